Background: an optimization exercise with open tools, aiming at small area, a short achievable clock period and few clock cycles. Do not read the settings as production practice.
At most, simulation tests tie the RTL to the original design; equivalence was not proved.
Runs are listed by start time; runs that overlapped did not see each other's results, and the first one shown may already differ from the original design.
Not every run is shown, and edits may drop behaviour that the tests do not exercise.
The RTL of runs 3 to 13, 15, 23 to 26, 31, 32, 41, 42 and 50 was laid out without a check of its function.
Power is estimated from default activity; no workload was simulated.

===== flow/config.mk =====
export PLATFORM = sky130hd
export DESIGN_NAME = keyword_source_lexer
export DESIGN_NICKNAME = keyword_source_lexer
export VERILOG_FILES = /design/flow/design.v
export SDC_FILE = /design/flow/constraint.sdc
export NUM_CORES = 4
export LEC_CHECK = 0
export CAP_MARGIN = 20
export CORE_MARGIN = 2
export CORE_UTILIZATION = 40
export SLEW_MARGIN = 20

===== flow/constraint.sdc =====
create_clock -name core_clock -period 8.5 [get_ports {clock}]
set_input_delay 1.7000 -clock core_clock [delete_from_list [all_inputs] [get_ports {clock}]]
set_output_delay 1.7000 -clock core_clock [all_outputs]
set_load 0.01 [all_outputs]

===== flow/design.v =====
`default_nettype none
module ksl_front #(
   parameter int MAX_TEXT_LEN = 65536
) (
   input  wire logic         clock,
   input  wire logic         reset,
   input  wire logic         accept,
   input  wire logic [8:0]   req_data,
   input  wire logic         csr_we,
   input  wire logic [16:0]  csr_wdata,
   output logic [1:0]        push_num,
   output logic [45:0]       push_w0,
   output logic [45:0]       push_w1
);
   localparam int TOKEN_TEXT_CAP   = 64;
   localparam int NUM_KW           = 31;
   localparam int LIMIT_RESET      = 1024;
   localparam logic [5:0]  LEN_MAX   = 6'(TOKEN_TEXT_CAP - 1);
   localparam logic [16:0] LIMIT_TOP = 17'd65536;
   localparam logic [5:0] KIND_IDENT   = 6'd31;
   localparam logic [5:0] KIND_NUMBER  = 6'd32;
   localparam logic [5:0] KIND_STRING  = 6'd33;
   localparam logic [5:0] KIND_EQ      = 6'd34;
   localparam logic [5:0] KIND_NE      = 6'd35;
   localparam logic [5:0] KIND_LE      = 6'd36;
   localparam logic [5:0] KIND_GE      = 6'd37;
   localparam logic [5:0] KIND_ASSIGN  = 6'd38;
   localparam logic [5:0] KIND_PLUS    = 6'd39;
   localparam logic [5:0] KIND_MINUS   = 6'd40;
   localparam logic [5:0] KIND_ARROW   = 6'd41;
   localparam logic [5:0] KIND_STAR    = 6'd42;
   localparam logic [5:0] KIND_SLASH   = 6'd43;
   localparam logic [5:0] KIND_PERCENT = 6'd44;
   localparam logic [5:0] KIND_LPAREN  = 6'd45;
   localparam logic [5:0] KIND_RPAREN  = 6'd46;
   localparam logic [5:0] KIND_LBRACE  = 6'd47;
   localparam logic [5:0] KIND_RBRACE  = 6'd48;
   localparam logic [5:0] KIND_COMMA   = 6'd49;
   localparam logic [5:0] KIND_SEMI    = 6'd50;
   localparam logic [5:0] KIND_LT      = 6'd51;
   localparam logic [5:0] KIND_GT      = 6'd52;
   localparam logic [5:0] KIND_COLON   = 6'd53;
   localparam logic [5:0] KIND_LBRACK  = 6'd54;
   localparam logic [5:0] KIND_RBRACK  = 6'd55;
   localparam logic [5:0] KIND_DOT     = 6'd56;
   localparam logic [5:0] KIND_END     = 6'd57;
   localparam logic [5:0] KIND_NONE    = 6'd0;
   localparam logic [2:0] LM_IDLE   = 3'd0;
   localparam logic [2:0] LM_IDENT  = 3'd1;
   localparam logic [2:0] LM_NUMBER = 3'd2;
   localparam logic [2:0] LM_STRING = 3'd3;
   localparam logic [2:0] LM_LINE   = 3'd4;
   localparam logic [2:0] LM_BLOCK  = 3'd5;
   localparam logic [2:0] LM_PEND   = 3'd6;
   localparam logic [NUM_KW*96-1:0] KW_TEXT = {
      96'("ring"), 96'("module"), 96'("generators"), 96'("relations"),
      96'("homomorphism"), 96'("in"), 96'h696e7465676572735f6d6f64, 96'("rationals"),
      96'h66726565_5f6d6f64_756c65, 96'("define"), 96'("as"), 96'("where"),
      96'("case"), 96'("of"), 96'("recursive"), 96'h6669786564_5f706f696e74,
      96'("morphism"), 96'("endomorphism"), 96'("kernel"), 96'("image"),
      96'("compose"), 96'("apply"), 96'("map"), 96'("fold"), 96'("unfold"),
      96'("colimit"), 96'("limit"), 96'("filter"), 96'("lambda"),
      96'("with"), 96'("initial")
   };
   localparam logic [NUM_KW*4-1:0] KW_LEN = {
      4'd4, 4'd6, 4'd10, 4'd9, 4'd12, 4'd2, 4'd12, 4'd9, 4'd11, 4'd6,
      4'd2, 4'd5, 4'd4, 4'd2, 4'd9, 4'd11, 4'd8, 4'd12, 4'd6, 4'd5,
      4'd7, 4'd5, 4'd3, 4'd4, 4'd6, 4'd7, 4'd5, 4'd6, 4'd6, 4'd4, 4'd7
   };
   function automatic logic [3:0] kw_len(input logic [4:0] k);
      kw_len = KW_LEN[(NUM_KW - 1 - k) * 4 +: 4];
   endfunction
   function automatic logic [7:0] kw_byte(input logic [4:0] k, input logic [3:0] i);
      logic [3:0]  r;
      logic [95:0] t;
      r = kw_len(k) - 4'd1 - i;
      t = KW_TEXT[(NUM_KW - 1 - k) * 96 +: 96] >> {r, 3'b000};
      kw_byte = t[7:0];
   endfunction
   function automatic logic [5:0] single_kind(input logic [7:0] c);
      logic [5:0] k;
      case (c)
         "=":     k = KIND_ASSIGN;
         "+":     k = KIND_PLUS;
         "-":     k = KIND_MINUS;
         "*":     k = KIND_STAR;
         "/":     k = KIND_SLASH;
         "%":     k = KIND_PERCENT;
         "(":     k = KIND_LPAREN;
         ")":     k = KIND_RPAREN;
         "{":     k = KIND_LBRACE;
         "}":     k = KIND_RBRACE;
         ",":     k = KIND_COMMA;
         ";":     k = KIND_SEMI;
         "<":     k = KIND_LT;
         ">":     k = KIND_GT;
         ":":     k = KIND_COLON;
         "[":     k = KIND_LBRACK;
         "]":     k = KIND_RBRACK;
         ".":     k = KIND_DOT;
         default: k = KIND_NONE;
      endcase
      single_kind = k;
   endfunction
   localparam int PosW = $clog2(MAX_TEXT_LEN + 1);
   logic [2:0]         mode_ff, mode_in;
   logic [7:0]         pend_ff, pend_in;
   logic               star_ff, star_in;
   logic [15:0]        start_ff, start_in;
   logic [5:0]         len_ff, len_in;
   logic [NUM_KW-1:0]  alive_ff, alive_in;
   logic [PosW-1:0]    pos_ff, pos_in;
   logic [15:0]        cnt_ff, cnt_in;
   logic               ovf_ff, ovf_in;
   logic [16:0]        limit_ff, limit_in;
   logic [16:0]        cap;
   logic [PosW+15:0]   pos_wide;
   logic [15:0]        pos16;
   logic [7:0]         c;
   logic               eot;
   logic               is_space, is_digit, is_alpha, is_word;
   logic [NUM_KW-1:0]  step_match, first_match_kw;
   logic [5:0]         ident_kind;
   logic [5:0]         flush_kind;
   logic [5:0]         flush_len;
   logic               flush_emits;
   logic [5:0]         two_kind;
   logic [5:0]         c_kind;
   assign c        = req_data[8:1];
   assign eot      = req_data[0];
   assign pos_wide = {16'd0, pos_ff};
   assign pos16    = pos_wide[15:0];
   assign is_space = ((c >= 8'd9) && (c <= 8'd13)) || (c == 8'd32);
   assign is_digit = (c >= "0") && (c <= "9");
   assign is_alpha = ((c >= "a") && (c <= "z")) || ((c >= "A") && (c <= "Z"));
   assign is_word  = is_alpha || is_digit || (c == "_");
   assign c_kind   = single_kind(c);
   always_comb begin
      if (limit_ff > LIMIT_TOP) begin
         cap = LIMIT_TOP - 17'd1;
      end else if (limit_ff == 17'd0) begin
         cap = 17'd0;
      end else begin
         cap = limit_ff - 17'd1;
      end
   end
   always_comb begin
      ident_kind = KIND_IDENT;
      for (int k = 0; k < NUM_KW; k++) begin
         step_match[k]     = (len_ff < {2'b00, kw_len(5'(k))}) && (kw_byte(5'(k), len_ff[3:0]) == c);
         first_match_kw[k] = (kw_byte(5'(k), 4'd0) == c);
         if (alive_ff[k] && (len_ff == {2'b00, kw_len(5'(k))})) begin
            ident_kind = 6'(k);
         end
      end
   end
   always_comb begin
      flush_emits = 1'b1;
      flush_len   = len_ff;
      case (mode_ff)
         LM_IDENT:  flush_kind = ident_kind;
         LM_NUMBER: flush_kind = KIND_NUMBER;
         LM_STRING: flush_kind = KIND_STRING;
         LM_PEND: begin
            flush_kind  = single_kind(pend_ff);
            flush_len   = 6'd1;
            flush_emits = (pend_ff != "!");
         end
         default: begin
            flush_kind  = KIND_NONE;
            flush_emits = 1'b0;
         end
      endcase
   end
   always_comb begin
      two_kind = KIND_NONE;
      if (c == "=") begin
         case (pend_ff)
            "=":     two_kind = KIND_EQ;
            "!":     two_kind = KIND_NE;
            "<":     two_kind = KIND_LE;
            ">":     two_kind = KIND_GE;
            default: two_kind = KIND_NONE;
         endcase
      end else if ((c == ">") && (pend_ff == "-")) begin
         two_kind = KIND_ARROW;
      end
   end
   logic [16:0]  cnt;
   logic         ovf;
   logic         e0_v, e1_v, do_flush, do_start;
   logic [5:0]   e0_kind, e1_kind;
   logic [15:0]  e0_index, e1_index;
   logic [15:0]  e0_start, e1_start;
   logic [5:0]   e0_len, e1_len;
   logic         e1_ovf;
   always_comb begin
      mode_in  = mode_ff;
      pend_in  = pend_ff;
      star_in  = star_ff;
      start_in = start_ff;
      len_in   = len_ff;
      alive_in = alive_ff;
      pos_in   = pos_ff;
      limit_in = csr_we ? csr_wdata : limit_ff;
      cnt      = {1'b0, cnt_ff};
      ovf      = ovf_ff;
      e0_v     = 1'b0;
      e1_v     = 1'b0;
      do_flush = 1'b0;
      do_start = 1'b0;
      e0_kind  = '0;
      e0_index = '0;
      e0_start = '0;
      e0_len   = '0;
      e1_kind  = '0;
      e1_index = '0;
      e1_start = '0;
      e1_len   = '0;
      e1_ovf   = 1'b0;
      if (accept) begin
         if (eot) begin
            if (!ovf && (cnt < cap) && flush_emits) begin
               e0_v     = 1'b1;
               e0_kind  = flush_kind;
               e0_index = cnt[15:0];
               e0_start = start_ff;
               e0_len   = flush_len;
               cnt      = cnt + 17'd1;
               ovf      = (cnt >= cap);
            end
            e1_v     = 1'b1;
            e1_kind  = KIND_END;
            e1_index = cnt[15:0];
            e1_start = pos16;
            e1_ovf   = ovf || (cnt >= cap);
            mode_in  = LM_IDLE;
            pend_in  = '0;
            star_in  = 1'b0;
            start_in = '0;
            len_in   = '0;
            alive_in = '1;
            pos_in   = '0;
            cnt      = '0;
            ovf      = 1'b0;
         end else if (ovf || (cnt >= cap)) begin
            ovf = 1'b1;
         end else if (pos_ff < PosW'(MAX_TEXT_LEN)) begin
            pos_in = pos_ff + PosW'(1);
            case (mode_ff)
               LM_IDENT: begin
                  if (is_word) begin
                     if (len_ff < LEN_MAX) begin
                        alive_in = alive_ff & step_match;
                        len_in   = len_ff + 6'd1;
                     end
                  end else begin
                     do_flush = 1'b1;
                     do_start = 1'b1;
                  end
               end
               LM_NUMBER: begin
                  if (is_digit) begin
                     if (len_ff < LEN_MAX) len_in = len_ff + 6'd1;
                  end else begin
                     do_flush = 1'b1;
                     do_start = 1'b1;
                  end
               end
               LM_STRING: begin
                  if (c == "\"") begin
                     do_flush = 1'b1;
                  end else if (len_ff < LEN_MAX) begin
                     len_in = len_ff + 6'd1;
                  end
               end
               LM_LINE: begin
                  if (c == 8'd10) mode_in = LM_IDLE;
               end
               LM_BLOCK: begin
                  if (star_ff && (c == "/")) begin
                     mode_in = LM_IDLE;
                  end else begin
                     star_in = (c == "*");
                  end
               end
               LM_PEND: begin
                  if ((pend_ff == "/") && (c == "/")) begin
                     mode_in = LM_LINE;
                  end else if ((pend_ff == "/") && (c == "*")) begin
                     mode_in = LM_BLOCK;
                     star_in = 1'b0;
                  end else if (two_kind != KIND_NONE) begin
                     mode_in  = LM_IDLE;
                     e0_v     = 1'b1;
                     e0_kind  = two_kind;
                     e0_index = cnt[15:0];
                     e0_start = start_ff;
                     e0_len   = 6'd2;
                     cnt      = cnt + 17'd1;
                     ovf      = (cnt >= cap);
                  end else begin
                     do_flush = 1'b1;
                     do_start = 1'b1;
                  end
               end
               default: begin
                  mode_in  = LM_IDLE;
                  do_start = 1'b1;
               end
            endcase
            if (do_flush) begin
               mode_in = LM_IDLE;
               if (flush_emits) begin
                  if (cnt >= cap) begin
                     ovf = 1'b1;
                  end else begin
                     e0_v     = 1'b1;
                     e0_kind  = flush_kind;
                     e0_index = cnt[15:0];
                     e0_start = start_ff;
                     e0_len   = flush_len;
                     cnt      = cnt + 17'd1;
                     ovf      = (cnt >= cap);
                  end
               end
            end
            if (do_start && !ovf) begin
               if (is_space) begin
                  mode_in = mode_in;
               end else if (is_alpha || (c == "_")) begin
                  mode_in  = LM_IDENT;
                  start_in = pos16;
                  len_in   = 6'd1;
                  alive_in = first_match_kw;
               end else if (is_digit) begin
                  mode_in  = LM_NUMBER;
                  start_in = pos16;
                  len_in   = 6'd1;
               end else if (c == "\"") begin
                  mode_in  = LM_STRING;
                  start_in = pos16 + 16'd1;
                  len_in   = 6'd0;
               end else if ((c == "/") || (c == "=") || (c == "!") || (c == "<") || (c == ">") ||
                            (c == "-")) begin
                  mode_in  = LM_PEND;
                  pend_in  = c;
                  start_in = pos16;
               end else if (c_kind != KIND_NONE) begin
                  if (cnt >= cap) begin
                     ovf = 1'b1;
                  end else begin
                     e1_v     = 1'b1;
                     e1_kind  = c_kind;
                     e1_index = cnt[15:0];
                     e1_start = pos16;
                     e1_len   = 6'd1;
                     cnt      = cnt + 17'd1;
                     ovf      = (cnt >= cap);
                  end
               end
            end
         end
      end
      cnt_in = cnt[15:0];
      ovf_in = ovf;
      push_num = {1'b0, e0_v} + {1'b0, e1_v};
      push_w1  = {e1_kind, e1_index, e1_start, e1_len, e1_ovf, 1'b1};
      if (e0_v) begin
         push_w0 = {e0_kind, e0_index, e0_start, e0_len, 1'b0, !e1_v};
      end else begin
         push_w0 = {e1_kind, e1_index, e1_start, e1_len, e1_ovf, 1'b1};
      end
   end
   always_ff @(posedge clock) begin
      if (reset) begin
         mode_ff  <= LM_IDLE;
         pend_ff  <= '0;
         star_ff  <= 1'b0;
         start_ff <= '0;
         len_ff   <= '0;
         alive_ff <= '1;
         pos_ff   <= '0;
         cnt_ff   <= '0;
         ovf_ff   <= 1'b0;
         limit_ff <= 17'(LIMIT_RESET);
      end else begin
         mode_ff  <= mode_in;
         pend_ff  <= pend_in;
         star_ff  <= star_in;
         start_ff <= start_in;
         len_ff   <= len_in;
         alive_ff <= alive_in;
         pos_ff   <= pos_in;
         cnt_ff   <= cnt_in;
         ovf_ff   <= ovf_in;
         limit_ff <= limit_in;
      end
   end
endmodule
`default_nettype wire
`default_nettype none
module ksl_tokq (
   input  wire logic          clock,
   input  wire logic          reset,
   input  wire logic [1:0]    push_num,
   input  wire logic [45:0]   push_w0,
   input  wire logic [45:0]   push_w1,
   output logic              full,
   output logic              rsp_valid,
   input  wire logic          rsp_stall,
   output logic [45:0]       rsp_data
);
   localparam int TQ_DEPTH = 4;
   localparam int TQ_AW    = $clog2(TQ_DEPTH);
   localparam int RSP_W    = 46;
   logic [TQ_DEPTH*RSP_W-1:0]  q_ff, q_in;
   logic [TQ_AW-1:0]  wr_ff, wr_in, rd_ff, rd_in;
   logic [TQ_AW:0]    cnt_ff, cnt_in;
   logic              pop;
   logic [TQ_AW-1:0]  wr_next;
   assign rsp_valid = (cnt_ff != '0);
   assign rsp_data  = q_ff[rd_ff * RSP_W +: RSP_W];
   assign pop       = rsp_valid && !rsp_stall;
   assign full      = (cnt_ff > (TQ_AW+1)'(TQ_DEPTH - 2));
   assign wr_next   = wr_ff + TQ_AW'(1);
   always_comb begin
      for (int i = 0; i < TQ_DEPTH; i++) begin
         if ((push_num != 2'd0) && (wr_ff == TQ_AW'(i))) begin
            q_in[i * RSP_W +: RSP_W] = push_w0;
         end else if ((push_num == 2'd2) && (wr_next == TQ_AW'(i))) begin
            q_in[i * RSP_W +: RSP_W] = push_w1;
         end else begin
            q_in[i * RSP_W +: RSP_W] = q_ff[i * RSP_W +: RSP_W];
         end
      end
      wr_in  = wr_ff + TQ_AW'(push_num);
      rd_in  = rd_ff + TQ_AW'(pop);
      cnt_in = cnt_ff + (TQ_AW+1)'(push_num) - (TQ_AW+1)'(pop);
   end
   always_ff @(posedge clock) begin
      q_ff <= q_in;
      if (reset) begin
         wr_ff  <= '0;
         rd_ff  <= '0;
         cnt_ff <= '0;
      end else begin
         wr_ff  <= wr_in;
         rd_ff  <= rd_in;
         cnt_ff <= cnt_in;
      end
   end
endmodule
`default_nettype wire
`default_nettype none
module keyword_source_lexer #(
   parameter int MAX_TEXT_LEN = 65536
) (
   input  wire logic         clock,
   input  wire logic         reset,
   input  wire logic         req_valid,
   output logic             req_stall,
   input  wire logic [8:0]   req_data,
   output logic             rsp_valid,
   input  wire logic         rsp_stall,
   output logic [45:0]      rsp_data,
   input  wire logic         csr_we,
   input  wire logic [16:0]  csr_wdata
);
   logic [1:0]   push_num;
   logic [45:0]  push_w0;
   logic [45:0]  push_w1;
   logic         full;
   logic         accept;
   assign req_stall = full;
   assign accept    = req_valid && !full;
   ksl_front #(
      .MAX_TEXT_LEN (MAX_TEXT_LEN)
   ) u_front (
      .clock     (clock),
      .reset     (reset),
      .accept    (accept),
      .req_data  (req_data),
      .csr_we    (csr_we),
      .csr_wdata (csr_wdata),
      .push_num  (push_num),
      .push_w0   (push_w0),
      .push_w1   (push_w1)
   );
   ksl_tokq u_tokq (
      .clock     (clock),
      .reset     (reset),
      .push_num  (push_num),
      .push_w0   (push_w0),
      .push_w1   (push_w1),
      .full      (full),
      .rsp_valid (rsp_valid),
      .rsp_stall (rsp_stall),
      .rsp_data  (rsp_data)
   );
endmodule
`default_nettype wire

===== flow/run.sh =====
#!/bin/bash
# synth_recipe.tcl (not shown) runs the flow's synth.tcl, then flattens the netlist and writes it again
# the make line also repeats each setting of config.mk as NAME=value (left out here)
make -C /OpenROAD-flow-scripts/flow DESIGN_CONFIG=/design/flow/config.mk WORK_HOME=/design/flow/orfs CLKGATE_MAP_FILE= SYNTH_SCRIPT=/design/flow/synth_recipe.tcl finish

==> qor.yml, run 1 <==
yosys:
  synth-edff-count: 184
  netlist_area_mm2: 0.0259
  synth_top_area_share_pct: 21.4
  dominantRegCellSynth: "edfxtp_1"
  yosys.area.top_type: "edfxtp_1"
  postSynthCellCount: 3084
  yosysWarnings: 2
  yosysSeqAreaShare_pct: 30.9
  yosys_register_bits: 307
  yosys-top-cells-count: "nand2_1 (378), nor2_1 (279), o21ai_0 (251)"
  syn_area_per_cell_um2: 8.39
  async_flop_share_pct: 0
  yosysMostFrequentCell: "nand2_1"
  synth_cell_type_count: 103
  synth.area.top_cells: "edfxtp_1 (21%), dfxtp_1 (9.5%), ha_1 (7.8%)"
floorplan:
  die_w_um: 258
  start_util_pct: 40.3
  die-area_mm2: 0.0667
  io_pins: 79
  core_area_mm2: 0.0642
  row_count: 93
  die_h_um: 258
sta:
  finClkSkew_ns: 0.0199
  hold_violations: 0
  slew_headroom_pct: 25.7
  min_period_over_period_pct: 95.0
  fmax_ghz: 0.124
  layout_min_cycle_time_ns: 8.07
  tightest_slew_ns: 1.11
  rsz0062_at_grt: "no"
  slew_violations: 0
  setup_viol: 0
critical_path:
  r2r_cells: 39
  r2r_setup_slack_ns: 0.64
  path_max_fanout: 30
  crit_path_start_kind: "input port"
  cpMaxStageDelayCell: "o41ai_4"
  path_class: "in -> reg"
  cp.arrival_ns: 8.48
  cp.required_ns: 8.91
  cp_slowest_stage_delay_ns: 0.42
  end_kind: "register"
cts:
  clkTransAtPathRegs_ns: 0.05
  root_buffer: "clkbuf_16"
  clkLatencyLatePin_ns: 0.57
  cts_max_path_buffers: 3
  clock-sinks: 307
  tritoncts: "done"
  htreeDepth: 2
  cts_buffers: 37
  hold_buffers: 0
place:
  place.gp.congestion: 0.988
  place_area_mm2: 0.0297
  dp.final_hpwl_um: 73700
  portBuffers: 78
routing:
  finalWirelength_um: 99600
  dr.pass1.iters: 6
  drc: 0
  vias: 25800
  ant_nets: 0
  wl_per_cell_um: 23.8
  drt_iter0_drc: 2574
  vias_per_cell: 6.15
pwr:
  p_per_area_mw_per_mm2: 150
  total_power_mw: 4.68
  ir_worst_vdd_v: 0.000121
  power_leakage_nw: 12.1
grt:
  grt_pass1_wl_um: 150000
  grt_pass1_vias: 24300
  grt_overflow: 0
  grt_antenna_before_repair: 0
  track_usage_pct: 29.1
  grt_start_max_net_pins: 63
cells_and_area:
  nets: 3504
  drive_gt1_share_pct: 17.6
  stdcell_area_mm2: 0.0312
  area_delta_synth_final_pct: 20.6
  diodes: 0
worst_hold_path:
  hold_depth: 2
  min_path_type: "reg -> reg"
run_status:
  status: "finished clean"
run:
  max_cap_viol_count: 0
==> sequential cells by signal, indices dropped and copies added, names as in the netlist <==
name              count
u_front.limit_ff     17
u_front.start_ff     16
u_front.mode_ff       3
u_tokq.cnt_ff         3
u_front.len_ff        6
u_front.pend_ff       8
u_front.pos_ff       17
u_front.cnt_ff       16
u_front.ovf_ff        1
u_tokq.wr_ff          2
u_tokq.rd_ff          2
u_front.alive_ff     31
u_front.star_ff       1
u_tokq.q_ff         184
==> routing by layer <==
metal / share of wire, % / up-vias / global-route usage, %
met4: 3.2 / 0 / 9.17
met5: 0 / - / 0
met1: 45 / 12500 / 42.6
met3: 8.6 / 187 / 4.63
met2: 43 / 1225 / 43.7
li1: - / 11900 / -
==> cell usage in the layout, fill, tap and decap left out, types with 33 or more instances in the layout <==
master	n
a21oi_1	206
a31oi_1	40
and3_1	33
buf_4	308
clkbuf_16	38
clkdlybuf4s50_1	69
dfxtp_1	121
edfxtp_1	184
ha_1	156
inv_1	63
mux2i_1	70
mux4_2	46
nand2_1	375
nand3_1	69
nand4_1	58
nor2_1	276
nor3_1	73
o21ai_0	248
xnor2_1	148
xor2_1	48
==> repair_timing <==
action,in CTS,in global routing
setup endpoints to repair,90,367
setup buffers,1,13
gates cloned,0,0
pin swaps,2,20
gates resized for setup,2,40
endpoints found under the hold margin,0,0
==> critical path: cells and delay by family <==
kind / cells / cell delay (ns)
simple gates: 9 / 1.61
compound gates: 9 / 1.73
xor+xnor: 3 / 0.46
buf+inv: 8 / 1.06
fa+ha+maj: 6 / 1.58
mux: 1 / 0.33
==> path summary, 6_finish.rpt <==
path	from	to
hold / removal	u_front.alive_ff[27]	u_front.alive_ff[27]
setup reg to reg	u_front.limit_ff[0]	u_tokq.cnt_ff[2]
hold reg to reg	u_front.alive_ff[27]	u_front.alive_ff[27]
setup / recovery	req_data[2]	u_tokq.cnt_ff[2]
==> final cells by class <==
class                      instances  area (µm²)
fill                            6121       33000
multi-input combinational       2484       17100
sequential                       307        7990
timing repair buffer             407        3490
tap                              855        1070
clock buffer                      55        1050
inverter                          74         283
clock inverter                    13         195
==> stage by stage <==
stage	utilization (%)	hold slack, ns	cells	TNS (ns)	worst slack (ns)
after global routing	48.6	0.481	4195	0	0.0975
after detailed placement	46.2	0.459	4113	-171.64	-0.758
after global placement	46.2	0.448	4113	-138.44	-0.688
after CTS	48.2	0.469	4182	0	0.0224
after floorplan	-	0.423	3089	-76.71	-0.705
final	48.6	0.464	4195	0	0.428
==> cells by family (layout without fill, tap and decap cells) <==
logic type               Yosys count  in the layout  synth area share, %
multiplexers                     147            147                 8.06
other                              1              6               0.0145
AND/OR/NAND/NOR                 1125           1125                 20.9
XOR/XNOR                         212            212                 7.32
adder cells (fa/ha/maj)          163            163                 7.90
AO/OA/AOI/OAI                    831            831                 20.4
buffers and inverters            298            549                 4.55
flip-flops                       307            307                 30.9
==> where the power goes <==
part,leakage [nW],internal (mW),switching (mW)
logic,8.79,0.585,0.684
registers,2.70,1.65,0.106
clock network,0.605,0.989,0.659
Testbench counts, summed over its fixed seeds: cycles 145,386.
--- run 2: outline of the changes from run 1 ---
flow/design.v: 502 -> 618 lines; modules unchanged: 0
  ksl_front: edited, 399 -> 546 lines, shown in part
  ksl_tokq: edited, 51 -> 26 lines
  keyword_source_lexer: edited, 46 -> 40 lines
==> module ksl_front, changes in run 2, first 37 of 868 lines <==
@@ -1,48 +1,18 @@
-module ksl_front #(
-   parameter int MAX_TEXT_LEN = 65536
-) (
+module ksl_front (
    input  wire logic         clock,
    input  wire logic         reset,
-   input  wire logic         accept,
+   input  wire logic         req_valid,
+   output logic              req_stall,
    input  wire logic [8:0]   req_data,
    input  wire logic         csr_we,
    input  wire logic [16:0]  csr_wdata,
-   output logic [1:0]        push_num,
-   output logic [45:0]       push_w0,
-   output logic [45:0]       push_w1
+   input  wire logic         room,
+   output logic              push,
+   output logic [45:0]       push_w
 );
-   localparam int TOKEN_TEXT_CAP   = 64;
-   localparam int NUM_KW           = 31;
-   localparam int LIMIT_RESET      = 1024;
-   localparam logic [5:0]  LEN_MAX   = 6'(TOKEN_TEXT_CAP - 1);
-   localparam logic [16:0] LIMIT_TOP = 17'd65536;
    localparam logic [5:0] KIND_IDENT   = 6'd31;
    localparam logic [5:0] KIND_NUMBER  = 6'd32;
    localparam logic [5:0] KIND_STRING  = 6'd33;
-   localparam logic [5:0] KIND_EQ      = 6'd34;
-   localparam logic [5:0] KIND_NE      = 6'd35;
-   localparam logic [5:0] KIND_LE      = 6'd36;
-   localparam logic [5:0] KIND_GE      = 6'd37;
-   localparam logic [5:0] KIND_ASSIGN  = 6'd38;
-   localparam logic [5:0] KIND_PLUS    = 6'd39;
-   localparam logic [5:0] KIND_MINUS   = 6'd40;
-   localparam logic [5:0] KIND_ARROW   = 6'd41;
-   localparam logic [5:0] KIND_STAR    = 6'd42;
==> module ksl_tokq as of run 2 <==
module ksl_tokq (
   input  wire logic          clock,
   input  wire logic          reset,
   input  wire logic          push,
   input  wire logic [45:0]   push_w,
   output logic              room,
   output logic              rsp_valid,
   input  wire logic          rsp_stall,
   output logic [45:0]       rsp_data
);
   logic         v_ff;
   logic [45:0]  w_ff;
   assign rsp_valid = v_ff;
   assign rsp_data  = w_ff;
   assign room      = !v_ff || !rsp_stall;
   always_ff @(posedge clock) begin
      if (reset) begin
         v_ff <= 1'b0;
      end else if (room) begin
         v_ff <= push;
      end
      if (push) begin
         w_ff <= push_w;
      end
   end
endmodule
==> module keyword_source_lexer as of run 2 <==
module keyword_source_lexer #(
   parameter int MAX_TEXT_LEN = 65536
) (
   input  wire logic         clock,
   input  wire logic         reset,
   input  wire logic         req_valid,
   output logic             req_stall,
   input  wire logic [8:0]   req_data,
   output logic             rsp_valid,
   input  wire logic         rsp_stall,
   output logic [45:0]      rsp_data,
   input  wire logic         csr_we,
   input  wire logic [16:0]  csr_wdata
);
   logic         room;
   logic         push;
   logic [45:0]  push_w;
   ksl_front u_front (
      .clock     (clock),
      .reset     (reset),
      .req_valid (req_valid),
      .req_stall (req_stall),
      .req_data  (req_data),
      .csr_we    (csr_we),
      .csr_wdata (csr_wdata),
      .room      (room),
      .push      (push),
      .push_w    (push_w)
   );
   ksl_tokq u_tokq (
      .clock     (clock),
      .reset     (reset),
      .push      (push),
      .push_w    (push_w),
      .room      (room),
      .rsp_valid (rsp_valid),
      .rsp_stall (rsp_stall),
      .rsp_data  (rsp_data)
   );
endmodule
==> run 2 against run 1 <==
Effect of this change:
- synthesized area shrank 52%
- power shrank 61%
- final cell count shrank 53%
- combinational power shrank 78%
- sequential power shrank 55%
- critical path depth shrank 25
- first-iteration DRC count shrank 36%
- flip-flop and latch count shrank 161
- clock skew is essentially flat
- worst hold slack gained 0.030 ns
- critical endpoint is now req_stall
==> qor.yml, run 2 <==
routing:
  drt_iter0_drc: 1642  # -36%
  vias_per_cell: 6.56  # +6.6%
  ant_nets: 0  # unchanged
  finalWirelength_um: 50100  # -50%
  drc: 0  # unchanged
  vias: 12900  # -50%
  dr.pass1.iters: 8  # +2
  wl_per_cell_um: 25.5  # +7.2%
floorplan:
  row_count: 64  # -31%
  io_pins: 79  # unchanged
  die_h_um: 181  # -30%
  start_util_pct: 40.7  # +0.38 points
  die_w_um: 181  # -30%
  die-area_mm2: 0.0326  # -51%
  core_area_mm2: 0.0307  # -52%
yosys:
  async_flop_share_pct: 0  # unchanged
  syn_area_per_cell_um2: 8.04  # -4.2%
  synth-xor-area-share_pct: 6.11  # -1.2 points
  synth.area.top_cells: "edfxtp_1 (21%), dfxtp_1 (9.6%), nand2_1 (5.1%)"
  dominantRegCellSynth: "edfxtp_1"
  yosys-top-cells-count: "nand2_1 (169), nor2_1 (168), a21oi_1 (111)"
  postSynthCellCount: 1551  # -50%
  yosys_register_bits: 146  # -52%
  synth_top_area_share_pct: 20.7  # -0.65 points
  muxShareOfSynthArea_pct: 1.80  # -6.3 points
  yosysSeqAreaShare_pct: 30.3  # -0.53 points
  synth_comb_area_leader: "simple AND/OR/NAND/NOR gates"
  netlist_area_mm2: 0.0125  # -52%
  synth_compound_area_share_pct: 22.7  # +2.3 points
  yosysWarnings: 2  # unchanged
  yosys.area_share.simple_pct: 31.3  # +10 points
  yosysMostFrequentCell: "nand2_1"
  synth_cell_type_count: 111  # +7.8%
  synth_fa_ha_area_share_pct: 1.51  # -6.4 points
  yosys.area.top_type: "edfxtp_1"
run:
  max_cap_viol_count: 0  # unchanged
critical_path:
  path_class: "reg -> out"
  cp.required_ns: 6.80  # -2.11 ns
  cp.arrival_ns: 4.61  # -3.87 ns
  crit_path_start_kind: "register"
  critPathBufInv: 4  # -4
  r2r_cells: 14  # -64%
  cpMaxStageDelayCell: "edfxtp_1"
  crit_top_cell: "buf_4"
  path_max_fanout: 32  # +6.7%
  crit_family: "simple AND/OR/NAND/NOR gates"
  cp_slowest_stage_delay_ns: 0.97  # +0.55 ns
  r2r_start: "u_front.c[0]"
  r2r_setup_slack_ns: 3.11  # +2.47 ns
  end_kind: "primary output"
grt:
  grt_overflow: 0  # unchanged
  grt_antenna_before_repair: 0  # unchanged
  grt-busiest-layer: "met2"
  track_usage_pct: 30.2  # +1.1 points
  met2_usage_pct: 44.6  # +0.86 points
  use_met3_pct: 8.41  # +3.8 points
  grt_pass1_vias: 12100  # -50%
  use_met1_pct: 41.4  # -1.2 points
  grt_pass1_wl_um: 76400  # -49%
worst_hold_path:
  hold_path_startpoint: "u_front.pos_ff[14]"
  min_to: "u_front.pos_ff[14]"
  min_path_type: "reg -> reg"
  hold_depth: 2  # unchanged
place:
  place_area_mm2: 0.0134  # -55%
  place.gp.congestion: 1.05  # +6.5%
  placed_cells: 1935  # -53%
  dp.final_hpwl_um: 36800  # -50%
  portBuffers: 78  # unchanged
sta:
  tightest_slew_ns: 1.04  # -0.0677 ns
  rsz0062_at_grt: "no"
  min_period_over_period_pct: 74.2  # -21 points
  fmax_ghz: 0.158  # +28%
  slew_headroom_pct: 28.6  # +3.0 points
  layout_min_cycle_time_ns: 6.31  # -1.76 ns
  setup_tns_ns: 0  # unchanged
  setup_viol: 0  # unchanged
  finClkSkew_ns: 0.0204  # +0.000470 ns
cells_and_area:
  layout_commonest_cell: "nand2_1"
  diodes: 0  # unchanged
  largest_reg_flops: 46  # -75%
  nets: 1604  # -54%
  stdcell_area_mm2: 0.0139  # -55%
  drive_gt1_share_pct: 9.04  # -8.5 points
  fill_cells: 3083  # -50%
  top_register: "u_tokq.w_ff"
  fin_cells: 1967  # -53%
  layout_common_cells: "nand2_1 (169), nor2_1 (168), a21oi_1 (111)"
  reg.largest.list: "u_tokq.w_ff x46, u_front.pos_ff x17"
cts:
  htreeDepth: 4  # +2
  clkLatencyLatePin_ns: 0.43  # -0.14 ns
  cts_resized: 0  # -2
  tritoncts: "done"
  cts_buffers: 17  # -54%
  root_buffer: "clkbuf_16"
  clkTransAtPathRegs_ns: 0.07  # +0.02 ns
  hold_buffers: 0  # unchanged
  cts_setup_buffers: 0  # -1
  cts_max_path_buffers: 2  # -1
pwr:
  ir_worst_vdd_v: 0.000122  # +0.57%
  power_leakage_nw: 4.71  # -61%
  p_per_area_mw_per_mm2: 131  # -12%
run_status:
  status: "finished clean"
[run 2: cell count changes after synthesis, sizes merged, moves of 38 or more]
cell | before | now
ha | 161 | 15
a21oi | 210 | 114
nand2 | 379 | 172
clkbuf | 155 | 63
mux4 | 46 | 0
edfxtp | 184 | 86
dfxtp | 123 | 60
inv | 69 | 31
nor2 | 283 | 171
o21ai | 259 | 89
mux2i | 70 | 17
xnor2 | 161 | 41
[run 2: per-stage QoR]
step,setup WS (ns),power [mW],hold WS (ns),util [%]
global route,1.82,1.89,0.532,45.4
finish,2.19,1.83,0.495,45.4
CTS,2.25,1.84,0.496,45.4
global placement,2.83,1.08,0.469,43.6
floorplan,3.78,0.985,0.406,-
detailed placement,2.77,1.08,0.486,43.6
[run 2: metal layers]
| layer | vias up | wire, µm |
|---|---|---|
| met5 | - | 0 |
| met4 | 0 | 2200 |
| met3 | 154 | 5120 |
| met2 | 742 | 21400 |
| met1 | 6192 | 21400 |
| li1 | 5811 | - |
[run 2: worst register-to-register path, delay by kind of cell, from the launching register on]
kind	cells	cell delay, ns
adder cells (fa/ha/maj)	1	0.22
flip-flops	1	0.87
buffers and inverters	2	0.58
multiplexers	2	0.37
AO/OA/AOI/OAI	4	0.78
AND/OR/NAND/NOR	5	2.48
[run 2: report_power, final]
part | total (mW) | leakage [nW] | switching [mW] | internal, mW
Clock | 0.756 | 0.279 | 0.358 | 0.398
Combinational | 0.278 | 3.13 | 0.174 | 0.104
Sequential | 0.797 | 1.31 | 0.0282 | 0.769
Total | 1.83 | 4.71 | 0.561 | 1.27
[run 2: how the worst max path moves through the flow]
stage	from	end	slack, ns	cells past startpoint
after floorplan	u_front.c[6]	req_stall	3.78	9
after global placement	u_front.c[1]	req_stall	2.83	11
after detailed placement	u_front.c[1]	req_stall	2.77	11
after CTS	u_front.c[1]	req_stall	2.25	11
after global routing	u_front.c[1]	req_stall	1.82	11
final	u_front.c[1]	req_stall	2.19	11
[run 2: area by class of cell]
| type | instances | area [µm²] | share of cell area, % |
|---|---|---|---|
| multi-input combinational | 1248 | 7910 | 56.8 |
| sequential | 146 | 3780 | 27.2 |
| timing repair buffer | 114 | 1050 | 7.54 |
| tap | 396 | 495 | 3.56 |
| clock buffer | 18 | 439 | 3.15 |
| clock inverter | 14 | 138 | 0.988 |
| inverter | 31 | 116 | 0.835 |
Testbench counts for the RTL of run 2, summed over its fixed seeds: cycles 146,630.
==> run 3: changes to the inputs <==
==> flow/design.v (replaced) <==
`default_nettype none
module ksl_front (
   input  wire logic         clock,
   input  wire logic         reset,
   input  wire logic         req_valid,
   output logic              req_stall,
   input  wire logic [8:0]   req_data,
   input  wire logic         csr_we,
   input  wire logic [16:0]  csr_wdata,
   input  wire logic         room,
   output logic              push,
   output logic [45:0]       push_w
);
   localparam logic [5:0] KIND_IDENT   = 6'd31;
   localparam logic [5:0] KIND_NUMBER  = 6'd32;
   localparam logic [5:0] KIND_STRING  = 6'd33;
   localparam logic [5:0] KIND_END     = 6'd57;
   localparam logic [2:0] LM_IDLE   = 3'd0;
   localparam logic [2:0] LM_IDENT  = 3'd1;
   localparam logic [2:0] LM_NUMBER = 3'd2;
   localparam logic [2:0] LM_STRING = 3'd3;
   localparam logic [2:0] LM_LINE   = 3'd4;
   localparam logic [2:0] LM_BLOCK  = 3'd5;
   localparam logic [2:0] LM_PEND   = 3'd6;
   localparam logic [2:0] PD_SLASH = 3'd0;
   localparam logic [2:0] PD_EQ    = 3'd1;
   localparam logic [2:0] PD_BANG  = 3'd2;
   localparam logic [2:0] PD_LT    = 3'd3;
   localparam logic [2:0] PD_GT    = 3'd4;
   localparam logic [2:0] PD_MINUS = 3'd5;
   function automatic logic [4:0] kw_first(input logic [7:0] ch);
      case (ch)
         8'h61: kw_first = 5'd10;
         8'h63: kw_first = 5'd12;
         8'h64: kw_first = 5'd9;
         8'h65: kw_first = 5'd17;
         8'h66: kw_first = 5'd8;
         8'h67: kw_first = 5'd2;
         8'h68: kw_first = 5'd4;
         8'h69: kw_first = 5'd5;
         8'h6b: kw_first = 5'd18;
         8'h6c: kw_first = 5'd26;
         8'h6d: kw_first = 5'd1;
         8'h6f: kw_first = 5'd13;
         8'h72: kw_first = 5'd0;
         8'h75: kw_first = 5'd24;
         8'h77: kw_first = 5'd11;
         default: kw_first = 5'd31;
      endcase
   endfunction
   function automatic logic [5:0] kw_exp(input logic [4:0] k, input logic [3:0] n);
      case ({k, n})
         {5'd0, 4'd1}: kw_exp = 6'd41;
         {5'd0, 4'd2}: kw_exp = 6'd46;
         {5'd0, 4'd3}: kw_exp = 6'd39;
         {5'd1, 4'd1}: kw_exp = 6'd47;
         {5'd1, 4'd2}: kw_exp = 6'd36;
         {5'd1, 4'd3}: kw_exp = 6'd53;
         {5'd1, 4'd4}: kw_exp = 6'd44;
         {5'd1, 4'd5}: kw_exp = 6'd37;
         {5'd2, 4'd1}: kw_exp = 6'd37;
         {5'd2, 4'd2}: kw_exp = 6'd46;
         {5'd2, 4'd3}: kw_exp = 6'd37;
         {5'd2, 4'd4}: kw_exp = 6'd50;
         {5'd2, 4'd5}: kw_exp = 6'd33;
         {5'd2, 4'd6}: kw_exp = 6'd52;
         {5'd2, 4'd7}: kw_exp = 6'd47;
         {5'd2, 4'd8}: kw_exp = 6'd50;
         {5'd2, 4'd9}: kw_exp = 6'd51;
         {5'd3, 4'd1}: kw_exp = 6'd37;
         {5'd3, 4'd2}: kw_exp = 6'd44;
         {5'd3, 4'd3}: kw_exp = 6'd33;
         {5'd3, 4'd4}: kw_exp = 6'd52;
         {5'd3, 4'd5}: kw_exp = 6'd41;
         {5'd3, 4'd6}: kw_exp = 6'd47;
         {5'd3, 4'd7}: kw_exp = 6'd46;
         {5'd3, 4'd8}: kw_exp = 6'd51;
         {5'd4, 4'd1}: kw_exp = 6'd47;
         {5'd4, 4'd2}: kw_exp = 6'd45;
         {5'd4, 4'd3}: kw_exp = 6'd47;
         {5'd4, 4'd4}: kw_exp = 6'd45;
         {5'd4, 4'd5}: kw_exp = 6'd47;
         {5'd4, 4'd6}: kw_exp = 6'd50;
         {5'd4, 4'd7}: kw_exp = 6'd48;
         {5'd4, 4'd8}: kw_exp = 6'd40;
         {5'd4, 4'd9}: kw_exp = 6'd41;
         {5'd4, 4'd10}: kw_exp = 6'd51;
         {5'd4, 4'd11}: kw_exp = 6'd45;
         {5'd5, 4'd1}: kw_exp = 6'd46;
         {5'd6, 4'd1}: kw_exp = 6'd46;
         {5'd6, 4'd2}: kw_exp = 6'd52;
         {5'd6, 4'd3}: kw_exp = 6'd37;
         {5'd6, 4'd4}: kw_exp = 6'd39;
         {5'd6, 4'd5}: kw_exp = 6'd37;
         {5'd6, 4'd6}: kw_exp = 6'd50;
         {5'd6, 4'd7}: kw_exp = 6'd51;
         {5'd6, 4'd8}: kw_exp = 6'd63;
         {5'd6, 4'd9}: kw_exp = 6'd45;
         {5'd6, 4'd10}: kw_exp = 6'd47;
         {5'd6, 4'd11}: kw_exp = 6'd36;
         {5'd7, 4'd1}: kw_exp = 6'd33;
         {5'd7, 4'd2}: kw_exp = 6'd52;
         {5'd7, 4'd3}: kw_exp = 6'd41;
         {5'd7, 4'd4}: kw_exp = 6'd47;
         {5'd7, 4'd5}: kw_exp = 6'd46;
         {5'd7, 4'd6}: kw_exp = 6'd33;
         {5'd7, 4'd7}: kw_exp = 6'd44;
         {5'd7, 4'd8}: kw_exp = 6'd51;
         {5'd8, 4'd1}: kw_exp = 6'd50;
         {5'd8, 4'd2}: kw_exp = 6'd37;
         {5'd8, 4'd3}: kw_exp = 6'd37;
         {5'd8, 4'd4}: kw_exp = 6'd63;
         {5'd8, 4'd5}: kw_exp = 6'd45;
         {5'd8, 4'd6}: kw_exp = 6'd47;
         {5'd8, 4'd7}: kw_exp = 6'd36;
         {5'd8, 4'd8}: kw_exp = 6'd53;
         {5'd8, 4'd9}: kw_exp = 6'd44;
         {5'd8, 4'd10}: kw_exp = 6'd37;
         {5'd9, 4'd1}: kw_exp = 6'd37;
         {5'd9, 4'd2}: kw_exp = 6'd38;
         {5'd9, 4'd3}: kw_exp = 6'd41;
         {5'd9, 4'd4}: kw_exp = 6'd46;
         {5'd9, 4'd5}: kw_exp = 6'd37;
         {5'd10, 4'd1}: kw_exp = 6'd51;
         {5'd11, 4'd1}: kw_exp = 6'd40;
         {5'd11, 4'd2}: kw_exp = 6'd37;
         {5'd11, 4'd3}: kw_exp = 6'd50;
         {5'd11, 4'd4}: kw_exp = 6'd37;
         {5'd12, 4'd1}: kw_exp = 6'd33;
         {5'd12, 4'd2}: kw_exp = 6'd51;
         {5'd12, 4'd3}: kw_exp = 6'd37;
         {5'd13, 4'd1}: kw_exp = 6'd38;
         {5'd14, 4'd1}: kw_exp = 6'd37;
         {5'd14, 4'd2}: kw_exp = 6'd35;
         {5'd14, 4'd3}: kw_exp = 6'd53;
         {5'd14, 4'd4}: kw_exp = 6'd50;
         {5'd14, 4'd5}: kw_exp = 6'd51;
         {5'd14, 4'd6}: kw_exp = 6'd41;
         {5'd14, 4'd7}: kw_exp = 6'd54;
         {5'd14, 4'd8}: kw_exp = 6'd37;
         {5'd15, 4'd1}: kw_exp = 6'd41;
         {5'd15, 4'd2}: kw_exp = 6'd56;
         {5'd15, 4'd3}: kw_exp = 6'd37;
         {5'd15, 4'd4}: kw_exp = 6'd36;
         {5'd15, 4'd5}: kw_exp = 6'd63;
         {5'd15, 4'd6}: kw_exp = 6'd48;
         {5'd15, 4'd7}: kw_exp = 6'd47;
         {5'd15, 4'd8}: kw_exp = 6'd41;
         {5'd15, 4'd9}: kw_exp = 6'd46;
         {5'd15, 4'd10}: kw_exp = 6'd52;
         {5'd16, 4'd1}: kw_exp = 6'd47;
         {5'd16, 4'd2}: kw_exp = 6'd50;
         {5'd16, 4'd3}: kw_exp = 6'd48;
         {5'd16, 4'd4}: kw_exp = 6'd40;
         {5'd16, 4'd5}: kw_exp = 6'd41;
         {5'd16, 4'd6}: kw_exp = 6'd51;
         {5'd16, 4'd7}: kw_exp = 6'd45;
         {5'd17, 4'd1}: kw_exp = 6'd46;
         {5'd17, 4'd2}: kw_exp = 6'd36;
         {5'd17, 4'd3}: kw_exp = 6'd47;
         {5'd17, 4'd4}: kw_exp = 6'd45;
         {5'd17, 4'd5}: kw_exp = 6'd47;
         {5'd17, 4'd6}: kw_exp = 6'd50;
         {5'd17, 4'd7}: kw_exp = 6'd48;
         {5'd17, 4'd8}: kw_exp = 6'd40;
         {5'd17, 4'd9}: kw_exp = 6'd41;
         {5'd17, 4'd10}: kw_exp = 6'd51;
         {5'd17, 4'd11}: kw_exp = 6'd45;
         {5'd18, 4'd1}: kw_exp = 6'd37;
         {5'd18, 4'd2}: kw_exp = 6'd50;
         {5'd18, 4'd3}: kw_exp = 6'd46;
         {5'd18, 4'd4}: kw_exp = 6'd37;
         {5'd18, 4'd5}: kw_exp = 6'd44;
         {5'd19, 4'd1}: kw_exp = 6'd45;
         {5'd19, 4'd2}: kw_exp = 6'd33;
         {5'd19, 4'd3}: kw_exp = 6'd39;
         {5'd19, 4'd4}: kw_exp = 6'd37;
         {5'd20, 4'd1}: kw_exp = 6'd47;
         {5'd20, 4'd2}: kw_exp = 6'd45;
         {5'd20, 4'd3}: kw_exp = 6'd48;
         {5'd20, 4'd4}: kw_exp = 6'd47;
         {5'd20, 4'd5}: kw_exp = 6'd51;
         {5'd20, 4'd6}: kw_exp = 6'd37;
         {5'd21, 4'd1}: kw_exp = 6'd48;
         {5'd21, 4'd2}: kw_exp = 6'd48;
         {5'd21, 4'd3}: kw_exp = 6'd44;
         {5'd21, 4'd4}: kw_exp = 6'd57;
         {5'd22, 4'd1}: kw_exp = 6'd33;
         {5'd22, 4'd2}: kw_exp = 6'd48;
         {5'd23, 4'd1}: kw_exp = 6'd47;
         {5'd23, 4'd2}: kw_exp = 6'd44;
         {5'd23, 4'd3}: kw_exp = 6'd36;
         {5'd24, 4'd1}: kw_exp = 6'd46;
         {5'd24, 4'd2}: kw_exp = 6'd38;
         {5'd24, 4'd3}: kw_exp = 6'd47;
         {5'd24, 4'd4}: kw_exp = 6'd44;
         {5'd24, 4'd5}: kw_exp = 6'd36;
         {5'd25, 4'd1}: kw_exp = 6'd47;
         {5'd25, 4'd2}: kw_exp = 6'd44;
         {5'd25, 4'd3}: kw_exp = 6'd41;
         {5'd25, 4'd4}: kw_exp = 6'd45;
         {5'd25, 4'd5}: kw_exp = 6'd41;
         {5'd25, 4'd6}: kw_exp = 6'd52;
         {5'd26, 4'd1}: kw_exp = 6'd41;
         {5'd26, 4'd2}: kw_exp = 6'd45;
         {5'd26, 4'd3}: kw_exp = 6'd41;
         {5'd26, 4'd4}: kw_exp = 6'd52;
         {5'd27, 4'd1}: kw_exp = 6'd41;
         {5'd27, 4'd2}: kw_exp = 6'd44;
         {5'd27, 4'd3}: kw_exp = 6'd52;
         {5'd27, 4'd4}: kw_exp = 6'd37;
         {5'd27, 4'd5}: kw_exp = 6'd50;
         {5'd28, 4'd1}: kw_exp = 6'd33;
         {5'd28, 4'd2}: kw_exp = 6'd45;
         {5'd28, 4'd3}: kw_exp = 6'd34;
         {5'd28, 4'd4}: kw_exp = 6'd36;
         {5'd28, 4'd5}: kw_exp = 6'd33;
         {5'd29, 4'd1}: kw_exp = 6'd41;
         {5'd29, 4'd2}: kw_exp = 6'd52;
         {5'd29, 4'd3}: kw_exp = 6'd40;
         {5'd30, 4'd1}: kw_exp = 6'd46;
         {5'd30, 4'd2}: kw_exp = 6'd41;
         {5'd30, 4'd3}: kw_exp = 6'd52;
         {5'd30, 4'd4}: kw_exp = 6'd41;
         {5'd30, 4'd5}: kw_exp = 6'd33;
         {5'd30, 4'd6}: kw_exp = 6'd44;
         default: kw_exp = 6'd0;
      endcase
   endfunction
   function automatic logic [4:0] kw_alt(input logic [4:0] k, input logic [3:0] n,
                                         input logic [7:0] ch);
      kw_alt = 5'd31;
      if ((k == 5'd10) && (n == 4'd1) && (ch == 8'h70)) kw_alt = 5'd21;
      if ((k == 5'd12) && (n == 4'd1) && (ch == 8'h6f)) kw_alt = 5'd20;
      if ((k == 5'd20) && (n == 4'd2) && (ch == 8'h6c)) kw_alt = 5'd25;
      if ((k == 5'd8) && (n == 4'd1) && (ch == 8'h69)) kw_alt = 5'd15;
      if ((k == 5'd8) && (n == 4'd1) && (ch == 8'h6f)) kw_alt = 5'd23;
      if ((k == 5'd15) && (n == 4'd2) && (ch == 8'h6c)) kw_alt = 5'd27;
      if ((k == 5'd5) && (n == 4'd1) && (ch == 8'h6d)) kw_alt = 5'd19;
      if ((k == 5'd5) && (n == 4'd2) && (ch == 8'h69)) kw_alt = 5'd30;
      if ((k == 5'd5) && (n == 4'd2) && (ch == 8'h74)) kw_alt = 5'd6;
      if ((k == 5'd26) && (n == 4'd1) && (ch == 8'h61)) kw_alt = 5'd28;
      if ((k == 5'd1) && (n == 4'd1) && (ch == 8'h61)) kw_alt = 5'd22;
      if ((k == 5'd1) && (n == 4'd2) && (ch == 8'h72)) kw_alt = 5'd16;
      if ((k == 5'd0) && (n == 4'd1) && (ch == 8'h61)) kw_alt = 5'd7;
      if ((k == 5'd0) && (n == 4'd1) && (ch == 8'h65)) kw_alt = 5'd3;
      if ((k == 5'd3) && (n == 4'd2) && (ch == 8'h63)) kw_alt = 5'd14;
      if ((k == 5'd11) && (n == 4'd1) && (ch == 8'h69)) kw_alt = 5'd29;
   endfunction
   function automatic logic [3:0] kw_len(input logic [4:0] k);
      case (k)
         5'd0: kw_len = 4'd4;
         5'd1: kw_len = 4'd6;
         5'd2: kw_len = 4'd10;
         5'd3: kw_len = 4'd9;
         5'd4: kw_len = 4'd12;
         5'd5: kw_len = 4'd2;
         5'd6: kw_len = 4'd12;
         5'd7: kw_len = 4'd9;
         5'd8: kw_len = 4'd11;
         5'd9: kw_len = 4'd6;
         5'd10: kw_len = 4'd2;
         5'd11: kw_len = 4'd5;
         5'd12: kw_len = 4'd4;
         5'd13: kw_len = 4'd2;
         5'd14: kw_len = 4'd9;
         5'd15: kw_len = 4'd11;
         5'd16: kw_len = 4'd8;
         5'd17: kw_len = 4'd12;
         5'd18: kw_len = 4'd6;
         5'd19: kw_len = 4'd5;
         5'd20: kw_len = 4'd7;
         5'd21: kw_len = 4'd5;
         5'd22: kw_len = 4'd3;
         5'd23: kw_len = 4'd4;
         5'd24: kw_len = 4'd6;
         5'd25: kw_len = 4'd7;
         5'd26: kw_len = 4'd5;
         5'd27: kw_len = 4'd6;
         5'd28: kw_len = 4'd6;
         5'd29: kw_len = 4'd4;
         5'd30: kw_len = 4'd7;
         default: kw_len = 4'd0;
      endcase
   endfunction
   function automatic logic [5:0] single_kind(input logic [7:0] ch);
      case (ch)
         "+":     single_kind = 6'd39;
         "*":     single_kind = 6'd42;
         "%":     single_kind = 6'd44;
         "(":     single_kind = 6'd45;
         ")":     single_kind = 6'd46;
         "{":     single_kind = 6'd47;
         "}":     single_kind = 6'd48;
         ",":     single_kind = 6'd49;
         ";":     single_kind = 6'd50;
         ":":     single_kind = 6'd53;
         "[":     single_kind = 6'd54;
         "]":     single_kind = 6'd55;
         ".":     single_kind = 6'd56;
         default: single_kind = 6'd0;
      endcase
   endfunction
   function automatic logic [15:0] cap1_of(input logic [16:0] l);
      if (l[16]) begin
         cap1_of = 16'hfffe;
      end else if (l[15:1] == 15'd0) begin
         cap1_of = 16'hffff;
      end else begin
         cap1_of = l[15:0] - 16'd2;
      end
   endfunction
   logic         in_v;
   logic [7:0]   c;
   logic         eot;
   logic [2:0]   mode_ff, mode_in;
   logic [2:0]   pend_ff, pend_in;
   logic         star_ff, star_in;
   logic [15:0]  start_ff, start_in;
   logic [5:0]   len_ff, len_in;
   logic [4:0]   kw_ff, kw_in;
   logic [16:0]  pos_ff, pos_in;
   logic [15:0]  cnt_ff, cnt_in;
   logic         ovf_ff, ovf_in;      
   logic         near_ff, near_in;    
   logic [15:0]  cap1_ff;            
   logic [15:0]  cap1_w, cap1_new, pos_inc, cnt_inc;
   logic         is_space, is_digit, is_alpha, is_word, is_pend;
   logic [2:0]   c_pend;
   logic [5:0]   c_kind, two_kind, flush_kind, flush_len;
   logic         flush_emits;
   assign is_space = ((c >= 8'd9) && (c <= 8'd13)) || (c == 8'd32);
   assign is_digit = (c >= "0") && (c <= "9");
   assign is_alpha = ((c >= "a") && (c <= "z")) || ((c >= "A") && (c <= "Z")) || (c == "_");
   assign is_word  = is_alpha || is_digit;
   assign c_kind   = single_kind(c);
   assign cap1_w   = cap1_of(csr_wdata);
   assign cap1_new = csr_we ? cap1_w : cap1_ff;
   assign cnt_inc  = cnt_ff + 16'd1;
   assign pos_inc  = pos_ff[15:0] + 16'd1;
   logic [5:0]   kw_e;
   logic         kw_hit;
   assign kw_e   = kw_exp(kw_ff, len_ff[3:0]);
   assign kw_hit = kw_e[5] && (len_ff[5:4] == 2'b00) && (c[4:0] == kw_e[4:0]) && c[6] &&
                   (c[5] || (kw_e[4:0] == 5'd31));
   always_comb begin
      is_pend = 1'b1;
      c_pend  = PD_SLASH;
      case (c)
         "/":     c_pend = PD_SLASH;
         "=":     c_pend = PD_EQ;
         "!":     c_pend = PD_BANG;
         "<":     c_pend = PD_LT;
         ">":     c_pend = PD_GT;
         "-":     c_pend = PD_MINUS;
         default: is_pend = 1'b0;
      endcase
   end
   always_comb begin
      two_kind = 6'd0;
      if (c == "=") begin
         case (pend_ff)
            PD_EQ:   two_kind = 6'd34;
            PD_BANG: two_kind = 6'd35;
            PD_LT:   two_kind = 6'd36;
            PD_GT:   two_kind = 6'd37;
            default: two_kind = 6'd0;
         endcase
      end else if ((c == ">") && (pend_ff == PD_MINUS)) begin
         two_kind = 6'd41;
      end
   end
   always_comb begin
      flush_emits = 1'b1;
      flush_len   = len_ff;
      case (mode_ff)
         LM_IDENT:  flush_kind = (len_ff == {2'b00, kw_len(kw_ff)}) ? {1'b0, kw_ff} : KIND_IDENT;
         LM_NUMBER: flush_kind = KIND_NUMBER;
         LM_STRING: flush_kind = KIND_STRING;
         LM_PEND: begin
            flush_len = 6'd1;
            case (pend_ff)
               PD_SLASH: flush_kind = 6'd43;
               PD_EQ:    flush_kind = 6'd38;
               PD_LT:    flush_kind = 6'd51;
               PD_GT:    flush_kind = 6'd52;
               PD_MINUS: flush_kind = 6'd40;
               default:  flush_kind = 6'd0;
            endcase
            flush_emits = (pend_ff != PD_BANG);
         end
         default: begin
            flush_kind  = 6'd0;
            flush_emits = 1'b0;
         end
      endcase
   end
   logic         emit, split, take;
   logic [5:0]   w_kind, w_len;
   logic [15:0]  w_start;
   logic         w_ovf, w_last, w_end;
   always_comb begin
      logic do_flush, do_start;
      mode_in  = mode_ff;
      pend_in  = pend_ff;
      star_in  = star_ff;
      start_in = start_ff;
      len_in   = len_ff;
      kw_in    = kw_ff;
      pos_in   = pos_ff;
      emit     = 1'b0;
      split    = 1'b0;
      w_end    = 1'b0;
      w_kind   = flush_kind;
      w_start  = start_ff;
      w_len    = flush_len;
      w_ovf    = 1'b0;
      do_flush = 1'b0;
      do_start = 1'b0;
      if (eot) begin
         mode_in = LM_IDLE;
         emit    = 1'b1;
         if (!ovf_ff && flush_emits) begin
            split = 1'b1;
         end else begin
            w_end   = 1'b1;
            w_kind  = KIND_END;
            w_start = pos_ff[15:0];
            w_len   = 6'd0;
            w_ovf   = ovf_ff;
            pos_in  = '0;
         end
      end else if (!ovf_ff && !pos_ff[16]) begin
         pos_in = pos_ff + 17'd1;
         case (mode_ff)
            LM_IDENT: begin
               if (is_word) begin
                  if (len_ff != 6'd63) len_in = len_ff + 6'd1;
                  if (kw_hit) begin
                     kw_in = kw_ff;
                  end else begin
                     kw_in = kw_alt(kw_ff, len_ff[3:0], c);
                  end
               end else begin
                  do_flush = 1'b1;
                  do_start = 1'b1;
               end
            end
            LM_NUMBER: begin
               if (is_digit) begin
                  if (len_ff != 6'd63) len_in = len_ff + 6'd1;
               end else begin
                  do_flush = 1'b1;
                  do_start = 1'b1;
               end
            end
            LM_STRING: begin
               if (c == "\"") begin
                  do_flush = 1'b1;
               end else if (len_ff != 6'd63) begin
                  len_in = len_ff + 6'd1;
               end
            end
            LM_LINE: begin
               if (c == 8'd10) mode_in = LM_IDLE;
            end
            LM_BLOCK: begin
               if (star_ff && (c == "/")) begin
                  mode_in = LM_IDLE;
               end else begin
                  star_in = (c == "*");
               end
            end
            LM_PEND: begin
               if ((pend_ff == PD_SLASH) && (c == "/")) begin
                  mode_in = LM_LINE;
               end else if ((pend_ff == PD_SLASH) && (c == "*")) begin
                  mode_in = LM_BLOCK;
                  star_in = 1'b0;
               end else if (two_kind != 6'd0) begin
                  mode_in = LM_IDLE;
                  emit    = 1'b1;
                  w_kind  = two_kind;
                  w_len   = 6'd2;
               end else begin
                  do_flush = 1'b1;
                  do_start = 1'b1;
               end
            end
            default: begin
               mode_in  = LM_IDLE;
               do_start = 1'b1;
            end
         endcase
         if (do_flush) begin
            mode_in = LM_IDLE;
            if (flush_emits) begin
               emit = 1'b1;
               if (do_start && !near_ff && !is_pend && (c_kind != 6'd0)) begin
                  split  = 1'b1;
                  pos_in = pos_ff;
               end else if (near_ff) begin
                  do_start = 1'b0;
               end
            end
         end
         if (do_start && !split) begin
            if (is_alpha) begin
               mode_in  = LM_IDENT;
               start_in = pos_ff[15:0];
               len_in   = 6'd1;
               kw_in    = kw_first(c);
            end else if (is_digit) begin
               mode_in  = LM_NUMBER;
               start_in = pos_ff[15:0];
               len_in   = 6'd1;
            end else if (c == "\"") begin
               mode_in  = LM_STRING;
               start_in = pos_inc;
               len_in   = 6'd0;
            end else if (is_pend) begin
               mode_in  = LM_PEND;
               pend_in  = c_pend;
               start_in = pos_ff[15:0];
            end else if (c_kind != 6'd0) begin
               emit    = 1'b1;
               w_kind  = c_kind;
               w_start = pos_ff[15:0];
               w_len   = 6'd1;
            end
         end
      end
      w_last = !split;
      take   = in_v && !split && (room || !emit);
      push   = in_v && emit && room;
   end
   assign push_w    = {w_kind, cnt_ff, w_start, w_len, w_ovf, w_last};
   assign req_stall = in_v && !take;
   always_comb begin
      cnt_in  = cnt_ff;
      ovf_in  = ovf_ff;
      near_in = near_ff;
      if (push && w_end) begin
         cnt_in  = '0;
         ovf_in  = (cap1_new == 16'hffff);
         near_in = (cap1_new == 16'd0);
      end else if (push) begin
         cnt_in  = cnt_inc;
         ovf_in  = near_ff;
         near_in = (cnt_inc == cap1_ff);
      end else if (csr_we && !in_v) begin
         ovf_in  = (cap1_w == 16'hffff);
         near_in = (cap1_w == 16'd0);
      end
   end
   always_ff @(posedge clock) begin
      if (reset) begin
         in_v <= 1'b0;
      end else if (!req_stall) begin
         in_v <= req_valid;
      end
      if (!req_stall) begin
         {c, eot} <= req_data;
      end
   end
   always_ff @(posedge clock) begin
      if (reset) begin
         mode_ff <= LM_IDLE;
         pos_ff  <= '0;
         cnt_ff  <= '0;
         ovf_ff  <= 1'b0;
         near_ff <= 1'b0;
         cap1_ff <= 16'd1022;
      end else begin
         if (csr_we) cap1_ff <= cap1_w;
         cnt_ff  <= cnt_in;
         ovf_ff  <= ovf_in;
         near_ff <= near_in;
         if (in_v && (room || !emit)) begin
            mode_ff <= mode_in;
            pos_ff  <= pos_in;
         end
      end
   end
   always_ff @(posedge clock) begin
      if (in_v && (room || !emit)) begin
         pend_ff  <= pend_in;
         star_ff  <= star_in;
         start_ff <= start_in;
         len_ff   <= len_in;
         kw_ff    <= kw_in;
      end
   end
endmodule
`default_nettype wire
`default_nettype none
module ksl_tokq (
   input  wire logic          clock,
   input  wire logic          reset,
   input  wire logic          push,
   input  wire logic [45:0]   push_w,
   output logic              room,
   output logic              rsp_valid,
   input  wire logic          rsp_stall,
   output logic [45:0]       rsp_data
);
   logic         v_ff;
   logic [45:0]  w_ff;
   assign rsp_valid = v_ff;
   assign rsp_data  = w_ff;
   assign room      = !v_ff || !rsp_stall;
   always_ff @(posedge clock) begin
      if (reset) begin
         v_ff <= 1'b0;
      end else if (room) begin
         v_ff <= push;
      end
      if (push) begin
         w_ff <= push_w;
      end
   end
endmodule
`default_nettype wire
`default_nettype none
module keyword_source_lexer #(
   parameter int MAX_TEXT_LEN = 65536
) (
   input  wire logic         clock,
   input  wire logic         reset,
   input  wire logic         req_valid,
   output logic             req_stall,
   input  wire logic [8:0]   req_data,
   output logic             rsp_valid,
   input  wire logic         rsp_stall,
   output logic [45:0]      rsp_data,
   input  wire logic         csr_we,
   input  wire logic [16:0]  csr_wdata
);
   logic         room;
   logic         push;
   logic [45:0]  push_w;
   ksl_front u_front (
      .clock     (clock),
      .reset     (reset),
      .req_valid (req_valid),
      .req_stall (req_stall),
      .req_data  (req_data),
      .csr_we    (csr_we),
      .csr_wdata (csr_wdata),
      .room      (room),
      .push      (push),
      .push_w    (push_w)
   );
   ksl_tokq u_tokq (
      .clock     (clock),
      .reset     (reset),
      .push      (push),
      .push_w    (push_w),
      .room      (room),
      .rsp_valid (rsp_valid),
      .rsp_stall (rsp_stall),
      .rsp_data  (rsp_data)
   );
endmodule
`default_nettype wire
--- a/flow/config.mk
+++ b/flow/config.mk
@@ -6,6 +6,8 @@
 export NUM_CORES = 4
 export LEC_CHECK = 0
+export ABC_CLOCK_PERIOD_IN_PS = 5000
 export CAP_MARGIN = 20
 export CORE_MARGIN = 2
 export CORE_UTILIZATION = 40
+export SETUP_SLACK_MARGIN = 3
 export SLEW_MARGIN = 20
==> run 3 against run 2 <==
Effect of this change:
- still clean
- flip-flop and latch count increased by 6
- clock skew about the same
- critical path depth increased by 5
- final cell count is 2.8% lower
- fmax up 16%
- largest cell class unchanged
==> qor.yml, run 3 <==
critical_path:
  cp_slowest_stage_delay_ns: 0.60  # -0.37 ns
  end_kind: "register"
  cp.arrival_ns: 5.78  # +1.17 ns
  crit_path_start_kind: "register"
  crit_top_cell: "or4b_4"
  r2r_cells: 16  # +2
  cpMaxStageDelayCell: "or4b_4"
  cp.required_ns: 8.85  # +2.05 ns
  path_max_fanout: 31  # -3.1%
  cp_cell_sequence: "buf_4 -> or4b_4 -> or4b_4 -> nand4_2 -> and3_2 -> a211o_1 -> nand2_2 -> inv_6 -> a21o_1 -> ha_2 -> o21ai_0 -> a211oi_1 -> a31oi_1 -> a221oi_1 -> nand3_1 -> o311ai_1"
  path_class: "reg -> reg"
cts:
  clkTransAtPathRegs_ns: 0.08  # about the same
  clock-sinks: 152
  root_buffer: "clkbuf_16"
  cts_buffers: 17  # unchanged
  htreeDepth: 4  # unchanged
  tritoncts: "done"
  hold_buffers: 0  # unchanged
  clkLatencyLatePin_ns: 0.44  # about the same
  cts_max_path_buffers: 2  # unchanged
floorplan:
  die-area_mm2: 0.0314  # -3.5%
  row_count: 63  # -1.6%
  io_pins: 79  # unchanged
  die_w_um: 177  # -1.8%
  die_h_um: 177  # -1.8%
  start_util_pct: 40.5  # -0.11 points
  core_area_mm2: 0.0296  # -3.4%
yosys:
  yosysSeqAreaShare_pct: 32.5  # +2.1 points
  postSynthCellCount: 1453  # -6.3%
  synth-edff-count: 86
  dominantRegCellSynth: "edfxtp_1"
  yosys-top-cells-count: "nor2_1 (158), nand2_1 (123), a21oi_1 (93)"
  netlist_area_mm2: 0.0120  # -3.6%
  yosysWarnings: 2  # unchanged
  async_flop_share_pct: 0  # unchanged
  synth_top_area_share_pct: 21.5  # +0.78 points
  yosys.area.top_type: "edfxtp_1"
  synth.area.top_cells: "edfxtp_1 (21%), dfxtp_1 (11%), nor2_1 (4.9%)"
  synth_cell_type_count: 108  # -2.7%
  yosysMostFrequentCell: "nor2_1"
  syn_area_per_cell_um2: 8.27  # +2.9%
  yosys_register_bits: 152  # +4.1%
cells_and_area:
  drive_gt1_share_pct: 12.6  # +3.5 points
  area_delta_synth_final_pct: 16.9
  stdcell_area_mm2: 0.0140  # +0.78%
  multiInputGateArea_mm2: 0.00769  # -2.8%
  top_register: "u_tokq.w_ff"
  diodes: 0  # unchanged
  layout_commonest_cell: "nor2_1"
  largest_reg_flops: 46  # unchanged
  fin_cells: 1911  # -2.8%
  layout.area.seq_mm2: 0.00391  # +3.2%
  reg.largest.list: "u_tokq.w_ff x46, u_front.pos_ff x17"
  layout_common_cells: "nor2_1 (157), nand2_1 (122), a21oi_1 (88)"
  fill_cells: 2940  # -4.6%
  nets: 1560  # -2.7%
pwr:
  total_power_mw: 1.96  # +7.2%
  ir_worst_vdd_v: 0.000135  # +11%
  p_per_area_mw_per_mm2: 140  # +6.4%
  power_leakage_nw: 4.86  # +3.0%
sta:
  layout_min_cycle_time_ns: 5.43  # -0.877 ns
  fin_ws_ns: 3.07  # +0.877 ns
  fmax_ghz: 0.184  # +16%
  hold_violations: 0
  setup_viol: 0  # unchanged
  finClkSkew_ns: 0.0204  # +0.0000157 ns
  tightest_slew_ns: 0.897  # -0.146 ns
  rsz0062_at_grt: "yes"
  min_period_over_period_pct: 63.9  # -10 points
  setup_tns_ns: 0  # unchanged
  slew_headroom_pct: 40.0  # +11 points
  slew_violations: 0
place:
  place.gp.congestion: 1.03  # -2.1%
  place_area_mm2: 0.0130  # -2.8%
  portBuffers: 78  # unchanged
  dp.final_hpwl_um: 27600  # -25%
  placed_cells: 1831  # -5.4%
  pre_cts_ws_ns: 2.18  # -0.592 ns
grt:
  grt_pass1_wl_um: 62900  # -18%
  grt_overflow: 0  # unchanged
  grt_start_max_net_pins: 66
  track_usage_pct: 25.3  # -4.9 points
  grt_antenna_before_repair: 0  # unchanged
  grt_pass1_vias: 11100  # -8.1%
run:
  max_cap_viol_count: 0  # unchanged
worst_hold_path:
  hold_depth: 0  # -2
  min_path_type: "reg -> reg"
routing:
  vias_per_cell: 6.40  # -2.4%
  drt_iter0_drc: 1713  # +4.3%
  ant_nets: 0  # unchanged
  drc: 0  # unchanged
  vias: 12200  # -5.1%
  wl_per_cell_um: 21.2  # -17%
  dr.pass1.iters: 7  # -1
  finalWirelength_um: 40500  # -19%
run_status:
  status: "finished clean"
## run 3: cell types whose count changed after synthesis, moves of 9 or more
cell / before / now
o21ai_0: 79 / 64
buf_4: 13 / 4
nor2_1: 168 / 158
nand4bb_1: 14 / 2
xnor2_1: 41 / 56
mux2_2: 1 / 17
a22oi_1: 20 / 10
a21oi_1: 111 / 93
buf_2: 37 / 22
clkbuf_1: 61 / 71
nand3b_1: 13 / 4
buf_6: 10 / 1
nand2_1: 169 / 123
## run 3: final timing paths
check	startpoint	endpoint	slack, ns
worst max-delay path	u_front.c[4]	u_front.kw_e[3]	3.07
worst min-delay path	u_front.cnt_ff[1]	u_tokq.w_ff[25]	0.52
worst max register to register	u_front.c[4]	u_front.kw_e[3]	3.07
worst min register to register	u_front.cnt_ff[1]	u_tokq.w_ff[25]	0.52
## run 3: timing repair
item,CTS,global route
pin swaps,4,8
endpoints found under the hold margin,0,0
endpoints found under the setup margin,8,8
gates cloned,1,0
resized for setup,13,22
setup buffers,23,24
## run 3: layout make-up
class,instances,area share [%]
clock buffer,17,3.03
clock inverter,15,1.09
inverter,30,0.873
multi-input combinational,1167,54.8
sequential,152,27.8
tap,390,3.47
timing repair buffer,140,8.96
## run 3: cell families (layout without fill, tap and decap cells)
kind of cell / count (synthesis) / count (layout) / share of synthesized area [%]
DFF: 152 / 152 / 32.5
muxes: 28 / 28 / 2.61
buffers and inverters: 135 / 202 / 4.63
AOI/OAI and AO/OA: 414 / 415 / 24.9
and+or+nand+nor: 598 / 598 / 25.5
adders and majority gates: 22 / 22 / 2.27
xor gates and xnor gates: 104 / 104 / 7.58
## run 3: critical path: cells and delay by family, from the launching register on
family	cells	cell delay (ns)
and+or+nand+nor	6	1.99
buffers and inverters	2	0.49
AOI/OAI and AO/OA	7	1.96
adders and majority gates	1	0.51
DFF	1	0.39
## run 3: per-stage QoR
stage          hold slack (ns)  utilization, %
3_3_place_gp             0.473            43.8
6_report                 0.521            47.4
4_1_cts                  0.518            46.5
2_1_floorplan            0.448               -
5_1_grt                  0.536            47.4
3_5_place_dp             0.489            43.8
## run 3: power breakdown
part	switching, mW	leakage, nW	internal (mW)
clock network	0.363	0.275	0.392
logic	0.237	3.21	0.142
registers	0.0276	1.37	0.802
## run 3: routing by layer
layer	vias up	GRT usage [%]	part of all wire, %
met1	5764	34.5	42
met4	0	10.3	4.0
met3	163	3.77	8.8
li1	5574	-	-
met2	734	40.1	45
met5	-	0	0
==> run 4: changes to the inputs <==
--- a/flow/config.mk
+++ b/flow/config.mk
@@ -6,8 +6,8 @@
 export NUM_CORES = 4
 export LEC_CHECK = 0
-export ABC_CLOCK_PERIOD_IN_PS = 5000
+export ABC_CLOCK_PERIOD_IN_PS = 3500
 export CAP_MARGIN = 20
 export CORE_MARGIN = 2
 export CORE_UTILIZATION = 40
-export SETUP_SLACK_MARGIN = 3
+export SETUP_SLACK_MARGIN = 4.5
 export SLEW_MARGIN = 20
==> run 4 against run 3 <==
Effect of this change:
- critical path type is now reg -> out
- still clean
- flip-flop and latch count did not move
- synthesized cell count is the same
- count of clock-buffer cells in the layout stayed put
- utilization up 11 points
- sequential share of layout area is 5.3 points lower
- clock skew is 0.0026 ns lower
- register-to-register slack better by 0.81 ns
- via count grew 12%
- wire length is 21% higher
- power is 12% higher
- critical path depth is 4 lower
==> qor.yml, run 4 <==
run_status:
  status: "finished clean"
floorplan:
  start_util_pct: 40.5  # unchanged
  die-area_mm2: 0.0314  # unchanged
  row_count: 63  # unchanged
  die_w_um: 177  # unchanged
  core_area_mm2: 0.0296  # unchanged
  io_pins: 79  # unchanged
  die_h_um: 177  # unchanged
critical_path:
  cp_cell_sequence: "buf_12 -> or4_4 -> a21oi_4 -> o211ai_1 -> o211a_4 -> or4_4 -> o32ai_2 -> nand2b_1 -> o21ai_2 -> nand2_4 -> inv_2 -> buf_6"
  cpMaxStageDelayCell: "or4_4"
  end_kind: "primary output"
  path_max_fanout: 4  # -87%
  cp_slowest_stage_delay_ns: 0.55  # -0.05 ns
  r2r_setup_slack_ns: 3.88  # +0.81 ns
  path_class: "reg -> out"
  crit_path_start_kind: "register"
  cp.required_ns: 6.80  # -2.05 ns
  cp.arrival_ns: 3.26  # -2.52 ns
  r2r-end: "u_front.kw_e[2]"
  r2r_start: "u_front.c[1]"
worst_hold_path:
  min_to: "u_tokq.w_ff[25]"
  hold_path_startpoint: "u_front.cnt_ff[1]"
pwr:
  ir_worst_vdd_v: 0.000127  # -6.0%
  total_power_mw: 2.19  # +12%
  power_leakage_nw: 6.34  # +30%
cts:
  clock-sinks: 152  # unchanged
  cts_buffers: 17  # unchanged
  clkTransAtPathRegs_ns: 0.08  # about the same
  htreeDepth: 4  # unchanged
  tritoncts: "done"
  clkLatencyLatePin_ns: 0.44  # about the same
cells_and_area:
  layout_common_cells: "buf_4 (173), nor2_1 (145), nand2_1 (112)"
  largest_reg_flops: 46  # unchanged
  area_delta_synth_final_pct: 44.7
  top_register: "u_tokq.w_ff"
  diodes: 0  # unchanged
  layout_commonest_cell: "buf_4"
sta:
  slew_violations: 0  # unchanged
  tightest_slew_ns: 0.860  # -0.0370 ns
  hold_violations: 0  # unchanged
  rsz0062_at_grt: "yes"
  layout_min_cycle_time_ns: 4.96  # -0.473 ns
  setup_tns_ns: 0  # unchanged
  hold_slack_ns: 0.504  # -0.0169 ns
  slew_headroom_pct: 42.5  # +2.5 points
yosys:
  synth_cell_type_count: 108  # unchanged
  syn_area_per_cell_um2: 8.27  # unchanged
  yosys-top-cells-count: "nor2_1 (158), nand2_1 (123), a21oi_1 (93)"
  synth-xor-area-share_pct: 7.58  # unchanged
  synth_comb_area_leader: "simple AND/OR/NAND/NOR gates"
  yosys.area_share.simple_pct: 25.5  # unchanged
  dominantRegCellSynth: "edfxtp_1"
  postSynthCellCount: 1453  # unchanged
  yosysMostFrequentCell: "nor2_1"
  yosys.area.top_type: "edfxtp_1"
  yosysWarnings: 2  # unchanged
  synth_top_area_share_pct: 21.5  # unchanged
  synth-edff-count: 86  # unchanged
  yosys_register_bits: 152  # unchanged
grt:
  grt_pass1_vias: 12600  # +13%
  track_usage_pct: 28.6  # +3.3 points
  grt_start_max_net_pins: 66  # unchanged
  grt_antenna_before_repair: 0  # unchanged
  grt_pass1_wl_um: 70700  # +12%
place:
  placed_cells: 1832  # +0.055%
routing:
  drc: 0  # unchanged
  ant_nets: 0  # unchanged
  dr.pass1.iters: 11  # +4
  vias: 13700  # +12%
  drt_iter0_drc: 1848  # +7.9%
run:
  max_cap_viol_count: 0  # unchanged
[run 4: layer usage]
metal	up-vias	share of wire (%)	global-route usage [%]
met4	0	6.0	14.1
met2	1008	44	45.3
met1	6416	39	37.5
met5	-	0	0
li1	5976	-	-
met3	302	11	5.31
[run 4: through the flow]
| step | instance area, µm² | setup WS [ns] | util, % |
|---|---|---|---|
| 2_1_floorplan | 12300 | 4.01 | - |
| 5_1_grt | 17400 | 3.40 | 58.7 |
| 3_3_place_gp | 13100 | 2.50 | 44.3 |
| 4_1_cts | 16000 | 3.50 | 53.9 |
| 6_report | 17400 | 3.54 | 58.7 |
| 3_5_place_dp | 13100 | 2.57 | 44.3 |
[run 4: timing repair]
item	CTS	global route
gates resized for setup	229	161
setup endpoints to repair	126	47
pin swaps	48	76
gates cloned	12	7
setup buffers	135	76
hold buffers	0	0
[run 4: report_power, final]
group	internal, mW	total [mW]	switching, mW
logic	0.242	0.562	0.320
clock network	0.426	0.802	0.375
registers	0.802	0.830	0.0280
[run 4: final cells by class]
type                       count  area [µm²]
clock buffer                  17         425
clock inverter                15         198
fill                        2497       12200
inverter                      30         181
multi-input combinational   1172        9070
sequential                   152        3910
tap                          390         488
timing repair buffer         315        3090
timing repair inverter         3        23.8
[run 4: worst max path at each step]
stage,startpoint,end
after floorplan,u_front.c[0],req_stall
after global placement,rsp_stall,u_front.kw_e[4]
after detailed placement,rsp_stall,u_front.kw_e[4]
after CTS,u_front.c[1],req_stall
after global routing,u_front.c[0],req_stall
final,u_front.c[1],req_stall
[run 4: cell families (layout without fill, tap and decap cells)]
logic type / count (synthesis) / count (layout)
flip-flops: 152 / 152
AND/OR/NAND/NOR: 598 / 600
XOR/XNOR: 104 / 104
AO/OA/AOI/OAI: 414 / 418
adder cells (fa/ha/maj): 22 / 22
buffers and inverters: 135 / 380
multiplexers: 28 / 28
[run 4: worst register-to-register path: stages (launching register included)]
cell       delay [ns]
edfxtp_1         0.43
buf_12           0.16
or4_4            0.55
a21oi_4          0.19
o211ai_1         0.17
buf_4            0.20
buf_6            0.11
buf_6            0.12
o211ai_4         0.10
buf_6            0.15
a41oi_4          0.12
buf_6            0.19
nand2_8          0.09
inv_12           0.05
a21oi_4          0.17
buf_4            0.14
buf_6            0.14
clkinv_8         0.08
clkbuf_4         0.19
ha_4             0.21
a2111oi_4        0.31
a211oi_2         0.10
o41a_1           0.35
a32o_1           0.21
## Run 5: large edit since run 4, in outline
flow/design.v: 665 -> 913 lines; modules unchanged: 1
  ksl_front: edited, 593 -> 840 lines, shown in part
  keyword_source_lexer: edited, 40 -> 41 lines
==> module ksl_front, changes in run 5, first 50 of 909 lines <==
@@ -8,4 +8,5 @@
    input  wire logic [16:0]  csr_wdata,
    input  wire logic         room,
+   input  wire logic [15:0]  last_index,
    output logic              push,
    output logic [45:0]       push_w
@@ -29,283 +30,528 @@
    localparam logic [2:0] PD_MINUS = 3'd5;
    function automatic logic [4:0] kw_first(input logic [7:0] ch);
-      case (ch)
-         8'h61: kw_first = 5'd10;
-         8'h63: kw_first = 5'd12;
-         8'h64: kw_first = 5'd9;
-         8'h65: kw_first = 5'd17;
-         8'h66: kw_first = 5'd8;
-         8'h67: kw_first = 5'd2;
-         8'h68: kw_first = 5'd4;
-         8'h69: kw_first = 5'd5;
-         8'h6b: kw_first = 5'd18;
-         8'h6c: kw_first = 5'd26;
-         8'h6d: kw_first = 5'd1;
-         8'h6f: kw_first = 5'd13;
-         8'h72: kw_first = 5'd0;
-         8'h75: kw_first = 5'd24;
-         8'h77: kw_first = 5'd11;
-         default: kw_first = 5'd31;
-      endcase
+      logic [4:0] r;
+      logic        hit;
+      r   = '0;
+      hit = 1'b0;
+      r   = r | ({5{ch == 8'd97}} & 5'd10);
+      hit = hit | (ch == 8'd97);
+      r   = r | ({5{ch == 8'd99}} & 5'd12);
+      hit = hit | (ch == 8'd99);
+      r   = r | ({5{ch == 8'd100}} & 5'd9);
+      hit = hit | (ch == 8'd100);
+      r   = r | ({5{ch == 8'd101}} & 5'd17);
+      hit = hit | (ch == 8'd101);
+      r   = r | ({5{ch == 8'd102}} & 5'd8);
+      hit = hit | (ch == 8'd102);
+      r   = r | ({5{ch == 8'd103}} & 5'd2);
+      hit = hit | (ch == 8'd103);
+      r   = r | ({5{ch == 8'd104}} & 5'd4);
+      hit = hit | (ch == 8'd104);
+      r   = r | ({5{ch == 8'd105}} & 5'd5);
+      hit = hit | (ch == 8'd105);
+      r   = r | ({5{ch == 8'd107}} & 5'd18);
+      hit = hit | (ch == 8'd107);
+      r   = r | ({5{ch == 8'd108}} & 5'd26);
==> module keyword_source_lexer, changes in run 5 <==
@@ -25,4 +25,5 @@
       .csr_wdata (csr_wdata),
       .room      (room),
+      .last_index(rsp_data[39:24]),
       .push      (push),
       .push_w    (push_w)
--- a/flow/config.mk
+++ b/flow/config.mk
@@ -6,8 +6,7 @@
 export NUM_CORES = 4
 export LEC_CHECK = 0
-export ABC_CLOCK_PERIOD_IN_PS = 3500
 export CAP_MARGIN = 20
 export CORE_MARGIN = 2
 export CORE_UTILIZATION = 40
-export SETUP_SLACK_MARGIN = 4.5
+export SETUP_SLACK_MARGIN = 3
 export SLEW_MARGIN = 20
==> run 5 against run 4 <==
Effect of this change:
- utilization down 12 points
- die area down 5.4%
- synthesized cell count down 3.8%
- sequential power down 15%
- clock skew up 0.0048 ns
- register-to-register slack worse by 0.36 ns
- synthesized area down 5.5%
- fmax down 5.0%
- flip-flop and latch count down 25
- highest routed layer unchanged
==> qor.yml, run 5 <==
run_status:
  status: "finished clean"
cells_and_area:
  nets: 1457
  area_delta_synth_final_pct: 15.2
  largest_reg_flops: 46  # unchanged
  diodes: 0  # unchanged
  stdcell_area_mm2: 0.0131  # -25%
  multiInputGateArea_mm2: 0.00734  # -19%
  fin_cells: 1809
  drive_gt1_share_pct: 12.2
  reg.largest.list: "u_tokq.w_ff x46, u_front.pos_ff x17"
  layout_commonest_cell: "nor2_1"
  top_register: "u_tokq.w_ff"
  fin_util_pct: 46.9  # -12 points
  fill_cells: 2728  # +9.3%
  layout_common_cells: "nor2_1 (114), nand2_1 (104), edfxtp_1 (86)"
  layout.area.seq_mm2: 0.00340  # -13%
place:
  place.gp.congestion: 1.03
  pre_cts_ws_ns: 2.65  # +0.0830 ns
  place_area_mm2: 0.0122  # -7.3%
  placed_cells: 1755  # -4.2%
  dp.final_hpwl_um: 29300
  portBuffers: 78
sta:
  rsz0062_at_grt: "no"
  setup_tns_ns: 0  # unchanged
  setup_viol: 0
  min_period_over_period_pct: 61.4
  fmax_ghz: 0.191
  tightest_slew_ns: 1.06  # +0.198 ns
  hold_slack_ns: 0.514  # +0.0107 ns
  fin_ws_ns: 3.28  # -0.261 ns
  hold_violations: 0  # unchanged
  finClkSkew_ns: 0.0226
  slew_headroom_pct: 28.8  # -14 points
  layout_min_cycle_time_ns: 5.22  # +0.261 ns
  slew_violations: 0  # unchanged
critical_path:
  path_max_fanout: 11  # +7
  cp.arrival_ns: 3.52  # +0.26 ns
  end_kind: "primary output"
  cp.required_ns: 6.80  # about the same
  crit_path_start_kind: "register"
  path_class: "reg -> out"
yosys:
  syn_area_per_cell_um2: 8.12  # -1.8%
  synth.area.top_cells: "edfxtp_1 (23%), dfxtp_1 (7.2%), nor2_1 (3.9%)"
  netlist_area_mm2: 0.0113
  postSynthCellCount: 1398  # -3.8%
  synth_cell_type_count: 104  # -3.7%
  yosys_register_bits: 127  # -16%
  yosysWarnings: 2  # unchanged
  yosys-top-cells-count: "nor2_1 (117), nand2_1 (105), edfxtp_1 (86)"
  async_flop_share_pct: 0
  yosysMostFrequentCell: "nor2_1"
  yosysSeqAreaShare_pct: 30.0
  dominantRegCellSynth: "edfxtp_1"
  synth_top_area_share_pct: 22.8  # +1.3 points
  synth-edff-count: 86  # unchanged
  yosys.area.top_type: "edfxtp_1"
routing:
  vias: 11900  # -13%
  drc: 0  # unchanged
  ant_nets: 0  # unchanged
  vias_per_cell: 6.59
  wl_per_cell_um: 23.5
  drt_iter0_drc: 1723  # -6.8%
  dr.pass1.iters: 9  # -2
  finalWirelength_um: 42500
pwr:
  p_int_mw: 1.22  # -17%
  total_power_mw: 1.74  # -21%
  ir_worst_vdd_v: 0.000122  # -4.2%
  power_leakage_nw: 4.19  # -34%
  power.share.switching_pct: 30.2  # -2.8 points
  clkPwrFrac_pct: 43.2  # +6.6 points
  p_per_area_mw_per_mm2: 133
  pwr-share-comb_pct: 16.4  # -9.2 points
  seqPwrFrac_pct: 40.4  # +2.6 points
  p_switching_mw: 0.527  # -27%
floorplan:
  die_h_um: 172  # -2.8%
  die-area_mm2: 0.0297  # -5.4%
  row_count: 61  # -3.2%
  core_area_mm2: 0.0279  # -6.0%
  die_w_um: 172  # -2.8%
  start_util_pct: 40.7  # +0.20 points
  io_pins: 79  # unchanged
grt:
  track_usage_pct: 28.2  # -0.44 points
  grt_pass1_vias: 11000  # -13%
  grt_antenna_before_repair: 1  # +1
  grt_start_max_net_pins: 67  # +1.5%
  grt_pass1_wl_um: 64500  # -8.8%
  grt_overflow: 0
cts:
  clock-sinks: 127  # -16%
  cts_buffers: 17  # unchanged
  cts_max_path_buffers: 2
  htreeDepth: 4  # unchanged
  tritoncts: "done"
  clkTransAtPathRegs_ns: 0.07  # about the same
  hold_buffers: 0  # unchanged
  clkLatencyLatePin_ns: 0.43  # about the same
  root_buffer: "clkbuf_16"
run:
  max_cap_viol_count: 0  # unchanged
worst_hold_path:
  min_path_type: "reg -> reg"
[run 5: layer usage]
metal / vias to the layer above / share of wire, % / track usage (%)
met3: 148 / 9.7 / 6.45
li1: 5395 / - / -
met2: 678 / 43 / 42.8
met1: 5707 / 43 / 38.7
met5: - / 0 / 0
met4: 0 / 4.0 / 11.0
[run 5: kinds of logic (layout without fill, tap and decap cells)]
kind of cell / count (synthesis) / count (layout) / synth area share (%)
AO/OA/AOI/OAI: 371 / 371 / 22.6
XOR/XNOR: 65 / 65 / 5.02
adder cells (fa/ha/maj): 8 / 8 / 0.882
buffers and inverters: 151 / 184 / 6.25
flip-flops: 127 / 127 / 30.0
multiplexers: 41 / 41 / 3.99
AND/OR/NAND/NOR: 635 / 635 / 31.3
[run 5: power by group through the flow]
stage / registers (mW) / logic [mW] / clock network (mW)
final: 0.704 / 0.286 / 0.753
after global routing: 0.707 / 0.305 / 0.791
after CTS: 0.704 / 0.278 / 0.767
after detailed placement: 0.723 / 0.260 / 0
after global placement: 0.722 / 0.261 / 0
after floorplan: 0.711 / 0.181 / 0
[run 5: worst max-delay path, cell delays in order (launching register included)]
cell and delay, ns:
edfxtp_1 0.53, and4_2 0.36, and3_1 0.19, o21a_1 0.22, nor3_4 0.33, a221oi_4 0.11, buf_12 0.16, a2111oi_4 0.43
a32oi_2 0.19, nand2_1 0.16, nand2_4 0.13, inv_1 0.11, dlymetal6s2s_1 0.16
[run 5: final timing paths]
path                            depth (start not counted)                 to  slack, ns               from
worst max-delay path                                   12          req_stall       3.28       u_front.c[3]
worst min-delay path                                    2  u_front.pos_ff[9]       0.51  u_front.pos_ff[9]
worst max register to register                         12   u_front.kw_ff[1]       3.52  u_front.len_ff[1]
worst min register to register                          2  u_front.pos_ff[9]       0.51  u_front.pos_ff[9]
[run 5: layout make-up]
class                   count  area share, %
multi-input cells        1120           56.1
clock buffers              17           3.25
repair buffers            122           8.64
clock inverters            15           1.51
well taps                 378           3.62
flip-flops and latches    127           26.0
inverters                  30          0.861
[run 5: what timing repair did]
action | CTS | global route
pin swaps | 2 | 4
gates cloned | 0 | 0
gates resized for setup | 13 | 6
endpoints found under the setup margin | 1 | 1
setup buffers | 21 | 1
==> run 6: changes to the inputs <==
--- a/flow/config.mk
+++ b/flow/config.mk
@@ -9,4 +9,4 @@
 export CORE_MARGIN = 2
 export CORE_UTILIZATION = 40
-export SETUP_SLACK_MARGIN = 3
+export SETUP_SLACK_MARGIN = 3.75
 export SLEW_MARGIN = 20
==> run 6 against run 5 <==
Effect of this change:
- still clean
- highest routed layer unchanged
- sequential power hardly changed
- fmax up 8.1%
- critical path type unchanged
- register-to-register slack improved by 0.42 ns
==> qor.yml, run 6 <==
run_status:
  status: "finished clean"
floorplan:
  die_h_um: 172  # unchanged
  core_area_mm2: 0.0279  # unchanged
  io_pins: 79  # unchanged
  die_w_um: 172  # unchanged
  die-area_mm2: 0.0297  # unchanged
  start_util_pct: 40.7  # unchanged
  row_count: 61  # unchanged
sta:
  slew_headroom_pct: 24.5  # -4.4 points
  fin_ws_ns: 3.67  # +0.391 ns
  setup_tns_ns: 0  # unchanged
  finClkSkew_ns: 0.0130  # -0.00965 ns
  hold_slack_ns: 0.512  # -0.00236 ns
  layout_min_cycle_time_ns: 4.83  # -0.391 ns
  min_period_over_period_pct: 56.8  # -4.6 points
  setup_viol: 0  # unchanged
  rsz0062_at_grt: "yes"
  slew_violations: 0  # unchanged
  fmax_ghz: 0.207  # +8.1%
  tightest_slew_ns: 1.12  # +0.0650 ns
  hold_violations: 0  # unchanged
cts:
  cts_buffers: 17  # unchanged
  cts_max_path_buffers: 2  # unchanged
  root_buffer: "clkbuf_16"
  htreeDepth: 4  # unchanged
  tritoncts: "done"
  hold_buffers: 0  # unchanged
  clkTransAtPathRegs_ns: 0.07  # about the same
  clkLatencyLatePin_ns: 0.43  # about the same
  clock-sinks: 127  # unchanged
yosys:
  synth_top_area_share_pct: 22.8  # unchanged
  syn_area_per_cell_um2: 8.12  # unchanged
  yosysMostFrequentCell: "nor2_1"
  postSynthCellCount: 1398  # unchanged
  yosys.area.top_type: "edfxtp_1"
  yosys_register_bits: 127  # unchanged
  yosysWarnings: 2  # unchanged
  async_flop_share_pct: 0  # unchanged
  yosys-top-cells-count: "nor2_1 (117), nand2_1 (105), edfxtp_1 (86)"
  synth.area.top_cells: "edfxtp_1 (23%), dfxtp_1 (7.2%), nor2_1 (3.9%)"
  synth-edff-count: 86  # unchanged
  dominantRegCellSynth: "edfxtp_1"
  yosysSeqAreaShare_pct: 30.0  # unchanged
  synth_cell_type_count: 104  # unchanged
  netlist_area_mm2: 0.0113  # unchanged
grt:
  grt_overflow: 0  # unchanged
  grt_pass1_vias: 11200  # +1.7%
  grt_pass1_wl_um: 65100  # +1.0%
  grt_antenna_before_repair: 1  # unchanged
  grt_start_max_net_pins: 67  # unchanged
  track_usage_pct: 28.4  # +0.27 points
place:
  portBuffers: 78  # unchanged
  dp.final_hpwl_um: 29300  # unchanged
  pre_cts_ws_ns: 2.65  # unchanged
  place.gp.congestion: 1.03  # unchanged
  placed_cells: 1755  # unchanged
  place_area_mm2: 0.0122  # unchanged
routing:
  finalWirelength_um: 43000  # +1.0%
  dr.pass1.iters: 6  # -3
  drc: 0  # unchanged
  vias: 12100  # +1.1%
  wl_per_cell_um: 23.5  # -0.25%
  drt_iter0_drc: 1770  # +2.7%
  ant_nets: 0  # unchanged
  vias_per_cell: 6.58  # -0.20%
pwr:
  power_leakage_nw: 4.35  # +3.9%
  p_per_area_mw_per_mm2: 131  # -1.6%
  total_power_mw: 1.76  # +0.84%
  ir_worst_vdd_v: 0.000124  # +1.9%
cells_and_area:
  fill_cells: 2688  # -1.5%
  diodes: 0  # unchanged
  fin_util_pct: 48.1  # +1.2 points
  nets: 1480  # +1.6%
  drive_gt1_share_pct: 14.8  # +2.6 points
  fin_cells: 1832  # +1.3%
  area_delta_synth_final_pct: 18.1
  top_register: "u_tokq.w_ff"
  layout_common_cells: "nor2_1 (112), nand2_1 (103), edfxtp_1 (86)"
  stdcell_area_mm2: 0.0134  # +2.5%
  reg.largest.list: "u_tokq.w_ff x46, u_front.pos_ff x17"
  layout_commonest_cell: "nor2_1"
  largest_reg_flops: 46  # unchanged
critical_path:
  end_kind: "primary output"
  path_max_fanout: 7  # -4
  path_class: "reg -> out"
  crit_path_start_kind: "register"
  cp.arrival_ns: 3.13  # -0.39 ns
  cp.required_ns: 6.80  # about the same
run:
  max_cap_viol_count: 0  # unchanged
worst_hold_path:
  min_path_type: "reg -> reg"
## run 6: path summary, 6_finish.rpt
path              cells after the start  slack [ns]               from           endpoint
setup reg to reg                     11        3.94   u_front.kw_ff[0]   u_front.kw_ff[1]
hold reg to reg                       2        0.51  u_front.pos_ff[1]  u_front.pos_ff[1]
hold / removal                        2        0.51  u_front.pos_ff[1]  u_front.pos_ff[1]
setup / recovery                     13        3.67       u_front.c[2]          req_stall
## run 6: where the power goes
group | switching, mW | total, mW | internal, mW
Combinational | 0.182 | 0.300 | 0.118
Sequential | 0.0213 | 0.705 | 0.683
Clock | 0.330 | 0.754 | 0.424
Total | 0.533 | 1.76 | 1.23
## run 6: cell type report
type                            instances  area, µm²  share of cell area [%]
Multi-Input combinational cell       1120       7420                    55.4
Clock inverter                         15        198                    1.47
Tap cell                              378        473                    3.53
Timing Repair Buffer                  145       1370                    10.2
Clock buffer                           17        425                    3.17
Sequential cell                       127       3410                    25.4
Inverter                               30        113                   0.840
## run 6: cell families after synthesis
| kind of cell | after synthesis | synth area share [%] |
|---|---|---|
| fa+ha+maj | 8 | 0.882 |
| xor+xnor | 65 | 5.02 |
| flops | 127 | 30.0 |
| compound gates | 371 | 22.6 |
| simple gates | 635 | 31.3 |
| buf+inv | 151 | 6.25 |
| mux | 41 | 3.99 |
## run 6: layer usage
metal,part of all wire [%],GRT usage [%]
met2,43,43.7
met5,0,0
met3,11,6.68
met1,42,38.5
met4,4.4,11.4
## run 6: what timing repair did
item,CTS,global route
gates resized for setup,42,18
endpoints found under the setup margin,8,8
hold endpoints to repair,0,0
pin swaps,16,11
gates cloned,1,0
setup buffers,38,6
## run 6: critical path, cell delays in order (launching register included)
cell       delay, ns
edfxtp_1        0.56
buf_6           0.19
nor2_4          0.10
nand2_1         0.06
o2111a_1        0.28
nor3_4          0.30
a221oi_4        0.11
buf_12          0.17
a2111oi_4       0.38
a32oi_2         0.17
nand2_2         0.13
nand2_4         0.06
inv_2           0.08
buf_6           0.09
==> run 7: changes to the inputs <==
--- a/flow/design.v
+++ b/flow/design.v
@@ -548,16 +548,43 @@
       single_kind = r;
    endfunction
-   function automatic logic [15:0] cap2_of(input logic [16:0] l);
+   localparam int CL_W = 11;
+   localparam int CL_WORD  = 10;    
+   localparam int CL_ALPHA = 9;     
+   localparam int CL_DIGIT = 8;
+   localparam int CL_QUOTE = 7;
+   localparam int CL_NL    = 6;
+   localparam int CL_SLASH = 5;
+   localparam int CL_STAR  = 4;
+   localparam int CL_EQ    = 3;
+   localparam int CL_GT    = 2;
+   localparam int CL_PEND  = 1;     
+   localparam int CL_OP    = 0;     
+   function automatic logic [CL_W-1:0] classify(input logic [7:0] ch);
+      logic alpha, digit;
+      alpha = ((ch >= "a") && (ch <= "z")) || ((ch >= "A") && (ch <= "Z")) || (ch == "_");
+      digit = (ch >= "0") && (ch <= "9");
+      classify = {alpha || digit, alpha, digit, ch == "\"", ch == 8'd10, ch == "/", ch == "*",
+                  ch == "=", ch == ">",
+                  (ch == "/") || (ch == "=") || (ch == "!") || (ch == "<") || (ch == ">") ||
+                  (ch == "-"),
+                  single_kind(ch) != 6'd0};
+   endfunction
+   function automatic logic [15:0] cap4_of(input logic [16:0] l);
       if (l[16]) begin
-         cap2_of = 16'd65533;
+         cap4_of = 16'd65531;
       end else if (l[15:0] == 16'd0) begin
-         cap2_of = 16'hfffe;
+         cap4_of = 16'hfffc;
       end else begin
-         cap2_of = l[15:0] - 16'd3;
+         cap4_of = l[15:0] - 16'd5;
       end
    endfunction
-   logic         in_v;
-   logic [7:0]   c;
-   logic         eot;
+   logic              in_v;
+   logic [7:0]        c;
+   logic              eot;
+   logic [CL_W-1:0]   cl;
+   logic              b_v;
+   logic [8:0]        b_data;
+   logic [8:0]        src;
+   logic              load_a;
    logic [2:0]   mode_ff, mode_in;
    logic [2:0]   pend_ff, pend_in;
@@ -571,17 +598,13 @@
    logic         ovf_ff, ovf_in;      
    logic         near_ff, near_in;    
-   logic [15:0]  cap2_ff;             
-   logic [15:0]  cap2_w, cap2_new;
-   logic         is_space, is_digit, is_alpha, is_word, is_pend;
+   logic         far_ff, far_in;      
+   logic [15:0]  cap4_ff;             
+   logic [15:0]  cap4_w, cap4_new;
    logic [2:0]   c_pend;
    logic [5:0]   c_kind, two_kind, flush_kind, flush_len;
    logic         flush_emits;
-   assign is_space = ((c >= 8'd9) && (c <= 8'd13)) || (c == 8'd32);
-   assign is_digit = (c >= "0") && (c <= "9");
-   assign is_alpha = ((c >= "a") && (c <= "z")) || ((c >= "A") && (c <= "Z")) || (c == "_");
-   assign is_word  = is_alpha || is_digit;
    assign c_kind   = single_kind(c);
-   assign cap2_w   = cap2_of(csr_wdata);
-   assign cap2_new = csr_we ? cap2_w : cap2_ff;
+   assign cap4_w   = cap4_of(csr_wdata);
+   assign cap4_new = csr_we ? cap4_w : cap4_ff;
    assign cnt      = zero_ff ? 16'd0 : last_index + 16'd1;
    logic [5:0]   kw_e;
@@ -591,27 +614,19 @@
                    (c[5] || (kw_e[4:0] == 5'd31));
    always_comb begin
-      is_pend = 1'b1;
-      c_pend  = PD_SLASH;
-      case (c)
-         "/":     c_pend = PD_SLASH;
-         "=":     c_pend = PD_EQ;
-         "!":     c_pend = PD_BANG;
-         "<":     c_pend = PD_LT;
-         ">":     c_pend = PD_GT;
-         "-":     c_pend = PD_MINUS;
-         default: is_pend = 1'b0;
-      endcase
+      c_pend = PD_SLASH;
+      if (c == "=") c_pend = PD_EQ;
+      if (c == "!") c_pend = PD_BANG;
+      if (c == "<") c_pend = PD_LT;
+      if (c == ">") c_pend = PD_GT;
+      if (c == "-") c_pend = PD_MINUS;
    end
    always_comb begin
       two_kind = 6'd0;
-      if (c == "=") begin
-         case (pend_ff)
-            PD_EQ:   two_kind = 6'd34;
-            PD_BANG: two_kind = 6'd35;
-            PD_LT:   two_kind = 6'd36;
-            PD_GT:   two_kind = 6'd37;
-            default: two_kind = 6'd0;
-         endcase
-      end else if ((c == ">") && (pend_ff == PD_MINUS)) begin
+      if (cl[CL_EQ]) begin
+         if (pend_ff == PD_EQ)   two_kind = 6'd34;
+         if (pend_ff == PD_BANG) two_kind = 6'd35;
+         if (pend_ff == PD_LT)   two_kind = 6'd36;
+         if (pend_ff == PD_GT)   two_kind = 6'd37;
+      end else if (cl[CL_GT] && (pend_ff == PD_MINUS)) begin
          two_kind = 6'd41;
       end
@@ -620,27 +635,24 @@
       flush_emits = 1'b1;
       flush_len   = len_ff;
-      case (mode_ff)
-         LM_IDENT:  flush_kind = (len_ff == {2'b00, kw_len(kw_ff)}) ? {1'b0, kw_ff} : KIND_IDENT;
-         LM_NUMBER: flush_kind = KIND_NUMBER;
-         LM_STRING: flush_kind = KIND_STRING;
-         LM_PEND: begin
-            flush_len = 6'd1;
-            case (pend_ff)
-               PD_SLASH: flush_kind = 6'd43;
-               PD_EQ:    flush_kind = 6'd38;
-               PD_LT:    flush_kind = 6'd51;
-               PD_GT:    flush_kind = 6'd52;
-               PD_MINUS: flush_kind = 6'd40;
-               default:  flush_kind = 6'd0;
-            endcase
-            flush_emits = (pend_ff != PD_BANG);
-         end
-         default: begin
-            flush_kind  = 6'd0;
-            flush_emits = 1'b0;
-         end
-      endcase
+      flush_kind  = 6'd0;
+      if (mode_ff == LM_IDENT) begin
+         flush_kind = (len_ff == {2'b00, kw_len(kw_ff)}) ? {1'b0, kw_ff} : KIND_IDENT;
+      end else if (mode_ff == LM_NUMBER) begin
+         flush_kind = KIND_NUMBER;
+      end else if (mode_ff == LM_STRING) begin
+         flush_kind = KIND_STRING;
+      end else if (mode_ff == LM_PEND) begin
+         flush_len = 6'd1;
+         if (pend_ff == PD_SLASH) flush_kind = 6'd43;
+         if (pend_ff == PD_EQ)    flush_kind = 6'd38;
+         if (pend_ff == PD_LT)    flush_kind = 6'd51;
+         if (pend_ff == PD_GT)    flush_kind = 6'd52;
+         if (pend_ff == PD_MINUS) flush_kind = 6'd40;
+         flush_emits = (pend_ff != PD_BANG);
+      end else begin
+         flush_emits = 1'b0;
+      end
    end
-   logic         emit, split, take;
+   logic         emit, split, step, take;
    logic [5:0]   w_kind, w_len;
    logic [15:0]  w_start;
@@ -681,5 +693,5 @@
          case (mode_ff)
             LM_IDENT: begin
-               if (is_word) begin
+               if (cl[CL_WORD]) begin
                   if (len_ff != 6'd63) len_in = len_ff + 6'd1;
                   if (kw_hit) begin
@@ -694,5 +706,5 @@
             end
             LM_NUMBER: begin
-               if (is_digit) begin
+               if (cl[CL_DIGIT]) begin
                   if (len_ff != 6'd63) len_in = len_ff + 6'd1;
                end else begin
@@ -703,5 +715,5 @@
             LM_STRING: begin
                if (len_ff == 6'd0) start_in = pos_ff[15:0];
-               if (c == "\"") begin
+               if (cl[CL_QUOTE]) begin
                   do_flush = 1'b1;
                end else if (len_ff != 6'd63) begin
@@ -710,17 +722,17 @@
             end
             LM_LINE: begin
-               if (c == 8'd10) mode_in = LM_IDLE;
+               if (cl[CL_NL]) mode_in = LM_IDLE;
             end
             LM_BLOCK: begin
-               if (star_ff && (c == "/")) begin
+               if (star_ff && cl[CL_SLASH]) begin
                   mode_in = LM_IDLE;
                end else begin
-                  star_in = (c == "*");
+                  star_in = cl[CL_STAR];
                end
             end
             LM_PEND: begin
-               if ((pend_ff == PD_SLASH) && (c == "/")) begin
+               if ((pend_ff == PD_SLASH) && cl[CL_SLASH]) begin
                   mode_in = LM_LINE;
-               end else if ((pend_ff == PD_SLASH) && (c == "*")) begin
+               end else if ((pend_ff == PD_SLASH) && cl[CL_STAR]) begin
                   mode_in = LM_BLOCK;
                   star_in = 1'b0;
@@ -744,5 +756,5 @@
             if (flush_emits) begin
                emit = 1'b1;
-               if (do_start && !near_ff && !is_pend && (c_kind != 6'd0)) begin
+               if (do_start && !near_ff && cl[CL_OP]) begin
                   split  = 1'b1;
                   pos_in = pos_ff;
@@ -753,22 +765,22 @@
          end
          if (do_start && !split) begin
-            if (is_alpha) begin
+            if (cl[CL_ALPHA]) begin
                mode_in  = LM_IDENT;
                start_in = pos_ff[15:0];
                len_in   = 6'd1;
                kw_in    = kw_first(c);
-            end else if (is_digit) begin
+            end else if (cl[CL_DIGIT]) begin
                mode_in  = LM_NUMBER;
                start_in = pos_ff[15:0];
                len_in   = 6'd1;
-            end else if (c == "\"") begin
+            end else if (cl[CL_QUOTE]) begin
                mode_in  = LM_STRING;
                start_in = pos_ff[15:0];
                len_in   = 6'd0;
-            end else if (is_pend) begin
+            end else if (cl[CL_PEND]) begin
                mode_in  = LM_PEND;
                pend_in  = c_pend;
                start_in = pos_ff[15:0];
-            end else if (c_kind != 6'd0) begin
+            end else if (cl[CL_OP]) begin
                emit    = 1'b1;
                w_kind  = c_kind;
@@ -779,34 +791,49 @@
       end
       w_last = !split;
-      take   = in_v && !split && (room || !emit);
+      step   = in_v && (room || !emit);
+      take   = step && !split;
       push   = in_v && emit && room;
    end
    assign push_w    = {w_kind, cnt, w_start, w_len, w_ovf, w_last};
-   assign req_stall = in_v && !take;
+   assign load_a    = !in_v || take;
+   assign src       = b_v ? b_data : req_data;
+   assign req_stall = b_v || (in_v && eot);
+   always_ff @(posedge clock) begin
+      if (reset) begin
+         in_v <= 1'b0;
+         b_v  <= 1'b0;
+      end else if (load_a) begin
+         in_v <= b_v || (req_valid && !req_stall);
+         b_v  <= 1'b0;
+      end else if (req_valid && !req_stall) begin
+         b_v  <= 1'b1;
+      end
+      if (load_a) begin
+         {c, eot} <= src;
+         cl       <= classify(src[8:1]);
+      end
+      if (!req_stall) begin
+         b_data <= req_data;
+      end
+   end
    always_comb begin
       zero_in = zero_ff;
       ovf_in  = ovf_ff;
       near_in = near_ff;
+      far_in  = far_ff;
       if (push && w_end) begin
          zero_in = 1'b1;
-         ovf_in  = (cap2_new == 16'hfffe);
-         near_in = (cap2_new == 16'hffff);
+         ovf_in  = (cap4_new == 16'hfffc);
+         near_in = (cap4_new == 16'hfffd);
+         far_in  = (cap4_new == 16'hfffe);
       end else if (push) begin
          zero_in = 1'b0;
          ovf_in  = near_ff;
-         near_in = (cnt == cap2_ff);
-      end else if (csr_we && !in_v) begin
-         ovf_in  = (cap2_w == 16'hfffe);
-         near_in = (cap2_w == 16'hffff);
-      end
-   end
-   always_ff @(posedge clock) begin
-      if (reset) begin
-         in_v <= 1'b0;
-      end else if (!req_stall) begin
-         in_v <= req_valid;
-      end
-      if (!req_stall) begin
-         {c, eot} <= req_data;
+         near_in = far_ff;
+         far_in  = zero_ff ? (cap4_ff == 16'hffff) : (last_index == cap4_ff);
+      end else if (csr_we && !in_v && !b_v) begin
+         ovf_in  = (cap4_w == 16'hfffc);
+         near_in = (cap4_w == 16'hfffd);
+         far_in  = (cap4_w == 16'hfffe);
       end
    end
@@ -818,11 +845,13 @@
          ovf_ff  <= 1'b0;
          near_ff <= 1'b0;
-         cap2_ff <= 16'd1021;
+         far_ff  <= 1'b0;
+         cap4_ff <= 16'd1019;
       end else begin
-         if (csr_we) cap2_ff <= cap2_w;
+         if (csr_we) cap4_ff <= cap4_w;
          zero_ff <= zero_in;
          ovf_ff  <= ovf_in;
          near_ff <= near_in;
-         if (in_v && (room || !emit)) begin
+         far_ff  <= far_in;
+         if (step) begin
             mode_ff <= mode_in;
             pos_ff  <= pos_in;
@@ -831,5 +860,5 @@
    end
    always_ff @(posedge clock) begin
-      if (in_v && (room || !emit)) begin
+      if (step) begin
          pend_ff  <= pend_in;
          star_ff  <= star_in;
==> run 7 against run 6 <==
Effect of this change:
- still clean
- clock power down 8.9%
- count of clock-buffer cells in the layout up 1
- utilization down 2.2 points
- non-clock buffer count down 46
- synthesized cell count up 2.1%
- critical path depth unchanged
- power up 2.8%
- setup slack better by 0.24 ns
- via count down 2.7%
- largest cell class unchanged
==> qor.yml, run 7 <==
cells_and_area:
  largest_reg_flops: 46  # unchanged
  layout_common_cells: "nor2_1 (163), nand2_1 (107), edfxtp_1 (106)"
  drive_gt1_share_pct: 8.62  # -6.2 points
  area_delta_synth_final_pct: 12.5
  nets: 1475  # -0.34%
  top_register: "u_tokq.w_ff"
  reg.largest.list: "u_tokq.w_ff x46, u_front.pos_ff x17"
  fill_cells: 2811  # +4.6%
  fin_util_pct: 45.9  # -2.2 points
  multiInputGateArea_mm2: 0.00708  # -4.6%
  layout.area.seq_mm2: 0.00404  # +19%
  layout_commonest_cell: "nor2_1"
run_status:
  status: "finished clean"
critical_path:
  cp.required_ns: 8.66  # +1.86 ns
  path_max_fanout: 20  # +13
  crit_path_start_kind: "register"
  r2r_cells: 13  # +2
  path_class: "reg -> reg"
  end_kind: "register"
  cp.arrival_ns: 4.74  # +1.61 ns
yosys:
  synth-edff-count: 106  # +23%
  synth_cell_type_count: 86  # -17%
  async_flop_share_pct: 0  # unchanged
  yosysWarnings: 2  # unchanged
  netlist_area_mm2: 0.0117  # +3.5%
  synth.area.top_cells: "edfxtp_1 (27%), dfxtp_1 (7.3%), nor2_1 (5.2%)"
  yosysSeqAreaShare_pct: 34.4  # +4.5 points
  postSynthCellCount: 1427  # +2.1%
  yosys_register_bits: 149  # +17%
  dominantRegCellSynth: "edfxtp_1"
  yosys-top-cells-count: "nor2_1 (163), nand2_1 (107), edfxtp_1 (106)"
  yosysMostFrequentCell: "nor2_1"
  synth_top_area_share_pct: 27.1  # +4.4 points
  yosys.area.top_type: "edfxtp_1"
  syn_area_per_cell_um2: 8.23  # +1.4%
sta:
  tightest_slew_ns: 1.13  # +0.00453 ns
  layout_min_cycle_time_ns: 4.59  # -0.244 ns
  slew_headroom_pct: 23.8  # -0.66 points
  rsz0062_at_grt: "no"
  hold_violations: 0  # unchanged
  slew_violations: 0  # unchanged
  fmax_ghz: 0.218  # +5.3%
  setup_tns_ns: 0  # unchanged
  setup_viol: 0  # unchanged
  finClkSkew_ns: 0.0157  # +0.00268 ns
  min_period_over_period_pct: 54.0  # -2.9 points
cts:
  root_buffer: "clkbuf_16"
  cts_buffers: 17  # unchanged
  clock-sinks: 149  # +17%
  htreeDepth: 4  # unchanged
  cts_max_path_buffers: 2  # unchanged
  cts_setup_buffers: 0  # -100%
  clkLatencyLatePin_ns: 0.42  # about the same
  hold_buffers: 0  # unchanged
  clkTransAtPathRegs_ns: 0.06  # about the same
  tritoncts: "done"
floorplan:
  core_area_mm2: 0.0288  # +3.3%
  row_count: 62  # +1.6%
  start_util_pct: 40.8  # +0.060 points
  die-area_mm2: 0.0307  # +3.4%
  io_pins: 79  # unchanged
  die_w_um: 175  # +1.7%
  die_h_um: 175  # +1.7%
place:
  portBuffers: 78  # unchanged
  dp.final_hpwl_um: 28900  # -1.3%
  place.gp.congestion: 0.958  # -7.0%
grt:
  grt_overflow: 0  # unchanged
  grt_pass1_vias: 10700  # -4.3%
  grt_pass1_wl_um: 63000  # -3.2%
  track_usage_pct: 26.2  # -2.3 points
  grt_antenna_before_repair: 3  # +2
  grt_start_max_net_pins: 58  # -13%
routing:
  ant_nets: 0  # unchanged
  vias: 11700  # -2.7%
  drt_iter0_drc: 1429  # -19%
  wl_per_cell_um: 22.4  # -4.4%
  dr.pass1.iters: 6  # unchanged
  vias_per_cell: 6.39  # -2.8%
  finalWirelength_um: 41100  # -4.3%
  drc: 0  # unchanged
worst_hold_path:
  min_path_type: "reg -> reg"
  hold_depth: 1  # -1
pwr:
  power_leakage_nw: 4.33  # -0.46%
  p_per_area_mw_per_mm2: 137  # +4.3%
  ir_worst_vdd_v: 0.0000908  # -27%
run:
  max_cap_viol_count: 0  # unchanged
-- run 7: routing by layer --
metal	vias up	wire, µm	track usage (%)
met3	82	3630	5.50
li1	5422	-	-
met1	5612	18500	37.5
met2	616	17900	38.6
met5	-	13	0
met4	2	1120	10.0
-- run 7: layout make-up --
class,instances,share of cell area (%)
clock inverters,14,0.795
multi-input cells,1136,53.6
inverters,34,0.985
diodes,1,0.0189
flip-flops and latches,149,30.6
clock buffers,18,3.25
well taps,384,3.64
repair buffers,99,7.10
-- run 7: critical path: stages, from the launching register on --
cell,delay (ns)
edfxtp_1,0.49
inv_1,0.13
ha_1,0.21
buf_4,0.22
nor2_1,0.62
o22ai_1,0.17
a32oi_1,0.36
nand4_1,0.12
nor4_1,0.66
nand4_1,0.31
xor2_1,0.22
a311oi_1,0.37
a32o_1,0.32
a211oi_1,0.10
-- run 7: path summary, 6_finish.rpt --
kind	startpoint	end	slack (ns)
setup / recovery	u_front.len_ff[0]	u_front.kw_ff[4]	3.91
hold reg to reg	u_front.zero_ff	u_front.zero_ff	0.46
hold / removal	u_front.zero_ff	u_front.zero_ff	0.46
setup reg to reg	u_front.len_ff[0]	u_front.kw_ff[4]	3.91
-- run 7: kinds of logic (layout without fill, tap and decap cells) --
family | after synthesis | after routing | synth area share (%)
AOI/OAI and AO/OA | 351 | 351 | 20.1
other | 0 | 1 | 0
DFF | 149 | 149 | 34.4
buffers and inverters | 142 | 165 | 5.36
adders and majority gates | 7 | 7 | 0.746
and+or+nand+nor | 660 | 660 | 29.6
muxes | 53 | 53 | 4.92
xor gates and xnor gates | 65 | 65 | 4.85
-- run 7: what timing repair did --
item                                    in CTS  in global routing
hold endpoints to repair                     0                  0
gates resized for setup                      0                  3
endpoints found under the setup margin       0                  1
-- run 7: stage by stage --
stage	cells	total power, mW	setup slack (ns)	hold slack (ns)	area, µm²
after floorplan	1427	1.03	4.46	0.453	11700
after global placement	1801	1.13	3.57	0.439	12700
after detailed placement	1801	1.13	3.47	0.445	12700
after CTS	1833	1.82	3.88	0.458	13200
after global routing	1834	1.88	3.77	0.482	13200
final	1835	1.81	3.91	0.457	13200
-- run 7: where the power goes --
part	switching, mW	internal (mW)
clock network	0.312	0.376
logic	0.170	0.106
registers	0.0346	0.809
==> run 8: changes to the inputs <==
--- a/flow/config.mk
+++ b/flow/config.mk
@@ -9,4 +9,4 @@
 export CORE_MARGIN = 2
 export CORE_UTILIZATION = 40
-export SETUP_SLACK_MARGIN = 3.75
+export SETUP_SLACK_MARGIN = 4.5
 export SLEW_MARGIN = 20
==> run 8 against run 7 <==
Effect of this change:
- still clean on timing, DRC and antenna
- count of clock-buffer cells in the layout down 1
- final cell count up 0.98%
- utilization up 1.4 points
- sequential share of layout area down 0.88 points
- wire length up 1.1%
- synthesized area unchanged
- critical path type unchanged
==> qor.yml, run 8 <==
sta:
  rsz0062_at_grt: "yes"
  tightest_slew_ns: 1.03  # -0.0990 ns
  setup_tns_ns: 0  # unchanged
  hold_violations: 0  # unchanged
  setup_viol: 0  # unchanged
  slew_headroom_pct: 31.2  # +7.4 points
  fmax_ghz: 0.256  # +17%
  layout_min_cycle_time_ns: 3.91  # -0.676 ns
  slew_violations: 0  # unchanged
  min_period_over_period_pct: 46.0  # -7.9 points
  finClkSkew_ns: 0.0124  # -0.00323 ns
critical_path:
  crit_family: "compound AO/OA/AOI/OAI gates"
  cpMaxStageDelayCell: "a221oi_1"
  crit_top_cell: "a21oi_1"
  end_kind: "register"
  worst-path-stages: 12  # -1
  path_max_fanout: 20  # unchanged
  crit_path_start_kind: "register"
  cp.required_ns: 8.76  # +0.10 ns
  path_class: "reg -> reg"
  critPathBufInv: 1  # -1
  r2r_cells: 12  # -1
  cp.arrival_ns: 4.17  # -0.57 ns
  cp_cell_sequence: "ha_1 -> buf_4 -> nand2b_1 -> a21oi_1 -> a221oi_1 -> nand4_1 -> nor4_1 -> nand3_1 -> a21oi_1 -> a31oi_1 -> a32o_2 -> a211oi_1"
  cp_slowest_stage_delay_ns: 0.56  # -0.10 ns
yosys:
  async_flop_share_pct: 0  # unchanged
  synth_cell_type_count: 86  # unchanged
  yosysSeqAreaShare_pct: 34.4  # unchanged
  netlist_area_mm2: 0.0117  # unchanged
  synth_fa_ha_area_share_pct: 0.746  # unchanged
  yosys.area_share.simple_pct: 29.6  # unchanged
  yosysWarnings: 2  # unchanged
  yosys-top-cells-count: "nor2_1 (163), nand2_1 (107), edfxtp_1 (106)"
  muxShareOfSynthArea_pct: 4.92  # unchanged
  yosys.area.top_type: "edfxtp_1"
  synth_compound_area_share_pct: 20.1  # unchanged
  synth-edff-count: 106  # unchanged
  yosysMostFrequentCell: "nor2_1"
  postSynthCellCount: 1427  # unchanged
  synth_top_area_share_pct: 27.1  # unchanged
  synth_comb_area_leader: "simple AND/OR/NAND/NOR gates"
  yosys_register_bits: 149  # unchanged
  syn_area_per_cell_um2: 8.23  # unchanged
  synth-xor-area-share_pct: 4.85  # unchanged
  dominantRegCellSynth: "edfxtp_1"
  synth.area.top_cells: "edfxtp_1 (27%), dfxtp_1 (7.3%), nor2_1 (5.2%)"
routing:
  vias_per_cell: 6.42  # +0.35%
  wl_per_cell_um: 22.4  # +0.10%
  finalWirelength_um: 41600  # +1.1%
  drc: 0  # unchanged
  ant_nets: 0  # unchanged
  dr.pass1.iters: 7  # +1
  drt_iter0_drc: 1580  # +11%
  vias: 11900  # +1.3%
pwr:
  total_power_mw: 1.88  # +4.2%
  power_leakage_nw: 4.54  # +4.9%
  ir_worst_vdd_v: 0.0000966  # +6.3%
  p_per_area_mw_per_mm2: 138  # +1.2%
cells_and_area:
  fill_cells: 2817  # +0.21%
  nets: 1494  # +1.3%
  top_register: "u_tokq.w_ff"
  fin_cells: 1853  # +0.98%
  area_delta_synth_final_pct: 15.8
  stdcell_area_mm2: 0.0136  # +2.9%
  layout_common_cells: "nor2_1 (160), edfxtp_1 (106), nand2_1 (101)"
  largest_reg_flops: 46  # unchanged
  layout_commonest_cell: "nor2_1"
  reg.largest.list: "u_tokq.w_ff x46, u_front.pos_ff x17"
  fin_util_pct: 47.3  # +1.4 points
  diodes: 0  # -1
  drive_gt1_share_pct: 13.1  # +4.4 points
floorplan:
  row_count: 62  # unchanged
  die_h_um: 175  # unchanged
  core_area_mm2: 0.0288  # unchanged
  die_w_um: 175  # unchanged
  io_pins: 79  # unchanged
  start_util_pct: 40.8  # unchanged
  die-area_mm2: 0.0307  # unchanged
grt:
  grt_overflow: 0  # unchanged
  grt_pass1_wl_um: 64500  # +2.3%
  track_usage_pct: 26.5  # +0.37 points
  grt_pass1_vias: 10900  # +1.6%
  grt_start_max_net_pins: 58  # unchanged
  grt_antenna_before_repair: 1  # -2
cts:
  hold_buffers: 0  # unchanged
  htreeDepth: 4  # unchanged
  clkLatencyLatePin_ns: 0.43  # about the same
  clock-sinks: 149  # unchanged
  clkTransAtPathRegs_ns: 0.07  # about the same
  cts_buffers: 17  # unchanged
  root_buffer: "clkbuf_16"
  cts_max_path_buffers: 2  # unchanged
  tritoncts: "done"
run_status:
  status: "finished clean"
place:
  place_area_mm2: 0.0126  # about the same
  portBuffers: 78  # unchanged
  place.gp.congestion: 0.969  # +1.2%
  placed_cells: 1800  # -0.056%
  dp.final_hpwl_um: 29000  # +0.25%
worst_hold_path:
  min_path_type: "reg -> reg"
  hold_depth: 1  # unchanged
run:
  max_cap_viol_count: 0  # unchanged
-- run 8: per-layer routing --
metal | global-route usage [%] | wire length [µm]
met3 | 5.30 | 3450
met2 | 38.9 | 18000
met5 | 0 | 10
met4 | 10.5 | 1590
met1 | 38.2 | 18500
-- run 8: cell type report --
class / instances / area [µm²] / share of cell area (%)
multi-input combinational: 1136 / 7300 / 53.7
sequential: 149 / 4040 / 29.7
timing repair buffer: 118 / 1060 / 7.82
tap: 384 / 480 / 3.53
clock buffer: 17 / 425 / 3.13
clock inverter: 15 / 159 / 1.17
inverter: 34 / 131 / 0.966
-- run 8: kinds of logic (layout without fill, tap and decap cells) --
group           count (synthesis)  count (layout)
xor+xnor                       65              65
buf+inv                       142             184
flops                         149             149
fa+ha+maj                       7               7
compound gates                351             351
mux                            53              53
simple gates                  660             660
-- run 8: path summary, 6_finish.rpt --
path | startpoint | end | slack [ns]
worst max-delay path | u_front.len_ff[0] | u_front.kw_ff[2] | 4.59
worst max register to register | u_front.len_ff[0] | u_front.kw_ff[2] | 4.59
worst min-delay path | u_front.zero_ff | u_front.zero_ff | 0.47
worst min register to register | u_front.zero_ff | u_front.zero_ff | 0.47
-- run 8: timing repair --
action                                  in CTS  in global routing
setup buffers                                8                 13
pin swaps                                   12                 16
endpoints found under the setup margin      28                 25
resized for setup                           43                 57
-- run 8: power by group --
part           leakage, nW  internal (mW)  total, mW  switching [mW]
logic                 2.86          0.111      0.287           0.177
clock network        0.284          0.417      0.754           0.338
registers             1.40          0.808      0.842          0.0334
-- run 8: per-stage QoR --
| step | setup slack [ns] | hold slack [ns] |
|---|---|---|
| floorplan | 4.51 | 0.453 |
| global placement | 3.64 | 0.437 |
| detailed placement | 3.53 | 0.459 |
| CTS | 4.50 | 0.474 |
| global route | 4.47 | 0.481 |
| finish | 4.59 | 0.474 |
-- run 8: worst reg2reg max path: stages (launching register included) --
cell	delay, ns
edfxtp_1	0.52
ha_1	0.25
buf_4	0.23
nand2b_1	0.30
a21oi_1	0.27
a221oi_1	0.56
nand4_1	0.27
nor4_1	0.35
nand3_1	0.22
a21oi_1	0.19
a31oi_1	0.06
a32o_2	0.28
a211oi_1	0.23
==> run 9: changes to the inputs <==
--- a/flow/config.mk
+++ b/flow/config.mk
@@ -9,4 +9,4 @@
 export CORE_MARGIN = 2
 export CORE_UTILIZATION = 40
-export SETUP_SLACK_MARGIN = 4.5
+export SETUP_SLACK_MARGIN = 5
 export SLEW_MARGIN = 20
==> run 9 against run 8 <==
Effect of this change:
- critical path depth down 1
- sequential share of layout area decreased by 1.3 points
- clock skew rose by 0.0080 ns
- wire length increased by 2.5%
- flip-flop and latch count unchanged
- non-clock buffer count up 28
==> qor.yml, run 9 <==
pwr:
  pwr-share-comb_pct: 15.7  # +0.4 points
  p_per_area_mw_per_mm2: 136  # -1.6%
  p_int_mw: 1.40  # +4.9%
  clkPwrFrac_pct: 40.9  # +0.8 points
  power.share.switching_pct: 27.8  # -1.3 points
  ir_worst_vdd_v: 0.000114  # +19%
  seqPwrFrac_pct: 43.4  # -1.3 points
  p_switching_mw: 0.540  # -1.4%
  power_leakage_nw: 4.83  # +6.3%
cts:
  clock-sinks: 149  # unchanged
  cts_buffers: 17  # unchanged
  tritoncts: "done"
  root_buffer: "clkbuf_16"
  htreeDepth: 4  # unchanged
  hold_buffers: 0  # unchanged
  clkLatencyLatePin_ns: 0.44  # about the same
  clkTransAtPathRegs_ns: 0.06  # about the same
  cts_max_path_buffers: 2  # unchanged
critical_path:
  r2r_cells: 12  # unchanged
  startpoint: "csr_wdata[7]"
  crit_end: "u_front.far_ff"
  cp.required_ns: 8.85  # +0.09 ns
  path_max_fanout: 3  # -85%
  end_kind: "register"
  r2r_start: "u_front.len_ff[0]"
  cp.arrival_ns: 4.12  # -0.05 ns
  path_class: "in -> reg"
  r2r-end: "u_front.kw_ff[4]"
  crit_path_start_kind: "input port"
  r2r_setup_slack_ns: 4.95  # +0.36 ns
floorplan:
  row_count: 62  # unchanged
  core_area_mm2: 0.0288  # unchanged
  io_pins: 79  # unchanged
  start_util_pct: 40.8  # unchanged
  die_h_um: 175  # unchanged
  die_w_um: 175  # unchanged
  die-area_mm2: 0.0307  # unchanged
routing:
  m1WireLength_um: 18400  # -0.42%
  met3_length_um: 4080  # +18%
  vias: 12200  # +2.6%
  vias_per_cell: 6.48  # +1.0%
  dr.pass1.iters: 7  # unchanged
  dr_wl_met2_um: 18300  # +1.8%
  finalWirelength_um: 42600  # +2.5%
  route.top_layer_used: "met4"
  drc: 0  # unchanged
  wl_per_cell_um: 22.6  # +0.94%
  ant_nets: 0  # unchanged
  drt_iter0_drc: 1719  # +8.8%
place:
  place.gp.congestion: 1.04  # +7.1%
  dp.final_hpwl_um: 29200  # +0.68%
  place_area_mm2: 0.0127  # +0.24%
  portBuffers: 78  # unchanged
  pre_cts_ws_ns: 3.59  # +0.0558 ns
cells_and_area:
  fill_cells: 2750  # -2.4%
  drive_gt1_share_pct: 18.0  # +4.9 points
  top_register: "u_tokq.w_ff"
  nets: 1522  # +1.9%
  layout_commonest_cell: "nor2_1"
  largest_reg_flops: 46  # unchanged
  layout_common_cells: "nor2_1 (154), edfxtp_1 (106), nand2_1 (99)"
  reg.largest.list: "u_tokq.w_ff x46, u_front.pos_ff x17"
  area_delta_synth_final_pct: 21.3
  stdcell_area_mm2: 0.0142  # +4.7%
  diodes: 0  # unchanged
run:
  max_cap_viol_count: 0  # unchanged
sta:
  tightest_slew_ns: 0.826  # -0.203 ns
  setup_tns_ns: 0  # unchanged
  finClkSkew_ns: 0.0204  # +0.00796 ns
  fin_ws_ns: 4.73  # +0.139 ns
  min_period_over_period_pct: 44.4  # -1.6 points
  setup_viol: 0  # unchanged
  layout_min_cycle_time_ns: 3.77  # -0.139 ns
  rsz0062_at_grt: "yes"
  slew_headroom_pct: 44.8  # +14 points
  slew_violations: 0  # unchanged
  fmax_ghz: 0.265  # +3.7%
  hold_violations: 0  # unchanged
yosys:
  syn_area_per_cell_um2: 8.23  # unchanged
  yosysMostFrequentCell: "nor2_1"
  async_flop_share_pct: 0  # unchanged
  yosys.area.top_type: "edfxtp_1"
  yosys-top-cells-count: "nor2_1 (163), nand2_1 (107), edfxtp_1 (106)"
  synth-edff-count: 106  # unchanged
  yosys_register_bits: 149  # unchanged
  dominantRegCellSynth: "edfxtp_1"
  synth_top_area_share_pct: 27.1  # unchanged
  yosysWarnings: 2  # unchanged
  netlist_area_mm2: 0.0117  # unchanged
  synth.area.top_cells: "edfxtp_1 (27%), dfxtp_1 (7.3%), nor2_1 (5.2%)"
  synth_cell_type_count: 86  # unchanged
  yosysSeqAreaShare_pct: 34.4  # unchanged
  postSynthCellCount: 1427  # unchanged
worst_hold_path:
  hold_path_startpoint: "u_front.zero_ff"
  min_path_type: "reg -> reg"
  hold_depth: 1  # unchanged
grt:
  track_usage_pct: 27.0  # +0.44 points
  grt_start_max_net_pins: 58  # unchanged
  use_met1_pct: 38.6  # +0.40 points
  grt_overflow: 0  # unchanged
  grt_pass1_wl_um: 65200  # +1.1%
  grt-busiest-layer: "met2"
  met2_usage_pct: 40.4  # +1.5 points
  grt_antenna_before_repair: 0  # -1
  use_met3_pct: 4.96  # -0.35 points
  grt_pass1_vias: 11100  # +1.8%
run_status:
  status: "finished clean"
==> run 9: cell counts after synthesis <==
No cell type changed its count.
==> run 9: what timing repair did <==
item | in CTS | in global routing
gates resized for setup | 134 | 71
cloned | 0 | 1
setup buffers | 27 | 17
endpoints found under the setup margin | 155 | 131
pin swaps | 32 | 36
==> run 9: area by class of cell <==
class,instances,area (µm²),area share (%)
clock inverter,14,190,1.33
inverter,34,133,0.931
sequential,149,4050,28.4
tap,384,480,3.37
clock buffer,18,429,3.01
timing repair buffer,146,1370,9.63
multi-input combinational,1136,7600,53.3
==> run 9: worst min-delay path by stage <==
stage,to,slack [ns]
4_1_cts,u_front.zero_ff,0.46
3_3_place_gp,u_front.zero_ff,0.44
6_report,u_front.zero_ff,0.46
2_1_floorplan,u_front.far_ff,0.45
3_5_place_dp,u_front.zero_ff,0.45
5_1_grt,u_front.zero_ff,0.50
==> run 9: power by group through the flow <==
stage               Combinational, mW  Clock, mW  Sequential, mW
floorplan                       0.183          0           0.844
global placement                0.271          0           0.857
detailed placement              0.271          0           0.858
CTS                             0.288      0.813           0.841
global route                    0.327      0.836           0.846
finish                          0.305      0.794           0.842
==> run 9: logic make-up (layout without fill, tap and decap cells) <==
kind of cell	after synthesis	count (layout)	share of synthesized area, %
AOI/OAI and AO/OA	351	351	20.1
xor gates and xnor gates	65	65	4.85
adders and majority gates	7	7	0.746
buffers and inverters	142	212	5.36
DFF	149	149	34.4
muxes	53	53	4.92
and+or+nand+nor	660	660	29.6
==> run 9: metrics by stage <==
step | total power [mW] | hold slack [ns] | utilization (%) | cells
global route | 2.01 | 0.498 | 49.5 | 1881
CTS | 1.94 | 0.465 | 48.2 | 1863
floorplan | 1.03 | 0.453 | - | 1427
finish | 1.94 | 0.459 | 49.5 | 1881
detailed placement | 1.13 | 0.450 | 44.1 | 1804
global placement | 1.13 | 0.437 | 44.1 | 1804
==> run 9: worst max-delay path, cell delays in order <==
cell and delay [ns]:
buf_8 0.09, or4_4 0.53, or2_4 0.27, or3_4 0.34
nor3_2 0.16, a31oi_1 0.07, a2111oi_2 0.22, a21oi_1 0.13
nor3_2 0.23, a31oi_1 0.15, a221oi_2 0.23
==> run 10: changes to the inputs <==
--- a/flow/config.mk
+++ b/flow/config.mk
@@ -8,5 +8,5 @@
 export CAP_MARGIN = 20
 export CORE_MARGIN = 2
-export CORE_UTILIZATION = 40
+export CORE_UTILIZATION = 60
 export SETUP_SLACK_MARGIN = 5
 export SLEW_MARGIN = 20
==> run 10 against run 9 <==
Effect of this change:
- final cell count down 5.4%
- design area up 0.65%
- sequential share of layout area down 0.17 points
- non-clock buffer count up 17
- setup slack worse by 0.12 ns
- worst hold slack better by 0.026 ns
- global-route usage up 14 points
- largest power group unchanged
==> qor.yml, run 10 <==
floorplan:
  die-area_mm2: 0.0207  # -33%
  io_pins: 79  # unchanged
  die_w_um: 144  # -18%
  die_h_um: 144  # -18%
  row_count: 51  # -18%
  start_util_pct: 60.7  # +20 points
  core_area_mm2: 0.0193  # -33%
place:
  pre_cts_ws_ns: 3.59  # -0.00212 ns
  dp.final_hpwl_um: 27600  # -5.3%
  place.gp.congestion: 1.04  # about the same
  portBuffers: 78  # unchanged
routing:
  vias_per_cell: 7.37  # +14%
  dr.pass1.iters: 22  # +15
  vias: 13100  # +7.5%
  drc: 0  # unchanged
  finalWirelength_um: 45800  # +7.4%
  ant_nets: 0  # unchanged
  drt_iter0_drc: 2196  # +28%
  wl_per_cell_um: 25.7  # +14%
cts:
  clkLatencyLatePin_ns: 0.44  # about the same
  tritoncts: "done"
  cts_max_path_buffers: 2  # unchanged
  htreeDepth: 4  # unchanged
  root_buffer: "clkbuf_16"
  clkTransAtPathRegs_ns: 0.06  # about the same
  cts_buffers: 17  # unchanged
  hold_buffers: 0  # unchanged
  clock-sinks: 149  # unchanged
grt:
  grt_pass1_wl_um: 65400  # +0.42%
  grt_start_max_net_pins: 58  # unchanged
  grt_pass1_vias: 11900  # +7.0%
  grt_antenna_before_repair: 0  # unchanged
  track_usage_pct: 40.9  # +14 points
  grt_overflow: 0  # unchanged
pwr:
  power_leakage_nw: 4.93  # +2.1%
  p_int_mw: 1.38  # -1.6%
  seqPwrFrac_pct: 43.2  # -0.2 points
  pwr-share-comb_pct: 16.7  # +1.0 points
  p_per_area_mw_per_mm2: 136  # about the same
  p_switching_mw: 0.574  # +6.4%
  ir_worst_vdd_v: 0.000198  # +73%
  power.share.switching_pct: 29.4  # +1.6 points
  clkPwrFrac_pct: 40.2  # -0.7 points
cells_and_area:
  fill_cells: 1327  # -52%
  largest_reg_flops: 46  # unchanged
  drive_gt1_share_pct: 19.8  # +1.8 points
  diodes: 0  # unchanged
  layout_common_cells: "nor2_1 (153), edfxtp_1 (106), nand2_1 (97)"
  reg.largest.list: "u_tokq.w_ff x46, u_front.pos_ff x17"
  top_register: "u_tokq.w_ff"
  nets: 1539  # +1.1%
  area_delta_synth_final_pct: 22.1
  layout_commonest_cell: "nor2_1"
critical_path:
  cpMaxStageDelayCell: "or4_4"
  critPathBufInv: 1  # unchanged
  crit_path_start_kind: "input port"
  cp_slowest_stage_delay_ns: 0.54  # about the same
  cp.arrival_ns: 4.22  # +0.10 ns
  cp.required_ns: 8.83  # -0.02 ns
  cp_cell_sequence: "buf_8 -> nor4_4 -> nand2_4 -> or4_4 -> nor3_4 -> a31oi_1 -> o311ai_1 -> o21ai_1 -> nor4_4 -> nand3_1 -> a221oi_2"
  crit_family: "simple AND/OR/NAND/NOR gates"
  end_kind: "register"
  r2r-end: "u_front.kw_ff[2]"
  r2r_setup_slack_ns: 4.85  # -0.10 ns
  path_class: "in -> reg"
  r2r_start: "u_front.len_ff[0]"
  path_max_fanout: 3  # unchanged
  r2r_cells: 13  # +1
  crit_top_cell: "nor4_4"
yosys:
  synth_cell_type_count: 86  # unchanged
  yosysWarnings: 2  # unchanged
  synth.area.top_cells: "edfxtp_1 (27%), dfxtp_1 (7.3%), nor2_1 (5.2%)"
  dominantRegCellSynth: "edfxtp_1"
  netlist_area_mm2: 0.0117  # unchanged
  async_flop_share_pct: 0  # unchanged
  synth_top_area_share_pct: 27.1  # unchanged
  yosys_register_bits: 149  # unchanged
  yosys-top-cells-count: "nor2_1 (163), nand2_1 (107), edfxtp_1 (106)"
  yosysSeqAreaShare_pct: 34.4  # unchanged
  yosys.area.top_type: "edfxtp_1"
  syn_area_per_cell_um2: 8.23  # unchanged
  postSynthCellCount: 1427  # unchanged
  yosysMostFrequentCell: "nor2_1"
  synth-edff-count: 106  # unchanged
sta:
  hold_violations: 0  # unchanged
  fmax_ghz: 0.257  # -3.0%
  fin_ws_ns: 4.61  # -0.116 ns
  tightest_slew_ns: 1.07  # +0.240 ns
  slew_violations: 0  # unchanged
  setup_tns_ns: 0  # unchanged
  rsz0062_at_grt: "yes"
  min_period_over_period_pct: 45.7  # +1.4 points
  finClkSkew_ns: 0.0205  # +0.000137 ns
  slew_headroom_pct: 28.7  # -16 points
  setup_viol: 0  # unchanged
  layout_min_cycle_time_ns: 3.89  # +0.116 ns
run_status:
  status: "finished clean"
run:
  max_cap_viol_count: 0  # unchanged
worst_hold_path:
  min_path_type: "reg -> reg"
  hold_path_startpoint: "u_front.zero_ff"
  hold_depth: 1  # unchanged
  min_to: "u_front.zero_ff"
[run 10: cell types whose count changed in the layout (fill, tap and decap cells not counted), moves of 4 or more]
cell / change
buf_4: +11
buf_12: +6
a211oi_1: -5
a211oi_2: +5
a21oi_1: -5
a21oi_2: +4
nand2_2: +4
[run 10: power by group through the flow]
stage	Combinational [mW]	Sequential (mW)	Clock, mW
finish	0.326	0.843	0.784
global route	0.341	0.846	0.807
CTS	0.284	0.841	0.780
detailed placement	0.263	0.859	0
global placement	0.259	0.858	0
floorplan	0.183	0.844	0
[run 10: how the worst max path moves through the flow]
stage	start	to	slack (ns)	cells after the start
after global placement	csr_wdata[7]	u_front.far_ff	3.68	11
after global routing	csr_wdata[5]	u_front.far_ff	4.55	11
after detailed placement	csr_wdata[7]	u_front.far_ff	3.59	11
after floorplan	csr_wdata[7]	u_front.far_ff	4.51	10
after CTS	csr_wdata[8]	u_front.far_ff	4.62	11
final	csr_wdata[5]	u_front.far_ff	4.61	11
[run 10: cell type report]
class	count	area (µm²)	share of cell area, %
Clock buffer	18	429	2.99
Tap cell	265	332	2.31
Timing Repair Buffer	163	1600	11.2
Inverter	34	133	0.925
Multi-Input combinational cell	1136	7630	53.2
Clock inverter	14	166	1.16
Sequential cell	149	4050	28.2
[run 10: logic make-up (layout without fill, tap and decap cells)]
family	after synthesis	in the layout	synth area share [%]
multiplexers	53	53	4.92
XOR/XNOR	65	65	4.85
AO/OA/AOI/OAI	351	351	20.1
adder cells (fa/ha/maj)	7	7	0.746
AND/OR/NAND/NOR	660	660	29.6
flip-flops	149	149	34.4
buffers and inverters	142	229	5.36
[run 10: routing by layer]
metal  GRT usage, %  share of wire (%)  vias up
met1           53.2                 37     6054
li1               -                  -     5560
met4           17.8                6.2        0
met2           64.5                 44     1169
met3           10.4                 13      324
met5              0                  0        -
[run 10: timing repair]
item	in CTS	in global routing
cloned	0	3
setup buffers	36	30
pin swaps	26	43
resized for setup	121	108
setup endpoints to repair	148	95
[run 10: metrics by stage]
stage,power (mW),hold WS [ns],instance area (µm²),utilization [%],cells
final,1.95,0.485,14300,74.2,1779
after global routing,1.99,0.507,14300,74.2,1779
after CTS,1.91,0.480,13700,70.7,1746
after detailed placement,1.12,0.443,12500,64.5,1678
after global placement,1.12,0.437,12500,64.5,1678
after floorplan,1.03,0.453,11700,-,1427
==> run 11: changes to the inputs <==
--- a/flow/design.v
+++ b/flow/design.v
@@ -600,5 +600,5 @@
    logic         far_ff, far_in;      
    logic [15:0]  cap4_ff;             
-   logic [15:0]  cap4_w, cap4_new;
+   logic [15:0]  cap4_w;
    logic [2:0]   c_pend;
    logic [5:0]   c_kind, two_kind, flush_kind, flush_len;
@@ -606,5 +606,8 @@
    assign c_kind   = single_kind(c);
    assign cap4_w   = cap4_of(csr_wdata);
-   assign cap4_new = csr_we ? cap4_w : cap4_ff;
+   logic         w_cap0, w_cap1, w_cap2;
+   assign w_cap0   = (csr_wdata[16:1] == 16'd0);
+   assign w_cap1   = (csr_wdata == 17'd2);
+   assign w_cap2   = (csr_wdata == 17'd3);
    assign cnt      = zero_ff ? 16'd0 : last_index + 16'd1;
    logic [5:0]   kw_e;
@@ -824,7 +827,7 @@
       if (push && w_end) begin
          zero_in = 1'b1;
-         ovf_in  = (cap4_new == 16'hfffc);
-         near_in = (cap4_new == 16'hfffd);
-         far_in  = (cap4_new == 16'hfffe);
+         ovf_in  = csr_we ? w_cap0 : (cap4_ff == 16'hfffc);
+         near_in = csr_we ? w_cap1 : (cap4_ff == 16'hfffd);
+         far_in  = csr_we ? w_cap2 : (cap4_ff == 16'hfffe);
       end else if (push) begin
          zero_in = 1'b0;
@@ -833,7 +836,7 @@
          far_in  = zero_ff ? (cap4_ff == 16'hffff) : (last_index == cap4_ff);
       end else if (csr_we && !in_v && !b_v) begin
-         ovf_in  = (cap4_w == 16'hfffc);
-         near_in = (cap4_w == 16'hfffd);
-         far_in  = (cap4_w == 16'hfffe);
+         ovf_in  = w_cap0;
+         near_in = w_cap1;
+         far_in  = w_cap2;
       end
    end
--- a/flow/config.mk
+++ b/flow/config.mk
@@ -8,5 +8,5 @@
 export CAP_MARGIN = 20
 export CORE_MARGIN = 2
-export CORE_UTILIZATION = 60
+export CORE_UTILIZATION = 40
 export SETUP_SLACK_MARGIN = 5
 export SLEW_MARGIN = 20
==> run 11 against run 10 <==
Effect of this change:
- synthesized area decreased by 0.35%
- utilization decreased by 23 points
- sequential power decreased by 0.7%
- clock skew decreased by 0.010 ns
- global-route usage decreased by 13 points
- combinational power decreased by 8.9%
- largest power group unchanged
- first-iteration DRC count decreased by 20%
- design area increased by 2.8%
- highest routed layer is now met5
- final cell count increased by 8.3%
- power decreased by 3.7%
- sequential share of layout area decreased by 0.78 points
==> qor.yml, run 11 <==
sta:
  layout_min_cycle_time_ns: 3.94  # +0.0521 ns
  fmax_ghz: 0.254  # -1.3%
  slew_violations: 0  # unchanged
  hold_slack_ns: 0.508  # +0.0230 ns
  min_period_over_period_pct: 46.4  # +0.61 points
  hold_violations: 0  # unchanged
  slew_headroom_pct: 38.8  # +10 points
  rsz0062_at_grt: "yes"
  tightest_slew_ns: 0.918  # -0.147 ns
  finClkSkew_ns: 0.0101  # -0.0105 ns
  setup_tns_ns: 0  # unchanged
  setup_viol: 0  # unchanged
critical_path:
  path_max_fanout: 11  # +8
  r2r_cells: 13  # unchanged
  r2r_start: "u_front.kw_ff[2]"
  startpoint: "u_front.kw_ff[2]"
  r2r_setup_slack_ns: 4.56  # -0.29 ns
  r2r-end: "u_front.kw_ff[2]"
  crit_path_start_kind: "register"
  crit_end: "u_front.kw_ff[2]"
  path_class: "reg -> reg"
  end_kind: "register"
  cp.arrival_ns: 4.11  # -0.11 ns
  cp.required_ns: 8.67  # -0.16 ns
cells_and_area:
  diodes: 0  # unchanged
  largest_reg_flops: 46  # unchanged
  area_delta_synth_final_pct: 26.0
  layout_common_cells: "nor2_1 (158), nand2_1 (118), edfxtp_1 (106)"
  drive_gt1_share_pct: 18.9  # -0.88 points
  reg.largest.list: "u_tokq.w_ff x46, u_front.pos_ff x17"
  layout_commonest_cell: "nor2_1"
  nets: 1569  # +1.9%
  top_register: "u_tokq.w_ff"
yosys:
  yosys-top-cells-count: "nor2_1 (161), nand2_1 (125), edfxtp_1 (106)"
  synth-edff-count: 106  # unchanged
  async_flop_share_pct: 0  # unchanged
  yosys.area_share.simple_pct: 29.5  # -0.067 points
  synth_compound_area_share_pct: 20.0  # -0.12 points
  netlist_area_mm2: 0.0117  # -0.35%
  synth_fa_ha_area_share_pct: 1.05  # +0.30 points
  synth_comb_area_leader: "simple AND/OR/NAND/NOR gates"
  postSynthCellCount: 1429  # +0.14%
  yosys_register_bits: 149  # unchanged
  syn_area_per_cell_um2: 8.19  # -0.49%
  synth-xor-area-share_pct: 4.12  # -0.73 points
  dominantRegCellSynth: "edfxtp_1"
  yosysWarnings: 2  # unchanged
  synth_cell_type_count: 89  # +3.5%
  synth_top_area_share_pct: 27.2  # +0.096 points
  yosysSeqAreaShare_pct: 34.6  # +0.12 points
  synth.area.top_cells: "edfxtp_1 (27%), dfxtp_1 (7.4%), nor2_1 (5.2%)"
  muxShareOfSynthArea_pct: 5.07  # +0.15 points
  yosysMostFrequentCell: "nor2_1"
  yosys.area.top_type: "edfxtp_1"
cts:
  clkLatencyLatePin_ns: 0.43  # about the same
  tritoncts: "done"
  root_buffer: "clkbuf_16"
  clock-sinks: 149  # unchanged
  htreeDepth: 4  # unchanged
  cts_buffers: 17  # unchanged
  clkTransAtPathRegs_ns: 0.07  # about the same
  cts_max_path_buffers: 2  # unchanged
floorplan:
  io_pins: 79  # unchanged
  die_w_um: 175  # +22%
  die_h_um: 175  # +22%
  row_count: 62  # +22%
  core_area_mm2: 0.0288  # +49%
  die-area_mm2: 0.0306  # +48%
  start_util_pct: 40.7  # -20 points
worst_hold_path:
  min_path_type: "reg -> reg"
routing:
  drt_iter0_drc: 1767  # -20%
  wl_per_cell_um: 23.8  # -7.5%
  dr_wl_met2_um: 19500  # -3.7%
  m1WireLength_um: 18600  # +11%
  met3_length_um: 4810  # -19%
  drc: 0  # unchanged
  vias_per_cell: 6.54  # -11%
  dr.pass1.iters: 8  # -64%
  finalWirelength_um: 45800  # +0.15%
  ant_nets: 0  # unchanged
  route.top_layer_used: "met5"
  vias: 12600  # -3.9%
run_status:
  status: "finished clean"
pwr:
  ir_worst_vdd_v: 0.000124  # -37%
  power_leakage_nw: 5.02  # +1.7%
  p_per_area_mw_per_mm2: 128  # -6.4%
  total_power_mw: 1.88  # -3.7%
grt:
  grt_pass1_vias: 11200  # -5.7%
  grt_pass1_wl_um: 67100  # +2.6%
  track_usage_pct: 28.3  # -13 points
  grt_overflow: 0  # unchanged
  grt_start_max_net_pins: 58  # unchanged
  grt_antenna_before_repair: 2  # +2
place:
  dp.final_hpwl_um: 29300  # +6.0%
  place.gp.congestion: 0.988  # -4.8%
  portBuffers: 78  # unchanged
run:
  max_cap_viol_count: 0  # unchanged
run 11: worst max-delay path: stages (launching register included):
cell and delay, ns:
edfxtp_1 0.49, buf_6 0.21, buf_4 0.21, nand4b_4 0.14
nor2_1 0.07, nor3_2 0.32, nand4_1 0.27, or4_4 0.65
or3_4 0.42, a2111oi_4 0.29, a31oi_1 0.17, o21ai_4 0.14
mux2i_1 0.22, a21oi_1 0.09
run 11: routing by layer:
metal	vias to the layer above	GRT usage (%)
li1	5597	-
met3	239	6.44
met2	843	42.2
met4	2	15.3
met5	-	0
met1	5913	38.1
run 11: final cells by class:
type                            count  area [µm²]
Fill cell                        2650       14000
Multi-Input combinational cell   1138        7620
Sequential cell                   149        4050
Timing Repair Buffer              187        1880
Tap cell                          384         480
Clock buffer                       18         429
Inverter                           36         141
Clock inverter                     14         140
run 11: power breakdown:
part	leakage [nW]	switching, mW	internal, mW
combinational	3.36	0.173	0.123
clock	0.270	0.336	0.412
sequential	1.39	0.0323	0.805
run 11: logic make-up after synthesis:
kind of cell             after synthesis
buffers and inverters                143
flip-flops                           149
adder cells (fa/ha/maj)               10
XOR/XNOR                              55
AND/OR/NAND/NOR                      657
AO/OA/AOI/OAI                        360
multiplexers                          55
run 11: what timing repair did:
action / in CTS / in global routing
gates resized for setup: 107 / 59
setup endpoints to repair: 150 / 82
setup buffers: 55 / 32
pin swaps: 24 / 30
hold buffers: 0 / 0
gates cloned: 3 / 5
run 11: stage by stage:
stage | utilization, % | setup slack, ns | instance area, µm² | std cells
detailed placement | 43.8 | 3.63 | 12600 | 1798
CTS | 49.0 | 4.66 | 14100 | 1888
global placement | 43.8 | 3.61 | 12600 | 1798
global route | 51.2 | 4.46 | 14700 | 1926
finish | 51.2 | 4.56 | 14700 | 1926
floorplan | - | 4.95 | 11800 | 1429
run 11: how the worst min path moves through the flow:
stage,from,endpoint,slack (ns),depth (start not counted)
global route,u_front.far_ff,u_front.far_ff,0.54,2
floorplan,u_front.pos_ff[7],u_front.pos_ff[7],0.47,2
global placement,u_front.far_ff,u_front.far_ff,0.49,2
detailed placement,u_front.far_ff,u_front.far_ff,0.50,2
finish,u_front.pos_ff[7],u_front.pos_ff[7],0.51,2
CTS,u_front.far_ff,u_front.far_ff,0.51,2
==> run 12: changes to the inputs <==
==> flow/flow/run.sh (new file) <==
#!/bin/bash
# The standard layout, with the smallest buffer on each port instead of the
# default delay-cell buffer; repair still resizes port buffers where timing needs it
set -euo pipefail
export BUFFER_PORTS_ARGS="-buffer_cell sky130_fd_sc_hd__buf_1"
bash standard.sh finish > standard_finish.log 2>&1
==> flow/standard.sh (new file) <==
#!/bin/bash
# synth_recipe.tcl (not shown) runs the flow's synth.tcl, then flattens the netlist and writes it again
# the make line also repeats each setting of config.mk as NAME=value (left out here)
make -C /OpenROAD-flow-scripts/flow DESIGN_CONFIG=/design/flow/config.mk WORK_HOME=/design/flow/orfs CLKGATE_MAP_FILE= SYNTH_SCRIPT=/design/flow/synth_recipe.tcl "${@:-finish}"
removed: flow/run.sh
==> run 12 against run 11 <==
Effect of this change:
- synthesized area unchanged
- count of clock-buffer cells in the layout decreased by 1
- wire length decreased by 3.4%
- die area unchanged
- non-clock buffer count decreased by 24
- utilization decreased by 2.3 points
- design area decreased by 4.6%
- sequential power about the same
- first-iteration DRC count decreased by 6.6%
- register-to-register slack about the same
- global-route usage increased by 0.38 points
==> qor.yml, run 12 <==
run_status:
  status: "finished clean"
sta:
  tightest_slew_ns: 0.863  # -0.0558 ns
  setup_viol: 0  # unchanged
  min_period_over_period_pct: 46.2  # -0.15 points
  hold_slack_ns: 0.503  # -0.00488 ns
  setup_tns_ns: 0  # unchanged
  slew_violations: 0  # unchanged
  rsz0062_at_grt: "yes"
  fin_ws_ns: 4.57  # +0.0131 ns
  slew_headroom_pct: 42.1  # +3.3 points
  hold_violations: 0  # unchanged
  finClkSkew_ns: 0.0215  # +0.0115 ns
  layout_min_cycle_time_ns: 3.93  # -0.0131 ns
  fmax_ghz: 0.255  # +0.33%
yosys:
  muxShareOfSynthArea_pct: 5.07  # unchanged
  synth_cell_type_count: 89  # unchanged
  yosysMostFrequentCell: "nor2_1"
  yosys.area.top_type: "edfxtp_1"
  async_flop_share_pct: 0  # unchanged
  synth_comb_area_leader: "simple AND/OR/NAND/NOR gates"
  yosys_register_bits: 149  # unchanged
  yosysWarnings: 2  # unchanged
  synth_top_area_share_pct: 27.2  # unchanged
  postSynthCellCount: 1429  # unchanged
  netlist_area_mm2: 0.0117  # unchanged
  yosys.area_share.simple_pct: 29.5  # unchanged
  synth-edff-count: 106  # unchanged
  synth.area.top_cells: "edfxtp_1 (27%), dfxtp_1 (7.4%), nor2_1 (5.2%)"
  dominantRegCellSynth: "edfxtp_1"
  synth-xor-area-share_pct: 4.12  # unchanged
  synth_compound_area_share_pct: 20.0  # unchanged
  yosysSeqAreaShare_pct: 34.6  # unchanged
  syn_area_per_cell_um2: 8.19  # unchanged
  synth_fa_ha_area_share_pct: 1.05  # unchanged
  yosys-top-cells-count: "nor2_1 (161), nand2_1 (125), edfxtp_1 (106)"
critical_path:
  cp_cell_sequence: "inv_1 -> ha_4 -> buf_12 -> nand2b_4 -> buf_4 -> a211oi_1 -> o211ai_1 -> nand4b_1 -> nor2_1 -> and4_1 -> a31oi_1 -> o211ai_1 -> o21ai_4 -> mux2i_1 -> a21oi_1"
  cp.required_ns: 8.68  # about the same
  startpoint: "u_front.len_ff[1]"
  r2r_start: "u_front.len_ff[1]"
  r2r_cells: 15  # +2
  path_max_fanout: 7  # -4
  cp_slowest_stage_delay_ns: 0.66  # about the same
  end_kind: "register"
  crit_path_start_kind: "register"
  cp.arrival_ns: 4.10  # about the same
  path_class: "reg -> reg"
  crit_top_cell: "o211ai_1"
  cpMaxStageDelayCell: "a211oi_1"
cts:
  htreeDepth: 4  # unchanged
  root_buffer: "clkbuf_16"
  clock-sinks: 149  # unchanged
  tritoncts: "done"
  cts_buffers: 17  # unchanged
  cts_max_path_buffers: 2  # unchanged
  clkLatencyLatePin_ns: 0.43  # about the same
  clkTransAtPathRegs_ns: 0.07  # about the same
worst_hold_path:
  hold_depth: 2  # unchanged
  hold_path_startpoint: "u_front.far_ff"
  min_path_type: "reg -> reg"
grt:
  grt_antenna_before_repair: 0  # -2
  grt_start_max_net_pins: 51  # -12%
  grt_overflow: 0  # unchanged
  grt_pass1_wl_um: 68300  # +1.7%
  track_usage_pct: 28.7  # +0.38 points
  grt_pass1_vias: 11500  # +3.0%
routing:
  finalWirelength_um: 44300  # -3.4%
  ant_nets: 0  # unchanged
  vias_per_cell: 6.42  # -1.9%
  vias: 12200  # -3.2%
  wl_per_cell_um: 23.3  # -2.1%
  drt_iter0_drc: 1650  # -6.6%
  dr.pass1.iters: 8  # unchanged
  drc: 0  # unchanged
cells_and_area:
  stdcell_area_mm2: 0.0141  # -4.6%
  area_delta_synth_final_pct: 20.2
  layout_commonest_cell: "nor2_1"
  top_register: "u_tokq.w_ff"
  diodes: 0  # unchanged
  fill_cells: 2724  # +2.8%
  largest_reg_flops: 46  # unchanged
  reg.largest.list: "u_tokq.w_ff x46, u_front.pos_ff x17"
  nets: 1544  # -1.6%
  fin_cells: 1901  # -1.3%
  fin_util_pct: 48.9  # -2.3 points
  drive_gt1_share_pct: 17.3  # -1.7 points
  layout_common_cells: "nor2_1 (157), nand2_1 (117), edfxtp_1 (106)"
floorplan:
  die_w_um: 175  # unchanged
  row_count: 62  # unchanged
  die_h_um: 175  # unchanged
  start_util_pct: 40.7  # unchanged
  core_area_mm2: 0.0288  # unchanged
  io_pins: 79  # unchanged
  die-area_mm2: 0.0306  # unchanged
pwr:
  total_power_mw: 1.90  # +0.88%
  p_per_area_mw_per_mm2: 135  # +5.7%
  ir_worst_vdd_v: 0.000128  # +3.5%
  power_leakage_nw: 4.69  # -6.5%
place:
  portBuffers: 78  # unchanged
  placed_cells: 1800  # +0.11%
  dp.final_hpwl_um: 29200  # -0.22%
  place.gp.congestion: 1.02  # +3.2%
  place_area_mm2: 0.0121  # -3.7%
  pre_cts_ws_ns: 3.85  # +0.217 ns
run:
  max_cap_viol_count: 0  # unchanged
run 12: cell counts after synthesis:
No cell type changed its count.
run 12: timing repair:
item	in CTS	in global routing
hold buffers	0	0
setup buffers	60	3
gates cloned	6	0
pin swaps	27	12
endpoints found under the setup margin	131	50
resized for setup	108	37
endpoints found under the hold margin	0	0
run 12: power breakdown:
part	switching (mW)	internal (mW)	total, mW
clock	0.342	0.449	0.791
sequential	0.0306	0.805	0.835
combinational	0.170	0.101	0.272
total	0.543	1.35	1.90
run 12: area by class of cell:
class                   count  area, µm²  share of cell area (%)
flip-flops and latches    149       4050                    28.8
repair buffers            163       1200                    8.56
inverters                  36        141                    1.00
clock inverters            15        190                    1.35
clock buffers              17        425                    3.02
well taps                 384        480                    3.41
multi-input cells        1137       7580                    53.9
run 12: final timing paths:
path                      endpoint  slack (ns)
setup / recovery  u_front.kw_ff[2]        4.57
setup reg to reg  u_front.kw_ff[2]        4.57
hold / removal      u_front.far_ff        0.50
hold reg to reg     u_front.far_ff        0.50
run 12: logic make-up (layout without fill, tap and decap cells):
| logic type | count (synthesis) | in the layout |
|---|---|---|
| and+or+nand+nor | 657 | 657 |
| AOI/OAI and AO/OA | 360 | 360 |
| DFF | 149 | 149 |
| buffers and inverters | 143 | 231 |
| xor gates and xnor gates | 55 | 55 |
| muxes | 55 | 55 |
| adders and majority gates | 10 | 10 |
run 12: critical path, delay by kind of cell, from the launching register on:
kind	cells	cell delay [ns]
AOI/OAI and AO/OA	6	1.71
and+or+nand+nor	4	0.54
buffers and inverters	3	0.47
DFF	1	0.44
adders and majority gates	1	0.27
muxes	1	0.24
run 12: per-layer routing:
| metal | track usage (%) | part of all wire, % | up-vias |
|---|---|---|---|
| met2 | 42.9 | 43 | 706 |
| li1 | - | - | 5550 |
| met5 | 0 | 0 | - |
| met3 | 7.40 | 9.2 | 174 |
| met4 | 13.2 | 5.2 | 0 |
| met1 | 38.9 | 42 | 5766 |
==> run 13: changes to the inputs <==
==> flow/run.sh (new file) <==
#!/bin/bash
# synth_recipe.tcl (not shown) runs the flow's synth.tcl, then flattens the netlist and writes it again
# the make line also repeats each setting of config.mk as NAME=value (left out here)
make -C /OpenROAD-flow-scripts/flow DESIGN_CONFIG=/design/flow/config.mk WORK_HOME=/design/flow/orfs CLKGATE_MAP_FILE= SYNTH_SCRIPT=/design/flow/synth_recipe.tcl finish
--- a/flow/config.mk
+++ b/flow/config.mk
@@ -9,4 +9,5 @@
 export CORE_MARGIN = 2
 export CORE_UTILIZATION = 40
+export CTS_BUF_LIST = sky130_fd_sc_hd__clkbuf_2 sky130_fd_sc_hd__clkbuf_4 sky130_fd_sc_hd__clkbuf_8
 export SETUP_SLACK_MARGIN = 5
 export SLEW_MARGIN = 20
removed: flow/flow/run.sh
removed: flow/standard.sh
==> run 13 against run 12 <==
Effect of this change:
- power down 12%
- clock power down about 30%
- sequential share of layout area down 0.51 points
- flip-flop and latch count unchanged
- setup slack worse by 0.036 ns
- via count up 0.86%
- critical path depth down 3
- combinational power up 6%
- critical path type unchanged
- critical endpoint unchanged
- largest power group unchanged
- highest routed layer unchanged
==> qor.yml, run 13 <==
yosys:
  dominantRegCellSynth: "edfxtp_1"
  synth_cell_type_count: 89  # unchanged
  yosys-top-cells-count: "nor2_1 (161), nand2_1 (125), edfxtp_1 (106)"
  yosysSeqAreaShare_pct: 34.6  # unchanged
  yosysWarnings: 2  # unchanged
  synth_top_area_share_pct: 27.2  # unchanged
  synth-edff-count: 106  # unchanged
  netlist_area_mm2: 0.0117  # unchanged
  syn_area_per_cell_um2: 8.19  # unchanged
  async_flop_share_pct: 0  # unchanged
  yosys_register_bits: 149  # unchanged
  postSynthCellCount: 1429  # unchanged
  synth.area.top_cells: "edfxtp_1 (27%), dfxtp_1 (7.4%), nor2_1 (5.2%)"
  yosysMostFrequentCell: "nor2_1"
  yosys.area.top_type: "edfxtp_1"
grt:
  grt_overflow: 0  # unchanged
  grt_pass1_vias: 11100  # -3.4%
  grt_antenna_before_repair: 1  # +1
  grt_pass1_wl_um: 67100  # -1.7%
  track_usage_pct: 28.4  # -0.35 points
  grt_start_max_net_pins: 58  # +14%
cells_and_area:
  reg.largest.list: "u_tokq.w_ff x46, u_front.pos_ff x17"
  largest_reg_flops: 46  # unchanged
  fin_cells: 1906  # +0.26%
  area_delta_synth_final_pct: 22.4
  layout_commonest_cell: "nor2_1"
  stdcell_area_mm2: 0.0143  # +1.8%
  drive_gt1_share_pct: 17.7  # +0.41 points
  layout_common_cells: "nor2_1 (157), nand2_1 (119), edfxtp_1 (106)"
  nets: 1548  # +0.26%
  top_register: "u_tokq.w_ff"
  fill_cells: 2718  # -0.22%
routing:
  drt_iter0_drc: 1693  # +2.6%
  vias_per_cell: 6.45  # +0.60%
  drc: 0  # unchanged
  wl_per_cell_um: 23.5  # +0.97%
  finalWirelength_um: 44800  # +1.2%
  vias: 12300  # +0.86%
  ant_nets: 0  # unchanged
  dr.pass1.iters: 7  # -1
sta:
  slew_headroom_pct: 37.0  # -5.0 points
  slew_violations: 0  # unchanged
  setup_tns_ns: 0  # unchanged
  finClkSkew_ns: 0.0197  # -0.00184 ns
  setup_viol: 0  # unchanged
  hold_slack_ns: 0.512  # +0.00912 ns
  layout_min_cycle_time_ns: 3.96  # +0.0365 ns
  rsz0062_at_grt: "yes"
  hold_violations: 0  # unchanged
  min_period_over_period_pct: 46.6  # +0.43 points
  tightest_slew_ns: 0.945  # +0.0823 ns
  fmax_ghz: 0.252  # -0.92%
floorplan:
  die_h_um: 175  # unchanged
  die_w_um: 175  # unchanged
  core_area_mm2: 0.0288  # unchanged
  die-area_mm2: 0.0306  # unchanged
  io_pins: 79  # unchanged
  start_util_pct: 40.7  # unchanged
  row_count: 62  # unchanged
critical_path:
  crit_path_start_kind: "register"
  end_kind: "register"
  cp.arrival_ns: 4.17  # +0.07 ns
  path_class: "reg -> reg"
  r2r_setup_slack_ns: 4.54  # -0.04 ns
  path_max_fanout: 44  # +37
  cp.required_ns: 8.71  # +0.03 ns
cts:
  clock-sinks: 149  # unchanged
  root_buffer: "clkbuf_8"
  htreeDepth: 4  # unchanged
  tritoncts: "done"
  cts_max_path_buffers: 2  # unchanged
  clkTransAtPathRegs_ns: 0.10  # +0.03 ns
  clkLatencyLatePin_ns: 0.47  # +0.04 ns
  cts_buffers: 17  # unchanged
  hold_buffers: 0  # unchanged
pwr:
  p_per_area_mw_per_mm2: 117  # -13%
  ir_worst_vdd_v: 0.0000950  # -26%
  power_leakage_nw: 4.82  # +2.9%
place:
  portBuffers: 78  # unchanged
  dp.final_hpwl_um: 29300  # +0.22%
  place.gp.congestion: 0.988  # -3.1%
  place_area_mm2: 0.0126  # +3.9%
  placed_cells: 1798  # -0.11%
worst_hold_path:
  min_path_type: "reg -> reg"
run:
  max_cap_viol_count: 0  # unchanged
run_status:
  status: "finished clean"
==> run 13: cell counts after synthesis <==
Identical to the previous run, type by type.
==> run 13: cells by family after synthesis <==
logic type	Yosys count	share of synthesized area (%)
compound gates	360	20.0
flops	149	34.6
fa+ha+maj	10	1.05
buf+inv	143	5.71
mux	55	5.07
simple gates	657	29.5
xor+xnor	55	4.12
==> run 13: worst max-delay path, stage by stage (launching register included) <==
cell	delay, ns
edfxtp_1	0.37
clkbuf_8	0.38
xor2_1	0.30
nand4_1	0.27
o31a_1	0.17
nand4_1	0.20
or4_4	0.64
or3_4	0.40
a2111oi_2	0.35
a31oi_1	0.17
o21ai_4	0.14
mux2i_1	0.21
a21oi_1	0.09
==> run 13: where the power goes <==
group	switching (mW)	internal [mW]
Combinational	0.171	0.118
Clock	0.312	0.243
Sequential	0.0315	0.804
Total	0.514	1.17
==> run 13: path summary, 6_finish.rpt <==
kind	startpoint	to	cells after the start
max	u_front.len_ff[2]	u_front.kw_ff[2]	12
min	u_front.pos_ff[7]	u_front.pos_ff[7]	2
max reg2reg	u_front.len_ff[2]	u_front.kw_ff[2]	12
min reg2reg	u_front.pos_ff[7]	u_front.pos_ff[7]	2
==> run 13: through the flow <==
stage / power (mW) / util (%) / setup slack [ns]
4_1_cts: 1.68 / 48.6 / 4.67
2_1_floorplan: 1.01 / - / 4.95
6_report: 1.68 / 49.8 / 4.54
5_1_grt: 1.75 / 49.8 / 4.42
3_5_place_dp: 1.09 / 43.8 / 3.63
3_3_place_gp: 1.09 / 43.8 / 3.61
==> run 13: cell type report <==
type | instances | area [µm²] | area share, %
multi-input cells | 1138 | 7600 | 53.1
flip-flops and latches | 149 | 4050 | 28.3
repair buffers | 166 | 1680 | 11.7
well taps | 384 | 480 | 3.35
clock buffers | 18 | 241 | 1.69
clock inverters | 14 | 140 | 0.978
inverters | 36 | 135 | 0.943
diodes | 1 | 2.50 | 0.0175
==> run 13: per-layer routing <==
| layer | track usage, % | wire, µm |
|---|---|---|
| met1 | 38.3 | 18600 |
| met2 | 42.1 | 19100 |
| met3 | 6.42 | 4230 |
| met4 | 15.2 | 2810 |
| met5 | 0 | 0 |
==> run 13: what timing repair did <==
item                                    in CTS  in global routing
endpoints found under the setup margin     145                 78
resized for setup                          108                 49
setup buffers                               58                 12
hold endpoints to repair                     0                  0
gates cloned                                 3                  1
pin swaps                                   23                 29
==> run 14: changes to the inputs <==
--- a/flow/design.v
+++ b/flow/design.v
@@ -664,9 +664,4 @@
       logic do_flush, do_start;
       mode_in  = mode_ff;
-      pend_in  = pend_ff;
-      star_in  = star_ff;
-      start_in = start_ff;
-      len_in   = len_ff;
-      kw_in    = kw_ff;
       pos_in   = pos_ff;
       emit     = 1'b0;
@@ -696,12 +691,5 @@
          case (mode_ff)
             LM_IDENT: begin
-               if (cl[CL_WORD]) begin
-                  if (len_ff != 6'd63) len_in = len_ff + 6'd1;
-                  if (kw_hit) begin
-                     kw_in = kw_ff;
-                  end else begin
-                     kw_in = kw_alt({kw_ff, len_ff[3:0], c});
-                  end
-               end else begin
+               if (!cl[CL_WORD]) begin
                   do_flush = 1'b1;
                   do_start = 1'b1;
@@ -709,7 +697,5 @@
             end
             LM_NUMBER: begin
-               if (cl[CL_DIGIT]) begin
-                  if (len_ff != 6'd63) len_in = len_ff + 6'd1;
-               end else begin
+               if (!cl[CL_DIGIT]) begin
                   do_flush = 1'b1;
                   do_start = 1'b1;
@@ -717,10 +703,5 @@
             end
             LM_STRING: begin
-               if (len_ff == 6'd0) start_in = pos_ff[15:0];
-               if (cl[CL_QUOTE]) begin
-                  do_flush = 1'b1;
-               end else if (len_ff != 6'd63) begin
-                  len_in = len_ff + 6'd1;
-               end
+               if (cl[CL_QUOTE]) do_flush = 1'b1;
             end
             LM_LINE: begin
@@ -728,9 +709,5 @@
             end
             LM_BLOCK: begin
-               if (star_ff && cl[CL_SLASH]) begin
-                  mode_in = LM_IDLE;
-               end else begin
-                  star_in = cl[CL_STAR];
-               end
+               if (star_ff && cl[CL_SLASH]) mode_in = LM_IDLE;
             end
             LM_PEND: begin
@@ -739,5 +716,4 @@
                end else if ((pend_ff == PD_SLASH) && cl[CL_STAR]) begin
                   mode_in = LM_BLOCK;
-                  star_in = 1'b0;
                end else if (two_kind != 6'd0) begin
                   mode_in = LM_IDLE;
@@ -770,19 +746,10 @@
             if (cl[CL_ALPHA]) begin
                mode_in  = LM_IDENT;
-               start_in = pos_ff[15:0];
-               len_in   = 6'd1;
-               kw_in    = kw_first(c);
             end else if (cl[CL_DIGIT]) begin
                mode_in  = LM_NUMBER;
-               start_in = pos_ff[15:0];
-               len_in   = 6'd1;
             end else if (cl[CL_QUOTE]) begin
                mode_in  = LM_STRING;
-               start_in = pos_ff[15:0];
-               len_in   = 6'd0;
             end else if (cl[CL_PEND]) begin
                mode_in  = LM_PEND;
-               pend_in  = c_pend;
-               start_in = pos_ff[15:0];
             end else if (cl[CL_OP]) begin
                emit    = 1'b1;
@@ -799,4 +766,29 @@
    end
    assign push_w    = {w_kind, cnt, w_start, w_len, w_ovf, w_last};
+   logic  tok_cont;
+   assign tok_cont = ((mode_ff == LM_IDENT) && cl[CL_WORD]) || ((mode_ff == LM_NUMBER) && cl[CL_DIGIT]) ||
+                     ((mode_ff == LM_STRING) && !cl[CL_QUOTE]);
+   always_comb begin
+      pend_in  = c_pend;
+      star_in  = (mode_ff == LM_BLOCK) && cl[CL_STAR];
+      start_in = pos_ff[15:0];
+      len_in   = cl[CL_QUOTE] ? 6'd0 : 6'd1;
+      kw_in    = kw_first(c);
+      if (tok_cont) begin
+         len_in = (len_ff == 6'd63) ? len_ff : len_ff + 6'd1;
+      end
+      if (tok_cont && !((mode_ff == LM_STRING) && (len_ff == 6'd0))) begin
+         start_in = start_ff;
+      end
+      if (mode_ff == LM_IDENT) begin
+         kw_in = kw_hit ? kw_ff : kw_alt({kw_ff, len_ff[3:0], c});
+      end
+      if (pos_ff[16]) begin
+         pend_in  = pend_ff;
+         start_in = start_ff;
+         len_in   = len_ff;
+         kw_in    = kw_ff;
+      end
+   end
    assign load_a    = !in_v || take;
    assign src       = b_v ? b_data : req_data;
==> flow/flow/run.sh (new file) <==
#!/bin/bash
# The standard layout, with the smallest buffer on each port instead of the
# default delay-cell buffer; repair still resizes port buffers where timing needs it
set -euo pipefail
export BUFFER_PORTS_ARGS="-buffer_cell sky130_fd_sc_hd__buf_1"
bash standard.sh finish > standard_finish.log 2>&1
==> flow/standard.sh (new file) <==
#!/bin/bash
# synth_recipe.tcl (not shown) runs the flow's synth.tcl, then flattens the netlist and writes it again
# the make line also repeats each setting of config.mk as NAME=value (left out here)
make -C /OpenROAD-flow-scripts/flow DESIGN_CONFIG=/design/flow/config.mk WORK_HOME=/design/flow/orfs CLKGATE_MAP_FILE= SYNTH_SCRIPT=/design/flow/synth_recipe.tcl "${@:-finish}"
--- a/flow/config.mk
+++ b/flow/config.mk
@@ -9,5 +9,4 @@
 export CORE_MARGIN = 2
 export CORE_UTILIZATION = 40
-export CTS_BUF_LIST = sky130_fd_sc_hd__clkbuf_2 sky130_fd_sc_hd__clkbuf_4 sky130_fd_sc_hd__clkbuf_8
 export SETUP_SLACK_MARGIN = 5
 export SLEW_MARGIN = 20
removed: flow/run.sh
==> run 14 against run 13 <==
Effect of this change:
- synthesized area decreased by 1.8%
- sequential power about the same
- fmax grew 5.9%
- critical endpoint is now u_front.kw_ff[3]
- largest cell class unchanged
- largest power group unchanged
==> qor.yml, run 14 <==
place:
  dp.final_hpwl_um: 29200  # -0.29%
  portBuffers: 78  # unchanged
  place.gp.congestion: 1.02  # +3.1%
  pre_cts_ws_ns: 4.19  # +0.562 ns
  placed_cells: 1761  # -2.1%
critical_path:
  path_class: "reg -> reg"
  cp.arrival_ns: 3.90  # -0.27 ns
  crit_end: "u_front.kw_ff[3]"
  r2r_setup_slack_ns: 4.76  # +0.22 ns
  r2r_start: "u_front.len_ff[0]"
  worst-path-stages: 11  # -1
  crit_top_cell: "or4_4"
  cp_cell_sequence: "ha_4 -> buf_12 -> clkinvlp_4 -> buf_6 -> o31a_1 -> o32ai_2 -> or4_4 -> or4_4 -> or4_4 -> a2111oi_4 -> a31oi_4"
  cp_slowest_stage_delay_ns: 0.57  # -0.07 ns
  r2r_cells: 11  # -1
  path_max_fanout: 7  # -84%
  cp.required_ns: 8.66  # -0.05 ns
  critPathBufInv: 3  # +2
  end_kind: "register"
  r2r-end: "u_front.kw_ff[3]"
  crit_path_start_kind: "register"
  cpMaxStageDelayCell: "or4_4"
  startpoint: "u_front.len_ff[0]"
  crit_family: "simple AND/OR/NAND/NOR gates"
grt:
  grt_start_max_net_pins: 54  # -6.9%
  grt_antenna_before_repair: 0  # -1
  grt_pass1_wl_um: 65400  # -2.5%
  track_usage_pct: 27.7  # -0.64 points
  grt_pass1_vias: 10900  # -1.8%
  grt_overflow: 0  # unchanged
yosys:
  yosysSeqAreaShare_pct: 35.2  # +0.65 points
  synth.area.top_cells: "edfxtp_1 (28%), dfxtp_1 (7.5%), a21oi_1 (4.3%)"
  synth_cell_type_count: 80  # -10%
  yosys-top-cells-count: "nand2_1 (129), edfxtp_1 (106), nor2_1 (101)"
  syn_area_per_cell_um2: 8.29  # +1.3%
  async_flop_share_pct: 0  # unchanged
  postSynthCellCount: 1385  # -3.1%
  yosysMostFrequentCell: "nand2_1"
  synth_top_area_share_pct: 27.7  # +0.51 points
  netlist_area_mm2: 0.0115  # -1.8%
  yosys.area.top_type: "edfxtp_1"
  yosysWarnings: 2  # unchanged
  dominantRegCellSynth: "edfxtp_1"
  synth-edff-count: 106  # unchanged
  yosys_register_bits: 149  # unchanged
routing:
  drc: 0  # unchanged
  wl_per_cell_um: 23.6  # +0.40%
  dr.pass1.iters: 5  # -2
  vias_per_cell: 6.46  # about the same
  vias: 11900  # -3.3%
  drt_iter0_drc: 1329  # -22%
  finalWirelength_um: 43500  # -3.0%
  ant_nets: 0  # unchanged
sta:
  finClkSkew_ns: 0.0140  # -0.00565 ns
  fin_ws_ns: 4.76  # +0.221 ns
  tightest_slew_ns: 1.17  # +0.226 ns
  min_period_over_period_pct: 44.0  # -2.6 points
  hold_violations: 0  # unchanged
  setup_tns_ns: 0  # unchanged
  hold_slack_ns: 0.511  # -0.00157 ns
  fmax_ghz: 0.267  # +5.9%
  setup_viol: 0  # unchanged
  slew_headroom_pct: 21.8  # -15 points
  layout_min_cycle_time_ns: 3.74  # -0.221 ns
  slew_violations: 0  # unchanged
  rsz0062_at_grt: "yes"
cells_and_area:
  layout_commonest_cell: "nand2_1"
  drive_gt1_share_pct: 14.6  # -3.1 points
  reg.largest.list: "u_tokq.w_ff x46, u_front.pos_ff x17"
  top_register: "u_tokq.w_ff"
  area_delta_synth_final_pct: 17.2
  fin_cells: 1842  # -3.4%
  largest_reg_flops: 46  # unchanged
  diodes: 0  # -1
  nets: 1485  # -4.1%
  layout_common_cells: "nand2_1 (127), edfxtp_1 (106), nor2_1 (100)"
cts:
  cts_max_path_buffers: 2  # unchanged
  clkLatencyLatePin_ns: 0.43  # -0.04 ns
  cts_buffers: 17  # unchanged
  htreeDepth: 4  # unchanged
  tritoncts: "done"
  clkTransAtPathRegs_ns: 0.06  # -0.04 ns
  clock-sinks: 149  # unchanged
  hold_buffers: 0  # unchanged
  root_buffer: "clkbuf_16"
worst_hold_path:
  min_path_type: "reg -> reg"
run:
  max_cap_viol_count: 0  # unchanged
floorplan:
  io_pins: 79  # unchanged
  die_w_um: 173  # -0.90%
  core_area_mm2: 0.0285  # -1.1%
  row_count: 62  # unchanged
  die-area_mm2: 0.0301  # -1.8%
  start_util_pct: 40.3  # -0.31 points
  die_h_um: 173  # -0.90%
pwr:
  seqPwrFrac_pct: 45.5  # -4.3 points
  total_power_mw: 1.83  # +9.1%
  p_int_mw: 1.31  # +12%
  p_per_area_mw_per_mm2: 136  # +16%
  power.share.switching_pct: 28.6  # -2.1 points
  pwr-share-comb_pct: 15.5  # -1.7 points
  p_switching_mw: 0.523  # +1.8%
  power_leakage_nw: 4.51  # -6.5%
  clkPwrFrac_pct: 39.0  # +6.0 points
  ir_worst_vdd_v: 0.0000958  # +0.81%
run_status:
  status: "finished clean"
## run 14: cell count changes after synthesis, sizes merged, moves of 11 or more
cell    previous run  this run
nor2             161       101
o21ai             80        59
buf               58        41
clkbuf            49        71
o31ai              5        16
or4               10        23
nor2b             20        31
## run 14: power groups by stage
| stage | Clock [mW] | Combinational, mW | Sequential [mW] |
|---|---|---|---|
| final | 0.714 | 0.284 | 0.834 |
| after global routing | 0.754 | 0.304 | 0.837 |
| after CTS | 0.725 | 0.267 | 0.833 |
| after detailed placement | 0 | 0.247 | 0.849 |
| after global placement | 0 | 0.248 | 0.849 |
| after floorplan | 0 | 0.176 | 0.837 |
## run 14: how the worst min path moves through the flow
stage	cells past startpoint	end	start	slack [ns]
floorplan	0	u_front.start_ff[8]	u_front.pos_ff[8]	0.45
global placement	0	u_front.start_ff[5]	u_front.pos_ff[5]	0.49
detailed placement	0	u_front.start_ff[5]	u_front.pos_ff[5]	0.49
CTS	0	u_front.start_ff[5]	u_front.pos_ff[5]	0.52
global route	0	u_front.start_ff[10]	u_front.pos_ff[10]	0.53
finish	0	u_front.start_ff[5]	u_front.pos_ff[5]	0.51
## run 14: layer usage
layer | routed length [µm] | up-vias | global-route usage (%)
li1 | - | 5411 | -
met1 | 18900 | 5724 | 38.4
met3 | 3650 | 144 | 5.11
met4 | 2290 | 0 | 14.2
met2 | 18600 | 613 | 41.3
met5 | 0 | - | 0
## run 14: timing repair
action,4_1_cts,5_1_grt
gates cloned,1,4
setup endpoints to repair,114,92
resized for setup,56,37
pin swaps,16,20
setup buffers,32,12
## run 14: kinds of logic after synthesis
logic type                 Yosys count  share of synthesized area [%]
and+or+nand+nor                    631                           30.0
adders and majority gates            9                          0.980
AOI/OAI and AO/OA                  368                           21.5
xor gates and xnor gates            46                           3.51
DFF                                149                           35.2
buffers and inverters              143                           5.14
muxes                               39                           3.66
## run 14: through the flow
step / cell area [µm²] / utilization [%]
final: 13500 / 47.3
after global routing: 13500 / 47.3
after CTS: 13100 / 46.1
after detailed placement: 12000 / 42.3
after global placement: 12000 / 42.3
after floorplan: 11500 / -
## run 14: final cells by class
type	count	area [µm²]
well taps	384	480
fillers	2815	15000
clock buffers	18	429
clock inverters	14	125
flip-flops and latches	149	4050
repair buffers	152	1020
multi-input cells	1094	7230
inverters	31	131
Testbench counts for the RTL of run 14, summed over its fixed seeds: cycles 146,983.
--- run 15: outline of the changes from run 14 ---
flow/design.v: 937 -> 861 lines; modules unchanged: 2
  ksl_front: edited, 864 -> 788 lines, shown in part
==> module ksl_front, changes in run 15, first 43 of 765 lines <==
@@ -29,40 +29,40 @@
    localparam logic [2:0] PD_GT    = 3'd4;
    localparam logic [2:0] PD_MINUS = 3'd5;
-   function automatic logic [4:0] kw_first(input logic [7:0] ch);
-      logic [4:0] r;
+   function automatic logic [10:0] kw_first(input logic [7:0] ch);
+      logic [10:0] r;
       logic        hit;
       r   = '0;
       hit = 1'b0;
-      r   = r | ({5{ch == 8'd97}} & 5'd10);
+      r   = r | ({11{ch == 8'd97}} & 11'd691);
       hit = hit | (ch == 8'd97);
-      r   = r | ({5{ch == 8'd99}} & 5'd12);
+      r   = r | ({11{ch == 8'd99}} & 11'd801);
       hit = hit | (ch == 8'd99);
-      r   = r | ({5{ch == 8'd100}} & 5'd9);
+      r   = r | ({11{ch == 8'd100}} & 11'd613);
       hit = hit | (ch == 8'd100);
-      r   = r | ({5{ch == 8'd101}} & 5'd17);
+      r   = r | ({11{ch == 8'd101}} & 11'd1134);
       hit = hit | (ch == 8'd101);
-      r   = r | ({5{ch == 8'd102}} & 5'd8);
+      r   = r | ({11{ch == 8'd102}} & 11'd562);
       hit = hit | (ch == 8'd102);
-      r   = r | ({5{ch == 8'd103}} & 5'd2);
+      r   = r | ({11{ch == 8'd103}} & 11'd165);
       hit = hit | (ch == 8'd103);
-      r   = r | ({5{ch == 8'd104}} & 5'd4);
+      r   = r | ({11{ch == 8'd104}} & 11'd303);
       hit = hit | (ch == 8'd104);
-      r   = r | ({5{ch == 8'd105}} & 5'd5);
+      r   = r | ({11{ch == 8'd105}} & 11'd366);
       hit = hit | (ch == 8'd105);
-      r   = r | ({5{ch == 8'd107}} & 5'd18);
+      r   = r | ({11{ch == 8'd107}} & 11'd1189);
       hit = hit | (ch == 8'd107);
-      r   = r | ({5{ch == 8'd108}} & 5'd26);
+      r   = r | ({11{ch == 8'd108}} & 11'd1705);
       hit = hit | (ch == 8'd108);
-      r   = r | ({5{ch == 8'd109}} & 5'd1);
+      r   = r | ({11{ch == 8'd109}} & 11'd111);
       hit = hit | (ch == 8'd109);
==> run 15 against run 14 <==
Effect of this change:
- synthesized cell count decreased by 5.8%
- first-iteration DRC count is 10% lower
- flip-flop and latch count decreased by 5
- combinational power down 29%
- clock power is 11% higher
- largest power group unchanged
- highest routed layer unchanged
==> qor.yml, run 15 <==
cells_and_area:
  layout_common_cells: "nor2_1 (132), nand2_1 (104), edfxtp_1 (103)"
  stdcell_area_mm2: 0.0123  # -8.3%
  reg.largest.list: "u_tokq.w_ff x46, u_front.pos_ff x17"
  area_delta_synth_final_pct: 15.3
  nets: 1407  # -5.3%
  drive_gt1_share_pct: 11.0  # -3.6 points
  largest_reg_flops: 46  # unchanged
  layout_commonest_cell: "nor2_1"
  diodes: 0  # unchanged
  top_register: "u_tokq.w_ff"
  fin_util_pct: 47.1  # -0.17 points
floorplan:
  start_util_pct: 40.9  # +0.52 points
  row_count: 59  # -4.8%
  die_w_um: 168  # -3.4%
  die-area_mm2: 0.0281  # -6.6%
  core_area_mm2: 0.0262  # -8.0%
  die_h_um: 168  # -3.4%
  io_pins: 79  # unchanged
routing:
  vias: 11000  # -7.6%
  drt_iter0_drc: 1196  # -10%
  finalWirelength_um: 37700  # -13%
  ant_nets: 0  # unchanged
  drc: 0  # unchanged
  wl_per_cell_um: 22.0  # -6.9%
  vias_per_cell: 6.40  # -0.84%
  dr.pass1.iters: 5  # unchanged
yosys:
  synth_cell_type_count: 84  # +5.0%
  synth.area.top_cells: "edfxtp_1 (29%), dfxtp_1 (7.7%), nor2_1 (4.9%)"
  yosys.area_share.simple_pct: 30.3  # +0.32 points
  yosysWarnings: 2  # unchanged
  synth-edff-count: 103  # -2.8%
  postSynthCellCount: 1305  # -5.8%
  yosys_register_bits: 144  # -3.4%
  async_flop_share_pct: 0  # unchanged
  dominantRegCellSynth: "edfxtp_1"
  yosys.area.top_type: "edfxtp_1"
  synth_fa_ha_area_share_pct: 0.935  # -0.046 points
  synth_comb_area_leader: "simple AND/OR/NAND/NOR gates"
  yosys-top-cells-count: "nor2_1 (139), nand2_1 (106), edfxtp_1 (103)"
  synth-xor-area-share_pct: 4.83  # +1.3 points
  synth_compound_area_share_pct: 20.9  # -0.58 points
  netlist_area_mm2: 0.0107  # -6.8%
  yosysMostFrequentCell: "nor2_1"
  syn_area_per_cell_um2: 8.21  # -1.0%
  synth_top_area_share_pct: 28.9  # +1.2 points
  muxShareOfSynthArea_pct: 1.78  # -1.9 points
  yosysSeqAreaShare_pct: 36.5  # +1.3 points
grt:
  track_usage_pct: 26.0  # -1.7 points
  grt_overflow: 0  # unchanged
  grt_pass1_wl_um: 58000  # -11%
  grt_antenna_before_repair: 0  # unchanged
  grt_start_max_net_pins: 46  # -15%
  grt_pass1_vias: 10300  # -5.3%
cts:
  clkLatencyLatePin_ns: 0.42  # about the same
  htreeDepth: 4  # unchanged
  tritoncts: "done"
  clock-sinks: 144  # -3.4%
  hold_buffers: 0  # unchanged
  clkTransAtPathRegs_ns: 0.07  # about the same
  root_buffer: "clkbuf_16"
  cts_max_path_buffers: 2  # unchanged
  cts_buffers: 17  # unchanged
place:
  dp.final_hpwl_um: 26300  # -10%
  place.gp.congestion: 0.979  # -3.9%
  portBuffers: 78  # unchanged
  pre_cts_ws_ns: 3.60  # -0.591 ns
  place_area_mm2: 0.0112  # -6.7%
critical_path:
  path_class: "reg -> out"
  cp.arrival_ns: 2.64  # -1.26 ns
  path_max_fanout: 6  # -1
  crit_path_start_kind: "register"
  cp.required_ns: 6.80  # -1.86 ns
  end_kind: "primary output"
sta:
  slew_headroom_pct: 30.9  # +9.1 points
  setup_tns_ns: 0  # unchanged
  rsz0062_at_grt: "yes"
  hold_violations: 0  # unchanged
  min_period_over_period_pct: 51.0  # +7.0 points
  layout_min_cycle_time_ns: 4.34  # +0.596 ns
  slew_violations: 0  # unchanged
  fin_ws_ns: 4.16  # -0.596 ns
  tightest_slew_ns: 1.03  # -0.142 ns
  finClkSkew_ns: 0.0161  # +0.00204 ns
  setup_viol: 0  # unchanged
  fmax_ghz: 0.230  # -14%
run:
  max_cap_viol_count: 0  # unchanged
run_status:
  status: "finished clean"
worst_hold_path:
  min_path_type: "reg -> reg"
pwr:
  p_per_area_mw_per_mm2: 145  # +6.5%
  ir_worst_vdd_v: 0.000127  # +33%
  power_leakage_nw: 4.07  # -9.8%
  total_power_mw: 1.79  # -2.3%
## run 15: path summary, 6_finish.rpt
check                         end  cells past startpoint  slack [ns]               start
min          u_front.start_ff[10]                      0        0.51  u_front.pos_ff[10]
max reg2reg     u_front.kwe_ff[5]                      9        5.08   u_front.len_ff[0]
min reg2reg  u_front.start_ff[10]                      0        0.51  u_front.pos_ff[10]
max                     req_stall                      9        4.16  u_front.pend_ff[0]
## run 15: routing by layer
layer  global-route usage, %  up-vias  part of all wire, %  wire (µm)
met5                       0        -                    0          0
met4                    8.36        0                  2.3        871
met3                    4.44       67                  7.4       2790
met2                    41.6      590                   46      17200
met1                    35.9     5287                   45      16800
li1                        -     5042                    -          -
## run 15: timing repair
item	in CTS	in global routing
endpoints found under the setup margin	20	10
gates cloned	0	1
gates resized for setup	26	27
setup buffers	21	14
hold endpoints to repair	0	0
pin swaps	3	7
## run 15: logic make-up after synthesis
family	Yosys count
AOI/OAI and AO/OA	346
buffers and inverters	118
and+or+nand+nor	613
adders and majority gates	8
xor gates and xnor gates	59
muxes	17
DFF	144
## run 15: power breakdown
part	leakage, nW	internal [mW]	switching [mW]
Sequential	1.33	0.773	0.0253
Clock	0.300	0.453	0.336
Combinational	2.43	0.0694	0.132
## run 15: area by class of cell
type                    instances  area (µm²)
fillers                      2561       13900
multi-input cells            1043        6530
flip-flops and latches        144        3930
repair buffers                134         753
clock buffers                  18         439
well taps                     335         419
clock inverters                14         170
inverters                      28         105
## run 15: critical path, stage by stage, from the launching register on
cell and delay (ns):
edfxtp_1 0.44, and3b_1 0.23, o21a_1 0.22, or3_4 0.35, a21o_4 0.24, o41ai_4 0.31, o21bai_4 0.13, buf_12 0.15
inv_2 0.04, buf_2 0.11
## run 15: per-stage QoR
step                instances  hold slack (ns)
global route             1716            0.537
finish                   1716            0.513
detailed placement       1648            0.495
global placement         1648            0.485
floorplan                1305            0.457
CTS                      1701            0.508
==> run 16: changes to the inputs <==
--- a/flow/design.v
+++ b/flow/design.v
@@ -508,11 +508,11 @@
                   single_kind(ch) != 6'd0};
    endfunction
-   function automatic logic [15:0] cap3_of(input logic [16:0] l);
+   function automatic logic [15:0] cap4_of(input logic [16:0] l);
       if (l[16]) begin
-         cap3_of = 16'd65532;
+         cap4_of = 16'd65531;
       end else if (l[15:0] == 16'd0) begin
-         cap3_of = 16'hfffd;
+         cap4_of = 16'hfffc;
       end else begin
-         cap3_of = l[15:0] - 16'd4;
+         cap4_of = l[15:0] - 16'd5;
       end
    endfunction
@@ -521,4 +521,7 @@
    logic              eot;
    logic [CL_W-1:0]   cl;
+   logic              b_v;
+   logic [8:0]        b_data;
+   logic [8:0]        src;
    logic              load_a;
    logic [2:0]   mode_ff, mode_in;
@@ -534,14 +537,16 @@
    logic         ovf_ff, ovf_in;      
    logic         near_ff, near_in;    
-   logic [15:0]  cap3_ff;             
-   logic [15:0]  cap3_w;
+   logic         far_ff, far_in;      
+   logic [15:0]  cap4_ff;             
+   logic [15:0]  cap4_w;
    logic [2:0]   c_pend;
    logic [5:0]   c_kind, two_kind, flush_kind, flush_len;
    logic         flush_emits;
    assign c_kind   = single_kind(c);
-   assign cap3_w   = cap3_of(csr_wdata);
-   logic         w_cap0, w_cap1;
+   assign cap4_w   = cap4_of(csr_wdata);
+   logic         w_cap0, w_cap1, w_cap2;
    assign w_cap0   = (csr_wdata[16:1] == 16'd0);
    assign w_cap1   = (csr_wdata == 17'd2);
+   assign w_cap2   = (csr_wdata == 17'd3);
    assign cnt      = zero_ff ? 16'd0 : last_index + 16'd1;
    logic         kw_hit;
@@ -729,14 +734,22 @@
    end
    assign load_a    = !in_v || take;
-   assign req_stall = in_v && !take;
+   assign src       = b_v ? b_data : req_data;
+   assign req_stall = b_v || (in_v && eot);
    always_ff @(posedge clock) begin
       if (reset) begin
          in_v <= 1'b0;
+         b_v  <= 1'b0;
       end else if (load_a) begin
-         in_v <= req_valid;
+         in_v <= b_v || (req_valid && !req_stall);
+         b_v  <= 1'b0;
+      end else if (req_valid && !req_stall) begin
+         b_v  <= 1'b1;
       end
       if (load_a) begin
-         {c, eot} <= req_data;
-         cl       <= classify(req_data[8:1]);
+         {c, eot} <= src;
+         cl       <= classify(src[8:1]);
+      end
+      if (!req_stall) begin
+         b_data <= req_data;
       end
    end
@@ -745,15 +758,19 @@
       ovf_in  = ovf_ff;
       near_in = near_ff;
+      far_in  = far_ff;
       if (push && w_end) begin
          zero_in = 1'b1;
-         ovf_in  = csr_we ? w_cap0 : (cap3_ff == 16'hfffd);
-         near_in = csr_we ? w_cap1 : (cap3_ff == 16'hfffe);
+         ovf_in  = csr_we ? w_cap0 : (cap4_ff == 16'hfffc);
+         near_in = csr_we ? w_cap1 : (cap4_ff == 16'hfffd);
+         far_in  = csr_we ? w_cap2 : (cap4_ff == 16'hfffe);
       end else if (push) begin
          zero_in = 1'b0;
          ovf_in  = near_ff;
-         near_in = zero_ff ? (cap3_ff == 16'hffff) : (last_index == cap3_ff);
-      end else if (csr_we && !in_v) begin
+         near_in = far_ff;
+         far_in  = zero_ff ? (cap4_ff == 16'hffff) : (last_index == cap4_ff);
+      end else if (csr_we && !in_v && !b_v) begin
          ovf_in  = w_cap0;
          near_in = w_cap1;
+         far_in  = w_cap2;
       end
    end
@@ -765,10 +782,12 @@
          ovf_ff  <= 1'b0;
          near_ff <= 1'b0;
-         cap3_ff <= 16'd1020;
+         far_ff  <= 1'b0;
+         cap4_ff <= 16'd1019;
       end else begin
-         if (csr_we) cap3_ff <= cap3_w;
+         if (csr_we) cap4_ff <= cap4_w;
          zero_ff <= zero_in;
          ovf_ff  <= ovf_in;
          near_ff <= near_in;
+         far_ff  <= far_in;
          if (step) begin
             mode_ff <= mode_in;
==> flow/flow/run.sh (replaced) <==
#!/bin/bash
# The standard layout, with the smallest buffer on each port instead of the
# default delay-cell buffer, and timing repair aiming 6 ns below the clock period
set -euo pipefail
export BUFFER_PORTS_ARGS="-buffer_cell sky130_fd_sc_hd__buf_1"
export SETUP_SLACK_MARGIN=6
bash standard.sh finish > standard_finish.log 2>&1
--- a/flow/config.mk
+++ b/flow/config.mk
@@ -9,4 +9,3 @@
 export CORE_MARGIN = 2
 export CORE_UTILIZATION = 40
-export SETUP_SLACK_MARGIN = 5
 export SLEW_MARGIN = 20
==> run 16 against run 15 <==
Effect of this change:
- still clean
- largest cell class unchanged
- clock skew increased by 0.0072 ns
- worst hold slack worse by 0.013 ns
- critical endpoint is now u_front.ovf_ff
- non-clock buffer count increased by 175
- setup slack better by 1.0 ns
- flip-flop and latch count up 11
- synthesized cell count is 7.6% higher
==> qor.yml, run 16 <==
pwr:
  p_per_area_mw_per_mm2: 123  # -15%
  p_int_mw: 1.42  # +9.9%
  p_switching_mw: 0.593  # +20%
  seqPwrFrac_pct: 43.4  # -1.2 points
  power.share.switching_pct: 29.4  # +1.8 points
  pwr-share-comb_pct: 20.6  # +9.3 points
  power_leakage_nw: 5.93  # +46%
  ir_worst_vdd_v: 0.000137  # +7.7%
  clkPwrFrac_pct: 36.0  # -8.1 points
cells_and_area:
  multiInputGateArea_mm2: 0.00841  # +29%
  fill_cells: 2520  # -1.6%
  fin_cells: 2026  # +18%
  fin_util_pct: 57.0  # +9.9 points
  layout.area.seq_mm2: 0.00425  # +8.1%
  nets: 1669  # +19%
  layout_common_cells: "buf_4 (171), nor2_1 (135), edfxtp_1 (112)"
  top_register: "u_tokq.w_ff"
  reg.largest.list: "u_tokq.w_ff x46, u_front.pos_ff x17"
  area_delta_synth_final_pct: 39.4
  layout_commonest_cell: "buf_4"
  diodes: 0  # unchanged
  drive_gt1_share_pct: 35.7  # +25 points
  stdcell_area_mm2: 0.0165  # +33%
  largest_reg_flops: 46  # unchanged
worst_hold_path:
  min_path_type: "reg -> reg"
grt:
  grt_overflow: 0  # unchanged
  grt_start_max_net_pins: 46  # unchanged
  grt_pass1_wl_um: 67900  # +17%
  track_usage_pct: 28.0  # +2.0 points
  grt_antenna_before_repair: 0  # unchanged
  grt_pass1_vias: 11900  # +15%
place:
  dp.final_hpwl_um: 27800  # +5.8%
  place.gp.congestion: 1.07  # +9.0%
  place_area_mm2: 0.0126  # +13%
  portBuffers: 78  # unchanged
  placed_cells: 1772  # +7.5%
cts:
  cts_max_path_buffers: 2  # unchanged
  cts_buffers: 17  # unchanged
  htreeDepth: 4  # unchanged
  hold_buffers: 0  # unchanged
  cts_setup_buffers: 135  # +540%
  clock-sinks: 155  # +7.6%
  root_buffer: "clkbuf_16"
  clkLatencyLatePin_ns: 0.44  # +0.02 ns
  tritoncts: "done"
  clkTransAtPathRegs_ns: 0.06  # about the same
  cts_resized: 180  # +590%
run:
  max_cap_viol_count: 0  # unchanged
yosys:
  dominantRegCellSynth: "edfxtp_1"
  postSynthCellCount: 1404  # +7.6%
  yosysSeqAreaShare_pct: 35.8  # -0.76 points
  yosysMostFrequentCell: "nor2_1"
  async_flop_share_pct: 0  # unchanged
  netlist_area_mm2: 0.0118  # +10%
  synth-edff-count: 112  # +8.7%
  yosys-top-cells-count: "nor2_1 (147), nand2_1 (114), edfxtp_1 (112)"
  yosys.area.top_type: "edfxtp_1"
  yosysWarnings: 2  # unchanged
  synth_top_area_share_pct: 28.5  # -0.39 points
  syn_area_per_cell_um2: 8.41  # +2.5%
  yosys_register_bits: 155  # +7.6%
  synth.area.top_cells: "edfxtp_1 (28%), dfxtp_1 (7.3%), nor2_1 (4.7%)"
  synth_cell_type_count: 100  # +19%
critical_path:
  cp_slowest_stage_delay_ns: 0.55  # +0.11 ns
  path_class: "in -> reg"
  crit_path_start_kind: "input port"
  cp.required_ns: 8.83  # +2.03 ns
  crit_top_cell: "buf_6"
  crit_family: "simple AND/OR/NAND/NOR gates"
  path_max_fanout: 2  # -4
  critPathBufInv: 3  # unchanged
  cpMaxStageDelayCell: "or4_4"
  end_kind: "register"
  cp.arrival_ns: 3.66  # +1.02 ns
  cp_cell_sequence: "buf_6 -> or4_4 -> nor4_4 -> nand3b_1 -> buf_6 -> buf_4 -> o41ai_1 -> o21ai_1 -> a221oi_1"
sta:
  setup_tns_ns: 0  # unchanged
  layout_min_cycle_time_ns: 3.33  # -1.01 ns
  slew_violations: 0  # unchanged
  slew_headroom_pct: 27.0  # -3.8 points
  setup_viol: 0  # unchanged
  fmax_ghz: 0.301  # +30%
  hold_violations: 0  # unchanged
  tightest_slew_ns: 1.09  # +0.0635 ns
  finClkSkew_ns: 0.0233  # +0.00721 ns
  min_period_over_period_pct: 39.1  # -12 points
  hold_slack_ns: 0.500  # -0.0127 ns
  rsz0062_at_grt: "yes"
floorplan:
  die_w_um: 176  # +4.9%
  die-area_mm2: 0.0309  # +10%
  row_count: 62  # +5.1%
  core_area_mm2: 0.0289  # +10%
  die_h_um: 176  # +4.9%
  io_pins: 79  # unchanged
  start_util_pct: 40.9  # about the same
routing:
  wl_per_cell_um: 22.8  # +3.9%
  drt_iter0_drc: 1611  # +35%
  drc: 0  # unchanged
  vias: 13000  # +18%
  vias_per_cell: 6.41  # +0.13%
  finalWirelength_um: 46300  # +23%
  dr.pass1.iters: 8  # +3
  ant_nets: 0  # unchanged
run_status:
  status: "finished clean"
-- run 16: changes by cell type after synthesis, moves of 13 or more --
| cell | change |
|---|---|
| clkbuf_1 | +16 |
| mux2_1 | -16 |
| mux2_2 | +13 |
| nor3_1 | -18 |
| o21ai_0 | +15 |
| xor2_1 | -15 |
-- run 16: worst paths after layout --
path	startpoint	end	slack, ns	cells after the start
setup / recovery	csr_wdata[11]	u_front.ovf_ff	5.17	9
hold / removal	u_front.pos_ff[7]	u_front.start_ff[7]	0.50	0
setup reg to reg	u_front.kw_ff[0]	u_front.kwe_ff[2]	5.60	8
hold reg to reg	u_front.pos_ff[7]	u_front.start_ff[7]	0.50	0
-- run 16: final cells by class --
| cell class | instances | share of cell area [%] |
|---|---|---|
| Multi-Input combinational cell | 1109 | 51.1 |
| Tap cell | 384 | 2.92 |
| Sequential cell | 155 | 25.8 |
| Clock inverter | 14 | 0.738 |
| Timing Repair Buffer | 309 | 15.7 |
| Inverter | 32 | 0.852 |
| Timing Repair inverter | 5 | 0.213 |
| Clock buffer | 18 | 2.61 |
-- run 16: per-layer routing --
metal | track usage [%] | routed length (µm)
met5 | 0 | 0
met4 | 13.2 | 2560
met3 | 5.48 | 4130
met2 | 45.7 | 21500
met1 | 35.7 | 18000
-- run 16: power by group through the flow --
stage,clock network (mW),registers (mW),logic [mW]
after CTS,0.735,0.876,0.356
after global placement,0,0.902,0.269
after floorplan,0,0.883,0.214
after detailed placement,0,0.903,0.268
final,0.726,0.875,0.416
after global routing,0.769,0.878,0.439
-- run 16: per-stage QoR --
step | power [mW] | setup slack [ns]
after floorplan | 1.10 | 4.91
after global placement | 1.17 | 4.68
after detailed placement | 1.17 | 4.64
after CTS | 1.97 | 5.23
after global routing | 2.09 | 5.10
final | 2.02 | 5.17
-- run 16: worst register-to-register path: cells and delay by family, from the launching register on --
kind,cells,cell delay (ns)
AND/OR/NAND/NOR,4,1.47
flip-flops,1,0.50
AO/OA/AOI/OAI,2,0.41
buffers and inverters,2,0.38
-- run 16: cell families (layout without fill, tap and decap cells) --
| family | count (synthesis) | count (layout) | synth area share (%) |
|---|---|---|---|
| compound gates | 372 | 375 | 21.5 |
| xor+xnor | 48 | 48 | 3.56 |
| fa+ha+maj | 10 | 10 | 1.04 |
| buf+inv | 143 | 378 | 5.29 |
| flops | 155 | 155 | 35.8 |
| mux | 34 | 34 | 3.44 |
| simple gates | 642 | 642 | 29.4 |
Testbench counts for the RTL of run 16, summed over its fixed seeds: cycles 146,983.
==> run 17: changes to the inputs <==
==> flow/flow/run.sh (replaced) <==
#!/bin/bash
# The standard layout, with the smallest buffer on each port instead of the
# default delay-cell buffer; repair still resizes port buffers where timing needs it
set -euo pipefail
export BUFFER_PORTS_ARGS="-buffer_cell sky130_fd_sc_hd__buf_1"
bash standard.sh finish > standard_finish.log 2>&1
--- a/flow/config.mk
+++ b/flow/config.mk
@@ -9,3 +9,4 @@
 export CORE_MARGIN = 2
 export CORE_UTILIZATION = 40
+export SETUP_SLACK_MARGIN = 5
 export SLEW_MARGIN = 20
==> run 17 against run 16 <==
Effect of this change:
- critical path type unchanged
- final cell count shrank 10%
- register-to-register slack worse by 0.51 ns
- sequential share of layout area increased by 6.6 points
==> qor.yml, run 17 <==
pwr:
  power_leakage_nw: 4.33  # -27%
  total_power_mw: 1.91  # -5.1%
  p_per_area_mw_per_mm2: 147  # +19%
  ir_worst_vdd_v: 0.000113  # -17%
yosys:
  yosys.area.top_type: "edfxtp_1"
  syn_area_per_cell_um2: 8.41  # unchanged
  yosysWarnings: 2  # unchanged
  yosysSeqAreaShare_pct: 35.8  # unchanged
  synth_cell_type_count: 100  # unchanged
  postSynthCellCount: 1404  # unchanged
  yosys_register_bits: 155  # unchanged
  synth.area.top_cells: "edfxtp_1 (28%), dfxtp_1 (7.3%), nor2_1 (4.7%)"
  synth_top_area_share_pct: 28.5  # unchanged
  netlist_area_mm2: 0.0118  # unchanged
  dominantRegCellSynth: "edfxtp_1"
  yosys-top-cells-count: "nor2_1 (147), nand2_1 (114), edfxtp_1 (112)"
  yosysMostFrequentCell: "nor2_1"
  synth-edff-count: 112  # unchanged
  async_flop_share_pct: 0  # unchanged
critical_path:
  crit_path_start_kind: "input port"
  crit_top_cell: "a21oi_1"
  cp_cell_sequence: "buf_1 -> or4_4 -> nor4_4 -> nand3b_1 -> or3b_4 -> a21oi_1 -> a21oi_1 -> or2_2"
  path_class: "in -> reg"
  cp.required_ns: 8.81  # -0.02 ns
  cp.arrival_ns: 3.74  # +0.08 ns
  critPathBufInv: 1  # -2
  crit_family: "simple AND/OR/NAND/NOR gates"
  end_kind: "register"
  cp_slowest_stage_delay_ns: 0.58  # +0.03 ns
  cpMaxStageDelayCell: "or4_4"
  path_max_fanout: 4  # +2
routing:
  vias: 11700  # -9.8%
  wl_per_cell_um: 21.8  # -4.5%
  ant_nets: 0  # unchanged
  drc: 0  # unchanged
  drt_iter0_drc: 1442  # -10%
  finalWirelength_um: 39600  # -14%
  dr.pass1.iters: 6  # -2
  vias_per_cell: 6.44  # +0.53%
cells_and_area:
  diodes: 0  # unchanged
  largest_reg_flops: 46  # unchanged
  reg.largest.list: "u_tokq.w_ff x46, u_front.pos_ff x17"
  layout_common_cells: "nor2_1 (147), nand2_1 (114), edfxtp_1 (112)"
  nets: 1460  # -13%
  layout_commonest_cell: "nor2_1"
  drive_gt1_share_pct: 11.5  # -24 points
  top_register: "u_tokq.w_ff"
  area_delta_synth_final_pct: 10.7
cts:
  root_buffer: "clkbuf_16"
  tritoncts: "done"
  htreeDepth: 4  # unchanged
  cts_max_path_buffers: 2  # unchanged
  clkLatencyLatePin_ns: 0.43  # about the same
  clkTransAtPathRegs_ns: 0.07  # about the same
  cts_buffers: 17  # unchanged
  clock-sinks: 155  # unchanged
sta:
  setup_tns_ns: 0  # unchanged
  setup_viol: 0  # unchanged
  hold_violations: 0  # unchanged
  layout_min_cycle_time_ns: 3.43  # +0.0983 ns
  fin_ws_ns: 5.07  # -0.0983 ns
  min_period_over_period_pct: 40.3  # +1.2 points
  tightest_slew_ns: 1.05  # -0.0415 ns
  rsz0062_at_grt: "yes"
  slew_violations: 0  # unchanged
  finClkSkew_ns: 0.0156  # -0.00770 ns
  slew_headroom_pct: 28.1  # +1.1 points
  hold_slack_ns: 0.495  # -0.00559 ns
  fmax_ghz: 0.292  # -2.9%
floorplan:
  start_util_pct: 40.9  # unchanged
  die-area_mm2: 0.0309  # unchanged
  io_pins: 79  # unchanged
  row_count: 62  # unchanged
  core_area_mm2: 0.0289  # unchanged
  die_h_um: 176  # unchanged
  die_w_um: 176  # unchanged
grt:
  grt_pass1_vias: 10800  # -8.9%
  grt_overflow: 0  # unchanged
  grt_antenna_before_repair: 0  # unchanged
  grt_start_max_net_pins: 48  # +4.3%
  track_usage_pct: 25.6  # -2.5 points
  grt_pass1_wl_um: 62400  # -8.1%
place:
  place.gp.congestion: 1.04  # -2.8%
  pre_cts_ws_ns: 4.61  # -0.0305 ns
  portBuffers: 78  # unchanged
  dp.final_hpwl_um: 27600  # -0.53%
run:
  max_cap_viol_count: 0  # unchanged
run_status:
  status: "finished clean"
worst_hold_path:
  min_path_type: "reg -> reg"
run 17: final timing paths:
check             slack (ns)               from             endpoint  cells after the start
setup / recovery        5.07      csr_wdata[10]   u_front.cap4_ff[0]                      8
hold / removal          0.49  u_front.pos_ff[7]  u_front.start_ff[7]                      0
setup reg to reg        5.09  u_front.len_ff[0]    u_front.kwe_ff[2]                      9
hold reg to reg         0.49  u_front.pos_ff[7]  u_front.start_ff[7]                      0
run 17: timing repair:
item	4_1_cts	5_1_grt
pin swaps	1	2
endpoints found under the setup margin	108	63
hold endpoints to repair	0	0
setup buffers	1	10
hold buffers	0	0
resized for setup	15	12
run 17: power by group:
group	internal, mW	total [mW]	switching [mW]
clock network	0.392	0.760	0.369
logic	0.0938	0.270	0.176
registers	0.845	0.883	0.0382
total	1.33	1.91	0.583
run 17: per-layer routing:
| metal | track usage, % | share of wire (%) | wire length, µm | vias to the layer above |
|---|---|---|---|---|
| met5 | 0 | 0 | 0 | - |
| met3 | 3.64 | 7.8 | 3080 | 127 |
| li1 | - | - | - | 5354 |
| met4 | 10.3 | 4.0 | 1570 | 0 |
| met1 | 36.2 | 44 | 17400 | 5623 |
| met2 | 39.2 | 45 | 17600 | 605 |
run 17: area by class of cell:
cell class | count | area [µm²]
flip-flops and latches | 155 | 4230
repair buffers | 108 | 538
clock inverters | 15 | 156
multi-input cells | 1106 | 7110
clock buffers | 17 | 425
fillers | 2880 | 15800
well taps | 384 | 480
inverters | 32 | 123
run 17: metrics by stage:
step	instance area [µm²]	cells	utilization, %
5_1_grt	13100	1817	45.3
3_3_place_gp	12300	1774	42.5
4_1_cts	12900	1807	44.8
3_5_place_dp	12300	1774	42.5
6_report	13100	1817	45.3
2_1_floorplan	11900	1404	-
run 17: kinds of logic after synthesis:
logic type               synth area share [%]
multiplexers                             3.44
XOR/XNOR                                 3.56
AND/OR/NAND/NOR                          29.4
flip-flops                               35.8
adder cells (fa/ha/maj)                  1.04
buffers and inverters                    5.29
AO/OA/AOI/OAI                            21.5
run 17: worst reg2reg max path, stage by stage (launching register included):
cell and delay [ns]:
edfxtp_1 0.52, buf_4 0.18, ha_2 0.39, nor3b_1 0.77, nand2_1 0.22, a211oi_1 0.49
a211oi_1 0.17, o21ai_0 0.15, nor4_2 0.10, o221ai_1 0.23
==> run 18: changes to the inputs <==
--- a/flow/config.mk
+++ b/flow/config.mk
@@ -9,4 +9,5 @@
 export CORE_MARGIN = 2
 export CORE_UTILIZATION = 40
+export CTS_BUF_LIST = sky130_fd_sc_hd__clkbuf_8
 export SETUP_SLACK_MARGIN = 5
 export SLEW_MARGIN = 20
==> run 18 against run 17 <==
Effect of this change:
- design area decreased by 1.6%
- global-route usage decreased by 0.11 points
- critical endpoint is now u_front.kwe_ff[2]
- sequential power about the same
- first-iteration DRC count decreased by 7.8%
- largest cell class unchanged
- setup slack improved by 0.028 ns
- synthesized area unchanged
- via count decreased by 0.54%
==> qor.yml, run 18 <==
cells_and_area:
  drive_gt1_share_pct: 11.4  # -0.13 points
  fill_cells: 2909  # +1.0%
  multiInputGateArea_mm2: 0.00710  # -0.23%
  top_register: "u_tokq.w_ff"
  diodes: 0  # unchanged
  layout_common_cells: "nor2_1 (147), nand2_1 (114), edfxtp_1 (112)"
  layout_commonest_cell: "nor2_1"
  nets: 1459  # -0.068%
  reg.largest.list: "u_tokq.w_ff x46, u_front.pos_ff x17"
  layout.area.seq_mm2: 0.00423  # unchanged
  fin_cells: 1816  # -0.055%
  area_delta_synth_final_pct: 8.84
  largest_reg_flops: 46  # unchanged
floorplan:
  row_count: 62  # unchanged
  core_area_mm2: 0.0289  # unchanged
  io_pins: 79  # unchanged
  die_h_um: 176  # unchanged
  die_w_um: 176  # unchanged
  start_util_pct: 40.9  # unchanged
  die-area_mm2: 0.0309  # unchanged
critical_path:
  crit_path_start_kind: "register"
  r2r_setup_slack_ns: 5.10  # about the same
  worst-path-stages: 9  # +1
  cp_slowest_stage_delay_ns: 0.75  # +0.17 ns
  crit_family: "simple AND/OR/NAND/NOR gates"
  end_kind: "register"
  path_max_fanout: 17  # +13
  cp.required_ns: 8.78  # -0.03 ns
  r2r-end: "u_front.kwe_ff[2]"
  cp_cell_sequence: "buf_4 -> ha_2 -> nor3b_1 -> nand2_1 -> a211oi_1 -> a211oi_1 -> o21ai_0 -> nor4_2 -> o221ai_1"
  r2r_start: "u_front.len_ff[0]"
  critPathBufInv: 1  # unchanged
  r2r_cells: 9  # unchanged
  cpMaxStageDelayCell: "nor3b_1"
  cp.arrival_ns: 3.68  # -0.06 ns
  crit_top_cell: "a211oi_1"
  path_class: "reg -> reg"
pwr:
  p_per_area_mw_per_mm2: 133  # -8.9%
  power_leakage_nw: 4.23  # -2.4%
  ir_worst_vdd_v: 0.0000983  # -13%
routing:
  ant_nets: 0  # unchanged
  vias_per_cell: 6.41  # -0.48%
  drc: 0  # unchanged
  drt_iter0_drc: 1330  # -7.8%
  wl_per_cell_um: 21.8  # about the same
  dr.pass1.iters: 5  # -1
  finalWirelength_um: 39600  # about the same
  vias: 11600  # -0.54%
yosys:
  synth_compound_area_share_pct: 21.5  # unchanged
  postSynthCellCount: 1404  # unchanged
  yosys.area_share.simple_pct: 29.4  # unchanged
  yosys_register_bits: 155  # unchanged
  yosys-top-cells-count: "nor2_1 (147), nand2_1 (114), edfxtp_1 (112)"
  syn_area_per_cell_um2: 8.41  # unchanged
  synth_cell_type_count: 100  # unchanged
  synth_fa_ha_area_share_pct: 1.04  # unchanged
  yosys.area.top_type: "edfxtp_1"
  yosysSeqAreaShare_pct: 35.8  # unchanged
  synth_top_area_share_pct: 28.5  # unchanged
  synth-edff-count: 112  # unchanged
  synth-xor-area-share_pct: 3.56  # unchanged
  yosysMostFrequentCell: "nor2_1"
  dominantRegCellSynth: "edfxtp_1"
  synth_comb_area_leader: "simple AND/OR/NAND/NOR gates"
  muxShareOfSynthArea_pct: 3.44  # unchanged
  netlist_area_mm2: 0.0118  # unchanged
  async_flop_share_pct: 0  # unchanged
  synth.area.top_cells: "edfxtp_1 (28%), dfxtp_1 (7.3%), nor2_1 (4.7%)"
  yosysWarnings: 2  # unchanged
cts:
  tritoncts: "done"
  clkTransAtPathRegs_ns: 0.11  # +0.04 ns
  htreeDepth: 4  # unchanged
  clkLatencyLatePin_ns: 0.48  # +0.05 ns
  cts_buffers: 17  # unchanged
  cts_max_path_buffers: 2  # unchanged
  hold_buffers: 0  # unchanged
  clock-sinks: 155  # unchanged
  root_buffer: "clkbuf_8"
sta:
  tightest_slew_ns: 0.934  # -0.117 ns
  rsz0062_at_grt: "yes"
  hold_slack_ns: 0.503  # +0.00812 ns
  min_period_over_period_pct: 40.0  # -0.33 points
  setup_viol: 0  # unchanged
  hold_violations: 0  # unchanged
  slew_violations: 0  # unchanged
  fmax_ghz: 0.294  # +0.82%
  finClkSkew_ns: 0.0240  # +0.00843 ns
  slew_headroom_pct: 36.1  # +8.0 points
  setup_tns_ns: 0  # unchanged
  layout_min_cycle_time_ns: 3.40  # -0.0277 ns
grt:
  grt_overflow: 0  # unchanged
  grt_antenna_before_repair: 0  # unchanged
  grt_pass1_wl_um: 62100  # -0.42%
  track_usage_pct: 25.4  # -0.11 points
  grt_start_max_net_pins: 48  # unchanged
  grt_pass1_vias: 10800  # -0.42%
run:
  max_cap_viol_count: 0  # unchanged
place:
  dp.final_hpwl_um: 27600  # unchanged
  place.gp.congestion: 1.04  # unchanged
  placed_cells: 1774  # unchanged
  portBuffers: 78  # unchanged
worst_hold_path:
  min_path_type: "reg -> reg"
  min_to: "u_front.start_ff[7]"
  hold_path_startpoint: "u_front.pos_ff[7]"
  hold_depth: 0  # unchanged
run_status:
  status: "finished clean"
-- run 18: cell counts after synthesis --
No cell type changed its count.
-- run 18: cell families (layout without fill, tap and decap cells) --
logic type      count (synthesis)  count (layout)
buf+inv                       143             171
mux                            34              34
fa+ha+maj                      10              10
xor+xnor                       48              48
simple gates                  642             642
flops                         155             155
compound gates                372             372
-- run 18: stage by stage --
| step | area, µm² | total power, mW | utilization, % | worst slack [ns] |
|---|---|---|---|---|
| floorplan | 11900 | 1.08 | - | 4.91 |
| global placement | 12300 | 1.16 | 42.5 | 4.61 |
| detailed placement | 12300 | 1.16 | 42.5 | 4.61 |
| CTS | 12700 | 1.72 | 44.1 | 4.82 |
| global route | 12800 | 1.79 | 44.5 | 4.97 |
| finish | 12800 | 1.71 | 44.5 | 5.10 |
-- run 18: final cells by class --
cell class / instances / area share [%]
repair buffers: 107 / 4.13
flip-flops and latches: 155 / 32.9
clock buffers: 17 / 1.82
clock inverters: 15 / 1.22
inverters: 32 / 0.954
multi-input cells: 1106 / 55.2
well taps: 384 / 3.74
-- run 18: timing repair --
item,CTS,global route
hold endpoints to repair,0,0
pin swaps,1,1
resized for setup,14,10
setup buffers,1,9
endpoints found under the setup margin,108,62
-- run 18: per-layer routing --
layer	vias to the layer above	wire [µm]	global-route usage [%]
met5	-	0	0
met4	0	1480	9.50
met3	124	3070	4.16
met2	586	17500	39.0
met1	5582	17500	36.0
li1	5354	-	-
-- run 18: power breakdown --
part           internal, mW  leakage [nW]  switching (mW)  total [mW]
sequential            0.845          1.45          0.0381       0.883
combinational        0.0937          2.58           0.176       0.269
clock                 0.219         0.199           0.344       0.563
-- run 18: worst max-delay path by stage --
stage                        from  slack [ns]              endpoint
2_1_floorplan       csr_wdata[10]        4.91    u_front.cap4_ff[0]
3_3_place_gp   u_front.mode_ff[0]        4.61  u_front.start_ff[13]
3_5_place_dp   u_front.mode_ff[0]        4.61  u_front.start_ff[13]
4_1_cts               u_front.eot        4.82             req_stall
5_1_grt          u_front.kw_ff[1]        4.97       u_tokq.w_ff[40]
6_report        u_front.len_ff[0]        5.10     u_front.kwe_ff[2]
==> run 19: changes to the inputs <==
--- a/flow/config.mk
+++ b/flow/config.mk
@@ -9,5 +9,4 @@
 export CORE_MARGIN = 2
 export CORE_UTILIZATION = 40
-export CTS_BUF_LIST = sky130_fd_sc_hd__clkbuf_8
-export SETUP_SLACK_MARGIN = 5
+export SETUP_SLACK_MARGIN = 4.5
 export SLEW_MARGIN = 20
==> run 19 against run 18 <==
Effect of this change:
- synthesized cell count unchanged
- design area barely moved
- clock skew is 0.0078 ns lower
- synthesized area unchanged
- die area unchanged
==> qor.yml, run 19 <==
floorplan:
  core_area_mm2: 0.0289  # unchanged
  io_pins: 79  # unchanged
  row_count: 62  # unchanged
  die_w_um: 176  # unchanged
  die-area_mm2: 0.0309  # unchanged
  die_h_um: 176  # unchanged
  start_util_pct: 40.9  # unchanged
cts:
  cts_setup_buffers: 0  # -1
  clkLatencyLatePin_ns: 0.44  # -0.04 ns
  cts_buffers: 17  # unchanged
  clock-sinks: 155  # unchanged
  hold_buffers: 0  # unchanged
  cts_resized: 0  # -14
  root_buffer: "clkbuf_16"
  tritoncts: "done"
  htreeDepth: 4  # unchanged
  clkTransAtPathRegs_ns: 0.07  # -0.04 ns
  cts_max_path_buffers: 2  # unchanged
sta:
  setup_viol: 0  # unchanged
  hold_slack_ns: 0.512  # +0.00871 ns
  tightest_slew_ns: 1.06  # +0.121 ns
  slew_violations: 0  # unchanged
  finClkSkew_ns: 0.0162  # -0.00785 ns
  slew_headroom_pct: 29.1  # -7.0 points
  rsz0062_at_grt: "no"
  fmax_ghz: 0.270  # -8.2%
  hold_violations: 0  # unchanged
  layout_min_cycle_time_ns: 3.70  # +0.304 ns
  min_period_over_period_pct: 43.5  # +3.6 points
  setup_tns_ns: 0  # unchanged
place:
  portBuffers: 78  # unchanged
  place_area_mm2: 0.0122  # -0.28%
  place.gp.congestion: 0.989  # -4.6%
  dp.final_hpwl_um: 27300  # -1.2%
cells_and_area:
  layout.area.seq_mm2: 0.00423  # about the same
  nets: 1450  # -0.62%
  stdcell_area_mm2: 0.0128  # about the same
  top_register: "u_tokq.w_ff"
  fill_cells: 2916  # +0.24%
  drive_gt1_share_pct: 9.21  # -2.2 points
  diodes: 0  # unchanged
  area_delta_synth_final_pct: 8.79  # about the same
  layout_commonest_cell: "nor2_1"
  multiInputGateArea_mm2: 0.00698  # -1.6%
  largest_reg_flops: 46  # unchanged
  reg.largest.list: "u_tokq.w_ff x46, u_front.pos_ff x17"
  layout_common_cells: "nor2_1 (147), nand2_1 (114), edfxtp_1 (112)"
critical_path:
  end_kind: "register"
  cpMaxStageDelayCell: "nor2b_1"
  cp.required_ns: 8.65  # -0.13 ns
  cp.arrival_ns: 3.85  # +0.17 ns
  path_max_fanout: 40  # +23
  critPathBufInv: 1  # unchanged
  crit_path_start_kind: "register"
  cp_cell_sequence: "buf_4 -> nor2b_1 -> a221oi_1 -> or4_1 -> a221oi_1 -> nand4_1 -> o311ai_0 -> a22oi_1"
  crit_top_cell: "a221oi_1"
  path_class: "reg -> reg"
  crit_family: "simple AND/OR/NAND/NOR gates"
  cp_slowest_stage_delay_ns: 0.70  # -0.05 ns
yosys:
  yosysMostFrequentCell: "nor2_1"
  synth.area.top_cells: "edfxtp_1 (28%), dfxtp_1 (7.3%), nor2_1 (4.7%)"
  yosys.area.top_type: "edfxtp_1"
  async_flop_share_pct: 0  # unchanged
  synth_top_area_share_pct: 28.5  # unchanged
  yosys-top-cells-count: "nor2_1 (147), nand2_1 (114), edfxtp_1 (112)"
  postSynthCellCount: 1404  # unchanged
  yosys_register_bits: 155  # unchanged
  synth_cell_type_count: 100  # unchanged
  netlist_area_mm2: 0.0118  # unchanged
  dominantRegCellSynth: "edfxtp_1"
  yosysWarnings: 2  # unchanged
  synth-edff-count: 112  # unchanged
  yosysSeqAreaShare_pct: 35.8  # unchanged
  syn_area_per_cell_um2: 8.41  # unchanged
run:
  max_cap_viol_count: 0  # unchanged
grt:
  grt_start_max_net_pins: 48  # unchanged
  grt-busiest-layer: "met2"
  grt_pass1_wl_um: 60700  # -2.4%
  met2_usage_pct: 37.9  # -1.1 points
  grt_antenna_before_repair: 0  # unchanged
  grt_pass1_vias: 10600  # -1.7%
  use_met1_pct: 34.7  # -1.3 points
  use_met3_pct: 4.59  # +0.43 points
  track_usage_pct: 25.0  # -0.49 points
  grt_overflow: 0  # unchanged
routing:
  wl_per_cell_um: 21.6  # -0.86%
  ant_nets: 0  # unchanged
  dr.pass1.iters: 6  # +1
  vias_per_cell: 6.33  # -1.3%
  vias: 11400  # -1.7%
  drc: 0  # unchanged
  drt_iter0_drc: 1272  # -4.4%
  finalWirelength_um: 39100  # -1.4%
pwr:
  total_power_mw: 1.91  # +12%
  power_leakage_nw: 4.24  # +0.33%
  p_per_area_mw_per_mm2: 149  # +12%
  ir_worst_vdd_v: 0.000163  # +66%
run_status:
  status: "finished clean"
worst_hold_path:
  min_path_type: "reg -> reg"
run 19: final cells by class:
cell class	instances	area share, %
Multi-Input combinational cell	1106	54.4
Sequential cell	155	32.9
Tap cell	384	3.74
Timing Repair Buffer	98	3.45
Clock buffer	18	3.34
Clock inverter	14	1.24
Inverter	32	0.935
run 19: path summary, 6_finish.rpt:
kind	startpoint	endpoint	slack (ns)	cells past startpoint
worst min register to register	u_front.pos_ff[7]	u_front.pos_ff[7]	0.51	2
worst max register to register	u_front.kw_ff[1]	u_tokq.w_ff[42]	4.80	8
worst max-delay path	u_front.kw_ff[1]	u_tokq.w_ff[42]	4.80	8
worst min-delay path	u_front.pos_ff[7]	u_front.pos_ff[7]	0.51	2
run 19: logic make-up after synthesis:
group	count (synthesis)	share of synthesized area (%)
and+or+nand+nor	642	29.4
AOI/OAI and AO/OA	372	21.5
DFF	155	35.8
buffers and inverters	143	5.29
xor gates and xnor gates	48	3.56
muxes	34	3.44
adders and majority gates	10	1.04
run 19: worst min-delay path, stage by stage (launching register included):
cell and delay [ns]:
dfxtp_1 0.34, nand2_1 0.07, mux2i_1 0.06
run 19: where the power goes:
part	switching, mW	total (mW)	internal [mW]
Combinational	0.173	0.262	0.0897
Clock	0.327	0.766	0.439
Sequential	0.0387	0.884	0.846
run 19: layer usage:
metal / vias to the layer above / wire length (µm)
met5: - / 0
li1: 5317 / -
met3: 109 / 2960
met4: 0 / 1390
met1: 5477 / 17300
met2: 540 / 17400
run 19: stage by stage:
stage / setup WS (ns) / util (%) / std cells
floorplan: 4.83 / - / 1404
global placement: 4.62 / 42.4 / 1775
detailed placement: 4.53 / 42.4 / 1775
CTS: 4.58 / 44.4 / 1807
global route: 4.55 / 44.5 / 1807
finish: 4.80 / 44.5 / 1807
==> run 20: changes to the inputs <==
--- a/flow/design.v
+++ b/flow/design.v
@@ -399,73 +399,4 @@
       kw_alt = hit ? r : 11'd1984;
    endfunction
-   function automatic logic [3:0] kw_len(input logic [4:0] k);
-      logic [3:0] r;
-      logic        hit;
-      r   = '0;
-      hit = 1'b0;
-      r   = r | ({4{k == 5'd0}} & 4'd4);
-      hit = hit | (k == 5'd0);
-      r   = r | ({4{k == 5'd1}} & 4'd6);
-      hit = hit | (k == 5'd1);
-      r   = r | ({4{k == 5'd2}} & 4'd10);
-      hit = hit | (k == 5'd2);
-      r   = r | ({4{k == 5'd3}} & 4'd9);
-      hit = hit | (k == 5'd3);
-      r   = r | ({4{k == 5'd4}} & 4'd12);
-      hit = hit | (k == 5'd4);
-      r   = r | ({4{k == 5'd5}} & 4'd2);
-      hit = hit | (k == 5'd5);
-      r   = r | ({4{k == 5'd6}} & 4'd12);
-      hit = hit | (k == 5'd6);
-      r   = r | ({4{k == 5'd7}} & 4'd9);
-      hit = hit | (k == 5'd7);
-      r   = r | ({4{k == 5'd8}} & 4'd11);
-      hit = hit | (k == 5'd8);
-      r   = r | ({4{k == 5'd9}} & 4'd6);
-      hit = hit | (k == 5'd9);
-      r   = r | ({4{k == 5'd10}} & 4'd2);
-      hit = hit | (k == 5'd10);
-      r   = r | ({4{k == 5'd11}} & 4'd5);
-      hit = hit | (k == 5'd11);
-      r   = r | ({4{k == 5'd12}} & 4'd4);
-      hit = hit | (k == 5'd12);
-      r   = r | ({4{k == 5'd13}} & 4'd2);
-      hit = hit | (k == 5'd13);
-      r   = r | ({4{k == 5'd14}} & 4'd9);
-      hit = hit | (k == 5'd14);
-      r   = r | ({4{k == 5'd15}} & 4'd11);
-      hit = hit | (k == 5'd15);
-      r   = r | ({4{k == 5'd16}} & 4'd8);
-      hit = hit | (k == 5'd16);
-      r   = r | ({4{k == 5'd17}} & 4'd12);
-      hit = hit | (k == 5'd17);
-      r   = r | ({4{k == 5'd18}} & 4'd6);
-      hit = hit | (k == 5'd18);
-      r   = r | ({4{k == 5'd19}} & 4'd5);
-      hit = hit | (k == 5'd19);
-      r   = r | ({4{k == 5'd20}} & 4'd7);
-      hit = hit | (k == 5'd20);
-      r   = r | ({4{k == 5'd21}} & 4'd5);
-      hit = hit | (k == 5'd21);
-      r   = r | ({4{k == 5'd22}} & 4'd3);
-      hit = hit | (k == 5'd22);
-      r   = r | ({4{k == 5'd23}} & 4'd4);
-      hit = hit | (k == 5'd23);
-      r   = r | ({4{k == 5'd24}} & 4'd6);
-      hit = hit | (k == 5'd24);
-      r   = r | ({4{k == 5'd25}} & 4'd7);
-      hit = hit | (k == 5'd25);
-      r   = r | ({4{k == 5'd26}} & 4'd5);
-      hit = hit | (k == 5'd26);
-      r   = r | ({4{k == 5'd27}} & 4'd6);
-      hit = hit | (k == 5'd27);
-      r   = r | ({4{k == 5'd28}} & 4'd6);
-      hit = hit | (k == 5'd28);
-      r   = r | ({4{k == 5'd29}} & 4'd4);
-      hit = hit | (k == 5'd29);
-      r   = r | ({4{k == 5'd30}} & 4'd7);
-      hit = hit | (k == 5'd30);
-      kw_len = hit ? r : 4'd0;
-   endfunction
    function automatic logic [5:0] single_kind(input logic [7:0] ch);
       logic [5:0] r;
@@ -579,5 +510,5 @@
       flush_kind  = 6'd0;
       if (mode_ff == LM_IDENT) begin
-         flush_kind = (len_ff == {2'b00, kw_len(kw_ff)}) ? {1'b0, kw_ff} : KIND_IDENT;
+         flush_kind = kwe_ff[5] ? KIND_IDENT : {1'b0, kw_ff};
       end else if (mode_ff == LM_NUMBER) begin
          flush_kind = KIND_NUMBER;
--- a/flow/config.mk
+++ b/flow/config.mk
@@ -9,4 +9,5 @@
 export CORE_MARGIN = 2
 export CORE_UTILIZATION = 40
-export SETUP_SLACK_MARGIN = 4.5
+export CTS_BUF_LIST = sky130_fd_sc_hd__clkbuf_8
+export SETUP_SLACK_MARGIN = 5
 export SLEW_MARGIN = 20
==> run 20 against run 19 <==
Effect of this change:
- largest cell class unchanged
- register-to-register slack better by 0.27 ns
- final cell count fell by 1.2%
- highest routed layer unchanged
- flip-flop and latch count did not move
==> qor.yml, run 20 <==
run_status:
  status: "finished clean"
yosys:
  muxShareOfSynthArea_pct: 4.84  # +1.4 points
  dominantRegCellSynth: "edfxtp_1"
  netlist_area_mm2: 0.0115  # -2.2%
  yosysSeqAreaShare_pct: 36.6  # +0.79 points
  yosys_register_bits: 155  # unchanged
  synth-edff-count: 112  # unchanged
  yosysWarnings: 2  # unchanged
  synth-xor-area-share_pct: 3.56  # about the same
  yosysMostFrequentCell: "nand2_1"
  async_flop_share_pct: 0  # unchanged
  synth_fa_ha_area_share_pct: 0.975  # -0.064 points
  synth_cell_type_count: 87  # -13%
  postSynthCellCount: 1353  # -3.6%
  synth.area.top_cells: "edfxtp_1 (29%), dfxtp_1 (7.5%), a21oi_1 (4.4%)"
  syn_area_per_cell_um2: 8.54  # +1.5%
  yosys.area.top_type: "edfxtp_1"
  synth_compound_area_share_pct: 20.2  # -1.2 points
  yosys-top-cells-count: "nand2_1 (131), nor2_1 (128), edfxtp_1 (112)"
  synth_top_area_share_pct: 29.1  # +0.63 points
  synth_comb_area_leader: "simple AND/OR/NAND/NOR gates"
  yosys.area_share.simple_pct: 29.0  # -0.43 points
cts:
  htreeDepth: 4  # unchanged
  hold_buffers: 0  # unchanged
  tritoncts: "done"
  cts_buffers: 17  # unchanged
  clkTransAtPathRegs_ns: 0.09  # +0.02 ns
  clkLatencyLatePin_ns: 0.46  # +0.02 ns
  cts_max_path_buffers: 2  # unchanged
  root_buffer: "clkbuf_8"
  clock-sinks: 155  # unchanged
routing:
  dr.pass1.iters: 7  # +1
  finalWirelength_um: 37000  # -5.3%
  wl_per_cell_um: 20.7  # -4.1%
  drt_iter0_drc: 1544  # +21%
  vias: 11200  # -2.1%
  ant_nets: 0  # unchanged
  vias_per_cell: 6.28  # -0.86%
  drc: 0  # unchanged
floorplan:
  die-area_mm2: 0.0302  # -2.1%
  io_pins: 79  # unchanged
  row_count: 62  # unchanged
  die_w_um: 174  # -1.1%
  core_area_mm2: 0.0285  # -1.1%
  start_util_pct: 40.5  # -0.45 points
  die_h_um: 174  # -1.1%
place:
  place.gp.congestion: 0.960  # -2.9%
  dp.final_hpwl_um: 26100  # -4.4%
  place_area_mm2: 0.0121  # -0.89%
  portBuffers: 78  # unchanged
pwr:
  p_int_mw: 1.16  # -16%
  seqPwrFrac_pct: 52.8  # +6.6 points
  power_leakage_nw: 4.20  # -0.86%
  p_switching_mw: 0.478  # -11%
  ir_worst_vdd_v: 0.0000912  # -44%
  clkPwrFrac_pct: 34.7  # -5.4 points
  power.share.switching_pct: 29.2  # +1.0 points
  pwr-share-comb_pct: 12.4  # -1.3 points
  p_per_area_mw_per_mm2: 129  # -13%
cells_and_area:
  top_register: "u_tokq.w_ff"
  largest_reg_flops: 46  # unchanged
  fin_util_pct: 44.5  # about the same
  area_delta_synth_final_pct: 10.0
  nets: 1428  # -1.5%
  drive_gt1_share_pct: 10.4  # +1.2 points
  reg.largest.list: "u_tokq.w_ff x46, u_front.pos_ff x17"
  diodes: 0  # unchanged
  layout_commonest_cell: "nand2_1"
  layout_common_cells: "nand2_1 (131), nor2_1 (125), edfxtp_1 (112)"
  fill_cells: 2904  # -0.41%
  stdcell_area_mm2: 0.0127  # -1.1%
sta:
  setup_viol: 0  # unchanged
  rsz0062_at_grt: "yes"
  setup_tns_ns: 0  # unchanged
  min_period_over_period_pct: 40.3  # -3.2 points
  finClkSkew_ns: 0.0247  # +0.00849 ns
  tightest_slew_ns: 1.15  # +0.0901 ns
  slew_violations: 0  # unchanged
  slew_headroom_pct: 22.6  # -6.5 points
  hold_violations: 0  # unchanged
  fmax_ghz: 0.292  # +7.9%
  layout_min_cycle_time_ns: 3.43  # -0.272 ns
critical_path:
  cp.required_ns: 8.66  # about the same
  crit_path_start_kind: "register"
  r2r_cells: 10  # +2
  cp.arrival_ns: 3.59  # -0.26 ns
  path_max_fanout: 22  # -45%
  path_class: "reg -> reg"
  end_kind: "register"
grt:
  grt_start_max_net_pins: 49  # +2.1%
  grt_pass1_wl_um: 58400  # -3.8%
  grt_pass1_vias: 10300  # -2.6%
  track_usage_pct: 23.9  # -1.0 points
  grt_overflow: 0  # unchanged
  grt_antenna_before_repair: 0  # unchanged
worst_hold_path:
  hold_depth: 2  # unchanged
  min_path_type: "reg -> reg"
run:
  max_cap_viol_count: 0  # unchanged
-- run 20: cell types whose count changed in the layout (fill, tap and decap cells not counted), moves of 14 or more --
cell	delta
clkbuf_16	-17
nand3b_1	-14
clkbuf_8	+17
nor2_1	-22
buf_4	+19
nand2_1	+17
-- run 20: critical path: stages, from the launching register on --
cell      delay (ns)
edfxtp_1        0.47
inv_1           0.12
ha_1            0.15
buf_4           0.27
nor4b_1         0.57
nand3_1         0.35
or3_1           0.48
nand4b_1        0.16
or4_1           0.18
and2_1          0.23
a41oi_1         0.18
-- run 20: cell type report --
class	instances	area (µm²)	area share, %
Clock buffer	17	234	1.84
Clock inverter	15	179	1.41
Inverter	29	109	0.857
Tap cell	384	480	3.78
Timing Repair Buffer	119	617	4.86
Multi-Input combinational cell	1066	6860	54.0
Sequential cell	155	4230	33.3
-- run 20: power by group through the flow --
stage	logic (mW)	registers, mW	clock network, mW
final	0.204	0.866	0.569
after global routing	0.223	0.870	0.613
after CTS	0.195	0.868	0.589
after detailed placement	0.192	0.885	0
after global placement	0.191	0.885	0
after floorplan	0.147	0.870	0
-- run 20: layer usage --
layer  global-route usage (%)  part of all wire [%]  up-vias
li1                         -                     -     5231
met1                     34.5                    46     5358
met2                     36.2                    44      525
met3                     4.27                   7.0       92
met4                     8.12                   2.8        0
met5                        0                     0        -
-- run 20: through the flow --
step	total power [mW]	cells	hold WS (ns)	setup slack, ns
floorplan	1.02	1353	0.454	5.10
detailed placement	1.08	1741	0.499	4.69
global route	1.71	1785	0.534	4.99
CTS	1.65	1775	0.518	4.79
global placement	1.08	1741	0.490	4.42
finish	1.64	1785	0.516	5.07
-- run 20: path summary, 6_finish.rpt --
kind | startpoint | to | slack, ns
max | u_front.len_ff[1] | u_front.kw_ff[3] | 5.07
min | u_front.pos_ff[12] | u_front.pos_ff[12] | 0.52
max reg2reg | u_front.len_ff[1] | u_front.kw_ff[3] | 5.07
min reg2reg | u_front.pos_ff[12] | u_front.pos_ff[12] | 0.52
-- run 20: what timing repair did --
item | CTS | global route
setup buffers | 2 | 10
pin swaps | 2 | 0
endpoints found under the hold margin | 0 | 0
endpoints found under the setup margin | 82 | 67
gates resized for setup | 4 | 11
Testbench counts for the RTL of run 20, summed over its fixed seeds: cycles 146,983.
==> run 21: changes to the inputs <==
--- a/flow/config.mk
+++ b/flow/config.mk
@@ -6,4 +6,5 @@
 export NUM_CORES = 4
 export LEC_CHECK = 0
+export ABC_AREA = 1
 export CAP_MARGIN = 20
 export CORE_MARGIN = 2
==> run 21 against run 20 <==
Effect of this change:
- setup slack improved by 0.096 ns
- power rose by 3.6%
- sequential share of layout area fell by 0.53 points
- non-clock buffer count fell by 29
- wire length rose by 13%
- die area rose by 2.3%
- final cell count rose by 23%
- synthesized cell count rose by 27%
- count of clock-buffer cells in the layout did not move
- clock skew fell by 0.0089 ns
- via count rose by 11%
- largest cell class unchanged
- largest power group unchanged
==> qor.yml, run 21 <==
run_status:
  status: "finished clean"
cells_and_area:
  diodes: 0  # unchanged
  top_register: "u_tokq.w_ff"
  reg.largest.list: "u_tokq.w_ff x46, u_front.pos_ff x17"
  layout_commonest_cell: "nand2_1"
  fin_util_pct: 44.7  # +0.19 points
  nets: 1838  # +29%
  layout_common_cells: "nand2_1 (349), nor2_1 (295), inv_1 (212)"
  drive_gt1_share_pct: 6.24  # -4.2 points
  area_delta_synth_final_pct: 9.16
  largest_reg_flops: 46  # unchanged
  fill_cells: 3046  # +4.9%
cts:
  clkLatencyLatePin_ns: 0.47  # about the same
  clock-sinks: 155  # unchanged
  tritoncts: "done"
  root_buffer: "clkbuf_8"
  htreeDepth: 4  # unchanged
  cts_max_path_buffers: 2  # unchanged
  hold_buffers: 0  # unchanged
  clkTransAtPathRegs_ns: 0.09  # about the same
  cts_buffers: 17  # unchanged
yosys:
  netlist_area_mm2: 0.0118  # +2.3%
  synth_cell_type_count: 61  # -30%
  synth_top_area_share_pct: 28.5  # -0.66 points
  postSynthCellCount: 1724  # +27%
  async_flop_share_pct: 0  # unchanged
  yosysWarnings: 2  # unchanged
  dominantRegCellSynth: "edfxtp_1"
  yosysMostFrequentCell: "nand2_1"
  yosys-top-cells-count: "nand2_1 (350), nor2_1 (296), inv_1 (213)"
  yosys_register_bits: 155  # unchanged
  synth-edff-count: 112  # unchanged
  yosysSeqAreaShare_pct: 35.8  # -0.83 points
  syn_area_per_cell_um2: 6.85  # -20%
  synth.area.top_cells: "edfxtp_1 (28%), nand2_1 (11%), nor2_1 (9.4%)"
  yosys.area.top_type: "edfxtp_1"
pwr:
  clkPwrFrac_pct: 29.7  # -5.0 points
  total_power_mw: 1.70  # +3.6%
  ir_worst_vdd_v: 0.000122  # +34%
  p_per_area_mw_per_mm2: 132  # +2.1%
  power_leakage_nw: 5.38  # +28%
  pwr-share-comb_pct: 17.8  # +5.4 points
  p_switching_mw: 0.550  # +15%
  seqPwrFrac_pct: 52.5  # -0.3 points
  power.share.switching_pct: 32.4  # +3.2 points
  p_int_mw: 1.15  # -1.1%
routing:
  wl_per_cell_um: 19.1  # -7.9%
  vias: 12400  # +11%
  drt_iter0_drc: 1280  # -17%
  drc: 0  # unchanged
  vias_per_cell: 5.66  # -9.8%
  dr_wl_met2_um: 17700  # +7.7%
  dr.pass1.iters: 5  # -2
  ant_nets: 0  # unchanged
  m1WireLength_um: 19700  # +17%
  finalWirelength_um: 41900  # +13%
  met3_length_um: 3320  # +28%
  route.top_layer_used: "met4"
sta:
  hold_violations: 0  # unchanged
  slew_violations: 0  # unchanged
  tightest_slew_ns: 1.04  # -0.107 ns
  layout_min_cycle_time_ns: 3.33  # -0.0960 ns
  finClkSkew_ns: 0.0158  # -0.00886 ns
  setup_viol: 0  # unchanged
  min_period_over_period_pct: 39.2  # -1.1 points
  rsz0062_at_grt: "no"
  setup_tns_ns: 0  # unchanged
  slew_headroom_pct: 30.5  # +7.9 points
  fmax_ghz: 0.300  # +2.9%
critical_path:
  path_class: "reg -> reg"
  cp.arrival_ns: 3.55  # -0.04 ns
  cp_slowest_stage_delay_ns: 0.46  # -0.11 ns
  cpMaxStageDelayCell: "o21ai_0"
  end_kind: "register"
  crit_path_start_kind: "register"
  cp.required_ns: 8.71  # +0.05 ns
  cp_cell_sequence: "buf_4 -> inv_1 -> buf_4 -> nor2_1 -> o21ai_0 -> nand4_1 -> nor2_1 -> nand4_1 -> nor2_1 -> nand4_1 -> nand3_1 -> nand2_1 -> nand2_1 -> nand2_1"
  path_max_fanout: 32  # +45%
run:
  max_cap_viol_count: 0  # unchanged
grt:
  grt_overflow: 0  # unchanged
  grt_antenna_before_repair: 0  # unchanged
  grt_start_max_net_pins: 48  # -2.0%
  grt_pass1_vias: 11800  # +14%
  track_usage_pct: 27.5  # +3.5 points
  grt_pass1_wl_um: 66500  # +14%
floorplan:
  die_w_um: 176  # +1.1%
  start_util_pct: 40.9  # +0.49 points
  io_pins: 79  # unchanged
  die_h_um: 176  # +1.1%
  row_count: 62  # unchanged
  core_area_mm2: 0.0289  # +1.1%
  die-area_mm2: 0.0309  # +2.3%
place:
  portBuffers: 78  # unchanged
  place.gp.congestion: 1.04  # +8.6%
  dp.final_hpwl_um: 32900  # +26%
worst_hold_path:
  min_path_type: "reg -> reg"
run 21: worst paths after layout:
check,from,end,slack [ns],depth (start not counted)
setup / recovery,u_front.kw_ff[4],u_front.kwe_ff[3],5.17,14
hold / removal,u_front.pos_ff[16],u_front.pos_ff[16],0.49,2
setup reg to reg,u_front.kw_ff[4],u_front.kwe_ff[3],5.17,14
hold reg to reg,u_front.pos_ff[16],u_front.pos_ff[16],0.49,2
run 21: kinds of logic (layout without fill, tap and decap cells):
logic type               count (synthesis)  in the layout  synth area share, %
AND/OR/NAND/NOR                        945            945                 35.7
flip-flops                             155            155                 35.8
AO/OA/AOI/OAI                          311            311                 15.8
multiplexers                             1              1               0.0847
adder cells (fa/ha/maj)                  9              9                0.953
buffers and inverters                  263            350                 8.66
XOR/XNOR                                40             40                 2.97
run 21: critical path, delay by kind of cell (launching register included):
family / cells / cell delay, ns
AO/OA/AOI/OAI: 1 / 0.46
flip-flops: 1 / 0.37
buffers and inverters: 3 / 0.68
AND/OR/NAND/NOR: 10 / 1.54
run 21: power by group through the flow:
stage | Clock, mW | Combinational, mW | Sequential, mW
after floorplan | 0 | 0.205 | 0.904
after global placement | 0 | 0.295 | 0.909
after detailed placement | 0 | 0.296 | 0.909
after CTS | 0.515 | 0.297 | 0.891
after global routing | 0.544 | 0.338 | 0.898
final | 0.505 | 0.302 | 0.892
run 21: cell type report:
class	count	area (µm²)	share of cell area [%]
multi-input cells	1306	6600	51.1
clock buffers	17	234	1.81
flip-flops and latches	155	4220	32.8
inverters	228	867	6.72
clock inverters	15	113	0.873
well taps	384	480	3.73
repair buffers	90	383	2.97
run 21: metrics by stage:
step / setup WS [ns] / std cells / hold slack (ns) / cell area, µm²
floorplan: 5.06 / 1724 / 0.452 / 11800
global placement: 4.90 / 2162 / 0.471 / 12500
CTS: 5.00 / 2194 / 0.489 / 12900
detailed placement: 4.81 / 2162 / 0.473 / 12500
global route: 5.02 / 2195 / 0.523 / 12900
finish: 5.17 / 2195 / 0.488 / 12900
run 21: what timing repair did:
| item | in CTS | in global routing |
|---|---|---|
| setup buffers | 0 | 1 |
| pin swaps | 0 | 0 |
| gates resized for setup | 1 | 8 |
| setup endpoints to repair | 47 | 108 |
run 21: metal layers:
layer  vias to the layer above  global-route usage [%]
met5                         -                       0
met4                         0                    9.33
li1                       6031                       -
met2                       535                    40.6
met3                        83                    4.46
met1                      5781                    40.5
==> run 22: changes to the inputs <==
--- a/flow/config.mk
+++ b/flow/config.mk
@@ -11,4 +11,5 @@
 export CORE_UTILIZATION = 40
 export CTS_BUF_LIST = sky130_fd_sc_hd__clkbuf_8
+export PLACE_DENSITY = 0.8
 export SETUP_SLACK_MARGIN = 5
 export SLEW_MARGIN = 20
==> run 22 against run 21 <==
Effect of this change:
- via count grew 4.2%
- synthesized cell count is the same
- design area grew 0.49%
- synthesized area is the same
- final cell count is essentially flat
- fmax shrank 1.0%
- non-clock buffer count shrank 2
- critical path depth grew 2
- setup slack lost 0.035 ns
- wire length grew 0.61%
- critical path type unchanged
==> qor.yml, run 22 <==
pwr:
  total_power_mw: 1.79  # +5.4%
  p_switching_mw: 0.548  # -0.28%
  ir_worst_vdd_v: 0.000115  # -5.8%
  power_leakage_nw: 5.42  # +0.63%
  power.share.switching_pct: 30.6  # -1.7 points
  pwr-share-comb_pct: 17.0  # -0.8 points
  p_int_mw: 1.24  # +8.1%
  clkPwrFrac_pct: 33.1  # +3.4 points
  p_per_area_mw_per_mm2: 138  # +4.9%
sta:
  hold_violations: 0  # unchanged
  hold_slack_ns: 0.489  # +0.00130 ns
  slew_violations: 0  # unchanged
  setup_tns_ns: 0  # unchanged
  layout_min_cycle_time_ns: 3.37  # +0.0352 ns
  fmax_ghz: 0.297  # -1.0%
  rsz0062_at_grt: "yes"
  tightest_slew_ns: 1.15  # +0.114 ns
  finClkSkew_ns: 0.0201  # +0.00433 ns
  min_period_over_period_pct: 39.6  # +0.41 points
  setup_viol: 0  # unchanged
  slew_headroom_pct: 22.6  # -7.9 points
  fin_ws_ns: 5.13  # -0.0352 ns
critical_path:
  r2r-end: "u_front.kwe_ff[5]"
  path_class: "reg -> reg"
  startpoint: "u_front.len_ff[1]"
  cp.required_ns: 8.71  # about the same
  r2r_start: "u_front.len_ff[1]"
  end_kind: "register"
  r2r_setup_slack_ns: 5.13  # -0.04 ns
  crit_path_start_kind: "register"
  r2r_cells: 16  # +2
  crit_end: "u_front.kwe_ff[5]"
  path_max_fanout: 14  # -56%
yosys:
  muxShareOfSynthArea_pct: 0.0847  # unchanged
  yosysMostFrequentCell: "nand2_1"
  yosysSeqAreaShare_pct: 35.8  # unchanged
  postSynthCellCount: 1724  # unchanged
  yosys_register_bits: 155  # unchanged
  dominantRegCellSynth: "edfxtp_1"
  synth_fa_ha_area_share_pct: 0.953  # unchanged
  yosys.area.top_type: "edfxtp_1"
  yosysWarnings: 2  # unchanged
  synth-xor-area-share_pct: 2.97  # unchanged
  synth_top_area_share_pct: 28.5  # unchanged
  synth.area.top_cells: "edfxtp_1 (28%), nand2_1 (11%), nor2_1 (9.4%)"
  synth_comb_area_leader: "simple AND/OR/NAND/NOR gates"
  synth-edff-count: 112  # unchanged
  synth_compound_area_share_pct: 15.8  # unchanged
  netlist_area_mm2: 0.0118  # unchanged
  yosys-top-cells-count: "nand2_1 (350), nor2_1 (296), inv_1 (213)"
  syn_area_per_cell_um2: 6.85  # unchanged
  async_flop_share_pct: 0  # unchanged
  yosys.area_share.simple_pct: 35.7  # unchanged
routing:
  drc: 0  # unchanged
  finalWirelength_um: 42200  # +0.61%
  vias_per_cell: 5.91  # +4.3%
  dr.pass1.iters: 8  # +3
  drt_iter0_drc: 1292  # +0.94%
  vias: 13000  # +4.2%
  ant_nets: 0  # unchanged
  wl_per_cell_um: 19.2  # +0.70%
grt:
  grt_overflow: 0  # unchanged
  grt_start_max_net_pins: 48  # unchanged
  track_usage_pct: 26.9  # -0.53 points
  grt_antenna_before_repair: 0  # unchanged
  grt_pass1_wl_um: 65600  # -1.3%
  grt_pass1_vias: 12000  # +2.1%
cells_and_area:
  nets: 1836  # -0.11%
  largest_reg_flops: 46  # unchanged
  layout_common_cells: "nand2_1 (349), nor2_1 (295), inv_1 (213)"
  top_register: "u_tokq.w_ff"
  diodes: 0  # unchanged
  fin_util_pct: 44.9  # +0.22 points
  stdcell_area_mm2: 0.0130  # +0.49%
  reg.largest.list: "u_tokq.w_ff x46, u_front.pos_ff x17"
  fin_cells: 2193  # -0.091%
  area_delta_synth_final_pct: 9.70
  drive_gt1_share_pct: 6.08  # -0.16 points
  layout_commonest_cell: "nand2_1"
floorplan:
  io_pins: 79  # unchanged
  die_w_um: 176  # unchanged
  start_util_pct: 40.9  # unchanged
  die-area_mm2: 0.0309  # unchanged
  core_area_mm2: 0.0289  # unchanged
  row_count: 62  # unchanged
place:
  pre_cts_ws_ns: 4.71  # -0.102 ns
  placed_cells: 2157  # -0.23%
  place.gp.congestion: 1.06  # +2.1%
  place_area_mm2: 0.0125  # -0.30%
  portBuffers: 78  # unchanged
  dp.final_hpwl_um: 32500  # -1.2%
cts:
  root_buffer: "clkbuf_8"
  tritoncts: "done"
  cts_buffers: 17  # unchanged
  clock-sinks: 155  # unchanged
  hold_buffers: 0  # unchanged
  clkLatencyLatePin_ns: 0.47  # about the same
  cts_max_path_buffers: 2  # unchanged
  clkTransAtPathRegs_ns: 0.09  # about the same
run:
  max_cap_viol_count: 0  # unchanged
run_status:
  status: "finished clean"
worst_hold_path:
  min_path_type: "reg -> reg"
run 22: cell counts after synthesis:
Identical to the previous run, type by type.
run 22: power groups by stage:
| stage | combinational [mW] | clock (mW) | sequential, mW |
|---|---|---|---|
| 5_1_grt | 0.334 | 0.629 | 0.899 |
| 4_1_cts | 0.294 | 0.600 | 0.893 |
| 3_5_place_dp | 0.291 | 0 | 0.911 |
| 2_1_floorplan | 0.205 | 0 | 0.904 |
| 6_report | 0.303 | 0.593 | 0.893 |
| 3_3_place_gp | 0.290 | 0 | 0.910 |
run 22: critical path, cell delays in order (launching register included):
cell and delay, ns:
edfxtp_1 0.42, inv_1 0.08, ha_1 0.22, nand2_2 0.29, inv_1 0.35, nand2_1 0.28
inv_1 0.17, nand2_1 0.17, nand3_1 0.12, nor3_1 0.40, nand3_1 0.16, nor2_1 0.13
nand2_1 0.07, nand3_1 0.07, nand2_1 0.05, nand2_1 0.06, nand2_1 0.07
run 22: how the worst min path moves through the flow:
stage / to / cells after the start / slack (ns) / from
after floorplan: u_front.start_ff[3] / 0 / 0.45 / u_front.pos_ff[3]
after global placement: u_front.start_ff[3] / 0 / 0.47 / u_front.pos_ff[3]
after detailed placement: u_front.start_ff[3] / 0 / 0.47 / u_front.pos_ff[3]
after CTS: u_front.pos_ff[16] / 2 / 0.49 / u_front.pos_ff[16]
after global routing: u_front.start_ff[3] / 0 / 0.50 / u_front.pos_ff[3]
final: u_front.pos_ff[16] / 2 / 0.49 / u_front.pos_ff[16]
run 22: layout make-up:
class	instances	area (µm²)
clock buffer	21	289
clock inverter	11	131
fill	2975	15900
inverter	228	890
multi-input combinational	1306	6580
sequential	155	4220
tap	384	480
timing repair buffer	88	368
run 22: cells by family (layout without fill, tap and decap cells):
family | after synthesis | count (layout)
multiplexers | 1 | 1
adder cells (fa/ha/maj) | 9 | 9
XOR/XNOR | 40 | 40
AND/OR/NAND/NOR | 945 | 945
AO/OA/AOI/OAI | 311 | 311
flip-flops | 155 | 155
buffers and inverters | 263 | 348
run 22: per-layer routing:
layer | track usage [%] | part of all wire, % | vias up
met5 | 0 | 0 | -
met2 | 42.0 | 44 | 747
met4 | 12.1 | 4.6 | 0
met3 | 5.71 | 9.7 | 152
met1 | 36.0 | 41 | 6031
li1 | - | - | 6022
run 22: repair_timing:
item                                   in CTS  in global routing
pin swaps                                   0                  1
resized for setup                           3                  6
endpoints found under the hold margin       0                  0
setup endpoints to repair                  54                112
setup buffers                               1                  3
==> run 23: changes to the inputs <==
--- a/flow/design.v
+++ b/flow/design.v
@@ -429,13 +429,24 @@
    localparam int CL_PEND  = 1;     
    localparam int CL_OP    = 0;     
-   function automatic logic [CL_W-1:0] classify(input logic [7:0] ch);
+   function automatic logic [3:0] class_code(input logic [7:0] ch);
       logic alpha, digit;
       alpha = ((ch >= "a") && (ch <= "z")) || ((ch >= "A") && (ch <= "Z")) || (ch == "_");
       digit = (ch >= "0") && (ch <= "9");
-      classify = {alpha || digit, alpha, digit, ch == "\"", ch == 8'd10, ch == "/", ch == "*",
-                  ch == "=", ch == ">",
-                  (ch == "/") || (ch == "=") || (ch == "!") || (ch == "<") || (ch == ">") ||
-                  (ch == "-"),
-                  single_kind(ch) != 6'd0};
+      class_code = 4'b1100;
+      if (alpha) class_code = 4'b0000;
+      if (digit) class_code = 4'b0001;
+      if (ch == "/") class_code = 4'b0100;
+      if (ch == "=") class_code = 4'b0101;
+      if (ch == ">") class_code = 4'b0110;
+      if ((ch == "!") || (ch == "<") || (ch == "-")) class_code = 4'b0111;
+      if (single_kind(ch) != 6'd0) class_code = 4'b1000;
+      if (ch == "*") class_code = 4'b1001;
+      if (ch == "\"") class_code = 4'b1101;
+      if (ch == 8'd10) class_code = 4'b1110;
+   endfunction
+   function automatic logic [CL_W-1:0] classes(input logic [3:0] cc);
+      classes = {cc[3:2] == 2'b00, cc[3:2] == 2'b00 && !cc[0], cc[3:2] == 2'b00 && cc[0],
+                 cc == 4'b1101, cc == 4'b1110, cc == 4'b0100, cc == 4'b1001,
+                 cc == 4'b0101, cc == 4'b0110, cc[3:2] == 2'b01, cc[3:2] == 2'b10};
    endfunction
    function automatic logic [15:0] cap4_of(input logic [16:0] l);
@@ -451,4 +462,5 @@
    logic [7:0]        c;
    logic              eot;
+   logic [3:0]        cc;
    logic [CL_W-1:0]   cl;
    logic              b_v;
@@ -475,4 +487,5 @@
    logic         flush_emits;
    assign c_kind   = single_kind(c);
+   assign cl       = classes(cc);
    assign cap4_w   = cap4_of(csr_wdata);
    logic         w_cap0, w_cap1, w_cap2;
@@ -679,5 +692,5 @@
       if (load_a) begin
          {c, eot} <= src;
-         cl       <= classify(src[8:1]);
+         cc       <= class_code(src[8:1]);
       end
       if (!req_stall) begin
--- a/flow/config.mk
+++ b/flow/config.mk
@@ -11,5 +11,4 @@
 export CORE_UTILIZATION = 40
 export CTS_BUF_LIST = sky130_fd_sc_hd__clkbuf_8
-export PLACE_DENSITY = 0.8
 export SETUP_SLACK_MARGIN = 5
 export SLEW_MARGIN = 20
==> run 23 against run 22 <==
Effect of this change:
- fmax up 2.2%
- synthesized area shrank 1.2%
- synthesized cell count rose by 1.3%
==> qor.yml, run 23 <==
grt:
  grt_pass1_wl_um: 67200  # +2.5%
  grt_start_max_net_pins: 48  # unchanged
  track_usage_pct: 28.0  # +1.0 points
  grt_overflow: 0  # unchanged
  grt_pass1_vias: 11700  # -2.5%
  grt_antenna_before_repair: 0  # unchanged
place:
  place.gp.congestion: 1.00  # -5.7%
  portBuffers: 78  # unchanged
  place_area_mm2: 0.0123  # -1.1%
  dp.final_hpwl_um: 33300  # +2.5%
pwr:
  power.share.switching_pct: 33.7  # +3.1 points
  power_leakage_nw: 5.30  # -2.3%
  largestPowerGroup: "sequential cells"
  ir_worst_vdd_v: 0.0000993  # -14%
  clkPwrFrac_pct: 32.1  # -1.0 points
  pg_comb_mw: 0.350  # +16%
  powerClk_mw: 0.575  # -3%
  p_int_mw: 1.19  # -4.4%
  p_switching_mw: 0.604  # +10%
  pwr-share-comb_pct: 19.6  # +2.6 points
  total_power_mw: 1.79  # about the same
  p_per_area_mw_per_mm2: 140  # +1.7%
  p_seq_mw: 0.864  # -3.2%
yosys:
  synth_comb_area_leader: "simple AND/OR/NAND/NOR gates"
  yosys-top-cells-count: "nand2_1 (375), nor2_1 (297), inv_1 (195)"
  yosysMostFrequentCell: "nand2_1"
  synth.area.top_cells: "edfxtp_1 (27%), nand2_1 (12%), nor2_1 (9.6%)"
  yosysWarnings: 2  # unchanged
  postSynthCellCount: 1747  # +1.3%
  yosys.area.top_type: "edfxtp_1"
  synth_top_area_share_pct: 27.0  # -1.5 points
  yosys_register_bits: 148  # -4.5%
  muxShareOfSynthArea_pct: 0.172  # +0.087 points
  synth-edff-count: 105  # -6.3%
  synth_compound_area_share_pct: 15.8  # -0.062 points
  yosys.area_share.simple_pct: 37.4  # +1.7 points
  yosysSeqAreaShare_pct: 34.4  # -1.4 points
  synth_fa_ha_area_share_pct: 0.965  # +0.012 points
  netlist_area_mm2: 0.0117  # -1.2%
  dominantRegCellSynth: "edfxtp_1"
  synth-xor-area-share_pct: 3.00  # +0.037 points
sta:
  fmax_ghz: 0.304  # +2.2%
  rsz0062_at_grt: "no"
  slew_violations: 0  # unchanged
  tightest_slew_ns: 0.969  # -0.184 ns
  finClkSkew_ns: 0.0203  # +0.000170 ns
  layout_min_cycle_time_ns: 3.29  # -0.0741 ns
  setup_viol: 0  # unchanged
  hold_violations: 0  # unchanged
  slew_headroom_pct: 35.3  # +13 points
  min_period_over_period_pct: 38.8  # -0.87 points
  setup_tns_ns: 0  # unchanged
  hold_slack_ns: 0.500  # +0.0104 ns
floorplan:
  start_util_pct: 40.7  # -0.28 points
  die_w_um: 175  # -0.60%
  die-area_mm2: 0.0306  # -1.2%
  row_count: 62  # unchanged
  core_area_mm2: 0.0287  # -0.54%
  io_pins: 79  # unchanged
critical_path:
  crit_top_cell: "nand2_1"
  cp_slowest_stage_delay_ns: 0.48  # +0.06 ns
  crit_path_start_kind: "register"
  r2r_cells: 15  # -1
  cpMaxStageDelayCell: "edfxtp_1"
  r2r_setup_slack_ns: 5.21  # +0.07 ns
  cp.required_ns: 8.71  # about the same
  r2r_start: "u_front.len_ff[0]"
  r2r-end: "u_front.kwe_ff[5]"
  end_kind: "register"
  path_max_fanout: 18  # +4
  path_class: "reg -> reg"
  cp_cell_sequence: "ha_1 -> nand2_2 -> inv_1 -> nand2_2 -> nor2_1 -> a21oi_1 -> nand3b_1 -> nor2_1 -> nand2_1 -> nor2_1 -> nand3_1 -> nand3_1 -> nand2_1 -> nand2_1 -> nand2_1"
cells_and_area:
  fill_cells: 3081  # +3.6%
  reg.largest.list: "u_tokq.w_ff x46, u_front.pos_ff x17"
  diodes: 0  # unchanged
  layout_common_cells: "nand2_1 (372), nor2_1 (296), inv_1 (196)"
  multiInputGateArea_mm2: 0.00670  # +1.8%
  stdcell_area_mm2: 0.0128  # -1.6%
  layout_commonest_cell: "nand2_1"
  layout.area.seq_mm2: 0.00401  # -5.0%
  nets: 1857  # +1.1%
  area_delta_synth_final_pct: 9.25
  drive_gt1_share_pct: 7.49  # +1.4 points
  top_register: "u_tokq.w_ff"
routing:
  ant_nets: 0  # unchanged
  drc: 0  # unchanged
  vias_per_cell: 5.76  # -2.5%
  wl_per_cell_um: 19.4  # +1.1%
  dr.pass1.iters: 5  # -3
  vias: 12800  # -1.5%
  finalWirelength_um: 43100  # +2.1%
  drt_iter0_drc: 1173  # -9.2%
cts:
  clkTransAtPathRegs_ns: 0.10  # about the same
  tritoncts: "done"
  clkLatencyLatePin_ns: 0.46  # about the same
  cts_buffers: 17  # unchanged
  root_buffer: "clkbuf_8"
run:
  max_cap_viol_count: 0  # unchanged
worst_hold_path:
  min_path_type: "reg -> reg"
  hold_depth: 2  # unchanged
  hold_path_startpoint: "u_front.pos_ff[16]"
run_status:
  status: "finished clean"
-- run 23: cell count changes in the layout (fill, tap and decap cells not counted), sizes merged, moves of 9 or more --
cell | previous run | this run
inv | 227 | 218
nand2 | 366 | 392
nand3 | 114 | 101
nand4 | 59 | 49
nor2 | 303 | 317
nor3 | 56 | 68
o221ai | 16 | 6
-- run 23: layout make-up --
class                      count  area share (%)
timing repair buffer          87            2.83
tap                          384            3.77
sequential                   148            31.5
multi-input combinational   1348            52.5
clock buffer                  17            1.83
inverter                     215            6.34
clock inverter                15            1.22
-- run 23: logic make-up (layout without fill, tap and decap cells) --
family | after synthesis | after routing
multiplexers | 2 | 2
AND/OR/NAND/NOR | 982 | 982
flip-flops | 148 | 148
buffers and inverters | 251 | 334
AO/OA/AOI/OAI | 315 | 315
adder cells (fa/ha/maj) | 9 | 9
XOR/XNOR | 40 | 40
-- run 23: how the worst max path moves through the flow --
| stage | startpoint | to | slack, ns |
|---|---|---|---|
| floorplan | rsp_stall | u_front.start_ff[0] | 5.10 |
| global placement | u_front.kw_ff[4] | u_front.kwe_ff[5] | 4.84 |
| detailed placement | u_front.kw_ff[4] | u_front.kwe_ff[5] | 4.83 |
| CTS | u_front.kw_ff[4] | u_front.kwe_ff[5] | 5.03 |
| global route | u_front.mode_ff[2] | u_front.cc[2] | 5.01 |
| finish | u_front.len_ff[0] | u_front.kwe_ff[5] | 5.21 |
-- run 23: what timing repair did --
action,CTS,global route
setup buffers,0,2
hold buffers,0,0
endpoints found under the setup margin,22,10
gates resized for setup,2,3
-- run 23: worst max-delay path, delay by kind of cell (launching register included) --
family,cells,cell delay (ns)
buffers and inverters,1,0.35
AOI/OAI and AO/OA,1,0.15
DFF,1,0.48
and+or+nand+nor,12,1.77
adders and majority gates,1,0.28
-- run 23: metrics by stage --
step | cells | utilization, % | worst slack [ns]
after floorplan | 1747 | - | 5.10
after global placement | 2180 | 43.0 | 4.84
after detailed placement | 2180 | 43.0 | 4.83
after CTS | 2212 | 44.3 | 5.03
after global routing | 2214 | 44.4 | 5.01
final | 2214 | 44.4 | 5.21
-- run 23: routing by layer --
metal  track usage (%)  share of wire (%)  vias up
li1                  -                  -     6073
met1              39.7                 45     5959
met2              44.1                 45      632
met3              3.59                7.0       90
met4              9.34                3.0        0
met5                 0                  0        -
==> run 24: too many edits to list; what changed since run 23 <==
flow/design.v: 824 -> 824 lines; modules unchanged: 2
  ksl_front: edited, 751 -> 751 lines, shown in part
==> module ksl_front, changes in run 24, first 42 of 597 lines <==
@@ -29,372 +29,372 @@
    localparam logic [2:0] PD_GT    = 3'd4;
    localparam logic [2:0] PD_MINUS = 3'd5;
-   function automatic logic [10:0] kw_first(input logic [7:0] ch);
-      logic [10:0] r;
+   function automatic logic [9:0] kw_first(input logic [7:0] ch);
+      logic [9:0] r;
       logic        hit;
       r   = '0;
       hit = 1'b0;
-      r   = r | ({11{ch == 8'd97}} & 11'd691);
+      r   = r | ({10{ch == 8'd97}} & 10'd339);
       hit = hit | (ch == 8'd97);
-      r   = r | ({11{ch == 8'd99}} & 11'd801);
+      r   = r | ({10{ch == 8'd99}} & 10'd385);
       hit = hit | (ch == 8'd99);
-      r   = r | ({11{ch == 8'd100}} & 11'd613);
+      r   = r | ({10{ch == 8'd100}} & 10'd293);
       hit = hit | (ch == 8'd100);
-      r   = r | ({11{ch == 8'd101}} & 11'd1134);
+      r   = r | ({10{ch == 8'd101}} & 10'd558);
       hit = hit | (ch == 8'd101);
-      r   = r | ({11{ch == 8'd102}} & 11'd562);
+      r   = r | ({10{ch == 8'd102}} & 10'd274);
       hit = hit | (ch == 8'd102);
-      r   = r | ({11{ch == 8'd103}} & 11'd165);
+      r   = r | ({10{ch == 8'd103}} & 10'd69);
       hit = hit | (ch == 8'd103);
-      r   = r | ({11{ch == 8'd104}} & 11'd303);
+      r   = r | ({10{ch == 8'd104}} & 10'd143);
       hit = hit | (ch == 8'd104);
-      r   = r | ({11{ch == 8'd105}} & 11'd366);
+      r   = r | ({10{ch == 8'd105}} & 10'd174);
       hit = hit | (ch == 8'd105);
-      r   = r | ({11{ch == 8'd107}} & 11'd1189);
+      r   = r | ({10{ch == 8'd107}} & 10'd581);
       hit = hit | (ch == 8'd107);
-      r   = r | ({11{ch == 8'd108}} & 11'd1705);
+      r   = r | ({10{ch == 8'd108}} & 10'd841);
       hit = hit | (ch == 8'd108);
-      r   = r | ({11{ch == 8'd109}} & 11'd111);
+      r   = r | ({10{ch == 8'd109}} & 10'd47);
==> run 24 against run 23 <==
Effect of this change:
- first-iteration DRC count up 22%
- sequential power barely moved
- critical path depth is 9 lower
- setup slack got worse by 0.085 ns
- largest cell class unchanged
- critical endpoint is now u_front.cap4_ff[4]
- synthesized area shrank 0.60%
- still clean on timing, DRC and antenna
- wire length is 1.4% lower
- global-route usage is essentially flat
==> qor.yml, run 24 <==
run_status:
  status: "finished clean"
cts:
  hold_buffers: 0  # unchanged
  clock-sinks: 147
  htreeDepth: 4
  cts_max_path_buffers: 2
  clkLatencyLatePin_ns: 0.47  # about the same
  cts_buffers: 17  # unchanged
  tritoncts: "done"
  clkTransAtPathRegs_ns: 0.12  # +0.02 ns
  cts_resized: 0  # -2
  root_buffer: "clkbuf_8"
  cts_setup_buffers: 0  # unchanged
critical_path:
  cp_slowest_stage_delay_ns: 0.64  # +0.16 ns
  critPathBufInv: 2  # +1
  crit_path_start_kind: "input port"
  r2r_setup_slack_ns: 5.22  # about the same
  r2r_cells: 14  # -1
  path_max_fanout: 22  # +4
  cp_cell_sequence: "buf_1 -> clkinv_1 -> nor2_1 -> nand3_1 -> o21ai_0 -> nand2_1"
  worst-path-stages: 6  # -9
  end_kind: "register"
  path_class: "in -> reg"
  cp.arrival_ns: 3.70
  cpMaxStageDelayCell: "buf_1"
  cp.required_ns: 8.82  # +0.11 ns
  crit_family: "buffers and inverters"
sta:
  slew_headroom_pct: 35.7  # +0.42 points
  min_period_over_period_pct: 39.8  # +1.0 points
  setup_viol: 0  # unchanged
  layout_min_cycle_time_ns: 3.38  # +0.0852 ns
  slew_violations: 0  # unchanged
  hold_violations: 0  # unchanged
  tightest_slew_ns: 0.961  # -0.00851 ns
  rsz0062_at_grt: "no"
  setup_tns_ns: 0  # unchanged
  finClkSkew_ns: 0.0302  # +0.00989 ns
  fmax_ghz: 0.296  # -2.5%
  fin_ws_ns: 5.12  # -0.0852 ns
grt:
  track_usage_pct: 27.9  # about the same
  grt_overflow: 0  # unchanged
  grt_pass1_wl_um: 66300  # -1.3%
  grt_antenna_before_repair: 0  # unchanged
  grt_pass1_vias: 11500  # -1.7%
  grt_start_max_net_pins: 32  # -33%
routing:
  vias_per_cell: 5.62  # -2.4%
  drt_iter0_drc: 1428  # +22%
  wl_per_cell_um: 19.3  # -0.99%
  ant_nets: 0  # unchanged
  dr.pass1.iters: 6  # +1
  drc: 0  # unchanged
  vias: 12400  # -2.8%
  finalWirelength_um: 42500  # -1.4%
floorplan:
  row_count: 62  # unchanged
  die_h_um: 174
  die_w_um: 174  # -0.29%
  die-area_mm2: 0.0304  # -0.59%
  io_pins: 79  # unchanged
  start_util_pct: 40.5  # -0.13 points
  core_area_mm2: 0.0286  # -0.27%
cells_and_area:
  fill_cells: 3070  # -0.36%
  layout.area.seq_mm2: 0.00398  # -0.75%
  drive_gt1_share_pct: 5.55  # -1.9 points
  nets: 1848  # -0.48%
  diodes: 0  # unchanged
  top_register: "u_tokq.w_ff"
  layout_commonest_cell: "nand2_1"
  area_delta_synth_final_pct: 8.78
  largest_reg_flops: 46
  multiInputGateArea_mm2: 0.00660  # -1.4%
  layout_common_cells: "nand2_1 (403), nor2_1 (271), inv_1 (200)"
  reg.largest.list: "u_tokq.w_ff x46, u_front.pos_ff x17"
yosys:
  yosysMostFrequentCell: "nand2_1"
  yosysWarnings: 2  # unchanged
  syn_area_per_cell_um2: 6.64
  synth.area.top_cells: "edfxtp_1 (27%), nand2_1 (13%), nor2_1 (8.8%)"
  synth-edff-count: 104  # -0.95%
  postSynthCellCount: 1746  # -0.057%
  dominantRegCellSynth: "edfxtp_1"
  yosys-top-cells-count: "nand2_1 (404), nor2_1 (271), inv_1 (200)"
  synth_top_area_share_pct: 26.9  # -0.096 points
  yosys_register_bits: 147  # -0.68%
  async_flop_share_pct: 0
  yosys.area.top_type: "edfxtp_1"
  synth_cell_type_count: 56
  yosysSeqAreaShare_pct: 34.3  # -0.051 points
  netlist_area_mm2: 0.0116  # -0.60%
pwr:
  power_leakage_nw: 5.50  # +3.9%
  ir_worst_vdd_v: 0.0000899  # -9.4%
  p_per_area_mw_per_mm2: 139  # -1.0%
worst_hold_path:
  min_path_type: "reg -> reg"
  hold_depth: 2  # unchanged
place:
  place.gp.congestion: 1.02  # +1.2%
  pre_cts_ws_ns: 4.71  # -0.114 ns
  portBuffers: 78  # unchanged
  dp.final_hpwl_um: 33300  # -0.13%
run:
  max_cap_viol_count: 0  # unchanged
==> run 24: logic make-up after synthesis <==
kind of cell / count (synthesis) / share of synthesized area [%]
AOI/OAI and AO/OA: 288 / 14.0
adders and majority gates: 9 / 0.971
xor gates and xnor gates: 37 / 2.79
muxes: 16 / 1.38
and+or+nand+nor: 988 / 37.8
DFF: 147 / 34.3
buffers and inverters: 261 / 8.76
==> run 24: worst min-delay path: stages (launching register included) <==
cell	delay, ns
dfxtp_1	0.35
nand2_1	0.07
a21oi_1	0.06
==> run 24: layer usage <==
layer | part of all wire [%] | up-vias | track usage (%)
li1 | - | 6005 | -
met2 | 42 | 567 | 41.1
met3 | 8.6 | 61 | 6.41
met5 | 0 | - | 0
met4 | 2.3 | 0 | 7.32
met1 | 47 | 5758 | 41.0
==> run 24: worst paths after layout <==
check,start,to
worst min register to register,u_front.pos_ff[16],u_front.pos_ff[16]
worst min-delay path,u_front.pos_ff[16],u_front.pos_ff[16]
worst max register to register,u_front.len_ff[0],u_front.kwe_ff[3]
worst max-delay path,csr_we,u_front.cap4_ff[4]
==> run 24: area by class of cell <==
type	instances	share of cell area (%)
clock buffers	17	1.85
clock inverters	15	1.11
inverters	217	6.47
multi-input cells	1338	52.3
flip-flops and latches	147	31.6
well taps	384	3.81
repair buffers	87	2.86
==> run 24: power by group <==
group	internal [mW]	switching [mW]
clock network	0.217	0.318
registers	0.822	0.0399
logic	0.0954	0.261
==> run 24: through the flow <==
| stage | hold slack [ns] | utilization [%] | std cells | instance area [µm²] | power, mW |
|---|---|---|---|---|---|
| 3_5_place_dp | 0.489 | 42.8 | 2173 | 12200 | 1.23 |
| 2_1_floorplan | 0.406 | - | 1746 | 11600 | 1.11 |
| 4_1_cts | 0.508 | 44.1 | 2205 | 12600 | 1.76 |
| 3_3_place_gp | 0.475 | 42.8 | 2173 | 12200 | 1.23 |
| 5_1_grt | 0.552 | 44.1 | 2205 | 12600 | 1.85 |
| 6_report | 0.511 | 44.1 | 2205 | 12600 | 1.75 |
==> run 25: changes to the inputs <==
--- a/flow/config.mk
+++ b/flow/config.mk
@@ -11,4 +11,5 @@
 export CORE_UTILIZATION = 40
 export CTS_BUF_LIST = sky130_fd_sc_hd__clkbuf_8
+export CTS_CLUSTER_SIZE = 30
 export SETUP_SLACK_MARGIN = 5
 export SLEW_MARGIN = 20
==> run 25 against run 24 <==
Effect of this change:
- still clean on timing, DRC and antenna
- critical path depth did not move
- design area did not move
- flip-flop and latch count did not move
- first-iteration DRC count did not move
- wire length did not move
- non-clock buffer count did not move
- synthesized cell count did not move
- fmax did not move
- via count did not move
- worst hold slack did not move
==> qor.yml, run 25 <==
yosys:
  syn_area_per_cell_um2: 6.64  # unchanged
  netlist_area_mm2: 0.0116  # unchanged
  synth_cell_type_count: 56  # unchanged
  synth_top_area_share_pct: 26.9  # unchanged
  synth_comb_area_leader: "simple AND/OR/NAND/NOR gates"
  yosys_register_bits: 147  # unchanged
  postSynthCellCount: 1746  # unchanged
  yosysWarnings: 2  # unchanged
  synth_fa_ha_area_share_pct: 0.971  # unchanged
  yosys.area.top_type: "edfxtp_1"
  synth.area.top_cells: "edfxtp_1 (27%), nand2_1 (13%), nor2_1 (8.8%)"
  muxShareOfSynthArea_pct: 1.38  # unchanged
  synth-xor-area-share_pct: 2.79  # unchanged
  yosysMostFrequentCell: "nand2_1"
  yosys.area_share.simple_pct: 37.8  # unchanged
  async_flop_share_pct: 0  # unchanged
  dominantRegCellSynth: "edfxtp_1"
  synth-edff-count: 104  # unchanged
  synth_compound_area_share_pct: 14.0  # unchanged
pwr:
  p_per_area_mw_per_mm2: 139  # unchanged
  total_power_mw: 1.75  # unchanged
  power_leakage_nw: 5.50  # unchanged
grt:
  grt_overflow: 0  # unchanged
  track_usage_pct: 27.9  # unchanged
  grt_start_max_net_pins: 32  # unchanged
  grt_pass1_wl_um: 66300  # unchanged
  grt_antenna_before_repair: 0  # unchanged
  grt_pass1_vias: 11500  # unchanged
cells_and_area:
  diodes: 0  # unchanged
  largest_reg_flops: 46  # unchanged
  reg.largest.list: "u_tokq.w_ff x46, u_front.pos_ff x17"
  layout.area.seq_mm2: 0.00398  # unchanged
  multiInputGateArea_mm2: 0.00660  # unchanged
  layout_common_cells: "nand2_1 (403), nor2_1 (271), inv_1 (200)"
  area_delta_synth_final_pct: 8.78  # unchanged
  top_register: "u_tokq.w_ff"
  nets: 1848  # unchanged
  stdcell_area_mm2: 0.0126  # unchanged
  drive_gt1_share_pct: 5.55  # unchanged
  fill_cells: 3070  # unchanged
sta:
  slew_headroom_pct: 35.7  # unchanged
  fin_ws_ns: 5.12  # unchanged
  setup_tns_ns: 0  # unchanged
  setup_viol: 0  # unchanged
  fmax_ghz: 0.296  # unchanged
  slew_violations: 0  # unchanged
  finClkSkew_ns: 0.0302  # unchanged
  tightest_slew_ns: 0.961  # unchanged
  layout_min_cycle_time_ns: 3.38  # unchanged
  min_period_over_period_pct: 39.8  # unchanged
  rsz0062_at_grt: "no"
  hold_violations: 0  # unchanged
critical_path:
  cp_cell_sequence: "buf_1 -> clkinv_1 -> nor2_1 -> nand3_1 -> o21ai_0 -> nand2_1"
  r2r_start: "u_front.len_ff[0]"
  r2r_cells: 14  # unchanged
  path_max_fanout: 22  # unchanged
  path_class: "in -> reg"
  r2r_setup_slack_ns: 5.22  # about the same
  cp.arrival_ns: 3.70  # about the same
  cp.required_ns: 8.82  # about the same
  crit_path_start_kind: "input port"
  cpMaxStageDelayCell: "buf_1"
  critPathBufInv: 2  # unchanged
  crit_family: "buffers and inverters"
  r2r-end: "u_front.kwe_ff[3]"
  end_kind: "register"
  cp_slowest_stage_delay_ns: 0.64  # about the same
routing:
  vias: 12400  # unchanged
  drt_iter0_drc: 1428  # unchanged
  finalWirelength_um: 42500  # unchanged
  drc: 0  # unchanged
  dr.pass1.iters: 6  # unchanged
  wl_per_cell_um: 19.3  # unchanged
  ant_nets: 0  # unchanged
  vias_per_cell: 5.62  # unchanged
worst_hold_path:
  hold_path_startpoint: "u_front.pos_ff[16]"
  hold_depth: 2  # unchanged
  min_path_type: "reg -> reg"
  min_to: "u_front.pos_ff[16]"
cts:
  hold_buffers: 0  # unchanged
  clock-sinks: 147  # unchanged
  clkLatencyLatePin_ns: 0.47  # about the same
  clkTransAtPathRegs_ns: 0.12  # about the same
  root_buffer: "clkbuf_8"
  cts_setup_buffers: 0  # unchanged
  htreeDepth: 4  # unchanged
  tritoncts: "done"
  cts_max_path_buffers: 2  # unchanged
floorplan:
  die_w_um: 174  # unchanged
  core_area_mm2: 0.0286  # unchanged
  start_util_pct: 40.5  # unchanged
  io_pins: 79  # unchanged
  die_h_um: 174  # unchanged
  row_count: 62  # unchanged
  die-area_mm2: 0.0304  # unchanged
place:
  portBuffers: 78  # unchanged
  place_area_mm2: 0.0122  # unchanged
  dp.final_hpwl_um: 33300  # unchanged
  pre_cts_ws_ns: 4.71  # unchanged
  place.gp.congestion: 1.02  # unchanged
run:
  max_cap_viol_count: 0  # unchanged
run_status:
  status: "finished clean"
==> run 25: cell counts after synthesis <==
No cell type changed its count.
==> run 25: worst max path at each step <==
stage	endpoint	depth (start not counted)	slack, ns
finish	u_front.cap4_ff[4]	6	5.12
global route	u_front.cap4_ff[4]	6	5.01
CTS	u_front.c[1]	14	5.08
detailed placement	u_front.cap4_ff[4]	6	4.71
global placement	u_front.cap4_ff[4]	6	4.76
floorplan	u_front.start_ff[0]	7	5.11
==> run 25: power by group <==
group | total (mW) | switching [mW] | leakage, nW | internal (mW)
registers | 0.862 | 0.0399 | 1.35 | 0.822
clock network | 0.535 | 0.318 | 0.192 | 0.217
logic | 0.356 | 0.261 | 3.96 | 0.0954
total | 1.75 | 0.619 | 5.50 | 1.13
==> run 25: per-stage QoR <==
stage / utilization [%] / cells
6_report: 44.1 / 2205
5_1_grt: 44.1 / 2205
4_1_cts: 44.1 / 2205
3_5_place_dp: 42.8 / 2173
3_3_place_gp: 42.8 / 2173
2_1_floorplan: - / 1746
==> run 25: area by class of cell <==
class | count | area share, %
Multi-Input combinational cell | 1338 | 52.3
Sequential cell | 147 | 31.6
Inverter | 217 | 6.47
Tap cell | 384 | 3.81
Timing Repair Buffer | 87 | 2.86
Clock buffer | 17 | 1.85
Clock inverter | 15 | 1.11
==> run 25: cells by family after synthesis <==
logic type,Yosys count
DFF,147
adders and majority gates,9
buffers and inverters,261
muxes,16
and+or+nand+nor,988
AOI/OAI and AO/OA,288
xor gates and xnor gates,37
==> run 25: per-layer routing <==
layer | GRT usage (%) | vias to the layer above | share of wire, %
li1 | - | 6005 | -
met1 | 41.0 | 5758 | 47
met2 | 41.1 | 567 | 42
met3 | 6.41 | 61 | 8.6
met4 | 7.32 | 0 | 2.3
met5 | 0 | - | 0
==> run 25: worst register-to-register path, cell delays in order, from the launching register on <==
cell and delay (ns):
edfxtp_1 0.47, inv_1 0.10, ha_1 0.24, nand2_1 0.37
inv_1 0.20, o21ai_0 0.48, nand3b_1 0.14, nor2_1 0.18
nand3_1 0.10, nor2b_1 0.36, nand3_1 0.18, nand3_1 0.10
nand2_1 0.06, nand2_1 0.06, nand2_1 0.05
==> run 25: timing repair <==
| action | CTS | global route |
|---|---|---|
| gates resized for setup | 0 | 3 |
| endpoints found under the hold margin | 0 | 0 |
| endpoints found under the setup margin | 0 | 17 |
==> run 26: changes to the inputs <==
--- a/flow/design.v
+++ b/flow/design.v
@@ -775,5 +775,9 @@
       end
       if (push) begin
-         w_ff <= push_w;
+         w_ff[39:24] <= push_w[39:24];
+      end
+      if (room) begin
+         w_ff[45:40] <= push_w[45:40];
+         w_ff[23:0]  <= push_w[23:0];
       end
    end
--- a/flow/config.mk
+++ b/flow/config.mk
@@ -11,5 +11,4 @@
 export CORE_UTILIZATION = 40
 export CTS_BUF_LIST = sky130_fd_sc_hd__clkbuf_8
-export CTS_CLUSTER_SIZE = 30
 export SETUP_SLACK_MARGIN = 5
 export SLEW_MARGIN = 20
==> run 26 against run 25 <==
Effect of this change:
- global-route usage decreased by 1.4 points
- design area about the same
- fmax increased by 1.1%
- flip-flop and latch count unchanged
- via count decreased by 1.5%
- wire length decreased by 4.5%
- utilization increased by 0.076 points
- largest power group unchanged
- critical path depth increased by 8
- clock power increased by 18%
- clock skew decreased by 0.011 ns
- still clean
- synthesized cell count decreased by 2.7%
- sequential share of layout area about the same
==> qor.yml, run 26 <==
run_status:
  status: "finished clean"
pwr:
  seqPwrFrac_pct: 46.7  # -2.5 points
  power_leakage_nw: 5.41  # -1.7%
  p_int_mw: 1.29  # +14%
  p_switching_mw: 0.591  # -4.5%
  power.share.switching_pct: 31.4  # -3.9 points
  pwr-share-comb_pct: 19.7  # -0.6 points
floorplan:
  die_w_um: 174  # -0.21%
  row_count: 62  # unchanged
  io_pins: 79  # unchanged
  start_util_pct: 40.5  # -0.065 points
  die_h_um: 174  # -0.21%
grt:
  grt_overflow: 0  # unchanged
  grt_pass1_vias: 11500  # -0.0087%
  met2_usage_pct: 41.1  # about the same
  grt_start_max_net_pins: 35  # +9.4%
  use_met1_pct: 37.7  # -3.3 points
  grt_antenna_before_repair: 0  # unchanged
  grt-busiest-layer: "met2"
cts:
  htreeDepth: 4  # unchanged
  root_buffer: "clkbuf_8"
  cts_setup_buffers: 0  # unchanged
  clkLatencyLatePin_ns: 0.46  # about the same
  tritoncts: "done"
  clock-sinks: 147  # unchanged
worst_hold_path:
  min_path_type: "reg -> reg"
  hold_depth: 0  # -2
place:
  place.gp.congestion: 1.07  # +5.4%
  portBuffers: 78  # unchanged
  placed_cells: 2127  # -2.1%
  pre_cts_ws_ns: 4.67  # -0.0415 ns
  place_area_mm2: 0.0121  # -0.86%
  dp.final_hpwl_um: 31700  # -4.8%
cells_and_area:
  reg.largest.list: "u_tokq.w_ff x46, u_front.pos_ff x17"
  diodes: 0  # unchanged
  area_delta_synth_final_pct: 9.14
  stdcell_area_mm2: 0.0126  # about the same
  nets: 1803  # -2.4%
sta:
  layout_min_cycle_time_ns: 3.34  # -0.0369 ns
  tightest_slew_ns: 1.01  # +0.0492 ns
  slew_violations: 0  # unchanged
  min_period_over_period_pct: 39.3  # -0.43 points
  setup_viol: 0  # unchanged
  rsz0062_at_grt: "no"
  setup_tns_ns: 0  # unchanged
  slew_headroom_pct: 32.4  # -3.3 points
critical_path:
  cpMaxStageDelayCell: "edfxtp_1"
  path_class: "reg -> reg"
  r2r-end: "u_front.kwe_ff[4]"
  cp.required_ns: 8.72  # -0.10 ns
  crit_family: "simple AND/OR/NAND/NOR gates"
  path_max_fanout: 8  # -64%
  r2r_setup_slack_ns: 5.16  # -0.06 ns
  cp_slowest_stage_delay_ns: 0.44  # -0.20 ns
  r2r_start: "u_front.len_ff[0]"
  crit_path_start_kind: "register"
  cp_cell_sequence: "inv_1 -> ha_1 -> nand2_1 -> inv_1 -> nand2_1 -> a21oi_1 -> nor3_1 -> nand2_1 -> nor2_1 -> nand2_1 -> nor2_1 -> nand3_1 -> nand3_1 -> a21oi_1"
  end_kind: "register"
yosys:
  yosysWarnings: 2  # unchanged
  syn_area_per_cell_um2: 6.80  # +2.3%
  yosys_register_bits: 147  # unchanged
  synth-edff-count: 104  # unchanged
  synth_top_area_share_pct: 27.0  # +0.12 points
  async_flop_share_pct: 0  # unchanged
routing:
  route.top_layer_used: "met4"
  finalWirelength_um: 40600  # -4.5%
  m1WireLength_um: 18500  # -7.2%
  wl_per_cell_um: 18.8  # -2.5%
  dr_wl_met2_um: 17500  # -2.2%
  ant_nets: 0  # unchanged
  dr.pass1.iters: 6  # unchanged
==> run 26: cell count changes after synthesis, sizes merged, moves of 8 or more <==
cell	change
a21oi	-11
mux2i	-12
nand2	-36
nand3	-27
nand4	+8
nor2	+24
nor3	-22
o211ai	+8
o22ai	+9
==> run 26: power by group through the flow <==
stage               Clock, mW  Sequential, mW  Combinational, mW
global placement            0           0.895              0.364
floorplan                   0           0.898              0.247
finish                  0.632           0.879              0.370
detailed placement          0           0.896              0.365
CTS                     0.645           0.879              0.367
global route            0.671           0.888              0.410
==> run 26: worst max path at each step <==
stage	from	end	slack, ns	cells after the start
2_1_floorplan	rsp_stall	u_front.len_ff[0]	5.14	6
5_1_grt	rsp_stall	u_front.len_ff[0]	5.03	7
4_1_cts	u_front.mode_ff[0]	u_front.c[6]	5.13	13
3_3_place_gp	rsp_stall	u_front.len_ff[2]	4.73	7
6_report	u_front.len_ff[0]	u_front.kwe_ff[4]	5.16	14
3_5_place_dp	rsp_stall	u_front.len_ff[0]	4.67	7
==> run 26: worst reg2reg max path, stage by stage (launching register included) <==
cell	delay, ns
edfxtp_1	0.44
inv_1	0.11
ha_1	0.27
nand2_1	0.29
inv_1	0.23
nand2_1	0.42
a21oi_1	0.25
nor3_1	0.31
nand2_1	0.13
nor2_1	0.10
nand2_1	0.09
nor2_1	0.11
nand3_1	0.16
nand3_1	0.13
a21oi_1	0.08
==> run 26: final cells by class <==
cell class              instances  area [µm²]
clock buffers                  17         234
clock inverters                15         214
fillers                      3069       15900
inverters                     221         830
multi-input cells            1293        6530
flip-flops and latches        147        3980
well taps                     384         480
repair buffers                 83         334
==> run 26: cell families (layout without fill, tap and decap cells) <==
family | count (synthesis) | after routing | synth area share, %
AND/OR/NAND/NOR | 943 | 943 | 36.8
buffers and inverters | 259 | 336 | 9.24
multiplexers | 4 | 4 | 0.347
flip-flops | 147 | 147 | 34.5
adder cells (fa/ha/maj) | 9 | 9 | 0.975
AO/OA/AOI/OAI | 304 | 304 | 15.6
XOR/XNOR | 33 | 33 | 2.50
==> run 26: stage by stage <==
stage / utilization, % / power (mW)
2_1_floorplan: - / 1.15
3_3_place_gp: 42.5 / 1.26
3_5_place_dp: 42.5 / 1.26
4_1_cts: 44.1 / 1.89
5_1_grt: 44.2 / 1.97
6_report: 44.2 / 1.88
==> run 26: what timing repair did <==
item / 4_1_cts / 5_1_grt
setup endpoints to repair: 13 / 32
gates resized for setup: 2 / 2
cloned: 0 / 0
==> run 27: changes to the inputs <==
--- a/flow/design.v
+++ b/flow/design.v
@@ -677,20 +677,34 @@
       end
    end
+   logic  in_v_in, b_v_in, eot_in, stall_ff;
    assign load_a    = !in_v || take;
    assign src       = b_v ? b_data : req_data;
-   assign req_stall = b_v || (in_v && eot);
+   assign req_stall = stall_ff;
+   always_comb begin
+      in_v_in = in_v;
+      b_v_in  = b_v;
+      eot_in  = eot;
+      if (load_a) begin
+         in_v_in = b_v || (req_valid && !req_stall);
+         b_v_in  = 1'b0;
+         eot_in  = src[0];
+      end else if (req_valid && !req_stall) begin
+         b_v_in  = 1'b1;
+      end
+   end
    always_ff @(posedge clock) begin
       if (reset) begin
-         in_v <= 1'b0;
-         b_v  <= 1'b0;
-      end else if (load_a) begin
-         in_v <= b_v || (req_valid && !req_stall);
-         b_v  <= 1'b0;
-      end else if (req_valid && !req_stall) begin
-         b_v  <= 1'b1;
+         in_v     <= 1'b0;
+         b_v      <= 1'b0;
+         stall_ff <= 1'b0;
+      end else begin
+         in_v     <= in_v_in;
+         b_v      <= b_v_in;
+         stall_ff <= b_v_in || (in_v_in && eot_in);
       end
+      eot <= eot_in;
       if (load_a) begin
-         {c, eot} <= src;
-         cc       <= class_code(src[8:1]);
+         c  <= src[8:1];
+         cc <= class_code(src[8:1]);
       end
       if (!req_stall) begin
==> run 27 against run 26 <==
Effect of this change:
- clock skew increased by 0.00068 ns
- sequential share of layout area increased by 0.40 points
- die area decreased by 1.9%
- critical path depth increased by 1
==> qor.yml, run 27 <==
run_status:
  status: "finished clean"
routing:
  m1WireLength_um: 17400  # -5.8%
  wl_per_cell_um: 17.9  # -4.7%
  vias: 11800
  ant_nets: 0  # unchanged
  route.top_layer_used: "met4"
  drc: 0
  vias_per_cell: 5.57
  dr_wl_met2_um: 16700  # -4.5%
  finalWirelength_um: 37800  # -6.8%
  dr.pass1.iters: 6  # unchanged
  drt_iter0_drc: 1047
  met3_length_um: 2400
yosys:
  yosysMostFrequentCell: "nand2_1"
  synth.area.top_cells: "edfxtp_1 (27%), nand2_1 (11%), nor2_1 (9.8%)"
  yosys.area.top_type: "edfxtp_1"
  yosys-top-cells-count: "nand2_1 (336), nor2_1 (297), inv_1 (204)"
  postSynthCellCount: 1649
  synth_cell_type_count: 59
  synth_top_area_share_pct: 27.3  # +0.27 points
  synth-edff-count: 103  # -0.96%
  yosysSeqAreaShare_pct: 35.3
  syn_area_per_cell_um2: 6.87  # +1.0%
  async_flop_share_pct: 0  # unchanged
  yosysWarnings: 2  # unchanged
  dominantRegCellSynth: "edfxtp_1"
  yosys_register_bits: 148  # +0.68%
  netlist_area_mm2: 0.0113
sta:
  layout_min_cycle_time_ns: 3.36  # +0.0189 ns
  finClkSkew_ns: 0.0194
  rsz0062_at_grt: "yes"
  min_period_over_period_pct: 39.5  # +0.22 points
  tightest_slew_ns: 0.955  # -0.0545 ns
  slew_headroom_pct: 36.2  # +3.8 points
  hold_violations: 0
  slew_violations: 0  # unchanged
  setup_viol: 0  # unchanged
  setup_tns_ns: 0  # unchanged
  fmax_ghz: 0.298
floorplan:
  row_count: 61  # -1.6%
  die-area_mm2: 0.0297
  die_h_um: 172  # -0.96%
  start_util_pct: 40.7  # +0.19 points
  die_w_um: 172  # -0.96%
  core_area_mm2: 0.0279
  io_pins: 79  # unchanged
cts:
  root_buffer: "clkbuf_8"
  tritoncts: "done"
  clkTransAtPathRegs_ns: 0.09
  cts_buffers: 17
  cts_max_path_buffers: 2
  htreeDepth: 4  # unchanged
  clkLatencyLatePin_ns: 0.47  # about the same
  clock-sinks: 148  # +0.68%
critical_path:
  critPathBufInv: 4
  crit_top_cell: "inv_1"
  cpMaxStageDelayCell: "edfxtp_1"
  path_max_fanout: 7  # -1
  cp_slowest_stage_delay_ns: 0.49  # +0.05 ns
  cp_cell_sequence: "inv_1 -> ha_1 -> nand2_2 -> nor2_1 -> buf_4 -> inv_1 -> o21ai_0 -> nor3_1 -> nand4_1 -> nor2_1 -> nand3_1 -> nand2_1 -> nand3_1 -> nand2_1 -> inv_1"
  cp.arrival_ns: 3.59
  crit_path_start_kind: "register"
  end_kind: "register"
  path_class: "reg -> reg"
  crit_family: "simple AND/OR/NAND/NOR gates"
  cp.required_ns: 8.73  # about the same
pwr:
  pwr-share-comb_pct: 20.2  # +0.5 points
  p_seq_mw: 0.886  # +0.8%
  p_int_mw: 1.26  # -2.0%
  p_per_area_mw_per_mm2: 151
  pg_comb_mw: 0.379  # +2%
  powerClk_mw: 0.615  # -3%
  power_leakage_nw: 5.15  # -4.8%
  clkPwrFrac_pct: 32.7
  ir_worst_vdd_v: 0.0000876
  largestPowerGroup: "sequential cells"
  p_switching_mw: 0.616  # +4.2%
  seqPwrFrac_pct: 47.1  # +0.4 points
  power.share.switching_pct: 32.7  # +1.3 points
place:
  portBuffers: 78  # unchanged
  placed_cells: 2075  # -2.4%
  dp.final_hpwl_um: 28800  # -9.2%
  place.gp.congestion: 0.984  # -8.1%
run:
  max_cap_viol_count: 0
cells_and_area:
  top_register: "u_tokq.w_ff"
  reg.largest.list: "u_tokq.w_ff x46, u_front.pos_ff x17"
  fin_cells: 2111
  drive_gt1_share_pct: 7.62
  layout_common_cells: "nand2_1 (335), nor2_1 (295), inv_1 (204)"
  nets: 1760  # -2.4%
  largest_reg_flops: 46
  layout_commonest_cell: "nand2_1"
  diodes: 0  # unchanged
  area_delta_synth_final_pct: 10.2
  fill_cells: 2913  # -5.1%
grt:
  grt_pass1_vias: 11000  # -4.1%
  track_usage_pct: 25.7
  grt_overflow: 0  # unchanged
  grt_pass1_wl_um: 59300
  grt_antenna_before_repair: 0  # unchanged
  grt_start_max_net_pins: 34  # -2.9%
worst_hold_path:
  min_path_type: "reg -> reg"
[run 27: cell count changes in the layout (fill, tap and decap cells not counted), moves of 6 or more]
cell and change:
a22oi_1 -6, a31oi_1 +6, nand2_1 -20, nand3_1 -8, nand4_1 -22, nor4_1 +12
o211ai_2 +8, o221ai_1 +11, o22ai_1 -12, o31ai_1 +6
[run 27: worst paths after layout]
kind | start | to | slack, ns | depth (start not counted)
worst min-delay path | u_front.pos_ff[3] | u_front.start_ff[3] | 0.51 | 0
worst max register to register | u_front.len_ff[0] | u_front.kwe_ff[0] | 5.14 | 15
worst min register to register | u_front.pos_ff[3] | u_front.start_ff[3] | 0.51 | 0
worst max-delay path | u_front.len_ff[0] | u_front.kwe_ff[0] | 5.14 | 15
[run 27: per-layer routing]
layer	vias up	GRT usage [%]
met3	89	4.17
met2	471	40.5
met4	0	9.83
met1	5458	35.4
li1	5733	-
met5	-	0
[run 27: what timing repair did]
| action | in CTS | in global routing |
|---|---|---|
| endpoints found under the setup margin | 27 | 9 |
| setup buffers | 1 | 3 |
| gates resized for setup | 2 | 4 |
| endpoints found under the hold margin | 0 | 0 |
| hold buffers | 0 | 0 |
| pin swaps | 0 | 0 |
[run 27: layout make-up]
class	count	area [µm²]	share of cell area [%]
multi-input cells	1247	6370	51.1
clock inverters	13	173	1.38
flip-flops and latches	148	3990	32.0
well taps	378	473	3.79
inverters	219	835	6.69
clock buffers	19	262	2.10
repair buffers	87	373	2.99
[run 27: stage by stage]
stage / power [mW] / hold slack [ns] / worst slack, ns / util [%] / cell area [µm²]
floorplan: 1.16 / 0.406 / 5.01 / - / 11300
global placement: 1.27 / 0.503 / 4.39 / 43.0 / 12000
detailed placement: 1.27 / 0.504 / 4.29 / 43.0 / 12000
CTS: 1.89 / 0.501 / 5.13 / 44.7 / 12400
global route: 1.98 / 0.523 / 4.97 / 44.8 / 12500
finish: 1.88 / 0.506 / 5.14 / 44.8 / 12500
[run 27: logic make-up (layout without fill, tap and decap cells)]
family                   count (synthesis)  after routing  synth area share, %
adder cells (fa/ha/maj)                  9              9                0.994
flip-flops                             148            148                 35.3
AO/OA/AOI/OAI                          306            306                 16.8
AND/OR/NAND/NOR                        894            894                 35.2
multiplexers                             1              1               0.0884
XOR/XNOR                                37             37                 2.86
buffers and inverters                  254            338                 8.78
Testbench counts for the RTL of run 27, summed over its fixed seeds: cycles 146,983.
==> run 28: changes to the inputs <==
--- a/flow/design.v
+++ b/flow/design.v
@@ -644,5 +644,5 @@
       end
       w_last = !split;
-      step   = in_v && (room || !emit);
+      step   = in_v && room;
       take   = step && !split;
       push   = in_v && emit && room;
==> run 28 against run 27 <==
Effect of this change:
- final cell count shrank 1.7%
- critical path depth down 7
- setup slack improved by 0.079 ns
- worst hold slack got worse by 0.044 ns
- sequential share of layout area rose by 0.95 points
- clock skew down 0.0022 ns
- fmax increased by 2.4%
- global-route usage decreased by 0.61 points
- clock power shrank 2%
- critical path type is now in -> reg
- count of clock-buffer cells in the layout is 1 lower
- via count down 1.3%
- wire length fell by 4.6%
==> qor.yml, run 28 <==
routing:
  drc: 0  # unchanged
  wl_per_cell_um: 17.4  # -3.0%
  finalWirelength_um: 36000  # -4.6%
  ant_nets: 0  # unchanged
  dr.pass1.iters: 6  # unchanged
  vias: 11600  # -1.3%
  drt_iter0_drc: 1118  # +6.8%
  vias_per_cell: 5.59  # +0.38%
yosys:
  yosys_register_bits: 148  # unchanged
  yosysSeqAreaShare_pct: 36.2  # +0.89 points
  yosysWarnings: 2  # unchanged
  synth_compound_area_share_pct: 14.5  # -2.3 points
  postSynthCellCount: 1651  # +0.12%
  synth.area.top_cells: "edfxtp_1 (28%), nand2_1 (12%), nor2_1 (9.1%)"
  synth-edff-count: 103  # unchanged
  synth_cell_type_count: 58  # -1.7%
  syn_area_per_cell_um2: 6.69  # -2.6%
  synth_fa_ha_area_share_pct: 1.02  # +0.025 points
  synth_top_area_share_pct: 28.0  # +0.69 points
  yosys.area_share.simple_pct: 37.0  # +1.9 points
  async_flop_share_pct: 0  # unchanged
  muxShareOfSynthArea_pct: 0.0906  # +0.0022 points
  synth_comb_area_leader: "simple AND/OR/NAND/NOR gates"
  dominantRegCellSynth: "edfxtp_1"
  yosys.area.top_type: "edfxtp_1"
  netlist_area_mm2: 0.0110  # -2.5%
  yosys-top-cells-count: "nand2_1 (367), nor2_1 (267), inv_1 (207)"
  yosysMostFrequentCell: "nand2_1"
  synth-xor-area-share_pct: 2.06  # -0.80 points
cells_and_area:
  layout_commonest_cell: "nand2_1"
  top_register: "u_tokq.w_ff"
  largest_reg_flops: 46  # unchanged
  drive_gt1_share_pct: 5.59  # -2.0 points
  nets: 1761  # +0.057%
  layout_common_cells: "nand2_1 (365), nor2_1 (266), inv_1 (209)"
  fin_cells: 2076  # -1.7%
  area_delta_synth_final_pct: 9.71
  reg.largest.list: "u_tokq.w_ff x46, u_front.pos_ff x17"
cts:
  clkLatencyLatePin_ns: 0.45  # -0.02 ns
  clock-sinks: 148  # unchanged
  cts_buffers: 17  # unchanged
  tritoncts: "done"
  htreeDepth: 4  # unchanged
  hold_buffers: 0  # unchanged
  cts_max_path_buffers: 2  # unchanged
  clkTransAtPathRegs_ns: 0.09  # about the same
  root_buffer: "clkbuf_8"
sta:
  tightest_slew_ns: 0.887  # -0.0678 ns
  rsz0062_at_grt: "no"
  setup_viol: 0  # unchanged
  finClkSkew_ns: 0.0173  # -0.00219 ns
  min_period_over_period_pct: 38.6  # -0.93 points
  slew_violations: 0  # unchanged
  fmax_ghz: 0.305  # +2.4%
  hold_violations: 0  # unchanged
  slew_headroom_pct: 40.6  # +4.4 points
  setup_tns_ns: 0  # unchanged
  layout_min_cycle_time_ns: 3.28  # -0.0794 ns
place:
  portBuffers: 78  # unchanged
  place.gp.congestion: 0.992  # +0.83%
  placed_cells: 2042  # -1.6%
  dp.final_hpwl_um: 27400  # -4.8%
grt:
  grt_pass1_vias: 10900  # -1.4%
  track_usage_pct: 25.1  # -0.61 points
  grt_antenna_before_repair: 1  # +1
  grt_overflow: 0  # unchanged
  grt_pass1_wl_um: 57400  # -3.2%
  grt_start_max_net_pins: 33  # -2.9%
pwr:
  power_leakage_nw: 5.23  # +1.6%
  p_per_area_mw_per_mm2: 163  # +8.2%
  ir_worst_vdd_v: 0.000109  # +24%
critical_path:
  cp.required_ns: 8.86  # +0.13 ns
  cp_cell_sequence: "buf_1 -> nor2_1 -> inv_1 -> nor4_1 -> nand3_1 -> nand2_1 -> nor2_1 -> a221oi_1"
  crit_family: "simple AND/OR/NAND/NOR gates"
  path_class: "in -> reg"
  critPathBufInv: 2  # -2
  end_kind: "register"
  cpMaxStageDelayCell: "nor4_1"
  crit_top_cell: "nor2_1"
  cp_slowest_stage_delay_ns: 0.59  # +0.10 ns
  path_max_fanout: 5  # -2
  cp.arrival_ns: 3.64  # +0.05 ns
  crit_path_start_kind: "input port"
floorplan:
  die_h_um: 170  # -1.2%
  io_pins: 79  # unchanged
  core_area_mm2: 0.0270  # -3.0%
  start_util_pct: 40.9  # +0.22 points
  die_w_um: 170  # -1.2%
  row_count: 60  # -1.6%
  die-area_mm2: 0.0290  # -2.4%
worst_hold_path:
  min_path_type: "reg -> reg"
run_status:
  status: "finished clean"
run:
  max_cap_viol_count: 0  # unchanged
==> run 28: changes by cell type in the layout (fill, tap and decap cells not counted), moves of 12 or more <==
cell,change
a21oi_1,+30
nand2_1,+30
nand2_2,-12
nand3_1,+30
nor2_1,-29
o221ai_1,-14
==> run 28: metal layers <==
layer / routed length (µm) / vias up / track usage (%)
met5: 13 / - / 0
li1: - / 5682 / -
met3: 2880 / 83 / 4.37
met4: 1000 / 2 / 8.55
met1: 16500 / 5308 / 35.9
met2: 15600 / 525 / 38.4
==> run 28: logic make-up after synthesis <==
logic type,after synthesis
compound gates,288
fa+ha+maj,9
xor+xnor,26
buf+inv,252
mux,1
flops,148
simple gates,927
==> run 28: worst paths after layout <==
check	from	endpoint	slack, ns	cells after the start
setup / recovery	csr_wdata[8]	u_front.cap4_ff[14]	5.22	8
hold / removal	u_front.pos_ff[3]	u_front.start_ff[3]	0.46	0
setup reg to reg	u_front.len_ff[0]	u_front.kw_ff[0]	5.34	16
hold reg to reg	u_front.pos_ff[3]	u_front.start_ff[3]	0.46	0
==> run 28: layout make-up <==
class	instances	area, µm²
antenna	1	2.50
tap	341	427
clock buffer	18	248
multi-input combinational	1251	6090
clock inverter	14	185
fill	2858	14900
timing repair buffer	85	345
inverter	218	830
sequential	148	3990
==> run 28: report_power, final <==
| part | switching (mW) | total [mW] | internal [mW] |
|---|---|---|---|
| clock | 0.279 | 0.605 | 0.326 |
| sequential | 0.0578 | 0.930 | 0.872 |
| combinational | 0.319 | 0.441 | 0.121 |
| total | 0.656 | 1.98 | 1.32 |
==> run 28: timing repair <==
action / in CTS / in global routing
setup endpoints to repair: 0 / 33
endpoints found under the hold margin: 0 / 0
resized for setup: 0 / 5
setup buffers: 0 / 1
==> run 28: per-stage QoR <==
step	setup slack [ns]	hold slack (ns)	cell area (µm²)	power, mW	utilization (%)
after floorplan	5.14	0.406	11100	1.24	-
after global placement	4.55	0.447	11600	1.38	43.1
after detailed placement	4.51	0.441	11600	1.38	43.1
after CTS	5.02	0.462	12100	1.99	44.7
after global routing	5.06	0.488	12100	2.09	44.8
final	5.22	0.462	12100	1.98	44.8
Testbench counts for the RTL of run 28, summed over its fixed seeds: cycles 148,692.
==> run 29: changes to the inputs <==
--- a/flow/config.mk
+++ b/flow/config.mk
@@ -6,5 +6,4 @@
 export NUM_CORES = 4
 export LEC_CHECK = 0
-export ABC_AREA = 1
 export CAP_MARGIN = 20
 export CORE_MARGIN = 2
==> run 29 against run 28 <==
Effect of this change:
- still clean on timing, DRC and antenna
- fmax decreased by 3.0%
- combinational power decreased by about 40%
- synthesized cell count decreased by 20%
- via count decreased by 7.0%
- synthesized area increased by 2.5%
- register-to-register slack got worse by 0.21 ns
- non-clock buffer count increased by 16
- flip-flop and latch count unchanged
- critical endpoint is now u_front.pos_ff[15]
==> qor.yml, run 29 <==
worst_hold_path:
  hold_depth: 0  # unchanged
  min_to: "u_front.start_ff[4]"
  min_path_type: "reg -> reg"
  hold_path_startpoint: "u_front.pos_ff[4]"
critical_path:
  cp.arrival_ns: 3.77  # +0.13 ns
  cp.required_ns: 8.89  # +0.03 ns
  cp_cell_sequence: "buf_1 -> nand2_8 -> nand2_1 -> inv_1 -> o21ai_2 -> a31oi_1 -> o21a_2 -> nand4_1 -> or4_1 -> a21oi_1"
  r2r-end: "u_front.kw_ff[2]"
  end_kind: "register"
  cp_slowest_stage_delay_ns: 0.48  # -0.11 ns
  path_class: "in -> reg"
  r2r_start: "u_front.len_ff[1]"
  crit_path_start_kind: "input port"
  r2r_setup_slack_ns: 5.13  # -0.21 ns
  cpMaxStageDelayCell: "or4_1"
  r2r_cells: 9  # -7
  startpoint: "rsp_stall"
  path_max_fanout: 16  # +11
yosys:
  synth.area.top_cells: "edfxtp_1 (27%), dfxtp_1 (8.0%), nor2_1 (5.6%)"
  yosysMostFrequentCell: "nor2_1"
  yosys.area.top_type: "edfxtp_1"
  yosysSeqAreaShare_pct: 35.3  # -0.89 points
  dominantRegCellSynth: "edfxtp_1"
  synth-edff-count: 103  # unchanged
  yosysWarnings: 2  # unchanged
  async_flop_share_pct: 0  # unchanged
  yosys-top-cells-count: "nor2_1 (169), edfxtp_1 (103), nand2_1 (97)"
  synth_top_area_share_pct: 27.3  # -0.69 points
  postSynthCellCount: 1325  # -20%
  yosys_register_bits: 148  # unchanged
  syn_area_per_cell_um2: 8.55  # +28%
  netlist_area_mm2: 0.0113  # +2.5%
  synth_cell_type_count: 105  # +81%
cts:
  hold_buffers: 0  # unchanged
  clock-sinks: 148  # unchanged
  clkTransAtPathRegs_ns: 0.10  # about the same
  root_buffer: "clkbuf_8"
  tritoncts: "done"
  clkLatencyLatePin_ns: 0.46  # about the same
  htreeDepth: 4  # unchanged
  cts_buffers: 17  # unchanged
  cts_max_path_buffers: 2  # unchanged
routing:
  drc: 0  # unchanged
  finalWirelength_um: 34900  # -3.0%
  drt_iter0_drc: 1200  # +7.3%
  wl_per_cell_um: 20.1  # +16%
  ant_nets: 0  # unchanged
  vias: 10800  # -7.0%
  vias_per_cell: 6.20  # +11%
  dr.pass1.iters: 6  # unchanged
cells_and_area:
  layout_commonest_cell: "nor2_1"
  top_register: "u_tokq.w_ff"
  largest_reg_flops: 46  # unchanged
  area_delta_synth_final_pct: 8.35
  diodes: 0  # -1
  fill_cells: 2740  # -4.1%
  nets: 1390  # -21%
  drive_gt1_share_pct: 9.90  # +4.3 points
  layout_common_cells: "nor2_1 (169), edfxtp_1 (103), nand2_1 (96)"
  reg.largest.list: "u_tokq.w_ff x46, u_front.pos_ff x17"
floorplan:
  die-area_mm2: 0.0297  # +2.5%
  die_h_um: 172  # +1.2%
  start_util_pct: 40.7  # -0.22 points
  io_pins: 79  # unchanged
  row_count: 61  # +1.7%
  core_area_mm2: 0.0279  # +3.1%
  die_w_um: 172  # +1.2%
grt:
  grt_antenna_before_repair: 0  # -1
  grt_pass1_wl_um: 53500  # -6.7%
  grt_start_max_net_pins: 51  # +55%
  track_usage_pct: 22.9  # -2.2 points
  grt_overflow: 0  # unchanged
  grt_pass1_vias: 9576  # -12%
sta:
  min_period_over_period_pct: 39.8  # +1.2 points
  slew_violations: 0  # unchanged
  rsz0062_at_grt: "yes"
  setup_viol: 0  # unchanged
  finClkSkew_ns: 0.0232  # +0.00597 ns
  setup_tns_ns: 0  # unchanged
  fmax_ghz: 0.296  # -3.0%
  hold_violations: 0  # unchanged
  tightest_slew_ns: 1.11  # +0.220 ns
  hold_slack_ns: 0.525  # +0.0626 ns
  layout_min_cycle_time_ns: 3.38  # +0.101 ns
  slew_headroom_pct: 26.0  # -15 points
pwr:
  seqPwrFrac_pct: 49.8  # +2.7 points
  pwr-share-comb_pct: 15.4  # -6.9 points
  p_switching_mw: 0.528  # -19%
  ir_worst_vdd_v: 0.0000961  # -12%
  power_leakage_nw: 4.06  # -22%
  p_per_area_mw_per_mm2: 139  # -14%
  power.share.switching_pct: 30.9  # -2.3 points
  p_int_mw: 1.18  # -10%
  clkPwrFrac_pct: 34.8  # +4.2 points
place:
  dp.final_hpwl_um: 24400  # -11%
  place.gp.congestion: 0.988  # -0.40%
  portBuffers: 78  # unchanged
run:
  max_cap_viol_count: 0  # unchanged
run_status:
  status: "finished clean"
## run 29: timing repair
action / in CTS / in global routing
endpoints found under the setup margin: 20 / 41
setup buffers: 2 / 2
gates resized for setup: 3 / 7
cloned: 0 / 1
pin swaps: 0 / 2
## run 29: final cells by class
class,count,area [µm²],share of cell area [%]
repair buffers,101,465,3.79
clock buffers,17,234,1.91
well taps,378,473,3.85
flip-flops and latches,148,3990,32.5
clock inverters,15,180,1.47
inverters,33,128,1.04
multi-input cells,1049,6800,55.4
## run 29: critical path: cells and delay by family
| kind | cells | cell delay [ns] |
|---|---|---|
| simple gates | 4 | 0.94 |
| compound gates | 4 | 0.75 |
| buf+inv | 2 | 0.36 |
## run 29: per-layer routing
layer | vias to the layer above | track usage [%] | share of wire, %
li1 | 5069 | - | -
met1 | 5134 | 33.3 | 46
met2 | 501 | 34.0 | 43
met3 | 85 | 3.80 | 7.4
met4 | 0 | 8.95 | 3.2
met5 | - | 0 | 0
## run 29: how the worst max path moves through the flow
stage	end	slack, ns	depth (start not counted)
CTS	u_tokq.w_ff[27]	5.06	8
finish	u_front.pos_ff[15]	5.12	10
global route	u_front.pos_ff[15]	4.95	10
detailed placement	u_front.pos_ff[15]	4.32	10
floorplan	u_front.pos_ff[15]	5.10	9
global placement	u_front.pos_ff[15]	4.35	10
## run 29: power groups by stage
stage               logic (mW)  clock network (mW)  registers, mW
global route             0.288               0.637          0.858
floorplan                0.187                   0          0.861
global placement         0.255                   0          0.866
CTS                      0.260               0.610          0.851
detailed placement       0.257                   0          0.867
finish                   0.264               0.596          0.851
## run 29: stage by stage
| step | instance area [µm²] | utilization [%] | std cells | total power, mW | setup WS (ns) |
|---|---|---|---|---|---|
| 2_1_floorplan | 11300 | - | 1325 | 1.05 | 5.10 |
| 3_3_place_gp | 11800 | 42.3 | 1704 | 1.12 | 4.35 |
| 6_report | 12300 | 44.0 | 1741 | 1.71 | 5.12 |
| 5_1_grt | 12300 | 44.0 | 1741 | 1.78 | 4.95 |
| 4_1_cts | 12200 | 43.8 | 1738 | 1.72 | 5.06 |
| 3_5_place_dp | 11800 | 42.3 | 1704 | 1.12 | 4.32 |
## run 29: logic make-up after synthesis
kind of cell	share of synthesized area, %
xor+xnor	4.41
buf+inv	5.41
fa+ha+maj	0.994
flops	35.3
mux	3.17
simple gates	30.7
compound gates	20.0
==> run 30: changes to the inputs <==
--- a/flow/config.mk
+++ b/flow/config.mk
@@ -6,7 +6,8 @@
 export NUM_CORES = 4
 export LEC_CHECK = 0
+export ABC_AREA = 1
 export CAP_MARGIN = 20
 export CORE_MARGIN = 2
-export CORE_UTILIZATION = 40
+export CORE_UTILIZATION = 48
 export CTS_BUF_LIST = sky130_fd_sc_hd__clkbuf_8
 export SETUP_SLACK_MARGIN = 5
==> run 30 against run 29 <==
Effect of this change:
- fmax rose by 0.66%
- sequential share of layout area increased by 0.62 points
- synthesized cell count up 25%
- still clean
- critical endpoint is now u_front.len_ff[5]
- highest routed layer unchanged
- critical path type unchanged
==> qor.yml, run 30 <==
cts:
  htreeDepth: 4  # unchanged
  clkTransAtPathRegs_ns: 0.10  # about the same
  cts_buffers: 17  # unchanged
  hold_buffers: 0  # unchanged
  clkLatencyLatePin_ns: 0.46  # about the same
  cts_max_path_buffers: 2  # unchanged
  tritoncts: "done"
  root_buffer: "clkbuf_8"
  clock-sinks: 148  # unchanged
critical_path:
  cpMaxStageDelayCell: "a31oi_1"
  path_class: "in -> reg"
  cp_cell_sequence: "buf_1 -> nand2_8 -> nand2_1 -> nor2_2 -> inv_1 -> a31oi_1"
  cp_slowest_stage_delay_ns: 0.52  # +0.04 ns
  crit_path_start_kind: "input port"
  crit_family: "simple AND/OR/NAND/NOR gates"
  r2r_setup_slack_ns: 5.20  # +0.07 ns
  cp.arrival_ns: 3.45  # -0.32 ns
  r2r-end: "u_front.kwe_ff[3]"
  critPathBufInv: 2  # unchanged
  cp.required_ns: 8.59  # -0.30 ns
  path_max_fanout: 32  # +16
  r2r_cells: 10  # +1
  r2r_start: "u_front.kw_ff[4]"
  end_kind: "register"
sta:
  layout_min_cycle_time_ns: 3.36  # -0.0222 ns
  fin_ws_ns: 5.14  # +0.0222 ns
  setup_viol: 0  # unchanged
  setup_tns_ns: 0  # unchanged
  min_period_over_period_pct: 39.5  # -0.26 points
  finClkSkew_ns: 0.0193  # -0.00397 ns
  slew_violations: 0  # unchanged
  hold_violations: 0  # unchanged
  tightest_slew_ns: 0.972  # -0.136 ns
  hold_slack_ns: 0.491  # -0.0342 ns
  rsz0062_at_grt: "yes"
  fmax_ghz: 0.298  # +0.66%
  slew_headroom_pct: 34.9  # +9.0 points
cells_and_area:
  fin_cells: 2019  # +16%
  nets: 1761  # +27%
  reg.largest.list: "u_tokq.w_ff x46, u_front.pos_ff x17"
  area_delta_synth_final_pct: 8.99
  layout_commonest_cell: "nand2_1"
  drive_gt1_share_pct: 5.77  # -4.1 points
  diodes: 0  # unchanged
  top_register: "u_tokq.w_ff"
  largest_reg_flops: 46  # unchanged
  layout_common_cells: "nand2_1 (365), nor2_1 (265), inv_1 (206)"
worst_hold_path:
  hold_path_startpoint: "u_front.pos_ff[2]"
  min_path_type: "reg -> reg"
  hold_depth: 0  # unchanged
  min_to: "u_front.start_ff[2]"
floorplan:
  die_w_um: 156  # -9.6%
  die-area_mm2: 0.0242  # -18%
  core_area_mm2: 0.0226  # -19%
  die_h_um: 156  # -9.6%
  start_util_pct: 48.8  # +8.1 points
  row_count: 55  # -9.8%
  io_pins: 79  # unchanged
yosys:
  yosysWarnings: 2  # unchanged
  yosysMostFrequentCell: "nand2_1"
  postSynthCellCount: 1651  # +25%
  synth-edff-count: 103  # unchanged
  synth_top_area_share_pct: 28.0  # +0.69 points
  yosys_register_bits: 148  # unchanged
  synth.area.top_cells: "edfxtp_1 (28%), nand2_1 (12%), nor2_1 (9.1%)"
  async_flop_share_pct: 0  # unchanged
  yosys-top-cells-count: "nand2_1 (367), nor2_1 (267), inv_1 (207)"
  yosys.area.top_type: "edfxtp_1"
  synth_cell_type_count: 58  # -45%
  syn_area_per_cell_um2: 6.69  # -22%
  yosysSeqAreaShare_pct: 36.2  # +0.89 points
  netlist_area_mm2: 0.0110  # -2.5%
  dominantRegCellSynth: "edfxtp_1"
pwr:
  p_per_area_mw_per_mm2: 163  # +17%
  ir_worst_vdd_v: 0.000143  # +49%
  power_leakage_nw: 5.22  # +28%
  total_power_mw: 1.96  # +15%
grt:
  grt_pass1_vias: 10700  # +12%
  grt_start_max_net_pins: 33  # -35%
  track_usage_pct: 29.1  # +6.2 points
  grt_overflow: 0  # unchanged
  grt_pass1_wl_um: 55900  # +4.4%
  grt_antenna_before_repair: 0  # unchanged
routing:
  vias_per_cell: 5.75  # -7.2%
  ant_nets: 0  # unchanged
  dr.pass1.iters: 7  # +1
  vias: 11600  # +7.7%
  wl_per_cell_um: 17.5  # -13%
  dr_wl_met2_um: 15500  # +3.3%
  route.top_layer_used: "met4"
  m1WireLength_um: 15900  # -1.7%
  drc: 0  # unchanged
  finalWirelength_um: 35200  # +0.84%
  met3_length_um: 2620  # +1.3%
  drt_iter0_drc: 1033  # -14%
place:
  pre_cts_ws_ns: 4.54  # +0.219 ns
  portBuffers: 78  # unchanged
  dp.final_hpwl_um: 27100  # +11%
  place.gp.congestion: 1.03  # +4.5%
  placed_cells: 1986  # +17%
run:
  max_cap_viol_count: 0  # unchanged
run_status:
  status: "finished clean"
run 30: power breakdown:
group	switching [mW]	internal (mW)
Sequential	0.0658	0.872
Combinational	0.312	0.123
Clock	0.316	0.274
Total	0.695	1.27
run 30: worst max path at each step:
stage,end,from,slack (ns),cells past startpoint
after CTS,u_front.len_ff[5],rsp_stall,5.03,6
after global placement,u_front.len_ff[2],rsp_stall,4.60,6
after detailed placement,u_front.len_ff[2],rsp_stall,4.54,6
after global routing,u_front.len_ff[5],rsp_stall,4.96,6
after floorplan,u_front.len_ff[0],rsp_stall,5.14,5
final,u_front.len_ff[5],rsp_stall,5.14,6
run 30: timing repair:
action / CTS / global route
resized for setup: 0 / 5
setup buffers: 0 / 1
setup endpoints to repair: 0 / 57
run 30: metrics by stage:
step           util, %  area, µm²
2_1_floorplan        -      11100
5_1_grt           53.2      12000
6_report          53.2      12000
3_3_place_gp      51.1      11600
3_5_place_dp      51.1      11600
4_1_cts           53.0      12000
run 30: logic make-up (layout without fill, tap and decap cells):
| logic type | Yosys count | count (layout) | synth area share (%) |
|---|---|---|---|
| simple gates | 927 | 927 | 37.0 |
| compound gates | 288 | 288 | 14.5 |
| buf+inv | 252 | 335 | 9.13 |
| flops | 148 | 148 | 36.2 |
| xor+xnor | 26 | 26 | 2.06 |
| fa+ha+maj | 9 | 9 | 1.02 |
| mux | 1 | 1 | 0.0906 |
run 30: per-layer routing:
layer / up-vias / global-route usage, %
li1: 5700 / -
met4: 0 / 10.8
met3: 93 / 5.78
met5: - / 0
met1: 5333 / 40.4
met2: 489 / 45.1
run 30: final cells by class:
class / count / area, µm²
clock buffers: 17 / 234
clock inverters: 15 / 186
fillers: 2308 / 10600
inverters: 218 / 832
multi-input cells: 1251 / 6080
flip-flops and latches: 148 / 3990
well taps: 285 / 357
repair buffers: 85 / 358
==> run 31: changes to the inputs <==
--- a/flow/design.v
+++ b/flow/design.v
@@ -734,7 +734,9 @@
    end
    always_ff @(posedge clock) begin
+      if (step || reset) begin
+         mode_ff <= mode_in & {3{!reset}};
+         pos_ff  <= pos_in & {17{!reset}};
+      end
       if (reset) begin
-         mode_ff <= LM_IDLE;
-         pos_ff  <= '0;
          zero_ff <= 1'b1;
          ovf_ff  <= 1'b0;
@@ -748,8 +750,4 @@
          near_ff <= near_in;
          far_ff  <= far_in;
-         if (step) begin
-            mode_ff <= mode_in;
-            pos_ff  <= pos_in;
-         end
       end
    end
--- a/flow/config.mk
+++ b/flow/config.mk
@@ -9,5 +9,5 @@
 export CAP_MARGIN = 20
 export CORE_MARGIN = 2
-export CORE_UTILIZATION = 48
+export CORE_UTILIZATION = 40
 export CTS_BUF_LIST = sky130_fd_sc_hd__clkbuf_8
 export SETUP_SLACK_MARGIN = 5
==> run 31 against run 30 <==
Effect of this change:
- still clean
- largest power group unchanged
- critical endpoint is now u_front.pos_ff[12]
- sequential share of layout area rose by 0.41 points
- synthesized cell count decreased by 0.48%
- critical path depth fell by 3
- flip-flop and latch count unchanged
- critical path type unchanged
- fmax decreased by 1.4%
==> qor.yml, run 31 <==
cells_and_area:
  nets: 1751  # -0.57%
  layout_commonest_cell: "nand2_1"
  multiInputGateArea_mm2: 0.00621  # +2.2%
  layout_common_cells: "nand2_1 (350), nor2_1 (266), inv_1 (203)"
  reg.largest.list: "u_tokq.w_ff x46, u_front.pos_ff x17"
  fill_cells: 2904  # +26%
  area_delta_synth_final_pct: 10.5
  top_register: "u_tokq.w_ff"
  diodes: 0  # unchanged
  largest_reg_flops: 46  # unchanged
  stdcell_area_mm2: 0.0125  # +3.7%
  layout.area.seq_mm2: 0.00419  # +5.0%
  fin_util_pct: 45.0  # -8.2 points
  drive_gt1_share_pct: 6.03  # +0.27 points
grt:
  grt_antenna_before_repair: 0  # unchanged
  grt_pass1_wl_um: 59200  # +6.0%
  track_usage_pct: 25.8  # -3.3 points
  grt_overflow: 0  # unchanged
  grt_start_max_net_pins: 33  # unchanged
  grt_pass1_vias: 10600  # -1.4%
place:
  dp.final_hpwl_um: 28800  # +6.3%
  portBuffers: 78  # unchanged
  place.gp.congestion: 1.08  # +4.6%
  place_area_mm2: 0.0120  # +3.4%
  pre_cts_ws_ns: 4.44  # -0.105 ns
yosys:
  synth.area.top_cells: "edfxtp_1 (33%), nand2_1 (12%), nor2_1 (9.0%)"
  dominantRegCellSynth: "edfxtp_1"
  yosys-top-cells-count: "nand2_1 (352), nor2_1 (270), inv_1 (205)"
  postSynthCellCount: 1643  # -0.48%
  yosysWarnings: 2  # unchanged
  yosys_register_bits: 148  # unchanged
  yosysMostFrequentCell: "nand2_1"
  synth_cell_type_count: 56  # -3.4%
  synth_top_area_share_pct: 32.7  # +4.7 points
  syn_area_per_cell_um2: 6.88  # +2.9%
  synth-edff-count: 123  # +19%
  async_flop_share_pct: 0  # unchanged
  netlist_area_mm2: 0.0113  # +2.4%
  yosysSeqAreaShare_pct: 37.1  # +0.94 points
  yosys.area.top_type: "edfxtp_1"
sta:
  setup_tns_ns: 0  # unchanged
  tightest_slew_ns: 0.986  # +0.0137 ns
  fmax_ghz: 0.293  # -1.4%
  min_period_over_period_pct: 40.1  # +0.58 points
  rsz0062_at_grt: "no"
  hold_slack_ns: 0.512  # +0.0212 ns
  fin_ws_ns: 5.09  # -0.0491 ns
  layout_min_cycle_time_ns: 3.41  # +0.0491 ns
  finClkSkew_ns: 0.0162  # -0.00308 ns
  hold_violations: 0  # unchanged
  slew_headroom_pct: 34.0  # -0.91 points
  setup_viol: 0  # unchanged
  slew_violations: 0  # unchanged
cts:
  clock-sinks: 148  # unchanged
  cts_max_path_buffers: 2  # unchanged
  clkLatencyLatePin_ns: 0.46  # about the same
  htreeDepth: 4  # unchanged
  cts_buffers: 17  # unchanged
  root_buffer: "clkbuf_8"
  clkTransAtPathRegs_ns: 0.09  # about the same
  tritoncts: "done"
routing:
  drt_iter0_drc: 1272  # +23%
  vias_per_cell: 5.66  # -1.6%
  drc: 0  # unchanged
  vias: 11900  # +2.5%
  ant_nets: 0  # unchanged
  dr.pass1.iters: 6  # -1
  wl_per_cell_um: 18.1  # +3.8%
  finalWirelength_um: 38100  # +8.1%
critical_path:
  cp_cell_sequence: "buf_1 -> clkinvlp_4 -> nand2_2"
  cp.required_ns: 8.59  # about the same
  cp.arrival_ns: 3.50  # +0.05 ns
  cpMaxStageDelayCell: "buf_1"
  path_class: "in -> reg"
  path_max_fanout: 20  # -38%
  critPathBufInv: 2  # unchanged
  crit_path_start_kind: "input port"
  crit_family: "buffers and inverters"
  end_kind: "register"
  cp_slowest_stage_delay_ns: 0.69  # +0.17 ns
pwr:
  ir_worst_vdd_v: 0.0000987  # -31%
  p_per_area_mw_per_mm2: 186  # +14%
  power_leakage_nw: 5.29  # +1.4%
floorplan:
  die_h_um: 172  # +11%
  core_area_mm2: 0.0278  # +23%
  row_count: 61  # +11%
  start_util_pct: 40.7  # -8.1 points
  die-area_mm2: 0.0296  # +22%
  die_w_um: 172  # +11%
  io_pins: 79  # unchanged
run:
  max_cap_viol_count: 0  # unchanged
worst_hold_path:
  min_path_type: "reg -> reg"
run_status:
  status: "finished clean"
[run 31: cell count changes after synthesis, sizes merged, moves of 12 or more]
cell,previous run,this run
a21oi,124,81
buf,18,6
dfxtp,45,25
edfxtp,103,123
nand2,373,360
nand4,41,56
nor4,28,16
o22ai,7,25
[run 31: logic make-up after synthesis]
logic type	synth area share, %
flops	37.1
simple gates	36.2
fa+ha+maj	0.996
xor+xnor	1.94
compound gates	14.7
buf+inv	8.45
mux	0.708
[run 31: area by class of cell]
class	count	share of cell area, %
well taps	378	3.79
repair buffers	81	2.52
flip-flops and latches	148	33.6
clock buffers	19	2.09
repair inverters	1	0.0401
clock inverters	13	1.57
inverters	217	6.64
multi-input cells	1245	49.8
[run 31: worst paths after layout]
path                                         start              endpoint  slack, ns  cells past startpoint
worst max-delay path                         reset    u_front.pos_ff[12]       5.09                      3
worst min-delay path            u_front.pos_ff[15]  u_front.start_ff[15]       0.51                      0
worst max register to register   u_front.len_ff[0]     u_front.kwe_ff[0]       5.27                     14
worst min register to register  u_front.pos_ff[15]  u_front.start_ff[15]       0.51                      0
[run 31: power by group]
group          total [mW]  leakage, nW  switching (mW)  internal (mW)
logic               0.658         3.63           0.471          0.187
clock network       0.634        0.217           0.294          0.340
registers            1.03         1.45          0.0915          0.941
[run 31: repair_timing]
| action | 4_1_cts | 5_1_grt |
|---|---|---|
| hold buffers | 0 | 0 |
| pin swaps | 0 | 0 |
| resized for setup | 5 | 7 |
| setup endpoints to repair | 47 | 54 |
| setup buffers | 0 | 1 |
| cloned | 0 | 1 |
[run 31: metal layers]
| layer | GRT usage, % | routed length, µm | vias up |
|---|---|---|---|
| li1 | - | - | 5751 |
| met1 | 38.5 | 17700 | 5442 |
| met2 | 37.3 | 15900 | 629 |
| met3 | 5.47 | 3500 | 78 |
| met4 | 6.94 | 945 | 0 |
| met5 | 0 | 0 | - |
[run 31: per-stage QoR]
step | std cells | total power, mW
after CTS | 2100 | 2.33
after detailed placement | 2068 | 1.69
after floorplan | 1643 | 1.48
after global placement | 2068 | 1.69
final | 2102 | 2.32
after global routing | 2102 | 2.46
==> run 32: changes to the inputs <==
--- a/flow/design.v
+++ b/flow/design.v
@@ -712,20 +712,19 @@
       end
    end
+   logic  flag_en;
+   assign flag_en = push || (csr_we && !in_v && !b_v) || reset;
    always_comb begin
-      zero_in = zero_ff;
-      ovf_in  = ovf_ff;
-      near_in = near_ff;
-      far_in  = far_ff;
-      if (push && w_end) begin
+      if (in_v && emit && w_end) begin
          zero_in = 1'b1;
          ovf_in  = csr_we ? w_cap0 : (cap4_ff == 16'hfffc);
          near_in = csr_we ? w_cap1 : (cap4_ff == 16'hfffd);
          far_in  = csr_we ? w_cap2 : (cap4_ff == 16'hfffe);
-      end else if (push) begin
+      end else if (in_v && emit) begin
          zero_in = 1'b0;
          ovf_in  = near_ff;
          near_in = far_ff;
          far_in  = zero_ff ? (cap4_ff == 16'hffff) : (last_index == cap4_ff);
-      end else if (csr_we && !in_v && !b_v) begin
+      end else begin
+         zero_in = zero_ff;
          ovf_in  = w_cap0;
          near_in = w_cap1;
@@ -738,16 +737,14 @@
          pos_ff  <= pos_in & {17{!reset}};
       end
+      if (flag_en) begin
+         zero_ff <= zero_in || reset;
+         ovf_ff  <= ovf_in && !reset;
+         near_ff <= near_in && !reset;
+         far_ff  <= far_in && !reset;
+      end
       if (reset) begin
-         zero_ff <= 1'b1;
-         ovf_ff  <= 1'b0;
-         near_ff <= 1'b0;
-         far_ff  <= 1'b0;
          cap4_ff <= 16'd1019;
-      end else begin
-         if (csr_we) cap4_ff <= cap4_w;
-         zero_ff <= zero_in;
-         ovf_ff  <= ovf_in;
-         near_ff <= near_in;
-         far_ff  <= far_in;
+      end else if (csr_we) begin
+         cap4_ff <= cap4_w;
       end
    end
==> run 32 against run 31 <==
Effect of this change:
- critical path depth grew 1
- worst hold slack improved by 0.0035 ns
- die area is 2.9% higher
- clock power down 5.8%
- via count rose by 2.2%
- power decreased by 4.6%
- setup slack better by 0.079 ns
- global-route usage decreased by 0.16 points
- count of clock-buffer cells in the layout is 2 lower
- sequential share of layout area down 0.58 points
- final cell count rose by 3.5%
==> qor.yml, run 32 <==
run_status:
  status: "finished clean"
critical_path:
  r2r_start: "u_front.kw_ff[4]"
  cpMaxStageDelayCell: "nand2_1"
  cp_cell_sequence: "buf_1 -> buf_4 -> inv_1 -> nand2_1"
  crit_path_start_kind: "input port"
  r2r_setup_slack_ns: 5.35  # +0.08 ns
  critPathBufInv: 3  # +1
  r2r_cells: 15  # +1
  cp_slowest_stage_delay_ns: 0.75  # +0.06 ns
  path_max_fanout: 23  # +15%
  end_kind: "register"
  cp.required_ns: 8.48  # -0.11 ns
  cp.arrival_ns: 3.31  # -0.19 ns
  crit_family: "buffers and inverters"
  path_class: "in -> reg"
  r2r-end: "u_front.kwe_ff[0]"
sta:
  finClkSkew_ns: 0.0235  # +0.00736 ns
  fmax_ghz: 0.300  # +2.4%
  slew_violations: 0  # unchanged
  hold_slack_ns: 0.515  # +0.00355 ns
  layout_min_cycle_time_ns: 3.33  # -0.0788 ns
  rsz0062_at_grt: "no"
  hold_violations: 0  # unchanged
  slew_headroom_pct: 39.1  # +5.1 points
  tightest_slew_ns: 0.911  # -0.0746 ns
  fin_ws_ns: 5.17  # +0.0788 ns
  setup_tns_ns: 0  # unchanged
  setup_viol: 0  # unchanged
  min_period_over_period_pct: 39.2  # -0.93 points
cells_and_area:
  nets: 1818  # +3.8%
  multiInputGateArea_mm2: 0.00649  # +4.4%
  largest_reg_flops: 46  # unchanged
  fill_cells: 3060  # +5.4%
  fin_util_pct: 44.7  # -0.25 points
  layout.area.seq_mm2: 0.00423  # +0.95%
  layout_commonest_cell: "nand2_1"
  area_delta_synth_final_pct: 10.2
  reg.largest.list: "u_tokq.w_ff x46, u_front.pos_ff x17"
  drive_gt1_share_pct: 7.26  # +1.2 points
  stdcell_area_mm2: 0.0128  # +2.7%
  top_register: "u_tokq.w_ff"
  diodes: 0  # unchanged
  fin_cells: 2175  # +3.5%
  layout_common_cells: "nand2_1 (398), nor2_1 (261), inv_1 (191)"
routing:
  drc: 0  # unchanged
  drt_iter0_drc: 1225  # -3.7%
  vias: 12200  # +2.2%
  dr.pass1.iters: 8  # +2
  wl_per_cell_um: 18.0  # -0.43%
  vias_per_cell: 5.59  # -1.2%
  finalWirelength_um: 39200  # +3.0%
  ant_nets: 0  # unchanged
grt:
  grt_antenna_before_repair: 0  # unchanged
  grt_pass1_wl_um: 61900  # +4.5%
  grt_start_max_net_pins: 33  # unchanged
  grt_overflow: 0  # unchanged
  grt_pass1_vias: 11100  # +5.6%
  track_usage_pct: 25.6  # -0.16 points
yosys:
  syn_area_per_cell_um2: 6.83  # -0.69%
  postSynthCellCount: 1704  # +3.7%
  synth.area.top_cells: "edfxtp_1 (33%), nand2_1 (13%), nor2_1 (8.4%)"
  netlist_area_mm2: 0.0116  # +3.0%
  async_flop_share_pct: 0  # unchanged
  yosysMostFrequentCell: "nand2_1"
  dominantRegCellSynth: "edfxtp_1"
  yosysWarnings: 2  # unchanged
  yosys-top-cells-count: "nand2_1 (399), nor2_1 (262), inv_1 (189)"
  yosysSeqAreaShare_pct: 36.4  # -0.74 points
  synth_top_area_share_pct: 32.7  # +0.080 points
  synth-edff-count: 127  # +3.3%
  synth_cell_type_count: 62  # +11%
  yosys_register_bits: 148  # unchanged
  yosys.area.top_type: "edfxtp_1"
floorplan:
  die_h_um: 175  # +1.5%
  die-area_mm2: 0.0305  # +2.9%
  die_w_um: 175  # +1.5%
  io_pins: 79  # unchanged
  row_count: 62  # +1.6%
  core_area_mm2: 0.0287  # +3.3%
  start_util_pct: 40.6  # -0.12 points
cts:
  cts_buffers: 17  # unchanged
  clock-sinks: 148  # unchanged
  clkLatencyLatePin_ns: 0.46  # about the same
  hold_buffers: 0  # unchanged
  cts_max_path_buffers: 2  # unchanged
  htreeDepth: 4  # unchanged
  tritoncts: "done"
  clkTransAtPathRegs_ns: 0.10  # about the same
  root_buffer: "clkbuf_8"
pwr:
  power_leakage_nw: 5.53  # +4.5%
  ir_worst_vdd_v: 0.000115  # +16%
  p_per_area_mw_per_mm2: 173  # -7.2%
  total_power_mw: 2.22  # -4.6%
place:
  pre_cts_ws_ns: 4.26  # -0.170 ns
  place_area_mm2: 0.0124  # +3.2%
  dp.final_hpwl_um: 30300  # +5.3%
  portBuffers: 78  # unchanged
  place.gp.congestion: 0.974  # -9.8%
  placed_cells: 2141  # +3.5%
worst_hold_path:
  hold_path_startpoint: "u_front.pos_ff[3]"
  hold_depth: 0  # unchanged
  min_path_type: "reg -> reg"
  min_to: "u_front.start_ff[3]"
run:
  max_cap_viol_count: 0  # unchanged
## run 32: worst max path at each step
| stage | start | end | slack (ns) | cells after the start |
|---|---|---|---|---|
| global route | csr_we | u_front.ovf_ff | 5.02 | 11 |
| CTS | csr_we | u_front.ovf_ff | 5.03 | 3 |
| finish | reset | u_front.pos_ff[7] | 5.17 | 4 |
| floorplan | rsp_stall | u_front.start_ff[0] | 5.03 | 7 |
| detailed placement | rsp_stall | u_front.start_ff[8] | 4.26 | 8 |
| global placement | rsp_stall | u_front.start_ff[8] | 4.32 | 8 |
## run 32: worst register-to-register path: stages, from the launching register on
cell and delay, ns:
edfxtp_1 0.53, buf_4 0.28, inv_2 0.36, nor2_2 0.21, inv_1 0.22, nand2_1 0.14, nand2_1 0.12, inv_1 0.07
nor3_1 0.22, nand2_1 0.08, nor2_1 0.16, nand3_1 0.17, nand2_1 0.11, nand2_1 0.05, nand2_1 0.06, nand2_1 0.08
## run 32: metal layers
| metal | global-route usage [%] | wire length, µm | up-vias |
|---|---|---|---|
| met4 | 5.49 | 601 | 0 |
| met5 | 0 | 0 | - |
| li1 | - | - | 5949 |
| met1 | 39.1 | 18800 | 5664 |
| met2 | 37.9 | 16800 | 503 |
| met3 | 4.20 | 3040 | 44 |
## run 32: kinds of logic after synthesis
group | Yosys count | synth area share (%)
and+or+nand+nor | 964 | 37.3
DFF | 148 | 36.4
buffers and inverters | 249 | 8.35
adders and majority gates | 9 | 0.967
xor gates and xnor gates | 22 | 1.65
AOI/OAI and AO/OA | 312 | 15.4
## run 32: area by class of cell
cell class                      instances  share of cell area [%]
Multi-Input combinational cell       1307                    50.6
Timing Repair Buffer                   88                    2.96
Inverter                              216                    6.43
Tap cell                              384                    3.74
Clock inverter                         15                    1.49
Sequential cell                       148                    33.0
Clock buffer                           17                    1.82
## run 32: timing repair
action | in CTS | in global routing
setup buffers | 2 | 0
setup endpoints to repair | 22 | 12
resized for setup | 1 | 4
## run 32: where the power goes
part	total [mW]	internal [mW]	leakage [nW]	switching, mW
registers	1.00	0.923	1.46	0.0790
clock network	0.597	0.318	0.216	0.279
logic	0.616	0.175	3.86	0.441
total	2.22	1.42	5.53	0.800
==> run 33: changes to the inputs <==
--- a/flow/design.v
+++ b/flow/design.v
@@ -712,19 +712,20 @@
       end
    end
-   logic  flag_en;
-   assign flag_en = push || (csr_we && !in_v && !b_v) || reset;
    always_comb begin
-      if (in_v && emit && w_end) begin
+      zero_in = zero_ff;
+      ovf_in  = ovf_ff;
+      near_in = near_ff;
+      far_in  = far_ff;
+      if (push && w_end) begin
          zero_in = 1'b1;
          ovf_in  = csr_we ? w_cap0 : (cap4_ff == 16'hfffc);
          near_in = csr_we ? w_cap1 : (cap4_ff == 16'hfffd);
          far_in  = csr_we ? w_cap2 : (cap4_ff == 16'hfffe);
-      end else if (in_v && emit) begin
+      end else if (push) begin
          zero_in = 1'b0;
          ovf_in  = near_ff;
          near_in = far_ff;
          far_in  = zero_ff ? (cap4_ff == 16'hffff) : (last_index == cap4_ff);
-      end else begin
-         zero_in = zero_ff;
+      end else if (csr_we && !in_v && !b_v) begin
          ovf_in  = w_cap0;
          near_in = w_cap1;
@@ -733,18 +734,22 @@
    end
    always_ff @(posedge clock) begin
-      if (step || reset) begin
-         mode_ff <= mode_in & {3{!reset}};
-         pos_ff  <= pos_in & {17{!reset}};
-      end
-      if (flag_en) begin
-         zero_ff <= zero_in || reset;
-         ovf_ff  <= ovf_in && !reset;
-         near_ff <= near_in && !reset;
-         far_ff  <= far_in && !reset;
-      end
       if (reset) begin
+         mode_ff <= LM_IDLE;
+         pos_ff  <= '0;
+         zero_ff <= 1'b1;
+         ovf_ff  <= 1'b0;
+         near_ff <= 1'b0;
+         far_ff  <= 1'b0;
          cap4_ff <= 16'd1019;
-      end else if (csr_we) begin
-         cap4_ff <= cap4_w;
+      end else begin
+         if (csr_we) cap4_ff <= cap4_w;
+         zero_ff <= zero_in;
+         ovf_ff  <= ovf_in;
+         near_ff <= near_in;
+         far_ff  <= far_in;
+         if (step) begin
+            mode_ff <= mode_in;
+            pos_ff  <= pos_in;
+         end
       end
    end
==> flow/flow/run.sh (replaced) <==
#!/bin/bash
# The standard layout, with the smallest buffer on each port instead of the
# default delay-cell buffer, and timing repair aiming 5.25 ns below the clock period
set -euo pipefail
export BUFFER_PORTS_ARGS="-buffer_cell sky130_fd_sc_hd__buf_1"
export SETUP_SLACK_MARGIN=5.25
bash standard.sh finish > standard_finish.log 2>&1
--- a/flow/config.mk
+++ b/flow/config.mk
@@ -11,4 +11,3 @@
 export CORE_UTILIZATION = 40
 export CTS_BUF_LIST = sky130_fd_sc_hd__clkbuf_8
-export SETUP_SLACK_MARGIN = 5
 export SLEW_MARGIN = 20
==> run 33 against run 32 <==
Effect of this change:
- global-route usage is 0.21 points lower
- worst hold slack worse by 0.042 ns
- count of clock-buffer cells in the layout grew 1
- sequential share of layout area decreased by 0.074 points
- largest power group unchanged
- highest routed layer unchanged
==> qor.yml, run 33 <==
run_status:
  status: "finished clean"
place:
  place.gp.congestion: 1.01  # +4.1%
  dp.final_hpwl_um: 28100  # -7.3%
  portBuffers: 78  # unchanged
routing:
  dr.pass1.iters: 6  # -2
  vias: 11600  # -4.8%
  vias_per_cell: 5.58  # -0.26%
  drc: 0  # unchanged
  drt_iter0_drc: 1228  # +0.24%
  finalWirelength_um: 36500  # -7.0%
  ant_nets: 0  # unchanged
  wl_per_cell_um: 17.6  # -2.6%
grt:
  grt_start_max_net_pins: 33  # unchanged
  grt-busiest-layer: "met2"
  use_met3_pct: 4.77  # +0.57 points
  grt_pass1_vias: 10800  # -2.7%
  grt_pass1_wl_um: 57500  # -7.1%
  grt_overflow: 0  # unchanged
  met2_usage_pct: 38.6  # +0.74 points
  use_met1_pct: 36.3  # -2.8 points
  track_usage_pct: 25.4  # -0.21 points
  grt_antenna_before_repair: 0  # unchanged
sta:
  finClkSkew_ns: 0.0181  # -0.00540 ns
  hold_violations: 0  # unchanged
  setup_viol: 0  # unchanged
  tightest_slew_ns: 0.978  # +0.0672 ns
  slew_violations: 0  # unchanged
  rsz0062_at_grt: "yes"
  layout_min_cycle_time_ns: 3.20  # -0.130 ns
  fmax_ghz: 0.312  # +4.1%
  slew_headroom_pct: 34.5  # -4.6 points
  min_period_over_period_pct: 37.7  # -1.5 points
critical_path:
  cpMaxStageDelayCell: "clkinvlp_4"
  cp.arrival_ns: 3.55  # +0.24 ns
  crit_end: "u_front.far_ff"
  path_class: "in -> reg"
  end_kind: "register"
  r2r_start: "u_front.len_ff[2]"
  cp_slowest_stage_delay_ns: 0.44  # -0.31 ns
  crit_path_start_kind: "input port"
  r2r_cells: 15  # unchanged
  startpoint: "rsp_stall"
  path_max_fanout: 32  # +39%
  cp_cell_sequence: "buf_1 -> nand2_8 -> nand2_1 -> nor2_1 -> nand2_1 -> clkinvlp_4 -> nand2_1 -> nand3_1 -> nor2_1 -> nor2_1"
  cp.required_ns: 8.85  # +0.37 ns
  r2r-end: "u_front.kw_ff[0]"
  r2r_setup_slack_ns: 5.46  # +0.11 ns
yosys:
  dominantRegCellSynth: "edfxtp_1"
  yosys-top-cells-count: "nand2_1 (367), nor2_1 (267), inv_1 (207)"
  synth_top_area_share_pct: 28.0  # -4.7 points
  async_flop_share_pct: 0  # unchanged
  yosys.area_share.simple_pct: 37.0  # -0.26 points
  yosysSeqAreaShare_pct: 36.2  # -0.20 points
  yosys_register_bits: 148  # unchanged
  yosysMostFrequentCell: "nand2_1"
  yosysWarnings: 2  # unchanged
  synth.area.top_cells: "edfxtp_1 (28%), nand2_1 (12%), nor2_1 (9.1%)"
  synth_compound_area_share_pct: 14.5  # -0.86 points
  synth-xor-area-share_pct: 2.06  # +0.41 points
  postSynthCellCount: 1651  # -3.1%
  synth_comb_area_leader: "simple AND/OR/NAND/NOR gates"
  yosys.area.top_type: "edfxtp_1"
  synth_cell_type_count: 58  # -6.5%
  muxShareOfSynthArea_pct: 0.0906  # +0.091 points
  syn_area_per_cell_um2: 6.69  # -2.1%
cells_and_area:
  layout_common_cells: "nand2_1 (364), nor2_1 (265), inv_1 (207)"
  fill_cells: 2911  # -4.9%
  layout_commonest_cell: "nand2_1"
  nets: 1762  # -3.1%
  reg.largest.list: "u_tokq.w_ff x46, u_front.pos_ff x17"
  top_register: "u_tokq.w_ff"
  drive_gt1_share_pct: 5.99  # -1.3 points
  area_delta_synth_final_pct: 9.81
  largest_reg_flops: 46  # unchanged
  layout.area.seq_mm2: 0.00399  # -5.7%
  multiInputGateArea_mm2: 0.00611  # -5.8%
  diodes: 0  # unchanged
pwr:
  pwr-share-comb_pct: 23.0  # -4.8 points
  clkPwrFrac_pct: 28.9  # +1.9 points
  ir_worst_vdd_v: 0.0000805  # -30%
  power_leakage_nw: 5.22  # -5.7%
  p_int_mw: 1.27  # -10%
  seqPwrFrac_pct: 48.1  # +2.9 points
  p_per_area_mw_per_mm2: 160  # -7.5%
  p_switching_mw: 0.669  # -16%
  power.share.switching_pct: 34.5  # -1.5 points
floorplan:
  die-area_mm2: 0.0290  # -5.0%
  core_area_mm2: 0.0270  # -5.8%
  io_pins: 79  # unchanged
  row_count: 60  # -3.2%
  die_w_um: 170  # -2.5%
  die_h_um: 170  # -2.5%
  start_util_pct: 40.9  # +0.30 points
cts:
  htreeDepth: 4  # unchanged
  clock-sinks: 148  # unchanged
  cts_buffers: 17  # unchanged
  root_buffer: "clkbuf_8"
  cts_max_path_buffers: 2  # unchanged
  clkTransAtPathRegs_ns: 0.09  # about the same
  clkLatencyLatePin_ns: 0.46  # about the same
worst_hold_path:
  min_path_type: "reg -> reg"
run:
  max_cap_viol_count: 0  # unchanged
-- run 33: metal layers --
layer  vias to the layer above  routed length, µm  share of wire (%)
met2                       481              15700                 43
li1                       5698                  -                  -
met1                      5339              17100                 47
met3                        58               2720                7.5
met5                         -                  0                  0
met4                         0                925                2.5
-- run 33: worst max-delay path, delay by kind of cell --
family | cells | cell delay [ns]
buf+inv | 2 | 0.62
simple gates | 8 | 1.17
-- run 33: worst min path at each step --
| stage | depth (start not counted) | start | end | slack [ns] |
|---|---|---|---|---|
| 2_1_floorplan | 0 | u_front.pos_ff[14] | u_front.start_ff[14] | 0.41 |
| 3_3_place_gp | 0 | u_front.pos_ff[3] | u_front.start_ff[3] | 0.44 |
| 3_5_place_dp | 0 | u_front.pos_ff[3] | u_front.start_ff[3] | 0.46 |
| 4_1_cts | 0 | u_front.pos_ff[3] | u_front.start_ff[3] | 0.48 |
| 5_1_grt | 0 | u_front.pos_ff[2] | u_front.start_ff[2] | 0.49 |
| 6_report | 0 | u_front.pos_ff[3] | u_front.start_ff[3] | 0.47 |
-- run 33: cell type report --
class | instances | area share [%]
Clock buffer | 18 | 2.04
Clock inverter | 14 | 1.25
Inverter | 218 | 6.86
Multi-Input combinational cell | 1251 | 50.4
Sequential cell | 148 | 32.9
Tap cell | 341 | 3.52
Timing Repair Buffer | 86 | 3.02
-- run 33: power by group through the flow --
| stage | Combinational [mW] | Clock (mW) | Sequential (mW) |
|---|---|---|---|
| floorplan | 0.292 | 0 | 0.949 |
| global placement | 0.432 | 0 | 0.947 |
| detailed placement | 0.436 | 0 | 0.948 |
| CTS | 0.440 | 0.574 | 0.931 |
| global route | 0.500 | 0.600 | 0.942 |
| finish | 0.446 | 0.560 | 0.931 |
-- run 33: through the flow --
stage / power [mW] / area, µm² / instances / setup slack (ns) / util (%)
floorplan: 1.24 / 11100 / 1651 / 5.20 / -
detailed placement: 1.38 / 11700 / 2042 / 4.51 / 43.1
CTS: 1.94 / 12100 / 2075 / 5.26 / 44.7
global placement: 1.38 / 11700 / 2042 / 4.59 / 43.1
global route: 2.04 / 12100 / 2076 / 5.12 / 44.9
finish: 1.94 / 12100 / 2076 / 5.30 / 44.9
-- run 33: repair_timing --
| action | CTS | global route |
|---|---|---|
| hold buffers | 0 | 0 |
| gates resized for setup | 3 | 8 |
| setup endpoints to repair | 35 | 55 |
| setup buffers | 1 | 1 |
Testbench counts for the RTL of run 33, summed over its fixed seeds: cycles 148,692.
==> run 34: changes to the inputs <==
==> flow/flow/run.sh (replaced) <==
#!/bin/bash
# The standard layout, with the smallest buffer on each port instead of the
# default delay-cell buffer, and timing repair aiming 6 ns below the clock period
set -euo pipefail
export BUFFER_PORTS_ARGS="-buffer_cell sky130_fd_sc_hd__buf_1"
export SETUP_SLACK_MARGIN=6.0
bash standard.sh finish > standard_finish.log 2>&1
==> run 34 against run 33 <==
Effect of this change:
- still clean
- design area grew 20%
- utilization grew 9.2 points
- combinational power grew 39%
- register-to-register slack gained 0.47 ns
- fmax grew 16%
- first-iteration DRC count grew 0.33%
- clock power grew 1%
- synthesized area is the same
- global-route usage grew 0.81 points
- sequential power is essentially flat
- largest cell class unchanged
- highest routed layer unchanged
==> qor.yml, run 34 <==
place:
  dp.final_hpwl_um: 27500  # -2.0%
  pre_cts_ws_ns: 4.80  # +0.293 ns
  portBuffers: 78  # unchanged
  placed_cells: 2043  # +0.049%
  place.gp.congestion: 1.04  # +2.3%
grt:
  track_usage_pct: 26.2  # +0.81 points
  grt_antenna_before_repair: 0  # unchanged
  grt_overflow: 0  # unchanged
  grt_start_max_net_pins: 33  # unchanged
  grt_pass1_wl_um: 59700  # +3.7%
  grt_pass1_vias: 11200  # +3.2%
routing:
  wl_per_cell_um: 17.8  # +1.6%
  drt_iter0_drc: 1232  # +0.33%
  finalWirelength_um: 39300  # +7.8%
  vias: 12400  # +7.4%
  vias_per_cell: 5.64  # +1.2%
  drc: 0  # unchanged
  dr.pass1.iters: 7  # +1
  ant_nets: 0  # unchanged
floorplan:
  row_count: 60  # unchanged
  die_h_um: 170  # unchanged
  io_pins: 79  # unchanged
  die-area_mm2: 0.0290  # unchanged
  core_area_mm2: 0.0270  # unchanged
  die_w_um: 170  # unchanged
  start_util_pct: 40.9  # unchanged
sta:
  hold_slack_ns: 0.469
  fin_ws_ns: 5.75  # +0.448 ns
  min_period_over_period_pct: 32.4  # -5.3 points
  rsz0062_at_grt: "yes"
  fmax_ghz: 0.363  # +16%
  setup_tns_ns: 0
  hold_violations: 0  # unchanged
  layout_min_cycle_time_ns: 2.75  # -0.448 ns
  slew_violations: 0  # unchanged
  finClkSkew_ns: 0.0203  # +0.00214 ns
  setup_viol: 0  # unchanged
  slew_headroom_pct: 58.3  # +24 points
  tightest_slew_ns: 0.625  # -0.354 ns
cts:
  htreeDepth: 4  # unchanged
  tritoncts: "done"
  clkLatencyLatePin_ns: 0.47  # about the same
  cts_max_path_buffers: 2  # unchanged
  clkTransAtPathRegs_ns: 0.09  # about the same
  clock-sinks: 148  # unchanged
  root_buffer: "clkbuf_8"
  cts_buffers: 17  # unchanged
yosys:
  yosys.area.top_type: "edfxtp_1"
  async_flop_share_pct: 0  # unchanged
  synth_cell_type_count: 58  # unchanged
  netlist_area_mm2: 0.0110
  yosys_register_bits: 148  # unchanged
  yosysSeqAreaShare_pct: 36.2  # unchanged
  yosys-top-cells-count: "nand2_1 (367), nor2_1 (267), inv_1 (207)"
  yosysWarnings: 2  # unchanged
  postSynthCellCount: 1651  # unchanged
  synth_top_area_share_pct: 28.0  # unchanged
  synth.area.top_cells: "edfxtp_1 (28%), nand2_1 (12%), nor2_1 (9.1%)"
  syn_area_per_cell_um2: 6.69  # unchanged
  yosysMostFrequentCell: "nand2_1"
  synth-edff-count: 103
  dominantRegCellSynth: "edfxtp_1"
cells_and_area:
  top_register: "u_tokq.w_ff"
  area_delta_synth_final_pct: 32.3
  layout_commonest_cell: "nand2_1"
  layout_common_cells: "nand2_1 (315), nor2_1 (194), inv_1 (171)"
  fin_util_pct: 54.1  # +9.2 points
  drive_gt1_share_pct: 28.7  # +23 points
  nets: 1890  # +7.3%
  diodes: 0  # unchanged
  largest_reg_flops: 46  # unchanged
  fin_cells: 2203  # +6.1%
  reg.largest.list: "u_tokq.w_ff x46, u_front.pos_ff x17"
critical_path:
  cpMaxStageDelayCell: "edfxtp_1"
  crit_family: "flip-flops"
  cp_cell_sequence: "clkbuf_2"
  crit_path_start_kind: "register"
  cp.arrival_ns: 1.05  # -2.50 ns
  path_class: "reg -> out"
  r2r_cells: 14  # -1
  worst-path-stages: 1  # -9
  end_kind: "primary output"
  cp_slowest_stage_delay_ns: 0.43  # about the same
  path_max_fanout: 2  # -94%
  cp.required_ns: 6.80  # -2.05 ns
  critPathBufInv: 1  # -1
pwr:
  p_per_area_mw_per_mm2: 145  # -9.2%
  power_leakage_nw: 6.32  # +21%
  ir_worst_vdd_v: 0.0000910  # +13%
worst_hold_path:
  min_path_type: "reg -> reg"
  hold_depth: 0  # unchanged
run:
  max_cap_viol_count: 0  # unchanged
run_status:
  status: "finished clean"
-- run 34: metrics by stage --
stage / instance area (µm²) / power [mW]
after floorplan: 11300 / 1.26
after global routing: 14600 / 2.22
final: 14600 / 2.12
after detailed placement: 11900 / 1.40
after global placement: 11900 / 1.39
after CTS: 13400 / 2.03
-- run 34: where the power goes --
part	internal, mW	switching [mW]
Sequential	0.872	0.0577
Combinational	0.227	0.395
Clock	0.291	0.277
Total	1.39	0.730
-- run 34: what timing repair did --
action                                  CTS  global route
resized for setup                       164           259
cloned                                    3             1
endpoints found under the setup margin  180           143
hold buffers                              0             0
setup buffers                            63            62
pin swaps                                44            84
-- run 34: cells by family after synthesis --
group                      count (synthesis)  share of synthesized area, %
and+or+nand+nor                          927                          37.0
AOI/OAI and AO/OA                        288                          14.5
buffers and inverters                    252                          9.13
DFF                                      148                          36.2
xor gates and xnor gates                  26                          2.06
adders and majority gates                  9                          1.02
muxes                                      1                        0.0906
-- run 34: area by class of cell --
type	instances	area [µm²]
clock buffer	18	248
clock inverter	13	146
fill	2620	12400
inverter	218	895
multi-input combinational	1254	7270
sequential	148	4010
tap	341	427
timing repair buffer	210	1610
timing repair inverter	1	7.51
-- run 34: final timing paths --
path / startpoint / end / slack (ns)
setup reg to reg: u_front.len_ff[0] / u_front.kwe_ff[2] / 5.93
hold reg to reg: u_front.pos_ff[3] / u_front.start_ff[3] / 0.47
hold / removal: u_front.pos_ff[3] / u_front.start_ff[3] / 0.47
setup / recovery: u_tokq.w_ff[25] / rsp_data[25] / 5.75
-- run 34: layer usage --
metal | routed length (µm) | vias to the layer above | global-route usage, % | part of all wire [%]
li1 | - | 5973 | - | -
met1 | 17200 | 5757 | 37.0 | 44
met2 | 17600 | 585 | 40.4 | 45
met3 | 3070 | 119 | 3.77 | 7.8
met4 | 1370 | 0 | 10.3 | 3.5
met5 | 0 | - | 0 | 0
==> run 35: changes to the inputs <==
==> flow/flow/run.sh (replaced) <==
#!/bin/bash
# The standard layout, with the smallest buffer on each port instead of the
# default delay-cell buffer, and timing repair aiming 6.25 ns below the clock period
set -euo pipefail
export BUFFER_PORTS_ARGS="-buffer_cell sky130_fd_sc_hd__buf_1"
export SETUP_SLACK_MARGIN=6.25
bash standard.sh finish > standard_finish.log 2>&1
==> run 35 against run 34 <==
Effect of this change:
- combinational power is 29% higher
- fmax is 1.9% lower
- sequential power is 0.4% higher
- non-clock buffer count is 111 higher
- die area stayed put
- synthesized cell count stayed put
- critical endpoint is now u_front.near_ff
- largest power group unchanged
==> qor.yml, run 35 <==
routing:
  dr.pass1.iters: 5  # -2
  ant_nets: 0  # unchanged
  vias_per_cell: 5.74  # +1.6%
  drt_iter0_drc: 1323  # +7.4%
  drc: 0  # unchanged
  finalWirelength_um: 43500  # +11%
  wl_per_cell_um: 18.8  # +5.1%
  vias: 13300  # +6.9%
cells_and_area:
  nets: 2005  # +6.1%
  drive_gt1_share_pct: 43.1  # +14 points
  layout_commonest_cell: "nand2_1"
  diodes: 0  # unchanged
  largest_reg_flops: 46  # unchanged
  area_delta_synth_final_pct: 53.7
  top_register: "u_tokq.w_ff"
  reg.largest.list: "u_tokq.w_ff x46, u_front.pos_ff x17"
  stdcell_area_mm2: 0.0170  # +16%
  layout_common_cells: "nand2_1 (254), buf_4 (196), nor2_1 (168)"
yosys:
  yosysMostFrequentCell: "nand2_1"
  netlist_area_mm2: 0.0110  # unchanged
  synth-edff-count: 103  # unchanged
  async_flop_share_pct: 0  # unchanged
  dominantRegCellSynth: "edfxtp_1"
  yosys.area.top_type: "edfxtp_1"
  yosys-top-cells-count: "nand2_1 (367), nor2_1 (267), inv_1 (207)"
  yosysSeqAreaShare_pct: 36.2  # unchanged
  postSynthCellCount: 1651  # unchanged
  synth.area.top_cells: "edfxtp_1 (28%), nand2_1 (12%), nor2_1 (9.1%)"
  syn_area_per_cell_um2: 6.69  # unchanged
  yosys_register_bits: 148  # unchanged
  synth_top_area_share_pct: 28.0  # unchanged
  yosysWarnings: 2  # unchanged
  synth_cell_type_count: 58  # unchanged
grt:
  grt_antenna_before_repair: 0  # unchanged
  grt_start_max_net_pins: 33  # unchanged
  grt_pass1_wl_um: 64200  # +7.6%
  grt_overflow: 0  # unchanged
  track_usage_pct: 28.0  # +1.8 points
  grt_pass1_vias: 12200  # +9.1%
place:
  portBuffers: 78  # unchanged
  place.gp.congestion: 1.03  # -0.95%
  place_area_mm2: 0.0119  # about the same
  pre_cts_ws_ns: 4.80  # +0.0000500 ns
  dp.final_hpwl_um: 27500  # about the same
floorplan:
  core_area_mm2: 0.0270  # unchanged
  die-area_mm2: 0.0290  # unchanged
  die_h_um: 170  # unchanged
  start_util_pct: 40.9  # unchanged
  row_count: 60  # unchanged
  die_w_um: 170  # unchanged
  io_pins: 79  # unchanged
sta:
  fmax_ghz: 0.356  # -1.9%
  min_period_over_period_pct: 33.0  # +0.63 points
  tightest_slew_ns: 0.755  # +0.131 ns
  setup_viol: 0  # unchanged
  rsz0062_at_grt: "yes"
  layout_min_cycle_time_ns: 2.81  # +0.0533 ns
  hold_violations: 0  # unchanged
  finClkSkew_ns: 0.0196  # -0.000693 ns
  fin_ws_ns: 5.69  # -0.0533 ns
  slew_headroom_pct: 49.6  # -8.7 points
  setup_tns_ns: 0  # unchanged
  slew_violations: 0  # unchanged
  hold_slack_ns: 0.472  # +0.00264 ns
cts:
  root_buffer: "clkbuf_8"
  clkLatencyLatePin_ns: 0.45  # -0.02 ns
  htreeDepth: 4  # unchanged
  clkTransAtPathRegs_ns: 0.09  # about the same
  cts_buffers: 17  # unchanged
  tritoncts: "done"
  clock-sinks: 148  # unchanged
  cts_max_path_buffers: 2  # unchanged
pwr:
  p_per_area_mw_per_mm2: 138  # -4.6%
  ir_worst_vdd_v: 0.0000916  # +0.73%
  power_leakage_nw: 7.21  # +14%
  total_power_mw: 2.35  # +11%
critical_path:
  crit_path_start_kind: "input port"
  path_max_fanout: 3  # +1
  r2r_setup_slack_ns: 5.99  # +0.06 ns
  r2r_cells: 10  # -4
  path_class: "in -> reg"
  end_kind: "register"
  r2r_start: "u_front.zero_ff"
  cp.required_ns: 8.88  # +2.08 ns
  r2r-end: "u_front.far_ff"
  cp.arrival_ns: 3.18  # +2.13 ns
worst_hold_path:
  hold_depth: 0  # unchanged
  min_path_type: "reg -> reg"
  hold_path_startpoint: "u_front.pos_ff[3]"
  min_to: "u_front.start_ff[3]"
run_status:
  status: "finished clean"
run:
  max_cap_viol_count: 0  # unchanged
## run 35: cell counts after synthesis
No cell type changed its count.
## run 35: worst max path at each step
stage	endpoint	cells after the start	startpoint
after floorplan	u_front.start_ff[0]	5	rsp_stall
after global placement	u_front.pos_ff[3]	10	rsp_stall
after detailed placement	u_front.pos_ff[3]	10	rsp_stall
after CTS	rsp_data[41]	1	u_tokq.w_ff[41]
after global routing	u_front.near_ff	10	csr_wdata[13]
final	u_front.near_ff	10	csr_wdata[13]
## run 35: worst max-delay path, stage by stage
cell	delay [ns]
buf_4	0.13
nor2_4	0.13
nand2_2	0.10
nor4_4	0.39
nand4_1	0.23
o21ai_2	0.19
nand2_1	0.06
nand2_1	0.06
nand2_1	0.06
a21oi_2	0.12
## run 35: timing repair
action | CTS | global route
resized for setup | 390 | 394
pin swaps | 116 | 173
gates cloned | 8 | 1
endpoints found under the setup margin | 201 | 187
setup buffers | 158 | 78
hold buffers | 0 | 0
## run 35: layout make-up
type | instances | area, µm²
clock buffers | 19 | 262
fillers | 2310 | 10000
multi-input cells | 1256 | 8490
flip-flops and latches | 148 | 4000
well taps | 341 | 427
repair inverters | 3 | 23.8
clock inverters | 12 | 179
repair buffers | 321 | 2660
inverters | 218 | 938
## run 35: logic make-up (layout without fill, tap and decap cells)
group | count (synthesis) | count (layout) | share of synthesized area, %
buffers and inverters | 252 | 573 | 9.13
xor gates and xnor gates | 26 | 26 | 2.06
and+or+nand+nor | 927 | 930 | 37.0
DFF | 148 | 148 | 36.2
muxes | 1 | 1 | 0.0906
AOI/OAI and AO/OA | 288 | 290 | 14.5
adders and majority gates | 9 | 9 | 1.02
## run 35: report_power, final
part | total, mW | switching, mW | leakage [nW] | internal [mW]
logic | 0.801 | 0.488 | 5.58 | 0.313
clock network | 0.617 | 0.281 | 0.220 | 0.335
registers | 0.933 | 0.0616 | 1.41 | 0.872
## run 35: per-layer routing
layer	wire, µm	share of wire [%]	up-vias	track usage [%]
met4	1780	4.1	0	11.5
met3	3190	7.3	143	4.37
li1	-	-	6222	-
met1	18000	41	6281	37.6
met2	20500	47	649	44.9
met5	0	0	-	0
## run 35: stage by stage
step	instances	util, %
floorplan	1651	-
global placement	2042	44.2
detailed placement	2042	44.2
CTS	2239	55.6
global route	2318	62.8
finish	2318	62.8
==> run 36: changes to the inputs <==
==> flow/flow/run.sh (replaced) <==
#!/bin/bash
# The standard layout, with the smallest buffer on each port instead of the
# default delay-cell buffer, and timing repair aiming 5.5 ns below the clock period
set -euo pipefail
export BUFFER_PORTS_ARGS="-buffer_cell sky130_fd_sc_hd__buf_1"
export SETUP_SLACK_MARGIN=5.5
bash standard.sh finish > standard_finish.log 2>&1
==> run 36 against run 35 <==
Effect of this change:
- sequential power hardly changed
- global-route usage is 3.4 points lower
- worst hold slack worse by 0.0082 ns
- largest power group unchanged
- clock power is 13% lower
- count of clock-buffer cells in the layout is 2 lower
- critical path depth is 9 lower
- synthesized cell count stayed put
- flip-flop and latch count stayed put
- fmax is 4.1% lower
- critical endpoint is now rsp_valid
- still clean
==> qor.yml, run 36 <==
run_status:
  status: "finished clean"
yosys:
  yosys.area.top_type: "edfxtp_1"
  syn_area_per_cell_um2: 6.69  # unchanged
  async_flop_share_pct: 0  # unchanged
  yosysSeqAreaShare_pct: 36.2  # unchanged
  postSynthCellCount: 1651  # unchanged
  synth.area.top_cells: "edfxtp_1 (28%), nand2_1 (12%), nor2_1 (9.1%)"
  yosys_register_bits: 148  # unchanged
  synth_cell_type_count: 58  # unchanged
  dominantRegCellSynth: "edfxtp_1"
  yosysWarnings: 2  # unchanged
  synth-edff-count: 103  # unchanged
  netlist_area_mm2: 0.0110  # unchanged
  yosys-top-cells-count: "nand2_1 (367), nor2_1 (267), inv_1 (207)"
  synth_top_area_share_pct: 28.0  # unchanged
  yosysMostFrequentCell: "nand2_1"
cts:
  tritoncts: "done"
  hold_buffers: 0  # unchanged
  clock-sinks: 148  # unchanged
  clkTransAtPathRegs_ns: 0.09  # about the same
  clkLatencyLatePin_ns: 0.46  # about the same
  htreeDepth: 4  # unchanged
  cts_max_path_buffers: 2  # unchanged
  cts_buffers: 17  # unchanged
  root_buffer: "clkbuf_8"
critical_path:
  critPathBufInv: 1  # unchanged
  cp.arrival_ns: 1.22  # -1.96 ns
  cp.required_ns: 6.80  # -2.08 ns
  cp_slowest_stage_delay_ns: 0.57  # +0.18 ns
  crit_family: "flip-flops"
  path_class: "reg -> out"
  path_max_fanout: 3  # unchanged
  cp_cell_sequence: "buf_1"
  cpMaxStageDelayCell: "dfxtp_1"
  crit_path_start_kind: "register"
  end_kind: "primary output"
sta:
  layout_min_cycle_time_ns: 2.92  # +0.119 ns
  finClkSkew_ns: 0.0160  # -0.00361 ns
  rsz0062_at_grt: "yes"
  hold_slack_ns: 0.463  # -0.00816 ns
  fin_ws_ns: 5.58  # -0.119 ns
  setup_tns_ns: 0  # unchanged
  slew_headroom_pct: 45.9  # -3.7 points
  setup_viol: 0  # unchanged
  fmax_ghz: 0.342  # -4.1%
  hold_violations: 0  # unchanged
  min_period_over_period_pct: 34.4  # +1.4 points
  slew_violations: 0  # unchanged
  tightest_slew_ns: 0.808  # +0.0530 ns
place:
  dp.final_hpwl_um: 27200  # -1.4%
  portBuffers: 78  # unchanged
  place.gp.congestion: 1.03  # -0.23%
  pre_cts_ws_ns: 4.80  # -0.00154 ns
floorplan:
  io_pins: 79  # unchanged
  die_h_um: 170  # unchanged
  start_util_pct: 40.9  # unchanged
  die-area_mm2: 0.0290  # unchanged
  core_area_mm2: 0.0270  # unchanged
  die_w_um: 170  # unchanged
  row_count: 60  # unchanged
grt:
  grt_pass1_vias: 10800  # -12%
  use_met3_pct: 3.98  # -0.40 points
  track_usage_pct: 24.5  # -3.4 points
  grt_start_max_net_pins: 33  # unchanged
  grt_antenna_before_repair: 0  # unchanged
  grt_pass1_wl_um: 56200  # -12%
  grt_overflow: 0  # unchanged
  met2_usage_pct: 36.4  # -8.5 points
  use_met1_pct: 35.5  # -2.1 points
  grt-busiest-layer: "met2"
pwr:
  p_per_area_mw_per_mm2: 157  # +13%
  ir_worst_vdd_v: 0.0000956  # +4.4%
  power_leakage_nw: 5.26  # -27%
routing:
  wl_per_cell_um: 17.2  # -8.3%
  vias_per_cell: 5.60  # -2.4%
  ant_nets: 0  # unchanged
  finalWirelength_um: 35800  # -18%
  dr.pass1.iters: 6  # +1
  drt_iter0_drc: 1205  # -8.9%
  vias: 11600  # -12%
  drc: 0  # unchanged
cells_and_area:
  top_register: "u_tokq.w_ff"
  drive_gt1_share_pct: 7.30  # -36 points
  fill_cells: 2859  # +24%
  layout.area.seq_mm2: 0.00399  # -0.22%
  nets: 1767  # -12%
  area_delta_synth_final_pct: 10.9
  diodes: 0  # unchanged
  layout_commonest_cell: "nand2_1"
  layout_common_cells: "nand2_1 (359), nor2_1 (259), inv_1 (206)"
  multiInputGateArea_mm2: 0.00621  # -27%
  reg.largest.list: "u_tokq.w_ff x46, u_front.pos_ff x17"
  fin_util_pct: 45.3  # -18 points
  largest_reg_flops: 46  # unchanged
worst_hold_path:
  min_path_type: "reg -> reg"
run:
  max_cap_viol_count: 0  # unchanged
run 36: cell counts after synthesis:
No cell type changed its count.
run 36: what timing repair did:
| action | CTS | global route |
|---|---|---|
| pin swaps | 0 | 3 |
| setup buffers | 4 | 2 |
| resized for setup | 6 | 23 |
| setup endpoints to repair | 46 | 47 |
| gates cloned | 1 | 1 |
| hold endpoints to repair | 0 | 0 |
run 36: stage by stage:
step                      std cells  area [µm²]  total power, mW
after floorplan                1651       11100             1.24
after global placement         2041       11700             1.38
after detailed placement       2041       11700             1.38
after CTS                      2078       12200             1.93
after global routing           2081       12300             2.03
final                          2081       12300             1.92
run 36: final cells by class:
class                           count  share of cell area (%)
Multi-Input combinational cell   1252                    50.7
Inverter                          218                    6.85
Sequential cell                   148                    32.6
Clock buffer                       17                    1.91
Timing Repair inverter              1                  0.0613
Tap cell                          341                    3.48
Clock inverter                     15                    1.16
Timing Repair Buffer               89                    3.28
run 36: report_power, final:
group,switching [mW],total (mW),internal [mW]
Combinational,0.327,0.457,0.130
Sequential,0.0587,0.930,0.871
Clock,0.279,0.538,0.258
Total,0.665,1.92,1.26
run 36: path summary, 6_finish.rpt:
path | start | end | slack (ns) | cells after the start
setup / recovery | u_tokq.v_ff | rsp_valid | 5.58 | 1
hold / removal | u_front.pos_ff[3] | u_front.start_ff[3] | 0.46 | 0
setup reg to reg | u_front.len_ff[1] | u_front.kwe_ff[3] | 5.62 | 11
hold reg to reg | u_front.pos_ff[3] | u_front.start_ff[3] | 0.46 | 0
run 36: per-layer routing:
metal,routed length (µm),up-vias
li1,-,5714
met1,16500,5319
met2,15100,533
met3,3070,82
met4,1120,0
met5,0,-
run 36: cell families after synthesis:
family | Yosys count | synth area share [%]
XOR/XNOR | 26 | 2.06
AO/OA/AOI/OAI | 288 | 14.5
flip-flops | 148 | 36.2
multiplexers | 1 | 0.0906
AND/OR/NAND/NOR | 927 | 37.0
buffers and inverters | 252 | 9.13
adder cells (fa/ha/maj) | 9 | 1.02
==> run 37: changes to the inputs <==
--- a/flow/design.v
+++ b/flow/design.v
@@ -644,5 +644,5 @@
       end
       w_last = !split;
-      step   = in_v && room;
+      step   = in_v && (room || !emit);
       take   = step && !split;
       push   = in_v && emit && room;
==> run 37 against run 36 <==
Effect of this change:
- global-route usage grew 0.92 points
- fmax increased by 0.75%
- first-iteration DRC count shrank 1.5%
- register-to-register slack worse by 0.02 ns
- combinational power down 16%
- synthesized cell count decreased by 0.12%
- sequential power shrank 4.7%
- power fell by 3.8%
- synthesized area up 2.5%
- final cell count is 1.8% higher
==> qor.yml, run 37 <==
run_status:
  status: "finished clean"
pwr:
  power_leakage_nw: 5.19  # -1.3%
  ir_worst_vdd_v: 0.0000938  # -1.9%
  total_power_mw: 1.85  # -3.8%
  p_per_area_mw_per_mm2: 146  # -6.8%
routing:
  met3_length_um: 2770  # -10%
  drc: 0  # unchanged
  ant_nets: 0  # unchanged
  dr.pass1.iters: 6  # unchanged
  m1WireLength_um: 17000  # +3.0%
  finalWirelength_um: 37600  # +5.2%
  wl_per_cell_um: 17.8  # +3.3%
  vias: 12000  # +2.6%
  drt_iter0_drc: 1187  # -1.5%
  vias_per_cell: 5.64  # +0.81%
  route.top_layer_used: "met4"
  dr_wl_met2_um: 16600  # +10%
floorplan:
  start_util_pct: 40.7  # -0.22 points
  die-area_mm2: 0.0297  # +2.5%
  row_count: 61  # +1.7%
  die_h_um: 172  # +1.2%
  die_w_um: 172  # +1.2%
  core_area_mm2: 0.0279  # +3.1%
  io_pins: 79  # unchanged
cts:
  root_buffer: "clkbuf_8"
  hold_buffers: 0  # unchanged
  cts_max_path_buffers: 2  # unchanged
  cts_buffers: 17  # unchanged
  clock-sinks: 148  # unchanged
  clkTransAtPathRegs_ns: 0.09  # about the same
  htreeDepth: 4  # unchanged
  clkLatencyLatePin_ns: 0.47  # about the same
  tritoncts: "done"
critical_path:
  crit_path_start_kind: "register"
  path_max_fanout: 7  # +4
  cp_slowest_stage_delay_ns: 0.46  # -0.11 ns
  end_kind: "register"
  path_class: "reg -> reg"
  crit_top_cell: "nor2_1"
  cpMaxStageDelayCell: "edfxtp_1"
  cp_cell_sequence: "inv_1 -> ha_1 -> inv_1 -> nor2_2 -> inv_1 -> nor2_1 -> a21oi_1 -> nand2_1 -> nor4_2 -> nand3_1 -> nor2_1 -> nor2_1 -> nor2_1 -> nor2_1"
  cp.arrival_ns: 3.13  # +1.91 ns
  cp.required_ns: 8.73  # +1.93 ns
cells_and_area:
  drive_gt1_share_pct: 9.77  # +2.5 points
  layout_commonest_cell: "nand2_1"
  reg.largest.list: "u_tokq.w_ff x46, u_front.pos_ff x17"
  largest_reg_flops: 46  # unchanged
  layout_common_cells: "nand2_1 (333), nor2_1 (285), inv_1 (197)"
  area_delta_synth_final_pct: 11.7
  diodes: 0  # unchanged
  nets: 1767  # unchanged
  fin_cells: 2118  # +1.8%
  top_register: "u_tokq.w_ff"
yosys:
  async_flop_share_pct: 0  # unchanged
  syn_area_per_cell_um2: 6.87  # +2.7%
  synth-edff-count: 103  # unchanged
  netlist_area_mm2: 0.0113  # +2.5%
  yosysMostFrequentCell: "nand2_1"
  synth.area.top_cells: "edfxtp_1 (27%), nand2_1 (11%), nor2_1 (9.8%)"
  yosysWarnings: 2  # unchanged
  yosysSeqAreaShare_pct: 35.3  # -0.89 points
  synth_cell_type_count: 59  # +1.7%
  yosys.area.top_type: "edfxtp_1"
  postSynthCellCount: 1649  # -0.12%
  yosys_register_bits: 148  # unchanged
  synth_top_area_share_pct: 27.3  # -0.69 points
  dominantRegCellSynth: "edfxtp_1"
  yosys-top-cells-count: "nand2_1 (336), nor2_1 (297), inv_1 (204)"
place:
  pre_cts_ws_ns: 4.76  # -0.0430 ns
  dp.final_hpwl_um: 28700  # +5.7%
  portBuffers: 78  # unchanged
  placed_cells: 2074  # +1.6%
  place.gp.congestion: 1.06  # +3.0%
worst_hold_path:
  min_path_type: "reg -> reg"
grt:
  track_usage_pct: 25.4  # +0.92 points
  grt_antenna_before_repair: 0  # unchanged
  grt_pass1_wl_um: 58700  # +4.5%
  grt_pass1_vias: 10900  # +1.2%
  grt_start_max_net_pins: 34  # +3.0%
  grt_overflow: 0  # unchanged
sta:
  fmax_ghz: 0.344  # +0.75%
  fin_ws_ns: 5.60  # +0.0217 ns
  slew_headroom_pct: 32.5  # -13 points
  rsz0062_at_grt: "yes"
  layout_min_cycle_time_ns: 2.90  # -0.0217 ns
  hold_violations: 0  # unchanged
  finClkSkew_ns: 0.0186  # +0.00267 ns
  slew_violations: 0  # unchanged
  setup_tns_ns: 0  # unchanged
  tightest_slew_ns: 1.01  # +0.204 ns
  setup_viol: 0  # unchanged
  min_period_over_period_pct: 34.2  # -0.25 points
run:
  max_cap_viol_count: 0  # unchanged
[run 37: cell types whose count changed after synthesis, moves of 13 or more]
cell	change
nand2_1	-31
a21oi_1	-30
nand3_1	-30
nor2_1	+30
o221ai_1	+14
nand2_2	+13
[run 37: power by group]
group	leakage, nW	total [mW]	internal [mW]	switching (mW)
registers	1.41	0.886	0.843	0.0434
logic	3.57	0.386	0.114	0.272
clock network	0.206	0.579	0.269	0.310
total	5.19	1.85	1.23	0.625
[run 37: kinds of logic (layout without fill, tap and decap cells)]
family / Yosys count / after routing / synth area share (%)
simple gates: 894 / 894 / 35.2
buf+inv: 254 / 345 / 8.78
xor+xnor: 37 / 37 / 2.86
flops: 148 / 148 / 35.3
compound gates: 306 / 306 / 16.8
fa+ha+maj: 9 / 9 / 0.994
mux: 1 / 1 / 0.0884
[run 37: metrics by stage]
stage,hold slack [ns],instance area [µm²],util (%)
6_report,0.523,12600,45.4
5_1_grt,0.548,12600,45.4
4_1_cts,0.521,12500,44.8
3_5_place_dp,0.509,12000,43.1
3_3_place_gp,0.504,12000,43.1
2_1_floorplan,0.406,11400,-
[run 37: area by class of cell]
cell class	instances	area (µm²)
Fill cell	2964	15200
Multi-Input combinational cell	1247	6510
Sequential cell	148	3990
Inverter	219	837
Tap cell	378	473
Timing Repair Buffer	93	420
Clock buffer	17	234
Clock inverter	15	170
Timing Repair inverter	1	5.00
[run 37: critical path: cells and delay by family (launching register included)]
kind                     cells  cell delay (ns)
flip-flops                   1             0.46
buffers and inverters        3             0.35
AO/OA/AOI/OAI                1             0.32
AND/OR/NAND/NOR              9             1.30
adder cells (fa/ha/maj)      1             0.23
[run 37: what timing repair did]
item                                    4_1_cts  5_1_grt
setup buffers                                 2        9
resized for setup                             8       35
pin swaps                                     0        4
endpoints found under the setup margin       60       95
cloned                                        0        1
[run 37: final timing paths]
check / from / endpoint / slack, ns / depth (start not counted)
hold reg to reg: u_front.cap4_ff[2] / u_front.cap4_ff[2] / 0.52 / 2
hold / removal: u_front.cap4_ff[2] / u_front.cap4_ff[2] / 0.52 / 2
setup reg to reg: u_front.len_ff[0] / u_front.kwe_ff[3] / 5.60 / 14
setup / recovery: u_front.len_ff[0] / u_front.kwe_ff[3] / 5.60 / 14
[run 37: routing by layer]
metal | global-route usage (%) | vias up
met4 | 8.70 | 0
met1 | 35.7 | 5537
met5 | 0 | -
met3 | 4.23 | 112
met2 | 39.7 | 541
li1 | - | 5761
Testbench counts for the RTL of run 37, summed over its fixed seeds: cycles 146,983.
==> run 38: changes to the inputs <==
--- a/flow/design.v
+++ b/flow/design.v
@@ -644,5 +644,5 @@
       end
       w_last = !split;
-      step   = in_v && (room || !emit);
+      step   = in_v && room;
       take   = step && !split;
       push   = in_v && emit && room;
--- a/flow/config.mk
+++ b/flow/config.mk
@@ -6,5 +6,4 @@
 export NUM_CORES = 4
 export LEC_CHECK = 0
-export ABC_AREA = 1
 export CAP_MARGIN = 20
 export CORE_MARGIN = 2
==> run 38 against run 37 <==
Effect of this change:
- utilization increased by 0.53 points
- sequential power fell by 4.0%
- critical path type is now in -> reg
- wire length is 8.0% lower
- register-to-register slack got worse by 0.06 ns
- sequential share of layout area down 0.35 points
- flip-flop and latch count unchanged
- largest cell class unchanged
- synthesized cell count shrank 20%
==> qor.yml, run 38 <==
grt:
  use_met1_pct: 34.0  # -1.7 points
  use_met3_pct: 3.50  # -0.73 points
  track_usage_pct: 23.2  # -2.3 points
  grt_pass1_wl_um: 54200  # -7.7%
  met2_usage_pct: 34.4  # -5.3 points
  grt_pass1_vias: 9737  # -11%
  grt_antenna_before_repair: 0  # unchanged
  grt_start_max_net_pins: 51  # +50%
  grt_overflow: 0  # unchanged
  grt-busiest-layer: "met2"
pwr:
  p_per_area_mw_per_mm2: 138  # -5.5%
  ir_worst_vdd_v: 0.0000808  # -14%
  power_leakage_nw: 4.30  # -17%
cells_and_area:
  layout.area.seq_mm2: 0.00400  # about the same
  largest_reg_flops: 46  # unchanged
  nets: 1413  # -20%
  top_register: "u_tokq.w_ff"
  area_delta_synth_final_pct: 13.0
  layout_commonest_cell: "nor2_1"
  multiInputGateArea_mm2: 0.00707  # +8.6%
  fin_cells: 1764  # -17%
  fill_cells: 2687  # -9.3%
  reg.largest.list: "u_tokq.w_ff x46, u_front.pos_ff x17"
  layout_common_cells: "nor2_1 (167), edfxtp_1 (103), nand2_1 (94)"
  drive_gt1_share_pct: 14.4  # +4.6 points
  diodes: 0  # unchanged
sta:
  hold_violations: 0  # unchanged
  tightest_slew_ns: 1.09  # +0.0735 ns
  setup_viol: 0  # unchanged
  slew_headroom_pct: 27.4  # -5.1 points
  layout_min_cycle_time_ns: 2.97  # +0.0644 ns
  finClkSkew_ns: 0.0267  # +0.00808 ns
  fmax_ghz: 0.337  # -2.2%
  setup_tns_ns: 0  # unchanged
  slew_violations: 0  # unchanged
  min_period_over_period_pct: 34.9  # +0.76 points
  rsz0062_at_grt: "yes"
  fin_ws_ns: 5.53  # -0.0644 ns
yosys:
  yosysMostFrequentCell: "nor2_1"
  synth.area.top_cells: "edfxtp_1 (27%), dfxtp_1 (8.0%), nor2_1 (5.6%)"
  dominantRegCellSynth: "edfxtp_1"
  yosys_register_bits: 148  # unchanged
  synth-edff-count: 103  # unchanged
  synth_cell_type_count: 105  # +78%
  netlist_area_mm2: 0.0113  # about the same
  yosysWarnings: 2  # unchanged
  async_flop_share_pct: 0  # unchanged
  synth_top_area_share_pct: 27.3  # about the same
  syn_area_per_cell_um2: 8.55  # +24%
  yosys-top-cells-count: "nor2_1 (169), edfxtp_1 (103), nand2_1 (97)"
  yosysSeqAreaShare_pct: 35.3  # about the same
  postSynthCellCount: 1325  # -20%
  yosys.area.top_type: "edfxtp_1"
cts:
  cts_max_path_buffers: 2  # unchanged
  clock-sinks: 148  # unchanged
  cts_buffers: 17  # unchanged
  htreeDepth: 4  # unchanged
  tritoncts: "done"
  root_buffer: "clkbuf_8"
  clkTransAtPathRegs_ns: 0.10  # about the same
  clkLatencyLatePin_ns: 0.46  # about the same
critical_path:
  crit_path_start_kind: "input port"
  cp_slowest_stage_delay_ns: 0.33  # -0.13 ns
  cp.arrival_ns: 3.17  # +0.04 ns
  end_kind: "register"
  cp.required_ns: 8.70  # -0.03 ns
  path_class: "in -> reg"
  path_max_fanout: 6  # -1
  crit_top_cell: "nor4_1"
  cpMaxStageDelayCell: "nor4_1"
  critPathBufInv: 2  # -1
  cp_cell_sequence: "buf_1 -> mux2i_4 -> inv_1 -> nor4_1 -> a211oi_1 -> nor4_1 -> a211o_1 -> o21ai_0"
  crit_family: "simple AND/OR/NAND/NOR gates"
routing:
  finalWirelength_um: 34600  # -8.0%
  vias_per_cell: 6.14  # +8.7%
  vias: 10800  # -9.4%
  drc: 0  # unchanged
  drt_iter0_drc: 1132  # -4.6%
  wl_per_cell_um: 19.6  # +10%
  ant_nets: 0  # unchanged
  dr.pass1.iters: 5  # -1
place:
  dp.final_hpwl_um: 24000  # -16%
  place.gp.congestion: 0.998  # -5.5%
  placed_cells: 1704  # -18%
  portBuffers: 78  # unchanged
  pre_cts_ws_ns: 4.61  # -0.149 ns
worst_hold_path:
  min_path_type: "reg -> reg"
run:
  max_cap_viol_count: 0  # unchanged
floorplan:
  start_util_pct: 40.7  # about the same
  io_pins: 79  # unchanged
  row_count: 61  # unchanged
  die_w_um: 172  # about the same
  core_area_mm2: 0.0279  # unchanged
  die_h_um: 172  # about the same
  die-area_mm2: 0.0297  # about the same
run_status:
  status: "finished clean"
run 38: cell types whose count changed in the layout (fill, tap and decap cells not counted), moves of 23 or more:
cell	change
buf_4	+29
inv_1	-169
nand2_1	-239
nand2b_1	+23
nand3_1	-42
nor2_1	-118
o21ai_0	-25
run 38: cell families after synthesis:
logic type	Yosys count	share of synthesized area, %
compound gates	335	20.0
xor+xnor	57	4.41
fa+ha+maj	9	0.994
buf+inv	129	5.41
flops	148	35.3
mux	30	3.17
simple gates	617	30.7
run 38: tightest hold or removal path, cell delays in order (launching register included):
cell and delay [ns]:
dfxtp_1 0.35, nor2_1 0.10, a211oi_1 0.05
run 38: final cells by class:
type	count	share of cell area (%)
repair buffers	124	5.18
flip-flops and latches	148	31.2
multi-input cells	1049	55.3
clock inverters	15	1.61
well taps	378	3.70
clock buffers	17	1.83
inverters	33	1.16
run 38: repair_timing:
action,CTS,global route
hold buffers,0,0
pin swaps,2,8
resized for setup,14,26
cloned,1,0
setup buffers,5,22
endpoints found under the setup margin,61,65
run 38: report_power, final:
part | switching [mW] | leakage (nW) | internal [mW]
combinational | 0.179 | 2.68 | 0.107
sequential | 0.0370 | 1.40 | 0.814
clock | 0.329 | 0.222 | 0.306
total | 0.545 | 4.30 | 1.23
run 38: path summary, 6_finish.rpt:
check	start	end	slack [ns]	cells after the start
worst max-delay path	req_data[2]	u_front.cc[2]	5.53	8
worst min-delay path	u_front.cap4_ff[10]	u_front.cap4_ff[10]	0.54	2
worst max register to register	u_front.len_ff[0]	u_front.kwe_ff[1]	5.54	10
worst min register to register	u_front.cap4_ff[10]	u_front.cap4_ff[10]	0.54	2
run 38: stage by stage:
step	util, %	cell area (µm²)	total power, mW	hold slack (ns)
finish	45.9	12800	1.77	0.540
global route	45.9	12800	1.84	0.551
CTS	44.8	12500	1.77	0.538
detailed placement	42.9	11900	1.13	0.513
global placement	42.9	11900	1.13	0.511
floorplan	-	11500	1.05	0.458
run 38: metal layers:
layer	part of all wire, %	vias up
met4	2.7	0
met1	47	5111
met2	44	510
met5	0	-
li1	-	5131
met3	6.8	72
Testbench counts for the RTL of run 38, summed over its fixed seeds: cycles 148,692.
==> run 39: changes to the inputs <==
==> flow/flow/run.sh (replaced) <==
#!/bin/bash
# The standard layout, with the smallest buffer on each port instead of the
# default delay-cell buffer, and timing repair aiming 5.75 ns below the clock period
set -euo pipefail
export BUFFER_PORTS_ARGS="-buffer_cell sky130_fd_sc_hd__buf_1"
export SETUP_SLACK_MARGIN=5.75
bash standard.sh finish > standard_finish.log 2>&1
--- a/flow/config.mk
+++ b/flow/config.mk
@@ -6,4 +6,5 @@
 export NUM_CORES = 4
 export LEC_CHECK = 0
+export ABC_AREA = 1
 export CAP_MARGIN = 20
 export CORE_MARGIN = 2
==> run 39 against run 38 <==
Effect of this change:
- register-to-register slack better by 0.32 ns
- largest power group unchanged
- largest cell class unchanged
- synthesized area decreased by 2.5%
- highest routed layer unchanged
- still clean
- wire length grew 7.9%
- clock power is 13% lower
- worst hold slack worse by 0.063 ns
==> qor.yml, run 39 <==
grt:
  grt_pass1_vias: 11300  # +16%
  grt_overflow: 0  # unchanged
  grt_start_max_net_pins: 33  # -35%
  grt_antenna_before_repair: 0  # unchanged
  grt_pass1_wl_um: 59100  # +9.0%
  track_usage_pct: 25.7  # +2.5 points
critical_path:
  cp.required_ns: 6.80  # -1.90 ns
  crit_path_start_kind: "register"
  path_class: "reg -> out"
  cpMaxStageDelayCell: "edfxtp_1"
  path_max_fanout: 1  # -5
  crit_family: "flip-flops"
  critPathBufInv: 1  # -1
  cp_cell_sequence: "buf_1"
  cp.arrival_ns: 1.04  # -2.13 ns
  cp_slowest_stage_delay_ns: 0.44  # +0.11 ns
  end_kind: "primary output"
cells_and_area:
  diodes: 0  # unchanged
  drive_gt1_share_pct: 14.7  # +0.38 points
  nets: 1818  # +29%
  reg.largest.list: "u_tokq.w_ff x46, u_front.pos_ff x17"
  layout_commonest_cell: "nand2_1"
  fin_util_pct: 48.4  # +2.5 points
  layout_common_cells: "nand2_1 (351), nor2_1 (229), inv_1 (195)"
  fin_cells: 2132  # +21%
  largest_reg_flops: 46  # unchanged
  top_register: "u_tokq.w_ff"
  area_delta_synth_final_pct: 18.5
pwr:
  ir_worst_vdd_v: 0.0000833  # +3.1%
  pwr-share-comb_pct: 26.1  # +10 points
  clkPwrFrac_pct: 27.5  # -8.3 points
  power_leakage_nw: 5.60  # +30%
  seqPwrFrac_pct: 46.4  # -1.7 points
  p_per_area_mw_per_mm2: 153  # +10%
  p_switching_mw: 0.694  # +27%
  p_int_mw: 1.31  # +6.4%
  power.share.switching_pct: 34.7  # +4.0 points
place:
  pre_cts_ws_ns: 4.79  # +0.182 ns
  place.gp.congestion: 0.998  # about the same
  portBuffers: 78  # unchanged
  dp.final_hpwl_um: 27500  # +14%
  placed_cells: 2041  # +20%
sta:
  slew_headroom_pct: 49.4  # +22 points
  min_period_over_period_pct: 32.3  # -2.7 points
  rsz0062_at_grt: "yes"
  hold_slack_ns: 0.477  # -0.0635 ns
  slew_violations: 0  # unchanged
  tightest_slew_ns: 0.751  # -0.335 ns
  layout_min_cycle_time_ns: 2.74  # -0.225 ns
  finClkSkew_ns: 0.0208  # -0.00593 ns
  setup_tns_ns: 0  # unchanged
  setup_viol: 0  # unchanged
  hold_violations: 0  # unchanged
  fin_ws_ns: 5.76  # +0.225 ns
  fmax_ghz: 0.365  # +8.2%
yosys:
  postSynthCellCount: 1651  # +25%
  synth.area.top_cells: "edfxtp_1 (28%), nand2_1 (12%), nor2_1 (9.1%)"
  yosys-top-cells-count: "nand2_1 (367), nor2_1 (267), inv_1 (207)"
  syn_area_per_cell_um2: 6.69  # -22%
  dominantRegCellSynth: "edfxtp_1"
  yosysMostFrequentCell: "nand2_1"
  yosysWarnings: 2  # unchanged
  yosysSeqAreaShare_pct: 36.2  # +0.89 points
  netlist_area_mm2: 0.0110  # -2.5%
  yosys.area.top_type: "edfxtp_1"
  synth-edff-count: 103  # unchanged
  synth_cell_type_count: 58  # -45%
  yosys_register_bits: 148  # unchanged
  async_flop_share_pct: 0  # unchanged
  synth_top_area_share_pct: 28.0  # +0.69 points
floorplan:
  die_h_um: 170  # -1.2%
  die_w_um: 170  # -1.2%
  row_count: 60  # -1.6%
  die-area_mm2: 0.0290  # -2.4%
  core_area_mm2: 0.0270  # -3.0%
  io_pins: 79  # unchanged
  start_util_pct: 40.9  # +0.22 points
cts:
  root_buffer: "clkbuf_8"
  cts_buffers: 17  # unchanged
  clkTransAtPathRegs_ns: 0.08  # -0.02 ns
  htreeDepth: 4  # unchanged
  hold_buffers: 0  # unchanged
  cts_max_path_buffers: 2  # unchanged
  tritoncts: "done"
  clkLatencyLatePin_ns: 0.46  # about the same
  clock-sinks: 148  # unchanged
routing:
  vias_per_cell: 5.58  # -9.1%
  drc: 0  # unchanged
  drt_iter0_drc: 1016  # -10%
  wl_per_cell_um: 17.5  # -11%
  ant_nets: 0  # unchanged
  finalWirelength_um: 37300  # +7.9%
  dr.pass1.iters: 7  # +2
  vias: 11900  # +9.9%
run_status:
  status: "finished clean"
worst_hold_path:
  min_path_type: "reg -> reg"
run:
  max_cap_viol_count: 0  # unchanged
## run 39: kinds of logic (layout without fill, tap and decap cells)
kind of cell,count (synthesis),after routing,synth area share (%)
AOI/OAI and AO/OA,288,289,14.5
xor gates and xnor gates,26,26,2.06
adders and majority gates,9,9,1.02
buffers and inverters,252,390,9.13
DFF,148,148,36.2
muxes,1,1,0.0906
and+or+nand+nor,927,928,37.0
## run 39: power by group through the flow
stage               Combinational, mW  Clock (mW)  Sequential (mW)
global route                    0.578       0.590            0.939
floorplan                       0.301           0            0.950
detailed placement              0.445           0            0.949
global placement                0.441           0            0.947
CTS                             0.480       0.559            0.928
finish                          0.521       0.550            0.929
## run 39: stage by stage
stage,instance area (µm²),power [mW]
after floorplan,11300,1.25
after global placement,11800,1.39
after detailed placement,11800,1.39
after CTS,12500,1.97
after global routing,13100,2.11
final,13100,2.00
## run 39: what timing repair did
action                                  4_1_cts  5_1_grt
gates resized for setup                      29       96
setup buffers                                27       29
gates cloned                                  2        1
endpoints found under the setup margin      112       72
pin swaps                                     6       26
## run 39: final cells by class
class                   instances  area (µm²)
flip-flops and latches        148        4000
repair inverters                1        7.51
well taps                     341         427
repair buffers                139         842
fillers                      2788       13900
clock buffers                  18         248
inverters                     218         861
multi-input cells            1253        6560
clock inverters                14         139
## run 39: path summary, 6_finish.rpt
| check | startpoint | to | slack, ns | cells after the start |
|---|---|---|---|---|
| worst max-delay path | u_tokq.w_ff[42] | rsp_data[42] | 5.76 | 1 |
| worst min-delay path | u_front.pos_ff[3] | u_front.start_ff[3] | 0.48 | 0 |
| worst max register to register | u_front.len_ff[0] | u_front.kwe_ff[1] | 5.86 | 12 |
| worst min register to register | u_front.pos_ff[3] | u_front.start_ff[3] | 0.48 | 0 |
## run 39: layer usage
| layer | global-route usage (%) | part of all wire (%) | up-vias |
|---|---|---|---|
| met4 | 8.92 | 3.1 | 0 |
| met2 | 39.8 | 44 | 505 |
| met5 | 0 | 0 | - |
| li1 | - | - | 5816 |
| met3 | 3.67 | 7.1 | 87 |
| met1 | 36.7 | 46 | 5488 |
==> run 40: changes to the inputs <==
==> flow/flow/run.sh (replaced) <==
#!/bin/bash
# The standard layout, with the smallest buffer on each port instead of the
# default delay-cell buffer, and timing repair aiming 5.5 ns below the clock period
set -euo pipefail
export BUFFER_PORTS_ARGS="-buffer_cell sky130_fd_sc_hd__buf_1"
export SETUP_SLACK_MARGIN=5.5
bash standard.sh finish > standard_finish.log 2>&1
--- a/flow/config.mk
+++ b/flow/config.mk
@@ -9,5 +9,5 @@
 export CAP_MARGIN = 20
 export CORE_MARGIN = 2
-export CORE_UTILIZATION = 40
+export CORE_UTILIZATION = 35
 export CTS_BUF_LIST = sky130_fd_sc_hd__clkbuf_8
 export SLEW_MARGIN = 20
==> run 40 against run 39 <==
Effect of this change:
- design area fell by 6.0%
- non-clock buffer count fell by 50
- worst hold slack got worse by 0.0025 ns
- clock power fell by 0.9%
- global-route usage fell by 3.0 points
- sequential power barely moved
==> qor.yml, run 40 <==
worst_hold_path:
  hold_depth: 0  # unchanged
  min_to: "u_front.start_ff[3]"
  hold_path_startpoint: "u_front.pos_ff[3]"
  min_path_type: "reg -> reg"
sta:
  hold_slack_ns: 0.474  # -0.00247 ns
  slew_violations: 0  # unchanged
  setup_tns_ns: 0  # unchanged
  slew_headroom_pct: 41.5  # -8.0 points
  fmax_ghz: 0.332  # -9.1%
  rsz0062_at_grt: "yes"
  fin_ws_ns: 5.48  # -0.273 ns
  finClkSkew_ns: 0.0226  # +0.00182 ns
  setup_viol: 0  # unchanged
  layout_min_cycle_time_ns: 3.02  # +0.273 ns
  hold_violations: 0  # unchanged
  min_period_over_period_pct: 35.5  # +3.2 points
  tightest_slew_ns: 0.875  # +0.123 ns
cts:
  cts_max_path_buffers: 2  # unchanged
  clkTransAtPathRegs_ns: 0.09  # about the same
  cts_buffers: 17  # unchanged
  clock-sinks: 148  # unchanged
  htreeDepth: 4  # unchanged
  clkLatencyLatePin_ns: 0.47  # about the same
  root_buffer: "clkbuf_8"
  tritoncts: "done"
floorplan:
  start_util_pct: 35.3  # -5.6 points
  die_w_um: 182  # +6.7%
  core_area_mm2: 0.0313  # +16%
  row_count: 65  # +8.3%
  die_h_um: 182  # +6.7%
  io_pins: 79  # unchanged
  die-area_mm2: 0.0330  # +14%
yosys:
  yosys_register_bits: 148  # unchanged
  muxShareOfSynthArea_pct: 0.0906  # unchanged
  synth-xor-area-share_pct: 2.06  # unchanged
  yosys.area_share.simple_pct: 37.0  # unchanged
  synth.area.top_cells: "edfxtp_1 (28%), nand2_1 (12%), nor2_1 (9.1%)"
  synth_fa_ha_area_share_pct: 1.02  # unchanged
  yosysSeqAreaShare_pct: 36.2  # unchanged
  yosysMostFrequentCell: "nand2_1"
  yosys.area.top_type: "edfxtp_1"
  synth_top_area_share_pct: 28.0  # unchanged
  synth_cell_type_count: 58  # unchanged
  yosysWarnings: 2  # unchanged
  synth_comb_area_leader: "simple AND/OR/NAND/NOR gates"
  dominantRegCellSynth: "edfxtp_1"
  postSynthCellCount: 1651  # unchanged
  synth-edff-count: 103  # unchanged
  yosys-top-cells-count: "nand2_1 (367), nor2_1 (267), inv_1 (207)"
  netlist_area_mm2: 0.0110  # unchanged
  async_flop_share_pct: 0  # unchanged
  syn_area_per_cell_um2: 6.69  # unchanged
  synth_compound_area_share_pct: 14.5  # unchanged
critical_path:
  r2r_cells: 13  # +1
  worst-path-stages: 10  # +9
  end_kind: "register"
  crit_path_start_kind: "input port"
  path_max_fanout: 21  # +20
  r2r_start: "u_front.kw_ff[2]"
  cp.required_ns: 8.86  # +2.06 ns
  cp_cell_sequence: "buf_1 -> nand2_8 -> nand2_2 -> nor2_2 -> nand2_1 -> clkinvlp_4 -> nand2_1 -> nand3_1 -> nor2_1 -> nor2_1"
  path_class: "in -> reg"
  cp.arrival_ns: 3.38  # +2.34 ns
  r2r-end: "u_front.kwe_ff[4]"
  cpMaxStageDelayCell: "clkinvlp_4"
  cp_slowest_stage_delay_ns: 0.43  # about the same
  r2r_setup_slack_ns: 5.60  # -0.26 ns
  critPathBufInv: 2  # +1
  crit_family: "simple AND/OR/NAND/NOR gates"
cells_and_area:
  reg.largest.list: "u_tokq.w_ff x46, u_front.pos_ff x17"
  diodes: 0  # unchanged
  largest_reg_flops: 46  # unchanged
  drive_gt1_share_pct: 7.30  # -7.4 points
  layout_commonest_cell: "nand2_1"
  layout_common_cells: "nand2_1 (358), nor2_1 (258), inv_1 (204)"
  nets: 1766  # -2.9%
  fin_cells: 2141  # +0.42%
  top_register: "u_tokq.w_ff"
  area_delta_synth_final_pct: 11.4
routing:
  dr.pass1.iters: 5  # -2
  finalWirelength_um: 37500  # +0.36%
  wl_per_cell_um: 17.5  # about the same
  drc: 0  # unchanged
  vias_per_cell: 5.43  # -2.6%
  vias: 11600  # -2.2%
  drt_iter0_drc: 1121  # +10%
  ant_nets: 0  # unchanged
pwr:
  ir_worst_vdd_v: 0.0000728  # -13%
  p_per_area_mw_per_mm2: 157  # +2.8%
  power_leakage_nw: 5.24  # -6.4%
  total_power_mw: 1.93  # -3.4%
run:
  max_cap_viol_count: 0  # unchanged
grt:
  grt_pass1_wl_um: 59700  # +1.0%
  grt_overflow: 0  # unchanged
  grt_pass1_vias: 11000  # -2.1%
  grt_start_max_net_pins: 33  # unchanged
  track_usage_pct: 22.8  # -3.0 points
  grt_antenna_before_repair: 0  # unchanged
place:
  place.gp.congestion: 0.946  # -5.2%
  placed_cells: 2104  # +3.1%
  portBuffers: 78  # unchanged
  dp.final_hpwl_um: 28700  # +4.5%
  pre_cts_ws_ns: 4.78  # -0.00778 ns
run_status:
  status: "finished clean"
[run 40: cell types whose count changed in the layout (fill, tap and decap cells not counted), moves of 7 or more]
cell,previous run,this run
nor2_1,229,258
inv_1,195,204
buf_4,55,10
nor2_2,28,16
clkbuf_2,11,0
nand2_1,351,358
nor2_4,23,6
buf_1,61,78
[run 40: cell families after synthesis]
| kind of cell | after synthesis |
|---|---|
| simple gates | 927 |
| compound gates | 288 |
| buf+inv | 252 |
| flops | 148 |
| xor+xnor | 26 |
| fa+ha+maj | 9 |
| mux | 1 |
[run 40: how the worst max path moves through the flow]
| stage | start | to |
|---|---|---|
| after CTS | rsp_stall | u_front.far_ff |
| after global placement | rsp_stall | u_front.pos_ff[3] |
| after detailed placement | rsp_stall | u_front.pos_ff[3] |
| after global routing | rsp_stall | u_front.far_ff |
| after floorplan | req_data[4] | u_front.cc[1] |
| final | rsp_stall | u_front.far_ff |
[run 40: through the flow]
| step | utilization [%] | instance area, µm² |
|---|---|---|
| after CTS | 39.1 | 12200 |
| after detailed placement | 37.6 | 11800 |
| after floorplan | - | 11100 |
| after global routing | 39.3 | 12300 |
| after global placement | 37.6 | 11800 |
| final | 39.3 | 12300 |
[run 40: worst register-to-register path: stages, from the launching register on]
cell      delay [ns]
edfxtp_1        0.45
inv_1           0.13
nand2_1         0.12
nor2_1          0.69
inv_1           0.22
o21ai_0         0.44
inv_1           0.08
nand4_1         0.14
nor2_1          0.09
nand3_1         0.13
nand3_1         0.08
nand2_1         0.08
nand2_1         0.05
nand2_1         0.06
[run 40: power breakdown]
part,switching (mW),internal (mW),total [mW]
clock,0.288,0.258,0.545
sequential,0.0603,0.872,0.932
combinational,0.327,0.128,0.455
total,0.674,1.26,1.93
[run 40: metal layers]
metal,vias up,wire (µm),part of all wire [%],GRT usage [%]
met5,-,0,0,0
met4,0,853,2.3,6.89
met3,61,2370,6.3,3.01
met2,431,16500,44,35.8
met1,5429,17700,47,32.5
li1,5712,-,-,-
[run 40: final cells by class]
class                      instances  area [µm²]
fill                            3413       19000
inverter                         218         840
sequential                       148        3990
tap                              402         503
clock buffer                      17         234
clock inverter                    15         144
multi-input combinational       1252        6200
timing repair buffer              89         388
[run 40: repair_timing]
action,4_1_cts,5_1_grt
pin swaps,1,1
gates cloned,1,0
gates resized for setup,8,25
hold buffers,0,0
setup buffers,3,1
setup endpoints to repair,61,64
==> run 41: changes to the inputs <==
--- a/flow/design.v
+++ b/flow/design.v
@@ -540,4 +540,5 @@
       end
    end
+   logic         quiet, tok_cont;
    logic         emit, split, step, take;
    logic [5:0]   w_kind, w_len;
@@ -644,12 +645,13 @@
       end
       w_last = !split;
-      step   = in_v && room;
+      step   = in_v && (room || quiet);
       take   = step && !split;
       push   = in_v && emit && room;
    end
    assign push_w    = {w_kind, cnt, w_start, w_len, w_ovf, w_last};
-   logic  tok_cont;
    assign tok_cont = ((mode_ff == LM_IDENT) && cl[CL_WORD]) || ((mode_ff == LM_NUMBER) && cl[CL_DIGIT]) ||
                      ((mode_ff == LM_STRING) && !cl[CL_QUOTE]);
+   assign quiet = !eot && (ovf_ff || pos_ff[16] || tok_cont || (mode_ff == LM_LINE) ||
+                           (mode_ff == LM_BLOCK) || ((mode_ff == LM_IDLE) && !cl[CL_OP]));
    always_comb begin
       pend_in  = c_pend;
--- a/flow/config.mk
+++ b/flow/config.mk
@@ -9,5 +9,5 @@
 export CAP_MARGIN = 20
 export CORE_MARGIN = 2
-export CORE_UTILIZATION = 35
+export CORE_UTILIZATION = 40
 export CTS_BUF_LIST = sky130_fd_sc_hd__clkbuf_8
 export SLEW_MARGIN = 20
==> run 41 against run 40 <==
Effect of this change:
- largest cell class unchanged
- final cell count down 0.14%
- sequential share of layout area down 1.1 points
- fmax up 3.0%
- clock skew down 0.0053 ns
- via count up 4.8%
- global-route usage up 2.9 points
- register-to-register slack about the same
- design area up 3.5%
- setup slack better by 0.088 ns
- synthesized area up 3.7%
- flip-flop and latch count unchanged
==> qor.yml, run 41 <==
critical_path:
  cpMaxStageDelayCell: "dfxtp_1"
  r2r-end: "u_front.kwe_ff[4]"
  cp.arrival_ns: 1.23  # -2.15 ns
  crit_family: "flip-flops"
  cp_cell_sequence: "buf_1"
  r2r_setup_slack_ns: 5.60  # about the same
  end_kind: "primary output"
  critPathBufInv: 1  # -1
  crit_path_start_kind: "register"
  path_class: "reg -> out"
  path_max_fanout: 3  # -86%
  cp_slowest_stage_delay_ns: 0.57  # +0.14 ns
  r2r_cells: 13  # unchanged
  cp.required_ns: 6.80  # -2.06 ns
pwr:
  clkPwrFrac_pct: 30.3  # +2.1 points
  p_per_area_mw_per_mm2: 160  # +2.1%
  pg_comb_mw: 0.496  # +9.0%
  power_leakage_nw: 5.49  # +4.8%
  total_power_mw: 2.04  # +5.7%
  pwr-share-comb_pct: 24.3  # +0.8 points
  p_seq_mw: 0.928  # -0.4%
  seqPwrFrac_pct: 45.5  # -2.7 points
  ir_worst_vdd_v: 0.0000776  # +6.6%
  p_switching_mw: 0.708  # +5.0%
  powerClk_mw: 0.618  # +13%
  p_int_mw: 1.33  # +6.0%
  power.share.switching_pct: 34.7  # -0.23 points
cts:
  root_buffer: "clkbuf_8"
  hold_buffers: 0  # unchanged
  clkTransAtPathRegs_ns: 0.09  # about the same
  cts_max_path_buffers: 2  # unchanged
  htreeDepth: 4  # unchanged
  cts_buffers: 17  # unchanged
  clkLatencyLatePin_ns: 0.46  # about the same
  tritoncts: "done"
  clock-sinks: 148  # unchanged
yosys:
  dominantRegCellSynth: "edfxtp_1"
  synth-edff-count: 103  # unchanged
  postSynthCellCount: 1672  # +1.3%
  yosysSeqAreaShare_pct: 34.9  # -1.3 points
  async_flop_share_pct: 0  # unchanged
  yosys-top-cells-count: "nand2_1 (362), nor2_1 (238), inv_1 (206)"
  synth_cell_type_count: 61  # +5.2%
  synth_top_area_share_pct: 27.0  # -1.0 points
  syn_area_per_cell_um2: 6.85  # +2.4%
  yosys_register_bits: 148  # unchanged
  yosys.area.top_type: "edfxtp_1"
  yosysMostFrequentCell: "nand2_1"
  synth.area.top_cells: "edfxtp_1 (27%), nand2_1 (12%), dfxtp_1 (7.9%)"
routing:
  drt_iter0_drc: 1296  # +16%
  dr_wl_met2_um: 17000  # +3.2%
  m1WireLength_um: 18300  # +3.3%
  dr.pass1.iters: 8  # +3
  vias_per_cell: 5.70  # +4.9%
  ant_nets: 0  # unchanged
  wl_per_cell_um: 18.4  # +5.2%
  vias: 12200  # +4.8%
  route.top_layer_used: "met4"
grt:
  use_met1_pct: 38.3  # +5.8 points
  met2_usage_pct: 38.8  # +2.9 points
  grt_pass1_vias: 11200  # +1.6%
  grt_antenna_before_repair: 0  # unchanged
  track_usage_pct: 25.7  # +2.9 points
  grt_start_max_net_pins: 27  # -18%
  grt-busiest-layer: "met2"
  use_met3_pct: 3.57  # +0.57 points
  grt_overflow: 0  # unchanged
  grt_pass1_wl_um: 61900  # +3.7%
floorplan:
  die_h_um: 173  # -4.6%
  io_pins: 79  # unchanged
  die-area_mm2: 0.0300  # -9.1%
  row_count: 61  # -6.2%
  core_area_mm2: 0.0280  # -11%
run_status:
  status: "finished clean"
place:
  place.gp.congestion: 0.994  # +5.1%
  portBuffers: 78  # unchanged
  place_area_mm2: 0.0121  # +2.8%
  dp.final_hpwl_um: 29600  # +3.0%
  pre_cts_ws_ns: 4.74  # -0.0435 ns
run:
  max_cap_viol_count: 0  # unchanged
cells_and_area:
  drive_gt1_share_pct: 8.41  # +1.1 points
  reg.largest.list: "u_tokq.w_ff x46, u_front.pos_ff x17"
  diodes: 0  # unchanged
  fill_cells: 2950  # -14%
  layout_common_cells: "nand2_1 (356), nor2_1 (230), inv_1 (200)"
  stdcell_area_mm2: 0.0127  # +3.5%
  area_delta_synth_final_pct: 11.2
  largest_reg_flops: 46  # unchanged
sta:
  rsz0062_at_grt: "yes"
  fmax_ghz: 0.342  # +3.0%
  setup_viol: 0  # unchanged
  finClkSkew_ns: 0.0173  # -0.00528 ns
  hold_violations: 0  # unchanged
  fin_ws_ns: 5.57  # +0.0877 ns
  slew_violations: 0  # unchanged
  slew_headroom_pct: 47.4  # +5.9 points
  min_period_over_period_pct: 34.4  # -1.0 points
  layout_min_cycle_time_ns: 2.93  # -0.0877 ns
  tightest_slew_ns: 0.786  # -0.0886 ns
worst_hold_path:
  hold_depth: 2  # +2
  min_to: "u_front.cap4_ff[9]"
  min_path_type: "reg -> reg"
-- run 41: changes by cell type after synthesis, sizes merged, moves of 5 or more --
cell / delta
nor2: -33
a21oi: -29
nand4: +26
o21ai: +17
mux2i: +15
o221ai: +12
xor2: +8
nor3b: -7
and3: +6
o211ai: +6
clkbuf: +5
-- run 41: cells by family (layout without fill, tap and decap cells) --
group / Yosys count / count (layout) / synth area share (%)
and+or+nand+nor: 906 / 907 / 35.2
AOI/OAI and AO/OA: 298 / 298 / 15.7
buffers and inverters: 258 / 345 / 9.02
DFF: 148 / 148 / 34.9
xor gates and xnor gates: 37 / 37 / 2.83
muxes: 16 / 16 / 1.40
adders and majority gates: 9 / 9 / 0.983
-- run 41: area by class of cell --
class	count	area, µm²	share of cell area, %
Clock buffer	17	234	1.84
Clock inverter	15	201	1.58
Inverter	219	843	6.62
Multi-Input combinational cell	1267	6560	51.5
Sequential cell	148	3990	31.4
Tap cell	378	473	3.71
Timing Repair Buffer	92	419	3.29
Timing Repair inverter	2	10.0	0.0786
-- run 41: what timing repair did --
item | in CTS | in global routing
pin swaps | 2 | 2
gates resized for setup | 15 | 21
cloned | 3 | 0
setup endpoints to repair | 94 | 71
setup buffers | 2 | 6
-- run 41: worst max path at each step --
| stage | start | end | slack, ns | cells past startpoint |
|---|---|---|---|---|
| floorplan | rsp_stall | u_front.start_ff[0] | 5.31 | 7 |
| global placement | rsp_stall | u_front.start_ff[3] | 4.79 | 8 |
| detailed placement | rsp_stall | u_front.start_ff[6] | 4.74 | 8 |
| CTS | req_data[1] | u_front.cc[2] | 5.51 | 8 |
| global route | u_front.kw_ff[1] | u_front.kwe_ff[3] | 5.45 | 12 |
| finish | u_tokq.v_ff | rsp_valid | 5.57 | 1 |
-- run 41: through the flow --
step	utilization, %	hold WS (ns)	std cells
global route	45.5	0.535	2138
global placement	43.2	0.484	2095
floorplan	-	0.403	1672
finish	45.5	0.492	2138
CTS	45.1	0.498	2132
detailed placement	43.2	0.484	2095
-- run 41: worst reg2reg max path, stage by stage (launching register included) --
cell and delay, ns:
edfxtp_1 0.46, inv_1 0.14, nand2_1 0.19, nor2_1 0.21
inv_1 0.21, nor2_1 0.07, a21oi_1 0.43, nand3_1 0.22
nor4_1 0.26, nand3_1 0.19, nand3_1 0.11, nand2_1 0.06
nand2_1 0.06, nand2_1 0.07
==> run 42: changes to the inputs <==
==> flow/flow/run.sh (replaced) <==
#!/bin/bash
# The standard layout, with the smallest buffer on each port instead of the
# default delay-cell buffer, and timing repair aiming 5.75 ns below the clock period
set -euo pipefail
export BUFFER_PORTS_ARGS="-buffer_cell sky130_fd_sc_hd__buf_1"
export SETUP_SLACK_MARGIN=5.75
bash standard.sh finish > standard_finish.log 2>&1
==> run 42 against run 41 <==
Effect of this change:
- still clean
- setup slack improved by 0.20 ns
- count of clock-buffer cells in the layout grew 1
- via count is 1.7% higher
- clock power down 8.1%
- non-clock buffer count grew 51
- global-route usage grew 0.50 points
- largest power group unchanged
==> qor.yml, run 42 <==
run_status:
  status: "finished clean"
yosys:
  synth_top_area_share_pct: 27.0  # unchanged
  yosysWarnings: 2
  yosys-top-cells-count: "nand2_1 (362), nor2_1 (238), inv_1 (206)"
  syn_area_per_cell_um2: 6.85  # unchanged
  synth_cell_type_count: 61  # unchanged
  postSynthCellCount: 1672  # unchanged
  synth-edff-count: 103  # unchanged
  yosys_register_bits: 148  # unchanged
  yosysSeqAreaShare_pct: 34.9  # unchanged
  yosys.area.top_type: "edfxtp_1"
  dominantRegCellSynth: "edfxtp_1"
  async_flop_share_pct: 0  # unchanged
  yosysMostFrequentCell: "nand2_1"
  synth.area.top_cells: "edfxtp_1 (27%), nand2_1 (12%), dfxtp_1 (7.9%)"
  netlist_area_mm2: 0.0115
grt:
  grt_overflow: 0  # unchanged
  grt_pass1_vias: 11600  # +3.9%
  grt_pass1_wl_um: 62900  # +1.5%
  grt_antenna_before_repair: 0  # unchanged
  track_usage_pct: 26.2  # +0.50 points
  grt_start_max_net_pins: 27  # unchanged
critical_path:
  cp_slowest_stage_delay_ns: 0.42  # -0.15 ns
  end_kind: "primary output"
  path_class: "reg -> out"
  cp_cell_sequence: "buf_1"
  r2r_cells: 10  # -3
  crit_end: "rsp_data[25]"
  critPathBufInv: 1  # unchanged
  crit_path_start_kind: "register"
  cp.arrival_ns: 1.02  # -0.21 ns
  startpoint: "u_tokq.w_ff[25]"
  cp.required_ns: 6.80  # about the same
  cpMaxStageDelayCell: "edfxtp_1"
  path_max_fanout: 2  # -1
  crit_family: "flip-flops"
  worst-path-stages: 1  # unchanged
  r2r-end: "u_front.kwe_ff[1]"
  r2r_setup_slack_ns: 5.86  # +0.26 ns
  r2r_start: "u_front.kw_ff[0]"
floorplan:
  io_pins: 79  # unchanged
  start_util_pct: 40.9
  row_count: 61  # unchanged
  core_area_mm2: 0.0280  # unchanged
  die-area_mm2: 0.0300  # unchanged
  die_h_um: 173  # unchanged
  die_w_um: 173
place:
  portBuffers: 78  # unchanged
  place.gp.congestion: 1.01  # +1.3%
  dp.final_hpwl_um: 29800  # +0.63%
sta:
  fmax_ghz: 0.367  # +7.5%
  slew_headroom_pct: 49.4  # +2.0 points
  slew_violations: 0  # unchanged
  layout_min_cycle_time_ns: 2.72  # -0.203 ns
  hold_violations: 0  # unchanged
  tightest_slew_ns: 0.758  # -0.0278 ns
  finClkSkew_ns: 0.0167  # -0.000582 ns
  setup_viol: 0  # unchanged
  setup_tns_ns: 0
  min_period_over_period_pct: 32.1  # -2.4 points
  rsz0062_at_grt: "yes"
cells_and_area:
  top_register: "u_tokq.w_ff"
  largest_reg_flops: 46  # unchanged
  fill_cells: 2878  # -2.4%
  area_delta_synth_final_pct: 18.8
  nets: 1838
  layout_commonest_cell: "nand2_1"
  layout_common_cells: "nand2_1 (334), nor2_1 (210), inv_1 (191)"
  reg.largest.list: "u_tokq.w_ff x46, u_front.pos_ff x17"
  diodes: 0  # unchanged
  drive_gt1_share_pct: 16.0  # +7.5 points
cts:
  tritoncts: "done"
  cts_buffers: 17  # unchanged
  root_buffer: "clkbuf_8"
  htreeDepth: 4  # unchanged
  cts_max_path_buffers: 2  # unchanged
  clock-sinks: 148  # unchanged
  clkLatencyLatePin_ns: 0.46  # about the same
  clkTransAtPathRegs_ns: 0.09  # about the same
  hold_buffers: 0  # unchanged
worst_hold_path:
  min_path_type: "reg -> reg"
  min_to: "u_front.cap4_ff[9]"
  hold_path_startpoint: "u_front.cap4_ff[9]"
  hold_depth: 2  # unchanged
routing:
  finalWirelength_um: 40100
  vias_per_cell: 5.66  # -0.65%
  drc: 0
  dr.pass1.iters: 8  # unchanged
  vias: 12400  # +1.7%
  wl_per_cell_um: 18.3  # -0.57%
  ant_nets: 0  # unchanged
  drt_iter0_drc: 1223  # -5.6%
pwr:
  total_power_mw: 2.06  # +1.1%
  p_per_area_mw_per_mm2: 152  # -5.3%
  ir_worst_vdd_v: 0.0000909  # +17%
  power_leakage_nw: 5.99  # +9.0%
run:
  max_cap_viol_count: 0  # unchanged
==> run 42: changes by cell type in the layout (fill, tap and decap cells not counted), sizes merged <==
cell / change
buf: +40
clkbuf: +13
clkinvlp: +4
clkinv: -3
bufinv: -2
clkdlybuf4s15: -1
==> run 42: what timing repair did <==
item,4_1_cts,5_1_grt
setup buffers,31,26
setup endpoints to repair,126,135
gates cloned,3,0
pin swaps,2,11
gates resized for setup,39,87
==> run 42: worst register-to-register path: stages (launching register included) <==
cell	delay, ns
edfxtp_1	0.52
inv_1	0.12
nor2_1	0.08
nand2_2	0.24
inv_1	0.15
o21ai_0	0.40
nand4_1	0.18
nor4_1	0.23
nand4_1	0.25
nand3_1	0.16
nand2_1	0.07
==> run 42: area by class of cell <==
cell class | count | area [µm²] | area share, %
Multi-Input combinational cell | 1267 | 6970 | 51.2
Sequential cell | 148 | 4000 | 29.4
Inverter | 219 | 887 | 6.52
Timing Repair Buffer | 143 | 866 | 6.36
Tap cell | 378 | 473 | 3.48
Clock buffer | 18 | 248 | 1.82
Clock inverter | 14 | 150 | 1.10
Timing Repair inverter | 2 | 10.0 | 0.0736
==> run 42: metal layers <==
metal / global-route usage [%] / vias up / routed length (µm)
met1: 37.0 / 5675 / 17900
met5: 0 / - / 0
met2: 39.7 / 642 / 17400
met4: 10.6 / 0 / 1430
li1: - / 5981 / -
met3: 4.45 / 102 / 3380
==> run 42: cells by family after synthesis <==
logic type,share of synthesized area (%)
AOI/OAI and AO/OA,15.7
xor gates and xnor gates,2.83
adders and majority gates,0.983
buffers and inverters,9.02
DFF,34.9
muxes,1.40
and+or+nand+nor,35.2
==> run 42: power by group <==
| group | switching [mW] | total (mW) | internal [mW] |
|---|---|---|---|
| sequential | 0.0484 | 0.920 | 0.872 |
| clock | 0.296 | 0.568 | 0.272 |
| combinational | 0.393 | 0.577 | 0.184 |
==> run 42: per-stage QoR <==
stage / area, µm² / hold slack, ns / setup WS, ns / std cells / utilization (%)
2_1_floorplan: 11700 / 0.403 / 5.31 / 1672 / -
3_3_place_gp: 12300 / 0.479 / 4.73 / 2097 / 44.1
3_5_place_dp: 12300 / 0.478 / 4.73 / 2097 / 44.1
4_1_cts: 13200 / 0.490 / 5.74 / 2163 / 47.0
5_1_grt: 13600 / 0.534 / 5.65 / 2189 / 48.6
6_report: 13600 / 0.489 / 5.78 / 2189 / 48.6
==> run 43: changes to the inputs <==
--- a/flow/design.v
+++ b/flow/design.v
@@ -540,5 +540,4 @@
       end
    end
-   logic         quiet, tok_cont;
    logic         emit, split, step, take;
    logic [5:0]   w_kind, w_len;
@@ -645,13 +644,12 @@
       end
       w_last = !split;
-      step   = in_v && (room || quiet);
+      step   = in_v && room;
       take   = step && !split;
       push   = in_v && emit && room;
    end
    assign push_w    = {w_kind, cnt, w_start, w_len, w_ovf, w_last};
+   logic  tok_cont;
    assign tok_cont = ((mode_ff == LM_IDENT) && cl[CL_WORD]) || ((mode_ff == LM_NUMBER) && cl[CL_DIGIT]) ||
                      ((mode_ff == LM_STRING) && !cl[CL_QUOTE]);
-   assign quiet = !eot && (ovf_ff || pos_ff[16] || tok_cont || (mode_ff == LM_LINE) ||
-                           (mode_ff == LM_BLOCK) || ((mode_ff == LM_IDLE) && !cl[CL_OP]));
    always_comb begin
       pend_in  = c_pend;
--- a/flow/config.mk
+++ b/flow/config.mk
@@ -7,7 +7,7 @@
 export LEC_CHECK = 0
 export ABC_AREA = 1
-export CAP_MARGIN = 20
+export CAP_MARGIN = 5
 export CORE_MARGIN = 2
 export CORE_UTILIZATION = 40
 export CTS_BUF_LIST = sky130_fd_sc_hd__clkbuf_8
-export SLEW_MARGIN = 20
+export SLEW_MARGIN = 5
==> run 43 against run 42 <==
Effect of this change:
- fmax down 0.65%
- wire length down 6.8%
- flip-flop and latch count unchanged
- clock skew up 0.0040 ns
- clock power down 3%
- sequential power up 1%
- still clean
- final cell count down 2.6%
- critical path type unchanged
- count of clock-buffer cells in the layout unchanged
- non-clock buffer count down 4
- utilization down 0.14 points
- first-iteration DRC count down 17%
==> qor.yml, run 43 <==
cts:
  cts_max_path_buffers: 2  # unchanged
  htreeDepth: 4  # unchanged
  clock-sinks: 148  # unchanged
  clkTransAtPathRegs_ns: 0.08  # about the same
  root_buffer: "clkbuf_8"
  tritoncts: "done"
  cts_buffers: 17  # unchanged
  clkLatencyLatePin_ns: 0.46  # about the same
  hold_buffers: 0  # unchanged
place:
  dp.final_hpwl_um: 27500  # -7.7%
  portBuffers: 78  # unchanged
  place.gp.congestion: 0.998  # -0.86%
  placed_cells: 2041  # -2.7%
floorplan:
  io_pins: 79  # unchanged
  row_count: 60  # -1.6%
  die-area_mm2: 0.0290  # -3.5%
  die_w_um: 170  # -1.8%
  core_area_mm2: 0.0270  # -3.5%
  die_h_um: 170  # -1.8%
  start_util_pct: 40.9  # about the same
grt:
  grt_pass1_vias: 11300  # -3.2%
  met2_usage_pct: 39.8  # +0.15 points
  use_met1_pct: 36.7  # -0.32 points
  grt_antenna_before_repair: 0  # unchanged
  use_met3_pct: 3.67  # -0.78 points
  grt_overflow: 0  # unchanged
  grt_start_max_net_pins: 33  # +22%
  grt-busiest-layer: "met2"
  grt_pass1_wl_um: 59100  # -6.0%
  track_usage_pct: 25.7  # -0.46 points
cells_and_area:
  top_register: "u_tokq.w_ff"
  reg.largest.list: "u_tokq.w_ff x46, u_front.pos_ff x17"
  area_delta_synth_final_pct: 18.5
  fin_cells: 2132  # -2.6%
  layout_common_cells: "nand2_1 (351), nor2_1 (229), inv_1 (195)"
  layout_commonest_cell: "nand2_1"
  drive_gt1_share_pct: 14.7  # -1.2 points
  diodes: 0  # unchanged
  fill_cells: 2788  # -3.1%
  largest_reg_flops: 46  # unchanged
  nets: 1818  # -1.1%
sta:
  tightest_slew_ns: 0.751  # -0.00700 ns
  fmax_ghz: 0.365  # -0.65%
  hold_violations: 0  # unchanged
  setup_tns_ns: 0  # unchanged
  slew_headroom_pct: 49.4  # +0.074 points
  finClkSkew_ns: 0.0208  # +0.00404 ns
  min_period_over_period_pct: 32.3  # +0.21 points
  rsz0062_at_grt: "yes"
  slew_violations: 0  # unchanged
  layout_min_cycle_time_ns: 2.74  # +0.0178 ns
  setup_viol: 0  # unchanged
yosys:
  yosys_register_bits: 148  # unchanged
  yosysMostFrequentCell: "nand2_1"
  synth-edff-count: 103  # unchanged
  yosys-top-cells-count: "nand2_1 (367), nor2_1 (267), inv_1 (207)"
  yosys.area.top_type: "edfxtp_1"
  syn_area_per_cell_um2: 6.69  # -2.3%
  synth_top_area_share_pct: 28.0  # +1.0 points
  netlist_area_mm2: 0.0110  # -3.6%
  yosysSeqAreaShare_pct: 36.2  # +1.3 points
  dominantRegCellSynth: "edfxtp_1"
  postSynthCellCount: 1651  # -1.3%
  async_flop_share_pct: 0  # unchanged
  synth_cell_type_count: 58  # -4.9%
  synth.area.top_cells: "edfxtp_1 (28%), nand2_1 (12%), nor2_1 (9.1%)"
  yosysWarnings: 2  # unchanged
routing:
  vias: 11900  # -4.1%
  ant_nets: 0  # unchanged
  vias_per_cell: 5.58  # -1.5%
  finalWirelength_um: 37300  # -6.8%
  dr.pass1.iters: 7  # -1
  wl_per_cell_um: 17.5  # -4.4%
  drc: 0  # unchanged
  drt_iter0_drc: 1016  # -17%
worst_hold_path:
  min_path_type: "reg -> reg"
critical_path:
  cpMaxStageDelayCell: "edfxtp_1"
  cp.required_ns: 6.80  # about the same
  end_kind: "primary output"
  crit_path_start_kind: "register"
  crit_family: "flip-flops"
  critPathBufInv: 1  # unchanged
  path_max_fanout: 1  # -1
  cp_slowest_stage_delay_ns: 0.44  # +0.02 ns
  path_class: "reg -> out"
  cp.arrival_ns: 1.04  # +0.02 ns
  cp_cell_sequence: "buf_1"
pwr:
  total_power_mw: 2.00  # -3.1%
  ir_worst_vdd_v: 0.0000833  # -8.4%
  power_leakage_nw: 5.60  # -6.5%
  p_per_area_mw_per_mm2: 153  # +0.69%
run:
  max_cap_viol_count: 0  # unchanged
run_status:
  status: "finished clean"
==> run 43: routing by layer <==
layer / up-vias / routed length [µm] / part of all wire [%]
met2: 505 / 16300 / 44
met4: 0 / 1140 / 3.1
li1: 5816 / - / -
met3: 87 / 2660 / 7.1
met1: 5488 / 17300 / 46
met5: - / 0 / 0
==> run 43: what timing repair did <==
action,4_1_cts,5_1_grt
setup buffers,27,29
gates cloned,2,1
pin swaps,6,26
setup endpoints to repair,112,72
resized for setup,29,96
==> run 43: power by group <==
part / internal, mW / total (mW) / switching (mW)
Clock: 0.267 / 0.550 / 0.283
Sequential: 0.871 / 0.929 / 0.0570
Combinational: 0.167 / 0.521 / 0.355
Total: 1.31 / 2.00 / 0.694
==> run 43: final timing paths <==
path / start / depth (start not counted) / endpoint / slack (ns)
worst max register to register: u_front.len_ff[0] / 12 / u_front.kwe_ff[1] / 5.86
worst min register to register: u_front.pos_ff[3] / 0 / u_front.start_ff[3] / 0.48
worst max-delay path: u_tokq.w_ff[42] / 1 / rsp_data[42] / 5.76
worst min-delay path: u_front.pos_ff[3] / 0 / u_front.start_ff[3] / 0.48
==> run 43: kinds of logic after synthesis <==
family,after synthesis,share of synthesized area (%)
AND/OR/NAND/NOR,927,37.0
XOR/XNOR,26,2.06
flip-flops,148,36.2
buffers and inverters,252,9.13
multiplexers,1,0.0906
adder cells (fa/ha/maj),9,1.02
AO/OA/AOI/OAI,288,14.5
==> run 43: per-stage QoR <==
| step | util [%] | hold slack [ns] | worst slack (ns) | instance area, µm² |
|---|---|---|---|---|
| after global placement | 43.8 | 0.446 | 4.84 | 11800 |
| after floorplan | - | 0.406 | 5.54 | 11300 |
| final | 48.4 | 0.477 | 5.76 | 13100 |
| after detailed placement | 43.8 | 0.455 | 4.79 | 11800 |
| after CTS | 46.4 | 0.471 | 5.73 | 12500 |
| after global routing | 48.4 | 0.487 | 5.66 | 13100 |
==> run 43: area by class of cell <==
class,instances,area [µm²],area share [%]
multi-input combinational,1253,6560,50.1
sequential,148,4000,30.6
inverter,218,861,6.58
timing repair buffer,139,842,6.43
tap,341,427,3.26
clock buffer,18,248,1.89
clock inverter,14,139,1.06
timing repair inverter,1,7.51,0.0574
Testbench counts for the RTL of run 43, summed over its fixed seeds: cycles 148,692.
==> run 44: changes to the inputs <==
==> flow/flow/run.sh (replaced) <==
#!/bin/bash
# The standard layout with three changes to how it is made:
#  - after the standard synthesis, OpenROAD's restructure re-maps the combinational
#    logic for area (registers are left as synthesis made them);
#  - the smallest buffer on each port instead of the default delay-cell buffer;
#  - timing repair aiming 5.5 ns below the clock period.
# Each tool writes its full output to a log of its own in this folder.
set -euo pipefail
export BUFFER_PORTS_ARGS="-buffer_cell sky130_fd_sc_hd__buf_1"
export SETUP_SLACK_MARGIN=5.5
bash standard.sh synth > standard_synth.log 2>&1
R=orfs/results/${FLOW_PLATFORM}/keyword_source_lexer/base
P=${FLOW_HOME}/platforms/${FLOW_PLATFORM}
LIB=${P}/lib/sky130_fd_sc_hd__tt_025C_1v80.lib
DONT_USE=$(sed -n '/^export DONT_USE_CELLS/,/^$/p' "${P}/config.mk" | grep -o 'sky130_fd_sc_hd__[A-Za-z0-9_]*' | tr '\n' ' ')
mkdir -p rmp_work
# restructure maps to every cell of the liberty file it is given: give it one without
# the platform's don't-use cells
python3 flow/libfilter.py "${LIB}" rmp_lib.lib ${DONT_USE} > libfilter.log 2>&1
cat > restructure.tcl <<EOT
read_lef ${P}/lef/sky130_fd_sc_hd.tlef
read_lef ${P}/lef/sky130_fd_sc_hd_merged.lef
read_liberty ${LIB}
read_db ${R}/1_synth.odb
read_sdc ${R}/1_synth.sdc
foreach c {${DONT_USE}} { set_dont_use [get_lib_cells */\$c] }
puts "before"
report_design_area
restructure -target area -liberty_file rmp_lib.lib -tielo_port sky130_fd_sc_hd__conb_1/LO -tiehi_port sky130_fd_sc_hd__conb_1/HI -work_dir rmp_work
puts "after"
report_design_area
write_db ${R}/1_synth.odb
EOT
openroad -no_init -exit restructure.tcl > restructure.log 2>&1
touch ${R}/1_synth.sdc
bash standard.sh finish > standard_finish.log 2>&1
==> flow/flow/libfilter.py (new file) <==
#!/usr/bin/env python3
# Copies a liberty file without the cells named on the command line.
# usage: libfilter.py IN OUT CELL...
import re
import sys

src, dst, drop = sys.argv[1], sys.argv[2], set(sys.argv[3:])
text = open(src).read()
out = []
pos = 0
pat = re.compile(r'\n(\s*)cell\s*\(\s*"?([A-Za-z0-9_]+)"?\s*\)\s*\{')
while True:
    m = pat.search(text, pos)
    if not m:
        out.append(text[pos:])
        break
    out.append(text[pos:m.start()])
    depth, i = 1, m.end()
    while depth:
        ch = text[i]
        if ch == '{':
            depth += 1
        elif ch == '}':
            depth -= 1
        i += 1
    if m.group(2) not in drop:
        out.append(text[m.start():i])
    pos = i
open(dst, 'w').write(''.join(out))
--- a/flow/config.mk
+++ b/flow/config.mk
@@ -7,7 +7,7 @@
 export LEC_CHECK = 0
 export ABC_AREA = 1
-export CAP_MARGIN = 5
+export CAP_MARGIN = 20
 export CORE_MARGIN = 2
 export CORE_UTILIZATION = 40
 export CTS_BUF_LIST = sky130_fd_sc_hd__clkbuf_8
-export SLEW_MARGIN = 5
+export SLEW_MARGIN = 20
==> run 44 against run 43 <==
Effect of this change:
- sequential share of layout area increased by 0.055 points
- register-to-register slack lost 0.63 ns
- wire length decreased by 4.4%
- clock power up 8.4%
- power grew 5.4%
- first-iteration DRC count is 6.6% higher
- critical path type is now in -> reg
- fmax decreased by 26%
- synthesized cell count is 29% lower
- flip-flop and latch count is the same
- highest routed layer unchanged
- clock skew fell by 0.0058 ns
==> qor.yml, run 44 <==
run_status:
  status: "finished clean"
cells_and_area:
  layout_common_cells: "nor2_1 (146), buf_4 (123), clkinv_1 (122)"
  largest_reg_flops: 46  # unchanged
  drive_gt1_share_pct: 30.1  # +15 points
  area_delta_synth_final_pct: 38.4
  diodes: 0  # unchanged
  nets: 1445  # -21%
  fill_cells: 2131  # -24%
  stdcell_area_mm2: 0.0131  # +0.16%
  reg.largest.list: "u_tokq.w_ff x46, u_front.pos_ff x17"
  fin_util_pct: 56.2  # +7.8 points
  top_register: "u_tokq.w_ff"
  layout_commonest_cell: "nor2_1"
  fin_cells: 1746  # -18%
grt:
  grt_pass1_wl_um: 52600  # -11%
  grt_antenna_before_repair: 0  # unchanged
  grt_start_max_net_pins: 38  # +15%
  track_usage_pct: 27.1  # +1.3 points
  grt_overflow: 0  # unchanged
  grt_pass1_vias: 9673  # -14%
place:
  pre_cts_ws_ns: 3.98  # -0.806 ns
  placed_cells: 1579  # -23%
  place_area_mm2: 0.0105  # -11%
  dp.final_hpwl_um: 23600  # -14%
  portBuffers: 78  # unchanged
  place.gp.congestion: 0.973  # -2.5%
pwr:
  ir_worst_vdd_v: 0.000115  # +37%
  p_per_area_mw_per_mm2: 161  # +5.3%
  power_leakage_nw: 4.37  # -22%
  total_power_mw: 2.11  # +5.4%
yosys:
  yosysWarnings: 2  # unchanged
  netlist_area_mm2: 0.00947  # -14%
  syn_area_per_cell_um2: 8.06  # +20%
  postSynthCellCount: 1175  # -29%
cts:
  clkTransAtPathRegs_ns: 0.09  # about the same
  root_buffer: "clkbuf_8"
  clkLatencyLatePin_ns: 0.46  # about the same
  cts_max_path_buffers: 2  # unchanged
  cts_buffers: 17  # unchanged
  htreeDepth: 4  # unchanged
  clock-sinks: 148  # unchanged
  hold_buffers: 0  # unchanged
  tritoncts: "done"
sta:
  fin_ws_ns: 4.82  # -0.942 ns
  layout_min_cycle_time_ns: 3.68  # +0.942 ns
  min_period_over_period_pct: 43.4  # +11 points
  tightest_slew_ns: 0.868  # +0.116 ns
  finClkSkew_ns: 0.0150  # -0.00580 ns
  setup_viol: 0  # unchanged
  slew_headroom_pct: 41.4  # -8.0 points
  setup_tns_ns: 0  # unchanged
  hold_violations: 0  # unchanged
  fmax_ghz: 0.271  # -26%
  slew_violations: 0  # unchanged
  hold_slack_ns: 0.488  # +0.0112 ns
  rsz0062_at_grt: "yes"
routing:
  vias_per_cell: 6.14  # +10%
  vias: 10700  # -9.9%
  finalWirelength_um: 35700  # -4.4%
  wl_per_cell_um: 20.4  # +17%
  drt_iter0_drc: 1083  # +6.6%
  dr.pass1.iters: 5  # -2
  drc: 0  # unchanged
  ant_nets: 0  # unchanged
floorplan:
  row_count: 56  # -6.7%
  die-area_mm2: 0.0249  # -14%
  core_area_mm2: 0.0233  # -14%
  die_w_um: 158  # -7.2%
  start_util_pct: 40.6  # -0.28 points
  io_pins: 79  # unchanged
  die_h_um: 158  # -7.2%
critical_path:
  path_class: "in -> reg"
  crit_path_start_kind: "input port"
  end_kind: "register"
  cp.arrival_ns: 4.09  # +3.05 ns
  cp.required_ns: 8.91  # +2.11 ns
  path_max_fanout: 3  # +2
run:
  max_cap_viol_count: 0  # unchanged
worst_hold_path:
  min_path_type: "reg -> reg"
[run 44: timing repair]
action / CTS / global route
pin swaps: 34 / 61
hold endpoints to repair: 0 / 0
cloned: 1 / 3
gates resized for setup: 172 / 153
endpoints found under the setup margin: 111 / 83
setup buffers: 62 / 69
[run 44: worst max-delay path, cell delays in order]
cell and delay (ns):
buf_6 0.10, nor2_4 0.16, nor2b_4 0.07, nor2_4 0.13, inv_4 0.05, nor2_4 0.08, nand2_2 0.08, nor2_4 0.14
inv_4 0.05, nor2_4 0.10, inv_4 0.05, nor2_4 0.13, inv_4 0.05, nor2_4 0.12, nand2_2 0.07, or2_4 0.26
nor2_4 0.14, nand2_4 0.08, nor2_4 0.14, clkinv_2 0.08, o221ai_2 0.14, o21ai_1 0.08, nor2_1 0.08
[run 44: final cells by class]
class / count / area, µm² / area share, %
Clock buffer: 17 / 234 / 1.78
Inverter: 189 / 858 / 6.55
Timing Repair Buffer: 216 / 1440 / 10.9
Tap cell: 319 / 399 / 3.04
Clock inverter: 15 / 191 / 1.46
Timing Repair inverter: 3 / 22.5 / 0.172
Sequential cell: 148 / 4020 / 30.6
Multi-Input combinational cell: 839 / 5950 / 45.4
[run 44: metal layers]
metal  wire (µm)  GRT usage [%]  vias to the layer above
li1            -              -                     4969
met1       15400           38.3                     5042
met2       16100           41.6                      590
met3        2910           3.91                      112
met4        1260           10.6                        0
met5           0              0                        -
[run 44: final timing paths]
path,cells past startpoint,slack (ns),endpoint,from
min reg2reg,0,0.49,u_front.start_ff[3],u_front.pos_ff[3]
max reg2reg,14,5.23,u_front.kw_ff[0],u_front.len_ff[0]
max,23,4.82,u_front.cap4_ff[15],csr_wdata[0]
min,0,0.49,u_front.start_ff[3],u_front.pos_ff[3]
[run 44: power by group]
part	switching (mW)	internal, mW	leakage [nW]	total (mW)
sequential	0.0653	0.874	1.41	0.939
clock	0.296	0.299	0.218	0.596
combinational	0.368	0.206	2.73	0.574
==> run 45: changes to the inputs <==
--- a/flow/flow/run.sh
+++ b/flow/flow/run.sh
@@ -4,9 +4,9 @@
 #    logic for area (registers are left as synthesis made them);
 #  - the smallest buffer on each port instead of the default delay-cell buffer;
-#  - timing repair aiming 5.5 ns below the clock period.
+#  - timing repair aiming 5.75 ns below the clock period.
 # Each tool writes its full output to a log of its own in this folder.
 set -euo pipefail
 export BUFFER_PORTS_ARGS="-buffer_cell sky130_fd_sc_hd__buf_1"
-export SETUP_SLACK_MARGIN=5.5
+export SETUP_SLACK_MARGIN=5.75
 bash standard.sh synth > standard_synth.log 2>&1
 R=orfs/results/${FLOW_PLATFORM}/keyword_source_lexer/base
==> run 45 against run 44 <==
Effect of this change:
- still clean
- synthesized area unchanged
- worst hold slack got worse by 0.012 ns
- register-to-register slack about the same
- non-clock buffer count up 161
- flip-flop and latch count unchanged
- utilization up 11 points
- final cell count up 9.3%
- global-route usage rose by 3.4 points
- via count grew 10%
- die area did not move
- critical path type unchanged
- largest cell class unchanged
==> qor.yml, run 45 <==
sta:
  finClkSkew_ns: 0.0330  # +0.0181 ns
  setup_tns_ns: 0  # unchanged
  rsz0062_at_grt: "yes"
  hold_violations: 0  # unchanged
  slew_headroom_pct: 59.9  # +19 points
  fmax_ghz: 0.278  # +2.5%
  setup_viol: 0  # unchanged
  hold_slack_ns: 0.475  # -0.0123 ns
  tightest_slew_ns: 0.596  # -0.271 ns
  layout_min_cycle_time_ns: 3.60  # -0.0884 ns
  slew_violations: 0  # unchanged
  min_period_over_period_pct: 42.3  # -1.0 points
grt:
  track_usage_pct: 30.5  # +3.4 points
  grt_pass1_wl_um: 58900  # +12%
  grt_antenna_before_repair: 0  # unchanged
  grt_overflow: 0  # unchanged
  grt_start_max_net_pins: 25  # -34%
  grt_pass1_vias: 10700  # +11%
cts:
  clock-sinks: 148  # unchanged
  cts_buffers: 17  # unchanged
  clkLatencyLatePin_ns: 0.47  # about the same
  htreeDepth: 4  # unchanged
  tritoncts: "done"
  clkTransAtPathRegs_ns: 0.11  # +0.02 ns
  root_buffer: "clkbuf_8"
  cts_max_path_buffers: 2  # unchanged
cells_and_area:
  diodes: 0  # unchanged
  fin_cells: 1909  # +9.3%
  stdcell_area_mm2: 0.0157  # +20%
  reg.largest.list: "u_tokq.w_ff x46, u_front.pos_ff x17"
  fin_util_pct: 67.2  # +11 points
  nets: 1608  # +11%
  drive_gt1_share_pct: 46.7  # +17 points
  fill_cells: 1779  # -17%
  layout_commonest_cell: "buf_4"
  layout_common_cells: "buf_4 (215), nor2_1 (130), edfxtp_1 (103)"
  area_delta_synth_final_pct: 65.7
  largest_reg_flops: 46  # unchanged
  top_register: "u_tokq.w_ff"
routing:
  wl_per_cell_um: 21.4  # +4.5%
  vias_per_cell: 6.19  # +0.85%
  drt_iter0_drc: 1137  # +5.0%
  dr.pass1.iters: 7  # +2
  drc: 0  # unchanged
  ant_nets: 0  # unchanged
  vias: 11800  # +10%
  finalWirelength_um: 40800  # +14%
yosys:
  syn_area_per_cell_um2: 8.06  # unchanged
  netlist_area_mm2: 0.00947  # unchanged
  yosysWarnings: 2  # unchanged
  postSynthCellCount: 1175  # unchanged
floorplan:
  start_util_pct: 40.6  # unchanged
  io_pins: 79  # unchanged
  row_count: 56  # unchanged
  die_h_um: 158  # unchanged
  die_w_um: 158  # unchanged
  die-area_mm2: 0.0249  # unchanged
  core_area_mm2: 0.0233  # unchanged
worst_hold_path:
  min_path_type: "reg -> reg"
place:
  dp.final_hpwl_um: 23900  # +1.1%
  place.gp.congestion: 1.01  # +3.6%
  placed_cells: 1581  # +0.13%
  place_area_mm2: 0.0108  # +2.9%
  portBuffers: 78  # unchanged
critical_path:
  cp.required_ns: 8.91  # about the same
  crit_top_cell: "nor2_4"
  crit_family: "simple AND/OR/NAND/NOR gates"
  path_class: "in -> reg"
  cpMaxStageDelayCell: "or2_4"
  cp_cell_sequence: "buf_8 -> nor2_4 -> nor2b_2 -> nor2_2 -> inv_2 -> nor2_4 -> nand2_2 -> nor2_4 -> inv_4 -> nor2_4 -> inv_4 -> nor2_4 -> inv_4 -> nor2_4 -> nand2_2 -> or2_4 -> nor2_4 -> nand2_2 -> nor2_4 -> inv_4 -> o221ai_2 -> o21ai_1 -> nor2_1"
  crit_path_start_kind: "input port"
  cp.arrival_ns: 4.01  # -0.08 ns
  cp_slowest_stage_delay_ns: 0.25  # about the same
  end_kind: "register"
  critPathBufInv: 6  # unchanged
  path_max_fanout: 3  # unchanged
pwr:
  p_per_area_mw_per_mm2: 147  # -8.5%
  power_leakage_nw: 5.64  # +29%
  ir_worst_vdd_v: 0.000103  # -9.7%
run_status:
  status: "finished clean"
run:
  max_cap_viol_count: 0  # unchanged
run 45: cell types whose count changed in the layout (fill, tap and decap cells not counted), sizes merged:
cell / before / now
clkinv: 159 / 160
clkbuf: 18 / 33
buf: 215 / 361
bufinv: 3 / 1
inv: 41 / 46
clkinvlp: 4 / 2
run 45: power by group:
part / internal (mW) / leakage, nW / switching [mW]
registers: 0.873 / 1.42 / 0.0631
clock network: 0.252 / 0.209 / 0.339
logic: 0.331 / 4.01 / 0.452
run 45: worst paths after layout:
check             slack [ns]               from  cells after the start                   to
setup / recovery        4.90       csr_wdata[0]                     23  u_front.cap4_ff[15]
hold / removal          0.48  u_front.pos_ff[1]                      0  u_front.start_ff[1]
setup reg to reg        5.23  u_front.len_ff[1]                     14     u_front.kw_ff[0]
hold reg to reg         0.48  u_front.pos_ff[1]                      0  u_front.start_ff[1]
run 45: area by class of cell:
class	count	area (µm²)	share of cell area [%]
clock inverter	15	189	1.20
tap	319	399	2.54
multi-input combinational	839	6780	43.2
timing repair buffer	377	3030	19.3
inverter	189	948	6.04
timing repair inverter	5	77.6	0.494
clock buffer	17	234	1.49
sequential	148	4030	25.7
run 45: worst register-to-register path, delay by kind of cell, from the launching register on:
| family | cells | cell delay, ns |
|---|---|---|
| buf+inv | 3 | 0.28 |
| compound gates | 3 | 0.32 |
| simple gates | 8 | 1.98 |
| flops | 1 | 0.44 |
run 45: metrics by stage:
step           total power, mW  worst slack [ns]
2_1_floorplan             1.24              4.42
3_3_place_gp              1.39              4.06
3_5_place_dp              1.39              3.99
4_1_cts                   2.18              4.80
5_1_grt                   2.40              4.76
6_report                  2.31              4.90
run 45: per-layer routing:
metal | part of all wire (%) | GRT usage [%] | routed length, µm
met1 | 41 | 41.2 | 16700
met2 | 47 | 49.3 | 19000
met3 | 8.8 | 4.57 | 3580
met4 | 3.8 | 11.7 | 1530
met5 | 0 | 0 | 0
run 45: timing repair:
| action | CTS | global route |
|---|---|---|
| cloned | 8 | 0 |
| pin swaps | 82 | 121 |
| hold endpoints to repair | 0 | 0 |
| hold buffers | 0 | 0 |
| setup buffers | 200 | 88 |
| resized for setup | 322 | 230 |
| endpoints found under the setup margin | 148 | 145 |
==> run 46: changes to the inputs <==
==> flow/flow/run.sh (replaced) <==
#!/bin/bash
# The standard layout, with the smallest buffer on each port instead of the
# default delay-cell buffer, and timing repair aiming 5.75 ns below the clock period
set -euo pipefail
export BUFFER_PORTS_ARGS="-buffer_cell sky130_fd_sc_hd__buf_1"
export SETUP_SLACK_MARGIN=5.75
bash standard.sh finish > standard_finish.log 2>&1
--- a/flow/config.mk
+++ b/flow/config.mk
@@ -10,4 +10,3 @@
 export CORE_MARGIN = 2
 export CORE_UTILIZATION = 40
-export CTS_BUF_LIST = sky130_fd_sc_hd__clkbuf_8
 export SLEW_MARGIN = 20
removed: flow/flow/libfilter.py
==> run 46 against run 45 <==
Effect of this change:
- still clean
- fmax grew 32%
- synthesized cell count up 41%
- design area decreased by 15%
- sequential power about the same
- global-route usage down 4.4 points
- clock power grew 27%
- wire length down 7.9%
- via count up 1.3%
- non-clock buffer count decreased by 240
- largest cell class unchanged
- largest power group unchanged
- highest routed layer unchanged
==> qor.yml, run 46 <==
run_status:
  status: "finished clean"
cts:
  cts_max_path_buffers: 2  # unchanged
  hold_buffers: 0  # unchanged
  clkLatencyLatePin_ns: 0.43  # -0.04 ns
  clock-sinks: 148  # unchanged
  tritoncts: "done"
  cts_buffers: 17  # unchanged
  root_buffer: "clkbuf_16"
  htreeDepth: 4  # unchanged
  clkTransAtPathRegs_ns: 0.06  # -0.05 ns
cells_and_area:
  fin_cells: 2130  # +12%
  multiInputGateArea_mm2: 0.00663  # -2.2%
  layout_commonest_cell: "nand2_1"
  drive_gt1_share_pct: 15.3  # -31 points
  diodes: 0  # unchanged
  fin_util_pct: 49.4  # -18 points
  reg.largest.list: "u_tokq.w_ff x46, u_front.pos_ff x17"
  fill_cells: 2748  # +54%
  top_register: "u_tokq.w_ff"
  nets: 1816  # +13%
  largest_reg_flops: 46  # unchanged
  layout_common_cells: "nand2_1 (349), nor2_1 (226), inv_1 (191)"
  layout.area.seq_mm2: 0.00400  # -0.81%
  stdcell_area_mm2: 0.0134  # -15%
  area_delta_synth_final_pct: 20.9
yosys:
  synth.area.top_cells: "edfxtp_1 (28%), nand2_1 (12%), nor2_1 (9.1%)"
  netlist_area_mm2: 0.0110  # +17%
  dominantRegCellSynth: "edfxtp_1"
  async_flop_share_pct: 0
  synth-edff-count: 103
  yosysWarnings: 2  # unchanged
  synth_cell_type_count: 58
  yosys-top-cells-count: "nand2_1 (367), nor2_1 (267), inv_1 (207)"
  yosysSeqAreaShare_pct: 36.2
  yosysMostFrequentCell: "nand2_1"
  syn_area_per_cell_um2: 6.69  # -17%
  yosys_register_bits: 148
  postSynthCellCount: 1651  # +41%
  yosys.area.top_type: "edfxtp_1"
  synth_top_area_share_pct: 28.0
grt:
  grt_start_max_net_pins: 33  # +32%
  track_usage_pct: 26.1  # -4.4 points
  grt_overflow: 0  # unchanged
  grt_pass1_wl_um: 59800  # +1.5%
  grt_pass1_vias: 11400  # +5.8%
  grt_antenna_before_repair: 0  # unchanged
sta:
  slew_headroom_pct: 49.5  # -10 points
  tightest_slew_ns: 0.750  # +0.154 ns
  layout_min_cycle_time_ns: 2.73  # -0.864 ns
  hold_violations: 0  # unchanged
  rsz0062_at_grt: "yes"
  slew_violations: 0  # unchanged
  min_period_over_period_pct: 32.1  # -10 points
  fmax_ghz: 0.366  # +32%
  setup_tns_ns: 0  # unchanged
  setup_viol: 0  # unchanged
  finClkSkew_ns: 0.0173  # -0.0157 ns
critical_path:
  r2r_cells: 15  # +1
  cpMaxStageDelayCell: "edfxtp_1"
  r2r_setup_slack_ns: 5.82  # +0.59 ns
  path_class: "reg -> out"
  cp_cell_sequence: "buf_1"
  cp.required_ns: 6.80  # -2.11 ns
  path_max_fanout: 4  # +1
  r2r-end: "u_front.kwe_ff[2]"
  cp.arrival_ns: 1.03  # -2.98 ns
  r2r_start: "u_front.len_ff[3]"
  critPathBufInv: 1  # -5
  crit_end: "rsp_data[24]"
  worst-path-stages: 1  # -96%
  crit_family: "flip-flops"
  end_kind: "primary output"
  cp_slowest_stage_delay_ns: 0.45  # +0.20 ns
  startpoint: "u_tokq.w_ff[24]"
  crit_path_start_kind: "register"
place:
  portBuffers: 78  # unchanged
  dp.final_hpwl_um: 27500  # +15%
  placed_cells: 2041  # +29%
  place_area_mm2: 0.0118  # +9.3%
  place.gp.congestion: 0.998  # -1.0%
floorplan:
  row_count: 60  # +7.1%
  start_util_pct: 40.9  # +0.28 points
  core_area_mm2: 0.0270  # +16%
  io_pins: 79  # unchanged
  die_h_um: 170  # +7.8%
  die_w_um: 170  # +7.8%
  die-area_mm2: 0.0290  # +16%
routing:
  finalWirelength_um: 37600  # -7.9%
  drt_iter0_drc: 1073  # -5.6%
  vias_per_cell: 5.62  # -9.2%
  drc: 0  # unchanged
  dr.pass1.iters: 6  # -1
  wl_per_cell_um: 17.6  # -17%
  ant_nets: 0  # unchanged
  vias: 12000  # +1.3%
pwr:
  p_per_area_mw_per_mm2: 165  # +12%
  power_leakage_nw: 5.70  # +1.0%
  ir_worst_vdd_v: 0.0000873  # -16%
  total_power_mw: 2.21  # -4.4%
run:
  max_cap_viol_count: 0  # unchanged
worst_hold_path:
  min_path_type: "reg -> reg"
[run 46: layer usage]
metal  GRT usage, %  up-vias  share of wire, %
met1           36.8     5537                45
li1               -     5821                 -
met2           40.2      517                44
met4           9.33        0               3.3
met3           4.49       90               7.8
met5              0        -                 0
[run 46: repair_timing]
action | CTS | global route
gates resized for setup | 32 | 122
setup buffers | 22 | 32
pin swaps | 12 | 33
cloned | 3 | 0
endpoints found under the setup margin | 102 | 72
[run 46: how the worst min path moves through the flow]
stage	to	start	cells after the start	slack [ns]
finish	u_front.start_ff[3]	u_front.pos_ff[3]	0	0.47
global route	u_front.start_ff[3]	u_front.pos_ff[3]	0	0.48
CTS	u_front.start_ff[3]	u_front.pos_ff[3]	0	0.47
detailed placement	u_front.start_ff[3]	u_front.pos_ff[3]	0	0.45
global placement	u_front.start_ff[3]	u_front.pos_ff[3]	0	0.45
floorplan	u_front.start_ff[14]	u_front.pos_ff[14]	0	0.41
[run 46: area by class of cell]
type                            count  area share, %
Timing Repair Buffer              137           6.35
Clock buffer                       21           3.37
Multi-Input combinational cell   1253           49.6
Timing Repair inverter              1         0.0562
Clock inverter                     11          0.956
Inverter                          218           6.45
Sequential cell                   148           30.0
Tap cell                          341           3.20
[run 46: cell families (layout without fill, tap and decap cells)]
logic type	Yosys count	after routing	synth area share, %
multiplexers	1	1	0.0906
XOR/XNOR	26	26	2.06
buffers and inverters	252	388	9.13
AO/OA/AOI/OAI	288	289	14.5
AND/OR/NAND/NOR	927	928	37.0
flip-flops	148	148	36.2
adder cells (fa/ha/maj)	9	9	1.02
[run 46: metrics by stage]
stage | hold WS, ns | setup slack [ns]
final | 0.465 | 5.77
after global routing | 0.481 | 5.62
after CTS | 0.468 | 5.73
after detailed placement | 0.455 | 4.79
after global placement | 0.446 | 4.84
after floorplan | 0.406 | 5.54
[run 46: power by group]
group,internal [mW],switching (mW)
sequential,0.873,0.0599
clock,0.442,0.310
combinational,0.168,0.354
total,1.48,0.724
==> run 47: changes to the inputs <==
--- a/flow/design.v
+++ b/flow/design.v
@@ -644,5 +644,5 @@
       end
       w_last = !split;
-      step   = in_v && room;
+      step   = in_v && (room || !emit);
       take   = step && !split;
       push   = in_v && emit && room;
--- a/flow/config.mk
+++ b/flow/config.mk
@@ -10,3 +10,4 @@
 export CORE_MARGIN = 2
 export CORE_UTILIZATION = 40
+export CTS_BUF_LIST = sky130_fd_sc_hd__clkbuf_8
 export SLEW_MARGIN = 20
==> run 47 against run 46 <==
Effect of this change:
- still clean on timing, DRC and antenna
- design area up 1.2%
- worst hold slack better by 0.055 ns
- global-route usage grew 0.46 points
- sequential share of layout area fell by 0.37 points
- clock skew down 0.0025 ns
- synthesized cell count is 0.12% lower
- final cell count increased by 2.0%
- critical path type is now in -> reg
- largest cell class unchanged
- highest routed layer unchanged
==> qor.yml, run 47 <==
grt:
  grt_start_max_net_pins: 33  # unchanged
  grt_pass1_vias: 11200  # -1.6%
  track_usage_pct: 26.5  # +0.46 points
  grt_overflow: 0  # unchanged
  grt_pass1_wl_um: 61400  # +2.7%
  grt_antenna_before_repair: 0  # unchanged
routing:
  drt_iter0_drc: 1206  # +12%
  vias_per_cell: 5.64  # +0.36%
  wl_per_cell_um: 18.2  # +2.9%
  ant_nets: 0  # unchanged
  vias: 12300  # +2.4%
  dr.pass1.iters: 6  # unchanged
  finalWirelength_um: 39500  # +5.0%
  drc: 0  # unchanged
pwr:
  power.share.switching_pct: 33.1  # +0.31 points
  pwr-share-comb_pct: 23.6  # about the same
  p_per_area_mw_per_mm2: 138  # -16%
  total_power_mw: 1.87  # -15%
  power_leakage_nw: 5.60  # -1.8%
  ir_worst_vdd_v: 0.0000986  # +13%
  seqPwrFrac_pct: 47.2  # +4.9 points
  p_int_mw: 1.25  # -16%
  p_switching_mw: 0.619  # -14%
  clkPwrFrac_pct: 29.2  # -4.9 points
floorplan:
  die_h_um: 172  # +1.2%
  die-area_mm2: 0.0297  # +2.5%
  core_area_mm2: 0.0279  # +3.1%
  die_w_um: 172  # +1.2%
  row_count: 61  # +1.7%
  start_util_pct: 40.7  # -0.22 points
sta:
  fin_ws_ns: 5.74  # -0.0255 ns
  rsz0062_at_grt: "yes"
  slew_violations: 0  # unchanged
  hold_violations: 0  # unchanged
  layout_min_cycle_time_ns: 2.76  # +0.0255 ns
  hold_slack_ns: 0.521  # +0.0552 ns
  min_period_over_period_pct: 32.4  # +0.30 points
  finClkSkew_ns: 0.0148  # -0.00251 ns
  slew_headroom_pct: 29.4  # -20 points
  setup_tns_ns: 0  # unchanged
  tightest_slew_ns: 1.06  # +0.309 ns
  fmax_ghz: 0.363  # -0.92%
  setup_viol: 0  # unchanged
critical_path:
  cp_slowest_stage_delay_ns: 0.30  # -0.15 ns
  cp.required_ns: 8.76  # +1.96 ns
  r2r_start: "u_front.len_ff[1]"
  r2r-end: "u_front.kw_ff[4]"
  critPathBufInv: 2  # +1
  path_max_fanout: 5  # +1
  end_kind: "register"
  cp_cell_sequence: "buf_1 -> o21ai_4 -> nand2_2 -> inv_1 -> nand2_1 -> nor2_4 -> nand3_1 -> o31ai_1 -> o21ai_1 -> nand3_1 -> a211oi_2"
  worst-path-stages: 11  # +10
  cp.arrival_ns: 3.02  # +1.99 ns
  path_class: "in -> reg"
  crit_family: "compound AO/OA/AOI/OAI gates"
  r2r_cells: 14  # -1
yosys:
  syn_area_per_cell_um2: 6.87  # +2.7%
  synth.area.top_cells: "edfxtp_1 (27%), nand2_1 (11%), nor2_1 (9.8%)"
  yosys-top-cells-count: "nand2_1 (336), nor2_1 (297), inv_1 (204)"
  postSynthCellCount: 1649  # -0.12%
  yosys.area.top_type: "edfxtp_1"
  synth_top_area_share_pct: 27.3  # -0.69 points
  dominantRegCellSynth: "edfxtp_1"
  yosysSeqAreaShare_pct: 35.3  # -0.89 points
  async_flop_share_pct: 0  # unchanged
  synth-edff-count: 103  # unchanged
  netlist_area_mm2: 0.0113  # +2.5%
  yosysMostFrequentCell: "nand2_1"
  yosys_register_bits: 148  # unchanged
cts:
  root_buffer: "clkbuf_8"
  clkLatencyLatePin_ns: 0.46  # +0.03 ns
  clkTransAtPathRegs_ns: 0.08  # +0.02 ns
  cts_buffers: 17  # unchanged
  cts_max_path_buffers: 2  # unchanged
  htreeDepth: 4  # unchanged
  clock-sinks: 148  # unchanged
  hold_buffers: 0  # unchanged
cells_and_area:
  stdcell_area_mm2: 0.0135  # +1.2%
  fin_cells: 2173  # +2.0%
  fill_cells: 2858  # +4.0%
  nets: 1822  # +0.33%
  layout_commonest_cell: "nand2_1"
  drive_gt1_share_pct: 17.2  # +1.8 points
  reg.largest.list: "u_tokq.w_ff x46, u_front.pos_ff x17"
  fin_util_pct: 48.5  # -0.91 points
  layout_common_cells: "nand2_1 (319), nor2_1 (261), inv_1 (185)"
  area_delta_synth_final_pct: 19.3
  diodes: 0  # unchanged
  top_register: "u_tokq.w_ff"
  largest_reg_flops: 46  # unchanged
worst_hold_path:
  min_path_type: "reg -> reg"
  hold_depth: 2  # +2
  hold_path_startpoint: "u_front.cap4_ff[2]"
  min_to: "u_front.cap4_ff[2]"
run:
  max_cap_viol_count: 0  # unchanged
run_status:
  status: "finished clean"
place:
  portBuffers: 78  # unchanged
  pre_cts_ws_ns: 4.72  # -0.0700 ns
  place.gp.congestion: 1.05  # +5.0%
  place_area_mm2: 0.0122  # +2.7%
  placed_cells: 2073  # +1.6%
  dp.final_hpwl_um: 29100  # +6.0%
[run 47: changes by cell type after synthesis, sizes merged, moves of 6 or more]
cell     before  now
o2111ai       5   11
nand4        41   32
o31ai         1    8
o221ai        1   15
nor2        281  313
o21ai       106   96
o211ai        9   26
a21oi       124   99
nand3       117   89
xor2         20   26
nand2       373  353
[run 47: cell families after synthesis]
group	share of synthesized area, %
flip-flops	35.3
multiplexers	0.0884
adder cells (fa/ha/maj)	0.994
AND/OR/NAND/NOR	35.2
AO/OA/AOI/OAI	16.8
XOR/XNOR	2.86
buffers and inverters	8.78
[run 47: layout make-up]
class	instances	area, µm²	share of cell area, %
Tap cell	378	473	3.50
Timing Repair Buffer	144	868	6.43
Clock buffer	18	248	1.83
Inverter	219	887	6.57
Multi-Input combinational cell	1249	6880	50.9
Sequential cell	148	4000	29.6
Clock inverter	14	134	0.991
Timing Repair inverter	3	20.0	0.148
[run 47: worst max-delay path by stage]
stage / to / slack [ns] / startpoint
final: u_front.cc[2] / 5.74 / req_data[7]
after global routing: u_front.kw_ff[4] / 5.65 / u_front.len_ff[1]
after CTS: u_front.kw_ff[4] / 5.59 / u_front.len_ff[3]
after detailed placement: u_front.start_ff[8] / 4.72 / rsp_stall
after global placement: u_front.start_ff[7] / 4.79 / rsp_stall
after floorplan: u_front.start_ff[0] / 5.36 / rsp_stall
[run 47: power by group through the flow]
stage	logic, mW	clock network, mW	registers [mW]
2_1_floorplan	0.256	0	0.907
3_3_place_gp	0.379	0	0.902
3_5_place_dp	0.379	0	0.903
4_1_cts	0.403	0.557	0.883
5_1_grt	0.489	0.585	0.891
6_report	0.442	0.545	0.882
[run 47: worst reg2reg max path, delay by kind of cell, from the launching register on]
family,cells,cell delay [ns]
DFF,1,0.48
AOI/OAI and AO/OA,1,0.25
buffers and inverters,5,0.55
and+or+nand+nor,7,1.01
adders and majority gates,1,0.18
[run 47: what timing repair did]
action / CTS / global route
resized for setup: 49 / 86
setup buffers: 22 / 41
setup endpoints to repair: 119 / 118
pin swaps: 5 / 19
gates cloned: 4 / 1
[run 47: per-layer routing]
metal,vias up,GRT usage (%),routed length [µm]
li1,5872,-,-
met1,5738,37.8,17800
met2,545,40.5,17400
met3,96,4.74,3080
met4,0,9.06,1180
met5,-,0,0
Testbench counts for the RTL of run 47, summed over its fixed seeds: cycles 146,983.
==> run 48: changes to the inputs <==
--- a/flow/design.v
+++ b/flow/design.v
@@ -644,5 +644,5 @@
       end
       w_last = !split;
-      step   = in_v && (room || !emit);
+      step   = in_v && room;
       take   = step && !split;
       push   = in_v && emit && room;
--- a/flow/config.mk
+++ b/flow/config.mk
@@ -9,5 +9,5 @@
 export CAP_MARGIN = 20
 export CORE_MARGIN = 2
-export CORE_UTILIZATION = 40
+export CORE_UTILIZATION = 45
 export CTS_BUF_LIST = sky130_fd_sc_hd__clkbuf_8
 export SLEW_MARGIN = 20
==> run 48 against run 47 <==
Effect of this change:
- still clean on timing, DRC and antenna
- synthesized area shrank 2.5%
- design area shrank 3.0%
- fmax shrank 0.67%
- critical path type is now reg -> out
==> qor.yml, run 48 <==
run_status:
  status: "finished clean"
routing:
  vias: 12100  # -1.4%
  vias_per_cell: 5.71  # +1.2%
  ant_nets: 0  # unchanged
  wl_per_cell_um: 17.8  # -1.9%
  dr.pass1.iters: 6  # unchanged
  drc: 0  # unchanged
  finalWirelength_um: 37700  # -4.4%
  drt_iter0_drc: 1243  # +3.1%
worst_hold_path:
  min_path_type: "reg -> reg"
yosys:
  syn_area_per_cell_um2: 6.69  # -2.6%
  synth_cell_type_count: 58
  netlist_area_mm2: 0.0110  # -2.5%
  dominantRegCellSynth: "edfxtp_1"
  yosys-top-cells-count: "nand2_1 (367), nor2_1 (267), inv_1 (207)"
  yosysMostFrequentCell: "nand2_1"
  postSynthCellCount: 1651  # +0.12%
  synth-edff-count: 103  # unchanged
  async_flop_share_pct: 0  # unchanged
  yosys.area.top_type: "edfxtp_1"
  yosys_register_bits: 148  # unchanged
  yosysSeqAreaShare_pct: 36.2  # +0.89 points
  synth.area.top_cells: "edfxtp_1 (28%), nand2_1 (12%), nor2_1 (9.1%)"
  yosysWarnings: 2
  synth_top_area_share_pct: 28.0  # +0.69 points
critical_path:
  crit_path_start_kind: "register"
  cp_slowest_stage_delay_ns: 0.46  # +0.16 ns
  cp.required_ns: 6.80  # -1.96 ns
  cp.arrival_ns: 1.08  # -1.94 ns
  crit_family: "flip-flops"
  cp_cell_sequence: "clkbuf_2"
  critPathBufInv: 1  # -1
  end_kind: "primary output"
  path_max_fanout: 1  # -4
  cpMaxStageDelayCell: "edfxtp_1"
  path_class: "reg -> out"
sta:
  hold_violations: 0  # unchanged
  fmax_ghz: 0.360  # -0.67%
  layout_min_cycle_time_ns: 2.78  # +0.0186 ns
  finClkSkew_ns: 0.0196  # +0.00473 ns
  hold_slack_ns: 0.467  # -0.0534 ns
  slew_headroom_pct: 45.6  # +16 points
  setup_tns_ns: 0  # unchanged
  tightest_slew_ns: 0.809  # -0.251 ns
  min_period_over_period_pct: 32.7  # +0.22 points
  setup_viol: 0  # unchanged
  slew_violations: 0  # unchanged
  rsz0062_at_grt: "yes"
cells_and_area:
  nets: 1819  # -0.16%
  fin_util_pct: 54.2  # +5.7 points
  largest_reg_flops: 46  # unchanged
  area_delta_synth_final_pct: 18.6
  top_register: "u_tokq.w_ff"
  diodes: 0  # unchanged
  drive_gt1_share_pct: 15.1  # -2.1 points
  layout_commonest_cell: "nand2_1"
  reg.largest.list: "u_tokq.w_ff x46, u_front.pos_ff x17"
  layout_common_cells: "nand2_1 (350), nor2_1 (237), inv_1 (193)"
grt:
  grt_pass1_wl_um: 58600  # -4.5%
  grt_antenna_before_repair: 0  # unchanged
  grt_pass1_vias: 10900  # -2.2%
  track_usage_pct: 28.7  # +2.2 points
  grt_start_max_net_pins: 33  # unchanged
  grt_overflow: 0  # unchanged
run:
  max_cap_viol_count: 0  # unchanged
pwr:
  p_per_area_mw_per_mm2: 156  # +13%
  power.share.switching_pct: 35.9  # +2.8 points
  power_leakage_nw: 5.64  # +0.72%
  seqPwrFrac_pct: 45.5  # -1.7 points
  ir_worst_vdd_v: 0.0000992  # +0.57%
  p_int_mw: 1.31  # +4.7%
  p_switching_mw: 0.732  # +18%
  clkPwrFrac_pct: 28.8  # -0.4 points
  pwr-share-comb_pct: 25.8  # +2.2 points
cts:
  tritoncts: "done"
  clkTransAtPathRegs_ns: 0.10  # +0.02 ns
  htreeDepth: 4  # unchanged
  clock-sinks: 148  # unchanged
  cts_buffers: 17  # unchanged
  clkLatencyLatePin_ns: 0.47  # about the same
  cts_max_path_buffers: 2  # unchanged
  root_buffer: "clkbuf_8"
floorplan:
  row_count: 57  # -6.6%
  die_w_um: 161  # -6.7%
  io_pins: 79
  die_h_um: 161  # -6.7%
  start_util_pct: 45.7  # +5.0 points
  die-area_mm2: 0.0258  # -13%
  core_area_mm2: 0.0242  # -13%
place:
  place.gp.congestion: 1.03  # -1.4%
  portBuffers: 78  # unchanged
  dp.final_hpwl_um: 28000  # -4.0%
==> run 48: path summary, 6_finish.rpt <==
| path | startpoint | to | slack [ns] | cells past startpoint |
|---|---|---|---|---|
| max | u_tokq.w_ff[42] | rsp_data[42] | 5.72 | 1 |
| max reg2reg | u_front.kw_ff[0] | u_front.kwe_ff[4] | 5.81 | 12 |
| min | u_front.pos_ff[2] | u_front.start_ff[2] | 0.47 | 0 |
| min reg2reg | u_front.pos_ff[2] | u_front.start_ff[2] | 0.47 | 0 |
==> run 48: layer usage <==
metal	track usage, %	vias up	part of all wire, %
li1	-	5827	-
met1	40.6	5581	45
met2	44.6	587	45
met3	4.73	80	7.7
met4	10.4	0	3.0
met5	0	-	0
==> run 48: final cells by class <==
class | count | area [µm²]
tap | 324 | 405
fill | 2406 | 11100
timing repair inverter | 2 | 15.0
clock inverter | 15 | 170
timing repair buffer | 139 | 831
clock buffer | 17 | 234
multi-input combinational | 1253 | 6580
inverter | 218 | 863
sequential | 148 | 4000
==> run 48: cells by family after synthesis <==
family          after synthesis  share of synthesized area (%)
fa+ha+maj                     9                           1.02
flops                       148                           36.2
compound gates              288                           14.5
simple gates                927                           37.0
buf+inv                     252                           9.13
xor+xnor                     26                           2.06
mux                           1                         0.0906
==> run 48: what timing repair did <==
action,4_1_cts,5_1_grt
setup buffers,25,28
pin swaps,4,22
endpoints found under the setup margin,108,72
resized for setup,30,107
cloned,4,0
hold buffers,0,0
==> run 48: stage by stage <==
step                      setup slack, ns  power [mW]  instances  instance area [µm²]
final                                5.72        2.04       2116                13100
after global routing                 5.68        2.14       2116                13100
after CTS                            5.70        2.00       2088                12600
after detailed placement             4.83        1.40       2027                11800
after global placement               4.84        1.39       2027                11800
after floorplan                      5.54        1.25       1651                11300
==> run 48: power by group through the flow <==
stage / clock network, mW / logic [mW] / registers [mW]
CTS: 0.595 / 0.484 / 0.926
detailed placement: 0 / 0.448 / 0.948
floorplan: 0 / 0.301 / 0.950
global route: 0.621 / 0.580 / 0.938
global placement: 0 / 0.445 / 0.948
finish: 0.587 / 0.526 / 0.928
Testbench counts for the RTL of run 48, summed over its fixed seeds: cycles 148,692.
==> run 49: changes to the inputs <==
==> flow/flow/run.sh (replaced) <==
#!/bin/bash
# The standard layout, with the smallest buffer on each port instead of the
# default delay-cell buffer, and timing repair aiming 5.65 ns below the clock period
set -euo pipefail
export BUFFER_PORTS_ARGS="-buffer_cell sky130_fd_sc_hd__buf_1"
export SETUP_SLACK_MARGIN=5.65
bash standard.sh finish > standard_finish.log 2>&1
--- a/flow/config.mk
+++ b/flow/config.mk
@@ -9,5 +9,5 @@
 export CAP_MARGIN = 20
 export CORE_MARGIN = 2
-export CORE_UTILIZATION = 45
+export CORE_UTILIZATION = 40
 export CTS_BUF_LIST = sky130_fd_sc_hd__clkbuf_8
 export SLEW_MARGIN = 20
==> run 49 against run 48 <==
Effect of this change:
- sequential power is 0.4% higher
- clock power is 3% higher
- die area is 12% higher
- non-clock buffer count is 32 lower
- flip-flop and latch count stayed put
==> qor.yml, run 49 <==
run_status:
  status: "finished clean"
cells_and_area:
  layout_commonest_cell: "nand2_1"
  drive_gt1_share_pct: 9.89  # -5.2 points
  area_delta_synth_final_pct: 13.8
  layout_common_cells: "nand2_1 (357), nor2_1 (245), inv_1 (205)"
  diodes: 0  # unchanged
  top_register: "u_tokq.w_ff"
  nets: 1786  # -1.8%
  stdcell_area_mm2: 0.0126  # -4.0%
  reg.largest.list: "u_tokq.w_ff x46, u_front.pos_ff x17"
  fin_cells: 2100  # -0.76%
  largest_reg_flops: 46  # unchanged
sta:
  tightest_slew_ns: 0.897  # +0.0883 ns
  hold_violations: 0  # unchanged
  rsz0062_at_grt: "yes"
  finClkSkew_ns: 0.0197  # +0.000177 ns
  fmax_ghz: 0.357  # -0.76%
  slew_headroom_pct: 40.0  # -5.6 points
  layout_min_cycle_time_ns: 2.80  # +0.0213 ns
  setup_tns_ns: 0  # unchanged
  setup_viol: 0  # unchanged
  slew_violations: 0  # unchanged
  min_period_over_period_pct: 32.9  # +0.25 points
yosys:
  syn_area_per_cell_um2: 6.69  # unchanged
  synth_compound_area_share_pct: 14.5  # unchanged
  synth-xor-area-share_pct: 2.06  # unchanged
  synth_comb_area_leader: "simple AND/OR/NAND/NOR gates"
  yosys_register_bits: 148  # unchanged
  yosysMostFrequentCell: "nand2_1"
  yosys.area.top_type: "edfxtp_1"
  synth-edff-count: 103  # unchanged
  synth_cell_type_count: 58  # unchanged
  netlist_area_mm2: 0.0110  # unchanged
  yosysWarnings: 2  # unchanged
  yosys.area_share.simple_pct: 37.0  # unchanged
  muxShareOfSynthArea_pct: 0.0906  # unchanged
  async_flop_share_pct: 0  # unchanged
  postSynthCellCount: 1651  # unchanged
  yosysSeqAreaShare_pct: 36.2  # unchanged
  synth_top_area_share_pct: 28.0  # unchanged
  yosys-top-cells-count: "nand2_1 (367), nor2_1 (267), inv_1 (207)"
  synth_fa_ha_area_share_pct: 1.02  # unchanged
  synth.area.top_cells: "edfxtp_1 (28%), nand2_1 (12%), nor2_1 (9.1%)"
  dominantRegCellSynth: "edfxtp_1"
place:
  dp.final_hpwl_um: 28200  # +0.90%
  portBuffers: 78  # unchanged
  place_area_mm2: 0.0118  # -0.63%
  placed_cells: 2043  # +0.79%
  place.gp.congestion: 1.04  # +0.63%
routing:
  ant_nets: 0  # unchanged
  finalWirelength_um: 37800  # +0.22%
  drc: 0  # unchanged
  drt_iter0_drc: 1156  # -7.0%
  dr.pass1.iters: 6  # unchanged
  vias: 11800  # -2.3%
  vias_per_cell: 5.62  # -1.5%
  wl_per_cell_um: 18.0  # +0.98%
floorplan:
  start_util_pct: 40.9  # -4.8 points
  io_pins: 79  # unchanged
  core_area_mm2: 0.0270  # +12%
  die_h_um: 170  # +5.9%
  row_count: 60  # +5.3%
  die_w_um: 170  # +5.9%
  die-area_mm2: 0.0290  # +12%
pwr:
  power_leakage_nw: 5.39  # -4.4%
  p_per_area_mw_per_mm2: 160  # +2.9%
  ir_worst_vdd_v: 0.0000898  # -9.5%
worst_hold_path:
  min_path_type: "reg -> reg"
cts:
  clock-sinks: 148  # unchanged
  htreeDepth: 4  # unchanged
  cts_buffers: 17  # unchanged
  clkTransAtPathRegs_ns: 0.09  # about the same
  tritoncts: "done"
  clkLatencyLatePin_ns: 0.46  # about the same
  root_buffer: "clkbuf_8"
  cts_max_path_buffers: 2  # unchanged
grt:
  grt-busiest-layer: "met2"
  use_met1_pct: 36.7  # -3.9 points
  track_usage_pct: 25.9  # -2.8 points
  grt_pass1_wl_um: 59000  # +0.67%
  grt_overflow: 0  # unchanged
  grt_pass1_vias: 11000  # +0.53%
  use_met3_pct: 4.33  # -0.40 points
  grt_start_max_net_pins: 33  # unchanged
  grt_antenna_before_repair: 0  # unchanged
  met2_usage_pct: 39.8  # -4.7 points
critical_path:
  critPathBufInv: 1  # unchanged
  cp.arrival_ns: 1.10  # +0.02 ns
  end_kind: "primary output"
  cp_cell_sequence: "buf_1"
  path_class: "reg -> out"
  crit_family: "flip-flops"
  path_max_fanout: 6  # +5
  cpMaxStageDelayCell: "edfxtp_1"
  cp_slowest_stage_delay_ns: 0.48  # +0.02 ns
  cp.required_ns: 6.80  # about the same
  crit_path_start_kind: "register"
run:
  max_cap_viol_count: 0  # unchanged
==> run 49: logic make-up after synthesis <==
logic type / count (synthesis)
and+or+nand+nor: 927
adders and majority gates: 9
muxes: 1
DFF: 148
AOI/OAI and AO/OA: 288
xor gates and xnor gates: 26
buffers and inverters: 252
==> run 49: where the power goes <==
| part | leakage, nW | switching [mW] | internal [mW] |
|---|---|---|---|
| combinational | 3.76 | 0.338 | 0.144 |
| clock | 0.220 | 0.284 | 0.318 |
| sequential | 1.41 | 0.0598 | 0.872 |
==> run 49: layer usage <==
metal,vias up,part of all wire [%]
met1,5505,47
met4,0,2.8
met3,74,6.8
li1,5740,-
met5,-,0
met2,482,44
==> run 49: worst paths after layout <==
path / startpoint / endpoint / slack, ns / cells after the start
setup / recovery: u_tokq.w_ff[28] / rsp_data[28] / 5.70 / 1
hold / removal: u_front.pos_ff[3] / u_front.start_ff[3] / 0.48 / 0
setup reg to reg: u_front.len_ff[0] / u_front.kwe_ff[0] / 5.73 / 16
hold reg to reg: u_front.pos_ff[3] / u_front.start_ff[3] / 0.48 / 0
==> run 49: layout make-up <==
type | instances | area [µm²]
clock buffer | 17 | 234
clock inverter | 15 | 191
fill | 2880 | 14500
inverter | 218 | 846
timing repair buffer | 107 | 543
tap | 341 | 427
sequential | 148 | 4000
multi-input combinational | 1253 | 6330
timing repair inverter | 1 | 7.51
==> run 49: metrics by stage <==
| stage | total power [mW] | hold slack, ns | setup WS [ns] | utilization, % |
|---|---|---|---|---|
| floorplan | 1.25 | 0.406 | 5.54 | - |
| global placement | 1.39 | 0.448 | 4.84 | 43.5 |
| detailed placement | 1.39 | 0.446 | 4.81 | 43.5 |
| CTS | 2.01 | 0.467 | 5.55 | 45.7 |
| global route | 2.12 | 0.480 | 5.53 | 46.5 |
| finish | 2.01 | 0.476 | 5.70 | 46.5 |
==> run 49: timing repair <==
item | in CTS | in global routing
cloned | 2 | 1
setup buffers | 10 | 12
endpoints found under the setup margin | 72 | 41
hold buffers | 0 | 0
resized for setup | 17 | 39
pin swaps | 1 | 7
==> run 50: changes to the inputs <==
--- a/flow/design.v
+++ b/flow/design.v
@@ -540,4 +540,5 @@
       end
    end
+   logic         quiet, tok_cont;
    logic         emit, split, step, take;
    logic [5:0]   w_kind, w_len;
@@ -644,12 +645,13 @@
       end
       w_last = !split;
-      step   = in_v && room;
+      step   = in_v && (room || quiet);
       take   = step && !split;
       push   = in_v && emit && room;
    end
    assign push_w    = {w_kind, cnt, w_start, w_len, w_ovf, w_last};
-   logic  tok_cont;
    assign tok_cont = ((mode_ff == LM_IDENT) && cl[CL_WORD]) || ((mode_ff == LM_NUMBER) && cl[CL_DIGIT]) ||
                      ((mode_ff == LM_STRING) && !cl[CL_QUOTE]);
+   assign quiet = !eot && (ovf_ff || pos_ff[16] || tok_cont || (mode_ff == LM_LINE) ||
+                           (mode_ff == LM_BLOCK) || ((mode_ff == LM_IDLE) && !cl[CL_OP]));
    always_comb begin
       pend_in  = c_pend;
==> run 50 against run 49 <==
Effect of this change:
- flip-flop and latch count is the same
- clock skew grew 0.0048 ns
- via count grew 4.6%
- register-to-register slack lost 0.06 ns
- clock power shrank 2%
- combinational power grew 11%
- count of clock-buffer cells in the layout is the same
- first-iteration DRC count grew 2.2%
- design area grew 5.1%
- die area grew 3.6%
- wire length grew 6.8%
- critical path type is now reg -> reg
- critical endpoint is now u_tokq.w_ff[44]
- largest power group unchanged
- highest routed layer unchanged
==> qor.yml, run 50 <==
sta:
  slew_headroom_pct: 47.0  # +7.0 points
  hold_slack_ns: 0.496  # +0.0195 ns
  tightest_slew_ns: 0.794  # -0.103 ns
  setup_viol: 0  # unchanged
  fin_ws_ns: 5.67  # -0.0314 ns
  hold_violations: 0  # unchanged
  min_period_over_period_pct: 33.3  # +0.37 points
  finClkSkew_ns: 0.0245  # +0.00478 ns
  setup_tns_ns: 0  # unchanged
  layout_min_cycle_time_ns: 2.83  # +0.0314 ns
critical_path:
  cp_cell_sequence: "nor2_1 -> inv_1 -> nor2_2 -> o21ai_0 -> a21oi_1"
  path_max_fanout: 21  # +15
  cp_slowest_stage_delay_ns: 0.70  # +0.22 ns
  cp.arrival_ns: 3.06  # +1.96 ns
  r2r_setup_slack_ns: 5.67  # -0.06 ns
  crit_path_start_kind: "register"
grt:
  grt_overflow: 0  # unchanged
  grt_pass1_wl_um: 62100  # +5.2%
  track_usage_pct: 25.9  # -0.059 points
  grt_pass1_vias: 11400  # +4.0%
  grt_start_max_net_pins: 36  # +9.1%
cells_and_area:
  largest_reg_flops: 46  # unchanged
  nets: 1817  # +1.7%
  fin_util_pct: 47.2  # +0.67 points
  top_register: "u_tokq.w_ff"
cts:
  cts_buffers: 17  # unchanged
  tritoncts: "done"
  clock-sinks: 148  # unchanged
  hold_buffers: 0  # unchanged
  htreeDepth: 4  # unchanged
  cts_max_path_buffers: 2  # unchanged
  clkTransAtPathRegs_ns: 0.10  # about the same
routing:
  m1WireLength_um: 18800  # +6.7%
  met3_length_um: 3100  # +21%
  drc: 0  # unchanged
  dr_wl_met2_um: 17300  # +4.0%
  wl_per_cell_um: 18.6  # +3.4%
  vias_per_cell: 5.69  # +1.3%
  dr.pass1.iters: 5  # -1
  finalWirelength_um: 40300  # +6.8%
  ant_nets: 0  # unchanged
  drt_iter0_drc: 1181  # +2.2%
yosys:
  yosys_register_bits: 148  # unchanged
  yosysSeqAreaShare_pct: 34.9  # -1.3 points
  netlist_area_mm2: 0.0115  # +3.7%
  yosys-top-cells-count: "nand2_1 (362), nor2_1 (238), inv_1 (206)"
  synth_top_area_share_pct: 27.0  # -1.0 points
  postSynthCellCount: 1672  # +1.3%
  synth-edff-count: 103  # unchanged
  syn_area_per_cell_um2: 6.85  # +2.4%
  dominantRegCellSynth: "edfxtp_1"
  synth_cell_type_count: 61  # +5.2%
pwr:
  power.share.switching_pct: 36.3  # +2.5 points
  ir_worst_vdd_v: 0.0000899  # +0.10%
  power_leakage_nw: 5.76  # +6.8%
  largestPowerGroup: "sequential cells"
  powerClk_mw: 0.589  # -2%
  p_int_mw: 1.30  # -2.2%
  pg_comb_mw: 0.535  # +11%
  total_power_mw: 2.05  # +1.6%
  seqPwrFrac_pct: 45.1  # -1.1 points
  p_seq_mw: 0.924  # -0.9%
floorplan:
  die-area_mm2: 0.0300  # +3.6%
  start_util_pct: 40.9  # about the same
  io_pins: 79  # unchanged
  die_w_um: 173  # +1.8%
  core_area_mm2: 0.0280  # +3.6%
  die_h_um: 173  # +1.8%
run_status:
  status: "finished clean"
place:
  portBuffers: 78  # unchanged
worst_hold_path:
  min_path_type: "reg -> reg"
[run 50: cell types whose count changed after synthesis, sizes merged, moves of 5 or more]
cell,change
nor2,-33
a21oi,-29
nand4,+26
o21ai,+17
mux2i,+15
o221ai,+12
xor2,+8
nor3b,-7
and3,+6
o211ai,+6
clkbuf,+5
[run 50: final timing paths]
| path | startpoint | endpoint | cells after the start |
|---|---|---|---|
| hold / removal | u_front.cap4_ff[9] | u_front.cap4_ff[9] | 2 |
| hold reg to reg | u_front.cap4_ff[9] | u_front.cap4_ff[9] | 2 |
| setup / recovery | u_front.pos_ff[16] | u_tokq.w_ff[44] | 5 |
| setup reg to reg | u_front.pos_ff[16] | u_tokq.w_ff[44] | 5 |
[run 50: what timing repair did]
| item | CTS | global route |
|---|---|---|
| pin swaps | 1 | 4 |
| cloned | 1 | 4 |
| endpoints found under the hold margin | 0 | 0 |
| resized for setup | 19 | 58 |
| setup buffers | 5 | 29 |
| setup endpoints to repair | 94 | 116 |
[run 50: stage by stage]
| step | area [µm²] | instances |
|---|---|---|
| 2_1_floorplan | 11600 | 1672 |
| 3_3_place_gp | 12300 | 2097 |
| 4_1_cts | 12800 | 2135 |
| 5_1_grt | 13200 | 2168 |
| 6_report | 13200 | 2168 |
| 3_5_place_dp | 12300 | 2097 |
[run 50: cell families (layout without fill, tap and decap cells)]
logic type               count (synthesis)  in the layout  synth area share (%)
AO/OA/AOI/OAI                          298            299                  15.7
XOR/XNOR                                37             37                  2.83
adder cells (fa/ha/maj)                  9              9                 0.983
buffers and inverters                  258            374                  9.02
flip-flops                             148            148                  34.9
multiplexers                            16             16                  1.40
AND/OR/NAND/NOR                        906            907                  35.2
[run 50: area by class of cell]
| class | instances | area (µm²) |
|---|---|---|
| fillers | 2917 | 14800 |
| repair buffers | 120 | 628 |
| flip-flops and latches | 148 | 4000 |
| repair inverters | 3 | 18.8 |
| well taps | 378 | 473 |
| clock buffers | 17 | 234 |
| multi-input cells | 1268 | 6800 |
| clock inverters | 15 | 186 |
| inverters | 219 | 881 |
[run 50: critical path, delay by kind of cell, from the launching register on]
family,cells,cell delay [ns]
compound gates,2,0.53
simple gates,2,1.16
buf+inv,1,0.53
flops,1,0.38
[run 50: per-layer routing]
| metal | track usage, % | vias up |
|---|---|---|
| met4 | 9.57 | 0 |
| li1 | - | 5941 |
| met5 | 0 | - |
| met2 | 38.7 | 582 |
| met1 | 37.5 | 5736 |
| met3 | 3.97 | 79 |
==> run 51: changes to the inputs <==
--- a/flow/design.v
+++ b/flow/design.v
@@ -540,5 +540,4 @@
       end
    end
-   logic         quiet, tok_cont;
    logic         emit, split, step, take;
    logic [5:0]   w_kind, w_len;
@@ -645,13 +644,12 @@
       end
       w_last = !split;
-      step   = in_v && (room || quiet);
+      step   = in_v && room;
       take   = step && !split;
       push   = in_v && emit && room;
    end
    assign push_w    = {w_kind, cnt, w_start, w_len, w_ovf, w_last};
+   logic  tok_cont;
    assign tok_cont = ((mode_ff == LM_IDENT) && cl[CL_WORD]) || ((mode_ff == LM_NUMBER) && cl[CL_DIGIT]) ||
                      ((mode_ff == LM_STRING) && !cl[CL_QUOTE]);
-   assign quiet = !eot && (ovf_ff || pos_ff[16] || tok_cont || (mode_ff == LM_LINE) ||
-                           (mode_ff == LM_BLOCK) || ((mode_ff == LM_IDLE) && !cl[CL_OP]));
    always_comb begin
       pend_in  = c_pend;
--- a/flow/config.mk
+++ b/flow/config.mk
@@ -9,5 +9,5 @@
 export CAP_MARGIN = 20
 export CORE_MARGIN = 2
-export CORE_UTILIZATION = 40
+export CORE_UTILIZATION = 50
 export CTS_BUF_LIST = sky130_fd_sc_hd__clkbuf_8
 export SLEW_MARGIN = 20
==> run 51 against run 50 <==
Effect of this change:
- first-iteration DRC count shrank 2.8%
- combinational power shrank 8.6%
- global-route usage is 4.7 points higher
- fmax up 1.5%
- via count fell by 2.7%
- critical path depth up 5
- design area is 4.8% lower
- count of clock-buffer cells in the layout stayed put
- critical path type is now in -> reg
- largest cell class unchanged
- largest power group unchanged
- highest routed layer unchanged
==> qor.yml, run 51 <==
place:
  portBuffers: 78  # unchanged
  place.gp.congestion: 1.05
  place_area_mm2: 0.0117  # -4.9%
  dp.final_hpwl_um: 27100
  placed_cells: 1979  # -5.6%
yosys:
  yosys-top-cells-count: "nand2_1 (367), nor2_1 (267), inv_1 (207)"
  dominantRegCellSynth: "edfxtp_1"
  synth_cell_type_count: 58  # -4.9%
  synth-edff-count: 103  # unchanged
  synth.area.top_cells: "edfxtp_1 (28%), nand2_1 (12%), nor2_1 (9.1%)"
  synth_top_area_share_pct: 28.0  # +1.0 points
  yosysWarnings: 2
  yosys.area.top_type: "edfxtp_1"
  postSynthCellCount: 1651  # -1.3%
  yosysSeqAreaShare_pct: 36.2  # +1.3 points
  yosysMostFrequentCell: "nand2_1"
  async_flop_share_pct: 0
  syn_area_per_cell_um2: 6.69  # -2.3%
  yosys_register_bits: 148  # unchanged
  netlist_area_mm2: 0.0110  # -3.6%
cells_and_area:
  nMultiInputCombCells: 1255  # -1.0%
  area_delta_synth_final_pct: 13.9
  layout_common_cells: "nand2_1 (355), nor2_1 (245), inv_1 (198)"
  flops_and_latches: 148  # unchanged
  nets: 1796  # -1.2%
  layout_commonest_cell: "nand2_1"
  drive_gt1_share_pct: 11.0
  fill_cells: 2163  # -26%
  multiInputGateArea_mm2: 0.00637  # -6.3%
  largest_reg_flops: 46  # unchanged
  clkbuf_count: 17  # unchanged
  n_all_buffers: 115  # -4.2%
  reg.largest.list: "u_tokq.w_ff x46, u_front.pos_ff x17"
  stdcell_area_mm2: 0.0126  # -4.8%
  multi_input_area_share_pct: 50.7  # -0.77 points
  diodes: 0
  num-nonclk-inverters: 219  # -1.4%
  largestClassByArea: "multi-input gates"
  fin_cells: 2049  # -5.5%
  layout.area.seq_mm2: 0.00400  # about the same
  fin_util_pct: 57.8  # +11 points
  buffer_area_share_pct: 4.89  # +0.14 points
  seq_area_share_pct: 31.8  # +1.5 points
  top_register: "u_tokq.w_ff"
  clk_share_pct: 3.03  # -0.15 points
floorplan:
  io_pins: 79  # unchanged
  die_h_um: 153  # -12%
  die_w_um: 153  # -12%
  die-area_mm2: 0.0233  # -22%
  row_count: 54
  core_area_mm2: 0.0218  # -22%
  tap-cell-count: 280  # -26%
  start_util_pct: 50.8  # +9.9 points
cts:
  tritoncts: "done"
  cts_buffers: 17  # unchanged
  hold_buffers: 0  # unchanged
  clkLatencyLatePin_ns: 0.46
  clkTransAtPathRegs_ns: 0.08  # -0.02 ns
  root_buffer: "clkbuf_8"
  clock-sinks: 148  # unchanged
  htreeDepth: 4  # unchanged
  cts_max_path_buffers: 2  # unchanged
grt:
  grt_pass1_wl_um: 58000  # -6.5%
  grt_overflow: 0  # unchanged
  grt_pass1_vias: 11000  # -3.6%
  track_usage_pct: 30.6  # +4.7 points
  grt_antenna_before_repair: 0
  grt_start_max_net_pins: 33  # -8.3%
run_status:
  status: "finished clean"
sta:
  setup_viol: 0  # unchanged
  tightest_slew_ns: 0.735  # -0.0583 ns
  rsz0062_at_grt: "yes"
  finClkSkew_ns: 0.0193  # -0.00523 ns
  min_period_over_period_pct: 32.8  # -0.50 points
  layout_min_cycle_time_ns: 2.79  # -0.0421 ns
  hold_violations: 0  # unchanged
  fmax_ghz: 0.359
  slew_violations: 0
  setup_tns_ns: 0  # unchanged
  slew_headroom_pct: 50.5  # +3.5 points
worst_hold_path:
  min_path_type: "reg -> reg"
routing:
  finalWirelength_um: 36300  # -10%
  vias_per_cell: 5.86  # +2.9%
  drc: 0  # unchanged
  vias: 12000
  wl_per_cell_um: 17.7  # -4.8%
  ant_nets: 0  # unchanged
  drt_iter0_drc: 1148  # -2.8%
  dr.pass1.iters: 7  # +2
pwr:
  p_switching_mw: 0.703
  ir_worst_vdd_v: 0.000153  # +70%
  p_int_mw: 1.26  # -3.4%
  p_per_area_mw_per_mm2: 156
  pwr-share-comb_pct: 24.9
  clkPwrFrac_pct: 27.5
  power_leakage_nw: 5.41  # -6.0%
  power.share.switching_pct: 35.8  # -0.52 points
  seqPwrFrac_pct: 47.6  # +2.5 points
run:
  max_cap_viol_count: 0
critical_path:
  cp.required_ns: 8.89
  r2r_setup_slack_ns: 5.75  # +0.08 ns
  crit_path_start_kind: "input port"
  end_kind: "register"
  cp.arrival_ns: 3.17  # +0.11 ns
  path_max_fanout: 4  # -81%
  path_class: "in -> reg"
-- run 51: cell count changes after synthesis, moves of 11 or more --
cell	previous run	this run
a21oi_1	84	124
nor2_1	238	267
nand4_1	67	41
mux2i_1	16	1
o21ai_0	118	103
o221ai_1	13	1
nand2_2	13	2
-- run 51: power groups by stage --
| stage | Combinational [mW] | Sequential [mW] | Clock, mW |
|---|---|---|---|
| 2_1_floorplan | 0.297 | 0.950 | 0 |
| 3_3_place_gp | 0.431 | 0.949 | 0 |
| 3_5_place_dp | 0.437 | 0.951 | 0 |
| 4_1_cts | 0.458 | 0.934 | 0.543 |
| 5_1_grt | 0.543 | 0.946 | 0.575 |
| 6_report | 0.489 | 0.935 | 0.539 |
-- run 51: worst max-delay path: stages --
cell	delay, ns
buf_1	0.13
nor2_1	0.19
inv_1	0.10
nor4_4	0.27
nand4_1	0.22
o21ai_0	0.22
nand2_1	0.07
nand2_1	0.06
nand2_1	0.05
a21oi_1	0.14
-- run 51: repair_timing --
action	in CTS	in global routing
pin swaps	1	8
setup buffers	9	24
resized for setup	12	54
endpoints found under the setup margin	94	79
cloned	2	3
-- run 51: stage by stage --
stage	hold WS, ns	power, mW	setup slack (ns)
2_1_floorplan	0.406	1.25	5.54
3_3_place_gp	0.442	1.38	4.84
3_5_place_dp	0.444	1.39	4.78
4_1_cts	0.465	1.94	5.59
5_1_grt	0.474	2.06	5.58
6_report	0.485	1.96	5.71
-- run 51: metal layers --
layer | global-route usage [%] | up-vias | wire, µm
met1 | 43.7 | 5596 | 16300
met3 | 4.41 | 83 | 2720
met4 | 9.61 | 0 | 928
li1 | - | 5781 | -
met5 | 0 | - | 0
met2 | 48.0 | 544 | 16300
-- run 51: worst paths after layout --
| kind | start | to | depth (start not counted) |
|---|---|---|---|
| worst max-delay path | csr_wdata[8] | u_front.near_ff | 10 |
| worst min-delay path | u_front.pos_ff[2] | u_front.start_ff[2] | 0 |
| worst max register to register | u_front.len_ff[0] | u_front.kwe_ff[4] | 14 |
| worst min register to register | u_front.pos_ff[2] | u_front.start_ff[2] | 0 |
-- run 51: kinds of logic after synthesis --
| group | count (synthesis) | share of synthesized area [%] |
|---|---|---|
| compound gates | 288 | 14.5 |
| xor+xnor | 26 | 2.06 |
| fa+ha+maj | 9 | 1.02 |
| buf+inv | 252 | 9.13 |
| flops | 148 | 36.2 |
| mux | 1 | 0.0906 |
| simple gates | 927 | 37.0 |
Testbench counts for the RTL of run 51, summed over its fixed seeds: cycles 148,692.
==> run 52: changes to the inputs <==
--- a/flow/config.mk
+++ b/flow/config.mk
@@ -9,5 +9,6 @@
 export CAP_MARGIN = 20
 export CORE_MARGIN = 2
-export CORE_UTILIZATION = 50
+export CORE_UTILIZATION = 40
 export CTS_BUF_LIST = sky130_fd_sc_hd__clkbuf_8
+export PLACE_DENSITY = 0.7
 export SLEW_MARGIN = 20
==> run 52 against run 51 <==
Effect of this change:
- still clean
- clock power is 5.2% lower
- design area is 0.82% lower
- critical path depth stayed put
- count of clock-buffer cells in the layout stayed put
- worst hold slack worse by 0.014 ns
- setup slack worse by 0.026 ns
- final cell count is 2.3% higher
- largest power group unchanged
==> qor.yml, run 52 <==
worst_hold_path:
  min_path_type: "reg -> reg"
  min_to: "u_front.start_ff[3]"
  hold_depth: 0  # unchanged
  hold_path_startpoint: "u_front.pos_ff[3]"
sta:
  fmax_ghz: 0.355  # -0.93%
  hold_violations: 0  # unchanged
  finClkSkew_ns: 0.0174  # -0.00191 ns
  tightest_slew_ns: 0.844  # +0.108 ns
  layout_min_cycle_time_ns: 2.81  # +0.0263 ns
  slew_headroom_pct: 43.6  # -7.0 points
  rsz0062_at_grt: "yes"
  setup_viol: 0  # unchanged
  min_period_over_period_pct: 33.1  # +0.31 points
  setup_tns_ns: 0  # unchanged
  slew_violations: 0  # unchanged
cts:
  cts_resized: 10  # -2
  cts_buffers: 17  # unchanged
  clock-sinks: 148  # unchanged
  htreeDepth: 4  # unchanged
  tritoncts: "done"
  cts_max_path_buffers: 2  # unchanged
  hold_buffers: 0  # unchanged
  cts_setup_buffers: 5  # -4
  clkLatencyLatePin_ns: 0.47  # about the same
  root_buffer: "clkbuf_8"
  clkTransAtPathRegs_ns: 0.08  # about the same
routing:
  wl_per_cell_um: 17.1  # -3.3%
  vias: 11800  # -1.4%
  finalWirelength_um: 35900  # -1.1%
  dr.pass1.iters: 7  # unchanged
  vias_per_cell: 5.65  # -3.6%
  drt_iter0_drc: 1196  # +4.2%
  drc: 0  # unchanged
  ant_nets: 0  # unchanged
critical_path:
  path_class: "in -> reg"
  cp.required_ns: 8.89  # about the same
  r2r_start: "u_front.len_ff[1]"
  cp.arrival_ns: 3.20  # +0.03 ns
  crit_path_start_kind: "input port"
  end_kind: "register"
  r2r_setup_slack_ns: 5.76  # about the same
  path_max_fanout: 3  # -1
  r2r_cells: 12  # -2
  r2r-end: "u_front.kwe_ff[1]"
grt:
  grt_start_max_net_pins: 33  # unchanged
  grt_pass1_vias: 11000  # +0.20%
  grt_pass1_wl_um: 56900  # -2.0%
  grt_overflow: 0  # unchanged
  track_usage_pct: 24.6  # -5.9 points
  grt_antenna_before_repair: 0  # unchanged
pwr:
  seqPwrFrac_pct: 48.7  # +1.1 points
  pwr-share-comb_pct: 24.6  # -0.3 points
  p_per_area_mw_per_mm2: 153  # -1.7%
  power.share.switching_pct: 35.5  # -0.31 points
  p_switching_mw: 0.680  # -3.3%
  ir_worst_vdd_v: 0.000114  # -26%
  power_leakage_nw: 5.31  # -1.9%
  p_int_mw: 1.23  # -2.0%
  clkPwrFrac_pct: 26.7  # -0.8 points
yosys:
  synth.area.top_cells: "edfxtp_1 (28%), nand2_1 (12%), nor2_1 (9.1%)"
  dominantRegCellSynth: "edfxtp_1"
  yosys.area.top_type: "edfxtp_1"
  yosys_register_bits: 148  # unchanged
  synth_top_area_share_pct: 28.0  # unchanged
  yosysSeqAreaShare_pct: 36.2  # unchanged
  postSynthCellCount: 1651  # unchanged
  yosys-top-cells-count: "nand2_1 (367), nor2_1 (267), inv_1 (207)"
  yosysWarnings: 2  # unchanged
  netlist_area_mm2: 0.0110  # unchanged
  async_flop_share_pct: 0  # unchanged
  synth_cell_type_count: 58  # unchanged
  synth-edff-count: 103  # unchanged
  yosysMostFrequentCell: "nand2_1"
  syn_area_per_cell_um2: 6.69  # unchanged
cells_and_area:
  layout_common_cells: "nand2_1 (355), nor2_1 (240), inv_1 (202)"
  diodes: 0  # unchanged
  largest_reg_flops: 46  # unchanged
  reg.largest.list: "u_tokq.w_ff x46, u_front.pos_ff x17"
  drive_gt1_share_pct: 10.0  # -0.99 points
  fill_cells: 2795  # +29%
  stdcell_area_mm2: 0.0125  # -0.82%
  area_delta_synth_final_pct: 12.9
  layout_commonest_cell: "nand2_1"
  layout.area.seq_mm2: 0.00400  # about the same
  top_register: "u_tokq.w_ff"
  multiInputGateArea_mm2: 0.00634  # -0.47%
  nets: 1782  # -0.78%
floorplan:
  row_count: 60  # +11%
  die-area_mm2: 0.0290  # +24%
  die_h_um: 170  # +11%
  io_pins: 79  # unchanged
  die_w_um: 170  # +11%
  start_util_pct: 40.9  # -9.9 points
  core_area_mm2: 0.0270  # +24%
place:
  portBuffers: 78  # unchanged
  place.gp.congestion: 0.995  # -5.2%
  dp.final_hpwl_um: 26600  # -2.0%
  place_area_mm2: 0.0117  # +0.72%
run_status:
  status: "finished clean"
run:
  max_cap_viol_count: 0  # unchanged
-- run 52: cell families (layout without fill, tap and decap cells) --
group	Yosys count	in the layout	synth area share (%)
xor gates and xnor gates	26	26	2.06
muxes	1	1	0.0906
DFF	148	148	36.2
and+or+nand+nor	927	928	37.0
buffers and inverters	252	354	9.13
AOI/OAI and AO/OA	288	289	14.5
adders and majority gates	9	9	1.02
-- run 52: metrics by stage --
stage	total power, mW	setup slack (ns)	util, %	cells	hold WS (ns)
6_report	1.91	5.69	46.2	2096	0.471
5_1_grt	2.02	5.55	46.2	2096	0.487
4_1_cts	1.90	5.55	45.1	2080	0.469
3_5_place_dp	1.39	4.81	43.4	2041	0.448
3_3_place_gp	1.38	4.83	43.4	2041	0.443
2_1_floorplan	1.25	5.54	-	1651	0.406
-- run 52: critical path: stages --
cell	delay, ns
buf_1	0.16
inv_6	0.11
ha_4	0.16
nor2_4	0.05
nor2_4	0.12
nand4_1	0.18
nor3_2	0.24
nand2_1	0.09
xor2_1	0.17
a221oi_2	0.21
-- run 52: layer usage --
| metal | vias up | global-route usage, % | routed length [µm] |
|---|---|---|---|
| li1 | 5746 | - | - |
| met4 | 0 | 9.81 | 1320 |
| met5 | - | 0 | 0 |
| met2 | 590 | 38.1 | 15500 |
| met1 | 5401 | 34.1 | 16000 |
| met3 | 103 | 4.47 | 3080 |
-- run 52: area by class of cell --
| class | instances | area share [%] |
|---|---|---|
| well taps | 341 | 3.42 |
| clock buffers | 17 | 1.88 |
| repair buffers | 102 | 3.93 |
| flip-flops and latches | 148 | 32.0 |
| repair inverters | 2 | 0.100 |
| clock inverters | 15 | 0.953 |
| inverters | 218 | 6.83 |
| multi-input cells | 1253 | 50.8 |
-- run 52: how the worst max path moves through the flow --
stage | end | cells after the start | slack (ns) | from
floorplan | u_front.start_ff[0] | 5 | 5.54 | rsp_stall
global placement | u_front.pos_ff[3] | 10 | 4.83 | rsp_stall
detailed placement | u_front.pos_ff[3] | 10 | 4.81 | rsp_stall
CTS | rsp_valid | 1 | 5.55 | u_tokq.v_ff
global route | u_front.cap4_ff[14] | 10 | 5.55 | csr_wdata[1]
finish | u_front.cap4_ff[14] | 10 | 5.69 | csr_wdata[1]
-- run 52: power by group through the flow --
stage               logic, mW  clock network (mW)  registers (mW)
finish                  0.472               0.511           0.932
detailed placement      0.437                   0           0.949
global placement        0.431                   0           0.947
CTS                     0.451               0.519           0.932
global route            0.526               0.547           0.944
floorplan               0.297                   0           0.950

-- afterwards: timing with drivers on the ports --
No port has a modelled driver above. Below, the same layouts with a new extraction and two added sets of constraints.
Step 1 assumes that a clkbuf_16 drives the clock port and a buf_2 every other input.
Step 2 moves the port delays by t, midway between the first and last clock arrival at a register: inputs arrive t later, outputs are due t later. That takes back most of the time a late clock gives input paths.
Three values: ideal, step 1, step 2; two values: the first two.
| run | shift t [ns] | setup slack, ns | worst hold slack (ns) | worst setup path at the end | latest minus earliest clock arrival (ns) |
|---|---|---|---|---|---|
| run 1 | 0.622 | 0.428 / 0.460 / -0.162 | 0.464 / 0.464 / 0.464 | input to register | 0.020 / 0.020 |
| run 2 | 0.476 | 2.189 / 2.138 / 2.614 | 0.495 / 0.495 / 0.495 | register to output | 0.021 / 0.021 |
| run 3 | 0.478 | 3.066 / 3.066 / 2.591 | 0.521 / 0.521 / 0.521 | input to register | 0.021 / 0.021 |
| run 4 | 0.483 | 3.539 / 3.488 / 3.733 | 0.504 / 0.504 / 0.504 | input to register | 0.018 / 0.018 |
| run 5 | 0.468 | 3.278 / 3.229 / 3.125 | 0.514 / 0.514 / 0.514 | input to register | 0.023 / 0.023 |
| run 6 | 0.469 | 3.669 / 3.621 / 3.484 | 0.512 / 0.512 / 0.512 | input to register | 0.014 / 0.014 |
| run 7 | 0.464 | 3.913 / 3.913 / 3.580 | 0.457 / 0.457 / 0.457 | input to register | 0.016 / 0.016 |
| run 8 | 0.470 | 4.589 / 4.589 / 4.225 | 0.474 / 0.474 / 0.474 | input to register | 0.013 / 0.013 |
| run 9 | 0.479 | 4.728 / 4.738 / 4.259 | 0.459 / 0.459 / 0.459 | input to register | 0.023 / 0.024 |
| run 10 | 0.481 | 4.612 / 4.624 / 4.143 | 0.485 / 0.485 / 0.485 | input to register | 0.021 / 0.022 |
| run 11 | 0.473 | 4.560 / 4.560 / 4.560 | 0.508 / 0.508 / 0.508 | register to register | 0.010 / 0.010 |
| run 12 | 0.460 | 4.573 / 4.573 / 4.573 | 0.503 / 0.503 / 0.503 | register to register | 0.021 / 0.022 |
| run 13 | 0.500 | 4.536 / 4.536 / 4.536 | 0.512 / 0.512 / 0.512 | register to register | 0.019 / 0.019 |
| run 14 | 0.467 | 4.757 / 4.757 / 4.736 | 0.511 / 0.511 / 0.511 | input to register | 0.016 / 0.016 |
| run 15 | 0.462 | 4.161 / 4.114 / 4.277 | 0.513 / 0.513 / 0.513 | input to output | 0.017 / 0.016 |
| run 16 | 0.486 | 5.173 / 5.184 / 4.698 | 0.500 / 0.500 / 0.500 | input to register | 0.023 / 0.023 |
| run 17 | 0.474 | 5.075 / 5.089 / 4.628 | 0.495 / 0.495 / 0.495 | input to register | 0.015 / 0.016 |
| run 18 | 0.505 | 5.102 / 5.094 / 4.638 | 0.503 / 0.503 / 0.503 | input to register | 0.024 / 0.024 |
| run 19 | 0.481 | 4.799 / 4.799 / 4.543 | 0.512 / 0.512 / 0.512 | input to register | 0.017 / 0.018 |
| run 20 | 0.489 | 5.071 / 5.071 / 4.689 | 0.516 / 0.516 / 0.516 | input to register | 0.026 / 0.025 |
| run 21 | 0.510 | 5.167 / 5.167 / 4.903 | 0.488 / 0.488 / 0.488 | input to register | 0.016 / 0.016 |
| run 22 | 0.499 | 5.132 / 5.132 / 4.819 | 0.489 / 0.489 / 0.489 | input to register | 0.021 / 0.021 |
| run 23 | 0.493 | 5.206 / 5.206 / 4.924 | 0.500 / 0.500 / 0.500 | input to register | 0.021 / 0.022 |
| run 24 | 0.498 | 5.121 / 5.139 / 4.641 | 0.511 / 0.511 / 0.511 | input to register | 0.030 / 0.030 |
| run 25 | 0.498 | 5.121 / 5.139 / 4.641 | 0.511 / 0.511 / 0.511 | input to register | 0.030 / 0.030 |
| run 26 | 0.497 | 5.158 / 5.158 / 4.689 | 0.472 / 0.472 / 0.472 | input to register | 0.020 / 0.020 |
| run 27 | 0.502 | 5.139 / 5.139 / 4.688 | 0.506 / 0.506 / 0.506 | input to register | 0.019 / 0.019 |
| run 28 | 0.483 | 5.218 / 5.238 / 4.755 | 0.462 / 0.462 / 0.462 | input to register | 0.018 / 0.018 |
| run 29 | 0.494 | 5.117 / 5.128 / 4.650 | 0.525 / 0.525 / 0.525 | input to register | 0.025 / 0.024 |
| run 30 | 0.493 | 5.139 / 5.160 / 4.666 | 0.491 / 0.491 / 0.491 | input to register | 0.019 / 0.019 |
| run 31 | 0.493 | 5.090 / 5.096 / 4.603 | 0.512 / 0.512 / 0.512 | input to register | 0.016 / 0.016 |
| run 32 | 0.490 | 5.169 / 5.190 / 4.700 | 0.515 / 0.515 / 0.515 | input to register | 0.023 / 0.024 |
| run 33 | 0.494 | 5.299 / 5.316 / 4.821 | 0.474 / 0.474 / 0.474 | input to register | 0.019 / 0.019 |
| run 34 | 0.508 | 5.747 / 5.701 / 5.370 | 0.469 / 0.469 / 0.469 | input to register | 0.021 / 0.021 |
| run 35 | 0.492 | 5.694 / 5.705 / 5.226 | 0.472 / 0.472 / 0.472 | input to register | 0.020 / 0.020 |
| run 36 | 0.487 | 5.575 / 5.537 / 5.108 | 0.463 / 0.463 / 0.463 | input to register | 0.016 / 0.017 |
| run 37 | 0.504 | 5.597 / 5.597 / 5.119 | 0.523 / 0.523 / 0.523 | input to register | 0.019 / 0.019 |
| run 38 | 0.491 | 5.532 / 5.520 / 5.067 | 0.540 / 0.540 / 0.540 | input to register | 0.027 / 0.027 |
| run 39 | 0.488 | 5.758 / 5.716 / 5.309 | 0.477 / 0.477 / 0.477 | input to register | 0.022 / 0.022 |
| run 40 | 0.505 | 5.484 / 5.511 / 5.006 | 0.474 / 0.474 / 0.474 | input to register | 0.023 / 0.022 |
| run 41 | 0.495 | 5.572 / 5.529 / 5.115 | 0.492 / 0.492 / 0.492 | input to register | 0.018 / 0.018 |
| run 42 | 0.497 | 5.775 / 5.728 / 5.356 | 0.489 / 0.489 / 0.489 | input to register | 0.018 / 0.019 |
| run 43 | 0.488 | 5.758 / 5.716 / 5.309 | 0.477 / 0.477 / 0.477 | input to register | 0.022 / 0.022 |
| run 44 | 0.495 | 4.815 / 4.817 / 4.322 | 0.488 / 0.488 / 0.488 | input to register | 0.015 / 0.015 |
| run 45 | 0.502 | 4.904 / 4.900 / 4.398 | 0.475 / 0.475 / 0.475 | input to register | 0.034 / 0.033 |
| run 46 | 0.469 | 5.768 / 5.721 / 5.323 | 0.465 / 0.465 / 0.465 | input to register | 0.018 / 0.017 |
| run 47 | 0.494 | 5.742 / 5.735 / 5.269 | 0.521 / 0.521 / 0.521 | input to register | 0.015 / 0.015 |
| run 48 | 0.504 | 5.724 / 5.678 / 5.337 | 0.467 / 0.467 / 0.467 | input to register | 0.020 / 0.021 |
| run 49 | 0.498 | 5.702 / 5.656 / 5.237 | 0.476 / 0.476 / 0.476 | input to register | 0.019 / 0.019 |
| run 50 | 0.495 | 5.671 / 5.671 / 5.259 | 0.496 / 0.496 / 0.496 | input to register | 0.025 / 0.025 |
| run 51 | 0.492 | 5.713 / 5.678 / 5.240 | 0.485 / 0.485 / 0.485 | input to register | 0.019 / 0.019 |
| run 52 | 0.506 | 5.687 / 5.654 / 5.197 | 0.471 / 0.471 / 0.471 | input to register | 0.017 / 0.017 |
With both steps, setup timing fails in run 1, where it was met with ideal ports. The setup slack of run 1, which loses most, moves by +0.032 ns with the drivers and by -0.590 ns with both steps.
